From an optimization exercise on the open Yosys and OpenROAD flow, aimed at small area, a short achievable clock period and few clock cycles; shortcuts taken in it are not production practice.
Where RTL was checked, it was by simulation tests only, not by an equivalence proof against the original.
Order is by start time. A run may have started before the one above it ended, and the first run may already hold edits.
The series may have gaps, and a smaller design here may also do less where the tests do not look.
Function not checked in runs 1, 2, 5, 7, 8, 10, 12, 15 and 22: the RTL went through the layout flow alone.
The clock port is modelled as an ideal driver; clocking choices that lean on that would not hold on a real chip.

===== design.v =====
`default_nettype none
package fixed_arith_pkg;
  localparam int FIX_W  = 16;
  localparam int FRAC_W = 8;
  localparam int PROD_W = 32;  
  localparam logic [31:0] REG_OP_A      = 32'h00;
  localparam logic [31:0] REG_OP_B      = 32'h04;
  localparam logic [31:0] REG_SUM       = 32'h08;
  localparam logic [31:0] REG_PROD      = 32'h0C;
  localparam logic [31:0] REG_PROD_FULL = 32'h10;
  localparam logic [1:0] RESP_OKAY = 2'b00;
  typedef logic [FIX_W-1:0] fix_t;
  typedef struct packed {
    fix_t a;  
    fix_t b;  
  } fix_operands_t;
  typedef struct packed {
    fix_t sum;
    logic overflow;  
  } add_result_t;
  typedef struct packed {
    logic [PROD_W-1:0] full;
    fix_t              product;  
    logic              overflow;
    logic              precision_lost;
  } mul_result_t;
endpackage
`default_nettype wire
`default_nettype none
`timescale 1ns/10ps
module fixed_add_unit
(
  input  logic          clk,
  input  logic          rst_n,
  input  fixed_arith_pkg::fix_operands_t operands,
  input  logic          ops_load,
  output fixed_arith_pkg::add_result_t   add_res,
  output logic          add_valid
);
  logic [fixed_arith_pkg::FIX_W:0] sum_ext;  
  assign sum_ext = {1'b0, operands.a} + {1'b0, operands.b};
  always_ff @(posedge clk or negedge rst_n)
  begin
    if (!rst_n)
    begin
      add_res   <= '0;
      add_valid <= 1'b0;
    end
    else
    begin
      add_valid <= ops_load;  
      if (ops_load)
      begin
        add_res.sum      <= sum_ext[fixed_arith_pkg::FIX_W-1:0];
        add_res.overflow <= sum_ext[fixed_arith_pkg::FIX_W];
      end
    end
  end
endmodule
`default_nettype wire
`default_nettype none
`timescale 1ns/10ps
module fixed_mul_unit
(
  input  logic          clk,
  input  logic          rst_n,
  input  fixed_arith_pkg::fix_operands_t operands,
  input  logic          ops_load,
  output fixed_arith_pkg::mul_result_t   mul_res,
  output logic          mul_valid
);
  logic [fixed_arith_pkg::PROD_W-1:0] multiplicand;
  logic [fixed_arith_pkg::PROD_W-1:0] pp      [fixed_arith_pkg::FIX_W];  
  logic [fixed_arith_pkg::PROD_W-1:0] group_d [4];
  logic [fixed_arith_pkg::PROD_W-1:0] group_q [4];
  logic              s1_valid;
  logic [fixed_arith_pkg::PROD_W-1:0] full_sum;
  assign multiplicand = fixed_arith_pkg::PROD_W'(operands.a);
  always_comb
  begin
    for (int i = 0; i < fixed_arith_pkg::FIX_W; i++)
    begin
      pp[i] = (multiplicand << i) & {fixed_arith_pkg::PROD_W{operands.b[i]}};
    end
  end
  always_comb
  begin
    group_d[0] = pp[0] + pp[4] + pp[8]  + pp[15];
    group_d[1] = pp[1] + pp[5] + pp[9]  + pp[14];
    group_d[2] = pp[2] + pp[6] + pp[10] + pp[13];
    group_d[3] = pp[3] + pp[7] + pp[11] + pp[12];
  end
  always_ff @(posedge clk)
  begin
    if (ops_load)
    begin
      for (int g = 0; g < 4; g++)
        group_q[g] <= group_d[g];
    end
  end
  always_ff @(posedge clk or negedge rst_n)
  begin
    if (!rst_n)
      s1_valid <= 1'b0;
    else
      s1_valid <= ops_load;
  end
  assign full_sum = group_q[0] + group_q[1] + group_q[2] + group_q[3];
  always_ff @(posedge clk or negedge rst_n)
  begin
    if (!rst_n)
    begin
      mul_res   <= '0;
      mul_valid <= 1'b0;
    end
    else
    begin
      mul_valid <= s1_valid;
      if (s1_valid)
      begin
        mul_res.full           <= full_sum;
        mul_res.product        <= full_sum[fixed_arith_pkg::FIX_W+fixed_arith_pkg::FRAC_W-1:fixed_arith_pkg::FRAC_W];
        mul_res.overflow       <= |full_sum[fixed_arith_pkg::PROD_W-1:fixed_arith_pkg::FIX_W+fixed_arith_pkg::FRAC_W];  
        mul_res.precision_lost <= |full_sum[fixed_arith_pkg::FRAC_W-1:0];
      end
    end
  end
endmodule
`default_nettype wire
`default_nettype none
`timescale 1ns/10ps
module axil_fixed_regs
#(
  parameter int ADDR_W = 5
)
(
  input  logic              clk,
  input  logic              rst_n,
  input  logic [ADDR_W-1:0] awaddr,
  input  logic              awvalid,
  output logic              awready,
  input  logic [31:0]       wdata,
  input  logic [3:0]        wstrb,
  input  logic              wvalid,
  output logic              wready,
  output logic [1:0]        bresp,
  output logic              bvalid,
  input  logic              bready,
  input  logic [ADDR_W-1:0] araddr,
  input  logic              arvalid,
  output logic              arready,
  output logic [31:0]       rdata,
  output logic [1:0]        rresp,
  output logic              rvalid,
  input  logic              rready,
  output fixed_arith_pkg::fix_operands_t     operands,
  output logic              ops_load,
  input  fixed_arith_pkg::add_result_t       add_res,
  input  logic              add_valid,
  input  fixed_arith_pkg::mul_result_t       mul_res,
  input  logic              mul_valid
);
  logic [31:0] wr_off;
  logic [31:0] rd_off;
  logic        wr_fire;
  logic        wr_op_a;
  logic        wr_op_b;
  logic        rd_fire;
  logic        add_pend;
  logic        mul_pend;
  logic [31:0] rd_map;
  function automatic logic [fixed_arith_pkg::FIX_W-1:0] merge_bytes(logic [fixed_arith_pkg::FIX_W-1:0] cur, logic [31:0] data, logic [3:0] strb);
    logic [fixed_arith_pkg::FIX_W-1:0] res;
    res = cur;
    for (int i = 0; i < fixed_arith_pkg::FIX_W / 8; i++)
    begin
      if (strb[i])
        res[i*8 +: 8] = data[i*8 +: 8];
    end
    merge_bytes = res;
  endfunction
  assign wr_off = 32'(awaddr) & ~32'h3;  
  assign rd_off = 32'(araddr) & ~32'h3;
  assign awready = ~bvalid;
  assign wready  = ~bvalid;
  assign wr_fire = awvalid & wvalid & ~bvalid;
  assign wr_op_a = wr_fire & (wr_off == fixed_arith_pkg::REG_OP_A);
  assign wr_op_b = wr_fire & (wr_off == fixed_arith_pkg::REG_OP_B);
  assign bresp   = fixed_arith_pkg::RESP_OKAY;
  always_ff @(posedge clk or negedge rst_n)
  begin
    if (!rst_n)
    begin
      bvalid   <= 1'b0;
      ops_load <= 1'b0;
      operands <= '0;
    end
    else
    begin
      if (wr_fire)
        bvalid <= 1'b1;
      else if (bready)
        bvalid <= 1'b0;
      ops_load <= wr_op_a | wr_op_b;  
      if (wr_op_a)
        operands.a <= merge_bytes(operands.a, wdata, wstrb);
      if (wr_op_b)
        operands.b <= merge_bytes(operands.b, wdata, wstrb);
    end
  end
  always_ff @(posedge clk or negedge rst_n)
  begin
    if (!rst_n)
    begin
      add_pend <= 1'b0;
      mul_pend <= 1'b0;
    end
    else
    begin
      if (ops_load)
        add_pend <= 1'b1;
      else if (add_valid)
        add_pend <= 1'b0;
      if (ops_load)
        mul_pend <= 1'b1;
      else if (mul_valid)
        mul_pend <= 1'b0;
    end
  end
  assign arready = ~rvalid & ~add_pend & ~mul_pend & ~ops_load;
  assign rd_fire = arvalid & arready;
  assign rresp   = fixed_arith_pkg::RESP_OKAY;
  always_comb
  begin
    case (rd_off)
      fixed_arith_pkg::REG_SUM:       rd_map = {15'd0, add_res.overflow, add_res.sum};
      fixed_arith_pkg::REG_PROD:      rd_map = {14'd0, mul_res.precision_lost, mul_res.overflow, mul_res.product};
      fixed_arith_pkg::REG_PROD_FULL: rd_map = mul_res.full;
      default:       rd_map = 32'd0;  
    endcase
  end
  always_ff @(posedge clk or negedge rst_n)
  begin
    if (!rst_n)
      rvalid <= 1'b0;
    else if (rd_fire)
      rvalid <= 1'b1;
    else if (rready)
      rvalid <= 1'b0;
  end
  always_ff @(posedge clk)
  begin
    if (rd_fire)
      rdata <= rd_map;  
  end
endmodule
`default_nettype wire
`default_nettype none
`timescale 1ns/10ps
module fixed_arith_top
#(
  parameter int ADDR_W = 5
)
(
  input  logic              clk,
  input  logic              rst_n,
  input  logic [ADDR_W-1:0] awaddr,
  input  logic              awvalid,
  output logic              awready,
  input  logic [31:0]       wdata,
  input  logic [3:0]        wstrb,
  input  logic              wvalid,
  output logic              wready,
  output logic [1:0]        bresp,
  output logic              bvalid,
  input  logic              bready,
  input  logic [ADDR_W-1:0] araddr,
  input  logic              arvalid,
  output logic              arready,
  output logic [31:0]       rdata,
  output logic [1:0]        rresp,
  output logic              rvalid,
  input  logic              rready
);
  fixed_arith_pkg::fix_operands_t operands;
  logic          ops_load;
  fixed_arith_pkg::add_result_t   add_res;
  logic          add_valid;
  fixed_arith_pkg::mul_result_t   mul_res;
  logic          mul_valid;
  axil_fixed_regs #(
    .ADDR_W (ADDR_W)
  ) u_regs (
    .clk       (clk),
    .rst_n     (rst_n),
    .awaddr    (awaddr),
    .awvalid   (awvalid),
    .awready   (awready),
    .wdata     (wdata),
    .wstrb     (wstrb),
    .wvalid    (wvalid),
    .wready    (wready),
    .bresp     (bresp),
    .bvalid    (bvalid),
    .bready    (bready),
    .araddr    (araddr),
    .arvalid   (arvalid),
    .arready   (arready),
    .rdata     (rdata),
    .rresp     (rresp),
    .rvalid    (rvalid),
    .rready    (rready),
    .operands  (operands),
    .ops_load  (ops_load),
    .add_res   (add_res),
    .add_valid (add_valid),
    .mul_res   (mul_res),
    .mul_valid (mul_valid)
  );
  fixed_add_unit u_add (
    .clk       (clk),
    .rst_n     (rst_n),
    .operands  (operands),
    .ops_load  (ops_load),
    .add_res   (add_res),
    .add_valid (add_valid)
  );
  fixed_mul_unit u_mul (
    .clk       (clk),
    .rst_n     (rst_n),
    .operands  (operands),
    .ops_load  (ops_load),
    .mul_res   (mul_res),
    .mul_valid (mul_valid)
  );
endmodule
`default_nettype wire

===== run.sh =====
#!/bin/bash
# synth_recipe.tcl (not shown) runs the flow's synth.tcl, then flattens the netlist and writes it again
# the make line also repeats each setting of config.mk as NAME=value (left out here)
make -C /OpenROAD-flow-scripts/flow DESIGN_CONFIG=/design/flow/config.mk WORK_HOME=/design/flow/orfs CLKGATE_MAP_FILE= SYNTH_SCRIPT=/design/flow/synth_recipe.tcl finish

===== config.mk =====
export PLATFORM = sky130hd
export DESIGN_NAME = fixed_arith_top
export DESIGN_NICKNAME = fixed_arith_top
export VERILOG_FILES = /design/flow/design.v
export SDC_FILE = /design/flow/constraint.sdc
export NUM_CORES = 4
export LEC_CHECK = 0
export CAP_MARGIN = 20
export CORE_MARGIN = 2
export CORE_UTILIZATION = 40
export SLEW_MARGIN = 20

===== constraint.sdc =====
create_clock -name core_clock -period 5.5 [get_ports {clk}]
set_input_delay 1.1000 -clock core_clock [delete_from_list [all_inputs] [get_ports {clk}]]
set_output_delay 1.1000 -clock core_clock [all_outputs]
set_load 0.01 [all_outputs]

==> results.toml, run 1 <==
[grt]
grt_use_total_pct = 19.34
antenna_found_initial = 1
grt_pass1_wl_mm = 77.05
grt_pass1_vias = 14500
grt_overflow = 0
grt_max_degree = 71

[clocking]
numCtsBuffers = 29
root_buffer = "clkbuf_16"
cts_buffer_depth = 3
cts_tree = "done"
clk_pin_slew_ps = 60
htree_levels = 1
cts_hold_buf = 0
post_cts_buffers = 0
clock_latency_ps = 570
clock_sink_count = 239
cts_resized = 0

[placement]
place_area_um2 = 21350
dp_hpwl_mm = 37.24
port_buffers = 67
place_congestion = 0.8442
dp_cells = 2685

[floorplan]
io_pins = 94
die_area_um2 = 51340
die_y_um = 226.6
die_w_um = 226.6
initial_core_util_pct = 40.48
core_region_area_um2 = 48950
rows = 81

[sta]
worst_slew_margin_rel_pct = 35.90
rsz0062_at_grt = "false"
tightest_slew_ps = 961.5
hold_viol = 0
setup_viol = 0
fin_hold_ws_ps = 436.0
final-max-slew-violation-count = 0
skew_ps = 14.18
period_share_pct = 89.15
post-route-min-period_ps = 4903
clock.fmax_mhz = 204.0
final.setup.tns_ps = 0

[synth]
synthTopCellsByArea = "edfxtp_1, ha_1, fa_1"
yosys.area.top_type = "edfxtp_1"
ys_warn_count = 6
synth_edf_count = 149
async_reset_ff_share_pct = 37.66
synth_cell_types = 65
postSynthCellCount = 1976
syn_area_um2 = 19820
ys_ff_latch = 239
ys.flop_type = "edfxtp_1"
synth-seq-area-share_pct = 33.94
synth_top_cell_area_share_pct = 22.58
syn_area_per_cell_um2 = 10.03

[detailed_routing]
wl_per_cell_um = 17.44
antenna_left = 0
drcViolationCount = 0
via_per_inst = 5.109
routed_wl_mm = 47.75
route.vias.total = 13990
dr.first_iter.drc_count = 741
first_pass_iters = 5

[finish]
layout-drive-gt1-share_pct = 7.666
seqCellArea_um2 = 6730
multiInputGateArea_um2 = 11690
stdcell_area_um2 = 22240
area_growth_pct = 12.24
fillCellCount = 4557
layout_common_cells = "inv_1, ha_1, nand2_1"
fin_cells = 2738
layout_commonest_cell = "inv_1"
fin_nets = 2453
antennaDiodeCount = 0

[setup_path]
crit_start = "u_mul.group_q[3][3]"
critPathArrivalTime_ps = 5350
cp.buffers_inverters = 3
start_kind = "flop"
crit_family = "compound AO/OA/AOI/OAI gates"
crit_fanout = 4
path_class = "reg -> reg"
cp_cell_sequence = "fa_1 -> inv_1 -> fa_1 -> inv_1 -> ha_1 -> a211oi_1 -> o21a_1 -> o31ai_1 -> buf_4 -> a22oi_1 -> a21oi_1 -> a21oi_1 -> o21ai_0 -> xor2_1 -> or4_1 -> o32a_1"
cp_slowest_cell = "fa_1"
required_ps = 5950
critPathMaxStageDelay_ps = 590
critPathCaptureType = "flop"
r2r-start = "u_mul.group_q[3][3]"

[hold_path]
min_path_type = "reg -> reg"
hold_path_startpoint = "u_mul.mul_valid"

[status]
status = "complete, no violations"

[flow_run]
max_cap_violations = 0
worst register-to-register path: stages (launching register included):
cell	delay, ps
edfxtp_1	390
fa_1	560
inv_1	60
fa_1	590
inv_1	60
ha_1	300
a211oi_1	330
o21a_1	210
o31ai_1	80
buf_4	150
a22oi_1	400
a21oi_1	210
a21oi_1	280
o21ai_0	140
xor2_1	170
or4_1	520
o32a_1	330
layer usage:
layer  global-route usage [%]  routed length (um)
met3                    2.034                2080
met5                        0                   0
met1                    25.45               21650
met2                    33.63               22750
met4                    5.709                1266
synth_stat cells (12+ instances only):
cell type  count
inv_1        314
ha_1         223
nand2_1      184
and2_1       152
edfxtp_1     149
fa_1         125
dfrtp_1       90
a21oi_1       89
xnor2_1       71
o21ai_0       70
nor2_1        65
mux2_2        63
clkbuf_1      52
a21o_1        37
xor2_1        36
nor3_1        29
nand3_1       26
o21a_1        20
mux2i_1       18
or3_1         15
nor2b_1       13
a211oi_1      12
per-stage QoR:
step           worst slack (ps)  util, %
6_report                  597.0    45.44
5_1_grt                   289.4    45.44
4_1_cts                   558.9    45.44
3_5_place_dp              566.5    43.61
3_3_place_gp              596.1    43.61
2_1_floorplan              1182        -
state kept, by name, indices dropped and copies added, names as in the netlist:
name,cells
u_mul.group_q,117
u_mul.mul_res,34
u_regs.operands,32
u_regs.rdata,32
u_add.add_res,17
u_add.add_valid,1
u_mul.mul_valid,1
u_regs.add_pend,1
u_regs.bvalid,1
u_regs.mul_pend,1
u_regs.ops_load,1
u_regs.rvalid,1
final cells by class:
| type | count | area share, % |
|---|---|---|
| multi-input combinational | 1368 | 52.56 |
| sequential | 239 | 30.26 |
| inverter | 314 | 5.299 |
| timing repair buffer | 100 | 4.118 |
| tap | 664 | 3.735 |
| clock buffer | 39 | 3.662 |
| clock inverter | 14 | 0.3656 |
worst paths after layout:
check	end	slack, ps	depth (start not counted)
max	u_mul.mul_res[1]	600	16
min	u_regs.mul_pend	440	1
max reg2reg	u_mul.mul_res[1]	600	16
min reg2reg	u_regs.mul_pend	440	1
max in group asynchronous	u_regs.operands[17]	3790	2
min in group asynchronous	u_regs.ops_load	510	1
logic make-up after synthesis:
group | Yosys count | synth area share, %
other cells | 1 | 0.01892
xor+xnor | 107 | 4.729
mux | 81 | 4.489
compound gates | 297 | 9.559
buf+inv | 372 | 7.141
fa+ha+maj | 348 | 26.71
flops | 239 | 33.94
simple gates | 531 | 13.41
Power of run 1 is not shown: the default activity estimate is doubtful for this run.
==> inputs of run 2 (changes only) <==
==> design.v (replaced) <==
`default_nettype none
package fixed_arith_pkg;
  localparam int FIX_W  = 16;
  localparam int FRAC_W = 8;
  localparam int PROD_W = 32;  
  localparam logic [31:0] REG_OP_A      = 32'h00;
  localparam logic [31:0] REG_OP_B      = 32'h04;
  localparam logic [31:0] REG_SUM       = 32'h08;
  localparam logic [31:0] REG_PROD      = 32'h0C;
  localparam logic [31:0] REG_PROD_FULL = 32'h10;
  localparam logic [1:0] RESP_OKAY = 2'b00;
  typedef logic [FIX_W-1:0] fix_t;
  typedef struct packed {
    fix_t a;  
    fix_t b;  
  } fix_operands_t;
  typedef struct packed {
    fix_t sum;
    logic overflow;  
  } add_result_t;
  typedef struct packed {
    logic [PROD_W-1:0] full;
    fix_t              product;  
    logic              overflow;
    logic              precision_lost;
  } mul_result_t;
endpackage
`default_nettype wire
`default_nettype none
`timescale 1ns/10ps
module fixed_add_unit
(
  input  logic [fixed_arith_pkg::FIX_W-1:0] a,
  input  logic [fixed_arith_pkg::FIX_W-1:0] b,
  output fixed_arith_pkg::add_result_t      add_res
);
  assign {add_res.overflow, add_res.sum} = {1'b0, a} + {1'b0, b};
endmodule
`default_nettype wire
`default_nettype none
`timescale 1ns/10ps
module fixed_mul_unit
(
  input  logic        clk,
  input  logic [15:0] a,
  input  logic [15:0] b,
  output logic [31:0] p
);
  logic bo0, bt0, bn0, bp0_0, bp0_1, bp0_2, bp0_3, bp0_4, bp0_5, bp0_6;
  logic bp0_7, bp0_8, bp0_9, bp0_10, bp0_11, bp0_12, bp0_13, bp0_14, bp0_15, bp0_16;
  logic bs0, bo1, bt1, bn1, bp1_0, bp1_1, bp1_2, bp1_3, bp1_4, bp1_5;
  logic bp1_6, bp1_7, bp1_8, bp1_9, bp1_10, bp1_11, bp1_12, bp1_13, bp1_14, bp1_15;
  logic bp1_16, bs1, bo2, bt2, bn2, bp2_0, bp2_1, bp2_2, bp2_3, bp2_4;
  logic bp2_5, bp2_6, bp2_7, bp2_8, bp2_9, bp2_10, bp2_11, bp2_12, bp2_13, bp2_14;
  logic bp2_15, bp2_16, bs2, bo3, bt3, bn3, bp3_0, bp3_1, bp3_2, bp3_3;
  logic bp3_4, bp3_5, bp3_6, bp3_7, bp3_8, bp3_9, bp3_10, bp3_11, bp3_12, bp3_13;
  logic bp3_14, bp3_15, bp3_16, bs3, bo4, bt4, bn4, bp4_0, bp4_1, bp4_2;
  logic bp4_3, bp4_4, bp4_5, bp4_6, bp4_7, bp4_8, bp4_9, bp4_10, bp4_11, bp4_12;
  logic bp4_13, bp4_14, bp4_15, bp4_16, bs4, bo5, bt5, bn5, bp5_0, bp5_1;
  logic bp5_2, bp5_3, bp5_4, bp5_5, bp5_6, bp5_7, bp5_8, bp5_9, bp5_10, bp5_11;
  logic bp5_12, bp5_13, bp5_14, bp5_15, bp5_16, bs5, bo6, bt6, bn6, bp6_0;
  logic bp6_1, bp6_2, bp6_3, bp6_4, bp6_5, bp6_6, bp6_7, bp6_8, bp6_9, bp6_10;
  logic bp6_11, bp6_12, bp6_13, bp6_14, bp6_15, bp6_16, bs6, bo7, bt7, bn7;
  logic bp7_0, bp7_1, bp7_2, bp7_3, bp7_4, bp7_5, bp7_6, bp7_7, bp7_8, bp7_9;
  logic bp7_10, bp7_11, bp7_12, bp7_13, bp7_14, bp7_15, bp7_16, bs7, bp8_0, bp8_1;
  logic bp8_2, bp8_3, bp8_4, bp8_5, bp8_6, bp8_7, bp8_8, bp8_9, bp8_10, bp8_11;
  logic bp8_12, bp8_13, bp8_14, bp8_15, hs0, hc0, hs1, hc1, fs0, fc0;
  logic hs2, hc2, fs1, fc1, hs3, hc3, fs2, fc2, fs3, fc3;
  logic hs4, hc4, fs4, fc4, fs5, fc5, hs5, hc5, fs6, fc6;
  logic fs7, fc7, fs8, fc8, fs9, fc9, fs10, fc10, fs11, fc11;
  logic fs12, fc12, fs13, fc13, fs14, fc14, fs15, fc15, fs16, fc16;
  logic fs17, fc17, fs18, fc18, fs19, fc19, hs6, hc6, fs20, fc20;
  logic fs21, fc21, fs22, fc22, hs7, hc7, fs23, fc23, hs8, hc8;
  logic hs9, hc9, hs10, hc10, fs24, fc24, hs11, hc11, fs25, fc25;
  logic hs12, hc12, fs26, fc26, fs27, fc27, fs28, fc28, fs29, fc29;
  logic fs30, fc30, fs31, fc31, fs32, fc32, fs33, fc33, fs34, fc34;
  logic fs35, fc35, fs36, fc36, fs37, fc37, fs38, fc38, fs39, fc39;
  logic fs40, fc40, fs41, fc41, fs42, fc42, fs43, fc43, fs44, fc44;
  logic fs45, fc45, fs46, fc46, fs47, fc47, fs48, fc48, fs49, fc49;
  logic fs50, fc50, fs51, fc51, fs52, fc52, fs53, fc53, fs54, fc54;
  logic fs55, fc55, fs56, fc56, fs57, fc57, fs58, fc58, hs13, hc13;
  logic fs59, fc59, hs14, hc14, hs15, hc15, hs16, hc16, fs60, fc60;
  logic fs61, fc61, fs62, fc62, fs63, fc63, fs64, fc64, fs65, fc65;
  logic fs66, fc66, fs67, fc67, fs68, fc68, fs69, fc69, fs70, fc70;
  logic fs71, fc71, fs72, fc72, fs73, fc73, fs74, fc74, fs75, fc75;
  logic fs76, fc76, fs77, fc77, fs78, fc78, fs79, fc79, fs80, fc80;
  logic fs81, fc81, fs82, fc82, fs83, fc83, hs17, hc17;
  logic [31:0] r0_q;
  logic [31:0] r1_q;
  logic [31:0] r2_q;
  logic hs18, hc18, hs19, hc19, fs84, fc84, fs85, fc85, fs86, fc86;
  logic fs87, fc87, fs88, fc88, fs89, fc89, fs90, fc90, fs91, fc91;
  logic fs92, fc92, fs93, fc93, fs94, fc94, fs95, fc95, fs96, fc96;
  logic fs97, fc97, fs98, fc98, fs99, fc99, fs100, fc100, fs101, fc101;
  logic fs102, fc102, fs103, fc103, fs104, fc104, fs105, fc105, fs106, fc106;
  logic fs107, fc107, fs108, fc108, fs109, fc109, fs110, fc110, fs111, fc111;
  logic [31:0] x, y;
  assign bo0 = b[0] ^ 1'b0;
  assign bt0 = b[1] ? ~(b[0] | 1'b0) : (b[0] & 1'b0);
  assign bn0 = b[1];
  assign bp0_0 = ((bo0 & a[0])) ^ bn0;
  assign bp0_1 = ((bo0 & a[1]) | (bt0 & a[0])) ^ bn0;
  assign bp0_2 = ((bo0 & a[2]) | (bt0 & a[1])) ^ bn0;
  assign bp0_3 = ((bo0 & a[3]) | (bt0 & a[2])) ^ bn0;
  assign bp0_4 = ((bo0 & a[4]) | (bt0 & a[3])) ^ bn0;
  assign bp0_5 = ((bo0 & a[5]) | (bt0 & a[4])) ^ bn0;
  assign bp0_6 = ((bo0 & a[6]) | (bt0 & a[5])) ^ bn0;
  assign bp0_7 = ((bo0 & a[7]) | (bt0 & a[6])) ^ bn0;
  assign bp0_8 = ((bo0 & a[8]) | (bt0 & a[7])) ^ bn0;
  assign bp0_9 = ((bo0 & a[9]) | (bt0 & a[8])) ^ bn0;
  assign bp0_10 = ((bo0 & a[10]) | (bt0 & a[9])) ^ bn0;
  assign bp0_11 = ((bo0 & a[11]) | (bt0 & a[10])) ^ bn0;
  assign bp0_12 = ((bo0 & a[12]) | (bt0 & a[11])) ^ bn0;
  assign bp0_13 = ((bo0 & a[13]) | (bt0 & a[12])) ^ bn0;
  assign bp0_14 = ((bo0 & a[14]) | (bt0 & a[13])) ^ bn0;
  assign bp0_15 = ((bo0 & a[15]) | (bt0 & a[14])) ^ bn0;
  assign bp0_16 = ((bt0 & a[15])) ^ bn0;
  assign bs0 = ~bn0;
  assign bo1 = b[2] ^ b[1];
  assign bt1 = b[3] ? ~(b[2] | b[1]) : (b[2] & b[1]);
  assign bn1 = b[3];
  assign bp1_0 = ((bo1 & a[0])) ^ bn1;
  assign bp1_1 = ((bo1 & a[1]) | (bt1 & a[0])) ^ bn1;
  assign bp1_2 = ((bo1 & a[2]) | (bt1 & a[1])) ^ bn1;
  assign bp1_3 = ((bo1 & a[3]) | (bt1 & a[2])) ^ bn1;
  assign bp1_4 = ((bo1 & a[4]) | (bt1 & a[3])) ^ bn1;
  assign bp1_5 = ((bo1 & a[5]) | (bt1 & a[4])) ^ bn1;
  assign bp1_6 = ((bo1 & a[6]) | (bt1 & a[5])) ^ bn1;
  assign bp1_7 = ((bo1 & a[7]) | (bt1 & a[6])) ^ bn1;
  assign bp1_8 = ((bo1 & a[8]) | (bt1 & a[7])) ^ bn1;
  assign bp1_9 = ((bo1 & a[9]) | (bt1 & a[8])) ^ bn1;
  assign bp1_10 = ((bo1 & a[10]) | (bt1 & a[9])) ^ bn1;
  assign bp1_11 = ((bo1 & a[11]) | (bt1 & a[10])) ^ bn1;
  assign bp1_12 = ((bo1 & a[12]) | (bt1 & a[11])) ^ bn1;
  assign bp1_13 = ((bo1 & a[13]) | (bt1 & a[12])) ^ bn1;
  assign bp1_14 = ((bo1 & a[14]) | (bt1 & a[13])) ^ bn1;
  assign bp1_15 = ((bo1 & a[15]) | (bt1 & a[14])) ^ bn1;
  assign bp1_16 = ((bt1 & a[15])) ^ bn1;
  assign bs1 = ~bn1;
  assign bo2 = b[4] ^ b[3];
  assign bt2 = b[5] ? ~(b[4] | b[3]) : (b[4] & b[3]);
  assign bn2 = b[5];
  assign bp2_0 = ((bo2 & a[0])) ^ bn2;
  assign bp2_1 = ((bo2 & a[1]) | (bt2 & a[0])) ^ bn2;
  assign bp2_2 = ((bo2 & a[2]) | (bt2 & a[1])) ^ bn2;
  assign bp2_3 = ((bo2 & a[3]) | (bt2 & a[2])) ^ bn2;
  assign bp2_4 = ((bo2 & a[4]) | (bt2 & a[3])) ^ bn2;
  assign bp2_5 = ((bo2 & a[5]) | (bt2 & a[4])) ^ bn2;
  assign bp2_6 = ((bo2 & a[6]) | (bt2 & a[5])) ^ bn2;
  assign bp2_7 = ((bo2 & a[7]) | (bt2 & a[6])) ^ bn2;
  assign bp2_8 = ((bo2 & a[8]) | (bt2 & a[7])) ^ bn2;
  assign bp2_9 = ((bo2 & a[9]) | (bt2 & a[8])) ^ bn2;
  assign bp2_10 = ((bo2 & a[10]) | (bt2 & a[9])) ^ bn2;
  assign bp2_11 = ((bo2 & a[11]) | (bt2 & a[10])) ^ bn2;
  assign bp2_12 = ((bo2 & a[12]) | (bt2 & a[11])) ^ bn2;
  assign bp2_13 = ((bo2 & a[13]) | (bt2 & a[12])) ^ bn2;
  assign bp2_14 = ((bo2 & a[14]) | (bt2 & a[13])) ^ bn2;
  assign bp2_15 = ((bo2 & a[15]) | (bt2 & a[14])) ^ bn2;
  assign bp2_16 = ((bt2 & a[15])) ^ bn2;
  assign bs2 = ~bn2;
  assign bo3 = b[6] ^ b[5];
  assign bt3 = b[7] ? ~(b[6] | b[5]) : (b[6] & b[5]);
  assign bn3 = b[7];
  assign bp3_0 = ((bo3 & a[0])) ^ bn3;
  assign bp3_1 = ((bo3 & a[1]) | (bt3 & a[0])) ^ bn3;
  assign bp3_2 = ((bo3 & a[2]) | (bt3 & a[1])) ^ bn3;
  assign bp3_3 = ((bo3 & a[3]) | (bt3 & a[2])) ^ bn3;
  assign bp3_4 = ((bo3 & a[4]) | (bt3 & a[3])) ^ bn3;
  assign bp3_5 = ((bo3 & a[5]) | (bt3 & a[4])) ^ bn3;
  assign bp3_6 = ((bo3 & a[6]) | (bt3 & a[5])) ^ bn3;
  assign bp3_7 = ((bo3 & a[7]) | (bt3 & a[6])) ^ bn3;
  assign bp3_8 = ((bo3 & a[8]) | (bt3 & a[7])) ^ bn3;
  assign bp3_9 = ((bo3 & a[9]) | (bt3 & a[8])) ^ bn3;
  assign bp3_10 = ((bo3 & a[10]) | (bt3 & a[9])) ^ bn3;
  assign bp3_11 = ((bo3 & a[11]) | (bt3 & a[10])) ^ bn3;
  assign bp3_12 = ((bo3 & a[12]) | (bt3 & a[11])) ^ bn3;
  assign bp3_13 = ((bo3 & a[13]) | (bt3 & a[12])) ^ bn3;
  assign bp3_14 = ((bo3 & a[14]) | (bt3 & a[13])) ^ bn3;
  assign bp3_15 = ((bo3 & a[15]) | (bt3 & a[14])) ^ bn3;
  assign bp3_16 = ((bt3 & a[15])) ^ bn3;
  assign bs3 = ~bn3;
  assign bo4 = b[8] ^ b[7];
  assign bt4 = b[9] ? ~(b[8] | b[7]) : (b[8] & b[7]);
  assign bn4 = b[9];
  assign bp4_0 = ((bo4 & a[0])) ^ bn4;
  assign bp4_1 = ((bo4 & a[1]) | (bt4 & a[0])) ^ bn4;
  assign bp4_2 = ((bo4 & a[2]) | (bt4 & a[1])) ^ bn4;
  assign bp4_3 = ((bo4 & a[3]) | (bt4 & a[2])) ^ bn4;
  assign bp4_4 = ((bo4 & a[4]) | (bt4 & a[3])) ^ bn4;
  assign bp4_5 = ((bo4 & a[5]) | (bt4 & a[4])) ^ bn4;
  assign bp4_6 = ((bo4 & a[6]) | (bt4 & a[5])) ^ bn4;
  assign bp4_7 = ((bo4 & a[7]) | (bt4 & a[6])) ^ bn4;
  assign bp4_8 = ((bo4 & a[8]) | (bt4 & a[7])) ^ bn4;
  assign bp4_9 = ((bo4 & a[9]) | (bt4 & a[8])) ^ bn4;
  assign bp4_10 = ((bo4 & a[10]) | (bt4 & a[9])) ^ bn4;
  assign bp4_11 = ((bo4 & a[11]) | (bt4 & a[10])) ^ bn4;
  assign bp4_12 = ((bo4 & a[12]) | (bt4 & a[11])) ^ bn4;
  assign bp4_13 = ((bo4 & a[13]) | (bt4 & a[12])) ^ bn4;
  assign bp4_14 = ((bo4 & a[14]) | (bt4 & a[13])) ^ bn4;
  assign bp4_15 = ((bo4 & a[15]) | (bt4 & a[14])) ^ bn4;
  assign bp4_16 = ((bt4 & a[15])) ^ bn4;
  assign bs4 = ~bn4;
  assign bo5 = b[10] ^ b[9];
  assign bt5 = b[11] ? ~(b[10] | b[9]) : (b[10] & b[9]);
  assign bn5 = b[11];
  assign bp5_0 = ((bo5 & a[0])) ^ bn5;
  assign bp5_1 = ((bo5 & a[1]) | (bt5 & a[0])) ^ bn5;
  assign bp5_2 = ((bo5 & a[2]) | (bt5 & a[1])) ^ bn5;
  assign bp5_3 = ((bo5 & a[3]) | (bt5 & a[2])) ^ bn5;
  assign bp5_4 = ((bo5 & a[4]) | (bt5 & a[3])) ^ bn5;
  assign bp5_5 = ((bo5 & a[5]) | (bt5 & a[4])) ^ bn5;
  assign bp5_6 = ((bo5 & a[6]) | (bt5 & a[5])) ^ bn5;
  assign bp5_7 = ((bo5 & a[7]) | (bt5 & a[6])) ^ bn5;
  assign bp5_8 = ((bo5 & a[8]) | (bt5 & a[7])) ^ bn5;
  assign bp5_9 = ((bo5 & a[9]) | (bt5 & a[8])) ^ bn5;
  assign bp5_10 = ((bo5 & a[10]) | (bt5 & a[9])) ^ bn5;
  assign bp5_11 = ((bo5 & a[11]) | (bt5 & a[10])) ^ bn5;
  assign bp5_12 = ((bo5 & a[12]) | (bt5 & a[11])) ^ bn5;
  assign bp5_13 = ((bo5 & a[13]) | (bt5 & a[12])) ^ bn5;
  assign bp5_14 = ((bo5 & a[14]) | (bt5 & a[13])) ^ bn5;
  assign bp5_15 = ((bo5 & a[15]) | (bt5 & a[14])) ^ bn5;
  assign bp5_16 = ((bt5 & a[15])) ^ bn5;
  assign bs5 = ~bn5;
  assign bo6 = b[12] ^ b[11];
  assign bt6 = b[13] ? ~(b[12] | b[11]) : (b[12] & b[11]);
  assign bn6 = b[13];
  assign bp6_0 = ((bo6 & a[0])) ^ bn6;
  assign bp6_1 = ((bo6 & a[1]) | (bt6 & a[0])) ^ bn6;
  assign bp6_2 = ((bo6 & a[2]) | (bt6 & a[1])) ^ bn6;
  assign bp6_3 = ((bo6 & a[3]) | (bt6 & a[2])) ^ bn6;
  assign bp6_4 = ((bo6 & a[4]) | (bt6 & a[3])) ^ bn6;
  assign bp6_5 = ((bo6 & a[5]) | (bt6 & a[4])) ^ bn6;
  assign bp6_6 = ((bo6 & a[6]) | (bt6 & a[5])) ^ bn6;
  assign bp6_7 = ((bo6 & a[7]) | (bt6 & a[6])) ^ bn6;
  assign bp6_8 = ((bo6 & a[8]) | (bt6 & a[7])) ^ bn6;
  assign bp6_9 = ((bo6 & a[9]) | (bt6 & a[8])) ^ bn6;
  assign bp6_10 = ((bo6 & a[10]) | (bt6 & a[9])) ^ bn6;
  assign bp6_11 = ((bo6 & a[11]) | (bt6 & a[10])) ^ bn6;
  assign bp6_12 = ((bo6 & a[12]) | (bt6 & a[11])) ^ bn6;
  assign bp6_13 = ((bo6 & a[13]) | (bt6 & a[12])) ^ bn6;
  assign bp6_14 = ((bo6 & a[14]) | (bt6 & a[13])) ^ bn6;
  assign bp6_15 = ((bo6 & a[15]) | (bt6 & a[14])) ^ bn6;
  assign bp6_16 = ((bt6 & a[15])) ^ bn6;
  assign bs6 = ~bn6;
  assign bo7 = b[14] ^ b[13];
  assign bt7 = b[15] ? ~(b[14] | b[13]) : (b[14] & b[13]);
  assign bn7 = b[15];
  assign bp7_0 = ((bo7 & a[0])) ^ bn7;
  assign bp7_1 = ((bo7 & a[1]) | (bt7 & a[0])) ^ bn7;
  assign bp7_2 = ((bo7 & a[2]) | (bt7 & a[1])) ^ bn7;
  assign bp7_3 = ((bo7 & a[3]) | (bt7 & a[2])) ^ bn7;
  assign bp7_4 = ((bo7 & a[4]) | (bt7 & a[3])) ^ bn7;
  assign bp7_5 = ((bo7 & a[5]) | (bt7 & a[4])) ^ bn7;
  assign bp7_6 = ((bo7 & a[6]) | (bt7 & a[5])) ^ bn7;
  assign bp7_7 = ((bo7 & a[7]) | (bt7 & a[6])) ^ bn7;
  assign bp7_8 = ((bo7 & a[8]) | (bt7 & a[7])) ^ bn7;
  assign bp7_9 = ((bo7 & a[9]) | (bt7 & a[8])) ^ bn7;
  assign bp7_10 = ((bo7 & a[10]) | (bt7 & a[9])) ^ bn7;
  assign bp7_11 = ((bo7 & a[11]) | (bt7 & a[10])) ^ bn7;
  assign bp7_12 = ((bo7 & a[12]) | (bt7 & a[11])) ^ bn7;
  assign bp7_13 = ((bo7 & a[13]) | (bt7 & a[12])) ^ bn7;
  assign bp7_14 = ((bo7 & a[14]) | (bt7 & a[13])) ^ bn7;
  assign bp7_15 = ((bo7 & a[15]) | (bt7 & a[14])) ^ bn7;
  assign bp7_16 = ((bt7 & a[15])) ^ bn7;
  assign bs7 = ~bn7;
  assign bp8_0 = a[0] & b[15];
  assign bp8_1 = a[1] & b[15];
  assign bp8_2 = a[2] & b[15];
  assign bp8_3 = a[3] & b[15];
  assign bp8_4 = a[4] & b[15];
  assign bp8_5 = a[5] & b[15];
  assign bp8_6 = a[6] & b[15];
  assign bp8_7 = a[7] & b[15];
  assign bp8_8 = a[8] & b[15];
  assign bp8_9 = a[9] & b[15];
  assign bp8_10 = a[10] & b[15];
  assign bp8_11 = a[11] & b[15];
  assign bp8_12 = a[12] & b[15];
  assign bp8_13 = a[13] & b[15];
  assign bp8_14 = a[14] & b[15];
  assign bp8_15 = a[15] & b[15];
  assign hs0 = bn5 ^ bp0_10;
  assign hc0 = bn5 & bp0_10;
  assign hs1 = bp0_11 ^ bp1_9;
  assign hc1 = bp0_11 & bp1_9;
  assign fs0 = bn6 ^ bp0_12 ^ bp1_10;
  assign fc0 = (bn6 & bp0_12) | (bn6 & bp1_10) | (bp0_12 & bp1_10);
  assign hs2 = bp2_8 ^ bp3_6;
  assign hc2 = bp2_8 & bp3_6;
  assign fs1 = bp0_13 ^ bp1_11 ^ bp2_9;
  assign fc1 = (bp0_13 & bp1_11) | (bp0_13 & bp2_9) | (bp1_11 & bp2_9);
  assign hs3 = bp3_7 ^ bp4_5;
  assign hc3 = bp3_7 & bp4_5;
  assign fs2 = bn7 ^ bp0_14 ^ bp1_12;
  assign fc2 = (bn7 & bp0_14) | (bn7 & bp1_12) | (bp0_14 & bp1_12);
  assign fs3 = bp2_10 ^ bp3_8 ^ bp4_6;
  assign fc3 = (bp2_10 & bp3_8) | (bp2_10 & bp4_6) | (bp3_8 & bp4_6);
  assign hs4 = bp5_4 ^ bp6_2;
  assign hc4 = bp5_4 & bp6_2;
  assign fs4 = bp0_15 ^ bp1_13 ^ bp2_11;
  assign fc4 = (bp0_15 & bp1_13) | (bp0_15 & bp2_11) | (bp1_13 & bp2_11);
  assign fs5 = bp3_9 ^ bp4_7 ^ bp5_5;
  assign fc5 = (bp3_9 & bp4_7) | (bp3_9 & bp5_5) | (bp4_7 & bp5_5);
  assign hs5 = bp6_3 ^ bp7_1;
  assign hc5 = bp6_3 & bp7_1;
  assign fs6 = bp8_0 ^ bp0_16 ^ bp1_14;
  assign fc6 = (bp8_0 & bp0_16) | (bp8_0 & bp1_14) | (bp0_16 & bp1_14);
  assign fs7 = bp2_12 ^ bp3_10 ^ bp4_8;
  assign fc7 = (bp2_12 & bp3_10) | (bp2_12 & bp4_8) | (bp3_10 & bp4_8);
  assign fs8 = bp5_6 ^ bp6_4 ^ bp7_2;
  assign fc8 = (bp5_6 & bp6_4) | (bp5_6 & bp7_2) | (bp6_4 & bp7_2);
  assign fs9 = bn0 ^ bp8_1 ^ bp1_15;
  assign fc9 = (bn0 & bp8_1) | (bn0 & bp1_15) | (bp8_1 & bp1_15);
  assign fs10 = bp2_13 ^ bp3_11 ^ bp4_9;
  assign fc10 = (bp2_13 & bp3_11) | (bp2_13 & bp4_9) | (bp3_11 & bp4_9);
  assign fs11 = bp5_7 ^ bp6_5 ^ bp7_3;
  assign fc11 = (bp5_7 & bp6_5) | (bp5_7 & bp7_3) | (bp6_5 & bp7_3);
  assign fs12 = bn0 ^ bp8_2 ^ bp1_16;
  assign fc12 = (bn0 & bp8_2) | (bn0 & bp1_16) | (bp8_2 & bp1_16);
  assign fs13 = bp2_14 ^ bp3_12 ^ bp4_10;
  assign fc13 = (bp2_14 & bp3_12) | (bp2_14 & bp4_10) | (bp3_12 & bp4_10);
  assign fs14 = bp5_8 ^ bp6_6 ^ bp7_4;
  assign fc14 = (bp5_8 & bp6_6) | (bp5_8 & bp7_4) | (bp6_6 & bp7_4);
  assign fs15 = bs0 ^ bs1 ^ bp8_3;
  assign fc15 = (bs0 & bs1) | (bs0 & bp8_3) | (bs1 & bp8_3);
  assign fs16 = bp2_15 ^ bp3_13 ^ bp4_11;
  assign fc16 = (bp2_15 & bp3_13) | (bp2_15 & bp4_11) | (bp3_13 & bp4_11);
  assign fs17 = bp5_9 ^ bp6_7 ^ bp7_5;
  assign fc17 = (bp5_9 & bp6_7) | (bp5_9 & bp7_5) | (bp6_7 & bp7_5);
  assign fs18 = 1'b1 ^ bp8_4 ^ bp2_16;
  assign fc18 = (1'b1 & bp8_4) | (1'b1 & bp2_16) | (bp8_4 & bp2_16);
  assign fs19 = bp3_14 ^ bp4_12 ^ bp5_10;
  assign fc19 = (bp3_14 & bp4_12) | (bp3_14 & bp5_10) | (bp4_12 & bp5_10);
  assign hs6 = bp6_8 ^ bp7_6;
  assign hc6 = bp6_8 & bp7_6;
  assign fs20 = bs2 ^ bp8_5 ^ bp3_15;
  assign fc20 = (bs2 & bp8_5) | (bs2 & bp3_15) | (bp8_5 & bp3_15);
  assign fs21 = bp4_13 ^ bp5_11 ^ bp6_9;
  assign fc21 = (bp4_13 & bp5_11) | (bp4_13 & bp6_9) | (bp5_11 & bp6_9);
  assign fs22 = 1'b1 ^ bp8_6 ^ bp3_16;
  assign fc22 = (1'b1 & bp8_6) | (1'b1 & bp3_16) | (bp8_6 & bp3_16);
  assign hs7 = bp4_14 ^ bp5_12;
  assign hc7 = bp4_14 & bp5_12;
  assign fs23 = bs3 ^ bp8_7 ^ bp4_15;
  assign fc23 = (bs3 & bp8_7) | (bs3 & bp4_15) | (bp8_7 & bp4_15);
  assign hs8 = 1'b1 ^ bp8_8;
  assign hc8 = 1'b1 & bp8_8;
  assign hs9 = bn3 ^ bp0_6;
  assign hc9 = bn3 & bp0_6;
  assign hs10 = bp0_7 ^ bp1_5;
  assign hc10 = bp0_7 & bp1_5;
  assign fs24 = bn4 ^ bp0_8 ^ bp1_6;
  assign fc24 = (bn4 & bp0_8) | (bn4 & bp1_6) | (bp0_8 & bp1_6);
  assign hs11 = bp2_4 ^ bp3_2;
  assign hc11 = bp2_4 & bp3_2;
  assign fs25 = bp0_9 ^ bp1_7 ^ bp2_5;
  assign fc25 = (bp0_9 & bp1_7) | (bp0_9 & bp2_5) | (bp1_7 & bp2_5);
  assign hs12 = bp3_3 ^ bp4_1;
  assign hc12 = bp3_3 & bp4_1;
  assign fs26 = bp1_8 ^ bp2_6 ^ bp3_4;
  assign fc26 = (bp1_8 & bp2_6) | (bp1_8 & bp3_4) | (bp2_6 & bp3_4);
  assign fs27 = bp4_2 ^ bp5_0 ^ hs0;
  assign fc27 = (bp4_2 & bp5_0) | (bp4_2 & hs0) | (bp5_0 & hs0);
  assign fs28 = bp2_7 ^ bp3_5 ^ bp4_3;
  assign fc28 = (bp2_7 & bp3_5) | (bp2_7 & bp4_3) | (bp3_5 & bp4_3);
  assign fs29 = bp5_1 ^ hc0 ^ hs1;
  assign fc29 = (bp5_1 & hc0) | (bp5_1 & hs1) | (hc0 & hs1);
  assign fs30 = bp4_4 ^ bp5_2 ^ bp6_0;
  assign fc30 = (bp4_4 & bp5_2) | (bp4_4 & bp6_0) | (bp5_2 & bp6_0);
  assign fs31 = hc1 ^ hs2 ^ fs0;
  assign fc31 = (hc1 & hs2) | (hc1 & fs0) | (hs2 & fs0);
  assign fs32 = bp5_3 ^ bp6_1 ^ hc2;
  assign fc32 = (bp5_3 & bp6_1) | (bp5_3 & hc2) | (bp6_1 & hc2);
  assign fs33 = hs3 ^ fc0 ^ fs1;
  assign fc33 = (hs3 & fc0) | (hs3 & fs1) | (fc0 & fs1);
  assign fs34 = bp7_0 ^ hc3 ^ hs4;
  assign fc34 = (bp7_0 & hc3) | (bp7_0 & hs4) | (hc3 & hs4);
  assign fs35 = fc1 ^ fs2 ^ fs3;
  assign fc35 = (fc1 & fs2) | (fc1 & fs3) | (fs2 & fs3);
  assign fs36 = hc4 ^ hs5 ^ fc2;
  assign fc36 = (hc4 & hs5) | (hc4 & fc2) | (hs5 & fc2);
  assign fs37 = fc3 ^ fs4 ^ fs5;
  assign fc37 = (fc3 & fs4) | (fc3 & fs5) | (fs4 & fs5);
  assign fs38 = hc5 ^ fc4 ^ fc5;
  assign fc38 = (hc5 & fc4) | (hc5 & fc5) | (fc4 & fc5);
  assign fs39 = fs6 ^ fs7 ^ fs8;
  assign fc39 = (fs6 & fs7) | (fs6 & fs8) | (fs7 & fs8);
  assign fs40 = fc6 ^ fc7 ^ fc8;
  assign fc40 = (fc6 & fc7) | (fc6 & fc8) | (fc7 & fc8);
  assign fs41 = fs9 ^ fs10 ^ fs11;
  assign fc41 = (fs9 & fs10) | (fs9 & fs11) | (fs10 & fs11);
  assign fs42 = fc9 ^ fc10 ^ fc11;
  assign fc42 = (fc9 & fc10) | (fc9 & fc11) | (fc10 & fc11);
  assign fs43 = fs12 ^ fs13 ^ fs14;
  assign fc43 = (fs12 & fs13) | (fs12 & fs14) | (fs13 & fs14);
  assign fs44 = fs15 ^ fc12 ^ fc13;
  assign fc44 = (fs15 & fc12) | (fs15 & fc13) | (fc12 & fc13);
  assign fs45 = fc14 ^ fs16 ^ fs17;
  assign fc45 = (fc14 & fs16) | (fc14 & fs17) | (fs16 & fs17);
  assign fs46 = fc15 ^ hs6 ^ fc16;
  assign fc46 = (fc15 & hs6) | (fc15 & fc16) | (hs6 & fc16);
  assign fs47 = fc17 ^ fs18 ^ fs19;
  assign fc47 = (fc17 & fs18) | (fc17 & fs19) | (fs18 & fs19);
  assign fs48 = bp7_7 ^ hc6 ^ fc18;
  assign fc48 = (bp7_7 & hc6) | (bp7_7 & fc18) | (hc6 & fc18);
  assign fs49 = fc19 ^ fs20 ^ fs21;
  assign fc49 = (fc19 & fs20) | (fc19 & fs21) | (fs20 & fs21);
  assign fs50 = bp6_10 ^ bp7_8 ^ hs7;
  assign fc50 = (bp6_10 & bp7_8) | (bp6_10 & hs7) | (bp7_8 & hs7);
  assign fs51 = fc20 ^ fc21 ^ fs22;
  assign fc51 = (fc20 & fc21) | (fc20 & fs22) | (fc21 & fs22);
  assign fs52 = bp5_13 ^ bp6_11 ^ bp7_9;
  assign fc52 = (bp5_13 & bp6_11) | (bp5_13 & bp7_9) | (bp6_11 & bp7_9);
  assign fs53 = hc7 ^ fc22 ^ fs23;
  assign fc53 = (hc7 & fc22) | (hc7 & fs23) | (fc22 & fs23);
  assign fs54 = hs8 ^ bp4_16 ^ bp5_14;
  assign fc54 = (hs8 & bp4_16) | (hs8 & bp5_14) | (bp4_16 & bp5_14);
  assign fs55 = bp6_12 ^ bp7_10 ^ fc23;
  assign fc55 = (bp6_12 & bp7_10) | (bp6_12 & fc23) | (bp7_10 & fc23);
  assign fs56 = bs4 ^ bp8_9 ^ hc8;
  assign fc56 = (bs4 & bp8_9) | (bs4 & hc8) | (bp8_9 & hc8);
  assign fs57 = bp5_15 ^ bp6_13 ^ bp7_11;
  assign fc57 = (bp5_15 & bp6_13) | (bp5_15 & bp7_11) | (bp6_13 & bp7_11);
  assign fs58 = 1'b1 ^ bp8_10 ^ bp5_16;
  assign fc58 = (1'b1 & bp8_10) | (1'b1 & bp5_16) | (bp8_10 & bp5_16);
  assign hs13 = bp6_14 ^ bp7_12;
  assign hc13 = bp6_14 & bp7_12;
  assign fs59 = bs5 ^ bp8_11 ^ bp6_15;
  assign fc59 = (bs5 & bp8_11) | (bs5 & bp6_15) | (bp8_11 & bp6_15);
  assign hs14 = 1'b1 ^ bp8_12;
  assign hc14 = 1'b1 & bp8_12;
  assign hs15 = bn2 ^ bp0_4;
  assign hc15 = bn2 & bp0_4;
  assign hs16 = bp0_5 ^ bp1_3;
  assign hc16 = bp0_5 & bp1_3;
  assign fs60 = bp1_4 ^ bp2_2 ^ bp3_0;
  assign fc60 = (bp1_4 & bp2_2) | (bp1_4 & bp3_0) | (bp2_2 & bp3_0);
  assign fs61 = bp2_3 ^ bp3_1 ^ hc9;
  assign fc61 = (bp2_3 & bp3_1) | (bp2_3 & hc9) | (bp3_1 & hc9);
  assign fs62 = bp4_0 ^ hc10 ^ hs11;
  assign fc62 = (bp4_0 & hc10) | (bp4_0 & hs11) | (hc10 & hs11);
  assign fs63 = hc11 ^ hs12 ^ fc24;
  assign fc63 = (hc11 & hs12) | (hc11 & fc24) | (hs12 & fc24);
  assign fs64 = hc12 ^ fc25 ^ fs26;
  assign fc64 = (hc12 & fc25) | (hc12 & fs26) | (fc25 & fs26);
  assign fs65 = fc26 ^ fs28 ^ fc27;
  assign fc65 = (fc26 & fs28) | (fc26 & fc27) | (fs28 & fc27);
  assign fs66 = fc28 ^ fs30 ^ fc29;
  assign fc66 = (fc28 & fs30) | (fc28 & fc29) | (fs30 & fc29);
  assign fs67 = fc30 ^ fs32 ^ fc31;
  assign fc67 = (fc30 & fs32) | (fc30 & fc31) | (fs32 & fc31);
  assign fs68 = fc32 ^ fs34 ^ fc33;
  assign fc68 = (fc32 & fs34) | (fc32 & fc33) | (fs34 & fc33);
  assign fs69 = fc34 ^ fc35 ^ fs36;
  assign fc69 = (fc34 & fc35) | (fc34 & fs36) | (fc35 & fs36);
  assign fs70 = fc36 ^ fc37 ^ fs38;
  assign fc70 = (fc36 & fc37) | (fc36 & fs38) | (fc37 & fs38);
  assign fs71 = fc38 ^ fc39 ^ fs40;
  assign fc71 = (fc38 & fc39) | (fc38 & fs40) | (fc39 & fs40);
  assign fs72 = fc40 ^ fc41 ^ fs42;
  assign fc72 = (fc40 & fc41) | (fc40 & fs42) | (fc41 & fs42);
  assign fs73 = fc42 ^ fc43 ^ fs44;
  assign fc73 = (fc42 & fc43) | (fc42 & fs44) | (fc43 & fs44);
  assign fs74 = fc44 ^ fc45 ^ fs46;
  assign fc74 = (fc44 & fc45) | (fc44 & fs46) | (fc45 & fs46);
  assign fs75 = fc46 ^ fc47 ^ fs48;
  assign fc75 = (fc46 & fc47) | (fc46 & fs48) | (fc47 & fs48);
  assign fs76 = fs50 ^ fc48 ^ fc49;
  assign fc76 = (fs50 & fc48) | (fs50 & fc49) | (fc48 & fc49);
  assign fs77 = fs52 ^ fc50 ^ fc51;
  assign fc77 = (fs52 & fc50) | (fs52 & fc51) | (fc50 & fc51);
  assign fs78 = fc52 ^ fs54 ^ fc53;
  assign fc78 = (fc52 & fs54) | (fc52 & fc53) | (fs54 & fc53);
  assign fs79 = fs56 ^ fc54 ^ fs57;
  assign fc79 = (fs56 & fc54) | (fs56 & fs57) | (fc54 & fs57);
  assign fs80 = fc56 ^ hs13 ^ fc57;
  assign fc80 = (fc56 & hs13) | (fc56 & fc57) | (hs13 & fc57);
  assign fs81 = bp7_13 ^ hc13 ^ fc58;
  assign fc81 = (bp7_13 & hc13) | (bp7_13 & fc58) | (hc13 & fc58);
  assign fs82 = hs14 ^ bp6_16 ^ bp7_14;
  assign fc82 = (hs14 & bp6_16) | (hs14 & bp7_14) | (bp6_16 & bp7_14);
  assign fs83 = bs6 ^ bp8_13 ^ hc14;
  assign fc83 = (bs6 & bp8_13) | (bs6 & hc14) | (bp8_13 & hc14);
  assign hs17 = 1'b1 ^ bp8_14;
  assign hc17 = 1'b1 & bp8_14;
  always_ff @(posedge clk)
  begin
    r0_q[0] <= bn0;
    r1_q[0] <= bp0_0;
    r0_q[1] <= bp0_1;
    r0_q[2] <= bn1;
    r1_q[2] <= bp0_2;
    r2_q[2] <= bp1_0;
    r0_q[3] <= bp0_3;
    r1_q[3] <= bp1_1;
    r0_q[4] <= bp1_2;
    r1_q[4] <= bp2_0;
    r2_q[4] <= hs15;
    r0_q[5] <= bp2_1;
    r1_q[5] <= hc15;
    r2_q[5] <= hs16;
    r0_q[6] <= hc16;
    r1_q[6] <= hs9;
    r2_q[6] <= fs60;
    r0_q[7] <= hs10;
    r1_q[7] <= fc60;
    r2_q[7] <= fs61;
    r0_q[8] <= fs24;
    r1_q[8] <= fc61;
    r2_q[8] <= fs62;
    r0_q[9] <= fs25;
    r1_q[9] <= fc62;
    r2_q[9] <= fs63;
    r0_q[10] <= fs27;
    r1_q[10] <= fc63;
    r2_q[10] <= fs64;
    r0_q[11] <= fs29;
    r1_q[11] <= fc64;
    r2_q[11] <= fs65;
    r0_q[12] <= fs31;
    r1_q[12] <= fc65;
    r2_q[12] <= fs66;
    r0_q[13] <= fs33;
    r1_q[13] <= fc66;
    r2_q[13] <= fs67;
    r0_q[14] <= fs35;
    r1_q[14] <= fc67;
    r2_q[14] <= fs68;
    r0_q[15] <= fs37;
    r1_q[15] <= fc68;
    r2_q[15] <= fs69;
    r0_q[16] <= fs39;
    r1_q[16] <= fc69;
    r2_q[16] <= fs70;
    r0_q[17] <= fs41;
    r1_q[17] <= fc70;
    r2_q[17] <= fs71;
    r0_q[18] <= fs43;
    r1_q[18] <= fc71;
    r2_q[18] <= fs72;
    r0_q[19] <= fs45;
    r1_q[19] <= fc72;
    r2_q[19] <= fs73;
    r0_q[20] <= fs47;
    r1_q[20] <= fc73;
    r2_q[20] <= fs74;
    r0_q[21] <= fs49;
    r1_q[21] <= fc74;
    r2_q[21] <= fs75;
    r0_q[22] <= fs51;
    r1_q[22] <= fc75;
    r2_q[22] <= fs76;
    r0_q[23] <= fs53;
    r1_q[23] <= fc76;
    r2_q[23] <= fs77;
    r0_q[24] <= fs55;
    r1_q[24] <= fc77;
    r2_q[24] <= fs78;
    r0_q[25] <= fc55;
    r1_q[25] <= fs79;
    r2_q[25] <= fc78;
    r0_q[26] <= fs58;
    r1_q[26] <= fc79;
    r2_q[26] <= fs80;
    r0_q[27] <= fs59;
    r1_q[27] <= fc80;
    r2_q[27] <= fs81;
    r0_q[28] <= fc59;
    r1_q[28] <= fs82;
    r2_q[28] <= fc81;
    r0_q[29] <= bp7_15;
    r1_q[29] <= fs83;
    r2_q[29] <= fc82;
    r0_q[30] <= hs17;
    r1_q[30] <= bp7_16;
    r2_q[30] <= fc83;
    r0_q[31] <= bs7;
    r1_q[31] <= bp8_15;
    r2_q[31] <= hc17;
  end
  assign r1_q[1] = 1'b0;
  assign r2_q[0] = 1'b0;
  assign r2_q[1] = 1'b0;
  assign r2_q[3] = 1'b0;
  assign hs18 = r0_q[2] ^ r1_q[2];
  assign hc18 = r0_q[2] & r1_q[2];
  assign hs19 = r0_q[3] ^ r1_q[3];
  assign hc19 = r0_q[3] & r1_q[3];
  assign fs84 = r0_q[4] ^ r1_q[4] ^ r2_q[4];
  assign fc84 = (r0_q[4] & r1_q[4]) | (r0_q[4] & r2_q[4]) | (r1_q[4] & r2_q[4]);
  assign fs85 = r0_q[5] ^ r1_q[5] ^ r2_q[5];
  assign fc85 = (r0_q[5] & r1_q[5]) | (r0_q[5] & r2_q[5]) | (r1_q[5] & r2_q[5]);
  assign fs86 = r0_q[6] ^ r1_q[6] ^ r2_q[6];
  assign fc86 = (r0_q[6] & r1_q[6]) | (r0_q[6] & r2_q[6]) | (r1_q[6] & r2_q[6]);
  assign fs87 = r0_q[7] ^ r1_q[7] ^ r2_q[7];
  assign fc87 = (r0_q[7] & r1_q[7]) | (r0_q[7] & r2_q[7]) | (r1_q[7] & r2_q[7]);
  assign fs88 = r0_q[8] ^ r1_q[8] ^ r2_q[8];
  assign fc88 = (r0_q[8] & r1_q[8]) | (r0_q[8] & r2_q[8]) | (r1_q[8] & r2_q[8]);
  assign fs89 = r0_q[9] ^ r1_q[9] ^ r2_q[9];
  assign fc89 = (r0_q[9] & r1_q[9]) | (r0_q[9] & r2_q[9]) | (r1_q[9] & r2_q[9]);
  assign fs90 = r0_q[10] ^ r1_q[10] ^ r2_q[10];
  assign fc90 = (r0_q[10] & r1_q[10]) | (r0_q[10] & r2_q[10]) | (r1_q[10] & r2_q[10]);
  assign fs91 = r0_q[11] ^ r1_q[11] ^ r2_q[11];
  assign fc91 = (r0_q[11] & r1_q[11]) | (r0_q[11] & r2_q[11]) | (r1_q[11] & r2_q[11]);
  assign fs92 = r0_q[12] ^ r1_q[12] ^ r2_q[12];
  assign fc92 = (r0_q[12] & r1_q[12]) | (r0_q[12] & r2_q[12]) | (r1_q[12] & r2_q[12]);
  assign fs93 = r0_q[13] ^ r1_q[13] ^ r2_q[13];
  assign fc93 = (r0_q[13] & r1_q[13]) | (r0_q[13] & r2_q[13]) | (r1_q[13] & r2_q[13]);
  assign fs94 = r0_q[14] ^ r1_q[14] ^ r2_q[14];
  assign fc94 = (r0_q[14] & r1_q[14]) | (r0_q[14] & r2_q[14]) | (r1_q[14] & r2_q[14]);
  assign fs95 = r0_q[15] ^ r1_q[15] ^ r2_q[15];
  assign fc95 = (r0_q[15] & r1_q[15]) | (r0_q[15] & r2_q[15]) | (r1_q[15] & r2_q[15]);
  assign fs96 = r0_q[16] ^ r1_q[16] ^ r2_q[16];
  assign fc96 = (r0_q[16] & r1_q[16]) | (r0_q[16] & r2_q[16]) | (r1_q[16] & r2_q[16]);
  assign fs97 = r0_q[17] ^ r1_q[17] ^ r2_q[17];
  assign fc97 = (r0_q[17] & r1_q[17]) | (r0_q[17] & r2_q[17]) | (r1_q[17] & r2_q[17]);
  assign fs98 = r0_q[18] ^ r1_q[18] ^ r2_q[18];
  assign fc98 = (r0_q[18] & r1_q[18]) | (r0_q[18] & r2_q[18]) | (r1_q[18] & r2_q[18]);
  assign fs99 = r0_q[19] ^ r1_q[19] ^ r2_q[19];
  assign fc99 = (r0_q[19] & r1_q[19]) | (r0_q[19] & r2_q[19]) | (r1_q[19] & r2_q[19]);
  assign fs100 = r0_q[20] ^ r1_q[20] ^ r2_q[20];
  assign fc100 = (r0_q[20] & r1_q[20]) | (r0_q[20] & r2_q[20]) | (r1_q[20] & r2_q[20]);
  assign fs101 = r0_q[21] ^ r1_q[21] ^ r2_q[21];
  assign fc101 = (r0_q[21] & r1_q[21]) | (r0_q[21] & r2_q[21]) | (r1_q[21] & r2_q[21]);
  assign fs102 = r0_q[22] ^ r1_q[22] ^ r2_q[22];
  assign fc102 = (r0_q[22] & r1_q[22]) | (r0_q[22] & r2_q[22]) | (r1_q[22] & r2_q[22]);
  assign fs103 = r0_q[23] ^ r1_q[23] ^ r2_q[23];
  assign fc103 = (r0_q[23] & r1_q[23]) | (r0_q[23] & r2_q[23]) | (r1_q[23] & r2_q[23]);
  assign fs104 = r0_q[24] ^ r1_q[24] ^ r2_q[24];
  assign fc104 = (r0_q[24] & r1_q[24]) | (r0_q[24] & r2_q[24]) | (r1_q[24] & r2_q[24]);
  assign fs105 = r0_q[25] ^ r1_q[25] ^ r2_q[25];
  assign fc105 = (r0_q[25] & r1_q[25]) | (r0_q[25] & r2_q[25]) | (r1_q[25] & r2_q[25]);
  assign fs106 = r0_q[26] ^ r1_q[26] ^ r2_q[26];
  assign fc106 = (r0_q[26] & r1_q[26]) | (r0_q[26] & r2_q[26]) | (r1_q[26] & r2_q[26]);
  assign fs107 = r0_q[27] ^ r1_q[27] ^ r2_q[27];
  assign fc107 = (r0_q[27] & r1_q[27]) | (r0_q[27] & r2_q[27]) | (r1_q[27] & r2_q[27]);
  assign fs108 = r0_q[28] ^ r1_q[28] ^ r2_q[28];
  assign fc108 = (r0_q[28] & r1_q[28]) | (r0_q[28] & r2_q[28]) | (r1_q[28] & r2_q[28]);
  assign fs109 = r0_q[29] ^ r1_q[29] ^ r2_q[29];
  assign fc109 = (r0_q[29] & r1_q[29]) | (r0_q[29] & r2_q[29]) | (r1_q[29] & r2_q[29]);
  assign fs110 = r0_q[30] ^ r1_q[30] ^ r2_q[30];
  assign fc110 = (r0_q[30] & r1_q[30]) | (r0_q[30] & r2_q[30]) | (r1_q[30] & r2_q[30]);
  assign fs111 = r0_q[31] ^ r1_q[31] ^ r2_q[31];
  assign fc111 = (r0_q[31] & r1_q[31]) | (r0_q[31] & r2_q[31]) | (r1_q[31] & r2_q[31]);
  assign x[0] = r0_q[0];
  assign y[0] = r1_q[0];
  assign x[1] = r0_q[1];
  assign y[1] = 1'b0;
  assign x[2] = r2_q[2];
  assign y[2] = hs18;
  assign x[3] = hc18;
  assign y[3] = hs19;
  assign x[4] = hc19;
  assign y[4] = fs84;
  assign x[5] = fc84;
  assign y[5] = fs85;
  assign x[6] = fc85;
  assign y[6] = fs86;
  assign x[7] = fc86;
  assign y[7] = fs87;
  assign x[8] = fc87;
  assign y[8] = fs88;
  assign x[9] = fc88;
  assign y[9] = fs89;
  assign x[10] = fc89;
  assign y[10] = fs90;
  assign x[11] = fc90;
  assign y[11] = fs91;
  assign x[12] = fc91;
  assign y[12] = fs92;
  assign x[13] = fc92;
  assign y[13] = fs93;
  assign x[14] = fc93;
  assign y[14] = fs94;
  assign x[15] = fc94;
  assign y[15] = fs95;
  assign x[16] = fc95;
  assign y[16] = fs96;
  assign x[17] = fc96;
  assign y[17] = fs97;
  assign x[18] = fc97;
  assign y[18] = fs98;
  assign x[19] = fc98;
  assign y[19] = fs99;
  assign x[20] = fc99;
  assign y[20] = fs100;
  assign x[21] = fc100;
  assign y[21] = fs101;
  assign x[22] = fc101;
  assign y[22] = fs102;
  assign x[23] = fc102;
  assign y[23] = fs103;
  assign x[24] = fc103;
  assign y[24] = fs104;
  assign x[25] = fc104;
  assign y[25] = fs105;
  assign x[26] = fc105;
  assign y[26] = fs106;
  assign x[27] = fc106;
  assign y[27] = fs107;
  assign x[28] = fc107;
  assign y[28] = fs108;
  assign x[29] = fc108;
  assign y[29] = fs109;
  assign x[30] = fc109;
  assign y[30] = fs110;
  assign x[31] = fc110;
  assign y[31] = fs111;
  assign p = x + y;
endmodule
`default_nettype wire
`default_nettype none
`timescale 1ns/10ps
module axil_fixed_regs
#(
  parameter int ADDR_W = 5
)
(
  input  logic              clk,
  input  logic              rst_n,
  input  logic [ADDR_W-1:0] awaddr,
  input  logic              awvalid,
  output logic              awready,
  input  logic [31:0]       wdata,
  input  logic [3:0]        wstrb,
  input  logic              wvalid,
  output logic              wready,
  output logic [1:0]        bresp,
  output logic              bvalid,
  input  logic              bready,
  input  logic [ADDR_W-1:0] araddr,
  input  logic              arvalid,
  output logic              arready,
  output logic [31:0]       rdata,
  output logic [1:0]        rresp,
  output logic              rvalid,
  input  logic              rready,
  output fixed_arith_pkg::fix_operands_t operands,
  input  fixed_arith_pkg::add_result_t   add_res,
  input  logic [fixed_arith_pkg::PROD_W-1:0] prod
);
  logic        wr_fire;
  logic        wr_op_a;
  logic        wr_op_b;
  logic        wr_op_q;
  logic        rd_fire;
  logic [31:0] rd_map;
  assign awready = ~bvalid;
  assign wready  = ~bvalid;
  assign wr_fire = awvalid & wvalid & ~bvalid;
  assign wr_op_a = wr_fire & (awaddr[ADDR_W-1:2] == fixed_arith_pkg::REG_OP_A[ADDR_W-1:2]);
  assign wr_op_b = wr_fire & (awaddr[ADDR_W-1:2] == fixed_arith_pkg::REG_OP_B[ADDR_W-1:2]);
  assign bresp   = fixed_arith_pkg::RESP_OKAY;
  always_ff @(posedge clk or negedge rst_n)
  begin
    if (!rst_n)
    begin
      bvalid   <= 1'b0;
      wr_op_q  <= 1'b0;
      operands <= '0;
    end
    else
    begin
      if (wr_fire)
        bvalid <= 1'b1;
      else if (bready)
        bvalid <= 1'b0;
      wr_op_q <= wr_op_a | wr_op_b;
      if (wr_op_a & wstrb[0]) operands.a[7:0]  <= wdata[7:0];
      if (wr_op_a & wstrb[1]) operands.a[15:8] <= wdata[15:8];
      if (wr_op_b & wstrb[0]) operands.b[7:0]  <= wdata[7:0];
      if (wr_op_b & wstrb[1]) operands.b[15:8] <= wdata[15:8];
    end
  end
  assign arready = ~rvalid & ~wr_op_q;
  assign rd_fire = arvalid & arready;
  assign rresp   = fixed_arith_pkg::RESP_OKAY;
  always_comb
  begin
    case (araddr[ADDR_W-1:2])
      3'd2:    rd_map = {15'd0, add_res.overflow, add_res.sum};
      3'd3:    rd_map = {14'd0, |prod[7:0], |prod[31:24], prod[23:8]};
      3'd4:    rd_map = prod;
      default: rd_map = 32'd0;  
    endcase
  end
  always_ff @(posedge clk or negedge rst_n)
  begin
    if (!rst_n)
      rvalid <= 1'b0;
    else if (rd_fire)
      rvalid <= 1'b1;
    else if (rready)
      rvalid <= 1'b0;
  end
  always_ff @(posedge clk)
  begin
    if (rd_fire)
      rdata <= rd_map;  
  end
endmodule
`default_nettype wire
`default_nettype none
`timescale 1ns/10ps
module fixed_arith_top
#(
  parameter int ADDR_W = 5
)
(
  input  logic              clk,
  input  logic              rst_n,
  input  logic [ADDR_W-1:0] awaddr,
  input  logic              awvalid,
  output logic              awready,
  input  logic [31:0]       wdata,
  input  logic [3:0]        wstrb,
  input  logic              wvalid,
  output logic              wready,
  output logic [1:0]        bresp,
  output logic              bvalid,
  input  logic              bready,
  input  logic [ADDR_W-1:0] araddr,
  input  logic              arvalid,
  output logic              arready,
  output logic [31:0]       rdata,
  output logic [1:0]        rresp,
  output logic              rvalid,
  input  logic              rready
);
  fixed_arith_pkg::fix_operands_t     operands;
  fixed_arith_pkg::add_result_t       add_res;
  logic [fixed_arith_pkg::PROD_W-1:0] prod;
  axil_fixed_regs #(
    .ADDR_W (ADDR_W)
  ) u_regs (
    .clk       (clk),
    .rst_n     (rst_n),
    .awaddr    (awaddr),
    .awvalid   (awvalid),
    .awready   (awready),
    .wdata     (wdata),
    .wstrb     (wstrb),
    .wvalid    (wvalid),
    .wready    (wready),
    .bresp     (bresp),
    .bvalid    (bvalid),
    .bready    (bready),
    .araddr    (araddr),
    .arvalid   (arvalid),
    .arready   (arready),
    .rdata     (rdata),
    .rresp     (rresp),
    .rvalid    (rvalid),
    .rready    (rready),
    .operands  (operands),
    .add_res   (add_res),
    .prod      (prod)
  );
  fixed_add_unit u_add (
    .a       (operands.a),
    .b       (operands.b),
    .add_res (add_res)
  );
  fixed_mul_unit u_mul (
    .clk (clk),
    .a   (operands.a),
    .b   (operands.b),
    .p   (prod)
  );
endmodule
`default_nettype wire
--- a/config.mk
+++ b/config.mk
@@ -5,7 +5,9 @@
 export SDC_FILE = /design/flow/constraint.sdc
 export NUM_CORES = 4
 export LEC_CHECK = 0
+export ABC_CLOCK_PERIOD_IN_PS = 2600
 export CAP_MARGIN = 20
 export CORE_MARGIN = 2
 export CORE_UTILIZATION = 40
+export SETUP_SLACK_MARGIN = 2.9
 export SLEW_MARGIN = 20
==> run 2 against run 1 <==
Critical path type unchanged. Register-to-register slack better by 1500 ps. Critical path depth decreased by 3. Die area decreased by 36%. Via count decreased by 29%. Utilization grew 9.3 points. Routed wire length fell by 20%. Cell count down 35%. Non-clock buffer count grew 89. Critical endpoint is now u_regs.rdata[16].
==> results.toml, run 2 <==
[sta]
setup_viol = 0
final.setup.tns_ps = 0
post-route-min-period_ps = 3444
final-max-slew-violation-count = 0
tightest_slew_ps = 801.1
period_share_pct = 62.62
hold_viol = 0
clock.fmax_mhz = 290.4
worst_slew_margin_rel_pct = 46.59
rsz0062_at_grt = "true"
skew_ps = 12.68

[synth]
async_reset_ff_share_pct = 22.01
ys_warn_count = 6
synth_cell_types = 76
yosys.area.top_type = "fa_1"
syn_area_per_cell_um2 = 10.12
synth-seq-area-share_pct = 29.13
synth_edf_count = 32
syn_area_um2 = 12630
synth_most_common_cell = "xnor2_1"
postSynthCellCount = 1248
ys_ff_latch = 159
synthTopCellsByCount = "xnor2_1, inv_1, fa_1, a22oi_1, dfxtp_1"
synth_top_cell_area_share_pct = 17.28
ys.flop_type = "dfxtp_1"
synthTopCellsByArea = "fa_1, dfxtp_1, xnor2_1"

[clocking]
clock_sink_count = 159
htree_levels = 4
cts_hold_buf = 0
cts_buffer_depth = 2
clk_pin_slew_ps = 70
root_buffer = "clkbuf_16"
cts_tree = "done"
clock_latency_ps = 440
numCtsBuffers = 17

[hold_path]
min_path_type = "reg -> reg"

[status]
status = "complete, no violations"

[floorplan]
die_w_um = 181.7
core_region_area_um2 = 31310
die_y_um = 181.7
io_pins = 94
initial_core_util_pct = 40.33
die_area_um2 = 33010
rows = 65

[grt]
grt_use_total_pct = 23.21
grt_max_degree = 36
grt_pass1_vias = 10200
grt_overflow = 0
grt_pass1_wl_mm = 58.38
antenna_found_initial = 0

[finish]
layout_commonest_cell = "xnor2_1"
fin_nets = 1614
layout_common_cells = "xnor2_1, dfxtp_1, inv_1, buf_4, a22oi_2"
layout-drive-gt1-share_pct = 38.73
multiInputGateArea_um2 = 9927
seqCellArea_um2 = 3714
fin_cells = 1786
antennaDiodeCount = 0
reg.largest.list = "u_mul.r0_q (32), u_regs.operands (32), u_regs.rdata (32)"
fillCellCount = 2598
area_growth_pct = 35.71

[setup_path]
start_kind = "flop"
cp_cell_sequence = "fa_1 -> ha_4 -> buf_6 -> a2111oi_4 -> o31a_1 -> o21ai_2 -> a21oi_4 -> a21oi_4 -> buf_6 -> nor3_4 -> o2111ai_2 -> nor4b_4 -> o211ai_1"
crit_family = "compound AO/OA/AOI/OAI gates"
critPathMaxStageDelay_ps = 570
critPathCaptureType = "flop"
crit_fanout = 6
cp.buffers_inverters = 2
required_ps = 5680
cp_slowest_cell = "fa_1"
critPathArrivalTime_ps = 3620
path_class = "reg -> reg"

[detailed_routing]
first_pass_iters = 5
route.vias.total = 9928
via_per_inst = 5.559
routed_wl_mm = 38.05
wl_per_cell_um = 21.30
dr.first_iter.drc_count = 787
antenna_left = 0
drcViolationCount = 0

[placement]
dp_hpwl_mm = 25.60
port_buffers = 67
dp_cells = 1645
place_congestion = 0.8300

[flow_run]
max_cap_violations = 0
[run 2: what timing repair did]
| item | 4_1_cts | 5_1_grt |
|---|---|---|
| endpoints found under the hold margin | 0 | 0 |
| pin swaps | 104 | 86 |
| setup buffers | 77 | 26 |
| cloned | 6 | 0 |
| resized for setup | 209 | 113 |
| endpoints found under the setup margin | 117 | 99 |
[run 2: routing by layer]
metal  GRT usage [%]  up-vias  share of wire [%]
li1                -     4535                  -
met1           30.76     4911                 43
met2           36.78      395                 46
met3           5.134       87                7.3
met4           9.659        0                3.5
met5               0        -                  0
[run 2: through the flow]
stage | util (%) | setup slack, ps | hold WS, ps | instance area (um^2)
after CTS | 52.26 | 1933 | 515.4 | 16360
after detailed placement | 45.00 | 1474 | 494.7 | 14090
after floorplan | - | 2466 | 408.3 | 13490
final | 54.73 | 2056 | 511.2 | 17140
after global routing | 54.73 | 1899 | 527.3 | 17140
after global placement | 45.00 | 1568 | 489.2 | 14090
[run 2: kinds of logic (layout without fill, tap and decap cells)]
group                      after synthesis  in the layout  share of synthesized area, %
xor gates and xnor gates               165            165                         11.44
adders and majority gates              190            190                         25.30
buffers and inverters                  211            340                         6.896
muxes                                   44             48                         3.874
AOI/OAI and AO/OA                      293            293                         16.59
other                                    1              4                       0.02970
and+or+nand+nor                        185            185                         6.738
DFF                                    159            159                         29.13
[run 2: final cells by class]
cell class,instances,area share (%)
multi-input combinational,885,57.93
sequential,159,21.67
timing repair buffer,189,10.81
inverter,119,2.964
tap,402,2.935
clock buffer,20,2.796
clock inverter,12,0.8980
[run 2: worst paths after layout]
check                                    start                   to  slack (ps)  cells after the start
min in group asynchronous                rst_n        u_regs.rvalid         760                      1
hold reg to reg            u_regs.operands[31]  u_regs.operands[31]         510                      1
hold / removal             u_regs.operands[31]  u_regs.operands[31]         510                      1
max in group asynchronous                rst_n  u_regs.operands[13]        4160                      1
setup reg to reg                u_mul.r2_q[15]     u_regs.rdata[16]        2060                     13
setup / recovery                u_mul.r2_q[15]     u_regs.rdata[16]        2060                     13
Power of run 2 is not shown: the default activity estimate is doubtful for this run.
==> inputs of run 3 (changes only) <==
--- a/design.v
+++ b/design.v
@@ -44,7 +44,9 @@
   input  logic        clk,
   input  logic [15:0] a,
   input  logic [15:0] b,
-  output logic [31:0] p
+  output logic [31:0] p,
+  output logic        ovf,   
+  output logic        prec   
 );
   logic bo0, bt0, bn0, bp0_0, bp0_1, bp0_2, bp0_3, bp0_4, bp0_5, bp0_6;
   logic bp0_7, bp0_8, bp0_9, bp0_10, bp0_11, bp0_12, bp0_13, bp0_14, bp0_15, bp0_16;
@@ -283,204 +285,120 @@
   assign hc0 = bn5 & bp0_10;
   assign hs1 = bp0_11 ^ bp1_9;
   assign hc1 = bp0_11 & bp1_9;
-  assign fs0 = bn6 ^ bp0_12 ^ bp1_10;
-  assign fc0 = (bn6 & bp0_12) | (bn6 & bp1_10) | (bp0_12 & bp1_10);
+  fixed_fa u_fs0 (.x(bn6), .y(bp0_12), .z(bp1_10), .s(fs0), .c(fc0));
   assign hs2 = bp2_8 ^ bp3_6;
   assign hc2 = bp2_8 & bp3_6;
-  assign fs1 = bp0_13 ^ bp1_11 ^ bp2_9;
-  assign fc1 = (bp0_13 & bp1_11) | (bp0_13 & bp2_9) | (bp1_11 & bp2_9);
+  fixed_fa u_fs1 (.x(bp0_13), .y(bp1_11), .z(bp2_9), .s(fs1), .c(fc1));
   assign hs3 = bp3_7 ^ bp4_5;
   assign hc3 = bp3_7 & bp4_5;
-  assign fs2 = bn7 ^ bp0_14 ^ bp1_12;
-  assign fc2 = (bn7 & bp0_14) | (bn7 & bp1_12) | (bp0_14 & bp1_12);
-  assign fs3 = bp2_10 ^ bp3_8 ^ bp4_6;
-  assign fc3 = (bp2_10 & bp3_8) | (bp2_10 & bp4_6) | (bp3_8 & bp4_6);
+  fixed_fa u_fs2 (.x(bn7), .y(bp0_14), .z(bp1_12), .s(fs2), .c(fc2));
+  fixed_fa u_fs3 (.x(bp2_10), .y(bp3_8), .z(bp4_6), .s(fs3), .c(fc3));
   assign hs4 = bp5_4 ^ bp6_2;
   assign hc4 = bp5_4 & bp6_2;
-  assign fs4 = bp0_15 ^ bp1_13 ^ bp2_11;
-  assign fc4 = (bp0_15 & bp1_13) | (bp0_15 & bp2_11) | (bp1_13 & bp2_11);
-  assign fs5 = bp3_9 ^ bp4_7 ^ bp5_5;
-  assign fc5 = (bp3_9 & bp4_7) | (bp3_9 & bp5_5) | (bp4_7 & bp5_5);
+  fixed_fa u_fs4 (.x(bp0_15), .y(bp1_13), .z(bp2_11), .s(fs4), .c(fc4));
+  fixed_fa u_fs5 (.x(bp3_9), .y(bp4_7), .z(bp5_5), .s(fs5), .c(fc5));
   assign hs5 = bp6_3 ^ bp7_1;
   assign hc5 = bp6_3 & bp7_1;
-  assign fs6 = bp8_0 ^ bp0_16 ^ bp1_14;
-  assign fc6 = (bp8_0 & bp0_16) | (bp8_0 & bp1_14) | (bp0_16 & bp1_14);
-  assign fs7 = bp2_12 ^ bp3_10 ^ bp4_8;
-  assign fc7 = (bp2_12 & bp3_10) | (bp2_12 & bp4_8) | (bp3_10 & bp4_8);
-  assign fs8 = bp5_6 ^ bp6_4 ^ bp7_2;
-  assign fc8 = (bp5_6 & bp6_4) | (bp5_6 & bp7_2) | (bp6_4 & bp7_2);
-  assign fs9 = bn0 ^ bp8_1 ^ bp1_15;
-  assign fc9 = (bn0 & bp8_1) | (bn0 & bp1_15) | (bp8_1 & bp1_15);
-  assign fs10 = bp2_13 ^ bp3_11 ^ bp4_9;
-  assign fc10 = (bp2_13 & bp3_11) | (bp2_13 & bp4_9) | (bp3_11 & bp4_9);
-  assign fs11 = bp5_7 ^ bp6_5 ^ bp7_3;
-  assign fc11 = (bp5_7 & bp6_5) | (bp5_7 & bp7_3) | (bp6_5 & bp7_3);
-  assign fs12 = bn0 ^ bp8_2 ^ bp1_16;
-  assign fc12 = (bn0 & bp8_2) | (bn0 & bp1_16) | (bp8_2 & bp1_16);
-  assign fs13 = bp2_14 ^ bp3_12 ^ bp4_10;
-  assign fc13 = (bp2_14 & bp3_12) | (bp2_14 & bp4_10) | (bp3_12 & bp4_10);
-  assign fs14 = bp5_8 ^ bp6_6 ^ bp7_4;
-  assign fc14 = (bp5_8 & bp6_6) | (bp5_8 & bp7_4) | (bp6_6 & bp7_4);
-  assign fs15 = bs0 ^ bs1 ^ bp8_3;
-  assign fc15 = (bs0 & bs1) | (bs0 & bp8_3) | (bs1 & bp8_3);
-  assign fs16 = bp2_15 ^ bp3_13 ^ bp4_11;
-  assign fc16 = (bp2_15 & bp3_13) | (bp2_15 & bp4_11) | (bp3_13 & bp4_11);
-  assign fs17 = bp5_9 ^ bp6_7 ^ bp7_5;
-  assign fc17 = (bp5_9 & bp6_7) | (bp5_9 & bp7_5) | (bp6_7 & bp7_5);
-  assign fs18 = 1'b1 ^ bp8_4 ^ bp2_16;
-  assign fc18 = (1'b1 & bp8_4) | (1'b1 & bp2_16) | (bp8_4 & bp2_16);
-  assign fs19 = bp3_14 ^ bp4_12 ^ bp5_10;
-  assign fc19 = (bp3_14 & bp4_12) | (bp3_14 & bp5_10) | (bp4_12 & bp5_10);
+  fixed_fa u_fs6 (.x(bp8_0), .y(bp0_16), .z(bp1_14), .s(fs6), .c(fc6));
+  fixed_fa u_fs7 (.x(bp2_12), .y(bp3_10), .z(bp4_8), .s(fs7), .c(fc7));
+  fixed_fa u_fs8 (.x(bp5_6), .y(bp6_4), .z(bp7_2), .s(fs8), .c(fc8));
+  fixed_fa u_fs9 (.x(bn0), .y(bp8_1), .z(bp1_15), .s(fs9), .c(fc9));
+  fixed_fa u_fs10 (.x(bp2_13), .y(bp3_11), .z(bp4_9), .s(fs10), .c(fc10));
+  fixed_fa u_fs11 (.x(bp5_7), .y(bp6_5), .z(bp7_3), .s(fs11), .c(fc11));
+  fixed_fa u_fs12 (.x(bn0), .y(bp8_2), .z(bp1_16), .s(fs12), .c(fc12));
+  fixed_fa u_fs13 (.x(bp2_14), .y(bp3_12), .z(bp4_10), .s(fs13), .c(fc13));
+  fixed_fa u_fs14 (.x(bp5_8), .y(bp6_6), .z(bp7_4), .s(fs14), .c(fc14));
+  fixed_fa u_fs15 (.x(bs0), .y(bs1), .z(bp8_3), .s(fs15), .c(fc15));
+  fixed_fa u_fs16 (.x(bp2_15), .y(bp3_13), .z(bp4_11), .s(fs16), .c(fc16));
+  fixed_fa u_fs17 (.x(bp5_9), .y(bp6_7), .z(bp7_5), .s(fs17), .c(fc17));
+  fixed_fa u_fs18 (.x(1'b1), .y(bp8_4), .z(bp2_16), .s(fs18), .c(fc18));
+  fixed_fa u_fs19 (.x(bp3_14), .y(bp4_12), .z(bp5_10), .s(fs19), .c(fc19));
   assign hs6 = bp6_8 ^ bp7_6;
   assign hc6 = bp6_8 & bp7_6;
-  assign fs20 = bs2 ^ bp8_5 ^ bp3_15;
-  assign fc20 = (bs2 & bp8_5) | (bs2 & bp3_15) | (bp8_5 & bp3_15);
-  assign fs21 = bp4_13 ^ bp5_11 ^ bp6_9;
-  assign fc21 = (bp4_13 & bp5_11) | (bp4_13 & bp6_9) | (bp5_11 & bp6_9);
-  assign fs22 = 1'b1 ^ bp8_6 ^ bp3_16;
-  assign fc22 = (1'b1 & bp8_6) | (1'b1 & bp3_16) | (bp8_6 & bp3_16);
+  fixed_fa u_fs20 (.x(bs2), .y(bp8_5), .z(bp3_15), .s(fs20), .c(fc20));
+  fixed_fa u_fs21 (.x(bp4_13), .y(bp5_11), .z(bp6_9), .s(fs21), .c(fc21));
+  fixed_fa u_fs22 (.x(1'b1), .y(bp8_6), .z(bp3_16), .s(fs22), .c(fc22));
   assign hs7 = bp4_14 ^ bp5_12;
   assign hc7 = bp4_14 & bp5_12;
-  assign fs23 = bs3 ^ bp8_7 ^ bp4_15;
-  assign fc23 = (bs3 & bp8_7) | (bs3 & bp4_15) | (bp8_7 & bp4_15);
+  fixed_fa u_fs23 (.x(bs3), .y(bp8_7), .z(bp4_15), .s(fs23), .c(fc23));
   assign hs8 = 1'b1 ^ bp8_8;
   assign hc8 = 1'b1 & bp8_8;
   assign hs9 = bn3 ^ bp0_6;
   assign hc9 = bn3 & bp0_6;
   assign hs10 = bp0_7 ^ bp1_5;
   assign hc10 = bp0_7 & bp1_5;
-  assign fs24 = bn4 ^ bp0_8 ^ bp1_6;
-  assign fc24 = (bn4 & bp0_8) | (bn4 & bp1_6) | (bp0_8 & bp1_6);
+  fixed_fa u_fs24 (.x(bn4), .y(bp0_8), .z(bp1_6), .s(fs24), .c(fc24));
   assign hs11 = bp2_4 ^ bp3_2;
   assign hc11 = bp2_4 & bp3_2;
-  assign fs25 = bp0_9 ^ bp1_7 ^ bp2_5;
-  assign fc25 = (bp0_9 & bp1_7) | (bp0_9 & bp2_5) | (bp1_7 & bp2_5);
+  fixed_fa u_fs25 (.x(bp0_9), .y(bp1_7), .z(bp2_5), .s(fs25), .c(fc25));
   assign hs12 = bp3_3 ^ bp4_1;
   assign hc12 = bp3_3 & bp4_1;
-  assign fs26 = bp1_8 ^ bp2_6 ^ bp3_4;
-  assign fc26 = (bp1_8 & bp2_6) | (bp1_8 & bp3_4) | (bp2_6 & bp3_4);
-  assign fs27 = bp4_2 ^ bp5_0 ^ hs0;
-  assign fc27 = (bp4_2 & bp5_0) | (bp4_2 & hs0) | (bp5_0 & hs0);
-  assign fs28 = bp2_7 ^ bp3_5 ^ bp4_3;
-  assign fc28 = (bp2_7 & bp3_5) | (bp2_7 & bp4_3) | (bp3_5 & bp4_3);
-  assign fs29 = bp5_1 ^ hc0 ^ hs1;
-  assign fc29 = (bp5_1 & hc0) | (bp5_1 & hs1) | (hc0 & hs1);
-  assign fs30 = bp4_4 ^ bp5_2 ^ bp6_0;
-  assign fc30 = (bp4_4 & bp5_2) | (bp4_4 & bp6_0) | (bp5_2 & bp6_0);
-  assign fs31 = hc1 ^ hs2 ^ fs0;
-  assign fc31 = (hc1 & hs2) | (hc1 & fs0) | (hs2 & fs0);
-  assign fs32 = bp5_3 ^ bp6_1 ^ hc2;
-  assign fc32 = (bp5_3 & bp6_1) | (bp5_3 & hc2) | (bp6_1 & hc2);
-  assign fs33 = hs3 ^ fc0 ^ fs1;
-  assign fc33 = (hs3 & fc0) | (hs3 & fs1) | (fc0 & fs1);
-  assign fs34 = bp7_0 ^ hc3 ^ hs4;
-  assign fc34 = (bp7_0 & hc3) | (bp7_0 & hs4) | (hc3 & hs4);
-  assign fs35 = fc1 ^ fs2 ^ fs3;
-  assign fc35 = (fc1 & fs2) | (fc1 & fs3) | (fs2 & fs3);
-  assign fs36 = hc4 ^ hs5 ^ fc2;
-  assign fc36 = (hc4 & hs5) | (hc4 & fc2) | (hs5 & fc2);
-  assign fs37 = fc3 ^ fs4 ^ fs5;
-  assign fc37 = (fc3 & fs4) | (fc3 & fs5) | (fs4 & fs5);
-  assign fs38 = hc5 ^ fc4 ^ fc5;
-  assign fc38 = (hc5 & fc4) | (hc5 & fc5) | (fc4 & fc5);
-  assign fs39 = fs6 ^ fs7 ^ fs8;
-  assign fc39 = (fs6 & fs7) | (fs6 & fs8) | (fs7 & fs8);
-  assign fs40 = fc6 ^ fc7 ^ fc8;
-  assign fc40 = (fc6 & fc7) | (fc6 & fc8) | (fc7 & fc8);
-  assign fs41 = fs9 ^ fs10 ^ fs11;
-  assign fc41 = (fs9 & fs10) | (fs9 & fs11) | (fs10 & fs11);
-  assign fs42 = fc9 ^ fc10 ^ fc11;
-  assign fc42 = (fc9 & fc10) | (fc9 & fc11) | (fc10 & fc11);
-  assign fs43 = fs12 ^ fs13 ^ fs14;
-  assign fc43 = (fs12 & fs13) | (fs12 & fs14) | (fs13 & fs14);
-  assign fs44 = fs15 ^ fc12 ^ fc13;
-  assign fc44 = (fs15 & fc12) | (fs15 & fc13) | (fc12 & fc13);
-  assign fs45 = fc14 ^ fs16 ^ fs17;
-  assign fc45 = (fc14 & fs16) | (fc14 & fs17) | (fs16 & fs17);
-  assign fs46 = fc15 ^ hs6 ^ fc16;
-  assign fc46 = (fc15 & hs6) | (fc15 & fc16) | (hs6 & fc16);
-  assign fs47 = fc17 ^ fs18 ^ fs19;
-  assign fc47 = (fc17 & fs18) | (fc17 & fs19) | (fs18 & fs19);
-  assign fs48 = bp7_7 ^ hc6 ^ fc18;
-  assign fc48 = (bp7_7 & hc6) | (bp7_7 & fc18) | (hc6 & fc18);
-  assign fs49 = fc19 ^ fs20 ^ fs21;
-  assign fc49 = (fc19 & fs20) | (fc19 & fs21) | (fs20 & fs21);
-  assign fs50 = bp6_10 ^ bp7_8 ^ hs7;
-  assign fc50 = (bp6_10 & bp7_8) | (bp6_10 & hs7) | (bp7_8 & hs7);
-  assign fs51 = fc20 ^ fc21 ^ fs22;
-  assign fc51 = (fc20 & fc21) | (fc20 & fs22) | (fc21 & fs22);
-  assign fs52 = bp5_13 ^ bp6_11 ^ bp7_9;
-  assign fc52 = (bp5_13 & bp6_11) | (bp5_13 & bp7_9) | (bp6_11 & bp7_9);
-  assign fs53 = hc7 ^ fc22 ^ fs23;
-  assign fc53 = (hc7 & fc22) | (hc7 & fs23) | (fc22 & fs23);
-  assign fs54 = hs8 ^ bp4_16 ^ bp5_14;
-  assign fc54 = (hs8 & bp4_16) | (hs8 & bp5_14) | (bp4_16 & bp5_14);
-  assign fs55 = bp6_12 ^ bp7_10 ^ fc23;
-  assign fc55 = (bp6_12 & bp7_10) | (bp6_12 & fc23) | (bp7_10 & fc23);
-  assign fs56 = bs4 ^ bp8_9 ^ hc8;
-  assign fc56 = (bs4 & bp8_9) | (bs4 & hc8) | (bp8_9 & hc8);
-  assign fs57 = bp5_15 ^ bp6_13 ^ bp7_11;
-  assign fc57 = (bp5_15 & bp6_13) | (bp5_15 & bp7_11) | (bp6_13 & bp7_11);
-  assign fs58 = 1'b1 ^ bp8_10 ^ bp5_16;
-  assign fc58 = (1'b1 & bp8_10) | (1'b1 & bp5_16) | (bp8_10 & bp5_16);
+  fixed_fa u_fs26 (.x(bp1_8), .y(bp2_6), .z(bp3_4), .s(fs26), .c(fc26));
+  fixed_fa u_fs27 (.x(bp4_2), .y(bp5_0), .z(hs0), .s(fs27), .c(fc27));
+  fixed_fa u_fs28 (.x(bp2_7), .y(bp3_5), .z(bp4_3), .s(fs28), .c(fc28));
+  fixed_fa u_fs29 (.x(bp5_1), .y(hc0), .z(hs1), .s(fs29), .c(fc29));
+  fixed_fa u_fs30 (.x(bp4_4), .y(bp5_2), .z(bp6_0), .s(fs30), .c(fc30));
+  fixed_fa u_fs31 (.x(hc1), .y(hs2), .z(fs0), .s(fs31), .c(fc31));
+  fixed_fa u_fs32 (.x(bp5_3), .y(bp6_1), .z(hc2), .s(fs32), .c(fc32));
+  fixed_fa u_fs33 (.x(hs3), .y(fc0), .z(fs1), .s(fs33), .c(fc33));
+  fixed_fa u_fs34 (.x(bp7_0), .y(hc3), .z(hs4), .s(fs34), .c(fc34));
+  fixed_fa u_fs35 (.x(fc1), .y(fs2), .z(fs3), .s(fs35), .c(fc35));
+  fixed_fa u_fs36 (.x(hc4), .y(hs5), .z(fc2), .s(fs36), .c(fc36));
+  fixed_fa u_fs37 (.x(fc3), .y(fs4), .z(fs5), .s(fs37), .c(fc37));
+  fixed_fa u_fs38 (.x(hc5), .y(fc4), .z(fc5), .s(fs38), .c(fc38));
+  fixed_fa u_fs39 (.x(fs6), .y(fs7), .z(fs8), .s(fs39), .c(fc39));
+  fixed_fa u_fs40 (.x(fc6), .y(fc7), .z(fc8), .s(fs40), .c(fc40));
+  fixed_fa u_fs41 (.x(fs9), .y(fs10), .z(fs11), .s(fs41), .c(fc41));
+  fixed_fa u_fs42 (.x(fc9), .y(fc10), .z(fc11), .s(fs42), .c(fc42));
+  fixed_fa u_fs43 (.x(fs12), .y(fs13), .z(fs14), .s(fs43), .c(fc43));
+  fixed_fa u_fs44 (.x(fs15), .y(fc12), .z(fc13), .s(fs44), .c(fc44));
+  fixed_fa u_fs45 (.x(fc14), .y(fs16), .z(fs17), .s(fs45), .c(fc45));
+  fixed_fa u_fs46 (.x(fc15), .y(hs6), .z(fc16), .s(fs46), .c(fc46));
+  fixed_fa u_fs47 (.x(fc17), .y(fs18), .z(fs19), .s(fs47), .c(fc47));
+  fixed_fa u_fs48 (.x(bp7_7), .y(hc6), .z(fc18), .s(fs48), .c(fc48));
+  fixed_fa u_fs49 (.x(fc19), .y(fs20), .z(fs21), .s(fs49), .c(fc49));
+  fixed_fa u_fs50 (.x(bp6_10), .y(bp7_8), .z(hs7), .s(fs50), .c(fc50));
+  fixed_fa u_fs51 (.x(fc20), .y(fc21), .z(fs22), .s(fs51), .c(fc51));
+  fixed_fa u_fs52 (.x(bp5_13), .y(bp6_11), .z(bp7_9), .s(fs52), .c(fc52));
+  fixed_fa u_fs53 (.x(hc7), .y(fc22), .z(fs23), .s(fs53), .c(fc53));
+  fixed_fa u_fs54 (.x(hs8), .y(bp4_16), .z(bp5_14), .s(fs54), .c(fc54));
+  fixed_fa u_fs55 (.x(bp6_12), .y(bp7_10), .z(fc23), .s(fs55), .c(fc55));
+  fixed_fa u_fs56 (.x(bs4), .y(bp8_9), .z(hc8), .s(fs56), .c(fc56));
+  fixed_fa u_fs57 (.x(bp5_15), .y(bp6_13), .z(bp7_11), .s(fs57), .c(fc57));
+  fixed_fa u_fs58 (.x(1'b1), .y(bp8_10), .z(bp5_16), .s(fs58), .c(fc58));
   assign hs13 = bp6_14 ^ bp7_12;
   assign hc13 = bp6_14 & bp7_12;
-  assign fs59 = bs5 ^ bp8_11 ^ bp6_15;
-  assign fc59 = (bs5 & bp8_11) | (bs5 & bp6_15) | (bp8_11 & bp6_15);
+  fixed_fa u_fs59 (.x(bs5), .y(bp8_11), .z(bp6_15), .s(fs59), .c(fc59));
   assign hs14 = 1'b1 ^ bp8_12;
   assign hc14 = 1'b1 & bp8_12;
   assign hs15 = bn2 ^ bp0_4;
   assign hc15 = bn2 & bp0_4;
   assign hs16 = bp0_5 ^ bp1_3;
   assign hc16 = bp0_5 & bp1_3;
-  assign fs60 = bp1_4 ^ bp2_2 ^ bp3_0;
-  assign fc60 = (bp1_4 & bp2_2) | (bp1_4 & bp3_0) | (bp2_2 & bp3_0);
-  assign fs61 = bp2_3 ^ bp3_1 ^ hc9;
-  assign fc61 = (bp2_3 & bp3_1) | (bp2_3 & hc9) | (bp3_1 & hc9);
-  assign fs62 = bp4_0 ^ hc10 ^ hs11;
-  assign fc62 = (bp4_0 & hc10) | (bp4_0 & hs11) | (hc10 & hs11);
-  assign fs63 = hc11 ^ hs12 ^ fc24;
-  assign fc63 = (hc11 & hs12) | (hc11 & fc24) | (hs12 & fc24);
-  assign fs64 = hc12 ^ fc25 ^ fs26;
-  assign fc64 = (hc12 & fc25) | (hc12 & fs26) | (fc25 & fs26);
-  assign fs65 = fc26 ^ fs28 ^ fc27;
-  assign fc65 = (fc26 & fs28) | (fc26 & fc27) | (fs28 & fc27);
-  assign fs66 = fc28 ^ fs30 ^ fc29;
-  assign fc66 = (fc28 & fs30) | (fc28 & fc29) | (fs30 & fc29);
-  assign fs67 = fc30 ^ fs32 ^ fc31;
-  assign fc67 = (fc30 & fs32) | (fc30 & fc31) | (fs32 & fc31);
-  assign fs68 = fc32 ^ fs34 ^ fc33;
-  assign fc68 = (fc32 & fs34) | (fc32 & fc33) | (fs34 & fc33);
-  assign fs69 = fc34 ^ fc35 ^ fs36;
-  assign fc69 = (fc34 & fc35) | (fc34 & fs36) | (fc35 & fs36);
-  assign fs70 = fc36 ^ fc37 ^ fs38;
-  assign fc70 = (fc36 & fc37) | (fc36 & fs38) | (fc37 & fs38);
-  assign fs71 = fc38 ^ fc39 ^ fs40;
-  assign fc71 = (fc38 & fc39) | (fc38 & fs40) | (fc39 & fs40);
-  assign fs72 = fc40 ^ fc41 ^ fs42;
-  assign fc72 = (fc40 & fc41) | (fc40 & fs42) | (fc41 & fs42);
-  assign fs73 = fc42 ^ fc43 ^ fs44;
-  assign fc73 = (fc42 & fc43) | (fc42 & fs44) | (fc43 & fs44);
-  assign fs74 = fc44 ^ fc45 ^ fs46;
-  assign fc74 = (fc44 & fc45) | (fc44 & fs46) | (fc45 & fs46);
-  assign fs75 = fc46 ^ fc47 ^ fs48;
-  assign fc75 = (fc46 & fc47) | (fc46 & fs48) | (fc47 & fs48);
-  assign fs76 = fs50 ^ fc48 ^ fc49;
-  assign fc76 = (fs50 & fc48) | (fs50 & fc49) | (fc48 & fc49);
-  assign fs77 = fs52 ^ fc50 ^ fc51;
-  assign fc77 = (fs52 & fc50) | (fs52 & fc51) | (fc50 & fc51);
-  assign fs78 = fc52 ^ fs54 ^ fc53;
-  assign fc78 = (fc52 & fs54) | (fc52 & fc53) | (fs54 & fc53);
-  assign fs79 = fs56 ^ fc54 ^ fs57;
-  assign fc79 = (fs56 & fc54) | (fs56 & fs57) | (fc54 & fs57);
-  assign fs80 = fc56 ^ hs13 ^ fc57;
-  assign fc80 = (fc56 & hs13) | (fc56 & fc57) | (hs13 & fc57);
-  assign fs81 = bp7_13 ^ hc13 ^ fc58;
-  assign fc81 = (bp7_13 & hc13) | (bp7_13 & fc58) | (hc13 & fc58);
-  assign fs82 = hs14 ^ bp6_16 ^ bp7_14;
-  assign fc82 = (hs14 & bp6_16) | (hs14 & bp7_14) | (bp6_16 & bp7_14);
-  assign fs83 = bs6 ^ bp8_13 ^ hc14;
-  assign fc83 = (bs6 & bp8_13) | (bs6 & hc14) | (bp8_13 & hc14);
+  fixed_fa u_fs60 (.x(bp1_4), .y(bp2_2), .z(bp3_0), .s(fs60), .c(fc60));
+  fixed_fa u_fs61 (.x(bp2_3), .y(bp3_1), .z(hc9), .s(fs61), .c(fc61));
+  fixed_fa u_fs62 (.x(bp4_0), .y(hc10), .z(hs11), .s(fs62), .c(fc62));
+  fixed_fa u_fs63 (.x(hc11), .y(hs12), .z(fc24), .s(fs63), .c(fc63));
+  fixed_fa u_fs64 (.x(hc12), .y(fc25), .z(fs26), .s(fs64), .c(fc64));
+  fixed_fa u_fs65 (.x(fc26), .y(fs28), .z(fc27), .s(fs65), .c(fc65));
+  fixed_fa u_fs66 (.x(fc28), .y(fs30), .z(fc29), .s(fs66), .c(fc66));
+  fixed_fa u_fs67 (.x(fc30), .y(fs32), .z(fc31), .s(fs67), .c(fc67));
+  fixed_fa u_fs68 (.x(fc32), .y(fs34), .z(fc33), .s(fs68), .c(fc68));
+  fixed_fa u_fs69 (.x(fc34), .y(fc35), .z(fs36), .s(fs69), .c(fc69));
+  fixed_fa u_fs70 (.x(fc36), .y(fc37), .z(fs38), .s(fs70), .c(fc70));
+  fixed_fa u_fs71 (.x(fc38), .y(fc39), .z(fs40), .s(fs71), .c(fc71));
+  fixed_fa u_fs72 (.x(fc40), .y(fc41), .z(fs42), .s(fs72), .c(fc72));
+  fixed_fa u_fs73 (.x(fc42), .y(fc43), .z(fs44), .s(fs73), .c(fc73));
+  fixed_fa u_fs74 (.x(fc44), .y(fc45), .z(fs46), .s(fs74), .c(fc74));
+  fixed_fa u_fs75 (.x(fc46), .y(fc47), .z(fs48), .s(fs75), .c(fc75));
+  fixed_fa u_fs76 (.x(fs50), .y(fc48), .z(fc49), .s(fs76), .c(fc76));
+  fixed_fa u_fs77 (.x(fs52), .y(fc50), .z(fc51), .s(fs77), .c(fc77));
+  fixed_fa u_fs78 (.x(fc52), .y(fs54), .z(fc53), .s(fs78), .c(fc78));
+  fixed_fa u_fs79 (.x(fs56), .y(fc54), .z(fs57), .s(fs79), .c(fc79));
+  fixed_fa u_fs80 (.x(fc56), .y(hs13), .z(fc57), .s(fs80), .c(fc80));
+  fixed_fa u_fs81 (.x(bp7_13), .y(hc13), .z(fc58), .s(fs81), .c(fc81));
+  fixed_fa u_fs82 (.x(hs14), .y(bp6_16), .z(bp7_14), .s(fs82), .c(fc82));
+  fixed_fa u_fs83 (.x(bs6), .y(bp8_13), .z(hc14), .s(fs83), .c(fc83));
   assign hs17 = 1'b1 ^ bp8_14;
   assign hc17 = 1'b1 & bp8_14;
   always_ff @(posedge clk)
@@ -586,62 +504,34 @@
   assign hc18 = r0_q[2] & r1_q[2];
   assign hs19 = r0_q[3] ^ r1_q[3];
   assign hc19 = r0_q[3] & r1_q[3];
-  assign fs84 = r0_q[4] ^ r1_q[4] ^ r2_q[4];
-  assign fc84 = (r0_q[4] & r1_q[4]) | (r0_q[4] & r2_q[4]) | (r1_q[4] & r2_q[4]);
-  assign fs85 = r0_q[5] ^ r1_q[5] ^ r2_q[5];
-  assign fc85 = (r0_q[5] & r1_q[5]) | (r0_q[5] & r2_q[5]) | (r1_q[5] & r2_q[5]);
-  assign fs86 = r0_q[6] ^ r1_q[6] ^ r2_q[6];
-  assign fc86 = (r0_q[6] & r1_q[6]) | (r0_q[6] & r2_q[6]) | (r1_q[6] & r2_q[6]);
-  assign fs87 = r0_q[7] ^ r1_q[7] ^ r2_q[7];
-  assign fc87 = (r0_q[7] & r1_q[7]) | (r0_q[7] & r2_q[7]) | (r1_q[7] & r2_q[7]);
-  assign fs88 = r0_q[8] ^ r1_q[8] ^ r2_q[8];
-  assign fc88 = (r0_q[8] & r1_q[8]) | (r0_q[8] & r2_q[8]) | (r1_q[8] & r2_q[8]);
-  assign fs89 = r0_q[9] ^ r1_q[9] ^ r2_q[9];
-  assign fc89 = (r0_q[9] & r1_q[9]) | (r0_q[9] & r2_q[9]) | (r1_q[9] & r2_q[9]);
-  assign fs90 = r0_q[10] ^ r1_q[10] ^ r2_q[10];
-  assign fc90 = (r0_q[10] & r1_q[10]) | (r0_q[10] & r2_q[10]) | (r1_q[10] & r2_q[10]);
-  assign fs91 = r0_q[11] ^ r1_q[11] ^ r2_q[11];
-  assign fc91 = (r0_q[11] & r1_q[11]) | (r0_q[11] & r2_q[11]) | (r1_q[11] & r2_q[11]);
-  assign fs92 = r0_q[12] ^ r1_q[12] ^ r2_q[12];
-  assign fc92 = (r0_q[12] & r1_q[12]) | (r0_q[12] & r2_q[12]) | (r1_q[12] & r2_q[12]);
-  assign fs93 = r0_q[13] ^ r1_q[13] ^ r2_q[13];
-  assign fc93 = (r0_q[13] & r1_q[13]) | (r0_q[13] & r2_q[13]) | (r1_q[13] & r2_q[13]);
-  assign fs94 = r0_q[14] ^ r1_q[14] ^ r2_q[14];
-  assign fc94 = (r0_q[14] & r1_q[14]) | (r0_q[14] & r2_q[14]) | (r1_q[14] & r2_q[14]);
-  assign fs95 = r0_q[15] ^ r1_q[15] ^ r2_q[15];
-  assign fc95 = (r0_q[15] & r1_q[15]) | (r0_q[15] & r2_q[15]) | (r1_q[15] & r2_q[15]);
-  assign fs96 = r0_q[16] ^ r1_q[16] ^ r2_q[16];
-  assign fc96 = (r0_q[16] & r1_q[16]) | (r0_q[16] & r2_q[16]) | (r1_q[16] & r2_q[16]);
-  assign fs97 = r0_q[17] ^ r1_q[17] ^ r2_q[17];
-  assign fc97 = (r0_q[17] & r1_q[17]) | (r0_q[17] & r2_q[17]) | (r1_q[17] & r2_q[17]);
-  assign fs98 = r0_q[18] ^ r1_q[18] ^ r2_q[18];
-  assign fc98 = (r0_q[18] & r1_q[18]) | (r0_q[18] & r2_q[18]) | (r1_q[18] & r2_q[18]);
-  assign fs99 = r0_q[19] ^ r1_q[19] ^ r2_q[19];
-  assign fc99 = (r0_q[19] & r1_q[19]) | (r0_q[19] & r2_q[19]) | (r1_q[19] & r2_q[19]);
-  assign fs100 = r0_q[20] ^ r1_q[20] ^ r2_q[20];
-  assign fc100 = (r0_q[20] & r1_q[20]) | (r0_q[20] & r2_q[20]) | (r1_q[20] & r2_q[20]);
-  assign fs101 = r0_q[21] ^ r1_q[21] ^ r2_q[21];
-  assign fc101 = (r0_q[21] & r1_q[21]) | (r0_q[21] & r2_q[21]) | (r1_q[21] & r2_q[21]);
-  assign fs102 = r0_q[22] ^ r1_q[22] ^ r2_q[22];
-  assign fc102 = (r0_q[22] & r1_q[22]) | (r0_q[22] & r2_q[22]) | (r1_q[22] & r2_q[22]);
-  assign fs103 = r0_q[23] ^ r1_q[23] ^ r2_q[23];
-  assign fc103 = (r0_q[23] & r1_q[23]) | (r0_q[23] & r2_q[23]) | (r1_q[23] & r2_q[23]);
-  assign fs104 = r0_q[24] ^ r1_q[24] ^ r2_q[24];
-  assign fc104 = (r0_q[24] & r1_q[24]) | (r0_q[24] & r2_q[24]) | (r1_q[24] & r2_q[24]);
-  assign fs105 = r0_q[25] ^ r1_q[25] ^ r2_q[25];
-  assign fc105 = (r0_q[25] & r1_q[25]) | (r0_q[25] & r2_q[25]) | (r1_q[25] & r2_q[25]);
-  assign fs106 = r0_q[26] ^ r1_q[26] ^ r2_q[26];
-  assign fc106 = (r0_q[26] & r1_q[26]) | (r0_q[26] & r2_q[26]) | (r1_q[26] & r2_q[26]);
-  assign fs107 = r0_q[27] ^ r1_q[27] ^ r2_q[27];
-  assign fc107 = (r0_q[27] & r1_q[27]) | (r0_q[27] & r2_q[27]) | (r1_q[27] & r2_q[27]);
-  assign fs108 = r0_q[28] ^ r1_q[28] ^ r2_q[28];
-  assign fc108 = (r0_q[28] & r1_q[28]) | (r0_q[28] & r2_q[28]) | (r1_q[28] & r2_q[28]);
-  assign fs109 = r0_q[29] ^ r1_q[29] ^ r2_q[29];
-  assign fc109 = (r0_q[29] & r1_q[29]) | (r0_q[29] & r2_q[29]) | (r1_q[29] & r2_q[29]);
-  assign fs110 = r0_q[30] ^ r1_q[30] ^ r2_q[30];
-  assign fc110 = (r0_q[30] & r1_q[30]) | (r0_q[30] & r2_q[30]) | (r1_q[30] & r2_q[30]);
-  assign fs111 = r0_q[31] ^ r1_q[31] ^ r2_q[31];
-  assign fc111 = (r0_q[31] & r1_q[31]) | (r0_q[31] & r2_q[31]) | (r1_q[31] & r2_q[31]);
+  fixed_fa u_fs84 (.x(r0_q[4]), .y(r1_q[4]), .z(r2_q[4]), .s(fs84), .c(fc84));
+  fixed_fa u_fs85 (.x(r0_q[5]), .y(r1_q[5]), .z(r2_q[5]), .s(fs85), .c(fc85));
+  fixed_fa u_fs86 (.x(r0_q[6]), .y(r1_q[6]), .z(r2_q[6]), .s(fs86), .c(fc86));
+  fixed_fa u_fs87 (.x(r0_q[7]), .y(r1_q[7]), .z(r2_q[7]), .s(fs87), .c(fc87));
+  fixed_fa u_fs88 (.x(r0_q[8]), .y(r1_q[8]), .z(r2_q[8]), .s(fs88), .c(fc88));
+  fixed_fa u_fs89 (.x(r0_q[9]), .y(r1_q[9]), .z(r2_q[9]), .s(fs89), .c(fc89));
+  fixed_fa u_fs90 (.x(r0_q[10]), .y(r1_q[10]), .z(r2_q[10]), .s(fs90), .c(fc90));
+  fixed_fa u_fs91 (.x(r0_q[11]), .y(r1_q[11]), .z(r2_q[11]), .s(fs91), .c(fc91));
+  fixed_fa u_fs92 (.x(r0_q[12]), .y(r1_q[12]), .z(r2_q[12]), .s(fs92), .c(fc92));
+  fixed_fa u_fs93 (.x(r0_q[13]), .y(r1_q[13]), .z(r2_q[13]), .s(fs93), .c(fc93));
+  fixed_fa u_fs94 (.x(r0_q[14]), .y(r1_q[14]), .z(r2_q[14]), .s(fs94), .c(fc94));
+  fixed_fa u_fs95 (.x(r0_q[15]), .y(r1_q[15]), .z(r2_q[15]), .s(fs95), .c(fc95));
+  fixed_fa u_fs96 (.x(r0_q[16]), .y(r1_q[16]), .z(r2_q[16]), .s(fs96), .c(fc96));
+  fixed_fa u_fs97 (.x(r0_q[17]), .y(r1_q[17]), .z(r2_q[17]), .s(fs97), .c(fc97));
+  fixed_fa u_fs98 (.x(r0_q[18]), .y(r1_q[18]), .z(r2_q[18]), .s(fs98), .c(fc98));
+  fixed_fa u_fs99 (.x(r0_q[19]), .y(r1_q[19]), .z(r2_q[19]), .s(fs99), .c(fc99));
+  fixed_fa u_fs100 (.x(r0_q[20]), .y(r1_q[20]), .z(r2_q[20]), .s(fs100), .c(fc100));
+  fixed_fa u_fs101 (.x(r0_q[21]), .y(r1_q[21]), .z(r2_q[21]), .s(fs101), .c(fc101));
+  fixed_fa u_fs102 (.x(r0_q[22]), .y(r1_q[22]), .z(r2_q[22]), .s(fs102), .c(fc102));
+  fixed_fa u_fs103 (.x(r0_q[23]), .y(r1_q[23]), .z(r2_q[23]), .s(fs103), .c(fc103));
+  fixed_fa u_fs104 (.x(r0_q[24]), .y(r1_q[24]), .z(r2_q[24]), .s(fs104), .c(fc104));
+  fixed_fa u_fs105 (.x(r0_q[25]), .y(r1_q[25]), .z(r2_q[25]), .s(fs105), .c(fc105));
+  fixed_fa u_fs106 (.x(r0_q[26]), .y(r1_q[26]), .z(r2_q[26]), .s(fs106), .c(fc106));
+  fixed_fa u_fs107 (.x(r0_q[27]), .y(r1_q[27]), .z(r2_q[27]), .s(fs107), .c(fc107));
+  fixed_fa u_fs108 (.x(r0_q[28]), .y(r1_q[28]), .z(r2_q[28]), .s(fs108), .c(fc108));
+  fixed_fa u_fs109 (.x(r0_q[29]), .y(r1_q[29]), .z(r2_q[29]), .s(fs109), .c(fc109));
+  fixed_fa u_fs110 (.x(r0_q[30]), .y(r1_q[30]), .z(r2_q[30]), .s(fs110), .c(fc110));
+  fixed_fa u_fs111 (.x(r0_q[31]), .y(r1_q[31]), .z(r2_q[31]), .s(fs111), .c(fc111));
   assign x[0] = r0_q[0];
   assign y[0] = r1_q[0];
   assign x[1] = r0_q[1];
@@ -706,7 +596,27 @@
   assign y[30] = fs110;
   assign x[31] = fc110;
   assign y[31] = fs111;
+  logic [24:0] lo;
   assign p = x + y;
+  logic [7:0]  z;
+  assign lo   = {1'b0, x[23:0]} + {1'b0, y[23:0]};
+  assign z[0] = (x[24] ^ y[24]) ^ lo[24];
+  assign z[7:1] = (x[31:25] ^ y[31:25]) ^ (x[30:24] | y[30:24]);
+  assign ovf  = |z;
+  assign prec = |p[7:0];
+endmodule
+`default_nettype wire
+`default_nettype none
+module fixed_fa
+(
+  input  logic x,
+  input  logic y,
+  input  logic z,
+  output logic s,
+  output logic c
+);
+  assign s = x ^ y ^ z;
+  assign c = (x & y) | (x & z) | (y & z);
 endmodule
 `default_nettype wire
 `default_nettype none
@@ -737,7 +647,9 @@
   input  logic              rready,
   output fixed_arith_pkg::fix_operands_t operands,
   input  fixed_arith_pkg::add_result_t   add_res,
-  input  logic [fixed_arith_pkg::PROD_W-1:0] prod
+  input  logic [fixed_arith_pkg::PROD_W-1:0] prod,
+  input  logic              prod_ovf,   
+  input  logic              prod_prec   
 );
   logic        wr_fire;
   logic        wr_op_a;
@@ -779,7 +691,7 @@
   begin
     case (araddr[ADDR_W-1:2])
       3'd2:    rd_map = {15'd0, add_res.overflow, add_res.sum};
-      3'd3:    rd_map = {14'd0, |prod[7:0], |prod[31:24], prod[23:8]};
+      3'd3:    rd_map = {14'd0, prod_prec, prod_ovf, prod[23:8]};
       3'd4:    rd_map = prod;
       default: rd_map = 32'd0;  
     endcase
@@ -830,6 +742,8 @@
   fixed_arith_pkg::fix_operands_t     operands;
   fixed_arith_pkg::add_result_t       add_res;
   logic [fixed_arith_pkg::PROD_W-1:0] prod;
+  logic                               prod_ovf;
+  logic                               prod_prec;
   axil_fixed_regs #(
     .ADDR_W (ADDR_W)
   ) u_regs (
@@ -854,7 +768,9 @@
     .rready    (rready),
     .operands  (operands),
     .add_res   (add_res),
-    .prod      (prod)
+    .prod      (prod),
+    .prod_ovf  (prod_ovf),
+    .prod_prec (prod_prec)
   );
   fixed_add_unit u_add (
     .a       (operands.a),
@@ -865,7 +781,9 @@
     .clk (clk),
     .a   (operands.a),
     .b   (operands.b),
-    .p   (prod)
+    .p    (prod),
+    .ovf  (prod_ovf),
+    .prec (prod_prec)
   );
 endmodule
 `default_nettype wire
--- a/config.mk
+++ b/config.mk
@@ -5,9 +5,11 @@
 export SDC_FILE = /design/flow/constraint.sdc
 export NUM_CORES = 4
 export LEC_CHECK = 0
-export ABC_CLOCK_PERIOD_IN_PS = 2600
+export ABC_CLOCK_PERIOD_IN_PS = 2900
 export CAP_MARGIN = 20
 export CORE_MARGIN = 2
 export CORE_UTILIZATION = 40
-export SETUP_SLACK_MARGIN = 2.9
+export SETUP_SLACK_MARGIN = 2.6
 export SLEW_MARGIN = 20
+export SYNTH_HIERARCHICAL = 1
+export SYNTH_MINIMUM_KEEP_SIZE = 0
==> run 3 against run 2 <==
Utilization shrank 3.2 points. Register-to-register slack improved by 400 ps. Area after synthesis is 0.53% higher. Hold slack better by 8.7 ps. Cell area shrank 5.5%. Critical path depth down 3. Cell count fell by 3.6%. First-iteration DRC count shrank 13%. Clock skew grew 1.8 ps. Die area increased by 0.51%. Maximum frequency is 13% higher.
==> results.toml, run 3 <==
[setup_path]
critPathArrivalTime_ps = 3420
required_ps = 5880
critPathCaptureType = "flop"
crit_fanout = 5
path_class = "reg -> reg"
start_kind = "flop"

[floorplan]
rows = 65
die_w_um = 182.1
die_y_um = 182.1
core_region_area_um2 = 31390
io_pins = 94
die_area_um2 = 33180
initial_core_util_pct = 40.44

[grt]
antenna_found_initial = 1
grt_overflow = 0
grt_max_degree = 39
grt_pass1_vias = 10110
grt_use_total_pct = 22.78
grt_pass1_wl_mm = 57.98

[synth]
synthTopCellsByCount = "xnor2_1, fa_1, a22oi_1, dfxtp_1"
synthTopCellsByArea = "fa_1, dfxtp_1, xnor2_1"
synth-seq-area-share_pct = 28.98
synth_most_common_cell = "xnor2_1"
ys.flop_type = "dfxtp_1"
ys_ff_latch = 159
syn_area_um2 = 12690
ys_warn_count = 12
async_reset_ff_share_pct = 22.01
synth_top_cell_area_share_pct = 17.82
yosys.area.top_type = "fa_1"
syn_area_per_cell_um2 = 10.45
synth_cell_types = 74
synth_edf_count = 32
postSynthCellCount = 1215

[finish]
antennaDiodeCount = 0
layout-drive-gt1-share_pct = 31.01
layout_common_cells = "xnor2_1, dfxtp_1, nand2_1"
layout_commonest_cell = "xnor2_1"
fin_nets = 1557
area_growth_pct = 27.55
reg.largest.list = "u_mul.r0_q (32), u_regs.operands (32), u_regs.rdata (32)"
utilization_pct = 51.58

[sta]
final.setup.tns_ps = 0
hold_viol = 0
period_share_pct = 55.31
clock.fmax_mhz = 328.7
skew_ps = 14.44
rsz0062_at_grt = "true"
fin_hold_ws_ps = 519.9
final-max-slew-violation-count = 0
worst_slew_margin_rel_pct = 28.61
tightest_slew_ps = 1068
post-route-min-period_ps = 3042
setup_viol = 0

[clocking]
htree_levels = 4
cts_buffer_depth = 2
root_buffer = "clkbuf_16"
numCtsBuffers = 17
clock_sink_count = 159
clk_pin_slew_ps = 80
clock_latency_ps = 450
cts_tree = "done"
cts_hold_buf = 0

[detailed_routing]
antenna_left = 0
drcViolationCount = 0
routed_wl_mm = 37.17
route.vias.total = 9794
via_per_inst = 5.691
first_pass_iters = 5
dr.first_iter.drc_count = 681
wl_per_cell_um = 21.60

[placement]
dp_hpwl_mm = 24.50
place_congestion = 0.8367
port_buffers = 67

[hold_path]
min_path_type = "reg -> reg"

[flow_run]
max_cap_violations = 0

[status]
status = "complete, no violations"
==> run 3: metal layers <==
metal  GRT usage, %  vias to the layer above  share of wire [%]
met4          7.000                        0                2.4
met5              0                        -                  0
met1          30.52                     4875                 44
li1               -                     4414                  -
met2          37.30                      436                 47
met3          4.530                       69                7.1
==> run 3: area by class of cell <==
cell class	count	area (um^2)
fill	2737	15200
multi-input combinational	919	9615
sequential	159	3725
timing repair buffer	164	1568
tap	402	503.0
clock buffer	17	425.4
inverter	45	190.2
clock inverter	15	165.2
==> run 3: worst paths after layout <==
| kind | cells after the start | end | slack, ps | from |
|---|---|---|---|---|
| setup reg to reg | 10 | u_mul.r2_q[18] | 2460 | u_regs.operands[13] |
| max in group asynchronous | 1 | u_regs.operands[5] | 4190 | rst_n |
| min in group asynchronous | 1 | u_regs.operands[30] | 730 | rst_n |
| hold reg to reg | 1 | u_regs.operands[21] | 520 | u_regs.operands[21] |
| setup / recovery | 10 | u_mul.r2_q[18] | 2460 | u_regs.operands[13] |
| hold / removal | 1 | u_regs.operands[21] | 520 | u_regs.operands[21] |
==> run 3: cells by family after synthesis <==
| logic type | Yosys count | synth area share, % |
|---|---|---|
| other | 2 | 0.05916 |
| adder cells (fa/ha/maj) | 198 | 26.20 |
| buffers and inverters | 145 | 4.731 |
| flip-flops | 159 | 28.98 |
| multiplexers | 57 | 5.352 |
| AND/OR/NAND/NOR | 200 | 7.786 |
| XOR/XNOR | 161 | 11.11 |
| AO/OA/AOI/OAI | 293 | 15.79 |
==> run 3: timing repair <==
action                     4_1_cts  5_1_grt
pin swaps                       86       60
gates cloned                     5        0
resized for setup              170       43
setup buffers                   59       18
setup endpoints to repair       69       44
==> run 3: modules after synthesis (local to each module, per instance), a selection <==
module	copies in the design	area (um^2)	cells inside
fixed_mul_unit	1	6808	807
fixed_fa	112	20.02	1
fixed_add_unit	1	744.5	97
==> run 3: stage by stage <==
stage / worst slack [ps] / area (um^2) / instances
6_report: 2458 / 16190 / 1721
5_1_grt: 2411 / 16190 / 1721
3_5_place_dp: 1941 / 13890 / 1607
3_3_place_gp: 1977 / 13890 / 1607
4_1_cts: 2511 / 15830 / 1703
2_1_floorplan: 2340 / 13320 / 1220
==> run 3: critical path, cell delays in order, from the launching register on <==
cell	delay, ps
dfrtp_2	450
buf_12	150
ha_4	150
mux2_4	320
buf_6	140
buf_6	100
a22oi_2	120
xnor2_1	160
fa_2	480
fa_2	380
fa_2	520
Testbench counts for the RTL of run 3, summed over its fixed seeds: cycles 7,706.
Power of run 3 is not shown: the default activity estimate is doubtful for this run.
==> inputs of run 4 (changes only) <==
--- a/config.mk
+++ b/config.mk
@@ -9,7 +9,7 @@
 export CAP_MARGIN = 20
 export CORE_MARGIN = 2
 export CORE_UTILIZATION = 40
-export SETUP_SLACK_MARGIN = 2.6
+export SETUP_SLACK_MARGIN = 2.3
 export SLEW_MARGIN = 20
 export SYNTH_HIERARCHICAL = 1
 export SYNTH_MINIMUM_KEEP_SIZE = 0
==> run 4 against run 3 <==
Still clean on timing, DRC and antenna. Synthesized cell count did not move. Routed wire length fell by 4.6%. Clock skew fell by 0.81 ps. Setup slack got worse by 100 ps.
==> results.toml, run 4 <==
[setup_path]
critPathArrivalTime_ps = 3450
rrSetupSlack_ps = 2360
required_ps = 5800
critPathCaptureType = "flop"
path_class = "reg -> reg"
start_kind = "flop"
crit_fanout = 23

[finish]
area_growth_pct = 16.08
antennaDiodeCount = 0
fin_nets = 1489
fillCellCount = 2907
layout-drive-gt1-share_pct = 16.07
layout_common_cells = "xnor2_1, fa_1, dfxtp_1"
layout_commonest_cell = "xnor2_1"
reg.largest.list = "u_mul.r0_q (32), u_regs.operands (32), u_regs.rdata (32)"
fin_cells = 1653

[synth]
postSynthCellCount = 1215
async_reset_ff_share_pct = 22.01
ys_warn_count = 12
synth-seq-area-share_pct = 28.98
ys.flop_type = "dfxtp_1"
synth_most_common_cell = "xnor2_1"
ys_ff_latch = 159
synthTopCellsByCount = "xnor2_1, fa_1, a22oi_1, dfxtp_1"
synthTopCellsByArea = "fa_1, dfxtp_1, xnor2_1"
yosys.area.top_type = "fa_1"
syn_area_per_cell_um2 = 10.45
synth_edf_count = 32
synth_cell_types = 74
syn_area_um2 = 12690
synth_top_cell_area_share_pct = 17.82

[detailed_routing]
via_per_inst = 5.678
routed_wl_mm = 35.46
drcViolationCount = 0
route.vias.total = 9385
first_pass_iters = 5
antenna_left = 0
dr.first_iter.drc_count = 694
wl_per_cell_um = 21.45

[grt]
grt_overflow = 0
grt_max_degree = 39
grt_pass1_vias = 9676
grt_pass1_wl_mm = 54.86
antenna_found_initial = 0
grt_use_total_pct = 21.54

[placement]
place_congestion = 0.8195
dp_cells = 1606
port_buffers = 67
dp_hpwl_mm = 24.31

[sta]
clock.fmax_mhz = 318.1
skew_ps = 13.63
period_share_pct = 57.16
worst_slew_margin_rel_pct = 26.03
final.setup.tns_ps = 0
hold_viol = 0
rsz0062_at_grt = "true"
post-route-min-period_ps = 3144
tightest_slew_ps = 1110
final-max-slew-violation-count = 0
fin_hold_ws_ps = 517.2
setup_viol = 0

[clocking]
cts_hold_buf = 0
cts_buffer_depth = 2
clk_pin_slew_ps = 70
htree_levels = 4
root_buffer = "clkbuf_16"
clock_latency_ps = 440
cts_tree = "done"
numCtsBuffers = 17
clock_sink_count = 159

[flow_run]
max_cap_violations = 0

[status]
status = "complete, no violations"

[floorplan]
core_region_area_um2 = 31390
rows = 65
die_w_um = 182.1
die_area_um2 = 33180
die_y_um = 182.1
initial_core_util_pct = 40.44
io_pins = 94

[hold_path]
min_path_type = "reg -> reg"
==> run 4: critical path, stage by stage, from the launching register on <==
cell	delay, ps
dfrtp_2	460
buf_6	220
ha_1	250
mux2_4	380
a22oi_2	160
xnor2_1	160
fa_1	480
fa_2	380
fa_1	500
==> run 4: layer usage <==
metal	GRT usage (%)	routed length, um
met1	28.90	15960
met3	5.528	2601
met2	33.25	15750
met5	0	0
met4	8.710	1142
==> run 4: area by class of cell <==
| cell class | instances | area [um^2] | share of cell area, % |
|---|---|---|---|
| repair buffers | 98 | 930.9 | 6.317 |
| flip-flops and latches | 159 | 3687 | 25.02 |
| clock buffers | 18 | 429.2 | 2.912 |
| well taps | 402 | 503.0 | 3.413 |
| inverters | 45 | 168.9 | 1.146 |
| clock inverters | 14 | 141.4 | 0.9595 |
| multi-input cells | 917 | 8875 | 60.23 |
==> run 4: cells by family after synthesis <==
family                   share of synthesized area (%)
XOR/XNOR                                         11.11
AO/OA/AOI/OAI                                    15.79
adder cells (fa/ha/maj)                          26.20
flip-flops                                       28.98
other                                          0.05916
multiplexers                                     5.352
buffers and inverters                            4.731
AND/OR/NAND/NOR                                  7.786
==> run 4: modules after synthesis (local to each module, per instance), a selection <==
| module | copies in the design | area, um^2 |
|---|---|---|
| fixed_add_unit | 1 | 744.5 |
| fixed_fa | 112 | 20.02 |
| fixed_mul_unit | 1 | 6808 |
==> run 4: metrics by stage <==
| stage | setup slack [ps] | util, % | instance area, um^2 |
|---|---|---|---|
| floorplan | 2289 | - | 13070 |
| global placement | 1643 | 43.62 | 13690 |
| detailed placement | 1621 | 43.62 | 13690 |
| CTS | 2273 | 45.93 | 14420 |
| global route | 2251 | 46.94 | 14740 |
| finish | 2356 | 46.94 | 14740 |
==> run 4: final timing paths <==
| path | start | endpoint | depth (start not counted) |
|---|---|---|---|
| max in group asynchronous | rst_n | u_regs.operands[9] | 1 |
| setup / recovery | u_regs.operands[13] | u_mul.r2_q[20] | 8 |
| min in group asynchronous | rst_n | u_regs.operands[28] | 1 |
| hold reg to reg | u_regs.operands[31] | u_regs.operands[31] | 1 |
| hold / removal | u_regs.operands[31] | u_regs.operands[31] | 1 |
| setup reg to reg | u_regs.operands[13] | u_mul.r2_q[20] | 8 |
==> run 4: timing repair <==
action	CTS	global route
setup endpoints to repair	45	39
cloned	0	1
resized for setup	23	50
setup buffers	7	7
endpoints found under the hold margin	0	0
pin swaps	4	16
Power of run 4 is not shown: the default activity estimate is doubtful for this run.
==> inputs of run 5 (changes only) <==
--- a/design.v
+++ b/design.v
@@ -44,6 +44,8 @@
   input  logic        clk,
   input  logic [15:0] a,
   input  logic [15:0] b,
+  input  logic [7:0]  bone,   
+  input  logic [7:0]  btwo,   
   output logic [31:0] p,
   output logic        ovf,   
   output logic        prec   
@@ -86,19 +88,18 @@
   logic fs66, fc66, fs67, fc67, fs68, fc68, fs69, fc69, fs70, fc70;
   logic fs71, fc71, fs72, fc72, fs73, fc73, fs74, fc74, fs75, fc75;
   logic fs76, fc76, fs77, fc77, fs78, fc78, fs79, fc79, fs80, fc80;
-  logic fs81, fc81, fs82, fc82, fs83, fc83, hs17, hc17;
+  logic fs81, fc81, fs82, fc82, fs83, fc83, hs17, hc17, hs18, hc18;
+  logic hs19, hc19, fs84, fc84, fs85, fc85, fs86, fc86, fs87, fc87;
+  logic fs88, fc88, fs89, fc89, fs90, fc90, fs91, fc91, fs92, fc92;
+  logic fs93, fc93, fs94, fc94, fs95, fc95, fs96, fc96, fs97, fc97;
+  logic fs98, fc98, fs99, fc99, fs100, fc100, fs101, fc101, fs102, fc102;
+  logic fs103, fc103, fs104, fc104, fs105, fc105, fs106, fc106, fs107, fc107;
+  logic fs108, fc108, fs109, fc109, fs110, fc110, fs111, fc111;
   logic [31:0] r0_q;
   logic [31:0] r1_q;
-  logic [31:0] r2_q;
-  logic hs18, hc18, hs19, hc19, fs84, fc84, fs85, fc85, fs86, fc86;
-  logic fs87, fc87, fs88, fc88, fs89, fc89, fs90, fc90, fs91, fc91;
-  logic fs92, fc92, fs93, fc93, fs94, fc94, fs95, fc95, fs96, fc96;
-  logic fs97, fc97, fs98, fc98, fs99, fc99, fs100, fc100, fs101, fc101;
-  logic fs102, fc102, fs103, fc103, fs104, fc104, fs105, fc105, fs106, fc106;
-  logic fs107, fc107, fs108, fc108, fs109, fc109, fs110, fc110, fs111, fc111;
   logic [31:0] x, y;
-  assign bo0 = b[0] ^ 1'b0;
-  assign bt0 = b[1] ? ~(b[0] | 1'b0) : (b[0] & 1'b0);
+  assign bo0 = bone[0];
+  assign bt0 = btwo[0];
   assign bn0 = b[1];
   assign bp0_0 = ((bo0 & a[0])) ^ bn0;
   assign bp0_1 = ((bo0 & a[1]) | (bt0 & a[0])) ^ bn0;
@@ -118,8 +119,8 @@
   assign bp0_15 = ((bo0 & a[15]) | (bt0 & a[14])) ^ bn0;
   assign bp0_16 = ((bt0 & a[15])) ^ bn0;
   assign bs0 = ~bn0;
-  assign bo1 = b[2] ^ b[1];
-  assign bt1 = b[3] ? ~(b[2] | b[1]) : (b[2] & b[1]);
+  assign bo1 = bone[1];
+  assign bt1 = btwo[1];
   assign bn1 = b[3];
   assign bp1_0 = ((bo1 & a[0])) ^ bn1;
   assign bp1_1 = ((bo1 & a[1]) | (bt1 & a[0])) ^ bn1;
@@ -139,8 +140,8 @@
   assign bp1_15 = ((bo1 & a[15]) | (bt1 & a[14])) ^ bn1;
   assign bp1_16 = ((bt1 & a[15])) ^ bn1;
   assign bs1 = ~bn1;
-  assign bo2 = b[4] ^ b[3];
-  assign bt2 = b[5] ? ~(b[4] | b[3]) : (b[4] & b[3]);
+  assign bo2 = bone[2];
+  assign bt2 = btwo[2];
   assign bn2 = b[5];
   assign bp2_0 = ((bo2 & a[0])) ^ bn2;
   assign bp2_1 = ((bo2 & a[1]) | (bt2 & a[0])) ^ bn2;
@@ -160,8 +161,8 @@
   assign bp2_15 = ((bo2 & a[15]) | (bt2 & a[14])) ^ bn2;
   assign bp2_16 = ((bt2 & a[15])) ^ bn2;
   assign bs2 = ~bn2;
-  assign bo3 = b[6] ^ b[5];
-  assign bt3 = b[7] ? ~(b[6] | b[5]) : (b[6] & b[5]);
+  assign bo3 = bone[3];
+  assign bt3 = btwo[3];
   assign bn3 = b[7];
   assign bp3_0 = ((bo3 & a[0])) ^ bn3;
   assign bp3_1 = ((bo3 & a[1]) | (bt3 & a[0])) ^ bn3;
@@ -181,8 +182,8 @@
   assign bp3_15 = ((bo3 & a[15]) | (bt3 & a[14])) ^ bn3;
   assign bp3_16 = ((bt3 & a[15])) ^ bn3;
   assign bs3 = ~bn3;
-  assign bo4 = b[8] ^ b[7];
-  assign bt4 = b[9] ? ~(b[8] | b[7]) : (b[8] & b[7]);
+  assign bo4 = bone[4];
+  assign bt4 = btwo[4];
   assign bn4 = b[9];
   assign bp4_0 = ((bo4 & a[0])) ^ bn4;
   assign bp4_1 = ((bo4 & a[1]) | (bt4 & a[0])) ^ bn4;
@@ -202,8 +203,8 @@
   assign bp4_15 = ((bo4 & a[15]) | (bt4 & a[14])) ^ bn4;
   assign bp4_16 = ((bt4 & a[15])) ^ bn4;
   assign bs4 = ~bn4;
-  assign bo5 = b[10] ^ b[9];
-  assign bt5 = b[11] ? ~(b[10] | b[9]) : (b[10] & b[9]);
+  assign bo5 = bone[5];
+  assign bt5 = btwo[5];
   assign bn5 = b[11];
   assign bp5_0 = ((bo5 & a[0])) ^ bn5;
   assign bp5_1 = ((bo5 & a[1]) | (bt5 & a[0])) ^ bn5;
@@ -223,8 +224,8 @@
   assign bp5_15 = ((bo5 & a[15]) | (bt5 & a[14])) ^ bn5;
   assign bp5_16 = ((bt5 & a[15])) ^ bn5;
   assign bs5 = ~bn5;
-  assign bo6 = b[12] ^ b[11];
-  assign bt6 = b[13] ? ~(b[12] | b[11]) : (b[12] & b[11]);
+  assign bo6 = bone[6];
+  assign bt6 = btwo[6];
   assign bn6 = b[13];
   assign bp6_0 = ((bo6 & a[0])) ^ bn6;
   assign bp6_1 = ((bo6 & a[1]) | (bt6 & a[0])) ^ bn6;
@@ -244,8 +245,8 @@
   assign bp6_15 = ((bo6 & a[15]) | (bt6 & a[14])) ^ bn6;
   assign bp6_16 = ((bt6 & a[15])) ^ bn6;
   assign bs6 = ~bn6;
-  assign bo7 = b[14] ^ b[13];
-  assign bt7 = b[15] ? ~(b[14] | b[13]) : (b[14] & b[13]);
+  assign bo7 = bone[7];
+  assign bt7 = btwo[7];
   assign bn7 = b[15];
   assign bp7_0 = ((bo7 & a[0])) ^ bn7;
   assign bp7_1 = ((bo7 & a[1]) | (bt7 & a[0])) ^ bn7;
@@ -401,206 +402,172 @@
   fixed_fa u_fs83 (.x(bs6), .y(bp8_13), .z(hc14), .s(fs83), .c(fc83));
   assign hs17 = 1'b1 ^ bp8_14;
   assign hc17 = 1'b1 & bp8_14;
+  assign hs18 = bn1 ^ bp0_2;
+  assign hc18 = bn1 & bp0_2;
+  assign hs19 = bp0_3 ^ bp1_1;
+  assign hc19 = bp0_3 & bp1_1;
+  fixed_fa u_fs84 (.x(bp1_2), .y(bp2_0), .z(hs15), .s(fs84), .c(fc84));
+  fixed_fa u_fs85 (.x(bp2_1), .y(hc15), .z(hs16), .s(fs85), .c(fc85));
+  fixed_fa u_fs86 (.x(hc16), .y(hs9), .z(fs60), .s(fs86), .c(fc86));
+  fixed_fa u_fs87 (.x(hs10), .y(fc60), .z(fs61), .s(fs87), .c(fc87));
+  fixed_fa u_fs88 (.x(fs24), .y(fc61), .z(fs62), .s(fs88), .c(fc88));
+  fixed_fa u_fs89 (.x(fs25), .y(fc62), .z(fs63), .s(fs89), .c(fc89));
+  fixed_fa u_fs90 (.x(fs27), .y(fc63), .z(fs64), .s(fs90), .c(fc90));
+  fixed_fa u_fs91 (.x(fs29), .y(fc64), .z(fs65), .s(fs91), .c(fc91));
+  fixed_fa u_fs92 (.x(fs31), .y(fc65), .z(fs66), .s(fs92), .c(fc92));
+  fixed_fa u_fs93 (.x(fs33), .y(fc66), .z(fs67), .s(fs93), .c(fc93));
+  fixed_fa u_fs94 (.x(fs35), .y(fc67), .z(fs68), .s(fs94), .c(fc94));
+  fixed_fa u_fs95 (.x(fs37), .y(fc68), .z(fs69), .s(fs95), .c(fc95));
+  fixed_fa u_fs96 (.x(fs39), .y(fc69), .z(fs70), .s(fs96), .c(fc96));
+  fixed_fa u_fs97 (.x(fs41), .y(fc70), .z(fs71), .s(fs97), .c(fc97));
+  fixed_fa u_fs98 (.x(fs43), .y(fc71), .z(fs72), .s(fs98), .c(fc98));
+  fixed_fa u_fs99 (.x(fs45), .y(fc72), .z(fs73), .s(fs99), .c(fc99));
+  fixed_fa u_fs100 (.x(fs47), .y(fc73), .z(fs74), .s(fs100), .c(fc100));
+  fixed_fa u_fs101 (.x(fs49), .y(fc74), .z(fs75), .s(fs101), .c(fc101));
+  fixed_fa u_fs102 (.x(fs51), .y(fc75), .z(fs76), .s(fs102), .c(fc102));
+  fixed_fa u_fs103 (.x(fs53), .y(fc76), .z(fs77), .s(fs103), .c(fc103));
+  fixed_fa u_fs104 (.x(fs55), .y(fc77), .z(fs78), .s(fs104), .c(fc104));
+  fixed_fa u_fs105 (.x(fc55), .y(fs79), .z(fc78), .s(fs105), .c(fc105));
+  fixed_fa u_fs106 (.x(fs58), .y(fc79), .z(fs80), .s(fs106), .c(fc106));
+  fixed_fa u_fs107 (.x(fs59), .y(fc80), .z(fs81), .s(fs107), .c(fc107));
+  fixed_fa u_fs108 (.x(fc59), .y(fs82), .z(fc81), .s(fs108), .c(fc108));
+  fixed_fa u_fs109 (.x(bp7_15), .y(fs83), .z(fc82), .s(fs109), .c(fc109));
+  fixed_fa u_fs110 (.x(hs17), .y(bp7_16), .z(fc83), .s(fs110), .c(fc110));
+  fixed_fa u_fs111 (.x(bs7), .y(bp8_15), .z(hc17), .s(fs111), .c(fc111));
   always_ff @(posedge clk)
   begin
     r0_q[0] <= bn0;
     r1_q[0] <= bp0_0;
     r0_q[1] <= bp0_1;
-    r0_q[2] <= bn1;
-    r1_q[2] <= bp0_2;
-    r2_q[2] <= bp1_0;
-    r0_q[3] <= bp0_3;
-    r1_q[3] <= bp1_1;
-    r0_q[4] <= bp1_2;
-    r1_q[4] <= bp2_0;
-    r2_q[4] <= hs15;
-    r0_q[5] <= bp2_1;
-    r1_q[5] <= hc15;
-    r2_q[5] <= hs16;
-    r0_q[6] <= hc16;
-    r1_q[6] <= hs9;
-    r2_q[6] <= fs60;
-    r0_q[7] <= hs10;
-    r1_q[7] <= fc60;
-    r2_q[7] <= fs61;
-    r0_q[8] <= fs24;
-    r1_q[8] <= fc61;
-    r2_q[8] <= fs62;
-    r0_q[9] <= fs25;
-    r1_q[9] <= fc62;
-    r2_q[9] <= fs63;
-    r0_q[10] <= fs27;
-    r1_q[10] <= fc63;
-    r2_q[10] <= fs64;
-    r0_q[11] <= fs29;
-    r1_q[11] <= fc64;
-    r2_q[11] <= fs65;
-    r0_q[12] <= fs31;
-    r1_q[12] <= fc65;
-    r2_q[12] <= fs66;
-    r0_q[13] <= fs33;
-    r1_q[13] <= fc66;
-    r2_q[13] <= fs67;
-    r0_q[14] <= fs35;
-    r1_q[14] <= fc67;
-    r2_q[14] <= fs68;
-    r0_q[15] <= fs37;
-    r1_q[15] <= fc68;
-    r2_q[15] <= fs69;
-    r0_q[16] <= fs39;
-    r1_q[16] <= fc69;
-    r2_q[16] <= fs70;
-    r0_q[17] <= fs41;
-    r1_q[17] <= fc70;
-    r2_q[17] <= fs71;
-    r0_q[18] <= fs43;
-    r1_q[18] <= fc71;
-    r2_q[18] <= fs72;
-    r0_q[19] <= fs45;
-    r1_q[19] <= fc72;
-    r2_q[19] <= fs73;
-    r0_q[20] <= fs47;
-    r1_q[20] <= fc73;
-    r2_q[20] <= fs74;
-    r0_q[21] <= fs49;
-    r1_q[21] <= fc74;
-    r2_q[21] <= fs75;
-    r0_q[22] <= fs51;
-    r1_q[22] <= fc75;
-    r2_q[22] <= fs76;
-    r0_q[23] <= fs53;
-    r1_q[23] <= fc76;
-    r2_q[23] <= fs77;
-    r0_q[24] <= fs55;
-    r1_q[24] <= fc77;
-    r2_q[24] <= fs78;
-    r0_q[25] <= fc55;
-    r1_q[25] <= fs79;
-    r2_q[25] <= fc78;
-    r0_q[26] <= fs58;
-    r1_q[26] <= fc79;
-    r2_q[26] <= fs80;
-    r0_q[27] <= fs59;
-    r1_q[27] <= fc80;
-    r2_q[27] <= fs81;
-    r0_q[28] <= fc59;
-    r1_q[28] <= fs82;
-    r2_q[28] <= fc81;
-    r0_q[29] <= bp7_15;
-    r1_q[29] <= fs83;
-    r2_q[29] <= fc82;
-    r0_q[30] <= hs17;
-    r1_q[30] <= bp7_16;
-    r2_q[30] <= fc83;
-    r0_q[31] <= bs7;
-    r1_q[31] <= bp8_15;
-    r2_q[31] <= hc17;
+    r0_q[2] <= bp1_0;
+    r1_q[2] <= hs18;
+    r0_q[3] <= hc18;
+    r1_q[3] <= hs19;
+    r0_q[4] <= hc19;
+    r1_q[4] <= fs84;
+    r0_q[5] <= fc84;
+    r1_q[5] <= fs85;
+    r0_q[6] <= fc85;
+    r1_q[6] <= fs86;
+    r0_q[7] <= fc86;
+    r1_q[7] <= fs87;
+    r0_q[8] <= fc87;
+    r1_q[8] <= fs88;
+    r0_q[9] <= fc88;
+    r1_q[9] <= fs89;
+    r0_q[10] <= fc89;
+    r1_q[10] <= fs90;
+    r0_q[11] <= fc90;
+    r1_q[11] <= fs91;
+    r0_q[12] <= fc91;
+    r1_q[12] <= fs92;
+    r0_q[13] <= fc92;
+    r1_q[13] <= fs93;
+    r0_q[14] <= fc93;
+    r1_q[14] <= fs94;
+    r0_q[15] <= fc94;
+    r1_q[15] <= fs95;
+    r0_q[16] <= fc95;
+    r1_q[16] <= fs96;
+    r0_q[17] <= fc96;
+    r1_q[17] <= fs97;
+    r0_q[18] <= fc97;
+    r1_q[18] <= fs98;
+    r0_q[19] <= fc98;
+    r1_q[19] <= fs99;
+    r0_q[20] <= fc99;
+    r1_q[20] <= fs100;
+    r0_q[21] <= fc100;
+    r1_q[21] <= fs101;
+    r0_q[22] <= fc101;
+    r1_q[22] <= fs102;
+    r0_q[23] <= fc102;
+    r1_q[23] <= fs103;
+    r0_q[24] <= fc103;
+    r1_q[24] <= fs104;
+    r0_q[25] <= fc104;
+    r1_q[25] <= fs105;
+    r0_q[26] <= fs106;
+    r1_q[26] <= fc105;
+    r0_q[27] <= fc106;
+    r1_q[27] <= fs107;
+    r0_q[28] <= fc107;
+    r1_q[28] <= fs108;
+    r0_q[29] <= fs109;
+    r1_q[29] <= fc108;
+    r0_q[30] <= fs110;
+    r1_q[30] <= fc109;
+    r0_q[31] <= fs111;
+    r1_q[31] <= fc110;
   end
   assign r1_q[1] = 1'b0;
-  assign r2_q[0] = 1'b0;
-  assign r2_q[1] = 1'b0;
-  assign r2_q[3] = 1'b0;
-  assign hs18 = r0_q[2] ^ r1_q[2];
-  assign hc18 = r0_q[2] & r1_q[2];
-  assign hs19 = r0_q[3] ^ r1_q[3];
-  assign hc19 = r0_q[3] & r1_q[3];
-  fixed_fa u_fs84 (.x(r0_q[4]), .y(r1_q[4]), .z(r2_q[4]), .s(fs84), .c(fc84));
-  fixed_fa u_fs85 (.x(r0_q[5]), .y(r1_q[5]), .z(r2_q[5]), .s(fs85), .c(fc85));
-  fixed_fa u_fs86 (.x(r0_q[6]), .y(r1_q[6]), .z(r2_q[6]), .s(fs86), .c(fc86));
-  fixed_fa u_fs87 (.x(r0_q[7]), .y(r1_q[7]), .z(r2_q[7]), .s(fs87), .c(fc87));
-  fixed_fa u_fs88 (.x(r0_q[8]), .y(r1_q[8]), .z(r2_q[8]), .s(fs88), .c(fc88));
-  fixed_fa u_fs89 (.x(r0_q[9]), .y(r1_q[9]), .z(r2_q[9]), .s(fs89), .c(fc89));
-  fixed_fa u_fs90 (.x(r0_q[10]), .y(r1_q[10]), .z(r2_q[10]), .s(fs90), .c(fc90));
-  fixed_fa u_fs91 (.x(r0_q[11]), .y(r1_q[11]), .z(r2_q[11]), .s(fs91), .c(fc91));
-  fixed_fa u_fs92 (.x(r0_q[12]), .y(r1_q[12]), .z(r2_q[12]), .s(fs92), .c(fc92));
-  fixed_fa u_fs93 (.x(r0_q[13]), .y(r1_q[13]), .z(r2_q[13]), .s(fs93), .c(fc93));
-  fixed_fa u_fs94 (.x(r0_q[14]), .y(r1_q[14]), .z(r2_q[14]), .s(fs94), .c(fc94));
-  fixed_fa u_fs95 (.x(r0_q[15]), .y(r1_q[15]), .z(r2_q[15]), .s(fs95), .c(fc95));
-  fixed_fa u_fs96 (.x(r0_q[16]), .y(r1_q[16]), .z(r2_q[16]), .s(fs96), .c(fc96));
-  fixed_fa u_fs97 (.x(r0_q[17]), .y(r1_q[17]), .z(r2_q[17]), .s(fs97), .c(fc97));
-  fixed_fa u_fs98 (.x(r0_q[18]), .y(r1_q[18]), .z(r2_q[18]), .s(fs98), .c(fc98));
-  fixed_fa u_fs99 (.x(r0_q[19]), .y(r1_q[19]), .z(r2_q[19]), .s(fs99), .c(fc99));
-  fixed_fa u_fs100 (.x(r0_q[20]), .y(r1_q[20]), .z(r2_q[20]), .s(fs100), .c(fc100));
-  fixed_fa u_fs101 (.x(r0_q[21]), .y(r1_q[21]), .z(r2_q[21]), .s(fs101), .c(fc101));
-  fixed_fa u_fs102 (.x(r0_q[22]), .y(r1_q[22]), .z(r2_q[22]), .s(fs102), .c(fc102));
-  fixed_fa u_fs103 (.x(r0_q[23]), .y(r1_q[23]), .z(r2_q[23]), .s(fs103), .c(fc103));
-  fixed_fa u_fs104 (.x(r0_q[24]), .y(r1_q[24]), .z(r2_q[24]), .s(fs104), .c(fc104));
-  fixed_fa u_fs105 (.x(r0_q[25]), .y(r1_q[25]), .z(r2_q[25]), .s(fs105), .c(fc105));
-  fixed_fa u_fs106 (.x(r0_q[26]), .y(r1_q[26]), .z(r2_q[26]), .s(fs106), .c(fc106));
-  fixed_fa u_fs107 (.x(r0_q[27]), .y(r1_q[27]), .z(r2_q[27]), .s(fs107), .c(fc107));
-  fixed_fa u_fs108 (.x(r0_q[28]), .y(r1_q[28]), .z(r2_q[28]), .s(fs108), .c(fc108));
-  fixed_fa u_fs109 (.x(r0_q[29]), .y(r1_q[29]), .z(r2_q[29]), .s(fs109), .c(fc109));
-  fixed_fa u_fs110 (.x(r0_q[30]), .y(r1_q[30]), .z(r2_q[30]), .s(fs110), .c(fc110));
-  fixed_fa u_fs111 (.x(r0_q[31]), .y(r1_q[31]), .z(r2_q[31]), .s(fs111), .c(fc111));
   assign x[0] = r0_q[0];
   assign y[0] = r1_q[0];
   assign x[1] = r0_q[1];
   assign y[1] = 1'b0;
-  assign x[2] = r2_q[2];
-  assign y[2] = hs18;
-  assign x[3] = hc18;
-  assign y[3] = hs19;
-  assign x[4] = hc19;
-  assign y[4] = fs84;
-  assign x[5] = fc84;
-  assign y[5] = fs85;
-  assign x[6] = fc85;
-  assign y[6] = fs86;
-  assign x[7] = fc86;
-  assign y[7] = fs87;
-  assign x[8] = fc87;
-  assign y[8] = fs88;
-  assign x[9] = fc88;
-  assign y[9] = fs89;
-  assign x[10] = fc89;
-  assign y[10] = fs90;
-  assign x[11] = fc90;
-  assign y[11] = fs91;
-  assign x[12] = fc91;
-  assign y[12] = fs92;
-  assign x[13] = fc92;
-  assign y[13] = fs93;
-  assign x[14] = fc93;
-  assign y[14] = fs94;
-  assign x[15] = fc94;
-  assign y[15] = fs95;
-  assign x[16] = fc95;
-  assign y[16] = fs96;
-  assign x[17] = fc96;
-  assign y[17] = fs97;
-  assign x[18] = fc97;
-  assign y[18] = fs98;
-  assign x[19] = fc98;
-  assign y[19] = fs99;
-  assign x[20] = fc99;
-  assign y[20] = fs100;
-  assign x[21] = fc100;
-  assign y[21] = fs101;
-  assign x[22] = fc101;
-  assign y[22] = fs102;
-  assign x[23] = fc102;
-  assign y[23] = fs103;
-  assign x[24] = fc103;
-  assign y[24] = fs104;
-  assign x[25] = fc104;
-  assign y[25] = fs105;
-  assign x[26] = fc105;
-  assign y[26] = fs106;
-  assign x[27] = fc106;
-  assign y[27] = fs107;
-  assign x[28] = fc107;
-  assign y[28] = fs108;
-  assign x[29] = fc108;
-  assign y[29] = fs109;
-  assign x[30] = fc109;
-  assign y[30] = fs110;
-  assign x[31] = fc110;
-  assign y[31] = fs111;
-  logic [24:0] lo;
-  assign p = x + y;
+  assign x[2] = r0_q[2];
+  assign y[2] = r1_q[2];
+  assign x[3] = r0_q[3];
+  assign y[3] = r1_q[3];
+  assign x[4] = r0_q[4];
+  assign y[4] = r1_q[4];
+  assign x[5] = r0_q[5];
+  assign y[5] = r1_q[5];
+  assign x[6] = r0_q[6];
+  assign y[6] = r1_q[6];
+  assign x[7] = r0_q[7];
+  assign y[7] = r1_q[7];
+  assign x[8] = r0_q[8];
+  assign y[8] = r1_q[8];
+  assign x[9] = r0_q[9];
+  assign y[9] = r1_q[9];
+  assign x[10] = r0_q[10];
+  assign y[10] = r1_q[10];
+  assign x[11] = r0_q[11];
+  assign y[11] = r1_q[11];
+  assign x[12] = r0_q[12];
+  assign y[12] = r1_q[12];
+  assign x[13] = r0_q[13];
+  assign y[13] = r1_q[13];
+  assign x[14] = r0_q[14];
+  assign y[14] = r1_q[14];
+  assign x[15] = r0_q[15];
+  assign y[15] = r1_q[15];
+  assign x[16] = r0_q[16];
+  assign y[16] = r1_q[16];
+  assign x[17] = r0_q[17];
+  assign y[17] = r1_q[17];
+  assign x[18] = r0_q[18];
+  assign y[18] = r1_q[18];
+  assign x[19] = r0_q[19];
+  assign y[19] = r1_q[19];
+  assign x[20] = r0_q[20];
+  assign y[20] = r1_q[20];
+  assign x[21] = r0_q[21];
+  assign y[21] = r1_q[21];
+  assign x[22] = r0_q[22];
+  assign y[22] = r1_q[22];
+  assign x[23] = r0_q[23];
+  assign y[23] = r1_q[23];
+  assign x[24] = r0_q[24];
+  assign y[24] = r1_q[24];
+  assign x[25] = r0_q[25];
+  assign y[25] = r1_q[25];
+  assign x[26] = r0_q[26];
+  assign y[26] = r1_q[26];
+  assign x[27] = r0_q[27];
+  assign y[27] = r1_q[27];
+  assign x[28] = r0_q[28];
+  assign y[28] = r1_q[28];
+  assign x[29] = r0_q[29];
+  assign y[29] = r1_q[29];
+  assign x[30] = r0_q[30];
+  assign y[30] = r1_q[30];
+  assign x[31] = r0_q[31];
+  assign y[31] = r1_q[31];
   logic [7:0]  z;
-  assign lo   = {1'b0, x[23:0]} + {1'b0, y[23:0]};
-  assign z[0] = (x[24] ^ y[24]) ^ lo[24];
+  assign p = x + y;
+  assign z[0] = p[24];
   assign z[7:1] = (x[31:25] ^ y[31:25]) ^ (x[30:24] | y[30:24]);
   assign ovf  = |z;
   assign prec = |p[7:0];
@@ -646,6 +613,8 @@
   output logic              rvalid,
   input  logic              rready,
   output fixed_arith_pkg::fix_operands_t operands,
+  output logic [7:0]        b_one,      
+  output logic [7:0]        b_two,      
   input  fixed_arith_pkg::add_result_t   add_res,
   input  logic [fixed_arith_pkg::PROD_W-1:0] prod,
   input  logic              prod_ovf,   
@@ -655,6 +624,15 @@
   logic        wr_op_a;
   logic        wr_op_b;
   logic        wr_op_q;
+  logic        wr_b_lo;
+  logic        wr_b_hi;
+  logic [15:0] b_next;
+  logic [16:0] bw;        
+  logic [16:0] bn;        
+  logic [7:0]  one_w;
+  logic [7:0]  two_w;
+  logic        one_n4;
+  logic        two_n4;
   logic        rd_fire;
   logic [31:0] rd_map;
   assign awready = ~bvalid;
@@ -663,6 +641,21 @@
   assign wr_op_a = wr_fire & (awaddr[ADDR_W-1:2] == fixed_arith_pkg::REG_OP_A[ADDR_W-1:2]);
   assign wr_op_b = wr_fire & (awaddr[ADDR_W-1:2] == fixed_arith_pkg::REG_OP_B[ADDR_W-1:2]);
   assign bresp   = fixed_arith_pkg::RESP_OKAY;
+  assign wr_b_lo = wr_op_b & wstrb[0];
+  assign wr_b_hi = wr_op_b & wstrb[1];
+  assign b_next  = {wr_b_hi ? wdata[15:8] : operands.b[15:8], wr_b_lo ? wdata[7:0] : operands.b[7:0]};
+  assign bw      = {wdata[15:0], 1'b0};
+  assign bn      = {b_next, 1'b0};
+  always_comb
+  begin
+    for (int k = 0; k < 8; k++)
+    begin
+      one_w[k] = bw[2*k+1] ^ bw[2*k];
+      two_w[k] = bw[2*k+2] ? ~(bw[2*k+1] | bw[2*k]) : (bw[2*k+1] & bw[2*k]);
+    end
+  end
+  assign one_n4 = bn[9] ^ bn[8];
+  assign two_n4 = bn[10] ? ~(bn[9] | bn[8]) : (bn[9] & bn[8]);
   always_ff @(posedge clk or negedge rst_n)
   begin
     if (!rst_n)
@@ -670,6 +663,8 @@
       bvalid   <= 1'b0;
       wr_op_q  <= 1'b0;
       operands <= '0;
+      b_one    <= '0;
+      b_two    <= '0;
     end
     else
     begin
@@ -682,6 +677,21 @@
       if (wr_op_a & wstrb[1]) operands.a[15:8] <= wdata[15:8];
       if (wr_op_b & wstrb[0]) operands.b[7:0]  <= wdata[7:0];
       if (wr_op_b & wstrb[1]) operands.b[15:8] <= wdata[15:8];
+      if (wr_b_lo)
+      begin
+        b_one[3:0] <= one_w[3:0];
+        b_two[3:0] <= two_w[3:0];
+      end
+      if (wr_b_hi)
+      begin
+        b_one[7:5] <= one_w[7:5];
+        b_two[7:5] <= two_w[7:5];
+      end
+      if (wr_b_lo | wr_b_hi)
+      begin
+        b_one[4] <= one_n4;
+        b_two[4] <= two_n4;
+      end
     end
   end
   assign arready = ~rvalid & ~wr_op_q;
@@ -743,6 +753,8 @@
   fixed_arith_pkg::add_result_t       add_res;
   logic [fixed_arith_pkg::PROD_W-1:0] prod;
   logic                               prod_ovf;
+  logic [7:0]                         b_one;
+  logic [7:0]                         b_two;
   logic                               prod_prec;
   axil_fixed_regs #(
     .ADDR_W (ADDR_W)
@@ -767,6 +779,8 @@
     .rvalid    (rvalid),
     .rready    (rready),
     .operands  (operands),
+    .b_one     (b_one),
+    .b_two     (b_two),
     .add_res   (add_res),
     .prod      (prod),
     .prod_ovf  (prod_ovf),
@@ -780,7 +794,9 @@
   fixed_mul_unit u_mul (
     .clk (clk),
     .a   (operands.a),
-    .b   (operands.b),
+    .b    (operands.b),
+    .bone (b_one),
+    .btwo (b_two),
     .p    (prod),
     .ovf  (prod_ovf),
     .prec (prod_prec)
--- a/config.mk
+++ b/config.mk
@@ -5,11 +5,11 @@
 export SDC_FILE = /design/flow/constraint.sdc
 export NUM_CORES = 4
 export LEC_CHECK = 0
-export ABC_CLOCK_PERIOD_IN_PS = 2900
+export ABC_CLOCK_PERIOD_IN_PS = 2800
 export CAP_MARGIN = 20
 export CORE_MARGIN = 2
 export CORE_UTILIZATION = 40
-export SETUP_SLACK_MARGIN = 2.3
+export SETUP_SLACK_MARGIN = 2.7
 export SLEW_MARGIN = 20
 export SYNTH_HIERARCHICAL = 1
 export SYNTH_MINIMUM_KEEP_SIZE = 0
==> run 5 against run 4 <==
Area after synthesis grew 0.29%. Utilization grew 5.2 points. First-iteration DRC count grew 27%. Critical path type unchanged.
==> results.toml, run 5 <==
[status]
status = "complete, no violations"

[detailed_routing]
met3_length_mm = 3.045
first_pass_iters = 5
top_layer_used = "met4"
route.vias.total = 10110
dr.first_iter.drc_count = 880
drcViolationCount = 0
routed_wl_mm = 37.99
m1WireLength_mm = 16.90
via_per_inst = 5.699
wl_per_cell_um = 21.42
wl_met2_mm = 17.03
antenna_left = 0

[synth]
synth_top_cell_area_share_pct = 17.77
synthTopCellsByArea = "fa_1, xnor2_1, dfxtp_1"
synth_most_common_cell = "xnor2_1"
synth-seq-area-share_pct = 27.28
syn_area_per_cell_um2 = 10.33
ys_ff_latch = 145
syn_area_um2 = 12730
ys_warn_count = 9
yosys.area.top_type = "fa_1"
synth_cell_types = 77
async_reset_ff_share_pct = 34.48
synthTopCellsByCount = "xnor2_1, a22oi_1, fa_1, clkbuf_1, ha_1"
postSynthCellCount = 1232
ys.flop_type = "dfxtp_1"
synth_edf_count = 32

[sta]
fin_hold_ws_ps = 479.3
final.setup.tns_ps = 0
tightest_slew_ps = 1057
setup_viol = 0
final-max-slew-violation-count = 0
skew_ps = 17.86
worst_slew_margin_rel_pct = 29.42
period_share_pct = 56.27
post-route-min-period_ps = 3095
rsz0062_at_grt = "true"
clock.fmax_mhz = 323.1
hold_viol = 0

[clocking]
clock_sink_count = 145
cts_buffer_depth = 2
root_buffer = "clkbuf_16"
numCtsBuffers = 17
htree_levels = 4
clk_pin_slew_ps = 70
clock_latency_ps = 430
cts_tree = "done"

[setup_path]
worst_path_most_repeated_cell = "fa_2"
required_ps = 5860
critPathArrivalTime_ps = 3460
critPathMaxStageDelay_ps = 570
path_class = "reg -> reg"
cp_cell_sequence = "buf_12 -> buf_4 -> a22oi_2 -> xnor2_2 -> fa_2 -> fa_2 -> fa_2 -> fa_2"
critPathCaptureType = "flop"
cp_slowest_cell = "fa_2"
start_kind = "flop"
cp.buffers_inverters = 2
crit_fanout = 4
crit_family = "adder cells"

[grt]
grt_overflow = 0
grt_use_total_pct = 22.16
grt_pass1_vias = 10170
antenna_found_initial = 1
grt_max_degree = 51
grt_pass1_wl_mm = 57.41

[flow_run]
max_cap_violations = 0

[finish]
utilization_pct = 52.12
fin_nets = 1607
layout_commonest_cell = "xnor2_1"
layout_common_cells = "xnor2_1, buf_4, nand2_1, ha_1, a22oi_2"
reg.largest.list = "u_mul.r0_q (32), u_regs.rdata (32)"
fin_cells = 1774
area_growth_pct = 28.84
layout-drive-gt1-share_pct = 31.51
fillCellCount = 2738

[floorplan]
rows = 65
core_region_area_um2 = 31470
die_w_um = 182.4
die_y_um = 182.4
io_pins = 94
initial_core_util_pct = 40.45
die_area_um2 = 33270

[placement]
dp_hpwl_mm = 23.60
dp_cells = 1609
port_buffers = 67
place_congestion = 0.8406

[hold_path]
min_path_type = "reg -> reg"
==> run 5: cell types whose count changed in the layout (fill, tap and decap cells not counted), sizes merged, moves of 8 or more <==
cell	delta
buf	+114
dfxtp	-29
xnor2	+22
a21oi	-21
nand3	-17
dfrtp	+15
a22oi	+14
nand2	-12
a31oi	-9
and3	+9
inv	+9
mux2	-8
nor2	-8
==> run 5: final cells by class <==
class                           instances  area (um^2)  area share (%)
Clock buffer                           17        425.4           2.593
Multi-Input combinational cell        932         9562           58.29
Timing Repair Buffer                  214         2017           12.30
Tap cell                              402        503.0           3.066
Sequential cell                       145         3590           21.88
Clock inverter                         15        123.9          0.7552
Inverter                               48        180.2           1.098
Antenna cell                            1        2.502         0.01526
==> run 5: cells by family after synthesis <==
| family | synth area share [%] |
|---|---|
| AND/OR/NAND/NOR | 7.715 |
| multiplexers | 4.511 |
| XOR/XNOR | 12.52 |
| adder cells (fa/ha/maj) | 25.93 |
| flip-flops | 27.28 |
| AO/OA/AOI/OAI | 16.88 |
| other | 0.05899 |
| buffers and inverters | 5.101 |
==> run 5: path summary, 6_finish.rpt <==
kind	slack (ps)	from	to	cells past startpoint
setup / recovery	2410	u_regs.operands[30]	u_mul.r1_q[20]	8
hold / removal	480	u_regs.operands[11]	u_regs.operands[11]	2
setup reg to reg	2410	u_regs.operands[30]	u_mul.r1_q[20]	8
hold reg to reg	480	u_regs.operands[11]	u_regs.operands[11]	2
max in group asynchronous	4200	rst_n	u_regs.b_one[1]	2
min in group asynchronous	770	rst_n	u_regs.operands[30]	2
==> run 5: per-module statistics from Yosys (local to each module, per instance), a selection <==
module          flip-flops and latches  cell area (um^2)  copies in the design  cells inside
fixed_mul_unit                      63              5968                     1           724
fixed_add_unit                       0             855.8                     1           110
fixed_fa                             0             20.02                   112             1
==> run 5: per-layer routing <==
layer,global-route usage [%],vias up
li1,-,4575
met1,30.52,5002
met2,34.52,463
met3,5.149,70
met4,7.226,0
met5,0,-
==> run 5: per-stage QoR <==
stage | worst slack, ps | instance area, um^2
floorplan | 2592 | 13790
global placement | 1980 | 13940
detailed placement | 1974 | 13940
CTS | 2485 | 15610
global route | 2353 | 16400
finish | 2405 | 16400
==> run 5: worst reg2reg max path, stage by stage, from the launching register on <==
cell and delay (ps):
dfrtp_4 500, buf_12 150, buf_4 130, a22oi_2 180
xnor2_2 120, fa_2 410, fa_2 570, fa_2 450
fa_2 530
==> run 5: what timing repair did <==
action | 4_1_cts | 5_1_grt
setup buffers | 90 | 39
cloned | 0 | 3
pin swaps | 50 | 64
setup endpoints to repair | 51 | 60
resized for setup | 122 | 100
hold buffers | 0 | 0
Power of run 5 is not shown: the default activity estimate is doubtful for this run.
==> inputs of run 6 (changes only) <==
==> design.v: back to that of run 3 <==
--- a/config.mk
+++ b/config.mk
@@ -5,11 +5,11 @@
 export SDC_FILE = /design/flow/constraint.sdc
 export NUM_CORES = 4
 export LEC_CHECK = 0
-export ABC_CLOCK_PERIOD_IN_PS = 2800
+export ABC_CLOCK_PERIOD_IN_PS = 2900
 export CAP_MARGIN = 20
 export CORE_MARGIN = 2
 export CORE_UTILIZATION = 40
-export SETUP_SLACK_MARGIN = 2.7
+export SETUP_SLACK_MARGIN = 2.0
 export SLEW_MARGIN = 20
 export SYNTH_HIERARCHICAL = 1
 export SYNTH_MINIMUM_KEEP_SIZE = 0
==> run 6 against run 5 <==
Synthesized cell count decreased by 1.4%. Cell count decreased by 7.2%. Setup slack got worse by 290 ps. Utilization decreased by 6.6 points. Still clean on timing, DRC and antenna. Cell area decreased by 13%. Largest cell class unchanged.
==> results.toml, run 6 <==
[status]
status = "complete, no violations"

[finish]
layout_common_cells = "xnor2_1, fa_1, a22oi_1"
seqCellArea_um2 = 3685
layout_commonest_cell = "xnor2_1"
layout-drive-gt1-share_pct = 10.45
utilization_pct = 45.48
reg.largest.list = "u_mul.r0_q (32), u_regs.operands (32), u_regs.rdata (32)"
fillCellCount = 2963
antennaDiodeCount = 0
multiInputGateArea_um2 = 8466
area_growth_pct = 12.46
fin_nets = 1482

[sta]
post-route-min-period_ps = 3381
setup_viol = 0
period_share_pct = 61.47
tightest_slew_ps = 1097
hold_viol = 0
rsz0062_at_grt = "false"
clock.fmax_mhz = 295.8
final-max-slew-violation-count = 0
skew_ps = 16.92
worst_slew_margin_rel_pct = 26.66
final.setup.tns_ps = 0

[hold_path]
hold_path_startpoint = "u_regs.rvalid"
min_path_type = "reg -> reg"

[grt]
grt_pass1_wl_mm = 53.41
grt_overflow = 0
grt_pass1_vias = 9332
grt_max_degree = 39
antenna_found_initial = 0
grt_use_total_pct = 20.90

[setup_path]
critPathArrivalTime_ps = 3680
crit_fanout = 15
r2r-end = "u_mul.r2_q[22]"
r2r_cells = 8
rrSetupSlack_ps = 2120
critPathCapture = "u_mul.r2_q[22]"
r2r-start = "u_regs.operands[9]"
critPathCaptureType = "flop"
crit_start = "u_regs.operands[9]"
path_class = "reg -> reg"
start_kind = "flop"
required_ps = 5800

[clocking]
cts_tree = "done"
htree_levels = 4
clk_pin_slew_ps = 80
clock_latency_ps = 430
cts_buffer_depth = 2
numCtsBuffers = 17
root_buffer = "clkbuf_16"
clock_sink_count = 159

[detailed_routing]
dr.first_iter.drc_count = 903
via_per_inst = 5.665
antenna_left = 0
wl_per_cell_um = 20.58
route.vias.total = 9324
drcViolationCount = 0
first_pass_iters = 6
routed_wl_mm = 33.88

[synth]
synth.area.mux_share_pct = 5.352
syn_area_um2 = 12690
synth_edf_count = 32
synth_most_common_cell = "xnor2_1"
synth-seq-area-share_pct = 28.98
ys_warn_count = 12
synthSimpleGateAreaFrac_pct = 7.786
synthTopCellsByCount = "xnor2_1, fa_1, a22oi_1, dfxtp_1"
synthTopCellsByArea = "fa_1, dfxtp_1, xnor2_1"
synth_top_cell_area_share_pct = 17.82
yosys.area.top_type = "fa_1"
synthAdderAreaFrac_pct = 26.20
synth_cell_types = 74
ys.flop_type = "dfxtp_1"
synth_comb_area_leader = "adder cells"
async_reset_ff_share_pct = 22.01
synth-xor-area-share_pct = 11.11
ys_ff_latch = 159
syn_area_per_cell_um2 = 10.45
synth_compound_area_share_pct = 15.79
postSynthCellCount = 1215

[placement]
port_buffers = 67
place_congestion = 0.8512
dp_hpwl_mm = 23.97

[floorplan]
rows = 65
die_area_um2 = 33180
die_y_um = 182.1
initial_core_util_pct = 40.44
io_pins = 94
core_region_area_um2 = 31390
die_w_um = 182.1

[flow_run]
max_cap_violations = 0
==> run 6: worst min-delay path by stage <==
stage / endpoint / cells after the start
after floorplan: u_mul.r0_q[2] / 0
after detailed placement: u_regs.operands[28] / 1
final: u_regs.rvalid / 1
after global routing: u_regs.operands[28] / 1
after global placement: u_regs.operands[28] / 1
after CTS: u_regs.operands[28] / 1
==> run 6: cell type report <==
| cell class | count | area share (%) |
|---|---|---|
| clock inverter | 15 | 1.174 |
| inverter | 45 | 1.183 |
| sequential | 159 | 25.81 |
| timing repair buffer | 92 | 6.030 |
| tap | 402 | 3.523 |
| clock buffer | 17 | 2.980 |
| multi-input combinational | 916 | 59.30 |
==> run 6: repair_timing <==
action                     in CTS  in global routing
hold buffers                    0                  0
gates resized for setup         8                  8
pin swaps                       0                  1
setup endpoints to repair      22                 14
setup buffers                   0                  9
==> run 6: worst max-delay path, stage by stage (launching register included) <==
cell	delay [ps]
dfrtp_2	590
inv_1	140
ha_2	210
mux2_2	460
a22oi_1	240
xnor2_1	200
fa_1	460
fa_1	470
fa_1	480
==> run 6: cells by family (layout without fill, tap and decap cells) <==
kind of cell,Yosys count,in the layout
compound gates,293,293
xor+xnor,161,161
fa+ha+maj,198,198
buf+inv,145,169
flops,159,159
mux,57,57
other cells,2,7
simple gates,200,200
==> run 6: per-stage QoR <==
stage          std cells  hold WS, ps  setup WS (ps)  cell area, um^2
6_report            1646        527.0           2119            14280
5_1_grt             1646        546.2           2006            14280
4_1_cts             1637        525.1           2020            14180
3_5_place_dp        1605        509.2           1588            13570
3_3_place_gp        1605        494.4           1606            13570
2_1_floorplan       1220        435.9           1986            12760
==> run 6: per-layer routing <==
metal  part of all wire (%)  routed length [um]  global-route usage, %  up-vias
met4                    2.0                 676                  6.355        0
met5                      0                   0                      0        -
met2                     44               14980                  32.15      417
met3                    7.2                2433                  3.412       46
li1                       -                   -                      -     4243
met1                     47               15790                  30.21     4618
==> run 6: modules after synthesis (local to each module, per instance), a selection <==
module          flip-flops and latches  cells
fixed_mul_unit                      92    807
fixed_fa                             0      1
fixed_add_unit                       0     97
Testbench counts for the RTL of run 6, summed over its fixed seeds: cycles 7,706.
Power of run 6 is not shown: the default activity estimate is doubtful for this run.
==> inputs of run 7 (changes only) <==
--- a/design.v
+++ b/design.v
@@ -44,6 +44,8 @@
   input  logic        clk,
   input  logic [15:0] a,
   input  logic [15:0] b,
+  input  logic [7:0]  bone,   
+  input  logic [7:0]  btwo,   
   output logic [31:0] p,
   output logic        ovf,   
   output logic        prec   
@@ -97,8 +99,8 @@
   logic fs102, fc102, fs103, fc103, fs104, fc104, fs105, fc105, fs106, fc106;
   logic fs107, fc107, fs108, fc108, fs109, fc109, fs110, fc110, fs111, fc111;
   logic [31:0] x, y;
-  assign bo0 = b[0] ^ 1'b0;
-  assign bt0 = b[1] ? ~(b[0] | 1'b0) : (b[0] & 1'b0);
+  assign bo0 = bone[0];
+  assign bt0 = btwo[0];
   assign bn0 = b[1];
   assign bp0_0 = ((bo0 & a[0])) ^ bn0;
   assign bp0_1 = ((bo0 & a[1]) | (bt0 & a[0])) ^ bn0;
@@ -118,8 +120,8 @@
   assign bp0_15 = ((bo0 & a[15]) | (bt0 & a[14])) ^ bn0;
   assign bp0_16 = ((bt0 & a[15])) ^ bn0;
   assign bs0 = ~bn0;
-  assign bo1 = b[2] ^ b[1];
-  assign bt1 = b[3] ? ~(b[2] | b[1]) : (b[2] & b[1]);
+  assign bo1 = bone[1];
+  assign bt1 = btwo[1];
   assign bn1 = b[3];
   assign bp1_0 = ((bo1 & a[0])) ^ bn1;
   assign bp1_1 = ((bo1 & a[1]) | (bt1 & a[0])) ^ bn1;
@@ -139,8 +141,8 @@
   assign bp1_15 = ((bo1 & a[15]) | (bt1 & a[14])) ^ bn1;
   assign bp1_16 = ((bt1 & a[15])) ^ bn1;
   assign bs1 = ~bn1;
-  assign bo2 = b[4] ^ b[3];
-  assign bt2 = b[5] ? ~(b[4] | b[3]) : (b[4] & b[3]);
+  assign bo2 = bone[2];
+  assign bt2 = btwo[2];
   assign bn2 = b[5];
   assign bp2_0 = ((bo2 & a[0])) ^ bn2;
   assign bp2_1 = ((bo2 & a[1]) | (bt2 & a[0])) ^ bn2;
@@ -160,8 +162,8 @@
   assign bp2_15 = ((bo2 & a[15]) | (bt2 & a[14])) ^ bn2;
   assign bp2_16 = ((bt2 & a[15])) ^ bn2;
   assign bs2 = ~bn2;
-  assign bo3 = b[6] ^ b[5];
-  assign bt3 = b[7] ? ~(b[6] | b[5]) : (b[6] & b[5]);
+  assign bo3 = bone[3];
+  assign bt3 = btwo[3];
   assign bn3 = b[7];
   assign bp3_0 = ((bo3 & a[0])) ^ bn3;
   assign bp3_1 = ((bo3 & a[1]) | (bt3 & a[0])) ^ bn3;
@@ -181,8 +183,8 @@
   assign bp3_15 = ((bo3 & a[15]) | (bt3 & a[14])) ^ bn3;
   assign bp3_16 = ((bt3 & a[15])) ^ bn3;
   assign bs3 = ~bn3;
-  assign bo4 = b[8] ^ b[7];
-  assign bt4 = b[9] ? ~(b[8] | b[7]) : (b[8] & b[7]);
+  assign bo4 = bone[4];
+  assign bt4 = btwo[4];
   assign bn4 = b[9];
   assign bp4_0 = ((bo4 & a[0])) ^ bn4;
   assign bp4_1 = ((bo4 & a[1]) | (bt4 & a[0])) ^ bn4;
@@ -202,8 +204,8 @@
   assign bp4_15 = ((bo4 & a[15]) | (bt4 & a[14])) ^ bn4;
   assign bp4_16 = ((bt4 & a[15])) ^ bn4;
   assign bs4 = ~bn4;
-  assign bo5 = b[10] ^ b[9];
-  assign bt5 = b[11] ? ~(b[10] | b[9]) : (b[10] & b[9]);
+  assign bo5 = bone[5];
+  assign bt5 = btwo[5];
   assign bn5 = b[11];
   assign bp5_0 = ((bo5 & a[0])) ^ bn5;
   assign bp5_1 = ((bo5 & a[1]) | (bt5 & a[0])) ^ bn5;
@@ -223,8 +225,8 @@
   assign bp5_15 = ((bo5 & a[15]) | (bt5 & a[14])) ^ bn5;
   assign bp5_16 = ((bt5 & a[15])) ^ bn5;
   assign bs5 = ~bn5;
-  assign bo6 = b[12] ^ b[11];
-  assign bt6 = b[13] ? ~(b[12] | b[11]) : (b[12] & b[11]);
+  assign bo6 = bone[6];
+  assign bt6 = btwo[6];
   assign bn6 = b[13];
   assign bp6_0 = ((bo6 & a[0])) ^ bn6;
   assign bp6_1 = ((bo6 & a[1]) | (bt6 & a[0])) ^ bn6;
@@ -244,8 +246,8 @@
   assign bp6_15 = ((bo6 & a[15]) | (bt6 & a[14])) ^ bn6;
   assign bp6_16 = ((bt6 & a[15])) ^ bn6;
   assign bs6 = ~bn6;
-  assign bo7 = b[14] ^ b[13];
-  assign bt7 = b[15] ? ~(b[14] | b[13]) : (b[14] & b[13]);
+  assign bo7 = bone[7];
+  assign bt7 = btwo[7];
   assign bn7 = b[15];
   assign bp7_0 = ((bo7 & a[0])) ^ bn7;
   assign bp7_1 = ((bo7 & a[1]) | (bt7 & a[0])) ^ bn7;
@@ -596,11 +598,9 @@
   assign y[30] = fs110;
   assign x[31] = fc110;
   assign y[31] = fs111;
-  logic [24:0] lo;
-  assign p = x + y;
   logic [7:0]  z;
-  assign lo   = {1'b0, x[23:0]} + {1'b0, y[23:0]};
-  assign z[0] = (x[24] ^ y[24]) ^ lo[24];
+  assign p = x + y;
+  assign z[0] = p[24];
   assign z[7:1] = (x[31:25] ^ y[31:25]) ^ (x[30:24] | y[30:24]);
   assign ovf  = |z;
   assign prec = |p[7:0];
@@ -646,6 +646,8 @@
   output logic              rvalid,
   input  logic              rready,
   output fixed_arith_pkg::fix_operands_t operands,
+  output logic [7:0]        b_one,      
+  output logic [7:0]        b_two,      
   input  fixed_arith_pkg::add_result_t   add_res,
   input  logic [fixed_arith_pkg::PROD_W-1:0] prod,
   input  logic              prod_ovf,   
@@ -655,6 +657,15 @@
   logic        wr_op_a;
   logic        wr_op_b;
   logic        wr_op_q;
+  logic        wr_b_lo;
+  logic        wr_b_hi;
+  logic [15:0] b_next;
+  logic [16:0] bw;        
+  logic [16:0] bn;        
+  logic [7:0]  one_w;
+  logic [7:0]  two_w;
+  logic        one_n4;
+  logic        two_n4;
   logic        rd_fire;
   logic [31:0] rd_map;
   assign awready = ~bvalid;
@@ -663,6 +674,21 @@
   assign wr_op_a = wr_fire & (awaddr[ADDR_W-1:2] == fixed_arith_pkg::REG_OP_A[ADDR_W-1:2]);
   assign wr_op_b = wr_fire & (awaddr[ADDR_W-1:2] == fixed_arith_pkg::REG_OP_B[ADDR_W-1:2]);
   assign bresp   = fixed_arith_pkg::RESP_OKAY;
+  assign wr_b_lo = wr_op_b & wstrb[0];
+  assign wr_b_hi = wr_op_b & wstrb[1];
+  assign b_next  = {wr_b_hi ? wdata[15:8] : operands.b[15:8], wr_b_lo ? wdata[7:0] : operands.b[7:0]};
+  assign bw      = {wdata[15:0], 1'b0};
+  assign bn      = {b_next, 1'b0};
+  always_comb
+  begin
+    for (int k = 0; k < 8; k++)
+    begin
+      one_w[k] = bw[2*k+1] ^ bw[2*k];
+      two_w[k] = bw[2*k+2] ? ~(bw[2*k+1] | bw[2*k]) : (bw[2*k+1] & bw[2*k]);
+    end
+  end
+  assign one_n4 = bn[9] ^ bn[8];
+  assign two_n4 = bn[10] ? ~(bn[9] | bn[8]) : (bn[9] & bn[8]);
   always_ff @(posedge clk or negedge rst_n)
   begin
     if (!rst_n)
@@ -670,6 +696,8 @@
       bvalid   <= 1'b0;
       wr_op_q  <= 1'b0;
       operands <= '0;
+      b_one    <= '0;
+      b_two    <= '0;
     end
     else
     begin
@@ -682,6 +710,21 @@
       if (wr_op_a & wstrb[1]) operands.a[15:8] <= wdata[15:8];
       if (wr_op_b & wstrb[0]) operands.b[7:0]  <= wdata[7:0];
       if (wr_op_b & wstrb[1]) operands.b[15:8] <= wdata[15:8];
+      if (wr_b_lo)
+      begin
+        b_one[3:0] <= one_w[3:0];
+        b_two[3:0] <= two_w[3:0];
+      end
+      if (wr_b_hi)
+      begin
+        b_one[7:5] <= one_w[7:5];
+        b_two[7:5] <= two_w[7:5];
+      end
+      if (wr_b_lo | wr_b_hi)
+      begin
+        b_one[4] <= one_n4;
+        b_two[4] <= two_n4;
+      end
     end
   end
   assign arready = ~rvalid & ~wr_op_q;
@@ -743,6 +786,8 @@
   fixed_arith_pkg::add_result_t       add_res;
   logic [fixed_arith_pkg::PROD_W-1:0] prod;
   logic                               prod_ovf;
+  logic [7:0]                         b_one;
+  logic [7:0]                         b_two;
   logic                               prod_prec;
   axil_fixed_regs #(
     .ADDR_W (ADDR_W)
@@ -767,6 +812,8 @@
     .rvalid    (rvalid),
     .rready    (rready),
     .operands  (operands),
+    .b_one     (b_one),
+    .b_two     (b_two),
     .add_res   (add_res),
     .prod      (prod),
     .prod_ovf  (prod_ovf),
@@ -780,7 +827,9 @@
   fixed_mul_unit u_mul (
     .clk (clk),
     .a   (operands.a),
-    .b   (operands.b),
+    .b    (operands.b),
+    .bone (b_one),
+    .btwo (b_two),
     .p    (prod),
     .ovf  (prod_ovf),
     .prec (prod_prec)
--- a/config.mk
+++ b/config.mk
@@ -9,7 +9,7 @@
 export CAP_MARGIN = 20
 export CORE_MARGIN = 2
 export CORE_UTILIZATION = 40
-export SETUP_SLACK_MARGIN = 2.0
+export SETUP_SLACK_MARGIN = 2.5
 export SLEW_MARGIN = 20
 export SYNTH_HIERARCHICAL = 1
 export SYNTH_MINIMUM_KEEP_SIZE = 0
==> run 7 against run 6 <==
Cell count is 8.1% higher. Area after synthesis is 7.0% higher. Sequential share of layout area is 0.31 points higher. Critical path depth increased by 2. Cell area grew 9.5%. Synthesized cell count grew 8.3%. Routed wire length rose by 5.7%. Still clean. Sequential cell count rose by 15.
==> results.toml, run 7 <==
[sta]
clock.fmax_mhz = 328.5
hold_viol = 0
post-route-min-period_ps = 3044
final.setup.tns_ps = 0
skew_ps = 16.91
tightest_slew_ps = 1050
worst_slew_margin_rel_pct = 29.79
period_share_pct = 55.35
setup_viol = 0
rsz0062_at_grt = "true"
final-max-slew-violation-count = 0

[clocking]
clock_sink_count = 174
cts_tree = "done"
htree_levels = 4
cts_buffer_depth = 2
clk_pin_slew_ps = 70
root_buffer = "clkbuf_16"
cts_hold_buf = 0
clock_latency_ps = 450
numCtsBuffers = 17

[synth]
ys.flop_type = "dfxtp_1"
synth_most_common_cell = "xnor2_1"
syn_area_um2 = 13580
ys_ff_latch = 174
ys_warn_count = 12
synth.area.mux_share_pct = 4.458
synthTopCellsByCount = "xnor2_1, a22oi_1, fa_1, clkbuf_1, dfxtp_1"
postSynthCellCount = 1316
yosys.area.top_type = "fa_1"
async_reset_ff_share_pct = 28.74
synth-seq-area-share_pct = 29.85
synthTopCellsByArea = "fa_1, dfxtp_1, xnor2_1"
synthAdderAreaFrac_pct = 24.30
synth_top_cell_area_share_pct = 16.65
syn_area_per_cell_um2 = 10.32
synth_edf_count = 32
synth_comb_area_leader = "adder cells"
synth_cell_types = 83
synth-xor-area-share_pct = 11.54
synth_compound_area_share_pct = 16.23
synthSimpleGateAreaFrac_pct = 8.355

[placement]
dp_hpwl_mm = 24.56
place_congestion = 0.8312
port_buffers = 67
place_area_um2 = 14440

[detailed_routing]
wl_per_cell_um = 20.13
drcViolationCount = 0
antenna_left = 0
dr.first_iter.drc_count = 810
routed_wl_mm = 35.81
via_per_inst = 5.581
route.vias.total = 9929
first_pass_iters = 5

[hold_path]
hold_path_startpoint = "u_regs.operands[20]"
min_path_type = "reg -> reg"

[finish]
layout_common_cells = "xnor2_1, a22oi_1, fa_1"
layout_commonest_cell = "xnor2_1"
multiInputGateArea_um2 = 9301
area_growth_pct = 15.09
antennaDiodeCount = 0
fillCellCount = 3110
reg.largest.list = "u_mul.r0_q (32), u_regs.rdata (32)"
layout-drive-gt1-share_pct = 13.82
fin_nets = 1567
seqCellArea_um2 = 4083
stdcell_area_um2 = 15630

[grt]
grt_use_total_pct = 20.39
grt_pass1_vias = 10110
grt_pass1_wl_mm = 56.19
grt_max_degree = 51
antenna_found_initial = 0
grt_overflow = 0

[setup_path]
critPathCaptureType = "flop"
crit_start = "u_mul.r0_q[6]"
path_class = "reg -> reg"
start_kind = "flop"
r2r-start = "u_mul.r0_q[6]"
crit_fanout = 3
required_ps = 5820
critPathArrivalTime_ps = 3360

[floorplan]
io_pins = 94
rows = 67
die_area_um2 = 35450
initial_core_util_pct = 40.61
die_y_um = 188.3
core_region_area_um2 = 33450
die_w_um = 188.3

[flow_run]
max_cap_violations = 0

[status]
status = "complete, no violations"
-- run 7: cell count changes after synthesis, moves of 7 or more --
cell,delta
mux2_1,+16
mux2_4,-16
nand3_1,-17
nor3_1,+7
dfrtp_1,+15
clkbuf_1,+17
buf_2,+11
o21ai_0,+10
a22oi_1,+14
xnor2_1,+19
-- run 7: worst paths after layout --
path | to | slack [ps] | cells after the start
worst max register to register | u_regs.rdata[29] | 2460 | 10
max in group asynchronous | u_regs.b_one[0] | 4250 | 2
min in group asynchronous | u_regs.operands[31] | 730 | 2
worst min-delay path | u_regs.operands[20] | 500 | 1
worst min register to register | u_regs.operands[20] | 500 | 1
worst max-delay path | u_regs.rdata[29] | 2460 | 10
-- run 7: kinds of logic after synthesis --
family / Yosys count
multiplexers: 56
buffers and inverters: 172
XOR/XNOR: 179
AO/OA/AOI/OAI: 318
adder cells (fa/ha/maj): 196
other: 2
flip-flops: 174
AND/OR/NAND/NOR: 219
-- run 7: per-module statistics from Yosys (local to each module, per instance), a selection --
| module | copies in the design | flops+latches | cell area (um^2) |
|---|---|---|---|
| fixed_add_unit | 1 | 0 | 855.8 |
| fixed_mul_unit | 1 | 92 | 6820 |
| fixed_fa | 112 | 0 | 20.02 |
-- run 7: cell type report --
| type | instances | share of cell area [%] |
|---|---|---|
| tap | 448 | 3.586 |
| multi-input combinational | 975 | 59.50 |
| timing repair buffer | 101 | 5.915 |
| clock buffer | 18 | 2.745 |
| sequential | 174 | 26.12 |
| inverter | 49 | 1.177 |
| clock inverter | 14 | 0.9605 |
-- run 7: layer usage --
layer  GRT usage, %  wire length (um)
met4          7.147               754
met2          31.66             16060
met1          28.39             16830
met3          4.004              2156
met5              0                 0
-- run 7: worst max-delay path, stage by stage (launching register included) --
cell,delay (ps)
dfxtp_2,320
fa_1,580
ha_4,230
buf_4,140
a21oi_1,220
a21oi_2,110
a211oi_2,390
o221ai_2,210
or4b_1,490
nand3_1,100
and2_1,120
-- run 7: what timing repair did --
action,4_1_cts,5_1_grt
setup endpoints to repair,31,31
pin swaps,8,24
gates resized for setup,57,61
setup buffers,4,13
-- run 7: stage by stage --
stage	instances	util [%]	setup slack [ps]	hold WS [ps]
after floorplan	1321	-	2529	389.3
after global placement	1730	43.16	1985	475.6
after detailed placement	1730	43.16	1950	489.5
after CTS	1766	45.75	2458	506.7
after global routing	1779	46.74	2342	520.0
final	1779	46.74	2456	503.9
Power of run 7 is not shown: the default activity estimate is doubtful for this run.
==> inputs of run 8 (changes only) <==
--- a/config.mk
+++ b/config.mk
@@ -9,7 +9,7 @@
 export CAP_MARGIN = 20
 export CORE_MARGIN = 2
 export CORE_UTILIZATION = 40
-export SETUP_SLACK_MARGIN = 2.5
+export SETUP_SLACK_MARGIN = 2.2
 export SLEW_MARGIN = 20
 export SYNTH_HIERARCHICAL = 1
 export SYNTH_MINIMUM_KEEP_SIZE = 0
==> run 8 against run 7 <==
Still clean on timing, DRC and antenna. Cell count shrank 0.84%. Hold slack is essentially flat. Sequential share of layout area grew 0.62 points. Register-to-register slack lost 110 ps. Via count shrank 0.45%. Clock-buffer cell count is the same. Critical endpoint unchanged. Largest cell class unchanged. Highest routed layer unchanged.
==> results.toml, run 8 <==
[detailed_routing]
dr.first_iter.drc_count = 854
route.vias.total = 9884
wl_per_cell_um = 20.04
routed_wl_mm = 35.35
antenna_left = 0
via_per_inst = 5.603
drcViolationCount = 0
first_pass_iters = 5

[synth]
synth_compound_area_share_pct = 16.23
syn_area_per_cell_um2 = 10.32
syn_area_um2 = 13580
synthSimpleGateAreaFrac_pct = 8.355
ys.flop_type = "dfxtp_1"
synthAdderAreaFrac_pct = 24.30
synth-seq-area-share_pct = 29.85
synth_comb_area_leader = "adder cells"
postSynthCellCount = 1316
synth_top_cell_area_share_pct = 16.65
synth.area.mux_share_pct = 4.458
synth_most_common_cell = "xnor2_1"
synth-xor-area-share_pct = 11.54
yosys.area.top_type = "fa_1"
synth_cell_types = 83
ys_warn_count = 12
ys_ff_latch = 174
synthTopCellsByCount = "xnor2_1, a22oi_1, fa_1, clkbuf_1, dfxtp_1"
async_reset_ff_share_pct = 28.74
synthTopCellsByArea = "fa_1, dfxtp_1, xnor2_1"
synth_edf_count = 32

[sta]
setup_viol = 0
rsz0062_at_grt = "true"
clock.fmax_mhz = 317.4
skew_ps = 14.65
setup_ws_ps = 2349
final.setup.tns_ps = 0
tightest_slew_ps = 1037
hold_viol = 0
post-route-min-period_ps = 3151
worst_slew_margin_rel_pct = 30.66
final-max-slew-violation-count = 0
period_share_pct = 57.29

[floorplan]
core_region_area_um2 = 33450
die_area_um2 = 35450
die_w_um = 188.3
rows = 67
initial_core_util_pct = 40.61
die_y_um = 188.3
io_pins = 94

[grt]
antenna_found_initial = 0
grt_use_total_pct = 20.26
grt_pass1_wl_mm = 55.81
grt_overflow = 0
grt_pass1_vias = 10090
grt_max_degree = 51

[setup_path]
r2r-end = "u_regs.rdata[29]"
cp_slowest_cell = "fa_1"
cp.buffers_inverters = 0
critPathCaptureType = "flop"
r2r-start = "u_mul.r1_q[6]"
crit_fanout = 7
path_class = "reg -> reg"
critPathMaxStageDelay_ps = 580
r2r_cells = 9
required_ps = 5820
critPathArrivalTime_ps = 3470
rrSetupSlack_ps = 2350
cp_cell_sequence = "fa_1 -> ha_4 -> a2111oi_4 -> o21ai_2 -> a211oi_2 -> o221ai_2 -> or4b_1 -> nand3_1 -> and2_1"
crit_family = "compound AO/OA/AOI/OAI gates"
cp.depth = 9
start_kind = "flop"

[finish]
layout_commonest_cell = "xnor2_1"
layout_common_cells = "xnor2_1, a22oi_1, fa_1"
stdcell_area_um2 = 15170
antennaDiodeCount = 0
reg.largest.list = "u_mul.r0_q (32), u_regs.rdata (32)"
fillCellCount = 3144
utilization_pct = 45.35
fin_nets = 1552
layout-drive-gt1-share_pct = 8.131
area_growth_pct = 11.67

[hold_path]
hold-path-endpoint = "u_regs.operands[20]"
min_path_cells = 1
hold_path_startpoint = "u_regs.operands[20]"
min_path_type = "reg -> reg"

[placement]
dp_slack_ps = 1950
dp_hpwl_mm = 24.56
place_area_um2 = 14440
place_congestion = 0.8312
port_buffers = 67

[clocking]
root_buffer = "clkbuf_16"
clock_latency_ps = 450
numCtsBuffers = 17
clk_pin_slew_ps = 70
cts_tree = "done"
cts_buffer_depth = 2
htree_levels = 4
clock_sink_count = 174

[flow_run]
max_cap_violations = 0

[status]
status = "complete, no violations"
run 8: cell counts after synthesis:
Identical to the previous run, type by type.
run 8: kinds of logic after synthesis:
family | after synthesis
other | 2
AOI/OAI and AO/OA | 318
and+or+nand+nor | 219
DFF | 174
xor gates and xnor gates | 179
muxes | 56
adders and majority gates | 196
buffers and inverters | 172
run 8: timing repair:
item	in CTS	in global routing
cloned	0	0
pin swaps	0	5
hold buffers	0	0
gates resized for setup	3	27
endpoints found under the setup margin	4	14
setup buffers	0	2
run 8: layout make-up:
type | instances | area (um^2) | share of cell area, %
well taps | 448 | 560.5 | 3.695
clock inverters | 14 | 150.1 | 0.9899
multi-input cells | 975 | 8981 | 59.21
flip-flops and latches | 174 | 4055 | 26.73
repair buffers | 86 | 808.3 | 5.329
clock buffers | 18 | 429.2 | 2.829
inverters | 49 | 183.9 | 1.213
run 8: per-layer routing:
| metal | share of wire (%) | vias up | global-route usage [%] |
|---|---|---|---|
| li1 | - | 4557 | - |
| met4 | 2.4 | 0 | 6.875 |
| met5 | 0 | - | 0 |
| met2 | 44 | 345 | 31.62 |
| met3 | 6.2 | 73 | 3.986 |
| met1 | 47 | 4909 | 28.16 |
run 8: worst register-to-register path, stage by stage (launching register included):
cell and delay (ps):
dfxtp_1 320, fa_1 580, ha_4 240, a2111oi_4 370, o21ai_2 160, a211oi_2 410, o221ai_2 230, or4b_1 500
nand3_1 100, and2_1 120
run 8: how the worst max path moves through the flow:
| stage | start | endpoint | slack [ps] |
|---|---|---|---|
| 2_1_floorplan | u_regs.operands[9] | u_mul.r2_q[17] | 2530 |
| 3_3_place_gp | u_mul.r1_q[4] | u_regs.rdata[16] | 1980 |
| 3_5_place_dp | u_mul.r1_q[4] | u_regs.rdata[16] | 1950 |
| 4_1_cts | u_mul.r1_q[6] | u_regs.rdata[29] | 2220 |
| 5_1_grt | u_mul.r1_q[24] | u_regs.rdata[31] | 2160 |
| 6_report | u_mul.r1_q[6] | u_regs.rdata[29] | 2350 |
run 8: per-stage QoR:
stage	std cells	hold WS, ps
after global placement	1730	475.6
after global routing	1764	519.7
after detailed placement	1730	489.5
after CTS	1762	506.7
after floorplan	1321	389.3
final	1764	503.9
run 8: modules after synthesis (local to each module, per instance), excerpt:
module          copies in the design  flops+latches  cells  cell area [um^2]
fixed_add_unit                     1              0    110             855.8
fixed_fa                         112              0      1             20.02
fixed_mul_unit                     1             92    808              6820
Power of run 8 is not shown: the default activity estimate is doubtful for this run.
==> inputs of run 9 (changes only) <==
==> design.v: back to that of run 3 <==
==> flow/run.sh (new file) <==
#!/bin/bash
# The standard layout, with the smallest plain buffer on each port in
# place of the delay buffer ORFS's buffer_ports picks by default.
set -o pipefail
bash standard.sh BUFFER_PORTS_ARGS="-buffer_cell sky130_fd_sc_hd__buf_1" finish > standard.log 2>&1
==> standard.sh (new file) <==
#!/bin/bash
# synth_recipe.tcl (not shown) runs the flow's synth.tcl, then flattens the netlist and writes it again
# the make line also repeats each setting of config.mk as NAME=value (left out here)
make -C /OpenROAD-flow-scripts/flow DESIGN_CONFIG=/design/flow/config.mk WORK_HOME=/design/flow/orfs CLKGATE_MAP_FILE= SYNTH_SCRIPT=/design/flow/synth_recipe.tcl "${@:-finish}"
--- a/config.mk
+++ b/config.mk
@@ -9,7 +9,7 @@
 export CAP_MARGIN = 20
 export CORE_MARGIN = 2
 export CORE_UTILIZATION = 40
-export SETUP_SLACK_MARGIN = 2.2
+export SETUP_SLACK_MARGIN = 2.3
 export SLEW_MARGIN = 20
 export SYNTH_HIERARCHICAL = 1
 export SYNTH_MINIMUM_KEEP_SIZE = 0
removed: run.sh
==> run 9 against run 8 <==
Still clean on timing, DRC and antenna. Die area is 6.4% lower. Routed wire length is 0.66% higher. Utilization grew 0.55 points. Sequential cell count decreased by 15. Critical endpoint is now u_mul.r2_q[17].
==> results.toml, run 9 <==
[finish]
seqCellArea_um2 = 3701
fin_nets = 1496
layout_common_cells = "xnor2_1, fa_1, dfxtp_1"
multiInputGateArea_um2 = 8880
area_growth_pct = 13.49
antennaDiodeCount = 0
reg.largest.list = "u_mul.r0_q (32), u_regs.operands (32), u_regs.rdata (32)"
fillCellCount = 2957
layout-drive-gt1-share_pct = 16.71
layout_commonest_cell = "xnor2_1"
fin_cells = 1659

[synth]
ys.flop_type = "dfxtp_1"
synth_cell_types = 74
postSynthCellCount = 1215
syn_area_um2 = 12690
ys_ff_latch = 159
ys_warn_count = 12
syn_area_per_cell_um2 = 10.45
async_reset_ff_share_pct = 22.01
synth_top_cell_area_share_pct = 17.82
synthTopCellsByArea = "fa_1, dfxtp_1, xnor2_1"
synthTopCellsByCount = "xnor2_1, fa_1, a22oi_1, dfxtp_1"
synth_edf_count = 32
synth-seq-area-share_pct = 28.98
synth_most_common_cell = "xnor2_1"
yosys.area.top_type = "fa_1"

[setup_path]
start_kind = "flop"
crit_fanout = 15
critPathArrivalTime_ps = 3420
path_class = "reg -> reg"
r2r-start = "u_regs.operands[13]"
crit_start = "u_regs.operands[13]"
critPathCaptureType = "flop"
required_ps = 5820

[clocking]
cts_tree = "done"
numCtsBuffers = 17
clock_sink_count = 159
htree_levels = 4
root_buffer = "clkbuf_16"
clock_latency_ps = 450
cts_buffer_depth = 2
clk_pin_slew_ps = 80

[floorplan]
die_area_um2 = 33180
die_w_um = 182.1
initial_core_util_pct = 40.44
io_pins = 94
core_region_area_um2 = 31390
rows = 65
die_y_um = 182.1

[detailed_routing]
via_per_inst = 5.711
antenna_left = 0
routed_wl_mm = 35.58
wl_per_cell_um = 21.45
dr.first_iter.drc_count = 818
first_pass_iters = 5
route.vias.total = 9474
drcViolationCount = 0

[grt]
grt_overflow = 0
grt_pass1_vias = 9733
antenna_found_initial = 0
grt_pass1_wl_mm = 55.50
grt_use_total_pct = 21.80
grt_max_degree = 39

[hold_path]
hold_path_startpoint = "u_regs.rvalid"
min_path_type = "reg -> reg"

[sta]
hold_viol = 0
rsz0062_at_grt = "true"
skew_ps = 16.85
setup_viol = 0
worst_slew_margin_rel_pct = 28.06
setup_ws_ps = 2395
period_share_pct = 56.46
final.setup.tns_ps = 0
final-max-slew-violation-count = 0
post-route-min-period_ps = 3105
clock.fmax_mhz = 322.0
tightest_slew_ps = 1079

[placement]
dp_slack_ps = 1604
port_buffers = 67
place_congestion = 0.8563
dp_hpwl_mm = 24.30
dp_cells = 1602

[flow_run]
max_cap_violations = 0

[status]
status = "complete, no violations"
run 9: cell count changes after synthesis, moves of 7 or more:
cell	change
mux2_1	-16
a22oi_1	-14
clkbuf_1	-17
mux2_4	+16
o21ai_0	-10
buf_2	-11
xnor2_1	-19
dfrtp_1	-15
nand3_1	+17
nor3_1	-7
run 9: modules after synthesis, one instance, submodules excluded, a selection:
module	area, um^2	flip-flops and latches	copies in the design
fixed_mul_unit	6808	92	1
fixed_add_unit	744.5	0	1
fixed_fa	20.02	0	112
run 9: cells by family after synthesis:
logic type	after synthesis	share of synthesized area, %
other	2	0.05916
multiplexers	57	5.352
adder cells (fa/ha/maj)	198	26.20
buffers and inverters	145	4.731
XOR/XNOR	161	11.11
AND/OR/NAND/NOR	200	7.786
flip-flops	159	28.98
AO/OA/AOI/OAI	293	15.79
run 9: repair_timing:
action,in CTS,in global routing
cloned,0,1
endpoints found under the setup margin,54,38
hold endpoints to repair,0,0
setup buffers,12,13
hold buffers,0,0
pin swaps,1,16
gates resized for setup,33,48
run 9: metal layers:
| layer | track usage [%] | routed length (um) | up-vias |
|---|---|---|---|
| met5 | 0 | 0 | - |
| met3 | 6.087 | 3208 | 63 |
| met1 | 29.99 | 15880 | 4711 |
| met4 | 6.161 | 773 | 0 |
| met2 | 33.66 | 15720 | 425 |
| li1 | - | - | 4275 |
run 9: critical path, stage by stage (launching register included):
cell     delay (ps)
dfrtp_4         530
inv_1           120
ha_2            180
mux2_2          410
a22oi_1         140
xnor2_1         250
fa_2            480
fa_2            360
fa_1            490
run 9: worst paths after layout:
path	depth (start not counted)	slack (ps)	end
max	8	2390	u_mul.r2_q[17]
min	1	520	u_regs.rvalid
max reg2reg	8	2390	u_mul.r2_q[17]
min reg2reg	1	520	u_regs.rvalid
max in group asynchronous	1	4100	u_regs.operands[5]
min in group asynchronous	1	750	u_regs.operands[28]
run 9: final cells by class:
type                       instances  share of cell area, %
clock inverter                    12                 0.8684
inverter                          45                  1.198
clock buffer                      19                  3.144
sequential                       159                  25.69
tap                              402                  3.491
multi-input combinational        917                  61.63
timing repair buffer             105                  3.977
run 9: metrics by stage:
stage | hold WS (ps) | util (%) | cell area, um^2
after floorplan | 450.3 | - | 13070
after global placement | 487.9 | 42.21 | 13250
after detailed placement | 499.8 | 42.21 | 13250
after CTS | 517.7 | 44.74 | 14050
after global routing | 535.1 | 45.89 | 14410
final | 516.8 | 45.89 | 14410
Testbench counts for the RTL of run 9, summed over its fixed seeds: cycles 7,706.
Power of run 9 is not shown: the default activity estimate is doubtful for this run.
==> inputs of run 10 (changes only) <==
--- a/design.v
+++ b/design.v
@@ -44,6 +44,8 @@
   input  logic        clk,
   input  logic [15:0] a,
   input  logic [15:0] b,
+  input  logic [7:0]  bone,   
+  input  logic [7:0]  btwo,   
   output logic [31:0] p,
   output logic        ovf,   
   output logic        prec   
@@ -97,8 +99,8 @@
   logic fs102, fc102, fs103, fc103, fs104, fc104, fs105, fc105, fs106, fc106;
   logic fs107, fc107, fs108, fc108, fs109, fc109, fs110, fc110, fs111, fc111;
   logic [31:0] x, y;
-  assign bo0 = b[0] ^ 1'b0;
-  assign bt0 = b[1] ? ~(b[0] | 1'b0) : (b[0] & 1'b0);
+  assign bo0 = bone[0];
+  assign bt0 = btwo[0];
   assign bn0 = b[1];
   assign bp0_0 = ((bo0 & a[0])) ^ bn0;
   assign bp0_1 = ((bo0 & a[1]) | (bt0 & a[0])) ^ bn0;
@@ -118,8 +120,8 @@
   assign bp0_15 = ((bo0 & a[15]) | (bt0 & a[14])) ^ bn0;
   assign bp0_16 = ((bt0 & a[15])) ^ bn0;
   assign bs0 = ~bn0;
-  assign bo1 = b[2] ^ b[1];
-  assign bt1 = b[3] ? ~(b[2] | b[1]) : (b[2] & b[1]);
+  assign bo1 = bone[1];
+  assign bt1 = btwo[1];
   assign bn1 = b[3];
   assign bp1_0 = ((bo1 & a[0])) ^ bn1;
   assign bp1_1 = ((bo1 & a[1]) | (bt1 & a[0])) ^ bn1;
@@ -139,8 +141,8 @@
   assign bp1_15 = ((bo1 & a[15]) | (bt1 & a[14])) ^ bn1;
   assign bp1_16 = ((bt1 & a[15])) ^ bn1;
   assign bs1 = ~bn1;
-  assign bo2 = b[4] ^ b[3];
-  assign bt2 = b[5] ? ~(b[4] | b[3]) : (b[4] & b[3]);
+  assign bo2 = bone[2];
+  assign bt2 = btwo[2];
   assign bn2 = b[5];
   assign bp2_0 = ((bo2 & a[0])) ^ bn2;
   assign bp2_1 = ((bo2 & a[1]) | (bt2 & a[0])) ^ bn2;
@@ -160,8 +162,8 @@
   assign bp2_15 = ((bo2 & a[15]) | (bt2 & a[14])) ^ bn2;
   assign bp2_16 = ((bt2 & a[15])) ^ bn2;
   assign bs2 = ~bn2;
-  assign bo3 = b[6] ^ b[5];
-  assign bt3 = b[7] ? ~(b[6] | b[5]) : (b[6] & b[5]);
+  assign bo3 = bone[3];
+  assign bt3 = btwo[3];
   assign bn3 = b[7];
   assign bp3_0 = ((bo3 & a[0])) ^ bn3;
   assign bp3_1 = ((bo3 & a[1]) | (bt3 & a[0])) ^ bn3;
@@ -181,8 +183,8 @@
   assign bp3_15 = ((bo3 & a[15]) | (bt3 & a[14])) ^ bn3;
   assign bp3_16 = ((bt3 & a[15])) ^ bn3;
   assign bs3 = ~bn3;
-  assign bo4 = b[8] ^ b[7];
-  assign bt4 = b[9] ? ~(b[8] | b[7]) : (b[8] & b[7]);
+  assign bo4 = bone[4];
+  assign bt4 = btwo[4];
   assign bn4 = b[9];
   assign bp4_0 = ((bo4 & a[0])) ^ bn4;
   assign bp4_1 = ((bo4 & a[1]) | (bt4 & a[0])) ^ bn4;
@@ -202,8 +204,8 @@
   assign bp4_15 = ((bo4 & a[15]) | (bt4 & a[14])) ^ bn4;
   assign bp4_16 = ((bt4 & a[15])) ^ bn4;
   assign bs4 = ~bn4;
-  assign bo5 = b[10] ^ b[9];
-  assign bt5 = b[11] ? ~(b[10] | b[9]) : (b[10] & b[9]);
+  assign bo5 = bone[5];
+  assign bt5 = btwo[5];
   assign bn5 = b[11];
   assign bp5_0 = ((bo5 & a[0])) ^ bn5;
   assign bp5_1 = ((bo5 & a[1]) | (bt5 & a[0])) ^ bn5;
@@ -223,8 +225,8 @@
   assign bp5_15 = ((bo5 & a[15]) | (bt5 & a[14])) ^ bn5;
   assign bp5_16 = ((bt5 & a[15])) ^ bn5;
   assign bs5 = ~bn5;
-  assign bo6 = b[12] ^ b[11];
-  assign bt6 = b[13] ? ~(b[12] | b[11]) : (b[12] & b[11]);
+  assign bo6 = bone[6];
+  assign bt6 = btwo[6];
   assign bn6 = b[13];
   assign bp6_0 = ((bo6 & a[0])) ^ bn6;
   assign bp6_1 = ((bo6 & a[1]) | (bt6 & a[0])) ^ bn6;
@@ -244,8 +246,8 @@
   assign bp6_15 = ((bo6 & a[15]) | (bt6 & a[14])) ^ bn6;
   assign bp6_16 = ((bt6 & a[15])) ^ bn6;
   assign bs6 = ~bn6;
-  assign bo7 = b[14] ^ b[13];
-  assign bt7 = b[15] ? ~(b[14] | b[13]) : (b[14] & b[13]);
+  assign bo7 = bone[7];
+  assign bt7 = btwo[7];
   assign bn7 = b[15];
   assign bp7_0 = ((bo7 & a[0])) ^ bn7;
   assign bp7_1 = ((bo7 & a[1]) | (bt7 & a[0])) ^ bn7;
@@ -596,11 +598,9 @@
   assign y[30] = fs110;
   assign x[31] = fc110;
   assign y[31] = fs111;
-  logic [24:0] lo;
-  assign p = x + y;
   logic [7:0]  z;
-  assign lo   = {1'b0, x[23:0]} + {1'b0, y[23:0]};
-  assign z[0] = (x[24] ^ y[24]) ^ lo[24];
+  assign p = x + y;
+  assign z[0] = p[24];
   assign z[7:1] = (x[31:25] ^ y[31:25]) ^ (x[30:24] | y[30:24]);
   assign ovf  = |z;
   assign prec = |p[7:0];
@@ -646,6 +646,8 @@
   output logic              rvalid,
   input  logic              rready,
   output fixed_arith_pkg::fix_operands_t operands,
+  output logic [7:0]        b_one,      
+  output logic [7:0]        b_two,      
   input  fixed_arith_pkg::add_result_t   add_res,
   input  logic [fixed_arith_pkg::PROD_W-1:0] prod,
   input  logic              prod_ovf,   
@@ -655,6 +657,15 @@
   logic        wr_op_a;
   logic        wr_op_b;
   logic        wr_op_q;
+  logic        wr_b_lo;
+  logic        wr_b_hi;
+  logic [15:0] b_next;
+  logic [16:0] bw;        
+  logic [16:0] bn;        
+  logic [7:0]  one_w;
+  logic [7:0]  two_w;
+  logic        one_n4;
+  logic        two_n4;
   logic        rd_fire;
   logic [31:0] rd_map;
   assign awready = ~bvalid;
@@ -663,6 +674,21 @@
   assign wr_op_a = wr_fire & (awaddr[ADDR_W-1:2] == fixed_arith_pkg::REG_OP_A[ADDR_W-1:2]);
   assign wr_op_b = wr_fire & (awaddr[ADDR_W-1:2] == fixed_arith_pkg::REG_OP_B[ADDR_W-1:2]);
   assign bresp   = fixed_arith_pkg::RESP_OKAY;
+  assign wr_b_lo = wr_op_b & wstrb[0];
+  assign wr_b_hi = wr_op_b & wstrb[1];
+  assign b_next  = {wr_b_hi ? wdata[15:8] : operands.b[15:8], wr_b_lo ? wdata[7:0] : operands.b[7:0]};
+  assign bw      = {wdata[15:0], 1'b0};
+  assign bn      = {b_next, 1'b0};
+  always_comb
+  begin
+    for (int k = 0; k < 8; k++)
+    begin
+      one_w[k] = bw[2*k+1] ^ bw[2*k];
+      two_w[k] = bw[2*k+2] ? ~(bw[2*k+1] | bw[2*k]) : (bw[2*k+1] & bw[2*k]);
+    end
+  end
+  assign one_n4 = bn[9] ^ bn[8];
+  assign two_n4 = bn[10] ? ~(bn[9] | bn[8]) : (bn[9] & bn[8]);
   always_ff @(posedge clk or negedge rst_n)
   begin
     if (!rst_n)
@@ -670,6 +696,8 @@
       bvalid   <= 1'b0;
       wr_op_q  <= 1'b0;
       operands <= '0;
+      b_one    <= '0;
+      b_two    <= '0;
     end
     else
     begin
@@ -682,6 +710,21 @@
       if (wr_op_a & wstrb[1]) operands.a[15:8] <= wdata[15:8];
       if (wr_op_b & wstrb[0]) operands.b[7:0]  <= wdata[7:0];
       if (wr_op_b & wstrb[1]) operands.b[15:8] <= wdata[15:8];
+      if (wr_b_lo)
+      begin
+        b_one[3:0] <= one_w[3:0];
+        b_two[3:0] <= two_w[3:0];
+      end
+      if (wr_b_hi)
+      begin
+        b_one[7:5] <= one_w[7:5];
+        b_two[7:5] <= two_w[7:5];
+      end
+      if (wr_b_lo | wr_b_hi)
+      begin
+        b_one[4] <= one_n4;
+        b_two[4] <= two_n4;
+      end
     end
   end
   assign arready = ~rvalid & ~wr_op_q;
@@ -707,8 +750,8 @@
   end
   always_ff @(posedge clk)
   begin
-    if (rd_fire)
-      rdata <= rd_map;  
+    if (!rvalid)
+      rdata <= rd_map;
   end
 endmodule
 `default_nettype wire
@@ -743,6 +786,8 @@
   fixed_arith_pkg::add_result_t       add_res;
   logic [fixed_arith_pkg::PROD_W-1:0] prod;
   logic                               prod_ovf;
+  logic [7:0]                         b_one;
+  logic [7:0]                         b_two;
   logic                               prod_prec;
   axil_fixed_regs #(
     .ADDR_W (ADDR_W)
@@ -767,6 +812,8 @@
     .rvalid    (rvalid),
     .rready    (rready),
     .operands  (operands),
+    .b_one     (b_one),
+    .b_two     (b_two),
     .add_res   (add_res),
     .prod      (prod),
     .prod_ovf  (prod_ovf),
@@ -780,7 +827,9 @@
   fixed_mul_unit u_mul (
     .clk (clk),
     .a   (operands.a),
-    .b   (operands.b),
+    .b    (operands.b),
+    .bone (b_one),
+    .btwo (b_two),
     .p    (prod),
     .ovf  (prod_ovf),
     .prec (prod_prec)
--- a/config.mk
+++ b/config.mk
@@ -5,11 +5,10 @@
 export SDC_FILE = /design/flow/constraint.sdc
 export NUM_CORES = 4
 export LEC_CHECK = 0
-export ABC_CLOCK_PERIOD_IN_PS = 2900
 export CAP_MARGIN = 20
 export CORE_MARGIN = 2
 export CORE_UTILIZATION = 40
-export SETUP_SLACK_MARGIN = 2.3
+export SETUP_SLACK_MARGIN = 2.5
 export SLEW_MARGIN = 20
 export SYNTH_HIERARCHICAL = 1
 export SYNTH_MINIMUM_KEEP_SIZE = 0
==> run 10 against run 9 <==
Register-to-register slack gained 120 ps. Highest routed layer unchanged. Routed wire length grew 0.65%. Sequential cell count grew 15.
==> results.toml, run 10 <==
[synth]
synth-seq-area-share_pct = 29.75
synthTopCellsByArea = "fa_1, dfxtp_1, xnor2_1"
synth_top_cell_area_share_pct = 16.60
ys.flop_type = "dfxtp_1"
synthTopCellsByCount = "xnor2_1, a22oi_1, fa_1, nand2_1, dfxtp_1"
yosys.area.top_type = "fa_1"
ys_warn_count = 12
syn_area_per_cell_um2 = 10.22
async_reset_ff_share_pct = 28.74
synth_most_common_cell = "xnor2_1"
ys_ff_latch = 174
synth_cell_types = 81
postSynthCellCount = 1333
synth_edf_count = 32
syn_area_um2 = 13630

[sta]
final-max-slew-violation-count = 0
skew_ps = 16.76
final.setup.tns_ps = 0
setup_viol = 0
rsz0062_at_grt = "true"
tightest_slew_ps = 930.9
hold_viol = 0
post-route-min-period_ps = 2981
period_share_pct = 54.20
worst_slew_margin_rel_pct = 37.94
clock.fmax_mhz = 335.5
setup_ws_ps = 2519

[grt]
grt_max_degree = 51
grt_use_total_pct = 20.63
grt_pass1_wl_mm = 57.37
grt_overflow = 0
antenna_found_initial = 0
grt_pass1_vias = 10240

[flow_run]
max_cap_violations = 0

[clocking]
cts_tree = "done"
numCtsBuffers = 17
cts_hold_buf = 0
clock_latency_ps = 440
clk_pin_slew_ps = 70
cts_buffer_depth = 2
clock_sink_count = 174
htree_levels = 4
root_buffer = "clkbuf_16"

[setup_path]
r2r_cells = 9
critPathCaptureType = "flop"
cp_cell_sequence = "fa_1 -> ha_4 -> a21oi_1 -> a21o_1 -> a2111oi_4 -> o2111ai_4 -> nor4bb_2 -> nor4_1 -> and2_1"
r2r-start = "u_mul.r1_q[11]"
cp.buffers_inverters = 0
r2r-end = "u_regs.rdata[30]"
cp_slowest_cell = "fa_1"
crit_family = "compound AO/OA/AOI/OAI gates"
path_class = "reg -> reg"
crit_fanout = 7
critPathMaxStageDelay_ps = 560
start_kind = "flop"
cp.depth = 9
rrSetupSlack_ps = 2520
required_ps = 5800
critPathArrivalTime_ps = 3280

[finish]
utilization_pct = 45.22
layout_common_cells = "xnor2_1, a22oi_1, fa_1"
layout-drive-gt1-share_pct = 13.56
antennaDiodeCount = 0
fillCellCount = 3231
layout_commonest_cell = "xnor2_1"
fin_cells = 1790
reg.largest.list = "u_mul.r0_q (32), u_regs.rdata (32)"
area_growth_pct = 11.27
fin_nets = 1578

[placement]
dp_hpwl_mm = 24.70
dp_slack_ps = 2018
port_buffers = 67
place_congestion = 0.8529
dp_cells = 1748

[floorplan]
initial_core_util_pct = 40.64
io_pins = 94
die_y_um = 188.6
die_w_um = 188.6
core_region_area_um2 = 33530
rows = 67
die_area_um2 = 35560

[status]
status = "complete, no violations"

[detailed_routing]
antenna_left = 0
wl_per_cell_um = 20.01
via_per_inst = 5.612
first_pass_iters = 5
dr.first_iter.drc_count = 1004
routed_wl_mm = 35.81
drcViolationCount = 0
route.vias.total = 10050

[hold_path]
hold-path-endpoint = "u_regs.operands[11]"
min_path_cells = 2
min_path_type = "reg -> reg"
hold_path_startpoint = "u_regs.operands[11]"
run 10: worst max-delay path by stage:
stage,startpoint,to,slack (ps)
2_1_floorplan,u_regs.operands[9],u_mul.r2_q[17],2530
5_1_grt,u_mul.r1_q[13],u_regs.rdata[30],2370
3_3_place_gp,u_mul.r1_q[4],u_regs.rdata[16],2060
4_1_cts,u_regs.operands[3],u_regs.rdata[16],2470
6_report,u_mul.r1_q[11],u_regs.rdata[30],2520
3_5_place_dp,u_mul.r1_q[4],u_regs.rdata[16],2020
run 10: Yosys stat by module (local to each module, per instance), a selection:
module          flops+latches  times used
fixed_fa                    0         112
fixed_mul_unit             92           1
fixed_add_unit              0           1
run 10: stage by stage:
step,instance area [um^2],hold WS [ps]
2_1_floorplan,13650,389.3
3_3_place_gp,14070,461.9
3_5_place_dp,14070,475.9
4_1_cts,14870,492.9
5_1_grt,15160,537.0
6_report,15160,483.6
run 10: kinds of logic after synthesis:
group	after synthesis	synth area share, %
compound gates	327	16.60
xor+xnor	178	11.44
flops	174	29.75
simple gates	233	8.777
mux	50	3.902
fa+ha+maj	196	24.22
other cells	2	0.05511
buf+inv	173	5.261
run 10: area by class of cell:
class | instances | area (um^2) | share of cell area, %
inverter | 49 | 183.9 | 1.213
timing repair buffer | 96 | 478.0 | 3.152
tap | 448 | 560.5 | 3.696
multi-input combinational | 991 | 9291 | 61.27
sequential | 174 | 4086 | 26.95
clock inverter | 10 | 100.1 | 0.6601
clock buffer | 22 | 464.2 | 3.061
run 10: routing by layer:
layer | share of wire, % | wire (um) | global-route usage (%)
met5 | 0 | 0 | 0
met4 | 1.5 | 527 | 5.980
met3 | 7.4 | 2646 | 3.874
met2 | 45 | 15980 | 31.53
met1 | 47 | 16660 | 29.76
run 10: what timing repair did:
item,4_1_cts,5_1_grt
setup buffers,3,7
endpoints found under the setup margin,28,33
pin swaps,6,19
gates resized for setup,48,65
run 10: worst reg2reg max path: cells and delay by family, from the launching register on:
kind | cells | cell delay (ps)
simple gates | 3 | 620
compound gates | 4 | 1000
flops | 1 | 330
fa+ha+maj | 2 | 910
Power of run 10 is not shown: the default activity estimate is doubtful for this run.
==> inputs of run 11 (changes only) <==
--- a/design.v
+++ b/design.v
@@ -88,16 +88,17 @@
   logic fs66, fc66, fs67, fc67, fs68, fc68, fs69, fc69, fs70, fc70;
   logic fs71, fc71, fs72, fc72, fs73, fc73, fs74, fc74, fs75, fc75;
   logic fs76, fc76, fs77, fc77, fs78, fc78, fs79, fc79, fs80, fc80;
-  logic fs81, fc81, fs82, fc82, fs83, fc83, hs17, hc17;
+  logic fs81, fc81, fs82, fc82, fs83, fc83, hs17, hc17, fs84, fc84;
+  logic fs85, fc85, fs86, fc86, fs87, fc87, fs88, fc88, fs89, fc89;
+  logic fs90, fc90;
   logic [31:0] r0_q;
   logic [31:0] r1_q;
   logic [31:0] r2_q;
-  logic hs18, hc18, hs19, hc19, fs84, fc84, fs85, fc85, fs86, fc86;
-  logic fs87, fc87, fs88, fc88, fs89, fc89, fs90, fc90, fs91, fc91;
-  logic fs92, fc92, fs93, fc93, fs94, fc94, fs95, fc95, fs96, fc96;
-  logic fs97, fc97, fs98, fc98, fs99, fc99, fs100, fc100, fs101, fc101;
-  logic fs102, fc102, fs103, fc103, fs104, fc104, fs105, fc105, fs106, fc106;
-  logic fs107, fc107, fs108, fc108, fs109, fc109, fs110, fc110, fs111, fc111;
+  logic hs18, hc18, fs91, fc91, fs92, fc92, fs93, fc93, fs94, fc94;
+  logic fs95, fc95, fs96, fc96, fs97, fc97, fs98, fc98, fs99, fc99;
+  logic fs100, fc100, fs101, fc101, fs102, fc102, fs103, fc103, fs104, fc104;
+  logic fs105, fc105, fs106, fc106, fs107, fc107, fs108, fc108, fs109, fc109;
+  logic fs110, fc110, fs111, fc111, fs112, fc112;
   logic [31:0] x, y;
   assign bo0 = bone[0];
   assign bt0 = btwo[0];
@@ -403,16 +404,22 @@
   fixed_fa u_fs83 (.x(bs6), .y(bp8_13), .z(hc14), .s(fs83), .c(fc83));
   assign hs17 = 1'b1 ^ bp8_14;
   assign hc17 = 1'b1 & bp8_14;
+  fixed_fa u_fs84 (.x(bn1), .y(bp0_2), .z(bp1_0), .s(fs84), .c(fc84));
+  fixed_fa u_fs85 (.x(fs58), .y(fc79), .z(fs80), .s(fs85), .c(fc85));
+  fixed_fa u_fs86 (.x(fs59), .y(fc80), .z(fs81), .s(fs86), .c(fc86));
+  fixed_fa u_fs87 (.x(fc59), .y(fs82), .z(fc81), .s(fs87), .c(fc87));
+  fixed_fa u_fs88 (.x(bp7_15), .y(fs83), .z(fc82), .s(fs88), .c(fc88));
+  fixed_fa u_fs89 (.x(hs17), .y(bp7_16), .z(fc83), .s(fs89), .c(fc89));
+  fixed_fa u_fs90 (.x(bs7), .y(bp8_15), .z(hc17), .s(fs90), .c(fc90));
   always_ff @(posedge clk)
   begin
     r0_q[0] <= bn0;
     r1_q[0] <= bp0_0;
     r0_q[1] <= bp0_1;
-    r0_q[2] <= bn1;
-    r1_q[2] <= bp0_2;
-    r2_q[2] <= bp1_0;
+    r0_q[2] <= fs84;
     r0_q[3] <= bp0_3;
     r1_q[3] <= bp1_1;
+    r2_q[3] <= fc84;
     r0_q[4] <= bp1_2;
     r1_q[4] <= bp2_0;
     r2_q[4] <= hs15;
@@ -479,125 +486,118 @@
     r0_q[25] <= fc55;
     r1_q[25] <= fs79;
     r2_q[25] <= fc78;
-    r0_q[26] <= fs58;
-    r1_q[26] <= fc79;
-    r2_q[26] <= fs80;
-    r0_q[27] <= fs59;
-    r1_q[27] <= fc80;
-    r2_q[27] <= fs81;
-    r0_q[28] <= fc59;
-    r1_q[28] <= fs82;
-    r2_q[28] <= fc81;
-    r0_q[29] <= bp7_15;
-    r1_q[29] <= fs83;
-    r2_q[29] <= fc82;
-    r0_q[30] <= hs17;
-    r1_q[30] <= bp7_16;
-    r2_q[30] <= fc83;
-    r0_q[31] <= bs7;
-    r1_q[31] <= bp8_15;
-    r2_q[31] <= hc17;
+    r0_q[26] <= fs85;
+    r0_q[27] <= fc85;
+    r1_q[27] <= fs86;
+    r0_q[28] <= fc86;
+    r1_q[28] <= fs87;
+    r0_q[29] <= fs88;
+    r1_q[29] <= fc87;
+    r0_q[30] <= fs89;
+    r1_q[30] <= fc88;
+    r0_q[31] <= fs90;
+    r1_q[31] <= fc89;
   end
   assign r1_q[1] = 1'b0;
+  assign r1_q[2] = 1'b0;
+  assign r1_q[26] = 1'b0;
   assign r2_q[0] = 1'b0;
   assign r2_q[1] = 1'b0;
-  assign r2_q[3] = 1'b0;
-  assign hs18 = r0_q[2] ^ r1_q[2];
-  assign hc18 = r0_q[2] & r1_q[2];
-  assign hs19 = r0_q[3] ^ r1_q[3];
-  assign hc19 = r0_q[3] & r1_q[3];
-  fixed_fa u_fs84 (.x(r0_q[4]), .y(r1_q[4]), .z(r2_q[4]), .s(fs84), .c(fc84));
-  fixed_fa u_fs85 (.x(r0_q[5]), .y(r1_q[5]), .z(r2_q[5]), .s(fs85), .c(fc85));
-  fixed_fa u_fs86 (.x(r0_q[6]), .y(r1_q[6]), .z(r2_q[6]), .s(fs86), .c(fc86));
-  fixed_fa u_fs87 (.x(r0_q[7]), .y(r1_q[7]), .z(r2_q[7]), .s(fs87), .c(fc87));
-  fixed_fa u_fs88 (.x(r0_q[8]), .y(r1_q[8]), .z(r2_q[8]), .s(fs88), .c(fc88));
-  fixed_fa u_fs89 (.x(r0_q[9]), .y(r1_q[9]), .z(r2_q[9]), .s(fs89), .c(fc89));
-  fixed_fa u_fs90 (.x(r0_q[10]), .y(r1_q[10]), .z(r2_q[10]), .s(fs90), .c(fc90));
-  fixed_fa u_fs91 (.x(r0_q[11]), .y(r1_q[11]), .z(r2_q[11]), .s(fs91), .c(fc91));
-  fixed_fa u_fs92 (.x(r0_q[12]), .y(r1_q[12]), .z(r2_q[12]), .s(fs92), .c(fc92));
-  fixed_fa u_fs93 (.x(r0_q[13]), .y(r1_q[13]), .z(r2_q[13]), .s(fs93), .c(fc93));
-  fixed_fa u_fs94 (.x(r0_q[14]), .y(r1_q[14]), .z(r2_q[14]), .s(fs94), .c(fc94));
-  fixed_fa u_fs95 (.x(r0_q[15]), .y(r1_q[15]), .z(r2_q[15]), .s(fs95), .c(fc95));
-  fixed_fa u_fs96 (.x(r0_q[16]), .y(r1_q[16]), .z(r2_q[16]), .s(fs96), .c(fc96));
-  fixed_fa u_fs97 (.x(r0_q[17]), .y(r1_q[17]), .z(r2_q[17]), .s(fs97), .c(fc97));
-  fixed_fa u_fs98 (.x(r0_q[18]), .y(r1_q[18]), .z(r2_q[18]), .s(fs98), .c(fc98));
-  fixed_fa u_fs99 (.x(r0_q[19]), .y(r1_q[19]), .z(r2_q[19]), .s(fs99), .c(fc99));
-  fixed_fa u_fs100 (.x(r0_q[20]), .y(r1_q[20]), .z(r2_q[20]), .s(fs100), .c(fc100));
-  fixed_fa u_fs101 (.x(r0_q[21]), .y(r1_q[21]), .z(r2_q[21]), .s(fs101), .c(fc101));
-  fixed_fa u_fs102 (.x(r0_q[22]), .y(r1_q[22]), .z(r2_q[22]), .s(fs102), .c(fc102));
-  fixed_fa u_fs103 (.x(r0_q[23]), .y(r1_q[23]), .z(r2_q[23]), .s(fs103), .c(fc103));
-  fixed_fa u_fs104 (.x(r0_q[24]), .y(r1_q[24]), .z(r2_q[24]), .s(fs104), .c(fc104));
-  fixed_fa u_fs105 (.x(r0_q[25]), .y(r1_q[25]), .z(r2_q[25]), .s(fs105), .c(fc105));
-  fixed_fa u_fs106 (.x(r0_q[26]), .y(r1_q[26]), .z(r2_q[26]), .s(fs106), .c(fc106));
-  fixed_fa u_fs107 (.x(r0_q[27]), .y(r1_q[27]), .z(r2_q[27]), .s(fs107), .c(fc107));
-  fixed_fa u_fs108 (.x(r0_q[28]), .y(r1_q[28]), .z(r2_q[28]), .s(fs108), .c(fc108));
-  fixed_fa u_fs109 (.x(r0_q[29]), .y(r1_q[29]), .z(r2_q[29]), .s(fs109), .c(fc109));
-  fixed_fa u_fs110 (.x(r0_q[30]), .y(r1_q[30]), .z(r2_q[30]), .s(fs110), .c(fc110));
-  fixed_fa u_fs111 (.x(r0_q[31]), .y(r1_q[31]), .z(r2_q[31]), .s(fs111), .c(fc111));
+  assign r2_q[2] = 1'b0;
+  assign r2_q[26] = 1'b0;
+  assign r2_q[27] = 1'b0;
+  assign r2_q[28] = 1'b0;
+  assign r2_q[29] = 1'b0;
+  assign r2_q[30] = 1'b0;
+  assign r2_q[31] = 1'b0;
+  assign hs18 = r0_q[3] ^ r1_q[3];
+  assign hc18 = r0_q[3] & r1_q[3];
+  fixed_fa u_fs91 (.x(r0_q[4]), .y(r1_q[4]), .z(r2_q[4]), .s(fs91), .c(fc91));
+  fixed_fa u_fs92 (.x(r0_q[5]), .y(r1_q[5]), .z(r2_q[5]), .s(fs92), .c(fc92));
+  fixed_fa u_fs93 (.x(r0_q[6]), .y(r1_q[6]), .z(r2_q[6]), .s(fs93), .c(fc93));
+  fixed_fa u_fs94 (.x(r0_q[7]), .y(r1_q[7]), .z(r2_q[7]), .s(fs94), .c(fc94));
+  fixed_fa u_fs95 (.x(r0_q[8]), .y(r1_q[8]), .z(r2_q[8]), .s(fs95), .c(fc95));
+  fixed_fa u_fs96 (.x(r0_q[9]), .y(r1_q[9]), .z(r2_q[9]), .s(fs96), .c(fc96));
+  fixed_fa u_fs97 (.x(r0_q[10]), .y(r1_q[10]), .z(r2_q[10]), .s(fs97), .c(fc97));
+  fixed_fa u_fs98 (.x(r0_q[11]), .y(r1_q[11]), .z(r2_q[11]), .s(fs98), .c(fc98));
+  fixed_fa u_fs99 (.x(r0_q[12]), .y(r1_q[12]), .z(r2_q[12]), .s(fs99), .c(fc99));
+  fixed_fa u_fs100 (.x(r0_q[13]), .y(r1_q[13]), .z(r2_q[13]), .s(fs100), .c(fc100));
+  fixed_fa u_fs101 (.x(r0_q[14]), .y(r1_q[14]), .z(r2_q[14]), .s(fs101), .c(fc101));
+  fixed_fa u_fs102 (.x(r0_q[15]), .y(r1_q[15]), .z(r2_q[15]), .s(fs102), .c(fc102));
+  fixed_fa u_fs103 (.x(r0_q[16]), .y(r1_q[16]), .z(r2_q[16]), .s(fs103), .c(fc103));
+  fixed_fa u_fs104 (.x(r0_q[17]), .y(r1_q[17]), .z(r2_q[17]), .s(fs104), .c(fc104));
+  fixed_fa u_fs105 (.x(r0_q[18]), .y(r1_q[18]), .z(r2_q[18]), .s(fs105), .c(fc105));
+  fixed_fa u_fs106 (.x(r0_q[19]), .y(r1_q[19]), .z(r2_q[19]), .s(fs106), .c(fc106));
+  fixed_fa u_fs107 (.x(r0_q[20]), .y(r1_q[20]), .z(r2_q[20]), .s(fs107), .c(fc107));
+  fixed_fa u_fs108 (.x(r0_q[21]), .y(r1_q[21]), .z(r2_q[21]), .s(fs108), .c(fc108));
+  fixed_fa u_fs109 (.x(r0_q[22]), .y(r1_q[22]), .z(r2_q[22]), .s(fs109), .c(fc109));
+  fixed_fa u_fs110 (.x(r0_q[23]), .y(r1_q[23]), .z(r2_q[23]), .s(fs110), .c(fc110));
+  fixed_fa u_fs111 (.x(r0_q[24]), .y(r1_q[24]), .z(r2_q[24]), .s(fs111), .c(fc111));
+  fixed_fa u_fs112 (.x(r0_q[25]), .y(r1_q[25]), .z(r2_q[25]), .s(fs112), .c(fc112));
   assign x[0] = r0_q[0];
   assign y[0] = r1_q[0];
   assign x[1] = r0_q[1];
   assign y[1] = 1'b0;
-  assign x[2] = r2_q[2];
-  assign y[2] = hs18;
-  assign x[3] = hc18;
-  assign y[3] = hs19;
-  assign x[4] = hc19;
-  assign y[4] = fs84;
-  assign x[5] = fc84;
-  assign y[5] = fs85;
-  assign x[6] = fc85;
-  assign y[6] = fs86;
-  assign x[7] = fc86;
-  assign y[7] = fs87;
-  assign x[8] = fc87;
-  assign y[8] = fs88;
-  assign x[9] = fc88;
-  assign y[9] = fs89;
-  assign x[10] = fc89;
-  assign y[10] = fs90;
-  assign x[11] = fc90;
-  assign y[11] = fs91;
-  assign x[12] = fc91;
-  assign y[12] = fs92;
-  assign x[13] = fc92;
-  assign y[13] = fs93;
-  assign x[14] = fc93;
-  assign y[14] = fs94;
-  assign x[15] = fc94;
-  assign y[15] = fs95;
-  assign x[16] = fc95;
-  assign y[16] = fs96;
-  assign x[17] = fc96;
-  assign y[17] = fs97;
-  assign x[18] = fc97;
-  assign y[18] = fs98;
-  assign x[19] = fc98;
-  assign y[19] = fs99;
-  assign x[20] = fc99;
-  assign y[20] = fs100;
-  assign x[21] = fc100;
-  assign y[21] = fs101;
-  assign x[22] = fc101;
-  assign y[22] = fs102;
-  assign x[23] = fc102;
-  assign y[23] = fs103;
-  assign x[24] = fc103;
-  assign y[24] = fs104;
-  assign x[25] = fc104;
-  assign y[25] = fs105;
-  assign x[26] = fc105;
-  assign y[26] = fs106;
-  assign x[27] = fc106;
-  assign y[27] = fs107;
-  assign x[28] = fc107;
-  assign y[28] = fs108;
-  assign x[29] = fc108;
-  assign y[29] = fs109;
-  assign x[30] = fc109;
-  assign y[30] = fs110;
-  assign x[31] = fc110;
-  assign y[31] = fs111;
+  assign x[2] = r0_q[2];
+  assign y[2] = 1'b0;
+  assign x[3] = r2_q[3];
+  assign y[3] = hs18;
+  assign x[4] = hc18;
+  assign y[4] = fs91;
+  assign x[5] = fc91;
+  assign y[5] = fs92;
+  assign x[6] = fc92;
+  assign y[6] = fs93;
+  assign x[7] = fc93;
+  assign y[7] = fs94;
+  assign x[8] = fc94;
+  assign y[8] = fs95;
+  assign x[9] = fc95;
+  assign y[9] = fs96;
+  assign x[10] = fc96;
+  assign y[10] = fs97;
+  assign x[11] = fc97;
+  assign y[11] = fs98;
+  assign x[12] = fc98;
+  assign y[12] = fs99;
+  assign x[13] = fc99;
+  assign y[13] = fs100;
+  assign x[14] = fc100;
+  assign y[14] = fs101;
+  assign x[15] = fc101;
+  assign y[15] = fs102;
+  assign x[16] = fc102;
+  assign y[16] = fs103;
+  assign x[17] = fc103;
+  assign y[17] = fs104;
+  assign x[18] = fc104;
+  assign y[18] = fs105;
+  assign x[19] = fc105;
+  assign y[19] = fs106;
+  assign x[20] = fc106;
+  assign y[20] = fs107;
+  assign x[21] = fc107;
+  assign y[21] = fs108;
+  assign x[22] = fc108;
+  assign y[22] = fs109;
+  assign x[23] = fc109;
+  assign y[23] = fs110;
+  assign x[24] = fc110;
+  assign y[24] = fs111;
+  assign x[25] = fc111;
+  assign y[25] = fs112;
+  assign x[26] = r0_q[26];
+  assign y[26] = fc112;
+  assign x[27] = r0_q[27];
+  assign y[27] = r1_q[27];
+  assign x[28] = r0_q[28];
+  assign y[28] = r1_q[28];
+  assign x[29] = r0_q[29];
+  assign y[29] = r1_q[29];
+  assign x[30] = r0_q[30];
+  assign y[30] = r1_q[30];
+  assign x[31] = r0_q[31];
+  assign y[31] = r1_q[31];
   logic [7:0]  z;
   assign p = x + y;
   assign z[0] = p[24];
==> run 11 against run 10 <==
Die area fell by 1.8%. Non-clock buffer count shrank 6. Register-to-register slack got worse by 60 ps. Hold slack better by 8.1 ps. Setup slack worse by 63 ps. Maximum frequency shrank 2.1%. Clock skew is 3.8 ps higher. Synthesized cell count shrank 2.8%. Critical path depth unchanged. Routed wire length decreased by 2.3%. Area after synthesis is 1.9% lower.
==> results.toml, run 11 <==
[detailed_routing]
first_pass_iters = 5
wl_per_cell_um = 20.04
routed_wl_mm = 35.00
antenna_left = 0
via_per_inst = 5.602
route.vias.total = 9786
drcViolationCount = 0
dr.first_iter.drc_count = 922

[floorplan]
die_w_um = 186.9
initial_core_util_pct = 40.90
die_area_um2 = 34920
io_pins = 94
core_region_area_um2 = 32700
rows = 66
die_y_um = 186.9

[setup_path]
path_class = "reg -> reg"
required_ps = 5700
critPathCaptureType = "flop"
start_kind = "flop"
crit_fanout = 6
critPathArrivalTime_ps = 3240

[clocking]
clock_latency_ps = 450
cts_hold_buf = 0
clock_sink_count = 166
root_buffer = "clkbuf_16"
htree_levels = 4
cts_tree = "done"
numCtsBuffers = 17
clk_pin_slew_ps = 70
cts_buffer_depth = 2

[sta]
tightest_slew_ps = 831.3
rsz0062_at_grt = "true"
final-max-slew-violation-count = 0
period_share_pct = 55.35
hold_viol = 0
skew_ps = 20.58
setup_viol = 0
worst_slew_margin_rel_pct = 44.58
post-route-min-period_ps = 3044
clock.fmax_mhz = 328.5
final.setup.tns_ps = 0

[grt]
grt_overflow = 0
grt_use_total_pct = 20.04
grt_pass1_wl_mm = 55.32
antenna_found_initial = 0
grt_pass1_vias = 9850
grt_max_degree = 51

[finish]
layout_commonest_cell = "xnor2_1"
fin_nets = 1540
multiInputGateArea_um2 = 8965
fillCellCount = 3105
seqCellArea_um2 = 3926
antennaDiodeCount = 0
stdcell_area_um2 = 14650
reg.largest.list = "u_mul.r0_q (32), u_regs.rdata (32), u_regs.operands (31)"
area_growth_pct = 9.523
layout_common_cells = "xnor2_1, a22oi_1, fa_1"
layout-drive-gt1-share_pct = 12.11

[synth]
async_reset_ff_share_pct = 30.12
ys.flop_type = "dfxtp_1"
synthTopCellsByCount = "xnor2_1, a22oi_1, fa_1, nand2_1, dfxtp_1"
syn_area_per_cell_um2 = 10.32
synth_cell_types = 78
ys_ff_latch = 166
syn_area_um2 = 13380
yosys.area.top_type = "fa_1"
synth_top_cell_area_share_pct = 17.06
synth-seq-area-share_pct = 29.11
postSynthCellCount = 1296
synth_most_common_cell = "xnor2_1"
ys_warn_count = 20
synth_edf_count = 32
synthTopCellsByArea = "fa_1, dfxtp_1, xnor2_1"

[status]
status = "complete, no violations"

[placement]
place_congestion = 0.8393
port_buffers = 67
place_area_um2 = 13810
dp_hpwl_mm = 24.28

[hold_path]
min_path_type = "reg -> reg"

[flow_run]
max_cap_violations = 0
[run 11: area by class of cell]
| type | count | share of cell area (%) |
|---|---|---|
| multi-input combinational | 964 | 61.20 |
| tap | 442 | 3.775 |
| clock buffer | 17 | 2.904 |
| sequential | 166 | 26.80 |
| clock inverter | 15 | 1.059 |
| timing repair buffer | 90 | 2.904 |
| inverter | 53 | 1.358 |
[run 11: timing repair]
item,4_1_cts,5_1_grt
pin swaps,6,21
gates resized for setup,21,40
endpoints found under the setup margin,16,35
setup buffers,3,5
[run 11: worst max-delay path, cell delays in order (launching register included)]
cell,delay [ps]
dfxtp_2,320
fa_1,600
ha_4,240
a21o_1,230
a221oi_4,420
o211a_1,240
o211ai_1,200
a31o_1,290
xor2_1,130
and2_1,130
[run 11: cell families after synthesis]
family,Yosys count,share of synthesized area (%)
AOI/OAI and AO/OA,310,16.67
xor gates and xnor gates,180,11.79
adders and majority gates,195,24.64
buffers and inverters,171,5.257
DFF,166,29.11
muxes,49,3.891
other,2,0.05615
and+or+nand+nor,223,8.588
[run 11: final timing paths]
path | startpoint | to | slack, ps | cells past startpoint
min in group asynchronous | rst_n | u_regs.b_two[6] | 760 | 2
min | u_regs.operands[11] | u_regs.operands[11] | 490 | 2
min reg2reg | u_regs.operands[11] | u_regs.operands[11] | 490 | 2
max in group asynchronous | rst_n | u_regs.b_two[1] | 4260 | 2
max reg2reg | u_mul.r0_q[4] | u_regs.rdata[30] | 2460 | 9
max | u_mul.r0_q[4] | u_regs.rdata[30] | 2460 | 9
[run 11: Yosys stat by module, one instance, submodules excluded, excerpt]
module          cells  area (um^2)  times used
fixed_mul_unit    770         6548           1
fixed_add_unit    110        855.8           1
fixed_fa            1        20.02         113
[run 11: metrics by stage]
stage	utilization, %	hold WS (ps)	worst slack, ps	cells
floorplan	-	445.4	2566	1301
global placement	42.24	464.5	2372	1707
detailed placement	42.24	480.7	2271	1707
CTS	44.31	496.9	2459	1742
global route	44.80	535.7	2389	1747
finish	44.80	491.7	2456	1747
[run 11: layer usage]
layer	wire, um	vias to the layer above	global-route usage [%]
li1	-	4514	-
met1	16390	4848	28.91
met2	15740	385	31.43
met3	2350	39	2.964
met4	530	0	5.403
met5	0	-	0
Testbench counts for the RTL of run 11, summed over its fixed seeds: cycles 7,706.
Power of run 11 is not shown: the default activity estimate is doubtful for this run.
==> inputs of run 12 (changes only) <==
==> design.v: back to that of run 10 <==
--- a/config.mk
+++ b/config.mk
@@ -8,7 +8,7 @@
 export CAP_MARGIN = 20
 export CORE_MARGIN = 2
 export CORE_UTILIZATION = 40
-export SETUP_SLACK_MARGIN = 2.5
+export SETUP_SLACK_MARGIN = 2.7
 export SLEW_MARGIN = 20
 export SYNTH_HIERARCHICAL = 1
 export SYNTH_MINIMUM_KEEP_SIZE = 0
==> run 12 against run 11 <==
Clock-buffer cell count grew 3. Global-route usage up 0.61 points. Still clean. Sequential share of layout area is 0.77 points lower. Cell count is 3.9% higher.
==> results.toml, run 12 <==
[sta]
tightest_slew_ps = 699.5
final.setup.tns_ps = 0
final-max-slew-violation-count = 0
rsz0062_at_grt = "true"
hold_viol = 0
post-route-min-period_ps = 2991
skew_ps = 20.84
clock.fmax_mhz = 334.3
setup_viol = 0
worst_slew_margin_rel_pct = 53.26
fin_hold_ws_ps = 517.6
period_share_pct = 54.38

[detailed_routing]
antenna_left = 0
first_pass_iters = 6
wl_per_cell_um = 20.13
routed_wl_mm = 36.54
via_per_inst = 5.621
route.vias.total = 10200
drcViolationCount = 0
dr.first_iter.drc_count = 916

[floorplan]
core_region_area_um2 = 33530
die_area_um2 = 35560
rows = 67
die_y_um = 188.6
die_w_um = 188.6
io_pins = 94
initial_core_util_pct = 40.64

[clocking]
clk_pin_slew_ps = 70
clock_sink_count = 174
cts_tree = "done"
root_buffer = "clkbuf_16"
clock_latency_ps = 460
cts_buffer_depth = 2
numCtsBuffers = 17
htree_levels = 4
cts_hold_buf = 0

[setup_path]
critPathCapture = "u_regs.rdata[16]"
r2r-start = "u_mul.r2_q[7]"
path_class = "reg -> reg"
r2r_cells = 11
critPathArrivalTime_ps = 3160
start_kind = "flop"
crit_fanout = 6
required_ps = 5670
crit_start = "u_mul.r2_q[7]"
critPathCaptureType = "flop"
r2r-end = "u_regs.rdata[16]"
rrSetupSlack_ps = 2510

[placement]
place_congestion = 0.8395
port_buffers = 67
dp_hpwl_mm = 24.47

[synth]
synth_cell_types = 81
synthSimpleGateAreaFrac_pct = 8.777
syn_area_per_cell_um2 = 10.22
synth-seq-area-share_pct = 29.75
synth_most_common_cell = "xnor2_1"
synth_comb_area_leader = "adder cells"
synthTopCellsByCount = "xnor2_1, a22oi_1, fa_1, nand2_1, dfxtp_1"
synth.area.mux_share_pct = 3.902
synth_top_cell_area_share_pct = 16.60
ys_warn_count = 12
ys.flop_type = "dfxtp_1"
syn_area_um2 = 13630
synth_compound_area_share_pct = 16.60
async_reset_ff_share_pct = 28.74
postSynthCellCount = 1333
yosys.area.top_type = "fa_1"
synth_edf_count = 32
synthTopCellsByArea = "fa_1, dfxtp_1, xnor2_1"
ys_ff_latch = 174
synthAdderAreaFrac_pct = 24.22
synth-xor-area-share_pct = 11.44

[grt]
antenna_found_initial = 0
grt_pass1_wl_mm = 57.32
grt_pass1_vias = 10230
grt_max_degree = 51
grt_use_total_pct = 20.64
grt_overflow = 0

[finish]
area_growth_pct = 16.23
reg.largest.list = "u_mul.r0_q (32), u_regs.rdata (32)"
fillCellCount = 3128
layout_commonest_cell = "xnor2_1"
layout-drive-gt1-share_pct = 19.90
antennaDiodeCount = 0
fin_nets = 1603
layout_common_cells = "xnor2_1, a22oi_1, fa_1"

[flow_run]
max_cap_violations = 0

[status]
status = "complete, no violations"

[hold_path]
min_path_type = "reg -> reg"
hold_path_startpoint = "u_regs.operands[20]"
## run 12: cell families (layout without fill, tap and decap cells)
group,after synthesis,after routing
AOI/OAI and AO/OA,327,327
xor gates and xnor gates,178,178
adders and majority gates,196,196
buffers and inverters,173,202
DFF,174,174
muxes,50,50
other,2,7
and+or+nand+nor,233,233
## run 12: area by class of cell
type	instances	area, um^2	share of cell area [%]
clock buffers	20	489.2	3.088
clock inverters	12	128.9	0.8136
inverters	49	183.9	1.161
multi-input cells	991	9677	61.09
flip-flops and latches	174	4124	26.03
well taps	448	560.5	3.539
repair buffers	121	676.9	4.273
## run 12: worst max-delay path, cell delays in order (launching register included)
cell and delay, ps:
dfxtp_1 320, fa_1 540, ha_4 360, and3_1 230, nand4_1 170, a21oi_4 240, o2111ai_4 180, buf_4 180
a21boi_2 160, o21ai_2 80, mux2i_1 150, o21ai_1 80
## run 12: worst min-delay path by stage
stage	depth (start not counted)	endpoint	slack [ps]
after global placement	2	u_regs.operands[11]	460
final	1	u_regs.operands[20]	520
after global routing	1	u_regs.operands[20]	540
after floorplan	0	u_mul.r0_q[2]	390
after CTS	2	u_regs.operands[11]	510
after detailed placement	2	u_regs.operands[11]	470
## run 12: modules after synthesis (local to each module, per instance), excerpt
| module | flip-flops and latches | cells |
|---|---|---|
| fixed_mul_unit | 92 | 808 |
| fixed_add_unit | 0 | 110 |
| fixed_fa | 0 | 1 |
## run 12: repair_timing
| action | CTS | global route |
|---|---|---|
| pin swaps | 44 | 67 |
| setup endpoints to repair | 55 | 43 |
| resized for setup | 123 | 99 |
| setup buffers | 13 | 24 |
## run 12: per-stage QoR
stage | setup WS, ps | util (%) | std cells | instance area (um^2)
after floorplan | 2629 | - | 1338 | 13670
after global placement | 2181 | 41.95 | 1746 | 14070
after detailed placement | 2113 | 41.95 | 1746 | 14070
after CTS | 2489 | 45.58 | 1791 | 15280
after global routing | 2417 | 47.24 | 1815 | 15840
final | 2509 | 47.24 | 1815 | 15840
## run 12: routing by layer
metal / share of wire (%) / GRT usage [%] / up-vias / wire [um]
met4: 1.9 / 6.460 / 0 / 710
met3: 6.7 / 3.855 / 52 / 2447
li1: - / - / 4683 / -
met1: 47 / 29.98 / 5069 / 17320
met5: 0 / 0 / - / 0
met2: 44 / 31.11 / 399 / 16070
Power of run 12 is not shown: the default activity estimate is doubtful for this run.
==> inputs of run 13 (changes only) <==
==> design.v: back to that of run 11 <==
--- a/config.mk
+++ b/config.mk
@@ -8,7 +8,8 @@
 export CAP_MARGIN = 20
 export CORE_MARGIN = 2
 export CORE_UTILIZATION = 40
-export SETUP_SLACK_MARGIN = 2.7
+export CTS_BUF_LIST = sky130_fd_sc_hd__clkbuf_4 sky130_fd_sc_hd__clkbuf_8
+export SETUP_SLACK_MARGIN = 2.5
 export SLEW_MARGIN = 20
 export SYNTH_HIERARCHICAL = 1
 export SYNTH_MINIMUM_KEEP_SIZE = 0
==> run 13 against run 12 <==
Setup slack got worse by 49 ps. Die area is 1.8% lower. Global-route usage down 0.63 points. Routed wire length down 4.5%. Cell area shrank 8.2%. Non-clock buffer count is 29 lower. Sequential cell count down 8. Highest routed layer unchanged. Via count decreased by 3.8%. Utilization down 2.8 points.
==> results.toml, run 13 <==
[clocking]
cts_hold_buf = 0
clock_sink_count = 166
htree_levels = 4
clk_pin_slew_ps = 100
root_buffer = "clkbuf_8"
clock_latency_ps = 480
numCtsBuffers = 17
cts_buffer_depth = 2
cts_tree = "done"

[detailed_routing]
first_pass_iters = 5
route.vias.total = 9814
via_per_inst = 5.611
antenna_left = 0
routed_wl_mm = 34.89
dr.first_iter.drc_count = 904
drcViolationCount = 0
wl_per_cell_um = 19.95

[floorplan]
die_area_um2 = 34920
core_region_area_um2 = 32700
die_y_um = 186.9
io_pins = 94
die_w_um = 186.9
rows = 66
initial_core_util_pct = 40.90

[synth]
ys_warn_count = 20
syn_area_um2 = 13380
yosys.area.top_type = "fa_1"
synth_most_common_cell = "xnor2_1"
synth-seq-area-share_pct = 29.11
synth_top_cell_area_share_pct = 17.06
synthTopCellsByCount = "xnor2_1, a22oi_1, fa_1, nand2_1, dfxtp_1"
ys_ff_latch = 166
synth_edf_count = 32
ys.flop_type = "dfxtp_1"
synthTopCellsByArea = "fa_1, dfxtp_1, xnor2_1"
synth_cell_types = 78
async_reset_ff_share_pct = 30.12
postSynthCellCount = 1296
syn_area_per_cell_um2 = 10.32

[sta]
worst_slew_margin_rel_pct = 45.03
skew_ps = 23.20
period_share_pct = 55.27
final.setup.tns_ps = 0
setup_viol = 0
rsz0062_at_grt = "true"
final-max-slew-violation-count = 0
tightest_slew_ps = 824.6
hold_viol = 0
post-route-min-period_ps = 3040
clock.fmax_mhz = 329.0

[setup_path]
path_class = "reg -> reg"
critPathArrivalTime_ps = 3230
crit_fanout = 6
start_kind = "flop"
required_ps = 5690
critPathCaptureType = "flop"

[placement]
port_buffers = 67
place_area_um2 = 13810
place_congestion = 0.8393
dp_hpwl_mm = 24.28

[finish]
fin_nets = 1542
layout_commonest_cell = "xnor2_1"
stdcell_area_um2 = 14540
layout-drive-gt1-share_pct = 12.70
layout_common_cells = "xnor2_1, a22oi_1, fa_1"
utilization_pct = 44.45
antennaDiodeCount = 0
area_growth_pct = 8.672
reg.largest.list = "u_mul.r0_q (32), u_regs.rdata (32), u_regs.operands (31)"

[grt]
grt_overflow = 0
grt_use_total_pct = 20.02
grt_pass1_wl_mm = 55.31
grt_max_degree = 51
grt_pass1_vias = 9794
antenna_found_initial = 0

[hold_path]
min_path_type = "reg -> reg"

[status]
status = "complete, no violations"

[flow_run]
max_cap_violations = 0
run 13: cell types whose count changed after synthesis, sizes merged, moves of 4 or more:
cell,previous run,this run
o21ai,68,61
xnor2,161,157
dfxtp,92,84
inv,49,53
a21oi,48,39
a21boi,5,1
a2111oi,5,1
xor2,17,23
clkbuf,89,83
nor3,12,7
run 13: area by class of cell:
type / count / area, um^2
clock inverter: 15 / 155.1
sequential: 166 / 3928
multi-input combinational: 964 / 9026
tap: 442 / 553.0
clock buffer: 17 / 234.0
inverter: 53 / 198.9
timing repair buffer: 92 / 440.4
fill: 3104 / 18170
run 13: layer usage:
layer	track usage [%]	vias up	wire, um
met3	3.171	39	2300
li1	-	4512	-
met5	0	-	0
met1	29.09	4876	16410
met2	31.03	387	15660
met4	5.311	0	511
run 13: stage by stage:
stage,std cells,hold slack [ps],setup WS [ps]
after global placement,1707,464.5,2372
after CTS,1742,504.2,2445
final,1749,499.2,2460
after floorplan,1301,445.4,2566
after global routing,1749,543.5,2399
after detailed placement,1707,480.7,2271
run 13: worst paths after layout:
kind | depth (start not counted) | from | slack (ps) | to
max | 10 | u_mul.r0_q[4] | 2460 | u_regs.rdata[16]
max reg2reg | 10 | u_mul.r0_q[4] | 2460 | u_regs.rdata[16]
min | 2 | u_regs.operands[11] | 500 | u_regs.operands[11]
min in group asynchronous | 2 | rst_n | 720 | u_regs.b_two[6]
min reg2reg | 2 | u_regs.operands[11] | 500 | u_regs.operands[11]
max in group asynchronous | 2 | rst_n | 4300 | u_regs.b_two[1]
run 13: repair_timing:
item	4_1_cts	5_1_grt
pin swaps	7	19
setup endpoints to repair	19	35
setup buffers	3	7
gates resized for setup	22	50
run 13: worst max-delay path, cell delays in order, from the launching register on:
cell and delay [ps]:
dfxtp_2 330, fa_1 600, ha_4 240, a21o_1 230, a221oi_4 420, o211ai_2 190
nand2_1 150, o221ai_2 150, mux2i_2 190, mux2i_1 160, o21ai_0 100
run 13: cells by family (layout without fill, tap and decap cells):
kind of cell    count (synthesis)  in the layout  share of synthesized area [%]
flops                         166            166                          29.11
other cells                     2              7                        0.05615
fa+ha+maj                     195            195                          24.64
simple gates                  223            223                          8.588
buf+inv                       171            177                          5.257
xor+xnor                      180            180                          11.79
mux                            49             49                          3.891
compound gates                310            310                          16.67
run 13: per-module statistics from Yosys, one instance, submodules excluded, excerpt:
module          cell area [um^2]  times used  flops+latches
fixed_add_unit             855.8           1              0
fixed_fa                   20.02         113              0
fixed_mul_unit              6548           1             84
Testbench counts for the RTL of run 13, summed over its fixed seeds: cycles 7,706.
Power of run 13 is not shown: the default activity estimate is doubtful for this run.
==> inputs of run 14 (changes only) <==
--- a/config.mk
+++ b/config.mk
@@ -7,8 +7,7 @@
 export LEC_CHECK = 0
 export CAP_MARGIN = 20
 export CORE_MARGIN = 2
-export CORE_UTILIZATION = 40
-export CTS_BUF_LIST = sky130_fd_sc_hd__clkbuf_4 sky130_fd_sc_hd__clkbuf_8
+export CORE_UTILIZATION = 65
 export SETUP_SLACK_MARGIN = 2.5
 export SLEW_MARGIN = 20
 export SYNTH_HIERARCHICAL = 1
==> run 14 against run 13 <==
First-iteration DRC count is 10% higher. Critical path depth is the same. Sequential share of layout area is 0.13 points lower. Area after synthesis unchanged. Clock-buffer cell count is 1 higher. Hold slack better by 56 ps. Cell area is 0.22% higher. Highest routed layer unchanged. Routed wire length fell by 4.7%.
==> results.toml, run 14 <==
[synth]
syn_area_um2 = 13380
synthAdderAreaFrac_pct = 24.64
synth-xor-area-share_pct = 11.79
yosys.area.top_type = "fa_1"
ys_ff_latch = 166
synth_most_common_cell = "xnor2_1"
ys_warn_count = 20
synth_compound_area_share_pct = 16.67
synth-seq-area-share_pct = 29.11
synthTopCellsByArea = "fa_1, dfxtp_1, xnor2_1"
synthTopCellsByCount = "xnor2_1, a22oi_1, fa_1, nand2_1, dfxtp_1"
postSynthCellCount = 1296
synth_top_cell_area_share_pct = 17.06
synth_comb_area_leader = "adder cells"
synth.area.mux_share_pct = 3.891
ys.flop_type = "dfxtp_1"
synthSimpleGateAreaFrac_pct = 8.587
async_reset_ff_share_pct = 30.12
synth_cell_types = 78
synth_edf_count = 32
syn_area_per_cell_um2 = 10.32

[floorplan]
rows = 52
die_w_um = 147.5
io_pins = 94
initial_core_util_pct = 66.10
die_y_um = 147.5
core_region_area_um2 = 20230
die_area_um2 = 21740

[finish]
layout-drive-gt1-share_pct = 12.83
fin_cells = 1579
fin_nets = 1544
multiInputGateArea_um2 = 9061
fillCellCount = 1489
antennaDiodeCount = 0
area_growth_pct = 8.906
seqCellArea_um2 = 3918
layout_commonest_cell = "xnor2_1"
layout_common_cells = "xnor2_1, a22oi_1, fa_1"
reg.largest.list = "u_mul.r0_q (32), u_regs.rdata (32), u_regs.operands (31)"

[grt]
grt_max_degree = 51
antenna_found_initial = 0
grt_pass1_wl_mm = 53.22
grt_pass1_vias = 9876
grt_overflow = 0
grt_use_total_pct = 31.36

[setup_path]
start_kind = "flop"
path_class = "reg -> reg"
required_ps = 5660
crit_fanout = 6
critPathArrivalTime_ps = 3160
r2r-start = "u_mul.r1_q[8]"
critPathCaptureType = "flop"
crit_start = "u_mul.r1_q[8]"

[detailed_routing]
wl_per_cell_um = 21.05
dr.first_iter.drc_count = 998
wl_met2_mm = 15.33
drcViolationCount = 0
met3_length_mm = 2.594
routed_wl_mm = 33.24
top_layer_used = "met4"
antenna_left = 0
first_pass_iters = 6
via_per_inst = 6.263
route.vias.total = 9890
m1WireLength_mm = 14.64

[flow_run]
max_cap_violations = 0

[clocking]
cts_hold_buf = 0
cts_tree = "done"
clk_pin_slew_ps = 70
clock_sink_count = 166
htree_levels = 4
numCtsBuffers = 17
cts_buffer_depth = 2
root_buffer = "clkbuf_16"
clock_latency_ps = 440

[placement]
dp_cells = 1535
port_buffers = 67
dp_hpwl_mm = 22.72
place_congestion = 0.9052

[sta]
final-max-slew-violation-count = 0
period_share_pct = 54.47
tightest_slew_ps = 787.2
clock.fmax_mhz = 333.8
final.setup.tns_ps = 0
hold_viol = 0
worst_slew_margin_rel_pct = 47.52
post-route-min-period_ps = 2996
rsz0062_at_grt = "true"
setup_viol = 0
skew_ps = 11.08

[status]
status = "complete, no violations"

[hold_path]
min_path_type = "reg -> reg"
hold_path_startpoint = "u_regs.wr_op_q"
## run 14: path summary, 6_finish.rpt
check                      depth (start not counted)  slack [ps]             endpoint
min                                                3         560        u_regs.rvalid
max reg2reg                                       10        2500     u_regs.rdata[12]
min in group asynchronous                          2         740      u_regs.b_two[7]
min reg2reg                                        3         560        u_regs.rvalid
max                                               10        2500     u_regs.rdata[12]
max in group asynchronous                          2        4280  u_regs.operands[18]
## run 14: per-layer routing
metal | up-vias | GRT usage, %
li1 | 4515 | -
met1 | 4843 | 45.49
met2 | 468 | 48.27
met3 | 64 | 5.802
met4 | 0 | 9.904
met5 | - | 0
## run 14: timing repair
item | 4_1_cts | 5_1_grt
setup buffers | 6 | 6
pin swaps | 6 | 23
setup endpoints to repair | 11 | 33
resized for setup | 15 | 59
## run 14: cells by family after synthesis
family,Yosys count
compound gates,310
buf+inv,171
fa+ha+maj,195
xor+xnor,180
mux,49
other cells,2
flops,166
simple gates,223
## run 14: area by class of cell
type / instances / share of cell area (%)
clock buffers: 18 / 2.946
clock inverters: 14 / 1.117
multi-input cells: 964 / 62.21
repair buffers: 94 / 3.152
inverters: 53 / 1.366
well taps: 270 / 2.319
flip-flops and latches: 166 / 26.89
## run 14: Yosys stat by module, one instance, submodules excluded, a selection
| module | cells inside | cell area, um^2 | times used |
|---|---|---|---|
| fixed_mul_unit | 770 | 6548 | 1 |
| fixed_add_unit | 110 | 855.8 | 1 |
| fixed_fa | 1 | 20.02 | 113 |
## run 14: critical path, cell delays in order (launching register included)
cell and delay [ps]:
dfxtp_1 320, fa_1 560, ha_2 310, and3_1 210, a221oi_4 390, o211ai_4 150, a21oi_2 220, o21bai_1 100
xor2_1 170, mux2i_1 200, o21ai_1 90
## run 14: stage by stage
| stage | area, um^2 | setup slack [ps] | hold slack, ps | utilization (%) |
|---|---|---|---|---|
| after floorplan | 13390 | 2566 | 445.4 | - |
| after global placement | 13600 | 2190 | 524.3 | 67.20 |
| after detailed placement | 13600 | 2175 | 527.3 | 67.20 |
| after CTS | 14290 | 2449 | 555.6 | 70.62 |
| after global routing | 14570 | 2409 | 591.7 | 71.99 |
| final | 14570 | 2504 | 555.2 | 71.99 |
Power of run 14 is not shown: the default activity estimate is doubtful for this run.
==> inputs of run 15 (changes only) <==
--- a/design.v
+++ b/design.v
@@ -88,17 +88,15 @@
   logic fs66, fc66, fs67, fc67, fs68, fc68, fs69, fc69, fs70, fc70;
   logic fs71, fc71, fs72, fc72, fs73, fc73, fs74, fc74, fs75, fc75;
   logic fs76, fc76, fs77, fc77, fs78, fc78, fs79, fc79, fs80, fc80;
-  logic fs81, fc81, fs82, fc82, fs83, fc83, hs17, hc17, fs84, fc84;
-  logic fs85, fc85, fs86, fc86, fs87, fc87, fs88, fc88, fs89, fc89;
-  logic fs90, fc90;
+  logic fs81, fc81, fs82, fc82, fs83, fc83, hs17, hc17, hs18, hc18;
+  logic hs19, hc19, fs84, fc84, fs85, fc85, fs86, fc86, fs87, fc87;
+  logic fs88, fc88, fs89, fc89, fs90, fc90, fs91, fc91, fs92, fc92;
+  logic fs93, fc93, fs94, fc94, fs95, fc95, fs96, fc96, fs97, fc97;
+  logic fs98, fc98, fs99, fc99, fs100, fc100, fs101, fc101, fs102, fc102;
+  logic fs103, fc103, fs104, fc104, fs105, fc105, fs106, fc106, fs107, fc107;
+  logic fs108, fc108, fs109, fc109, fs110, fc110, fs111, fc111;
   logic [31:0] r0_q;
   logic [31:0] r1_q;
-  logic [31:0] r2_q;
-  logic hs18, hc18, fs91, fc91, fs92, fc92, fs93, fc93, fs94, fc94;
-  logic fs95, fc95, fs96, fc96, fs97, fc97, fs98, fc98, fs99, fc99;
-  logic fs100, fc100, fs101, fc101, fs102, fc102, fs103, fc103, fs104, fc104;
-  logic fs105, fc105, fs106, fc106, fs107, fc107, fs108, fc108, fs109, fc109;
-  logic fs110, fc110, fs111, fc111, fs112, fc112;
   logic [31:0] x, y;
   assign bo0 = bone[0];
   assign bt0 = btwo[0];
@@ -404,190 +402,159 @@
   fixed_fa u_fs83 (.x(bs6), .y(bp8_13), .z(hc14), .s(fs83), .c(fc83));
   assign hs17 = 1'b1 ^ bp8_14;
   assign hc17 = 1'b1 & bp8_14;
-  fixed_fa u_fs84 (.x(bn1), .y(bp0_2), .z(bp1_0), .s(fs84), .c(fc84));
-  fixed_fa u_fs85 (.x(fs58), .y(fc79), .z(fs80), .s(fs85), .c(fc85));
-  fixed_fa u_fs86 (.x(fs59), .y(fc80), .z(fs81), .s(fs86), .c(fc86));
-  fixed_fa u_fs87 (.x(fc59), .y(fs82), .z(fc81), .s(fs87), .c(fc87));
-  fixed_fa u_fs88 (.x(bp7_15), .y(fs83), .z(fc82), .s(fs88), .c(fc88));
-  fixed_fa u_fs89 (.x(hs17), .y(bp7_16), .z(fc83), .s(fs89), .c(fc89));
-  fixed_fa u_fs90 (.x(bs7), .y(bp8_15), .z(hc17), .s(fs90), .c(fc90));
+  assign hs18 = bn1 ^ bp0_2;
+  assign hc18 = bn1 & bp0_2;
+  assign hs19 = bp0_3 ^ bp1_1;
+  assign hc19 = bp0_3 & bp1_1;
+  fixed_fa u_fs84 (.x(bp1_2), .y(bp2_0), .z(hs15), .s(fs84), .c(fc84));
+  fixed_fa u_fs85 (.x(bp2_1), .y(hc15), .z(hs16), .s(fs85), .c(fc85));
+  fixed_fa u_fs86 (.x(hc16), .y(hs9), .z(fs60), .s(fs86), .c(fc86));
+  fixed_fa u_fs87 (.x(hs10), .y(fc60), .z(fs61), .s(fs87), .c(fc87));
+  fixed_fa u_fs88 (.x(fs24), .y(fc61), .z(fs62), .s(fs88), .c(fc88));
+  fixed_fa u_fs89 (.x(fs25), .y(fc62), .z(fs63), .s(fs89), .c(fc89));
+  fixed_fa u_fs90 (.x(fs27), .y(fc63), .z(fs64), .s(fs90), .c(fc90));
+  fixed_fa u_fs91 (.x(fs29), .y(fc64), .z(fs65), .s(fs91), .c(fc91));
+  fixed_fa u_fs92 (.x(fs31), .y(fc65), .z(fs66), .s(fs92), .c(fc92));
+  fixed_fa u_fs93 (.x(fs33), .y(fc66), .z(fs67), .s(fs93), .c(fc93));
+  fixed_fa u_fs94 (.x(fs35), .y(fc67), .z(fs68), .s(fs94), .c(fc94));
+  fixed_fa u_fs95 (.x(fs37), .y(fc68), .z(fs69), .s(fs95), .c(fc95));
+  fixed_fa u_fs96 (.x(fs39), .y(fc69), .z(fs70), .s(fs96), .c(fc96));
+  fixed_fa u_fs97 (.x(fs41), .y(fc70), .z(fs71), .s(fs97), .c(fc97));
+  fixed_fa u_fs98 (.x(fs43), .y(fc71), .z(fs72), .s(fs98), .c(fc98));
+  fixed_fa u_fs99 (.x(fs45), .y(fc72), .z(fs73), .s(fs99), .c(fc99));
+  fixed_fa u_fs100 (.x(fs47), .y(fc73), .z(fs74), .s(fs100), .c(fc100));
+  fixed_fa u_fs101 (.x(fs49), .y(fc74), .z(fs75), .s(fs101), .c(fc101));
+  fixed_fa u_fs102 (.x(fs51), .y(fc75), .z(fs76), .s(fs102), .c(fc102));
+  fixed_fa u_fs103 (.x(fs53), .y(fc76), .z(fs77), .s(fs103), .c(fc103));
+  fixed_fa u_fs104 (.x(fs55), .y(fc77), .z(fs78), .s(fs104), .c(fc104));
+  fixed_fa u_fs105 (.x(fc55), .y(fs79), .z(fc78), .s(fs105), .c(fc105));
+  fixed_fa u_fs106 (.x(fs58), .y(fc79), .z(fs80), .s(fs106), .c(fc106));
+  fixed_fa u_fs107 (.x(fs59), .y(fc80), .z(fs81), .s(fs107), .c(fc107));
+  fixed_fa u_fs108 (.x(fc59), .y(fs82), .z(fc81), .s(fs108), .c(fc108));
+  fixed_fa u_fs109 (.x(bp7_15), .y(fs83), .z(fc82), .s(fs109), .c(fc109));
+  fixed_fa u_fs110 (.x(hs17), .y(bp7_16), .z(fc83), .s(fs110), .c(fc110));
+  fixed_fa u_fs111 (.x(bs7), .y(bp8_15), .z(hc17), .s(fs111), .c(fc111));
   always_ff @(posedge clk)
   begin
     r0_q[0] <= bn0;
     r1_q[0] <= bp0_0;
     r0_q[1] <= bp0_1;
-    r0_q[2] <= fs84;
-    r0_q[3] <= bp0_3;
-    r1_q[3] <= bp1_1;
-    r2_q[3] <= fc84;
-    r0_q[4] <= bp1_2;
-    r1_q[4] <= bp2_0;
-    r2_q[4] <= hs15;
-    r0_q[5] <= bp2_1;
-    r1_q[5] <= hc15;
-    r2_q[5] <= hs16;
-    r0_q[6] <= hc16;
-    r1_q[6] <= hs9;
-    r2_q[6] <= fs60;
-    r0_q[7] <= hs10;
-    r1_q[7] <= fc60;
-    r2_q[7] <= fs61;
-    r0_q[8] <= fs24;
-    r1_q[8] <= fc61;
-    r2_q[8] <= fs62;
-    r0_q[9] <= fs25;
-    r1_q[9] <= fc62;
-    r2_q[9] <= fs63;
-    r0_q[10] <= fs27;
-    r1_q[10] <= fc63;
-    r2_q[10] <= fs64;
-    r0_q[11] <= fs29;
-    r1_q[11] <= fc64;
-    r2_q[11] <= fs65;
-    r0_q[12] <= fs31;
-    r1_q[12] <= fc65;
-    r2_q[12] <= fs66;
-    r0_q[13] <= fs33;
-    r1_q[13] <= fc66;
-    r2_q[13] <= fs67;
-    r0_q[14] <= fs35;
-    r1_q[14] <= fc67;
-    r2_q[14] <= fs68;
-    r0_q[15] <= fs37;
-    r1_q[15] <= fc68;
-    r2_q[15] <= fs69;
-    r0_q[16] <= fs39;
-    r1_q[16] <= fc69;
-    r2_q[16] <= fs70;
-    r0_q[17] <= fs41;
-    r1_q[17] <= fc70;
-    r2_q[17] <= fs71;
-    r0_q[18] <= fs43;
-    r1_q[18] <= fc71;
-    r2_q[18] <= fs72;
-    r0_q[19] <= fs45;
-    r1_q[19] <= fc72;
-    r2_q[19] <= fs73;
-    r0_q[20] <= fs47;
-    r1_q[20] <= fc73;
-    r2_q[20] <= fs74;
-    r0_q[21] <= fs49;
-    r1_q[21] <= fc74;
-    r2_q[21] <= fs75;
-    r0_q[22] <= fs51;
-    r1_q[22] <= fc75;
-    r2_q[22] <= fs76;
-    r0_q[23] <= fs53;
-    r1_q[23] <= fc76;
-    r2_q[23] <= fs77;
-    r0_q[24] <= fs55;
-    r1_q[24] <= fc77;
-    r2_q[24] <= fs78;
-    r0_q[25] <= fc55;
-    r1_q[25] <= fs79;
-    r2_q[25] <= fc78;
-    r0_q[26] <= fs85;
-    r0_q[27] <= fc85;
-    r1_q[27] <= fs86;
-    r0_q[28] <= fc86;
-    r1_q[28] <= fs87;
-    r0_q[29] <= fs88;
-    r1_q[29] <= fc87;
-    r0_q[30] <= fs89;
-    r1_q[30] <= fc88;
-    r0_q[31] <= fs90;
-    r1_q[31] <= fc89;
+    r0_q[2] <= bp1_0;
+    r1_q[2] <= hs18;
+    r0_q[3] <= hc18;
+    r1_q[3] <= hs19;
+    r0_q[4] <= hc19;
+    r1_q[4] <= fs84;
+    r0_q[5] <= fc84;
+    r1_q[5] <= fs85;
+    r0_q[6] <= fc85;
+    r1_q[6] <= fs86;
+    r0_q[7] <= fc86;
+    r1_q[7] <= fs87;
+    r0_q[8] <= fc87;
+    r1_q[8] <= fs88;
+    r0_q[9] <= fc88;
+    r1_q[9] <= fs89;
+    r0_q[10] <= fc89;
+    r1_q[10] <= fs90;
+    r0_q[11] <= fc90;
+    r1_q[11] <= fs91;
+    r0_q[12] <= fc91;
+    r1_q[12] <= fs92;
+    r0_q[13] <= fc92;
+    r1_q[13] <= fs93;
+    r0_q[14] <= fc93;
+    r1_q[14] <= fs94;
+    r0_q[15] <= fc94;
+    r1_q[15] <= fs95;
+    r0_q[16] <= fc95;
+    r1_q[16] <= fs96;
+    r0_q[17] <= fc96;
+    r1_q[17] <= fs97;
+    r0_q[18] <= fc97;
+    r1_q[18] <= fs98;
+    r0_q[19] <= fc98;
+    r1_q[19] <= fs99;
+    r0_q[20] <= fc99;
+    r1_q[20] <= fs100;
+    r0_q[21] <= fc100;
+    r1_q[21] <= fs101;
+    r0_q[22] <= fc101;
+    r1_q[22] <= fs102;
+    r0_q[23] <= fc102;
+    r1_q[23] <= fs103;
+    r0_q[24] <= fc103;
+    r1_q[24] <= fs104;
+    r0_q[25] <= fc104;
+    r1_q[25] <= fs105;
+    r0_q[26] <= fs106;
+    r1_q[26] <= fc105;
+    r0_q[27] <= fc106;
+    r1_q[27] <= fs107;
+    r0_q[28] <= fc107;
+    r1_q[28] <= fs108;
+    r0_q[29] <= fs109;
+    r1_q[29] <= fc108;
+    r0_q[30] <= fs110;
+    r1_q[30] <= fc109;
+    r0_q[31] <= fs111;
+    r1_q[31] <= fc110;
   end
   assign r1_q[1] = 1'b0;
-  assign r1_q[2] = 1'b0;
-  assign r1_q[26] = 1'b0;
-  assign r2_q[0] = 1'b0;
-  assign r2_q[1] = 1'b0;
-  assign r2_q[2] = 1'b0;
-  assign r2_q[26] = 1'b0;
-  assign r2_q[27] = 1'b0;
-  assign r2_q[28] = 1'b0;
-  assign r2_q[29] = 1'b0;
-  assign r2_q[30] = 1'b0;
-  assign r2_q[31] = 1'b0;
-  assign hs18 = r0_q[3] ^ r1_q[3];
-  assign hc18 = r0_q[3] & r1_q[3];
-  fixed_fa u_fs91 (.x(r0_q[4]), .y(r1_q[4]), .z(r2_q[4]), .s(fs91), .c(fc91));
-  fixed_fa u_fs92 (.x(r0_q[5]), .y(r1_q[5]), .z(r2_q[5]), .s(fs92), .c(fc92));
-  fixed_fa u_fs93 (.x(r0_q[6]), .y(r1_q[6]), .z(r2_q[6]), .s(fs93), .c(fc93));
-  fixed_fa u_fs94 (.x(r0_q[7]), .y(r1_q[7]), .z(r2_q[7]), .s(fs94), .c(fc94));
-  fixed_fa u_fs95 (.x(r0_q[8]), .y(r1_q[8]), .z(r2_q[8]), .s(fs95), .c(fc95));
-  fixed_fa u_fs96 (.x(r0_q[9]), .y(r1_q[9]), .z(r2_q[9]), .s(fs96), .c(fc96));
-  fixed_fa u_fs97 (.x(r0_q[10]), .y(r1_q[10]), .z(r2_q[10]), .s(fs97), .c(fc97));
-  fixed_fa u_fs98 (.x(r0_q[11]), .y(r1_q[11]), .z(r2_q[11]), .s(fs98), .c(fc98));
-  fixed_fa u_fs99 (.x(r0_q[12]), .y(r1_q[12]), .z(r2_q[12]), .s(fs99), .c(fc99));
-  fixed_fa u_fs100 (.x(r0_q[13]), .y(r1_q[13]), .z(r2_q[13]), .s(fs100), .c(fc100));
-  fixed_fa u_fs101 (.x(r0_q[14]), .y(r1_q[14]), .z(r2_q[14]), .s(fs101), .c(fc101));
-  fixed_fa u_fs102 (.x(r0_q[15]), .y(r1_q[15]), .z(r2_q[15]), .s(fs102), .c(fc102));
-  fixed_fa u_fs103 (.x(r0_q[16]), .y(r1_q[16]), .z(r2_q[16]), .s(fs103), .c(fc103));
-  fixed_fa u_fs104 (.x(r0_q[17]), .y(r1_q[17]), .z(r2_q[17]), .s(fs104), .c(fc104));
-  fixed_fa u_fs105 (.x(r0_q[18]), .y(r1_q[18]), .z(r2_q[18]), .s(fs105), .c(fc105));
-  fixed_fa u_fs106 (.x(r0_q[19]), .y(r1_q[19]), .z(r2_q[19]), .s(fs106), .c(fc106));
-  fixed_fa u_fs107 (.x(r0_q[20]), .y(r1_q[20]), .z(r2_q[20]), .s(fs107), .c(fc107));
-  fixed_fa u_fs108 (.x(r0_q[21]), .y(r1_q[21]), .z(r2_q[21]), .s(fs108), .c(fc108));
-  fixed_fa u_fs109 (.x(r0_q[22]), .y(r1_q[22]), .z(r2_q[22]), .s(fs109), .c(fc109));
-  fixed_fa u_fs110 (.x(r0_q[23]), .y(r1_q[23]), .z(r2_q[23]), .s(fs110), .c(fc110));
-  fixed_fa u_fs111 (.x(r0_q[24]), .y(r1_q[24]), .z(r2_q[24]), .s(fs111), .c(fc111));
-  fixed_fa u_fs112 (.x(r0_q[25]), .y(r1_q[25]), .z(r2_q[25]), .s(fs112), .c(fc112));
   assign x[0] = r0_q[0];
   assign y[0] = r1_q[0];
   assign x[1] = r0_q[1];
   assign y[1] = 1'b0;
   assign x[2] = r0_q[2];
-  assign y[2] = 1'b0;
-  assign x[3] = r2_q[3];
-  assign y[3] = hs18;
-  assign x[4] = hc18;
-  assign y[4] = fs91;
-  assign x[5] = fc91;
-  assign y[5] = fs92;
-  assign x[6] = fc92;
-  assign y[6] = fs93;
-  assign x[7] = fc93;
-  assign y[7] = fs94;
-  assign x[8] = fc94;
-  assign y[8] = fs95;
-  assign x[9] = fc95;
-  assign y[9] = fs96;
-  assign x[10] = fc96;
-  assign y[10] = fs97;
-  assign x[11] = fc97;
-  assign y[11] = fs98;
-  assign x[12] = fc98;
-  assign y[12] = fs99;
-  assign x[13] = fc99;
-  assign y[13] = fs100;
-  assign x[14] = fc100;
-  assign y[14] = fs101;
-  assign x[15] = fc101;
-  assign y[15] = fs102;
-  assign x[16] = fc102;
-  assign y[16] = fs103;
-  assign x[17] = fc103;
-  assign y[17] = fs104;
-  assign x[18] = fc104;
-  assign y[18] = fs105;
-  assign x[19] = fc105;
-  assign y[19] = fs106;
-  assign x[20] = fc106;
-  assign y[20] = fs107;
-  assign x[21] = fc107;
-  assign y[21] = fs108;
-  assign x[22] = fc108;
-  assign y[22] = fs109;
-  assign x[23] = fc109;
-  assign y[23] = fs110;
-  assign x[24] = fc110;
-  assign y[24] = fs111;
-  assign x[25] = fc111;
-  assign y[25] = fs112;
+  assign y[2] = r1_q[2];
+  assign x[3] = r0_q[3];
+  assign y[3] = r1_q[3];
+  assign x[4] = r0_q[4];
+  assign y[4] = r1_q[4];
+  assign x[5] = r0_q[5];
+  assign y[5] = r1_q[5];
+  assign x[6] = r0_q[6];
+  assign y[6] = r1_q[6];
+  assign x[7] = r0_q[7];
+  assign y[7] = r1_q[7];
+  assign x[8] = r0_q[8];
+  assign y[8] = r1_q[8];
+  assign x[9] = r0_q[9];
+  assign y[9] = r1_q[9];
+  assign x[10] = r0_q[10];
+  assign y[10] = r1_q[10];
+  assign x[11] = r0_q[11];
+  assign y[11] = r1_q[11];
+  assign x[12] = r0_q[12];
+  assign y[12] = r1_q[12];
+  assign x[13] = r0_q[13];
+  assign y[13] = r1_q[13];
+  assign x[14] = r0_q[14];
+  assign y[14] = r1_q[14];
+  assign x[15] = r0_q[15];
+  assign y[15] = r1_q[15];
+  assign x[16] = r0_q[16];
+  assign y[16] = r1_q[16];
+  assign x[17] = r0_q[17];
+  assign y[17] = r1_q[17];
+  assign x[18] = r0_q[18];
+  assign y[18] = r1_q[18];
+  assign x[19] = r0_q[19];
+  assign y[19] = r1_q[19];
+  assign x[20] = r0_q[20];
+  assign y[20] = r1_q[20];
+  assign x[21] = r0_q[21];
+  assign y[21] = r1_q[21];
+  assign x[22] = r0_q[22];
+  assign y[22] = r1_q[22];
+  assign x[23] = r0_q[23];
+  assign y[23] = r1_q[23];
+  assign x[24] = r0_q[24];
+  assign y[24] = r1_q[24];
+  assign x[25] = r0_q[25];
+  assign y[25] = r1_q[25];
   assign x[26] = r0_q[26];
-  assign y[26] = fc112;
+  assign y[26] = r1_q[26];
   assign x[27] = r0_q[27];
   assign y[27] = r1_q[27];
   assign x[28] = r0_q[28];
==> flow/run.sh (replaced) <==
#!/bin/bash
# The standard layout with two changes:
#  - the smallest plain buffer on each port, in place of the delay buffer
#    ORFS's buffer_ports picks by default;
#  - after CTS, useful clock skew between the multiplier's pipeline stages
#    (flow/skew.tcl): the operand registers get their clock early and the
#    rdata registers late. Then the standard flow goes on from global routing.
set -euo pipefail
here=$(pwd)
res=$here/orfs/results/sky130hd/fixed_arith_top/base
bufs="BUFFER_PORTS_ARGS=-buffer_cell sky130_fd_sc_hd__buf_1"
source flow/skew.env
bash standard.sh "$bufs" SETUP_SLACK_MARGIN=$MARGIN_CTS cts > standard_cts.log 2>&1
cp $res/4_cts.odb $here/4_cts_noskew.odb
ODB_IN=$here/4_cts_noskew.odb SDC_IN=$res/4_cts.sdc ODB_OUT=$res/4_cts.odb \
  openroad -no_init -exit flow/skew.tcl > skew.log 2>&1
rm -f $here/4_cts_noskew.odb
bash standard.sh "$bufs" SETUP_SLACK_MARGIN=$MARGIN_ROUTE finish > standard_finish.log 2>&1
==> flow/skew.env (new file) <==
# settings of flow/run.sh and flow/skew.tcl
export MARGIN_CTS=2.3
export MARGIN_ROUTE=2.8
export LATE_SPECS='{{u_mul.r*} sky130_fd_sc_hd__clkbuf_4 2 8} {{u_regs.rdata*} sky130_fd_sc_hd__clkbuf_4 2 8}'
export EARLY_PAT="u_regs.operands* u_regs.b_one* u_regs.b_two*"
export EARLY_BUF=sky130_fd_sc_hd__clkbuf_16
export EARLY_N=2
export CLK_NET=clk
==> flow/skew.tcl (new file) <==
set plat $::env(FLOW_HOME)/platforms/sky130hd
read_lef $plat/lef/sky130_fd_sc_hd.tlef
read_lef $plat/lef/sky130_fd_sc_hd_merged.lef
read_liberty $plat/lib/sky130_fd_sc_hd__tt_025C_1v80.lib
read_db $::env(ODB_IN)
read_sdc $::env(SDC_IN)
source $plat/setRC.tcl
set_propagated_clock [all_clocks]
estimate_parasitics -placement
puts "=== before"
report_worst_slack -max
report_worst_slack -min
report_checks -path_delay max -format end -group_path_count 6

set db [ord::get_db]
set block [ord::get_db_block]

proc by_x {a b} { expr {[lindex [$a getLocation] 0] - [lindex [$b getLocation] 0]} }

proc centroid {insts} {
  set sx 0; set sy 0
  foreach i $insts { set loc [$i getLocation]; set sx [expr {$sx + [lindex $loc 0]}]; set sy [expr {$sy + [lindex $loc 1]}] }
  return [list [expr {$sx / [llength $insts]}] [expr {$sy / [llength $insts]}]]
}

proc matches {name pats} {
  foreach p $pats { if {[string match $p $name]} { return 1 } }
  return 0
}

proc regs_matching {block pats} {
  set out {}
  foreach inst [$block getInsts] {
    if {![matches [$inst getName] $pats]} { continue }
    set it [$inst findITerm CLK]
    if {$it == "NULL" || $it == ""} { continue }
    lappend out $inst
  }
  return $out
}

proc add_buf {block master name drvnet x y} {
  set buf [odb::dbInst_create $block $master $name]
  $buf setLocation $x $y
  $buf setPlacementStatus PLACED
  set net [odb::dbNet_create $block "${name}_clk"]
  $net setSigType CLOCK
  [$buf findITerm A] connect $drvnet
  [$buf findITerm X] connect $net
  return $net
}

proc move_clk {insts net} {
  foreach i $insts {
    set it [$i findITerm CLK]
    $it disconnect
    $it connect $net
  }
}

# late registers, grouped by the CTS leaf net that clocks them. LATE_SPECS is
# a list of {patterns buffer chain max_group}: each group of at most max_group
# registers of a leaf net gets a chain of chain buffers.
set k 0
foreach spec $::env(LATE_SPECS) {
  lassign $spec pats bufname chain maxg
  set master [$db findMaster $bufname]
  array unset groups
  array set groups {}
  foreach inst [regs_matching $block $pats] {
    lappend groups([[[$inst findITerm CLK] getNet] getName]) $inst
  }
  foreach netname [lsort [array names groups]] {
    set oldnet [$block findNet $netname]
    set all [lsort -command by_x $groups($netname)]
    set ng [expr {int(ceil(double([llength $all]) / $maxg))}]
    set per [expr {int(ceil(double([llength $all]) / $ng))}]
    for {set g 0} {$g < $ng} {incr g} {
      set insts [lrange $all [expr {$g * $per}] [expr {($g + 1) * $per - 1}]]
      lassign [centroid $insts] x y
      set drv $oldnet
      for {set c 0} {$c < $chain} {incr c} {
        set drv [add_buf $block $master "skew_late_${k}_$c" $drv $x $y]
      }
      move_clk $insts $drv
      puts "late group $k ($pats): [llength $insts] registers from $netname"
      incr k
    }
  }
}

# early registers, split by position among EARLY_N buffers on the port's net
set early [lsort -command by_x [regs_matching $block $::env(EARLY_PAT)]]
set clknet [$block findNet $::env(CLK_NET)]
set n $::env(EARLY_N)
set per [expr {int(ceil(double([llength $early]) / $n))}]
for {set g 0} {$g < $n} {incr g} {
  set grp [lrange $early [expr {$g * $per}] [expr {($g + 1) * $per - 1}]]
  if {[llength $grp] == 0} { continue }
  lassign [centroid $grp] x y
  set net [add_buf $block [$db findMaster $::env(EARLY_BUF)] "skew_early_$g" $clknet $x $y]
  move_clk $grp $net
  puts "early group $g: [llength $grp] registers"
}

global_connect
detailed_placement
check_placement
estimate_parasitics -placement
puts "=== after"
report_worst_slack -max
report_worst_slack -min
report_checks -path_delay max -format end -group_path_count 6
report_clock_skew
write_db $::env(ODB_OUT)
==> run 15 against run 14 <==
Still clean on timing, DRC and antenna. Sequential share of layout area is 2.9 points lower. Cell area is 2.2% higher. Maximum frequency is 7.0% higher. Die area is 4.4% lower. Global-route usage is 1.1 points higher. Hold slack worse by 420 ps. Setup slack better by 200 ps. Clock-buffer cell count is 1 higher. Highest routed layer unchanged. Routed wire length is 4.0% higher.
==> results.toml, run 15 <==
[finish]
seqCellArea_um2 = 3576
utilization_pct = 76.76
layout_commonest_cell = "xnor2_1"
reg.largest.list = "u_mul.r0_q (32), u_regs.rdata (32)"
fillCellCount = 1347
fin_nets = 1602
antennaDiodeCount = 0
area_growth_pct = 16.55
multiInputGateArea_um2 = 8850
layout_common_cells = "xnor2_1, fa_1, a22oi_1"
layout-drive-gt1-share_pct = 20.13

[setup_path]
rrSetupSlack_ps = 2700
critPathArrivalTime_ps = 3190
path_class = "reg -> reg"
critPathCaptureType = "flop"
start_kind = "flop"
required_ps = 5890
crit_fanout = 7

[synth]
synthTopCellsByArea = "fa_1, xnor2_1, dfxtp_1"
ys_ff_latch = 145
yosys.area.top_type = "fa_1"
ys.flop_type = "dfxtp_1"
syn_area_um2 = 12780
async_reset_ff_share_pct = 34.48
synth_most_common_cell = "xnor2_1"
synthTopCellsByCount = "xnor2_1, a22oi_1, fa_1, clkbuf_1, ha_1"
syn_area_per_cell_um2 = 10.23
synth_cell_types = 76
synth-seq-area-share_pct = 27.19
ys_warn_count = 9
synth_edf_count = 32
synth_top_cell_area_share_pct = 17.71
postSynthCellCount = 1249

[clocking]
root_buffer = "clkbuf_16"
cts_tree = "done"
clock_sink_count = 145
clk_pin_slew_ps = 90
clock_latency_ps = 700
htree_levels = 4
cts_buffer_depth = 2
numCtsBuffers = 17

[placement]
port_buffers = 67
place_congestion = 0.9001
dp_hpwl_mm = 22.21

[sta]
hold_viol = 0
final-max-slew-violation-count = 0
skew_ps = 543.2
period_share_pct = 50.89
rsz0062_at_grt = "true"
worst_slew_margin_rel_pct = 52.44
tightest_slew_ps = 711.6
setup_viol = 0
clock.fmax_mhz = 357.3
post-route-min-period_ps = 2799
final.setup.tns_ps = 0

[detailed_routing]
drcViolationCount = 0
routed_wl_mm = 34.56
antenna_left = 0
wl_per_cell_um = 21.19
via_per_inst = 6.243
route.vias.total = 10180
dr.first_iter.drc_count = 930
first_pass_iters = 6

[floorplan]
initial_core_util_pct = 65.86
io_pins = 94
die_w_um = 144.2
core_region_area_um2 = 19400
die_y_um = 144.2
rows = 51
die_area_um2 = 20790

[grt]
grt_max_degree = 51
antenna_found_initial = 0
grt_pass1_wl_mm = 51.44
grt_use_total_pct = 32.43
grt_overflow = 0
grt_pass1_vias = 9803

[flow_run]
max_cap_violations = 0

[status]
status = "complete, no violations"

[hold_path]
min_path_type = "reg -> reg"
[run 15: path summary, 6_finish.rpt]
kind | startpoint | to | cells past startpoint
hold reg to reg | u_regs.operands[1] | u_mul.r0_q[0] | 0
setup reg to reg | u_mul.r0_q[12] | u_regs.rdata[16] | 10
max in group asynchronous | rst_n | u_regs.b_two[2] | 2
setup / recovery | u_mul.r0_q[12] | u_regs.rdata[16] | 10
hold / removal | u_regs.operands[1] | u_mul.r0_q[0] | 0
min in group asynchronous | rst_n | u_regs.bvalid | 2
[run 15: through the flow]
stage / hold WS, ps / worst slack [ps] / area, um^2 / instances
finish: 134.7 / 2701 / 14890 / 1631
global route: 126.5 / 2631 / 14890 / 1631
CTS: 507.6 / 2297 / 13690 / 1520
detailed placement: 492.8 / 1976 / 13030 / 1488
global placement: 462.4 / 2035 / 13030 / 1488
floorplan: 445.4 / 2291 / 12810 / 1254
[run 15: routing by layer]
| metal | up-vias | GRT usage (%) | share of wire (%) |
|---|---|---|---|
| met2 | 564 | 49.25 | 45 |
| li1 | 4592 | - | - |
| met4 | 0 | 13.44 | 3.4 |
| met1 | 4925 | 44.85 | 42 |
| met5 | - | 0 | 0 |
| met3 | 101 | 7.881 | 9.4 |
[run 15: final cells by class]
type                            instances  area share [%]
Clock inverter                         13           1.109
Sequential cell                       145           24.01
Buffer                                 44           2.454
Inverter                               48           1.210
Multi-Input combinational cell        946           59.43
Clock buffer                           19           3.050
Tap cell                              265           2.227
Timing Repair Buffer                  151           6.504
[run 15: cell families (layout without fill, tap and decap cells)]
| family | count (synthesis) | in the layout | share of synthesized area (%) |
|---|---|---|---|
| AOI/OAI and AO/OA | 314 | 314 | 17.28 |
| buffers and inverters | 163 | 275 | 5.151 |
| muxes | 47 | 47 | 3.917 |
| adders and majority gates | 196 | 196 | 25.83 |
| DFF | 145 | 145 | 27.19 |
| xor gates and xnor gates | 181 | 181 | 12.41 |
| other | 2 | 7 | 0.05878 |
| and+or+nand+nor | 201 | 201 | 8.168 |
[run 15: modules after synthesis (local to each module, per instance), a selection]
module / flops+latches / cells / times used
fixed_mul_unit: 63 / 724 / 1
fixed_add_unit: 0 / 110 / 1
fixed_fa: 0 / 1 / 112
[run 15: what timing repair did]
item,in CTS,in global routing
hold buffers,0,0
endpoints found under the setup margin,28,34
endpoints found under the hold margin,0,0
cloned,0,0
resized for setup,31,77
setup buffers,0,67
pin swaps,0,11
[run 15: critical path, stage by stage (launching register included)]
cell and delay [ps]:
dfxtp_1 360, ha_2 330, a21oi_1 190, o221ai_1 200
a211oi_2 290, o21ai_2 120, a21oi_2 160, xnor2_1 110
or3_4 430, mux2i_2 190, o21ai_1 120
Power of run 15 is not shown: the default activity estimate is doubtful for this run.
==> inputs of run 16 (changes only) <==
==> design.v: back to that of run 11 <==
==> flow/skew.env (replaced) <==
# settings of flow/run.sh and flow/skew.tcl
export MARGIN_CTS=2.5
export MARGIN_ROUTE=2.8
export LATE_PAT="u_regs.rdata*"
export LATE_BUF=sky130_fd_sc_hd__clkbuf_4
export LATE_CHAIN=2
export LATE_MAXG=8
export EARLY_PAT="u_regs.operands* u_regs.b_one* u_regs.b_two*"
export EARLY_BUF=sky130_fd_sc_hd__clkbuf_16
export EARLY_N=2
export CLK_NET=clk
--- a/flow/skew.tcl
+++ b/flow/skew.tcl
@@ -58,34 +58,28 @@
   }
 }
 
-# late registers, grouped by the CTS leaf net that clocks them. LATE_SPECS is
-# a list of {patterns buffer chain max_group}: each group of at most max_group
-# registers of a leaf net gets a chain of chain buffers.
+# late registers, grouped by the CTS leaf net that clocks them
+set late_master [$db findMaster $::env(LATE_BUF)]
+array set groups {}
+foreach inst [regs_matching $block $::env(LATE_PAT)] {
+  lappend groups([[[$inst findITerm CLK] getNet] getName]) $inst
+}
 set k 0
-foreach spec $::env(LATE_SPECS) {
-  lassign $spec pats bufname chain maxg
-  set master [$db findMaster $bufname]
-  array unset groups
-  array set groups {}
-  foreach inst [regs_matching $block $pats] {
-    lappend groups([[[$inst findITerm CLK] getNet] getName]) $inst
-  }
-  foreach netname [lsort [array names groups]] {
-    set oldnet [$block findNet $netname]
-    set all [lsort -command by_x $groups($netname)]
-    set ng [expr {int(ceil(double([llength $all]) / $maxg))}]
-    set per [expr {int(ceil(double([llength $all]) / $ng))}]
-    for {set g 0} {$g < $ng} {incr g} {
-      set insts [lrange $all [expr {$g * $per}] [expr {($g + 1) * $per - 1}]]
-      lassign [centroid $insts] x y
-      set drv $oldnet
-      for {set c 0} {$c < $chain} {incr c} {
-        set drv [add_buf $block $master "skew_late_${k}_$c" $drv $x $y]
-      }
-      move_clk $insts $drv
-      puts "late group $k ($pats): [llength $insts] registers from $netname"
-      incr k
+foreach netname [lsort [array names groups]] {
+  set oldnet [$block findNet $netname]
+  set all [lsort -command by_x $groups($netname)]
+  set ng [expr {int(ceil(double([llength $all]) / $::env(LATE_MAXG)))}]
+  set per [expr {int(ceil(double([llength $all]) / $ng))}]
+  for {set g 0} {$g < $ng} {incr g} {
+    set insts [lrange $all [expr {$g * $per}] [expr {($g + 1) * $per - 1}]]
+    lassign [centroid $insts] x y
+    set drv $oldnet
+    for {set c 0} {$c < $::env(LATE_CHAIN)} {incr c} {
+      set drv [add_buf $block $late_master "skew_late_${k}_$c" $drv $x $y]
     }
+    move_clk $insts $drv
+    puts "late group $k: [llength $insts] registers from $netname"
+    incr k
   }
 }
 
==> run 16 against run 15 <==
Still clean. Area after synthesis rose by 4.7%. Cell area fell by 0.99%. Global-route usage fell by 0.68 points. First-iteration DRC count rose by 4.9%. Critical path type unchanged. Critical endpoint unchanged. Highest routed layer unchanged.
==> results.toml, run 16 <==
[synth]
synth_comb_area_leader = "adder cells"
synth_compound_area_share_pct = 16.67
ys_warn_count = 20
synth-seq-area-share_pct = 29.11
synth_top_cell_area_share_pct = 17.06
synthTopCellsByCount = "xnor2_1, a22oi_1, fa_1, nand2_1, dfxtp_1"
synth_edf_count = 32
ys_ff_latch = 166
async_reset_ff_share_pct = 30.12
synth.area.mux_share_pct = 3.891
synthAdderAreaFrac_pct = 24.64
ys.flop_type = "dfxtp_1"
synth-xor-area-share_pct = 11.79
syn_area_um2 = 13380
synth_cell_types = 78
synthTopCellsByArea = "fa_1, dfxtp_1, xnor2_1"
postSynthCellCount = 1296
synth_most_common_cell = "xnor2_1"
synthSimpleGateAreaFrac_pct = 8.587
syn_area_per_cell_um2 = 10.32
yosys.area.top_type = "fa_1"

[hold_path]
min_path_cells = 0
hold_path_startpoint = "u_regs.operands[1]"
min_path_type = "reg -> reg"
hold-path-endpoint = "u_mul.r0_q[0]"

[sta]
hold_viol = 0
final-max-slew-violation-count = 0
tightest_slew_ps = 774.9
worst_slew_margin_rel_pct = 48.34
final.setup.tns_ps = 0
skew_ps = 539.5
fin_hold_ws_ps = 423.8
clock.fmax_mhz = 360.3
setup_viol = 0
post-route-min-period_ps = 2775
rsz0062_at_grt = "true"
period_share_pct = 50.46

[finish]
reg.largest.list = "u_mul.r0_q (32), u_regs.rdata (32), u_regs.operands (31)"
multiInputGateArea_um2 = 9089
seqCellArea_um2 = 3919
layout_common_cells = "xnor2_1, a22oi_1, fa_1"
fillCellCount = 1468
area_growth_pct = 10.22
layout_commonest_cell = "xnor2_1"
fin_nets = 1558
layout-drive-gt1-share_pct = 14.06
antennaDiodeCount = 0

[placement]
place_congestion = 0.9052
port_buffers = 67
dp_hpwl_mm = 22.72

[clocking]
clock_latency_ps = 690
root_buffer = "clkbuf_16"
cts_buffer_depth = 2
htree_levels = 4
clk_pin_slew_ps = 90
numCtsBuffers = 17
clock_sink_count = 166
cts_tree = "done"

[grt]
grt_overflow = 0
grt_max_degree = 51
grt_pass1_wl_mm = 53.71
grt_pass1_vias = 10010
antenna_found_initial = 0
grt_use_total_pct = 31.74

[flow_run]
max_cap_violations = 0

[detailed_routing]
m1WireLength_mm = 14.62
via_per_inst = 6.286
top_layer_used = "met4"
dr.first_iter.drc_count = 976
routed_wl_mm = 33.38
drcViolationCount = 0
wl_per_cell_um = 20.96
met3_length_mm = 2.606
wl_met2_mm = 15.41
first_pass_iters = 6
antenna_left = 0
route.vias.total = 10010

[setup_path]
path_class = "reg -> reg"
rrSetupSlack_ps = 2720
r2r_cells = 9
crit_fanout = 7
r2r-end = "u_regs.rdata[16]"
required_ps = 6010
critPathCaptureType = "flop"
critPathArrivalTime_ps = 3280
r2r-start = "u_mul.r1_q[14]"
start_kind = "flop"

[floorplan]
core_region_area_um2 = 20230
rows = 52
initial_core_util_pct = 66.10
die_area_um2 = 21740
io_pins = 94
die_w_um = 147.5
die_y_um = 147.5

[status]
status = "complete, no violations"
-- run 16: changes by cell type in the layout (fill, tap and decap cells not counted), moves of 13 or more --
cell      before  now
nand2_1       81   94
dfrtp_1       18   31
clkbuf_4      47   12
buf_4         67   24
dfxtp_1       63   83
dfrtp_4       25    0
-- run 16: worst max-delay path by stage --
stage                                    from               end  depth (start not counted)
after floorplan           u_regs.operands[13]    u_mul.r2_q[18]                          6
after global placement         u_mul.r1_q[10]  u_regs.rdata[16]                         10
after detailed placement       u_mul.r1_q[10]  u_regs.rdata[16]                         10
after CTS                      u_mul.r1_q[10]  u_regs.rdata[16]                         10
after global routing           u_mul.r1_q[13]  u_regs.rdata[16]                          9
final                          u_mul.r1_q[14]  u_regs.rdata[16]                          9
-- run 16: per-module statistics from Yosys (local to each module, per instance), excerpt --
module / copies in the design / flops+latches
fixed_add_unit: 1 / 0
fixed_fa: 113 / 0
fixed_mul_unit: 1 / 84
-- run 16: per-layer routing --
layer / GRT usage [%] / up-vias
met5: 0 / -
met4: 11.68 / 0
met3: 5.648 / 68
met2: 48.93 / 479
met1: 45.42 / 4915
li1: - / 4552
-- run 16: area by class of cell --
| type | instances | area share, % |
|---|---|---|
| sequential | 166 | 26.58 |
| inverter | 53 | 1.349 |
| timing repair buffer | 94 | 3.166 |
| tap | 270 | 2.291 |
| multi-input combinational | 964 | 61.65 |
| clock inverter | 14 | 1.103 |
| clock buffer | 18 | 2.911 |
| buffer | 14 | 0.9505 |
-- run 16: timing repair --
item / in CTS / in global routing
setup buffers: 6 / 6
pin swaps: 6 / 25
resized for setup: 15 / 66
endpoints found under the setup margin: 11 / 46
hold buffers: 0 / 0
-- run 16: logic make-up (layout without fill, tap and decap cells) --
| group | Yosys count | count (layout) |
|---|---|---|
| muxes | 49 | 49 |
| AOI/OAI and AO/OA | 310 | 310 |
| and+or+nand+nor | 223 | 223 |
| DFF | 166 | 166 |
| xor gates and xnor gates | 180 | 180 |
| other | 2 | 7 |
| adders and majority gates | 195 | 195 |
| buffers and inverters | 171 | 193 |
-- run 16: worst max-delay path, cell delays in order, from the launching register on --
cell	delay, ps
dfxtp_1	320
fa_1	470
ha_1	460
nand2_1	130
o21ai_0	420
a21oi_1	150
o221ai_2	260
mux2i_2	310
mux2i_1	140
o21ai_2	200
-- run 16: stage by stage --
| step | std cells | area (um^2) | util (%) | setup slack, ps |
|---|---|---|---|---|
| after floorplan | 1301 | 13390 | - | 2566 |
| after global placement | 1535 | 13600 | 67.20 | 2190 |
| after detailed placement | 1535 | 13600 | 67.20 | 2175 |
| after CTS | 1573 | 14290 | 70.62 | 2449 |
| after global routing | 1593 | 14740 | 72.86 | 2666 |
| final | 1593 | 14740 | 72.86 | 2725 |
Testbench counts for the RTL of run 16, summed over its fixed seeds: cycles 7,706.
Power of run 16 is not shown: the default activity estimate is doubtful for this run.
==> inputs of run 17 (changes only) <==
==> flow/skew.env (replaced) <==
# settings of flow/run.sh and flow/skew.tcl
export MARGIN_CTS=2.5
export MARGIN_ROUTE=2.9
export LATE_SPECS='{{u_regs.rdata*} sky130_fd_sc_hd__clkbuf_4 3 8}'
export EARLY_PAT="u_regs.operands* u_regs.b_one* u_regs.b_two*"
export EARLY_BUF=sky130_fd_sc_hd__clkbuf_16
export EARLY_N=2
export CLK_NET=clk
--- a/flow/skew.tcl
+++ b/flow/skew.tcl
@@ -58,28 +58,34 @@
   }
 }
 
-# late registers, grouped by the CTS leaf net that clocks them
-set late_master [$db findMaster $::env(LATE_BUF)]
-array set groups {}
-foreach inst [regs_matching $block $::env(LATE_PAT)] {
-  lappend groups([[[$inst findITerm CLK] getNet] getName]) $inst
-}
+# late registers, grouped by the CTS leaf net that clocks them. LATE_SPECS is
+# a list of {patterns buffer chain max_group}: each group of at most max_group
+# registers of a leaf net gets a chain of chain buffers.
 set k 0
-foreach netname [lsort [array names groups]] {
-  set oldnet [$block findNet $netname]
-  set all [lsort -command by_x $groups($netname)]
-  set ng [expr {int(ceil(double([llength $all]) / $::env(LATE_MAXG)))}]
-  set per [expr {int(ceil(double([llength $all]) / $ng))}]
-  for {set g 0} {$g < $ng} {incr g} {
-    set insts [lrange $all [expr {$g * $per}] [expr {($g + 1) * $per - 1}]]
-    lassign [centroid $insts] x y
-    set drv $oldnet
-    for {set c 0} {$c < $::env(LATE_CHAIN)} {incr c} {
-      set drv [add_buf $block $late_master "skew_late_${k}_$c" $drv $x $y]
+foreach spec $::env(LATE_SPECS) {
+  lassign $spec pats bufname chain maxg
+  set master [$db findMaster $bufname]
+  array unset groups
+  array set groups {}
+  foreach inst [regs_matching $block $pats] {
+    lappend groups([[[$inst findITerm CLK] getNet] getName]) $inst
+  }
+  foreach netname [lsort [array names groups]] {
+    set oldnet [$block findNet $netname]
+    set all [lsort -command by_x $groups($netname)]
+    set ng [expr {int(ceil(double([llength $all]) / $maxg))}]
+    set per [expr {int(ceil(double([llength $all]) / $ng))}]
+    for {set g 0} {$g < $ng} {incr g} {
+      set insts [lrange $all [expr {$g * $per}] [expr {($g + 1) * $per - 1}]]
+      lassign [centroid $insts] x y
+      set drv $oldnet
+      for {set c 0} {$c < $chain} {incr c} {
+        set drv [add_buf $block $master "skew_late_${k}_$c" $drv $x $y]
+      }
+      move_clk $insts $drv
+      puts "late group $k ($pats): [llength $insts] registers from $netname"
+      incr k
     }
-    move_clk $insts $drv
-    puts "late group $k: [llength $insts] registers from $netname"
-    incr k
   }
 }
 
==> run 17 against run 16 <==
Register-to-register slack gained 90 ps. Utilization is essentially flat. Via count grew 0.34%. Still clean on timing, DRC and antenna. Maximum frequency grew 3.4%.
==> results.toml, run 17 <==
[sta]
skew_ps = 659.4
rsz0062_at_grt = "true"
worst_slew_margin_rel_pct = 53.95
hold_viol = 0
period_share_pct = 48.78
fin_hold_ws_ps = 325.5
final.setup.tns_ps = 0
post-route-min-period_ps = 2683
final-max-slew-violation-count = 0
tightest_slew_ps = 689.0
setup_viol = 0
clock.fmax_mhz = 372.7

[setup_path]
crit_fanout = 7
crit_start = "u_mul.r1_q[10]"
r2r-start = "u_mul.r1_q[10]"
critPathMaxStageDelay_ps = 550
critPathArrivalTime_ps = 3310
cp_slowest_cell = "fa_1"
required_ps = 6130
critPathCaptureType = "flop"
cp_cell_sequence = "fa_1 -> ha_4 -> and2_1 -> nand3_2 -> o211ai_4 -> nand2_1 -> o221ai_2 -> mux2i_2 -> mux2i_1 -> o21ai_2"
start_kind = "flop"
path_class = "reg -> reg"

[synth]
postSynthCellCount = 1296
ys_ff_latch = 166
syn_area_um2 = 13380
synth_most_common_cell = "xnor2_1"
ys.flop_type = "dfxtp_1"
synth_edf_count = 32
async_reset_ff_share_pct = 30.12
synthTopCellsByCount = "xnor2_1, a22oi_1, fa_1, nand2_1, dfxtp_1"
syn_area_per_cell_um2 = 10.32
synth_cell_types = 78
synth_top_cell_area_share_pct = 17.06
synth-seq-area-share_pct = 29.11
ys_warn_count = 20
yosys.area.top_type = "fa_1"
synthTopCellsByArea = "fa_1, dfxtp_1, xnor2_1"

[floorplan]
core_region_area_um2 = 20230
die_w_um = 147.5
die_area_um2 = 21740
io_pins = 94
initial_core_util_pct = 66.10
rows = 52
die_y_um = 147.5

[clocking]
numCtsBuffers = 17
cts_buffer_depth = 2
root_buffer = "clkbuf_16"
htree_levels = 4
cts_tree = "done"
clock_latency_ps = 810
clk_pin_slew_ps = 90
clock_sink_count = 166

[grt]
grt_max_degree = 51
grt_overflow = 0
grt_pass1_wl_mm = 53.83
grt_use_total_pct = 31.82
grt_pass1_vias = 10090
antenna_found_initial = 0

[finish]
multiInputGateArea_um2 = 9036
layout_commonest_cell = "xnor2_1"
fin_nets = 1563
fin_cells = 1598
utilization_pct = 72.84
seqCellArea_um2 = 3936
antennaDiodeCount = 0
fillCellCount = 1479
reg.largest.list = "u_mul.r0_q (32), u_regs.rdata (32), u_regs.operands (31)"
layout_common_cells = "xnor2_1, a22oi_1, fa_1"
area_growth_pct = 10.19
layout-drive-gt1-share_pct = 14.91

[detailed_routing]
wl_per_cell_um = 20.93
routed_wl_mm = 33.45
first_pass_iters = 6
via_per_inst = 6.288
drcViolationCount = 0
wl_met2_mm = 15.35
m1WireLength_mm = 14.67
met3_length_mm = 2.571
dr.first_iter.drc_count = 943
route.vias.total = 10050
antenna_left = 0
top_layer_used = "met4"

[placement]
dp_hpwl_mm = 22.72
port_buffers = 67
place_congestion = 0.9052
dp_cells = 1535

[hold_path]
min_path_type = "reg -> reg"
hold_path_startpoint = "u_regs.operands[1]"

[flow_run]
max_cap_violations = 0

[status]
status = "complete, no violations"
==> run 17: cell counts after synthesis <==
No cell type changed its count.
==> run 17: per-layer routing <==
metal,vias to the layer above,GRT usage (%)
met4,0,12.07
met1,4905,45.42
met3,87,5.710
met5,-,0
met2,499,48.97
li1,4557,-
==> run 17: worst max-delay path, delay by kind of cell (launching register included) <==
family                   cells  cell delay [ps]
AO/OA/AOI/OAI                3              700
adder cells (fa/ha/maj)      2              910
flip-flops                   1              310
multiplexers                 2              440
AND/OR/NAND/NOR              3              490
==> run 17: timing repair <==
action,4_1_cts,5_1_grt
pin swaps,6,15
hold buffers,0,0
setup endpoints to repair,11,51
resized for setup,15,68
setup buffers,6,5
gates cloned,0,0
==> run 17: final timing paths <==
path,to,slack [ps],cells after the start
worst max-delay path,u_regs.rdata[16],2820,10
worst min-delay path,u_mul.r0_q[0],330,0
worst max register to register,u_regs.rdata[16],2820,10
worst min register to register,u_mul.r0_q[0],330,0
max in group asynchronous,u_regs.b_two[1],4010,2
min in group asynchronous,u_regs.rvalid,810,2
==> run 17: logic make-up (layout without fill, tap and decap cells) <==
group                      after synthesis  count (layout)  synth area share [%]
AOI/OAI and AO/OA                      310             310                 16.67
and+or+nand+nor                        223             223                 8.588
adders and majority gates              195             195                 24.64
xor gates and xnor gates               180             180                 11.79
buffers and inverters                  171             198                 5.257
DFF                                    166             166                 29.11
muxes                                   49              49                 3.891
other                                    2               7               0.05615
==> run 17: Yosys stat by module, one instance, submodules excluded, excerpt <==
module	area, um^2	flip-flops and latches	cells
fixed_add_unit	855.8	0	110
fixed_mul_unit	6548	84	770
fixed_fa	20.02	0	1
==> run 17: metrics by stage <==
| stage | cell area [um^2] | worst slack (ps) |
|---|---|---|
| 2_1_floorplan | 13390 | 2566 |
| 3_3_place_gp | 13600 | 2190 |
| 3_5_place_dp | 13600 | 2175 |
| 4_1_cts | 14290 | 2449 |
| 5_1_grt | 14740 | 2751 |
| 6_report | 14740 | 2817 |
==> run 17: area by class of cell <==
type | count | area share, %
Clock inverter | 14 | 1.104
Inverter | 53 | 1.350
Multi-Input combinational cell | 964 | 61.31
Clock buffer | 18 | 2.912
Tap cell | 270 | 2.292
Sequential cell | 166 | 26.71
Timing Repair Buffer | 93 | 3.065
Buffer | 20 | 1.256
Power of run 17 is not shown: the default activity estimate is doubtful for this run.
==> inputs of run 18 (changes only) <==
--- a/config.mk
+++ b/config.mk
@@ -8,6 +8,7 @@
 export CAP_MARGIN = 20
 export CORE_MARGIN = 2
 export CORE_UTILIZATION = 65
+export CTS_BUF_LIST = sky130_fd_sc_hd__clkbuf_8
 export SETUP_SLACK_MARGIN = 2.5
 export SLEW_MARGIN = 20
 export SYNTH_HIERARCHICAL = 1
==> run 18 against run 17 <==
Still clean. Clock-buffer cell count down 1. Maximum frequency grew 0.59%. Clock skew grew 37 ps. Via count shrank 0.54%. Setup slack better by 16 ps. Routed wire length down 0.83%. Die area is the same. Hold slack worse by 30 ps. Utilization shrank 0.78 points. Cell area is 1.1% lower. Critical endpoint is now u_regs.rdata[30]. Highest routed layer unchanged.
==> results.toml, run 18 <==
[flow_run]
max_cap_violations = 0

[synth]
synth_most_common_cell = "xnor2_1"
ys_ff_latch = 166
synthTopCellsByCount = "xnor2_1, a22oi_1, fa_1, nand2_1, dfxtp_1"
synth_edf_count = 32
synth-seq-area-share_pct = 29.11
ys.flop_type = "dfxtp_1"
synth_cell_types = 78
syn_area_um2 = 13380
syn_area_per_cell_um2 = 10.32
postSynthCellCount = 1296
synth_top_cell_area_share_pct = 17.06
async_reset_ff_share_pct = 30.12
synth.area.mux_share_pct = 3.891
synth_comb_area_leader = "adder cells"
synthSimpleGateAreaFrac_pct = 8.587
synth_compound_area_share_pct = 16.67
synthAdderAreaFrac_pct = 24.64
synth-xor-area-share_pct = 11.79
yosys.area.top_type = "fa_1"
ys_warn_count = 20
synthTopCellsByArea = "fa_1, dfxtp_1, xnor2_1"

[placement]
place_congestion = 0.9052
dp_hpwl_mm = 22.72
port_buffers = 67
dp_cells = 1535
place_area_um2 = 13600

[clocking]
cts_buffer_depth = 2
clk_pin_slew_ps = 90
clock_latency_ps = 850
numCtsBuffers = 17
cts_tree = "done"
clock_sink_count = 166
cts_hold_buf = 0
root_buffer = "clkbuf_8"
htree_levels = 4

[grt]
grt_pass1_wl_mm = 53.44
grt_pass1_vias = 10070
grt_use_total_pct = 31.57
grt_max_degree = 51
antenna_found_initial = 0
grt_overflow = 0

[finish]
seqCellArea_um2 = 3933
antennaDiodeCount = 0
layout_commonest_cell = "xnor2_1"
stdcell_area_um2 = 14580
multiInputGateArea_um2 = 9077
fillCellCount = 1516
fin_nets = 1562
layout_common_cells = "xnor2_1, a22oi_1, fa_1"
area_growth_pct = 9.008
layout-drive-gt1-share_pct = 15.22
fin_cells = 1597
reg.largest.list = "u_mul.r0_q (32), u_regs.rdata (32), u_regs.operands (31)"

[floorplan]
core_region_area_um2 = 20230
initial_core_util_pct = 66.10
die_y_um = 147.5
rows = 52
die_area_um2 = 21740
io_pins = 94
die_w_um = 147.5

[sta]
setup_viol = 0
hold_viol = 0
clock.fmax_mhz = 374.9
worst_slew_margin_rel_pct = 52.82
tightest_slew_ps = 706.1
period_share_pct = 48.49
final-max-slew-violation-count = 0
post-route-min-period_ps = 2667
fin_hold_ws_ps = 295.8
rsz0062_at_grt = "true"
skew_ps = 695.9
final.setup.tns_ps = 0

[hold_path]
hold-path-endpoint = "u_mul.r0_q[0]"
min_path_type = "reg -> reg"
hold_path_startpoint = "u_regs.operands[1]"
min_path_cells = 0

[setup_path]
rrSetupSlack_ps = 2830
r2r_cells = 10
r2r-start = "u_mul.r2_q[4]"
critPathCaptureType = "flop"
required_ps = 6080
r2r-end = "u_regs.rdata[30]"
crit_fanout = 6
start_kind = "flop"
critPathArrivalTime_ps = 3250
path_class = "reg -> reg"

[detailed_routing]
wl_per_cell_um = 20.77
via_per_inst = 6.258
route.vias.total = 9994
dr.first_iter.drc_count = 872
routed_wl_mm = 33.17
drcViolationCount = 0
first_pass_iters = 5
antenna_left = 0

[status]
status = "complete, no violations"
-- run 18: cell counts after synthesis --
Identical to the previous run, type by type.
-- run 18: worst max-delay path by stage --
stage                                   start  depth (start not counted)                to  slack [ps]
final                           u_mul.r2_q[4]                         10  u_regs.rdata[30]        2830
after global placement         u_mul.r1_q[10]                         10  u_regs.rdata[16]        2190
after floorplan           u_regs.operands[13]                          6    u_mul.r2_q[18]        2570
after CTS                      u_mul.r1_q[10]                         10  u_regs.rdata[16]        2430
after global routing            u_mul.r2_q[4]                         10  u_regs.rdata[30]        2770
after detailed placement       u_mul.r1_q[10]                         10  u_regs.rdata[16]        2170
-- run 18: modules after synthesis, one instance, submodules excluded, a selection --
module | flops+latches | copies in the design | cells | cell area, um^2
fixed_mul_unit | 84 | 1 | 770 | 6548
fixed_add_unit | 0 | 1 | 110 | 855.8
fixed_fa | 0 | 113 | 1 | 20.02
-- run 18: per-stage QoR --
step	setup slack, ps	utilization [%]
6_report	2833	72.06
5_1_grt	2774	72.06
4_1_cts	2433	69.80
3_5_place_dp	2175	67.20
3_3_place_gp	2190	67.20
2_1_floorplan	2566	-
-- run 18: final cells by class --
class	instances	share of cell area, %
Multi-Input combinational cell	964	62.26
Sequential cell	166	26.97
Inverter	53	1.364
Clock inverter	15	1.141
Tap cell	270	2.317
Buffer	20	1.270
Timing Repair Buffer	92	3.072
Clock buffer	17	1.605
-- run 18: routing by layer --
layer / part of all wire [%] / GRT usage [%] / vias to the layer above / wire length (um)
li1: - / - / 4550 / -
met1: 44 / 45.20 / 4888 / 14630
met2: 46 / 48.93 / 470 / 15220
met3: 7.6 / 5.309 / 86 / 2514
met4: 2.4 / 11.54 / 0 / 810
met5: 0 / 0 / - / 0
-- run 18: cell families (layout without fill, tap and decap cells) --
logic type,after synthesis,after routing
AOI/OAI and AO/OA,310,310
xor gates and xnor gates,180,180
DFF,166,166
muxes,49,49
and+or+nand+nor,223,223
other,2,7
buffers and inverters,171,197
adders and majority gates,195,195
-- run 18: repair_timing --
item                       CTS  global route
setup endpoints to repair   14            51
setup buffers                5             5
cloned                       0             0
pin swaps                    7            15
gates resized for setup     19            72
-- run 18: worst max-delay path: stages, from the launching register on --
cell	delay [ps]
dfxtp_2	330
fa_2	600
ha_4	230
a21o_1	190
a221oi_4	360
buf_6	170
o211a_4	180
o211ai_1	170
a31o_1	280
xor2_1	130
and2_1	130
Power of run 18 is not shown: the default activity estimate is doubtful for this run.
==> inputs of run 19 (changes only) <==
==> flow/skew.env (replaced) <==
# settings of flow/run.sh and flow/skew.tcl
export MARGIN_CTS=2.5
export MARGIN_ROUTE=3.0
export LATE_SPECS='{{u_regs.rdata*} sky130_fd_sc_hd__clkbuf_4 4 8}'
export EARLY_PAT="u_regs.operands* u_regs.b_one* u_regs.b_two*"
export EARLY_BUF=sky130_fd_sc_hd__clkbuf_16
export EARLY_N=2
export CLK_NET=clk
--- a/config.mk
+++ b/config.mk
@@ -8,7 +8,6 @@
 export CAP_MARGIN = 20
 export CORE_MARGIN = 2
 export CORE_UTILIZATION = 65
-export CTS_BUF_LIST = sky130_fd_sc_hd__clkbuf_8
 export SETUP_SLACK_MARGIN = 2.5
 export SLEW_MARGIN = 20
 export SYNTH_HIERARCHICAL = 1
==> run 19 against run 18 <==
Still clean on timing, DRC and antenna. Maximum frequency up 3.1%. Synthesized cell count is the same. Cell area increased by 1.6%. Highest routed layer unchanged.
==> results.toml, run 19 <==
[sta]
rsz0062_at_grt = "true"
final-max-slew-violation-count = 0
hold_viol = 0
worst_slew_margin_rel_pct = 59.04
clock.fmax_mhz = 386.7
fin_hold_ws_ps = 224.4
tightest_slew_ps = 614.4
post-route-min-period_ps = 2586
final.setup.tns_ps = 0
period_share_pct = 47.02
skew_ps = 760.7
setup_viol = 0

[synth]
synth_top_cell_area_share_pct = 17.06
syn_area_per_cell_um2 = 10.32
ys.flop_type = "dfxtp_1"
synth_edf_count = 32
synthTopCellsByArea = "fa_1, dfxtp_1, xnor2_1"
ys_warn_count = 20
synth-seq-area-share_pct = 29.11
synthTopCellsByCount = "xnor2_1, a22oi_1, fa_1, nand2_1, dfxtp_1"
synth_cell_types = 78
ys_ff_latch = 166
async_reset_ff_share_pct = 30.12
synth_most_common_cell = "xnor2_1"
postSynthCellCount = 1296
yosys.area.top_type = "fa_1"
syn_area_um2 = 13380

[setup_path]
crit_family = "adder cells"
cp.buffers_inverters = 0
critPathMaxStageDelay_ps = 560
r2r_cells = 10
cp_slowest_cell = "fa_1"
start_kind = "flop"
path_class = "reg -> reg"
critPathCaptureType = "flop"
crit_fanout = 7
r2r-end = "u_regs.rdata[16]"
rrSetupSlack_ps = 2910
critPathArrivalTime_ps = 3320
required_ps = 6240
r2r-start = "u_mul.r1_q[10]"
cp_cell_sequence = "fa_1 -> ha_4 -> and2_1 -> nand3_2 -> o211ai_4 -> nand2_1 -> o221ai_2 -> mux2i_2 -> mux2i_1 -> o21ai_2"

[hold_path]
min_path_type = "reg -> reg"
hold-path-endpoint = "u_regs.rdata[0]"
min_path_cells = 3
hold_path_startpoint = "u_mul.r1_q[0]"

[finish]
seqCellArea_um2 = 3944
multiInputGateArea_um2 = 9020
fillCellCount = 1475
reg.largest.list = "u_mul.r0_q (32), u_regs.rdata (32), u_regs.operands (31)"
fin_nets = 1570
layout_commonest_cell = "xnor2_1"
antennaDiodeCount = 0
fin_cells = 1605
layout-drive-gt1-share_pct = 16.78
layout_common_cells = "xnor2_1, a22oi_1, fa_1"
area_growth_pct = 10.78

[detailed_routing]
via_per_inst = 6.262
drcViolationCount = 0
wl_per_cell_um = 20.88
antenna_left = 0
dr.first_iter.drc_count = 963
routed_wl_mm = 33.52
first_pass_iters = 6
route.vias.total = 10050

[placement]
port_buffers = 67
dp_cells = 1535
place_congestion = 0.9052
dp_hpwl_mm = 22.72

[clocking]
cts_tree = "done"
clock_latency_ps = 910
numCtsBuffers = 17
clk_pin_slew_ps = 60
cts_hold_buf = 0
htree_levels = 4
cts_buffer_depth = 2
clock_sink_count = 166
root_buffer = "clkbuf_16"

[status]
status = "complete, no violations"

[floorplan]
core_region_area_um2 = 20230
die_y_um = 147.5
die_area_um2 = 21740
initial_core_util_pct = 66.10
rows = 52
die_w_um = 147.5
io_pins = 94

[grt]
antenna_found_initial = 0
grt_use_total_pct = 31.92
grt_overflow = 0
grt_pass1_wl_mm = 53.96
grt_pass1_vias = 10170
grt_max_degree = 51

[flow_run]
max_cap_violations = 0
-- run 19: metal layers --
metal | vias to the layer above | share of wire [%] | track usage [%]
met5 | - | 0 | 0
met4 | 0 | 2.1 | 12.07
met3 | 70 | 7.6 | 6.173
met2 | 484 | 47 | 49.16
met1 | 4931 | 44 | 45.25
li1 | 4566 | - | -
-- run 19: timing repair --
action                                  in CTS  in global routing
setup buffers                                6                  6
cloned                                       0                  0
endpoints found under the setup margin      11                 88
pin swaps                                    6                 14
resized for setup                           15                 91
-- run 19: cells by family after synthesis --
logic type,Yosys count,share of synthesized area (%)
DFF,166,29.11
xor gates and xnor gates,180,11.79
adders and majority gates,195,24.64
and+or+nand+nor,223,8.588
AOI/OAI and AO/OA,310,16.67
other,2,0.05615
buffers and inverters,171,5.257
muxes,49,3.891
-- run 19: final cells by class --
class                           instances  area share [%]
Buffer                                 26           1.554
Clock buffer                           18           2.896
Clock inverter                         14           1.098
Inverter                               53           1.343
Multi-Input combinational cell        964           60.88
Sequential cell                       166           26.62
Tap cell                              270           2.280
Timing Repair Buffer                   94           3.336
-- run 19: how the worst max path moves through the flow --
stage | to | slack, ps | from | cells past startpoint
2_1_floorplan | u_mul.r2_q[18] | 2570 | u_regs.operands[13] | 6
3_3_place_gp | u_regs.rdata[16] | 2190 | u_mul.r1_q[10] | 10
4_1_cts | u_regs.rdata[16] | 2450 | u_mul.r1_q[10] | 10
5_1_grt | u_regs.rdata[16] | 2860 | u_mul.r1_q[10] | 10
6_report | u_regs.rdata[16] | 2910 | u_mul.r1_q[10] | 10
3_5_place_dp | u_regs.rdata[16] | 2170 | u_mul.r1_q[10] | 10
-- run 19: modules after synthesis, one instance, submodules excluded, excerpt --
module	area [um^2]	flip-flops and latches	times used	cells
fixed_mul_unit	6548	84	1	770
fixed_add_unit	855.8	0	1	110
fixed_fa	20.02	0	113	1
-- run 19: worst register-to-register path, delay by kind of cell (launching register included) --
family,cells,cell delay [ps]
muxes,2,440
adders and majority gates,2,930
AOI/OAI and AO/OA,3,700
and+or+nand+nor,3,510
DFF,1,310
-- run 19: per-stage QoR --
step                cell area [um^2]  setup slack (ps)  utilization, %
floorplan                      13390              2566               -
global placement               13600              2190           67.20
detailed placement             13600              2175           67.20
CTS                            14290              2449           70.62
global route                   14820              2861           73.23
finish                         14820              2914           73.23
Power of run 19 is not shown: the default activity estimate is doubtful for this run.
==> inputs of run 20 (changes only) <==
==> flow/skew.env (replaced) <==
# settings of flow/run.sh and flow/skew.tcl
export MARGIN_CTS=2.2
export MARGIN_ROUTE=3.0
export LATE_SPECS='{{u_regs.rdata*} sky130_fd_sc_hd__clkbuf_4 4 8}'
export EARLY_PAT="u_regs.operands* u_regs.b_one* u_regs.b_two*"
export EARLY_BUF=sky130_fd_sc_hd__clkbuf_16
export EARLY_N=2
export CLK_NET=clk
--- a/config.mk
+++ b/config.mk
@@ -8,6 +8,7 @@
 export CAP_MARGIN = 20
 export CORE_MARGIN = 2
 export CORE_UTILIZATION = 65
+export CTS_BUF_LIST = sky130_fd_sc_hd__clkbuf_8
 export SETUP_SLACK_MARGIN = 2.5
 export SLEW_MARGIN = 20
 export SYNTH_HIERARCHICAL = 1
==> run 20 against run 19 <==
Cell area shrank 0.88%. Non-clock buffer count grew 3. Sequential cell count is the same. Setup slack lost 75 ps. Largest cell class unchanged. Hold slack lost 4.3 ps. Via count shrank 1.2%. Still clean on timing, DRC and antenna. Maximum frequency shrank 2.8%. Clock skew grew 36 ps. Cell count grew 0.19%. Sequential share of layout area grew 0.18 points. Die area is the same.
==> results.toml, run 20 <==
[clocking]
cts_hold_buf = 0
htree_levels = 4
clock_latency_ps = 950
clock_sink_count = 166
cts_tree = "done"
cts_buffer_depth = 2
root_buffer = "clkbuf_8"
numCtsBuffers = 17
clk_pin_slew_ps = 90

[sta]
skew_ps = 796.5
tightest_slew_ps = 618.2
period_share_pct = 48.38
final-max-slew-violation-count = 0
hold_viol = 0
worst_slew_margin_rel_pct = 58.78
final.setup.tns_ps = 0
setup_viol = 0
clock.fmax_mhz = 375.8
rsz0062_at_grt = "true"
post-route-min-period_ps = 2661

[grt]
grt_max_degree = 51
grt_overflow = 0
grt_use_total_pct = 31.47
antenna_found_initial = 0
grt_pass1_vias = 10080
grt_pass1_wl_mm = 53.31

[setup_path]
worst_path_most_repeated_cell = "a21oi_1"
critPathArrivalTime_ps = 3430
r2r-start = "u_mul.r1_q[13]"
required_ps = 6270
cp_cell_sequence = "fa_1 -> ha_1 -> a21oi_1 -> o21ai_0 -> a21oi_1 -> o221ai_2 -> mux2i_2 -> mux2i_1 -> o21ai_2"
r2r_cells = 9
crit_fanout = 5
crit_start = "u_mul.r1_q[13]"
cp_slowest_cell = "fa_1"
start_kind = "flop"
critPathCaptureType = "flop"
path_class = "reg -> reg"
critPathMaxStageDelay_ps = 510

[synth]
synthTopCellsByCount = "xnor2_1, a22oi_1, fa_1, nand2_1, dfxtp_1"
ys_warn_count = 20
ys.flop_type = "dfxtp_1"
syn_area_um2 = 13380
syn_area_per_cell_um2 = 10.32
synth-seq-area-share_pct = 29.11
postSynthCellCount = 1296
synth_cell_types = 78
synth_top_cell_area_share_pct = 17.06
synth_most_common_cell = "xnor2_1"
synth_edf_count = 32
async_reset_ff_share_pct = 30.12
ys_ff_latch = 166
synthTopCellsByArea = "fa_1, dfxtp_1, xnor2_1"
yosys.area.top_type = "fa_1"

[floorplan]
die_y_um = 147.5
die_area_um2 = 21740
initial_core_util_pct = 66.10
core_region_area_um2 = 20230
rows = 52
die_w_um = 147.5
io_pins = 94

[placement]
place_area_um2 = 13600
place_congestion = 0.9052
port_buffers = 67
dp_hpwl_mm = 22.72

[status]
status = "complete, no violations"

[detailed_routing]
top_layer_used = "met4"
m1WireLength_mm = 14.88
wl_per_cell_um = 20.83
met3_length_mm = 2.434
dr.first_iter.drc_count = 919
antenna_left = 0
drcViolationCount = 0
wl_met2_mm = 15.45
routed_wl_mm = 33.50
first_pass_iters = 5
route.vias.total = 9929
via_per_inst = 6.175

[finish]
reg.largest.list = "u_mul.r0_q (32), u_regs.rdata (32), u_regs.operands (31)"
seqCellArea_um2 = 3936
area_growth_pct = 9.804
antennaDiodeCount = 0
multiInputGateArea_um2 = 9074
layout_commonest_cell = "xnor2_1"
layout-drive-gt1-share_pct = 17.34
fin_nets = 1573
fillCellCount = 1510
stdcell_area_um2 = 14690
layout_common_cells = "xnor2_1, a22oi_1, fa_1"

[flow_run]
max_cap_violations = 0

[hold_path]
hold_path_startpoint = "u_mul.r1_q[0]"
min_path_cells = 3
min_path_type = "reg -> reg"
-- run 20: cell types whose count changed in the layout (fill, tap and decap cells not counted), sizes merged --
cell    before  now
clkbuf      67   66
inv         60   61
buf         71   74
-- run 20: cell type report --
class | count | area share [%]
tap | 270 | 2.300
inverter | 53 | 1.355
buffer | 26 | 1.568
clock buffer | 17 | 1.593
clock inverter | 15 | 1.133
timing repair buffer | 97 | 3.467
sequential | 166 | 26.80
multi-input combinational | 964 | 61.78
-- run 20: final timing paths --
kind                                     to  slack [ps]
max                        u_regs.rdata[16]        2840
min                         u_regs.rdata[0]         220
max reg2reg                u_regs.rdata[16]        2840
min reg2reg                 u_regs.rdata[0]         220
max in group asynchronous   u_regs.b_two[2]        4010
min in group asynchronous     u_regs.rvalid         790
-- run 20: cell families (layout without fill, tap and decap cells) --
family	after synthesis	in the layout	synth area share (%)
compound gates	310	310	16.67
simple gates	223	223	8.588
fa+ha+maj	195	195	24.64
xor+xnor	180	180	11.79
buf+inv	171	208	5.257
flops	166	166	29.11
mux	49	49	3.891
other cells	2	7	0.05615
-- run 20: Yosys stat by module, one instance, submodules excluded, excerpt --
module / flip-flops and latches / times used / cell area (um^2)
fixed_mul_unit: 84 / 1 / 6548
fixed_add_unit: 0 / 1 / 855.8
fixed_fa: 0 / 113 / 20.02
-- run 20: timing repair --
action                                  in CTS  in global routing
endpoints found under the setup margin       1                 95
pin swaps                                    0                 28
endpoints found under the hold margin        0                  0
setup buffers                                0                 15
resized for setup                            1                112
-- run 20: layer usage --
layer / track usage [%] / vias to the layer above
met2: 48.93 / 450
met5: 0 / -
met1: 45.09 / 4851
met4: 11.35 / 0
li1: - / 4566
met3: 5.123 / 62
-- run 20: worst max-delay path: cells and delay by family, from the launching register on --
kind            cells  cell delay, ps
fa+ha+maj           2             900
compound gates      5            1290
mux                 2             460
flops               1             330
-- run 20: stage by stage --
stage	instances	hold slack, ps	util [%]	worst slack [ps]
after floorplan	1301	445.4	-	2566
after global placement	1535	524.3	67.20	2190
after detailed placement	1535	527.3	67.20	2175
after CTS	1567	561.8	69.18	2288
after global routing	1608	236.3	72.58	2739
final	1608	220.1	72.58	2839
Power of run 20 is not shown: the default activity estimate is doubtful for this run.
==> inputs of run 21 (changes only) <==
==> flow/skew.env (replaced) <==
# settings of flow/run.sh and flow/skew.tcl
export MARGIN_CTS=2.5
export MARGIN_ROUTE=3.0
export LATE_SPECS='{{u_regs.rdata*} sky130_fd_sc_hd__clkbuf_4 4 8}'
export EARLY_PAT="u_regs.operands* u_regs.b_one* u_regs.b_two*"
export EARLY_BUF=sky130_fd_sc_hd__clkbuf_16
export EARLY_N=2
export CLK_NET=clk
==> run 21 against run 20 <==
Still clean. Register-to-register slack improved by 98 ps. Global-route usage increased by 0.20 points. Synthesized cell count unchanged. Critical path depth unchanged. Maximum frequency increased by 3.8%. Sequential cell count unchanged. Area after synthesis unchanged. Largest cell class unchanged.
==> results.toml, run 21 <==
[synth]
syn_area_um2 = 13380
synth_cell_types = 78
ys.flop_type = "dfxtp_1"
synthTopCellsByArea = "fa_1, dfxtp_1, xnor2_1"
synth_most_common_cell = "xnor2_1"
syn_area_per_cell_um2 = 10.32
synth_edf_count = 32
ys_ff_latch = 166
ys_warn_count = 20
synthTopCellsByCount = "xnor2_1, a22oi_1, fa_1, nand2_1, dfxtp_1"
async_reset_ff_share_pct = 30.12
postSynthCellCount = 1296
synth-seq-area-share_pct = 29.11
yosys.area.top_type = "fa_1"
synth_top_cell_area_share_pct = 17.06

[floorplan]
initial_core_util_pct = 66.10
die_w_um = 147.5
rows = 52
io_pins = 94
die_area_um2 = 21740
core_region_area_um2 = 20230
die_y_um = 147.5

[detailed_routing]
route.vias.total = 10020
antenna_left = 0
first_pass_iters = 6
drcViolationCount = 0
routed_wl_mm = 33.11
dr.first_iter.drc_count = 968
via_per_inst = 6.248
wl_per_cell_um = 20.64

[finish]
fin_cells = 1604
multiInputGateArea_um2 = 9041
area_growth_pct = 9.364
reg.largest.list = "u_mul.r0_q (32), u_regs.rdata (32), u_regs.operands (31)"
layout-drive-gt1-share_pct = 17.32
layout_common_cells = "xnor2_1, a22oi_1, fa_1"
fin_nets = 1569
fillCellCount = 1516
utilization_pct = 72.29
antennaDiodeCount = 0
layout_commonest_cell = "xnor2_1"
seqCellArea_um2 = 3936

[sta]
hold_viol = 0
tightest_slew_ps = 607.5
worst_slew_margin_rel_pct = 58.99
period_share_pct = 46.60
rsz0062_at_grt = "true"
final.setup.tns_ps = 0
final-max-slew-violation-count = 0
clock.fmax_mhz = 390.2
setup_ws_ps = 2937
skew_ps = 798.4
setup_viol = 0
post-route-min-period_ps = 2563

[placement]
port_buffers = 67
dp_cells = 1535
dp_slack_ps = 2175
place_congestion = 0.9052
dp_hpwl_mm = 22.72

[hold_path]
min_path_type = "reg -> reg"
min_path_cells = 3

[grt]
top_usage_layer = "met2"
grt_overflow = 0
grt_pass1_wl_mm = 53.60
antenna_found_initial = 0
grt_use_total_pct = 31.67
grt_max_degree = 51
use_met3_pct = 5.370
use_met2_pct = 49.11
grt_pass1_vias = 10150
global_route.usage.met1_pct = 45.13

[setup_path]
start_kind = "flop"
r2r_cells = 9
critPathArrivalTime_ps = 3230
required_ps = 6160
path_class = "reg -> reg"
crit_fanout = 14
critPathCaptureType = "flop"

[clocking]
clock_sink_count = 166
numCtsBuffers = 17
clk_pin_slew_ps = 80
cts_tree = "done"
cts_buffer_depth = 2
clock_latency_ps = 950
htree_levels = 4
root_buffer = "clkbuf_8"

[status]
status = "complete, no violations"

[flow_run]
max_cap_violations = 0
run 21: cells by family (layout without fill, tap and decap cells):
| family | count (synthesis) | after routing | synth area share, % |
|---|---|---|---|
| compound gates | 310 | 310 | 16.67 |
| simple gates | 223 | 223 | 8.588 |
| flops | 166 | 166 | 29.11 |
| buf+inv | 171 | 204 | 5.257 |
| xor+xnor | 180 | 180 | 11.79 |
| mux | 49 | 49 | 3.891 |
| other cells | 2 | 7 | 0.05615 |
| fa+ha+maj | 195 | 195 | 24.64 |
run 21: cell type report:
cell class	count	area share, %
plain buffers	26	1.574
repair buffers	93	3.302
flip-flops and latches	166	26.91
inverters	53	1.360
clock buffers	17	1.600
clock inverters	15	1.138
well taps	270	2.309
multi-input cells	964	61.81
run 21: path summary, 6_finish.rpt:
| path | start | endpoint | slack [ps] |
|---|---|---|---|
| worst max-delay path | u_mul.r1_q[25] | u_regs.rdata[16] | 2940 |
| worst min-delay path | u_mul.r1_q[0] | u_regs.rdata[0] | 240 |
| min in group asynchronous | rst_n | u_regs.rvalid | 790 |
| worst min register to register | u_mul.r1_q[0] | u_regs.rdata[0] | 240 |
| max in group asynchronous | rst_n | u_regs.operands[1] | 4010 |
| worst max register to register | u_mul.r1_q[25] | u_regs.rdata[16] | 2940 |
run 21: critical path, cell delays in order (launching register included):
cell	delay (ps)
dfxtp_1	330
fa_1	610
inv_1	60
ha_2	480
xor2_1	180
nand4_1	150
nor4b_1	450
mux2i_2	170
mux2i_1	210
o21ai_2	90
run 21: routing by layer:
metal	wire length (um)	up-vias	share of wire [%]
met2	15150	508	46
met5	0	-	0
met4	780	0	2.4
li1	-	4558	-
met1	14540	4883	44
met3	2647	73	8.0
run 21: what timing repair did:
| item | CTS | global route |
|---|---|---|
| setup buffers | 5 | 6 |
| resized for setup | 19 | 89 |
| hold buffers | 0 | 0 |
| pin swaps | 7 | 16 |
| endpoints found under the setup margin | 14 | 87 |
run 21: Yosys stat by module, one instance, submodules excluded, excerpt:
| module | cells | area (um^2) |
|---|---|---|
| fixed_mul_unit | 770 | 6548 |
| fixed_add_unit | 110 | 855.8 |
| fixed_fa | 1 | 20.02 |
run 21: through the flow:
| step | instance area, um^2 | hold WS [ps] |
|---|---|---|
| floorplan | 13390 | 445.4 |
| global placement | 13600 | 524.3 |
| detailed placement | 13600 | 527.3 |
| CTS | 14120 | 561.8 |
| global route | 14630 | 236.3 |
| finish | 14630 | 242.9 |
Power of run 21 is not shown: the default activity estimate is doubtful for this run.
==> inputs of run 22 (changes only) <==
==> design.v: back to that of run 15 <==
--- a/flow/run.sh
+++ b/flow/run.sh
@@ -3,8 +3,8 @@
 #  - the smallest plain buffer on each port, in place of the delay buffer
 #    ORFS's buffer_ports picks by default;
 #  - after CTS, useful clock skew between the multiplier's pipeline stages
-#    (flow/skew.tcl): the operand registers get their clock early and the
-#    rdata registers late. Then the standard flow goes on from global routing.
+#    (flow/skew.tcl): the operand and control registers get their clock early,
+#    the rest (carry-save and rdata registers) late. Then the standard flow goes on from global routing.
 set -euo pipefail
 here=$(pwd)
 res=$here/orfs/results/sky130hd/fixed_arith_top/base
==> flow/skew.env (replaced) <==
# settings of flow/run.sh and flow/skew.tcl
export MARGIN_CTS=2.2
export MARGIN_ROUTE=3.0
export CLK_NET=clk
export GROUP_SPECS='{early {u_regs.operands* u_regs.b_one* u_regs.b_two*} sky130_fd_sc_hd__clkbuf_16 2} {ctrl {u_regs.rvalid* u_regs.bvalid* u_regs.wr_op_q*} sky130_fd_sc_hd__clkbuf_2 1}'
export ROOT_CHAIN=3
export ROOT_BUF=sky130_fd_sc_hd__clkbuf_4
==> flow/skew.tcl (replaced) <==
# Useful skew for the multiplier's two pipeline stages, added to the clock
# tree that CTS built (4_cts.odb), before global routing:
#   - the operand registers (A, B and B's Booth digits), which launch stage
#     one, and the control registers take their clock from buffers of their
#     own on the clock port's net, ahead of the CTS tree;
set plat $::env(FLOW_HOME)/platforms/sky130hd
read_lef $plat/lef/sky130_fd_sc_hd.tlef
read_lef $plat/lef/sky130_fd_sc_hd_merged.lef
read_liberty $plat/lib/sky130_fd_sc_hd__tt_025C_1v80.lib
read_db $::env(ODB_IN)
read_sdc $::env(SDC_IN)
source $plat/setRC.tcl
set_propagated_clock [all_clocks]
estimate_parasitics -placement
puts "=== before"
report_worst_slack -max
report_worst_slack -min
report_checks -path_delay max -format end -group_path_count 6

set db [ord::get_db]
set block [ord::get_db_block]

proc by_x {a b} { expr {[lindex [$a getLocation] 0] - [lindex [$b getLocation] 0]} }

proc centroid {insts} {
  set sx 0; set sy 0
  foreach i $insts { set loc [$i getLocation]; set sx [expr {$sx + [lindex $loc 0]}]; set sy [expr {$sy + [lindex $loc 1]}] }
  return [list [expr {$sx / [llength $insts]}] [expr {$sy / [llength $insts]}]]
}

proc matches {name pats} {
  foreach p $pats { if {[string match $p $name]} { return 1 } }
  return 0
}

proc regs_matching {block pats} {
  set out {}
  foreach inst [$block getInsts] {
    if {![matches [$inst getName] $pats]} { continue }
    set it [$inst findITerm CLK]
    if {$it == "NULL" || $it == ""} { continue }
    lappend out $inst
  }
  return $out
}

proc add_buf {block master name drvnet x y} {
  set buf [odb::dbInst_create $block $master $name]
  $buf setLocation $x $y
  $buf setPlacementStatus PLACED
  set net [odb::dbNet_create $block "${name}_clk"]
  $net setSigType CLOCK
  [$buf findITerm A] connect $drvnet
  [$buf findITerm X] connect $net
  return $net
}

proc move_clk {insts net} {
  foreach i $insts {
    set it [$i findITerm CLK]
    $it disconnect
    $it connect $net
  }
}

set clknet [$block findNet $::env(CLK_NET)]

# registers moved off the CTS tree onto buffers of their own on the port's net.
# GROUP_SPECS is a list of {name patterns buffer count}.
foreach spec $::env(GROUP_SPECS) {
  lassign $spec gname pats bufname n
  set regs [lsort -command by_x [regs_matching $block $pats]]
  set per [expr {int(ceil(double([llength $regs]) / $n))}]
  for {set g 0} {$g < $n} {incr g} {
    set grp [lrange $regs [expr {$g * $per}] [expr {($g + 1) * $per - 1}]]
    if {[llength $grp] == 0} { continue }
    lassign [centroid $grp] x y
    set net [add_buf $block [$db findMaster $bufname] "skew_${gname}_$g" $clknet $x $y]
    move_clk $grp $net
    puts "$gname group $g: [llength $grp] registers"
  }
}

# CTS buffers left without loads are removed, repeatedly up the tree
set removed 1
while {$removed} {
  set removed 0
  foreach inst [$block getInsts] {
    if {![string match "clkbuf_*" [$inst getName]] && ![string match "clkload*" [$inst getName]]} { continue }
    set x [$inst findITerm X]
    if {$x == "NULL" || $x == ""} { continue }
    set net [$x getNet]
    if {$net == "NULL" || $net == ""} { continue }
    if {[llength [$net getITerms]] <= 1 && [llength [$net getBTerms]] == 0} {
      puts "removing [$inst getName], which drives nothing"
      [$inst findITerm A] disconnect
      $x disconnect
      odb::dbNet_destroy $net
      odb::dbInst_destroy $inst
      set removed 1
    }
  }
}

# chain of buffers in front of the CTS root
set roots {}
foreach it [$clknet getITerms] {
  set inst [$it getInst]
  if {[string match "skew_*" [$inst getName]]} { continue }
  lappend roots $inst
}
puts "CTS roots on [$clknet getName]: [lmap r $roots {$r getName}]"
if {$::env(ROOT_CHAIN) > 0} {
  set r [lindex $roots 0]
  lassign [$r getLocation] x y
  set drv $clknet
  for {set c 0} {$c < $::env(ROOT_CHAIN)} {incr c} {
    set drv [add_buf $block [$db findMaster $::env(ROOT_BUF)] "skew_root_$c" $drv $x $y]
  }
  foreach r $roots {
    set it [$r findITerm A]
    $it disconnect
    $it connect $drv
  }
}

global_connect
detailed_placement
check_placement
estimate_parasitics -placement
puts "=== after"
report_worst_slack -max
report_worst_slack -min
report_checks -path_delay max -format end -group_path_count 6
report_clock_skew
set worst 0
foreach pin [get_pins -hier */CLK] {
  set s [get_property $pin slew_max]
  if {$s > $worst} { set worst $s; set wp [get_full_name $pin] }
}
puts "worst clk pin slew $worst at $wp"
write_db $::env(ODB_OUT)
==> run 22 against run 21 <==
Cell area increased by 1.3%. Global-route usage up 0.51 points. Non-clock buffer count increased by 59. First-iteration DRC count is 3.4% lower. Area after synthesis shrank 4.5%. Die area decreased by 4.4%. Clock-buffer cell count fell by 1. Cell count is 0.56% higher. Critical endpoint unchanged.
==> results.toml, run 22 <==
[setup_path]
cp_slowest_cell = "or3_4"
r2r-start = "u_mul.r0_q[0]"
worst_path_most_repeated_cell = "o21ai_2"
r2r-end = "u_regs.rdata[16]"
cp_cell_sequence = "ha_1 -> ha_2 -> a211oi_2 -> o21ai_2 -> a21oi_4 -> o21ai_2 -> a21oi_2 -> xnor2_1 -> or3_4 -> mux2i_2 -> o21ai_1"
path_class = "reg -> reg"
critPathArrivalTime_ps = 3200
crit_fanout = 4
r2r_cells = 11
required_ps = 6040
start_kind = "flop"
critPathMaxStageDelay_ps = 410
critPathCaptureType = "flop"
rrSetupSlack_ps = 2850

[placement]
dp_cells = 1488
port_buffers = 67
place_congestion = 0.9076
place_area_um2 = 13030
dp_hpwl_mm = 22.34

[detailed_routing]
dr.first_iter.drc_count = 935
first_pass_iters = 5
drcViolationCount = 0
antenna_left = 0
via_per_inst = 6.358
wl_per_cell_um = 21.72
route.vias.total = 10260
routed_wl_mm = 35.03

[floorplan]
die_area_um2 = 20790
core_region_area_um2 = 19400
die_w_um = 144.2
rows = 51
io_pins = 94
die_y_um = 144.2
initial_core_util_pct = 65.86

[synth]
ys_ff_latch = 145
ys_warn_count = 9
syn_area_per_cell_um2 = 10.23
syn_area_um2 = 12780
yosys.area.top_type = "fa_1"
postSynthCellCount = 1249
synth_top_cell_area_share_pct = 17.71
synth-seq-area-share_pct = 27.19
ys.flop_type = "dfxtp_1"
synth_edf_count = 32
async_reset_ff_share_pct = 34.48
synthTopCellsByCount = "xnor2_1, a22oi_1, fa_1, clkbuf_1, ha_1"
synthTopCellsByArea = "fa_1, xnor2_1, dfxtp_1"
synth_most_common_cell = "xnor2_1"
synth_cell_types = 76

[sta]
final-max-slew-violation-count = 0
tightest_slew_ps = 634.3
worst_slew_margin_rel_pct = 56.62
period_share_pct = 48.25
hold_viol = 0
skew_ps = 719.4
rsz0062_at_grt = "true"
final.setup.tns_ps = 0
setup_viol = 0
post-route-min-period_ps = 2654
clock.fmax_mhz = 376.9

[grt]
antenna_found_initial = 0
grt_pass1_wl_mm = 50.69
grt_use_total_pct = 32.18
grt_max_degree = 51
grt_pass1_vias = 9419
grt_overflow = 0

[clocking]
clock_sink_count = 145
clock_latency_ps = 820
cts_buffer_depth = 2
root_buffer = "clkbuf_8"
cts_hold_buf = 0
numCtsBuffers = 17
clk_pin_slew_ps = 100
htree_levels = 4
cts_tree = "done"

[finish]
fin_cells = 1613
layout_commonest_cell = "xnor2_1"
fillCellCount = 1317
fin_nets = 1584
layout-drive-gt1-share_pct = 22.40
area_growth_pct = 15.99
reg.largest.list = "u_mul.r0_q (32), u_regs.rdata (32)"
layout_common_cells = "xnor2_1, a22oi_1, fa_1"
antennaDiodeCount = 0
stdcell_area_um2 = 14820

[hold_path]
min_path_cells = 2
hold_path_startpoint = "u_regs.rvalid"
min_path_type = "reg -> reg"
hold-path-endpoint = "u_regs.rdata[8]"

[status]
status = "complete, no violations"

[flow_run]
max_cap_violations = 0
[run 22: cell types whose count changed after synthesis, moves of 8 or more]
cell / before / now
buf_2: 25 / 13
nand2_1: 96 / 81
dfxtp_1: 84 / 63
nor2_1: 21 / 12
a21o_1: 16 / 24
[run 22: per-layer routing]
metal  GRT usage, %  share of wire (%)  routed length [um]  up-vias
met5              0                  0                   0        -
met4          11.50                2.6                 926        0
met3          6.788                9.2                3208       82
met2          49.65                 46               16120      580
met1          45.23                 42               14780     5041
li1               -                  -                   -     4553
[run 22: worst max path at each step]
stage	from	to	slack (ps)	cells after the start
floorplan	u_regs.operands[7]	u_mul.r1_q[17]	2230	7
global route	u_mul.r0_q[19]	u_regs.rdata[16]	2780	10
detailed placement	u_regs.operands[21]	u_mul.r1_q[16]	1970	6
finish	u_mul.r0_q[0]	u_regs.rdata[16]	2850	11
global placement	u_regs.operands[24]	u_mul.r1_q[15]	2040	6
CTS	u_regs.operands[20]	u_mul.r1_q[16]	2190	6
[run 22: what timing repair did]
| item | 4_1_cts | 5_1_grt |
|---|---|---|
| endpoints found under the hold margin | 0 | 0 |
| pin swaps | 0 | 41 |
| setup buffers | 0 | 88 |
| gates resized for setup | 27 | 151 |
| setup endpoints to repair | 24 | 64 |
[run 22: area by class of cell]
cell class	instances	area (um^2)	area share (%)
clock inverters	15	158.9	1.072
well taps	265	331.6	2.237
multi-input cells	946	9153	61.76
flip-flops and latches	145	3595	24.26
repair buffers	172	1104	7.447
clock buffers	16	220.2	1.486
plain buffers	6	77.57	0.5235
inverters	48	180.2	1.216
[run 22: kinds of logic after synthesis]
family | after synthesis | synth area share, %
DFF | 145 | 27.19
adders and majority gates | 196 | 25.83
and+or+nand+nor | 201 | 8.168
other | 2 | 0.05878
muxes | 47 | 3.917
AOI/OAI and AO/OA | 314 | 17.28
buffers and inverters | 163 | 5.151
xor gates and xnor gates | 181 | 12.41
[run 22: Yosys stat by module (local to each module, per instance), excerpt]
module          copies in the design  flops+latches
fixed_add_unit                     1              0
fixed_mul_unit                     1             63
fixed_fa                         112              0
[run 22: critical path: cells and delay by family, from the launching register on]
family	cells	cell delay, ps
AOI/OAI and AO/OA	6	960
xor gates and xnor gates	1	110
adders and majority gates	2	400
DFF	1	310
muxes	1	190
and+or+nand+nor	1	410
[run 22: per-stage QoR]
step,utilization [%],hold WS (ps),setup WS (ps)
after floorplan,-,445.4,2232
after CTS,69.39,490.0,2186
after global placement,67.19,462.6,2041
final,76.39,163.4,2847
after global routing,76.39,187.9,2784
after detailed placement,67.19,471.2,1969
Power of run 22 is not shown: the default activity estimate is doubtful for this run.
==> inputs of run 23 (changes only) <==
==> design.v: back to that of run 11 <==
==> flow/run.sh (replaced) <==
#!/bin/bash
# The standard layout with three changes:
#  - the buffers that synthesis put in are removed at floorplanning
#    (REMOVE_ABC_BUFFERS), and timing repair adds back the ones needed;
#  - the smallest plain buffer on each port, in place of the delay buffer
#    ORFS's buffer_ports picks by default;
#  - after CTS, useful clock skew between the multiplier's pipeline stages
#    (flow/skew.tcl): the operand registers get their clock early and the
#    rdata registers late. Then the standard flow goes on from global routing.
set -euo pipefail
here=$(pwd)
res=$here/orfs/results/sky130hd/fixed_arith_top/base
bufs="BUFFER_PORTS_ARGS=-buffer_cell sky130_fd_sc_hd__buf_1"
rmbufs="REMOVE_ABC_BUFFERS=1"
source flow/skew.env
bash standard.sh "$bufs" "$rmbufs" SETUP_SLACK_MARGIN=$MARGIN_CTS cts > standard_cts.log 2>&1
cp $res/4_cts.odb $here/4_cts_noskew.odb
ODB_IN=$here/4_cts_noskew.odb SDC_IN=$res/4_cts.sdc ODB_OUT=$res/4_cts.odb \
  openroad -no_init -exit flow/skew.tcl > skew.log 2>&1
rm -f $here/4_cts_noskew.odb
bash standard.sh "$bufs" "$rmbufs" SETUP_SLACK_MARGIN=$MARGIN_ROUTE finish > standard_finish.log 2>&1
==> flow/skew.env (replaced) <==
# settings of flow/run.sh and flow/skew.tcl
export MARGIN_CTS=2.5
export MARGIN_ROUTE=3.0
export LATE_SPECS='{{u_regs.rdata*} sky130_fd_sc_hd__clkbuf_4 4 8}'
export EARLY_PAT="u_regs.operands* u_regs.b_one* u_regs.b_two*"
export EARLY_BUF=sky130_fd_sc_hd__clkbuf_16
export EARLY_N=2
export CLK_NET=clk
==> flow/skew.tcl: back to that of run 15 <==
==> run 23 against run 22 <==
Still clean on timing, DRC and antenna. Sequential cell count rose by 21. Global-route usage is 0.36 points lower. Setup slack better by 96 ps. Highest routed layer is now met5.
==> results.toml, run 23 <==
[finish]
layout_common_cells = "xnor2_1, a22oi_1, fa_1"
fin_cells = 1611
fillCellCount = 1503
multiInputGateArea_um2 = 9164
fin_nets = 1575
seqCellArea_um2 = 3943
layout-drive-gt1-share_pct = 18.66
layout_commonest_cell = "xnor2_1"
area_growth_pct = 10.98
reg.largest.list = "u_mul.r0_q (32), u_regs.rdata (32), u_regs.operands (31)"

[placement]
dp_cells = 1534
dp_hpwl_mm = 22.42
place_congestion = 0.9021
port_buffers = 67

[setup_path]
r2r-start = "u_mul.r1_q[11]"
cp_slowest_cell = "edfxtp_1"
critPathArrivalTime_ps = 1460
required_ps = 4400
crit_family = "flip-flops"
path_class = "reg -> out"
start_kind = "flop"
critPathCaptureType = "primary output"
cp.buffers_inverters = 1
crit_fanout = 1
crit_start = "u_regs.rdata[26]"
cp_cell_sequence = "clkbuf_2"
critPathMaxStageDelay_ps = 360

[hold_path]
hold_path_startpoint = "u_mul.r1_q[0]"
min_path_type = "reg -> reg"

[sta]
period_share_pct = 46.50
post-route-min-period_ps = 2558
final-max-slew-violation-count = 0
tightest_slew_ps = 620.7
setup_viol = 0
rsz0062_at_grt = "true"
worst_slew_margin_rel_pct = 58.09
clock.fmax_mhz = 391.0
hold_viol = 0
skew_ps = 802.9
final.setup.tns_ps = 0

[synth]
postSynthCellCount = 1296
syn_area_per_cell_um2 = 10.32
ys_ff_latch = 166
ys.flop_type = "dfxtp_1"
async_reset_ff_share_pct = 30.12
synth-seq-area-share_pct = 29.11
syn_area_um2 = 13380
synthTopCellsByCount = "xnor2_1, a22oi_1, fa_1, nand2_1, dfxtp_1"
synthTopCellsByArea = "fa_1, dfxtp_1, xnor2_1"
synth_edf_count = 32
synth_cell_types = 78
synth_top_cell_area_share_pct = 17.06
synth_most_common_cell = "xnor2_1"
ys_warn_count = 20
yosys.area.top_type = "fa_1"

[detailed_routing]
dr.first_iter.drc_count = 725
via_per_inst = 6.315
route.vias.total = 10170
first_pass_iters = 5
drcViolationCount = 0
routed_wl_mm = 34.15
wl_per_cell_um = 21.20
antenna_left = 0

[floorplan]
die_y_um = 147.5
initial_core_util_pct = 66.10
die_w_um = 147.5
core_region_area_um2 = 20230
io_pins = 94
rows = 52
die_area_um2 = 21740

[grt]
grt_pass1_vias = 10290
grt_pass1_wl_mm = 53.57
grt_use_total_pct = 31.82
grt_max_degree = 51
grt_overflow = 0
antenna_found_initial = 1

[clocking]
cts_tree = "done"
cts_buffer_depth = 2
clock_sink_count = 166
clock_latency_ps = 960
clk_pin_slew_ps = 90
cts_hold_buf = 0
htree_levels = 4
numCtsBuffers = 17
root_buffer = "clkbuf_8"

[status]
status = "complete, no violations"

[flow_run]
max_cap_violations = 0
-- run 23: cells by family after synthesis --
| family | Yosys count | synth area share [%] |
|---|---|---|
| DFF | 166 | 29.11 |
| muxes | 49 | 3.891 |
| adders and majority gates | 195 | 24.64 |
| buffers and inverters | 171 | 5.257 |
| other | 2 | 0.05615 |
| AOI/OAI and AO/OA | 310 | 16.67 |
| xor gates and xnor gates | 180 | 11.79 |
| and+or+nand+nor | 223 | 8.588 |
-- run 23: Yosys stat by module (local to each module, per instance), a selection --
module	flops+latches	cells inside	cell area, um^2	copies in the design
fixed_mul_unit	84	770	6548	1
fixed_add_unit	0	110	855.8	1
fixed_fa	0	1	20.02	113
-- run 23: area by class of cell --
class                      instances  share of cell area [%]
buffer                            30                   1.753
clock buffer                      17                   1.576
sequential                       166                   26.56
timing repair buffer              95                   3.355
inverter                          53                   1.340
multi-input combinational        964                   61.73
antenna                            1                 0.01686
clock inverter                    15                   1.391
tap                              270                   2.276
-- run 23: through the flow --
step / worst slack, ps / area [um^2] / hold WS, ps / util, %
4_1_cts: 2489 / 14160 / 496.9 / 69.97
5_1_grt: 2860 / 14840 / 227.7 / 73.35
3_5_place_dp: 2287 / 13590 / 471.3 / 67.17
6_report: 2942 / 14840 / 182.2 / 73.36
2_1_floorplan: 2516 / 12890 / 453.8 / -
3_3_place_gp: 2350 / 13590 / 462.2 / 67.17
-- run 23: what timing repair did --
item | CTS | global route
hold endpoints to repair | 0 | 0
resized for setup | 22 | 110
setup buffers | 4 | 10
pin swaps | 4 | 24
setup endpoints to repair | 17 | 92
-- run 23: layer usage --
layer  global-route usage [%]  vias up  routed length, um
li1                         -     4574                  -
met1                    43.84     4997              14680
met2                    48.95      494              15850
met3                    7.160      107               2650
met4                    13.32        2                940
met5                    1.364        -                 34
-- run 23: final timing paths --
kind                                             to  slack [ps]  cells past startpoint
worst max-delay path                      rdata[26]        2940                      1
worst min-delay path                u_regs.rdata[0]         180                      3
worst max register to register      u_regs.rdata[9]        2960                     10
worst min register to register      u_regs.rdata[0]         180                      3
max in group asynchronous       u_regs.operands[24]        4000                      2
min in group asynchronous             u_regs.bvalid         790                      2
-- run 23: worst register-to-register path: cells and delay by family, from the launching register on --
family	cells	cell delay, ps
AND/OR/NAND/NOR	1	160
AO/OA/AOI/OAI	5	970
multiplexers	1	120
adder cells (fa/ha/maj)	2	910
XOR/XNOR	1	320
flip-flops	1	330
Testbench counts for the RTL of run 23, summed over its fixed seeds: cycles 7,706.
Power of run 23 is not shown: the default activity estimate is doubtful for this run.
==> inputs of run 24 (changes only) <==
==> flow/run.sh (replaced) <==
#!/bin/bash
# The standard layout with two changes:
#  - the smallest plain buffer on each port, in place of the delay buffer
#    ORFS's buffer_ports picks by default;
#  - after CTS, useful clock skew between the multiplier's pipeline stages
#    (flow/skew.tcl): the operand registers get their clock early and the
#    rdata registers late. Then the standard flow goes on from global routing.
set -euo pipefail
here=$(pwd)
res=$here/orfs/results/sky130hd/fixed_arith_top/base
bufs="BUFFER_PORTS_ARGS=-buffer_cell sky130_fd_sc_hd__buf_1"
source flow/skew.env
bash standard.sh "$bufs" SETUP_SLACK_MARGIN=$MARGIN_CTS cts > standard_cts.log 2>&1
cp $res/4_cts.odb $here/4_cts_noskew.odb
ODB_IN=$here/4_cts_noskew.odb SDC_IN=$res/4_cts.sdc ODB_OUT=$res/4_cts.odb \
  openroad -no_init -exit flow/skew.tcl > skew.log 2>&1
rm -f $here/4_cts_noskew.odb
bash standard.sh "$bufs" SETUP_SLACK_MARGIN=$MARGIN_ROUTE finish > standard_finish.log 2>&1
--- a/config.mk
+++ b/config.mk
@@ -7,7 +7,7 @@
 export LEC_CHECK = 0
 export CAP_MARGIN = 20
 export CORE_MARGIN = 2
-export CORE_UTILIZATION = 65
+export CORE_UTILIZATION = 75
 export CTS_BUF_LIST = sky130_fd_sc_hd__clkbuf_8
 export SETUP_SLACK_MARGIN = 2.5
 export SLEW_MARGIN = 20
==> run 24 against run 23 <==
Non-clock buffer count decreased by 2. Utilization increased by 11 points. Cell area decreased by 1.2%. First-iteration DRC count increased by 49%. Largest cell class unchanged.
==> results.toml, run 24 <==
[detailed_routing]
first_pass_iters = 7
antenna_left = 0
drcViolationCount = 0
routed_wl_mm = 34.84
via_per_inst = 6.736
top_layer_used = "met4"
m1WireLength_mm = 13.79
wl_met2_mm = 16.13
dr.first_iter.drc_count = 1081
route.vias.total = 10540
wl_per_cell_um = 22.28
met3_length_mm = 3.727

[hold_path]
min_path_cells = 3
min_path_type = "reg -> reg"

[clocking]
cts_tree = "done"
clock_sink_count = 166
root_buffer = "clkbuf_8"
cts_hold_buf = 0
cts_buffer_depth = 2
clk_pin_slew_ps = 100
clock_latency_ps = 1000
htree_levels = 4
numCtsBuffers = 17

[grt]
grt_max_degree = 51
grt_pass1_wl_mm = 53.32
antenna_found_initial = 1
grt_use_total_pct = 37.27
grt_pass1_vias = 10330
grt_overflow = 0

[finish]
layout_commonest_cell = "xnor2_1"
area_growth_pct = 9.617
reg.largest.list = "u_mul.r0_q (32), u_regs.rdata (32), u_regs.operands (31)"
fin_nets = 1573
fillCellCount = 992
layout_common_cells = "xnor2_1, a22oi_1, fa_1"
layout-drive-gt1-share_pct = 18.24

[synth]
synthTopCellsByArea = "fa_1, dfxtp_1, xnor2_1"
synth_most_common_cell = "xnor2_1"
synth_edf_count = 32
synth_cell_types = 78
synth_compound_area_share_pct = 16.67
postSynthCellCount = 1296
yosys.area.top_type = "fa_1"
synth-seq-area-share_pct = 29.11
synthAdderAreaFrac_pct = 24.64
synthSimpleGateAreaFrac_pct = 8.587
synth-xor-area-share_pct = 11.79
synth.area.mux_share_pct = 3.891
ys_warn_count = 20
syn_area_um2 = 13380
synthTopCellsByCount = "xnor2_1, a22oi_1, fa_1, nand2_1, dfxtp_1"
synth_comb_area_leader = "adder cells"
syn_area_per_cell_um2 = 10.32
ys_ff_latch = 166
ys.flop_type = "dfxtp_1"
async_reset_ff_share_pct = 30.12
synth_top_cell_area_share_pct = 17.06

[setup_path]
critPathCaptureType = "flop"
rrSetupSlack_ps = 2900
start_kind = "flop"
path_class = "reg -> reg"
critPathArrivalTime_ps = 3260
r2r_cells = 11
required_ps = 6150
crit_fanout = 6

[floorplan]
core_region_area_um2 = 17360
rows = 48
die_area_um2 = 18920
initial_core_util_pct = 77.06
die_w_um = 137.5
die_y_um = 137.5
io_pins = 94

[placement]
place_congestion = 0.9210
port_buffers = 67
dp_hpwl_mm = 22.65

[sta]
hold_viol = 0
period_share_pct = 47.36
clock.fmax_mhz = 383.9
worst_slew_margin_rel_pct = 50.31
rsz0062_at_grt = "true"
post-route-min-period_ps = 2605
setup_viol = 0
skew_ps = 847.5
tightest_slew_ps = 736.0
final-max-slew-violation-count = 0
final.setup.tns_ps = 0

[status]
status = "complete, no violations"

[flow_run]
max_cap_violations = 0
==> run 24: cell families after synthesis <==
kind of cell    Yosys count
simple gates            223
compound gates          310
xor+xnor                180
mux                      49
other cells               2
buf+inv                 171
flops                   166
fa+ha+maj               195
==> run 24: area by class of cell <==
class | instances | area [um^2] | area share (%)
Multi-Input combinational cell | 964 | 9085 | 61.96
Sequential cell | 166 | 3939 | 26.86
Timing Repair Buffer | 97 | 536.8 | 3.661
Tap cell | 225 | 281.5 | 1.920
Clock buffer | 17 | 234.0 | 1.596
Buffer | 26 | 230.2 | 1.570
Inverter | 53 | 198.9 | 1.357
Clock inverter | 15 | 153.9 | 1.050
Antenna cell | 1 | 2.502 | 0.01707
==> run 24: path summary, 6_finish.rpt <==
kind / startpoint / end
max in group asynchronous: rst_n / u_regs.operands[23]
max reg2reg: u_mul.r2_q[4] / u_regs.rdata[12]
min reg2reg: u_mul.r1_q[0] / u_regs.rdata[0]
min in group asynchronous: rst_n / u_regs.bvalid
max: u_mul.r2_q[4] / u_regs.rdata[12]
min: u_mul.r1_q[0] / u_regs.rdata[0]
==> run 24: timing repair <==
item,4_1_cts,5_1_grt
pin swaps,6,19
setup buffers,6,10
resized for setup,17,105
setup endpoints to repair,15,98
==> run 24: modules after synthesis (local to each module, per instance), a selection <==
module / flops+latches / area, um^2 / cells / copies in the design
fixed_add_unit: 0 / 855.8 / 110 / 1
fixed_mul_unit: 84 / 6548 / 770 / 1
fixed_fa: 0 / 20.02 / 1 / 113
==> run 24: routing by layer <==
layer / up-vias / GRT usage (%)
met5: - / 0
met4: 0 / 16.27
li1: 4574 / -
met1: 5110 / 50.37
met2: 719 / 57.30
met3: 132 / 9.382
==> run 24: stage by stage <==
step	instances	cell area [um^2]	hold WS (ps)	setup WS [ps]	util, %
2_1_floorplan	1301	13390	445.4	2566	-
3_3_place_gp	1489	13530	462.0	2347	77.98
3_5_place_dp	1489	13540	471.2	2344	77.98
4_1_cts	1527	14040	493.3	2498	80.90
5_1_grt	1563	14660	222.3	2833	84.46
6_report	1564	14660	169.1	2895	84.47
==> run 24: critical path, stage by stage (launching register included) <==
cell      delay [ps]
dfxtp_2          340
fa_2             600
ha_4             230
a21o_1           210
a221oi_4         310
buf_6            160
o211ai_4         100
a21oi_2          200
o21bai_1         110
xor2_1           180
mux2i_1          230
o21ai_0          120
Power of run 24 is not shown: the default activity estimate is doubtful for this run.
==> inputs of run 25 (changes only) <==
--- a/flow/run.sh
+++ b/flow/run.sh
@@ -1,6 +1,6 @@
 #!/bin/bash
 # The standard layout with two changes:
-#  - the smallest plain buffer on each port, in place of the delay buffer
+#  - a small plain buffer (buf_2) on each port, in place of the delay buffer
 #    ORFS's buffer_ports picks by default;
 #  - after CTS, useful clock skew between the multiplier's pipeline stages
 #    (flow/skew.tcl): the operand registers get their clock early and the
@@ -8,7 +8,7 @@
 set -euo pipefail
 here=$(pwd)
 res=$here/orfs/results/sky130hd/fixed_arith_top/base
-bufs="BUFFER_PORTS_ARGS=-buffer_cell sky130_fd_sc_hd__buf_1"
+bufs="BUFFER_PORTS_ARGS=-buffer_cell sky130_fd_sc_hd__buf_2"
 source flow/skew.env
 bash standard.sh "$bufs" SETUP_SLACK_MARGIN=$MARGIN_CTS cts > standard_cts.log 2>&1
 cp $res/4_cts.odb $here/4_cts_noskew.odb
==> flow/skew.env (replaced) <==
# settings of flow/run.sh and flow/skew.tcl
export MARGIN_CTS=2.5
export MARGIN_ROUTE=3.05
export LATE_SPECS='{{u_regs.rdata*} sky130_fd_sc_hd__clkbuf_4 5 8}'
export EARLY_PAT="u_regs.operands* u_regs.b_one* u_regs.b_two*"
export EARLY_BUF=sky130_fd_sc_hd__clkbuf_16
export EARLY_N=3
export CLK_NET=clk
--- a/config.mk
+++ b/config.mk
@@ -7,7 +7,7 @@
 export LEC_CHECK = 0
 export CAP_MARGIN = 20
 export CORE_MARGIN = 2
-export CORE_UTILIZATION = 75
+export CORE_UTILIZATION = 65
 export CTS_BUF_LIST = sky130_fd_sc_hd__clkbuf_8
 export SETUP_SLACK_MARGIN = 2.5
 export SLEW_MARGIN = 20
==> run 25 against run 24 <==
First-iteration DRC count shrank 21%. Hold slack got worse by 92 ps. Largest cell class unchanged. Critical path depth fell by 10. Maximum frequency fell by 3.6%. Still clean. Sequential share of layout area is 0.16 points lower. Critical endpoint is now rdata[16].
==> results.toml, run 25 <==
[setup_path]
crit_fanout = 1
critPathArrivalTime_ps = 1600
path_class = "reg -> out"
cp_cell_sequence = "buf_2"
cp.buffers_inverters = 1
start_kind = "flop"
cp_slowest_cell = "edfxtp_1"
critPathMaxStageDelay_ps = 380
required_ps = 4400
crit_family = "flip-flops"
critPathCaptureType = "primary output"

[placement]
place_congestion = 0.8593
port_buffers = 67
dp_hpwl_mm = 22.61

[finish]
reg.largest.list = "u_mul.r0_q (32), u_regs.rdata (32), u_regs.operands (31)"
layout_common_cells = "xnor2_1, a22oi_1, fa_1"
fillCellCount = 1509
antennaDiodeCount = 0
layout-drive-gt1-share_pct = 21.19
area_growth_pct = 10.30
fin_nets = 1580
layout_commonest_cell = "xnor2_1"

[detailed_routing]
route.vias.total = 10050
via_per_inst = 6.224
routed_wl_mm = 33.33
wl_per_cell_um = 20.64
first_pass_iters = 6
dr.first_iter.drc_count = 850
drcViolationCount = 0
antenna_left = 0

[floorplan]
die_area_um2 = 21740
core_region_area_um2 = 20230
rows = 52
die_w_um = 147.5
die_y_um = 147.5
initial_core_util_pct = 66.10
io_pins = 94

[sta]
skew_ps = 949.6
post-route-min-period_ps = 2702
final-max-slew-violation-count = 0
period_share_pct = 49.13
tightest_slew_ps = 642.4
worst_slew_margin_rel_pct = 56.63
hold_viol = 0
setup_viol = 0
clock.fmax_mhz = 370.1
final.setup.tns_ps = 0
rsz0062_at_grt = "true"

[synth]
synth_cell_types = 78
syn_area_um2 = 13380
synth-seq-area-share_pct = 29.11
async_reset_ff_share_pct = 30.12
synth_edf_count = 32
synth_top_cell_area_share_pct = 17.06
ys_ff_latch = 166
synth_most_common_cell = "xnor2_1"
ys_warn_count = 20
ys.flop_type = "dfxtp_1"
postSynthCellCount = 1296
synthTopCellsByCount = "xnor2_1, a22oi_1, fa_1, nand2_1, dfxtp_1"
synthTopCellsByArea = "fa_1, dfxtp_1, xnor2_1"
yosys.area.top_type = "fa_1"
syn_area_per_cell_um2 = 10.32

[clocking]
clock_latency_ps = 1080
cts_buffer_depth = 2
numCtsBuffers = 17
clock_sink_count = 166
clk_pin_slew_ps = 80
cts_tree = "done"
root_buffer = "clkbuf_8"
htree_levels = 4
cts_hold_buf = 0

[grt]
grt_use_total_pct = 31.67
grt_max_degree = 51
antenna_found_initial = 0
grt_pass1_wl_mm = 53.32
grt_pass1_vias = 10160
grt_overflow = 0

[hold_path]
min_path_type = "reg -> reg"

[flow_run]
max_cap_violations = 0

[status]
status = "complete, no violations"
## run 25: layout make-up
cell class                      count  area (um^2)  share of cell area [%]
Buffer                             33        300.3                   2.035
Clock buffer                       17        234.0                   1.586
Clock inverter                     15        156.4                   1.060
Inverter                           53        198.9                   1.348
Multi-Input combinational cell    964         9025                   61.17
Sequential cell                   166         3940                   26.71
Tap cell                          270        337.8                   2.290
Timing Repair Buffer               97        560.5                   3.800
## run 25: cell families (layout without fill, tap and decap cells)
family          after synthesis  after routing  share of synthesized area, %
compound gates              310            310                         16.67
xor+xnor                    180            180                         11.79
fa+ha+maj                   195            195                         24.64
buf+inv                     171            215                         5.257
flops                       166            166                         29.11
mux                          49             49                         3.891
other cells                   2              7                       0.05615
simple gates                223            223                         8.588
## run 25: through the flow
| stage | hold WS (ps) | util, % | instances | cell area [um^2] | setup slack (ps) |
|---|---|---|---|---|---|
| floorplan | 445.4 | - | 1301 | 13390 | 2566 |
| global placement | 462.3 | 67.65 | 1536 | 13690 | 2179 |
| detailed placement | 498.5 | 67.65 | 1536 | 13690 | 2221 |
| CTS | 520.8 | 70.19 | 1574 | 14200 | 2448 |
| global route | 120.7 | 72.91 | 1615 | 14750 | 2736 |
| finish | 77.09 | 72.91 | 1615 | 14750 | 2798 |
## run 25: final timing paths
check                                  from             endpoint  slack (ps)  cells after the start
max reg2reg                   u_mul.r1_q[4]     u_regs.rdata[30]        3080                     10
min in group asynchronous             rst_n        u_regs.bvalid         800                      2
max                        u_regs.rdata[16]            rdata[16]        2800                      1
min reg2reg                   u_mul.r1_q[0]      u_regs.rdata[0]          80                      3
max in group asynchronous             rst_n  u_regs.operands[23]        3960                      2
min                           u_mul.r1_q[0]      u_regs.rdata[0]          80                      3
## run 25: repair_timing
item	4_1_cts	5_1_grt
gates resized for setup	18	67
pin swaps	10	21
gates cloned	0	0
setup buffers	6	8
endpoints found under the setup margin	14	98
## run 25: Yosys stat by module (local to each module, per instance), excerpt
module / area [um^2] / flops+latches / copies in the design
fixed_mul_unit: 6548 / 84 / 1
fixed_fa: 20.02 / 0 / 113
fixed_add_unit: 855.8 / 0 / 1
## run 25: per-layer routing
layer | vias to the layer above | wire length, um | global-route usage [%]
li1 | 4583 | - | -
met1 | 4890 | 14330 | 44.30
met2 | 490 | 15500 | 49.53
met3 | 88 | 2606 | 5.494
met4 | 0 | 898 | 12.79
met5 | - | 0 | 0
Power of run 25 is not shown: the default activity estimate is doubtful for this run.
==> inputs of run 26 (changes only) <==
--- a/flow/run.sh
+++ b/flow/run.sh
@@ -1,6 +1,6 @@
 #!/bin/bash
 # The standard layout with two changes:
-#  - a small plain buffer (buf_2) on each port, in place of the delay buffer
+#  - the smallest plain buffer on each port, in place of the delay buffer
 #    ORFS's buffer_ports picks by default;
 #  - after CTS, useful clock skew between the multiplier's pipeline stages
 #    (flow/skew.tcl): the operand registers get their clock early and the
@@ -8,7 +8,7 @@
 set -euo pipefail
 here=$(pwd)
 res=$here/orfs/results/sky130hd/fixed_arith_top/base
-bufs="BUFFER_PORTS_ARGS=-buffer_cell sky130_fd_sc_hd__buf_2"
+bufs="BUFFER_PORTS_ARGS=-buffer_cell sky130_fd_sc_hd__buf_1"
 source flow/skew.env
 bash standard.sh "$bufs" SETUP_SLACK_MARGIN=$MARGIN_CTS cts > standard_cts.log 2>&1
 cp $res/4_cts.odb $here/4_cts_noskew.odb
==> flow/skew.env (replaced) <==
# settings of flow/run.sh and flow/skew.tcl
export MARGIN_CTS=2.5
export MARGIN_ROUTE=2.9
export LATE_SPECS='{{u_regs.rdata*} sky130_fd_sc_hd__clkbuf_4 4 8}'
export EARLY_PAT="u_regs.operands* u_regs.b_one* u_regs.b_two*"
export EARLY_BUF=sky130_fd_sc_hd__clkbuf_16
export EARLY_N=2
export CLK_NET=clk
==> run 26 against run 25 <==
Die area stayed put. Cell area is 2.0% lower. Area after synthesis stayed put. Global-route usage hardly changed. Cell count is 0.87% lower. Utilization is 1.5 points lower. Setup slack better by 110 ps. Register-to-register slack worse by 170 ps. Sequential cell count stayed put. Hold slack better by 140 ps. Critical path type is now reg -> reg. Largest cell class unchanged.
==> results.toml, run 26 <==
[grt]
grt_pass1_vias = 10150
grt_overflow = 0
grt_pass1_wl_mm = 53.60
antenna_found_initial = 0
grt_use_total_pct = 31.67
grt_max_degree = 51

[detailed_routing]
first_pass_iters = 5
dr.first_iter.drc_count = 935
routed_wl_mm = 32.91
route.vias.total = 9947
antenna_left = 0
drcViolationCount = 0
via_per_inst = 6.213
wl_per_cell_um = 20.56

[sta]
final.setup.tns_ps = 0
setup_viol = 0
tightest_slew_ps = 755.0
hold_viol = 0
period_share_pct = 47.08
final-max-slew-violation-count = 0
worst_slew_margin_rel_pct = 49.67
skew_ps = 798.1
clock.fmax_mhz = 386.2
post-route-min-period_ps = 2589
rsz0062_at_grt = "true"

[synth]
ys_warn_count = 20
ys_ff_latch = 166
postSynthCellCount = 1296
async_reset_ff_share_pct = 30.12
synthTopCellsByArea = "fa_1, dfxtp_1, xnor2_1"
syn_area_um2 = 13380
synth_top_cell_area_share_pct = 17.06
synth_most_common_cell = "xnor2_1"
ys.flop_type = "dfxtp_1"
synth_edf_count = 32
synth_cell_types = 78
synthTopCellsByCount = "xnor2_1, a22oi_1, fa_1, nand2_1, dfxtp_1"
synth-seq-area-share_pct = 29.11
syn_area_per_cell_um2 = 10.32
yosys.area.top_type = "fa_1"

[placement]
dp_hpwl_mm = 22.72
port_buffers = 67
place_area_um2 = 13600
place_congestion = 0.9052

[finish]
layout-drive-gt1-share_pct = 14.43
fillCellCount = 1537
area_growth_pct = 8.092
multiInputGateArea_um2 = 8919
stdcell_area_um2 = 14460
layout_common_cells = "xnor2_1, a22oi_1, fa_1"
layout_commonest_cell = "xnor2_1"
reg.largest.list = "u_mul.r0_q (32), u_regs.rdata (32), u_regs.operands (31)"
antennaDiodeCount = 0
seqCellArea_um2 = 3930
utilization_pct = 71.45
fin_nets = 1566

[clocking]
clk_pin_slew_ps = 90
numCtsBuffers = 17
root_buffer = "clkbuf_8"
cts_buffer_depth = 2
clock_latency_ps = 950
clock_sink_count = 166
cts_tree = "done"
htree_levels = 4

[setup_path]
crit_fanout = 17
cp_cell_sequence = "a22oi_1 -> xnor2_1 -> fa_1 -> fa_1 -> fa_1"
critPathMaxStageDelay_ps = 840
required_ps = 5830
worst_path_most_repeated_cell = "fa_1"
path_class = "reg -> reg"
critPathArrivalTime_ps = 2920
rrSetupSlack_ps = 2910
critPathCaptureType = "flop"
cp_slowest_cell = "dfrtp_1"
crit_family = "adder cells"
cp.buffers_inverters = 0
start_kind = "flop"

[floorplan]
initial_core_util_pct = 66.10
die_w_um = 147.5
io_pins = 94
die_y_um = 147.5
die_area_um2 = 21740
core_region_area_um2 = 20230
rows = 52

[status]
status = "complete, no violations"

[hold_path]
min_path_type = "reg -> reg"

[flow_run]
max_cap_violations = 0
==> run 26: logic make-up after synthesis <==
logic type / Yosys count / synth area share [%]
adder cells (fa/ha/maj): 195 / 24.64
XOR/XNOR: 180 / 11.79
other: 2 / 0.05615
flip-flops: 166 / 29.11
buffers and inverters: 171 / 5.257
AO/OA/AOI/OAI: 310 / 16.67
AND/OR/NAND/NOR: 223 / 8.588
multiplexers: 49 / 3.891
==> run 26: stage by stage <==
step / hold WS, ps / setup WS (ps) / cells
2_1_floorplan: 445.4 / 2566 / 1301
5_1_grt: 236.3 / 2853 / 1601
3_3_place_gp: 524.3 / 2190 / 1535
6_report: 220.7 / 2911 / 1601
3_5_place_dp: 527.3 / 2175 / 1535
4_1_cts: 561.8 / 2433 / 1572
==> run 26: worst min-delay path: cells and delay by family (launching register included) <==
| family | cells | cell delay (ps) |
|---|---|---|
| AND/OR/NAND/NOR | 1 | 50 |
| adder cells (fa/ha/maj) | 1 | 150 |
| flip-flops | 1 | 320 |
| AO/OA/AOI/OAI | 1 | 70 |
==> run 26: final timing paths <==
check / cells past startpoint / start / end
min reg2reg: 3 / u_mul.r1_q[0] / u_regs.rdata[0]
max in group asynchronous: 2 / rst_n / u_regs.operands[1]
min: 3 / u_mul.r1_q[0] / u_regs.rdata[0]
min in group asynchronous: 2 / rst_n / u_regs.rvalid
max: 5 / u_regs.b_two[2] / u_mul.r2_q[16]
max reg2reg: 5 / u_regs.b_two[2] / u_mul.r2_q[16]
==> run 26: per-module statistics from Yosys (local to each module, per instance), a selection <==
module,copies in the design,cells inside
fixed_add_unit,1,110
fixed_fa,113,1
fixed_mul_unit,1,770
==> run 26: final cells by class <==
class,instances,share of cell area [%]
Timing Repair Buffer,90,3.055
Inverter,53,1.376
Tap cell,270,2.337
Multi-Input combinational cell,964,61.69
Buffer,26,1.592
Clock buffer,17,1.618
Clock inverter,15,1.151
Sequential cell,166,27.18
==> run 26: repair_timing <==
action	in CTS	in global routing
resized for setup	19	46
pin swaps	7	10
setup buffers	5	3
endpoints found under the hold margin	0	0
hold buffers	0	0
setup endpoints to repair	14	48
==> run 26: per-layer routing <==
| layer | vias to the layer above | share of wire [%] | GRT usage, % | wire [um] |
|---|---|---|---|---|
| met5 | - | 0 | 0 | 0 |
| met4 | 0 | 2.2 | 11.92 | 733 |
| met3 | 68 | 7.5 | 5.370 | 2462 |
| met2 | 469 | 46 | 49.11 | 15090 |
| met1 | 4858 | 44 | 45.13 | 14620 |
| li1 | 4552 | - | - | - |
Power of run 26 is not shown: the default activity estimate is doubtful for this run.
==> inputs of run 27 (changes only) <==
==> flow/skew.env (replaced) <==
# settings of flow/run.sh and flow/skew.tcl
export MARGIN_CTS=2.5
export MARGIN_ROUTE=3.0
export LATE_SPECS='{{u_regs.rdata*} sky130_fd_sc_hd__clkbuf_4 4 8}'
export EARLY_PAT="u_regs.operands* u_regs.b_one* u_regs.b_two*"
export EARLY_BUF=sky130_fd_sc_hd__clkbuf_16
export EARLY_N=3
export CLK_NET=clk
==> run 27 against run 26 <==
Via count increased by 0.36%. Setup slack improved by 27 ps. Clock-buffer cell count unchanged. Sequential cell count unchanged. Die area unchanged. Critical path depth increased by 4. Clock skew increased by 27 ps. Critical path type unchanged. Register-to-register slack improved by 30 ps. Routed wire length increased by 1.0%. Synthesized cell count unchanged.
==> results.toml, run 27 <==
[synth]
ys.flop_type = "dfxtp_1"
postSynthCellCount = 1296
synth_top_cell_area_share_pct = 17.06
synth-seq-area-share_pct = 29.11
ys_warn_count = 20
synthTopCellsByCount = "xnor2_1, a22oi_1, fa_1, nand2_1, dfxtp_1"
synth_most_common_cell = "xnor2_1"
ys_ff_latch = 166
synth_edf_count = 32
synth_cell_types = 78
syn_area_per_cell_um2 = 10.32
synthTopCellsByArea = "fa_1, dfxtp_1, xnor2_1"
yosys.area.top_type = "fa_1"
syn_area_um2 = 13380
async_reset_ff_share_pct = 30.12

[finish]
multiInputGateArea_um2 = 9041
layout_common_cells = "xnor2_1, a22oi_1, fa_1"
fillCellCount = 1511
reg.largest.list = "u_mul.r0_q (32), u_regs.rdata (32), u_regs.operands (31)"
fin_nets = 1570
antennaDiodeCount = 0
layout-drive-gt1-share_pct = 17.38
area_growth_pct = 9.551
layout_commonest_cell = "xnor2_1"
seqCellArea_um2 = 3936

[setup_path]
cp.buffers_inverters = 1
cp_cell_sequence = "fa_1 -> inv_1 -> ha_2 -> xor2_1 -> nand4_1 -> nor4b_1 -> mux2i_2 -> mux2i_1 -> o21ai_2"
critPathArrivalTime_ps = 3240
cp_slowest_cell = "fa_1"
path_class = "reg -> reg"
required_ps = 6170
critPathCaptureType = "flop"
critPathMaxStageDelay_ps = 610
crit_fanout = 14
start_kind = "flop"
crit_family = "adder cells"

[clocking]
clock_latency_ps = 960
root_buffer = "clkbuf_8"
cts_buffer_depth = 2
numCtsBuffers = 17
cts_tree = "done"
htree_levels = 4
clk_pin_slew_ps = 90
clock_sink_count = 166

[grt]
grt_pass1_wl_mm = 53.69
global_route.usage.met1_pct = 45.09
grt_overflow = 0
top_usage_layer = "met2"
grt_pass1_vias = 10180
grt_use_total_pct = 31.81
use_met3_pct = 6.327
antenna_found_initial = 0
use_met2_pct = 49.18
grt_max_degree = 51

[detailed_routing]
dr.first_iter.drc_count = 995
antenna_left = 0
route.vias.total = 9983
routed_wl_mm = 33.25
wl_per_cell_um = 20.71
first_pass_iters = 5
drcViolationCount = 0
via_per_inst = 6.220

[sta]
hold_viol = 0
tightest_slew_ps = 683.7
period_share_pct = 46.59
setup_viol = 0
skew_ps = 825.2
final-max-slew-violation-count = 0
post-route-min-period_ps = 2562
clock.fmax_mhz = 390.3
final.setup.tns_ps = 0
rsz0062_at_grt = "true"
worst_slew_margin_rel_pct = 53.84

[placement]
port_buffers = 67
place_congestion = 0.9052
dp_hpwl_mm = 22.72

[floorplan]
die_area_um2 = 21740
die_y_um = 147.5
initial_core_util_pct = 66.10
rows = 52
core_region_area_um2 = 20230
io_pins = 94
die_w_um = 147.5

[hold_path]
min_path_type = "reg -> reg"

[flow_run]
max_cap_violations = 0

[status]
status = "complete, no violations"
run 27: cell types whose count changed in the layout (fill, tap and decap cells not counted), moves of 4 or more:
cell,before,now
clkbuf_2,11,23
dfrtp_2,29,33
ha_1,71,64
buf_1,56,44
dfrtp_1,21,17
ha_4,4,8
run 27: layout make-up:
class | count | share of cell area [%]
Timing Repair Buffer | 93 | 3.296
Inverter | 53 | 1.358
Buffer | 27 | 1.742
Tap cell | 270 | 2.306
Multi-Input combinational cell | 964 | 61.70
Clock inverter | 15 | 1.136
Clock buffer | 17 | 1.597
Sequential cell | 166 | 26.86
run 27: routing by layer:
layer,share of wire [%],vias to the layer above
met5,0,-
met4,2.2,0
met3,7.6,79
met2,46,487
met1,44,4858
li1,-,4559
run 27: timing repair:
item	in CTS	in global routing
gates cloned	0	0
hold buffers	0	0
hold endpoints to repair	0	0
gates resized for setup	19	89
pin swaps	7	16
setup endpoints to repair	14	87
setup buffers	5	6
run 27: path summary, 6_finish.rpt:
path / start / endpoint / slack (ps) / depth (start not counted)
setup / recovery: u_mul.r1_q[25] / u_regs.rdata[16] / 2940 / 9
hold / removal: u_mul.r1_q[0] / u_regs.rdata[0] / 230 / 3
setup reg to reg: u_mul.r1_q[25] / u_regs.rdata[16] / 2940 / 9
hold reg to reg: u_mul.r1_q[0] / u_regs.rdata[0] / 230 / 3
max in group asynchronous: rst_n / u_regs.b_two[0] / 3980 / 2
min in group asynchronous: rst_n / u_regs.rvalid / 790 / 2
run 27: cell families (layout without fill, tap and decap cells):
kind of cell	after synthesis	in the layout	share of synthesized area, %
AO/OA/AOI/OAI	310	310	16.67
AND/OR/NAND/NOR	223	223	8.588
adder cells (fa/ha/maj)	195	195	24.64
XOR/XNOR	180	180	11.79
buffers and inverters	171	205	5.257
flip-flops	166	166	29.11
multiplexers	49	49	3.891
other	2	7	0.05615
run 27: worst min-delay path, stage by stage (launching register included):
cell	delay (ps)
dfxtp_1	320
ha_1	160
nand2_1	50
o21ai_0	70
run 27: stage by stage:
step,worst slack (ps),hold WS [ps],util [%],instances,area [um^2]
after floorplan,2566,445.4,-,1301,13390
after global placement,2190,524.3,67.20,1535,13600
after detailed placement,2175,527.3,67.20,1535,13600
after CTS,2433,561.8,69.80,1572,14120
after global routing,2871,236.3,72.42,1605,14650
final,2938,232.3,72.42,1605,14650
run 27: Yosys stat by module, one instance, submodules excluded, excerpt:
module          cell area [um^2]  flip-flops and latches
fixed_fa                   20.02                       0
fixed_add_unit             855.8                       0
fixed_mul_unit              6548                      84
Power of run 27 is not shown: the default activity estimate is doubtful for this run.

-- port drivers added, routing unchanged --
In the flow no input, the clock included, has a driving cell. The finished layouts below were timed again as built, in two steps.
Step 1 (the two cells are an assumption about what drives the block):
set clk [get_ports {clk}]
set_driving_cell -lib_cell sky130_fd_sc_hd__clkbuf_16 $clk
set_driving_cell -lib_cell sky130_fd_sc_hd__buf_2 [delete_from_list [all_inputs] $clk]
Step 2, shift: input delay + t, output delay - t, t = (earliest + latest rising clock arrival at the registers) / 2. This alone moves slack from input paths to output paths.
Three values: ideal, step 1, step 2; two values: the first two.
| run | t (ns) | setup slack, ns | hold slack, ns | worst setup path at the end | latest minus earliest clock arrival (ns) | slew at the worst register clock pin (ns) |
|---|---|---|---|---|---|---|
| run 1 | 0.616 | 0.597 / 0.597 / 0.597 | 0.436 / 0.436 / 0.436 | register to register | 0.015 / 0.014 | 0.06 / 0.06 |
| run 2 | 0.483 | 2.056 / 2.056 / 2.056 | 0.511 / 0.511 / 0.511 | register to register | 0.013 / 0.013 | 0.07 / 0.07 |
| run 3 | 0.489 | 2.458 / 2.458 / 2.323 | 0.520 / 0.520 / 0.520 | input to register | 0.015 / 0.015 | 0.08 / 0.08 |
| run 4 | 0.487 | 2.356 / 2.356 / 2.356 | 0.517 / 0.517 / 0.517 | register to register | 0.014 / 0.013 | 0.07 / 0.07 |
| run 5 | 0.477 | 2.405 / 2.405 / 2.315 | 0.479 / 0.479 / 0.479 | input to register | 0.018 / 0.018 | 0.08 / 0.08 |
| run 6 | 0.477 | 2.119 / 2.119 / 2.119 | 0.527 / 0.527 / 0.527 | register to register | 0.017 / 0.017 | 0.08 / 0.08 |
| run 7 | 0.497 | 2.456 / 2.456 / 2.279 | 0.504 / 0.504 / 0.504 | input to register | 0.017 / 0.017 | 0.08 / 0.08 |
| run 8 | 0.498 | 2.349 / 2.349 / 2.152 | 0.504 / 0.504 / 0.504 | input to register | 0.015 / 0.015 | 0.08 / 0.08 |
| run 9 | 0.496 | 2.395 / 2.395 / 2.395 | 0.517 / 0.517 / 0.517 | register to register | 0.016 / 0.016 | 0.08 / 0.08 |
| run 10 | 0.482 | 2.519 / 2.519 / 2.519 | 0.484 / 0.484 / 0.484 | register to register | 0.017 / 0.017 | 0.08 / 0.08 |
| run 11 | 0.483 | 2.456 / 2.456 / 2.456 | 0.492 / 0.492 / 0.492 | register to register | 0.021 / 0.021 | 0.08 / 0.08 |
| run 12 | 0.504 | 2.509 / 2.509 / 2.509 | 0.518 / 0.518 / 0.518 | register to register | 0.021 / 0.021 | 0.09 / 0.09 |
| run 13 | 0.518 | 2.460 / 2.460 / 2.460 | 0.499 / 0.499 / 0.499 | register to register | 0.023 / 0.023 | 0.12 / 0.12 |
| run 14 | 0.480 | 2.504 / 2.504 / 2.504 | 0.555 / 0.555 / 0.555 | register to register | 0.012 / 0.012 | 0.07 / 0.07 |
| run 15 | 0.497 | 2.701 / 2.701 / 2.555 | 0.135 / 0.135 / 0.135 | input to register | 0.543 / 0.543 | 0.09 / 0.09 |
| run 16 | 0.497 | 2.725 / 2.725 / 2.549 | 0.424 / 0.424 / 0.424 | input to register | 0.539 / 0.540 | 0.09 / 0.09 |
| run 17 | 0.556 | 2.817 / 2.817 / 2.512 | 0.326 / 0.325 / 0.325 | input to register | 0.660 / 0.660 | 0.09 / 0.09 |
| run 18 | 0.571 | 2.833 / 2.833 / 2.481 | 0.296 / 0.295 / 0.295 | input to register | 0.696 / 0.697 | 0.09 / 0.09 |
| run 19 | 0.606 | 2.914 / 2.914 / 2.644 | 0.224 / 0.224 / 0.224 | input to register | 0.761 / 0.760 | 0.09 / 0.09 |
| run 20 | 0.622 | 2.839 / 2.839 / 2.626 | 0.220 / 0.220 / 0.220 | input to register | 0.797 / 0.797 | 0.09 / 0.09 |
| run 21 | 0.621 | 2.937 / 2.883 / 2.616 | 0.243 / 0.243 / 0.243 | input to register | 0.798 / 0.799 | 0.09 / 0.09 |
| run 22 | 0.537 | 2.847 / 2.847 / 2.724 | 0.163 / 0.162 / 0.162 | input to register | 0.720 / 0.721 | 0.10 / 0.10 |
| run 23 | 0.626 | 2.942 / 2.873 / 2.635 | 0.182 / 0.182 / 0.182 | input to register | 0.806 / 0.806 | 0.11 / 0.11 |
| run 24 | 0.649 | 2.895 / 2.825 / 2.568 | 0.169 / 0.169 / 0.169 | input to register | 0.847 / 0.848 | 0.11 / 0.11 |
| run 25 | 0.694 | 2.798 / 2.712 / 2.547 | 0.077 / 0.077 / 0.077 | input to register | 0.950 / 0.950 | 0.10 / 0.10 |
| run 26 | 0.620 | 2.911 / 2.883 / 2.417 | 0.221 / 0.221 / 0.221 | input to register | 0.798 / 0.798 | 0.09 / 0.09 |
| run 27 | 0.628 | 2.938 / 2.862 / 2.601 | 0.232 / 0.232 / 0.232 | input to register | 0.825 / 0.826 | 0.09 / 0.09 |
In 13 of these runs the clock reaches the registers at very different times; t lies between them, and the last value is a rough guide only. The setup slack of run 26, which loses most, moves by -0.028 ns with the drivers and by -0.494 ns with both steps.
